This design comes from an exercise in tuning for small area on the open sky130 flow, not from production work. Where RTL was checked, it was by simulation tests only, not by an equivalence proof against the original. The runs stand in the order in which they began. Some may have run side by side, so a run need not build on the results above it, and the first need not be the original design. Some runs may be left out. An edit can pass the tests and still lose a function that they never use. Function not checked in runs 15 and 30 to 32: the RTL went through the layout flow alone. Power and IR drop assume default switching activity.

==> design/flow/design.v <==
module ats_timer_array #(
    parameter int unsigned NUM_CLOCKS = 16,
    parameter int unsigned NUM_ALARMS = 24,
    parameter int unsigned CNT_W      = 16,
    parameter int unsigned PULSE_LEN  = 2
) (
    input  logic                  clk,
    input  logic                  reset,
    input  logic                  cmd_valid,
    output logic                  cmd_ready,
    input  logic [31:0]           cmd_data,
    output logic                  rsp_valid,
    output logic                  rsp_ack,
    output logic [NUM_ALARMS-1:0] alarm_pulse,
    output logic [NUM_ALARMS-1:0] alarm_pending,
    input  logic [NUM_ALARMS-1:0] pend_clr,
    output logic                  irq
);
    localparam logic [2:0] OP_NOP     = 3'b000;
    localparam logic [2:0] OP_SET_CLK = 3'b001;
    localparam logic [2:0] OP_CLK_EN  = 3'b010;
    localparam logic [2:0] OP_MODE    = 3'b011;
    localparam logic [2:0] OP_SET_ALM = 3'b101;
    localparam logic [2:0] OP_SET_TMR = 3'b110;
    localparam logic [2:0] OP_ALM_EN  = 3'b111;
    logic [2:0]            pre;
    logic                  active, clk_lock, alm_lock;
    logic [CNT_W-1:0]      cnt     [NUM_CLOCKS];
    logic [1:0]            rate    [NUM_CLOCKS];
    logic [NUM_CLOCKS-1:0] clk_en;
    logic [NUM_ALARMS-1:0] alm_en, alm_rep;
    logic [3:0]            alm_clk [NUM_ALARMS];
    logic [CNT_W-1:0]      alm_val [NUM_ALARMS];
    logic [3:0]            pcnt    [NUM_ALARMS];
    logic [2:0]       op;
    logic [3:0]       c_idx, ref_clk;
    logic [4:0]       a_idx;
    logic [CNT_W-1:0] cmd_val, ref_cnt;
    logic             c_idx_ok, a_idx_ok, ref_ok, cmd_ok, cmd_acc, cmd_do;
    logic             unused_cmd_bits;
    assign op       = cmd_data[31:29];
    assign c_idx    = cmd_data[28:25];
    assign a_idx    = cmd_data[28:24];
    assign ref_clk  = cmd_data[19:16];
    assign cmd_val  = cmd_data[CNT_W-1:0];
    assign c_idx_ok = ({1'b0, c_idx} < 5'(NUM_CLOCKS));
    assign a_idx_ok = ({1'b0, a_idx} < 6'(NUM_ALARMS));
    assign ref_ok   = ({1'b0, ref_clk} < 5'(NUM_CLOCKS));
    assign cmd_acc  = cmd_valid && cmd_ready;
    assign cmd_do   = cmd_acc && cmd_ok;
    assign unused_cmd_bits = ^cmd_data;
    always_comb begin
        cmd_ok = 1'b0;
        case (op)
            OP_NOP, OP_MODE:       cmd_ok = 1'b1;
            OP_SET_CLK, OP_CLK_EN: cmd_ok = c_idx_ok && !clk_lock;
            OP_SET_ALM:            cmd_ok = a_idx_ok && ref_ok && !alm_lock;
            OP_SET_TMR:            cmd_ok = a_idx_ok && ref_ok && !alm_lock && (cmd_val != '0);
            OP_ALM_EN:             cmd_ok = a_idx_ok && !alm_lock;
            default:               cmd_ok = 1'b0;
        endcase
    end
    always_comb begin
        ref_cnt = '0;
        for (int c = 0; c < NUM_CLOCKS; c++)
            if (ref_clk == 4'(c)) ref_cnt = cnt[c];
    end
    logic [3:0]            tick;
    logic [NUM_CLOCKS-1:0] clk_step, clk_set, clk_wen;
    assign tick = {&pre, &pre[1:0], pre[0], 1'b1};
    always_comb begin
        clk_step = '0;
        clk_set  = '0;
        clk_wen  = '0;
        for (int c = 0; c < NUM_CLOCKS; c++) begin
            clk_step[c] = active && clk_en[c] && tick[rate[c]];
            clk_set[c]  = cmd_do && (op == OP_SET_CLK) && (c_idx == 4'(c));
            clk_wen[c]  = cmd_do && (op == OP_CLK_EN) && (c_idx == 4'(c));
        end
    end
    logic [NUM_ALARMS-1:0] alm_wr, fire;
    always_comb begin : fire_detect
        logic [CNT_W-1:0] sel_cnt;
        logic             sel_step, sel_set;
        alm_wr = '0;
        fire   = '0;
        for (int i = 0; i < NUM_ALARMS; i++) begin
            sel_cnt  = '0;
            sel_step = 1'b0;
            sel_set  = 1'b0;
            for (int c = 0; c < NUM_CLOCKS; c++) begin
                if (alm_clk[i] == 4'(c)) begin
                    sel_cnt  = cnt[c];
                    sel_step = clk_step[c];
                    sel_set  = clk_set[c];
                end
            end
            alm_wr[i] = cmd_do && (a_idx == 5'(i)) &&
                        ((op == OP_SET_ALM) || (op == OP_SET_TMR) || (op == OP_ALM_EN));
            fire[i]   = alm_en[i] && sel_step && !sel_set && !alm_wr[i] &&
                        (CNT_W'(sel_cnt + CNT_W'(1)) == alm_val[i]);
        end
    end
    always_ff @(posedge clk) begin
        if (reset) begin
            pre           <= '0;
            active        <= 1'b1;
            clk_lock      <= 1'b0;
            alm_lock      <= 1'b0;
            cmd_ready     <= 1'b0;
            rsp_valid     <= 1'b0;
            rsp_ack       <= 1'b0;
            clk_en        <= '0;
            alm_en        <= '0;
            alm_rep       <= '0;
            alarm_pulse   <= '0;
            alarm_pending <= '0;
            for (int c = 0; c < NUM_CLOCKS; c++) begin
                cnt[c]  <= '0;
                rate[c] <= '0;
            end
            for (int i = 0; i < NUM_ALARMS; i++) begin
                alm_clk[i] <= '0;
                alm_val[i] <= '0;
                pcnt[i]    <= '0;
            end
        end else begin
            cmd_ready <= 1'b1;
            rsp_valid <= cmd_acc;
            rsp_ack   <= cmd_acc && cmd_ok;
            if (active) pre <= pre + 3'd1;
            if (cmd_do && (op == OP_MODE)) begin
                active   <= cmd_data[28];
                clk_lock <= cmd_data[27];
                alm_lock <= cmd_data[26];
            end
            for (int c = 0; c < NUM_CLOCKS; c++) begin
                if (clk_set[c]) begin
                    cnt[c]    <= cmd_val;
                    rate[c]   <= cmd_data[23:22];
                    clk_en[c] <= 1'b1;
                end else begin
                    if (clk_step[c]) cnt[c] <= cnt[c] + CNT_W'(1);
                    if (clk_wen[c])  clk_en[c] <= cmd_data[23];
                end
            end
            for (int i = 0; i < NUM_ALARMS; i++) begin
                if (alm_wr[i]) begin
                    alarm_pulse[i] <= 1'b0;
                    pcnt[i]        <= '0;
                    case (op)
                        OP_SET_ALM: begin
                            alm_en[i]  <= 1'b1;
                            alm_rep[i] <= cmd_data[23];
                            alm_clk[i] <= ref_clk;
                            alm_val[i] <= cmd_val;
                        end
                        OP_SET_TMR: begin
                            alm_en[i]  <= 1'b1;
                            alm_rep[i] <= 1'b0;
                            alm_clk[i] <= ref_clk;
                            alm_val[i] <= CNT_W'(ref_cnt + cmd_val);
                        end
                        default: alm_en[i] <= cmd_data[23];
                    endcase
                end else if (fire[i]) begin
                    alarm_pulse[i] <= 1'b1;
                    pcnt[i]        <= 4'(PULSE_LEN - 1);
                    if (!alm_rep[i]) alm_en[i] <= 1'b0;
                end else if (pcnt[i] != '0) begin
                    pcnt[i] <= pcnt[i] - 4'd1;
                end else begin
                    alarm_pulse[i] <= 1'b0;
                end
                if (fire[i])           alarm_pending[i] <= 1'b1;
                else if (pend_clr[i])  alarm_pending[i] <= 1'b0;
            end
        end
    end
    assign irq = |alarm_pending;
endmodule
==> design/flow/run.sh <==
#!/bin/bash
# synth_recipe.tcl (not shown) runs the flow's synth.tcl, then flattens the netlist and writes it again
# the make line also repeats each setting of config.mk as NAME=value (left out here)
make -C /OpenROAD-flow-scripts/flow DESIGN_CONFIG=/design/flow/config.mk WORK_HOME=/design/flow/orfs CLKGATE_MAP_FILE= SYNTH_SCRIPT=/design/flow/synth_recipe.tcl finish
==> design/flow/config.mk <==
export PLATFORM = sky130hd
export DESIGN_NAME = ats_timer_array
export DESIGN_NICKNAME = ats_timer_array
export VERILOG_FILES = /design/flow/design.v
export SDC_FILE = /design/flow/constraint.sdc
export NUM_CORES = 8
export LEC_CHECK = 0
export ABC_AREA = 1
export CAP_MARGIN = 20
export CORE_MARGIN = 2
export CORE_UTILIZATION = 20
export PLACE_DENSITY = 0.28
export SLEW_MARGIN = 20
==> design/flow/constraint.sdc <==
create_clock -name core_clock -period 9.0 [get_ports {clk}]
set_input_delay 1.8000 -clock core_clock [delete_from_list [all_inputs] [get_ports {clk}]]
set_output_delay 1.8000 -clock core_clock [all_outputs]
set_load 0.01 [all_outputs]
==> results of run 1 <==
## Yosys cell counts, types with 8 or more instances
library cell	n	area share, %
ha_1	105	1.1
o21a_1	8	0.051
buf_2	161	0.68
buf_4	16	0.10
and3_1	21	0.11
nand3b_1	81	0.52
nand4_1	959	5.1
nand2_2	19	0.10
or2_2	24	0.13
a22oi_1	8	0.051
nor4_1	25	0.13
a31oi_1	30	0.16
nor3_2	8	0.068
xnor2_1	79	0.59
o21bai_1	19	0.12
clkbuf_1	1233	3.9
inv_2	62	0.20
nor2_2	130	0.69
o21ai_0	1512	6.4
nor3_1	277	1.2
a221oi_1	9	0.067
xor2_1	346	2.6
clkinv_1	112	0.36
a21oi_1	1577	6.7
inv_1	2448	7.8
o221ai_1	87	0.65
o22ai_1	241	1.3
o21ai_1	26	0.11
nand2_1	7838	25
nor2_4	23	0.22
nand3_1	1513	6.4
o211ai_1	56	0.36
a211oi_1	68	0.43
buf_1	48	0.15
o2111ai_1	41	0.30
dfxtp_1	985	17
a21o_1	19	0.12
xnor3_1	15	0.29
nor2_1	2715	8.6
nand3_2	11	0.093
## per-layer routing
layer  vias to the layer above  GRT usage, %
li1                      74200             -
met1                     87000          59.5
met3                      3272          17.6
met5                         -             0
met2                     13300          59.3
met4                       124          28.7
## cell type report
| type | count | area share, % |
|---|---|---|
| multi-input combinational | 17900 | 59.8 |
| sequential | 985 | 14.2 |
| timing repair buffer | 1376 | 8.13 |
| inverter | 2622 | 7.06 |
| tap | 7810 | 7.01 |
| clock buffer | 215 | 3.16 |
| clock inverter | 52 | 0.438 |
| antenna | 134 | 0.240 |
## placed cells by master (no fill, tap or decap), types with 346 or more instances in the layout
| cell type | synthesis | routed |
|---|---|---|
| a21oi_1 | 1577 | 1577 |
| xor2_1 | 346 | 346 |
| nand4_1 | 959 | 959 |
| buf_4 | 16 | 1206 |
| nand3_1 | 1513 | 1509 |
| nand2_1 | 7838 | 7831 |
| o21ai_0 | 1512 | 1506 |
| nor2_1 | 2715 | 2622 |
| dfxtp_1 | 985 | 934 |
| inv_1 | 2448 | 2369 |
## flip-flops by register name, indices dropped and copies added (netlist names)
register       cells
alm_val          384
cnt              256
alm_clk           96
pcnt              96
rate              32
alarm_pending     24
alarm_pulse       24
alm_en            24
alm_rep           24
clk_en            16
pre                3
active             1
alm_lock           1
clk_lock           1
cmd_ready          1
rsp_ack            1
rsp_valid          1
## cell families (layout without fill, tap and decap cells)
logic type | after synthesis | in the layout | synth area share, %
XOR/XNOR | 445 | 445 | 3.54
buffers and inverters | 4083 | 4265 | 13.2
adder cells (fa/ha/maj) | 106 | 106 | 1.13
AO/OA/AOI/OAI | 3725 | 3725 | 17.0
other | 0 | 134 | 0
multiplexers | 6 | 6 | 0.0509
flip-flops | 985 | 985 | 16.7
AND/OR/NAND/NOR | 13700 | 13700 | 48.4
## worst paths after layout
| path | from | to | slack, ns | depth (start not counted) |
|---|---|---|---|---|
| max reg2reg | cnt[3][0] | pcnt[4][3] | 1.68 | 25 |
| max | cmd_data[17] | alm_val[0][12] | 0.62 | 37 |
| min | pcnt[13][1] | pcnt[13][1] | 0.46 | 2 |
| min reg2reg | pcnt[13][1] | pcnt[13][1] | 0.46 | 2 |
## where the power goes
group / switching [mW] / internal (mW)
combinational: 1.30 / 0.600
clock: 2.79 / 3.68
sequential: 0.110 / 4.54
total: 4.20 / 8.82
## worst min-delay path: stages, from the launching register on
cell and delay (ns):
dfxtp_1 0.30, nand2_1 0.06, a21oi_1 0.05
## through the flow
stage               instances  setup WS (ns)
floorplan               23000           2.21
global placement        30700         0.0976
detailed placement      30700         0.0537
CTS                     31000           1.00
global route            31000          0.394
finish                  31100          0.620
==> impl_metrics.csv, run 1 <==
group,metric,value,unit
routing,wl_met1,594000,µm
sta,finalSetupViolCount,0,
clocking,cts.sinks,985,
status,status,"timing/DRC/antenna clean",
synth,ys_ff_latch,985,
global_route,grt-ovfl-total,0,
place,portBuffers,108,
power_and_ir_drop,fin_total_pwr,13.0,mW
cells_and_area,fin_nets,23200,
global_route,grt_usage,44.9,%
place,hpwl,1080000,µm
run,cap_violations,0,
synth,yosys_warnings,6,
clocking,cts.clk_slew.worst_paths,0.05,ns
floorplanning,dieArea,596000,µm²
global_route,grt_max_degree,133,
worst_setup_path,cpLargestDelayFamily,"compound AO/OA/AOI/OAI gates",
cells_and_area,multiInputGateArea,83400,µm²
routing,wire_per_inst,45.0,µm
floorplanning,core,589000,µm²
power_and_ir_drop,ir_drop,142,µV
clocking,cts_tree,"built",
cells_and_area,drive_gt1_share,8.97,%
sta,period_share,93.1,%
global_route,grt_pass1_vias,152000,
place,gp_congestion,1.09,
worst_setup_path,crit_path_max_fanout,15,
synth,syn_nets,23200,
synth,ys_types,61,
worst_setup_path,worstPathBufferInverterCount,10,
sta,fmax,119,MHz
power_and_ir_drop,p_per_area,93.4,nW/µm²
sta,whs,0.458,ns
worst_setup_path,cp-start-kind,"input pin",
routing,met2_length,525000,µm
routing,via_per_inst,5.71,
floorplanning,fp-row-count,282,
sta,setup_tns,0,ns
sta,min_period,8.38,ns
cells_and_area,final_util,23.7,%
clocking,postCtsSetupRepairBufs,0,
power_and_ir_drop,leakage,55.2,nW
synth,synth_edf_count,0,
hold_path,min_path_type,"flip-flop to flip-flop",
clocking,cts_resized,0,
sta,finalClockSkew,0.108,ns
sta,final_hold_viol_count,0,
synth,synth_area,118000,µm²
worst_setup_path,max_stage_delay,0.68,ns
synth,ys_async_sr_fraction,0,%
synth,synth.avg_cell_area,5.13,µm²
global_route,grt_antenna_before_repair,203,
routing,drt_iter0_drc,31800,
routing,wl,1400000,µm
floorplanning,die_width,772,µm
routing,drc,0,
clocking,cts_htree_levels,4,
cells_and_area,area_growth,18.2,%
routing,routed-wl-met3,175000,µm
clocking,root_buffer,"clkbuf_16",
synth,synth_flop_cell,"dfxtp_1",
routing,vias,178000,
cells_and_area,design_area,139000,µm²
floorplanning,die_h,772,µm
global_route,grt_pass1_wl,1750000,µm
routing,detail-route-antenna-nets,0,
clocking,cts_buffers,155,
worst_setup_path,crit_required,9.78,ns
worst_setup_path,endpoint_kind,"flip-flop",
worst_setup_path,arrival,9.16,ns
worst_setup_path,cp_slowest_cell,"o32ai_1",
floorplanning,io_pins,111,
clocking,clock_latency,0.98,ns
routing,first_pass_iters,6,
cells_and_area,nFillCells,68900,
routing,top_layer,"met5",
worst_setup_path,critPathKind,"input pin to flip-flop",
sta,slew_headroom,8.78,%
sta,slew_viol_final,0,
synth,synthCells,23000,
sta,rsz0062_at_grt,"no",
sta,worstMarginPinSlew,1.36,ns
place,place_area,134000,µm²
synth,seq_area_frac_synth,16.7,%
clocking,holdBufCountCts,0,
floorplanning,initial_core_util,20.0,%
clocking,clockBufferDepth,4,
cells_and_area,seqCellArea,19800,µm²
==> inputs of run 2 (changes only) <==
==> design/flow/design.v (replaced) <==
module ats_timer_array #(
    parameter int unsigned NUM_CLOCKS = 16,
    parameter int unsigned NUM_ALARMS = 24,
    parameter int unsigned CNT_W      = 16,
    parameter int unsigned PULSE_LEN  = 2
) (
    input  logic                  clk,
    input  logic                  reset,
    input  logic                  cmd_valid,
    output logic                  cmd_ready,
    input  logic [31:0]           cmd_data,
    output logic                  rsp_valid,
    output logic                  rsp_ack,
    output logic [NUM_ALARMS-1:0] alarm_pulse,
    output logic [NUM_ALARMS-1:0] alarm_pending,
    input  logic [NUM_ALARMS-1:0] pend_clr,
    output logic                  irq
);
    localparam int NC = 16;
    localparam int NA = 24;
    localparam int W  = 16;
    localparam logic [2:0] OP_NOP     = 3'b000;
    localparam logic [2:0] OP_SET_CLK = 3'b001;
    localparam logic [2:0] OP_CLK_EN  = 3'b010;
    localparam logic [2:0] OP_MODE    = 3'b011;
    localparam logic [2:0] OP_SET_ALM = 3'b101;
    localparam logic [2:0] OP_SET_TMR = 3'b110;
    localparam logic [2:0] OP_ALM_EN  = 3'b111;
    logic [2:0]   pre;
    logic         active, clk_lock, alm_lock;
    logic [W-1:0] cnt   [NC];
    logic [1:0]   rate  [NC];
    logic [NC-1:0] clk_en;
    logic [W-1:0] dst  [NA];
    logic [3:0]   aclk  [NA];
    logic [NA-1:0] alm_en, alm_rep, pc;
    logic         ld_q;           
    logic [3:0]   ld_clk;         
    logic [W-1:0] xd;             
    logic [2:0]   op;
    logic [3:0]   c_idx, ref_clk;
    logic [4:0]   a_idx;
    logic [W-1:0] cmd_val;
    logic         cmd_ok, cmd_acc, cmd_do;
    assign op      = cmd_data[31:29];
    assign c_idx   = cmd_data[28:25];
    assign a_idx   = cmd_data[28:24];
    assign ref_clk = cmd_data[19:16];
    assign cmd_val = cmd_data[W-1:0];
    assign cmd_acc = cmd_valid && cmd_ready;
    assign cmd_do  = cmd_acc && cmd_ok && !reset;
    logic a_idx_ok;
    assign a_idx_ok = (a_idx < 5'd24);
    always_comb begin
        case (op)
            OP_NOP, OP_MODE:       cmd_ok = 1'b1;
            OP_SET_CLK, OP_CLK_EN: cmd_ok = !clk_lock;
            OP_SET_TMR:            cmd_ok = a_idx_ok && !alm_lock && (cmd_val != '0);
            OP_SET_ALM, OP_ALM_EN: cmd_ok = a_idx_ok && !alm_lock;
            default:               cmd_ok = 1'b0;
        endcase
    end
    logic do_setclk, do_clken, do_mode, do_alm, do_almld;
    assign do_setclk = cmd_do && (op == OP_SET_CLK);
    assign do_clken  = cmd_do && (op == OP_CLK_EN);
    assign do_mode   = cmd_do && (op == OP_MODE);
    assign do_alm    = cmd_do && op[2];
    assign do_almld  = do_alm && (op[1:0] != 2'b11);
    logic [3:0]    tick;
    logic [NC-1:0] clk_step, clk_set, stp;
    assign tick = {&pre, &pre[1:0], pre[0], 1'b1};
    always_comb begin
        for (int c = 0; c < NC; c++) begin
            clk_step[c] = active && clk_en[c] && tick[rate[c]];
            clk_set[c]  = do_setclk && (c_idx == 4'(c));
            stp[c]      = clk_step[c] && !clk_set[c];
        end
    end
    logic [3:0]   msel;
    logic [W-1:0] mcnt, sub_b, x, xr;
    logic         x_cin;
    assign msel  = op[2] ? ref_clk : c_idx;
    always_comb begin
        mcnt = '0;
        for (int c = 0; c < NC; c++)
            if (msel == 4'(c)) mcnt = cnt[c];
    end
    assign sub_b = (op[2:1] == 2'b11) ? '0 : mcnt;
    assign x_cin = op[2] ? !clk_step[ref_clk] : 1'b1;
    assign x     = cmd_val + ~sub_b + W'(x_cin);
    assign xr    = reset ? '0 : x;
    logic [NA-1:0] fire, wr;
    for (genvar i = 0; i < NA; i++) begin : g_alm
        logic         st, pend, wrl, rw, zero;
        logic [W:0]   cy;
        logic [W-1:0] opb, sum;
        assign st   = stp[aclk[i]];
        assign pend = ld_q && (aclk[i] == ld_clk);
        assign wr[i] = do_alm && (a_idx == 5'(i));
        assign wrl  = do_almld && (a_idx == 5'(i));
        assign rw   = reset || wrl;
        assign cy[0] = !st;
        for (genvar b = 0; b < W; b++) begin : g_fa
            assign opb[b]  = !(pend && xd[b]);
            assign sum[b]  = dst[i][b] ^ opb[b] ^ cy[b];
            assign cy[b+1] = (dst[i][b] & opb[b]) | (cy[b] & (dst[i][b] ^ opb[b]));
        end
        assign zero    = (sum == '0);
        assign fire[i] = alm_en[i] && st && !wr[i] && zero;
        always_ff @(posedge clk) begin
            dst[i] <= rw ? xr : sum;
            if (reset) begin
                aclk[i]    <= '0;
                alm_en[i]  <= 1'b0;
                alm_rep[i] <= 1'b0;
            end else if (wr[i]) begin
                if (wrl) begin
                    aclk[i]    <= ref_clk;
                    alm_en[i]  <= 1'b1;
                    alm_rep[i] <= !op[1] && cmd_data[23];
                end else begin
                    alm_en[i]  <= cmd_data[23];
                end
            end else if (fire[i] && !alm_rep[i]) begin
                alm_en[i] <= 1'b0;
            end
            pc[i]          <= !reset && fire[i];
            alarm_pulse[i] <= !reset && (fire[i] || (pc[i] && !wr[i]));
            if (reset)              alarm_pending[i] <= 1'b0;
            else if (fire[i])       alarm_pending[i] <= 1'b1;
            else if (pend_clr[i])   alarm_pending[i] <= 1'b0;
        end
    end
    logic [W-1:0] valr;
    assign valr = reset ? '0 : cmd_val;
    for (genvar c = 0; c < NC; c++) begin : g_clk
        logic [W:0]   ic;
        logic [W-1:0] inc;
        assign ic[0] = clk_step[c];
        for (genvar b = 0; b < W; b++) begin : g_inc
            assign inc[b]  = cnt[c][b] ^ ic[b];
            assign ic[b+1] = cnt[c][b] & ic[b];
        end
        always_ff @(posedge clk) begin
            cnt[c] <= (reset || clk_set[c]) ? valr : inc;
            if (reset) begin
                rate[c]   <= '0;
                clk_en[c] <= 1'b0;
            end else if (clk_set[c]) begin
                rate[c]   <= cmd_data[23:22];
                clk_en[c] <= 1'b1;
            end else if (do_clken && (c_idx == 4'(c))) begin
                clk_en[c] <= cmd_data[23];
            end
        end
    end
    always_ff @(posedge clk) begin
        if (reset) begin
            pre       <= '0;
            active    <= 1'b1;
            clk_lock  <= 1'b0;
            alm_lock  <= 1'b0;
            cmd_ready <= 1'b0;
            rsp_valid <= 1'b0;
            rsp_ack   <= 1'b0;
            ld_q      <= 1'b0;
        end else begin
            cmd_ready <= 1'b1;
            rsp_valid <= cmd_acc;
            rsp_ack   <= cmd_acc && cmd_ok;
            ld_q      <= do_setclk;
            if (active) pre <= pre + 3'd1;
            if (do_mode) begin
                active   <= cmd_data[28];
                clk_lock <= cmd_data[27];
                alm_lock <= cmd_data[26];
            end
        end
        ld_clk <= c_idx;
        xd     <= x;
    end
    assign irq = |alarm_pending;
endmodule
==> impl_metrics.csv, run 2 <==
group,metric,value,unit
sta,slew_viol_final,0,
synth,synth_area,55000,µm²
cells_and_area,nFillCells,29500,
cells_and_area,reg.largest.list,"dst x384, cnt x256, aclk x96",
synth,seq_area_frac_synth,34.0,%
routing,via_per_inst,4.55,
synth,synth_most_common_cell,"nand2_1",
global_route,grt_usage,19.9,%
routing,first_pass_iters,6,
routing,vias,52600,
global_route,grt_pass1_wl,401000,µm
clocking,cts.sinks,934,
sta,finalClockSkew,0.0636,ns
routing,wire_per_inst,24.5,µm
synth,ys_top_cells_by_count,"nand2_1, nand3_1, dfxtp_1",
cells_and_area,largest-register,"dst",
status,status,"complete, but fails checks",
sta,worstMarginPinSlew,1.20,ns
clocking,cts_tree,"built",
place,gp_congestion,0.856,
sta,slew_headroom,19.6,%
place,portBuffers,108,
clocking,clockBufferDepth,4,
floorplanning,io_pins,111,
clocking,root_buffer,"clkbuf_16",
floorplanning,die_width,529,µm
synth,synth_top_area_share,34.0,%
cells_and_area,area_growth,36.0,%
power_and_ir_drop,switching_share,35.0,%
sta,min_period,10.10,ns
status,so_faults,"negative setup slack",
sta,period_share,112,%
synth,synth.avg_cell_area,7.65,µm²
worst_setup_path,critPathKind,"input pin to flip-flop",
cells_and_area,fin_nets,8526,
power_and_ir_drop,p_per_area,183,nW/µm²
synth,synthCells,7198,
clocking,cts_htree_levels,4,
routing,detail-route-antenna-nets,0,
worst_setup_path,endpoint_kind,"flip-flop",
sta,setup_tns,-91.03,ns
power_and_ir_drop,ir_drop,115,µV
global_route,grt_antenna_before_repair,28,
synth,yosys_warnings,5,
routing,wl,283000,µm
worst_setup_path,max_stage_delay,0.58,ns
global_route,grt_max_degree,110,
clocking,clock_latency,0.83,ns
power_and_ir_drop,leakage,30.7,nW
power_and_ir_drop,fin_total_pwr,13.7,mW
sta,finalSetupViolCount,140,
global_route,grt_pass1_vias,53100,
place,hpwl,201000,µm
hold_path,min_path_type,"flip-flop to flip-flop",
sta,whs,0.452,ns
clocking,cts.clk_slew.worst_paths,0.06,ns
floorplanning,core,274000,µm²
worst_setup_path,arrival,10.75,ns
cells_and_area,drive_gt1_share,25.2,%
worst_setup_path,crit_required,9.65,ns
floorplanning,dieArea,279000,µm²
floorplanning,fp-row-count,192,
synth,syn_nets,7875,
power_and_ir_drop,clock_power_share,41.7,%
routing,drt_iter0_drc,3850,
worst_setup_path,cp-start-kind,"input pin",
run,cap_violations,0,
cells_and_area,final_common_cell,"nand2_1",
sta,rsz0062_at_grt,"yes",
synth,ys_async_sr_fraction,0,%
sta,fmax,99.0,MHz
synth,synth_edf_count,0,
power_and_ir_drop,seq_power_share,34.2,%
worst_setup_path,cp_slowest_cell,"fa_1",
synth,ys_types,59,
synth,synth_area_leaders,"dfxtp_1, fa_1, nand3_1, nand2_1, o21ai_0",
floorplanning,initial_core_util,20.1,%
worst_setup_path,crit_path_max_fanout,6,
power_and_ir_drop,p_int,8.89,mW
clocking,cts_buffers,140,
clocking,holdBufCountCts,0,
synth,synth_flop_cell,"dfxtp_1",
synth,synth_top_area_cell,"dfxtp_1",
floorplanning,die_h,529,µm
worst_setup_path,worst_path_most_repeated_cell,"fa_2",
power_and_ir_drop,combPwrFrac,24.1,%
power_and_ir_drop,p_switching,4.79,mW
synth,ys_ff_latch,934,
cells_and_area,largest_reg_flops,384,
global_route,grt-ovfl-total,0,
routing,drc,0,
sta,final_hold_viol_count,0,
cells_and_area,final_cell_mix,"nand2_1, dfxtp_1, nand3_1",
sta,setup_slack,-1.10,ns
run 2: cell count changes after synthesis, sizes merged, moves of 106 or more:
cell,change
o21ai,-731
nand3,-525
a21oi,-1340
buf,-106
o22ai,-178
ha,+151
nand4,-814
xor2,-271
nor3,-214
inv,-1666
nand2,-6777
fa,+361
clkbuf,-923
nor2,-2192
run 2: routing by layer:
metal	GRT usage (%)	up-vias	share of wire, %
met5	0	-	0.0088
met4	5.33	4	2.8
met3	2.16	347	4.2
met2	32.8	1234	46
met1	27.4	26000	47
li1	-	25000	-
run 2: metrics by stage:
stage / utilization, % / setup slack, ns / instance area (µm²) / instances
2_1_floorplan: - / -0.915 / 55900 / 7198
3_3_place_gp: 24.1 / -2.91 / 65900 / 11200
3_5_place_dp: 24.1 / -2.93 / 66000 / 11200
4_1_cts: 26.4 / -1.31 / 72100 / 11500
5_1_grt: 27.3 / -1.43 / 74800 / 11500
6_report: 27.4 / -1.10 / 74800 / 11600
run 2: worst paths after layout:
| kind | startpoint | to | slack [ns] | cells past startpoint |
|---|---|---|---|---|
| setup / recovery | cmd_data[8] | alm_en[3] | -1.10 | 46 |
| hold / removal | pc[16] | alarm_pulse[16] | 0.45 | 2 |
| setup reg to reg | pre[0] | alm_en[11] | -0.28 | 39 |
| hold reg to reg | pc[16] | alarm_pulse[16] | 0.45 | 2 |
run 2: layout make-up:
| class | instances | area [µm²] | share of cell area, % |
|---|---|---|---|
| Clock buffer | 210 | 4130 | 5.52 |
| Timing Repair Buffer | 938 | 8570 | 11.4 |
| Sequential cell | 934 | 18700 | 25.0 |
| Antenna cell | 11 | 27.5 | 0.0368 |
| Clock inverter | 34 | 467 | 0.624 |
| Multi-Input combinational cell | 4973 | 35200 | 47.0 |
| Inverter | 862 | 3290 | 4.39 |
| Tap cell | 3589 | 4490 | 6.00 |
run 2: kinds of logic after synthesis:
family / after synthesis / synth area share [%]
buffers and inverters: 1294 / 9.14
adder cells (fa/ha/maj): 618 / 19.0
XOR/XNOR: 83 / 1.32
AO/OA/AOI/OAI: 1195 / 11.5
flip-flops: 934 / 34.0
AND/OR/NAND/NOR: 3074 / 25.1
run 2: worst max-delay path: cells and delay by family:
family | cells | cell delay (ns)
adder cells (fa/ha/maj) | 15 | 5.42
buffers and inverters | 11 | 1.26
AND/OR/NAND/NOR | 19 | 2.17
AO/OA/AOI/OAI | 1 | 0.06
run 2: repair_timing:
item | CTS | global route
resized for setup | 379 | 456
cloned | 4 | 6
setup buffers | 39 | 72
pin swaps | 93 | 141
endpoints found under the setup margin | 205 | 173
run 2: power by group through the flow:
| stage | Sequential (mW) | Clock (mW) | Combinational, mW |
|---|---|---|---|
| 6_report | 4.68 | 5.70 | 3.30 |
| 5_1_grt | 4.72 | 6.06 | 3.57 |
| 4_1_cts | 4.68 | 5.91 | 3.31 |
| 3_5_place_dp | 4.76 | 0 | 3.27 |
| 3_3_place_gp | 4.76 | 0 | 3.27 |
| 2_1_floorplan | 4.71 | 0 | 1.36 |
==> inputs of run 3 (changes only) <==
--- a/design/flow/design.v
+++ b/design/flow/design.v
@@ -34,9 +34,11 @@
     logic [W-1:0] dst  [NA];
     logic [3:0]   aclk  [NA];
     logic [NA-1:0] alm_en, alm_rep, pc;
-    logic         ld_q;           
-    logic [3:0]   ld_clk;         
-    logic [W-1:0] xd;             
+    logic [NA-1:0] pend;          
+    logic         wl_q;           
+    logic         rst_q;          
+    logic [4:0]   wl_alm;         
+    logic [W-1:0] xd;
     logic [2:0]   op;
     logic [3:0]   c_idx, ref_clk;
     logic [4:0]   a_idx;
@@ -67,13 +69,12 @@
     assign do_alm    = cmd_do && op[2];
     assign do_almld  = do_alm && (op[1:0] != 2'b11);
     logic [3:0]    tick;
-    logic [NC-1:0] clk_step, clk_set, stp;
+    logic [NC-1:0] clk_step, clk_set;
     assign tick = {&pre, &pre[1:0], pre[0], 1'b1};
     always_comb begin
         for (int c = 0; c < NC; c++) begin
             clk_step[c] = active && clk_en[c] && tick[rate[c]];
             clk_set[c]  = do_setclk && (c_idx == 4'(c));
-            stp[c]      = clk_step[c] && !clk_set[c];
         end
     end
     logic [3:0]   msel;
@@ -86,35 +87,36 @@
             if (msel == 4'(c)) mcnt = cnt[c];
     end
     assign sub_b = (op[2:1] == 2'b11) ? '0 : mcnt;
-    assign x_cin = op[2] ? !clk_step[ref_clk] : 1'b1;
+    assign x_cin = !clk_step[msel];
     assign x     = cmd_val + ~sub_b + W'(x_cin);
-    assign xr    = reset ? '0 : x;
+    assign xr    = reset ? '0 : (op[2] ? x : ~x);
     logic [NA-1:0] fire, wr;
     for (genvar i = 0; i < NA; i++) begin : g_alm
-        logic         st, pend, wrl, rw, zero;
+        logic         st, ld, pw, pa, zero;
         logic [W:0]   cy;
-        logic [W-1:0] opb, sum;
-        assign st   = stp[aclk[i]];
-        assign pend = ld_q && (aclk[i] == ld_clk);
+        logic [W-1:0] opa, opb, sum;
+        assign st    = clk_step[aclk[i]];
+        assign pw    = rst_q || (wl_q && (wl_alm == 5'(i)));
+        assign pa    = pw || pend[i];
+        assign ld    = do_setclk && (aclk[i] == c_idx);
         assign wr[i] = do_alm && (a_idx == 5'(i));
-        assign wrl  = do_almld && (a_idx == 5'(i));
-        assign rw   = reset || wrl;
         assign cy[0] = !st;
         for (genvar b = 0; b < W; b++) begin : g_fa
-            assign opb[b]  = !(pend && xd[b]);
-            assign sum[b]  = dst[i][b] ^ opb[b] ^ cy[b];
-            assign cy[b+1] = (dst[i][b] & opb[b]) | (cy[b] & (dst[i][b] ^ opb[b]));
+            assign opa[b]  = dst[i][b] || pw;
+            assign opb[b]  = xd[b] || !pa;
+            assign sum[b]  = opa[b] ^ opb[b] ^ cy[b];
+            assign cy[b+1] = (opa[b] & opb[b]) | (cy[b] & (opa[b] ^ opb[b]));
         end
         assign zero    = (sum == '0);
-        assign fire[i] = alm_en[i] && st && !wr[i] && zero;
+        assign fire[i] = alm_en[i] && st && !ld && !wr[i] && zero;
         always_ff @(posedge clk) begin
-            dst[i] <= rw ? xr : sum;
+            dst[i] <= sum;
             if (reset) begin
                 aclk[i]    <= '0;
                 alm_en[i]  <= 1'b0;
                 alm_rep[i] <= 1'b0;
             end else if (wr[i]) begin
-                if (wrl) begin
+                if (op[1:0] != 2'b11) begin
                     aclk[i]    <= ref_clk;
                     alm_en[i]  <= 1'b1;
                     alm_rep[i] <= !op[1] && cmd_data[23];
@@ -125,6 +127,7 @@
                 alm_en[i] <= 1'b0;
             end
             pc[i]          <= !reset && fire[i];
+            pend[i]        <= ld;
             alarm_pulse[i] <= !reset && (fire[i] || (pc[i] && !wr[i]));
             if (reset)              alarm_pending[i] <= 1'b0;
             else if (fire[i])       alarm_pending[i] <= 1'b1;
@@ -163,12 +166,10 @@
             cmd_ready <= 1'b0;
             rsp_valid <= 1'b0;
             rsp_ack   <= 1'b0;
-            ld_q      <= 1'b0;
         end else begin
             cmd_ready <= 1'b1;
             rsp_valid <= cmd_acc;
             rsp_ack   <= cmd_acc && cmd_ok;
-            ld_q      <= do_setclk;
             if (active) pre <= pre + 3'd1;
             if (do_mode) begin
                 active   <= cmd_data[28];
@@ -176,8 +177,10 @@
                 alm_lock <= cmd_data[26];
             end
         end
-        ld_clk <= c_idx;
-        xd     <= x;
+        wl_alm <= a_idx;
+        rst_q  <= reset;
+        wl_q   <= do_almld;
+        xd     <= xr;
     end
     assign irq = |alarm_pending;
 endmodule
==> impl_metrics.csv, run 3 <==
group,metric,value,unit
worst_setup_path,crit_required,9.64,ns
clocking,cts.sinks,960,
status,status,"timing/DRC/antenna clean",
floorplanning,io_pins,111,
synth,synth_top_area_cell,"dfxtp_1",
run,cap_violations,0,
worst_setup_path,cp_slowest_cell,"fa_1",
global_route,grt_pass1_vias,44100,
floorplanning,fp-row-count,188,
sta,min_period,8.84,ns
clocking,cts.clk_slew.worst_paths,0.05,ns
synth,synth.avg_cell_area,8.20,µm²
floorplanning,die_width,518,µm
synth,synth_area_leaders,"dfxtp_1, fa_1, nand2_1, ha_1, o21ai_0",
worst_setup_path,arrival,9.48,ns
synth,synthCells,6440,
global_route,grt_max_degree,69,
worst_setup_path,worst_path_most_repeated_cell,"fa_2",
synth,ys_ff_latch,960,
synth,syn_nets,7117,
cells_and_area,final_common_cell,"nand2_1",
routing,met2_length,100000,µm
cells_and_area,area_growth,27.0,%
power_and_ir_drop,leakage,27.3,nW
sta,slew_headroom,21.9,%
cells_and_area,largest_reg_flops,384,
sta,finalSetupViolCount,0,
routing,first_pass_iters,5,
cells_and_area,reg.largest.list,"dst x384, cnt x256, aclk x96",
routing,wl,215000,µm
place,portBuffers,108,
place,place_inst,10100,
clocking,holdBufCountCts,0,
routing,wl_met1,101000,µm
clocking,cts_htree_levels,4,
synth,synth_area,52800,µm²
global_route,grt_pass1_wl,312000,µm
floorplanning,initial_core_util,20.1,%
worst_setup_path,crit_path_max_fanout,7,
floorplanning,die_h,518,µm
place,gp_congestion,0.815,
sta,slew_viol_final,0,
synth,yosys_warnings,5,
routing,routed-wl-met3,7410,µm
global_route,grt_antenna_before_repair,12,
clocking,clockBufferDepth,3,
synth,synth_edf_count,0,
worst_setup_path,endpoint_kind,"flip-flop",
power_and_ir_drop,ir_drop,180,µV
place,hpwl,154000,µm
global_route,grt-ovfl-total,0,
hold_path,min_path_type,"flip-flop to flip-flop",
synth,ys_async_sr_fraction,0,%
routing,vias,43600,
global_route,grt_usage,15.8,%
routing,wire_per_inst,20.5,µm
cells_and_area,final_cell_mix,"nand2_1, dfxtp_1, inv_1",
sta,rsz0062_at_grt,"yes",
floorplanning,dieArea,268000,µm²
worst_setup_path,max_stage_delay,0.48,ns
clocking,cts_buffers,139,
clocking,root_buffer,"clkbuf_16",
sta,worstMarginPinSlew,1.17,ns
worst_setup_path,critPathKind,"flip-flop to flip-flop",
synth,ys_types,59,
sta,finalClockSkew,0.0346,ns
worst_setup_path,cp-start-kind,"flip-flop",
cells_and_area,layoutNonFillerInstCount,10500,
sta,period_share,98.2,%
worst_setup_path,r2r_setup_slack,0.16,ns
cells_and_area,largest-register,"dst",
routing,drc,0,
routing,via_per_inst,4.17,
routing,top_layer,"met5",
synth,seq_area_frac_synth,36.4,%
cells_and_area,nFillCells,28600,
cells_and_area,seqCellArea,19200,µm²
sta,fmax,113,MHz
synth,synth_most_common_cell,"nand2_1",
sta,final_hold_viol_count,0,
clocking,cts_tree,"built",
routing,detail-route-antenna-nets,0,
routing,drt_iter0_drc,2303,
clocking,clock_latency,0.79,ns
cells_and_area,drive_gt1_share,23.7,%
cells_and_area,multiInputGateArea,31400,µm²
floorplanning,core,263000,µm²
synth,synth_top_area_share,36.4,%
synth,synth_flop_cell,"dfxtp_1",
cells_and_area,final_util,25.6,%
cells_and_area,fin_nets,7508,
synth,ys_top_cells_by_count,"nand2_1, dfxtp_1, inv_1",
power_and_ir_drop,p_per_area,229,nW/µm²
==> run 3: cell types whose count changed after synthesis, moves of 55 or more <==
cell      previous run  this run
o21ai_0            745       509
o21ai_1             61       146
nand3_1            996       253
clkbuf_1           312       194
inv_1              801       553
nand4_1            148        85
o22ai_1             63         8
nor2_1             658       389
or2_2                4       302
nand2_1           1066      1302
a21oi_1            238       419
==> run 3: cells by family (layout without fill, tap and decap cells) <==
family | count (synthesis) | in the layout | synth area share, %
compound gates | 1152 | 1152 | 11.3
xor+xnor | 151 | 151 | 2.52
fa+ha+maj | 618 | 618 | 19.8
buf+inv | 923 | 1419 | 7.07
flops | 960 | 960 | 36.4
other cells | 0 | 3 | 0
simple gates | 2636 | 2636 | 22.9
==> run 3: timing repair <==
action | 4_1_cts | 5_1_grt
gates cloned | 3 | 0
resized for setup | 331 | 313
hold endpoints to repair | 0 | 0
setup buffers | 37 | 45
pin swaps | 126 | 238
setup endpoints to repair | 113 | 97
==> run 3: where the power goes <==
part	total [mW]	switching, mW	internal, mW
registers	5.53	0.238	5.29
clock network	5.50	2.27	3.23
logic	4.37	2.54	1.83
==> run 3: routing by layer <==
| layer | global-route usage (%) | vias up |
|---|---|---|
| met3 | 2.30 | 249 |
| met4 | 4.40 | 2 |
| met5 | 0 | - |
| li1 | - | 21700 |
| met2 | 26.1 | 639 |
| met1 | 21.3 | 21100 |
==> run 3: stage by stage <==
stage | worst slack (ns) | power [mW] | area, µm² | TNS (ns) | hold WS [ns]
after floorplan | 0.0111 | 8.18 | 52800 | 0 | 0.415
after global placement | -1.10 | 9.66 | 60100 | -67.37 | 0.423
after detailed placement | -1.06 | 9.68 | 60100 | -65.68 | 0.431
after CTS | 0.000639 | 15.6 | 65900 | 0 | 0.440
after global routing | -0.266 | 16.5 | 67100 | -1.53 | 0.451
final | 0.165 | 15.4 | 67100 | 0 | 0.435
==> run 3: final timing paths <==
check / startpoint / end / cells after the start
worst max-delay path: pre[1] / alm_en[13] / 43
worst min-delay path: pc[18] / alarm_pulse[18] / 2
worst max register to register: pre[1] / alm_en[13] / 43
worst min register to register: pc[18] / alarm_pulse[18] / 2
==> run 3: worst max-delay path, delay by kind of cell, from the launching register on <==
| family | cells | cell delay [ns] |
|---|---|---|
| fa+ha+maj | 17 | 5.69 |
| simple gates | 13 | 1.45 |
| buf+inv | 9 | 0.86 |
| flops | 1 | 0.35 |
| compound gates | 4 | 0.34 |
==> run 3: cell type report <==
cell class / instances / share of cell area [%]
Clock inverter: 41 / 0.584
Tap cell: 3515 / 6.56
Inverter: 593 / 3.38
Multi-Input combinational cell: 4557 / 46.8
Timing Repair Buffer: 580 / 7.89
Clock buffer: 205 / 6.13
Sequential cell: 960 / 28.7
Antenna cell: 3 / 0.0112
==> inputs of run 4 (changes only) <==
--- a/design/flow/design.v
+++ b/design/flow/design.v
@@ -68,13 +68,28 @@
     assign do_mode   = cmd_do && (op == OP_MODE);
     assign do_alm    = cmd_do && op[2];
     assign do_almld  = do_alm && (op[1:0] != 2'b11);
-    logic [3:0]    tick;
-    logic [NC-1:0] clk_step, clk_set;
-    assign tick = {&pre, &pre[1:0], pre[0], 1'b1};
+    logic [2:0]    pre_d;
+    logic          active_d;
+    logic [3:0]    tick_d;
+    logic [1:0]    rate_d [NC];
+    logic [NC-1:0] clk_step, clk_set, en_d, step_d;
+    assign pre_d    = reset ? 3'd0 : (active ? pre + 3'd1 : pre);
+    assign active_d = reset || (do_mode ? cmd_data[28] : active);
+    assign tick_d   = {&pre_d, &pre_d[1:0], pre_d[0], 1'b1};
     always_comb begin
         for (int c = 0; c < NC; c++) begin
-            clk_step[c] = active && clk_en[c] && tick[rate[c]];
-            clk_set[c]  = do_setclk && (c_idx == 4'(c));
+            clk_set[c] = do_setclk && (c_idx == 4'(c));
+            if (reset) begin
+                rate_d[c] = '0;
+                en_d[c]   = 1'b0;
+            end else if (clk_set[c]) begin
+                rate_d[c] = cmd_data[23:22];
+                en_d[c]   = 1'b1;
+            end else begin
+                rate_d[c] = rate[c];
+                en_d[c]   = (do_clken && (c_idx == 4'(c))) ? cmd_data[23] : clk_en[c];
+            end
+            step_d[c] = active_d && en_d[c] && tick_d[rate_d[c]];
         end
     end
     logic [3:0]   msel;
@@ -145,22 +160,16 @@
             assign ic[b+1] = cnt[c][b] & ic[b];
         end
         always_ff @(posedge clk) begin
-            cnt[c] <= (reset || clk_set[c]) ? valr : inc;
-            if (reset) begin
-                rate[c]   <= '0;
-                clk_en[c] <= 1'b0;
-            end else if (clk_set[c]) begin
-                rate[c]   <= cmd_data[23:22];
-                clk_en[c] <= 1'b1;
-            end else if (do_clken && (c_idx == 4'(c))) begin
-                clk_en[c] <= cmd_data[23];
-            end
+            cnt[c]      <= (reset || clk_set[c]) ? valr : inc;
+            rate[c]     <= rate_d[c];
+            clk_en[c]   <= en_d[c];
+            clk_step[c] <= step_d[c];
         end
     end
     always_ff @(posedge clk) begin
+        pre    <= pre_d;
+        active <= active_d;
         if (reset) begin
-            pre       <= '0;
-            active    <= 1'b1;
             clk_lock  <= 1'b0;
             alm_lock  <= 1'b0;
             cmd_ready <= 1'b0;
@@ -170,9 +179,7 @@
             cmd_ready <= 1'b1;
             rsp_valid <= cmd_acc;
             rsp_ack   <= cmd_acc && cmd_ok;
-            if (active) pre <= pre + 3'd1;
             if (do_mode) begin
-                active   <= cmd_data[28];
                 clk_lock <= cmd_data[27];
                 alm_lock <= cmd_data[26];
             end
==> impl_metrics.csv, run 4 <==
group,metric,value,unit
synth,synth_most_common_cell,"nand2_1",
run,cap_violations,0,
place,portBuffers,108,
cells_and_area,reg.largest.list,"dst x384, cnt x256, aclk x96",
worst_setup_path,endpoint_kind,"flip-flop",
power_and_ir_drop,switching_share,33.0,%
synth,synth_top_area_cell,"dfxtp_1",
global_route,grt_max_degree,109,
sta,final_hold_viol_count,0,
status,status,"timing/DRC/antenna clean",
power_and_ir_drop,leakage,26.8,nW
power_and_ir_drop,fin_total_pwr,15.4,mW
sta,setup_slack,0.433,ns
synth,syn_nets,7199,
routing,via_per_inst,4.18,
sta,period_share,95.2,%
synth,ys_async_sr_fraction,0,%
synth,synthMuxAreaShare,0.0187,%
cells_and_area,final_cell_mix,"nand2_1, dfxtp_1, o21ai_0",
routing,wire_per_inst,20.4,µm
power_and_ir_drop,seq_power_share,36.5,%
worst_setup_path,crit_path_max_fanout,4,
place,place_ws,-0.338,ns
clocking,cts_buffers,139,
floorplanning,die_width,521,µm
synth,synth_comb_area_leader,"simple AND/OR/NAND/NOR gates",
clocking,clock_latency,0.81,ns
synth,synth-compound-area-share,11.3,%
worst_setup_path,crit_required,9.64,ns
sta,whs,0.442,ns
global_route,grt_antenna_before_repair,13,
cells_and_area,area_growth,23.5,%
place,gp_congestion,0.793,
clocking,cts.sinks,976,
routing,vias,43500,
sta,min_period,8.57,ns
worst_setup_path,cp_slowest_cell,"fa_1",
sta,slew_viol_final,0,
sta,finalClockSkew,0.0708,ns
sta,finalSetupViolCount,0,
synth,ys_top_cells_by_count,"nand2_1, dfxtp_1, o21ai_0",
cells_and_area,fin_nets,7458,
global_route,grt-ovfl-total,0,
power_and_ir_drop,p_switching,5.06,mW
routing,first_pass_iters,5,
floorplanning,io_pins,111,
hold_path,min_path_type,"flip-flop to flip-flop",
synth,synth_area,53400,µm²
global_route,grt_pass1_vias,44700,
synth,synth_flop_cell,"dfxtp_1",
floorplanning,dieArea,271000,µm²
synth,yosys_warnings,6,
clocking,cts.clk_slew.worst_paths,0.06,ns
routing,drc,0,
synth,synth_top_area_share,36.6,%
floorplanning,core,265000,µm²
synth,synthCells,6523,
worst_setup_path,max_stage_delay,0.50,ns
routing,detail-route-antenna-nets,0,
sta,slew_headroom,23.8,%
cells_and_area,drive_gt1_share,17.3,%
sta,fmax,117,MHz
clocking,cts_htree_levels,4,
worst_setup_path,cp-start-kind,"flip-flop",
worst_setup_path,worst_path_most_repeated_cell,"fa_1",
synth,synth_edf_count,0,
synth,synth_area_leaders,"dfxtp_1, fa_1, nand2_1, ha_1, o21ai_0",
synth,synth.avg_cell_area,8.19,µm²
place,hpwl,153000,µm
synth,ys_ff_latch,976,
clocking,cts_tree,"built",
cells_and_area,largest-register,"dst",
floorplanning,die_h,521,µm
power_and_ir_drop,p_int,10.3,mW
global_route,grt_pass1_wl,312000,µm
floorplanning,fp-row-count,189,
synth,synth-simple-area-share,22.9,%
sta,worstMarginPinSlew,1.13,ns
cells_and_area,final_common_cell,"nand2_1",
power_and_ir_drop,combPwrFrac,27.1,%
synth,seq_area_frac_synth,36.6,%
global_route,grt_usage,15.6,%
cells_and_area,largest_reg_flops,384,
worst_setup_path,critPathKind,"flip-flop to flip-flop",
routing,drt_iter0_drc,2328,
floorplanning,initial_core_util,20.1,%
routing,wl,213000,µm
synth,ys_types,57,
synth,synthXorXnorAreaFrac,2.56,%
worst_setup_path,arrival,9.21,ns
power_and_ir_drop,ir_drop,170,µV
synth,yosys.area_share.adder,19.5,%
power_and_ir_drop,clock_power_share,36.5,%
power_and_ir_drop,p_per_area,233,nW/µm²
clocking,root_buffer,"clkbuf_16",
clocking,clockBufferDepth,3,
-- run 4: cell count changes after synthesis, sizes merged, moves of 23 or more --
cell / before / now
nor3: 54 / 82
nand2: 1332 / 1281
a211oi: 16 / 42
nand3b: 32 / 4
nand3: 255 / 283
o21ai: 657 / 634
nor2: 438 / 500
nor4: 93 / 118
-- run 4: logic make-up after synthesis --
| group | count (synthesis) |
|---|---|
| multiplexers | 1 |
| AND/OR/NAND/NOR | 2684 |
| adder cells (fa/ha/maj) | 617 |
| flip-flops | 976 |
| AO/OA/AOI/OAI | 1144 |
| XOR/XNOR | 156 |
| buffers and inverters | 945 |
-- run 4: repair_timing --
item / 4_1_cts / 5_1_grt
gates resized for setup: 64 / 190
pin swaps: 16 / 32
setup buffers: 3 / 13
hold buffers: 0 / 0
endpoints found under the setup margin: 55 / 79
-- run 4: path summary, 6_finish.rpt --
| path | start | endpoint | slack, ns | cells after the start |
|---|---|---|---|---|
| max | clk_step[5] | alm_en[10] | 0.43 | 34 |
| min | pc[4] | alarm_pulse[4] | 0.44 | 2 |
| max reg2reg | clk_step[5] | alm_en[10] | 0.43 | 34 |
| min reg2reg | pc[4] | alarm_pulse[4] | 0.44 | 2 |
-- run 4: layout make-up --
cell class	count	area [µm²]
fillers	29000	199000
repair buffers	465	4330
flip-flops and latches	976	19500
clock buffers	212	4060
diodes	4	10.0
inverters	598	2270
clock inverters	30	539
well taps	3533	4420
multi-input cells	4602	30800
-- run 4: through the flow --
stage | TNS, ns | cell area, µm² | util (%) | std cells
5_1_grt | -0.00417 | 65900 | 24.9 | 10400
3_3_place_gp | -6.23 | 60500 | 22.8 | 10200
3_5_place_dp | -5.44 | 60500 | 22.8 | 10200
4_1_cts | 0 | 65300 | 24.6 | 10400
6_report | 0 | 66000 | 24.9 | 10400
2_1_floorplan | 0 | 53400 | - | 6523
-- run 4: metal layers --
layer / up-vias / track usage [%] / routed length [µm] / part of all wire, %
met5: - / 0 / 0 / 0
met4: 0 / 3.34 / 4210 / 2.0
met3: 220 / 1.94 / 6030 / 2.8
met2: 594 / 26.3 / 100000 / 47
met1: 21000 / 21.3 / 102000 / 48
li1: 21700 / - / - / -
-- run 4: worst max-delay path: cells and delay by family (launching register included) --
kind | cells | cell delay, ns
buffers and inverters | 8 | 0.85
flip-flops | 1 | 0.35
AND/OR/NAND/NOR | 8 | 1.07
AO/OA/AOI/OAI | 3 | 0.37
adder cells (fa/ha/maj) | 15 | 5.78
-- run 4: power groups by stage --
stage	Sequential, mW	Combinational [mW]	Clock, mW
after floorplan	5.61	2.65	0
after global placement	5.67	4.10	0
after detailed placement	5.68	4.10	0
after CTS	5.61	4.18	5.83
after global routing	5.70	4.78	5.99
final	5.60	4.16	5.60
==> inputs of run 5 (changes only) <==
==> design/flow/flow/run.sh (new file) <==
#!/bin/bash
# Layout flow: the standard synthesis, then the combinational logic is
# re-mapped for area by ABC (registers, adder cells and tie cells are kept as
# standard synthesis made them), then the standard layout from floorplan on.
set -euo pipefail
here=$(pwd)
fl=$here/flow
res=$here/orfs/results/$FLOW_PLATFORM/ats_timer_array/base
lib=$FLOW_HOME/platforms/$FLOW_PLATFORM/lib/sky130_fd_sc_hd__tt_025C_1v80.lib

bash standard.sh synth > synth.log 2>&1

cp $res/1_2_yosys.v $here/1_2_yosys.standard.v
REMAP_IN=$here/1_2_yosys.standard.v REMAP_OUT=$here/1_2_yosys.remap.v \
REMAP_LIB=$lib REMAP_TOP=$FLOW_TOP REMAP_DONT_USE="$(cat $fl/dont_use.txt)" \
REMAP_SCRIPT=$fl/remap.abc \
  yosys -c $fl/remap.tcl > remap.log 2>&1
cp $here/1_2_yosys.remap.v $res/1_2_yosys.v
rm -f $res/1_synth.odb $res/1_synth.sdc

bash standard.sh \
  "CTS_ARGS=-sink_clustering_enable -repair_clock_nets -sink_clustering_size 12 -sink_clustering_max_diameter 50 -buf_list sky130_fd_sc_hd__clkbuf_8 -dont_use_dummy_load" \
  finish > layout.log 2>&1
==> design/flow/flow/dont_use.txt (new file) <==
sky130_fd_sc_hd__probe_p_8 sky130_fd_sc_hd__probec_p_8 sky130_fd_sc_hd__lpflow_bleeder_1 sky130_fd_sc_hd__lpflow_clkbufkapwr_1 sky130_fd_sc_hd__lpflow_clkbufkapwr_16 sky130_fd_sc_hd__lpflow_clkbufkapwr_2 sky130_fd_sc_hd__lpflow_clkbufkapwr_4 sky130_fd_sc_hd__lpflow_clkbufkapwr_8 sky130_fd_sc_hd__lpflow_clkinvkapwr_1 sky130_fd_sc_hd__lpflow_clkinvkapwr_16 sky130_fd_sc_hd__lpflow_clkinvkapwr_2 sky130_fd_sc_hd__lpflow_clkinvkapwr_4 sky130_fd_sc_hd__lpflow_clkinvkapwr_8 sky130_fd_sc_hd__lpflow_decapkapwr_12 sky130_fd_sc_hd__lpflow_decapkapwr_3 sky130_fd_sc_hd__lpflow_decapkapwr_4 sky130_fd_sc_hd__lpflow_decapkapwr_6 sky130_fd_sc_hd__lpflow_decapkapwr_8 sky130_fd_sc_hd__lpflow_inputiso0n_1 sky130_fd_sc_hd__lpflow_inputiso0p_1 sky130_fd_sc_hd__lpflow_inputiso1n_1 sky130_fd_sc_hd__lpflow_inputiso1p_1 sky130_fd_sc_hd__lpflow_inputisolatch_1 sky130_fd_sc_hd__lpflow_isobufsrc_1 sky130_fd_sc_hd__lpflow_isobufsrc_16 sky130_fd_sc_hd__lpflow_isobufsrc_2 sky130_fd_sc_hd__lpflow_isobufsrc_4 sky130_fd_sc_hd__lpflow_isobufsrc_8 sky130_fd_sc_hd__lpflow_isobufsrckapwr_16 sky130_fd_sc_hd__lpflow_lsbuf_lh_hl_isowell_tap_1 sky130_fd_sc_hd__lpflow_lsbuf_lh_hl_isowell_tap_2 sky130_fd_sc_hd__lpflow_lsbuf_lh_hl_isowell_tap_4 sky130_fd_sc_hd__lpflow_lsbuf_lh_isowell_4 sky130_fd_sc_hd__lpflow_lsbuf_lh_isowell_tap_1 sky130_fd_sc_hd__lpflow_lsbuf_lh_isowell_tap_2 sky130_fd_sc_hd__lpflow_lsbuf_lh_isowell_tap_4 sky130_fd_sc_hd__fill_1 sky130_fd_sc_hd__fill_2 sky130_fd_sc_hd__fill_4 sky130_fd_sc_hd__fill_8
==> design/flow/flow/remap.abc (new file) <==
strash
dch -f
amap
strash
dch -f
amap
strash
dch -f
amap
topo
==> design/flow/flow/remap.tcl (new file) <==
# Re-map the combinational logic of a mapped netlist; registers, adders and
# tie cells are kept as they are (same instances, same names).
# env: REMAP_IN, REMAP_OUT, REMAP_LIB, REMAP_DONT_USE, REMAP_SCRIPT
yosys -import
set lib $::env(REMAP_LIB)
read_liberty -ignore_miss_func $lib
blackbox sky130_fd_sc_hd__df* sky130_fd_sc_hd__edf* sky130_fd_sc_hd__sdf* sky130_fd_sc_hd__dl* sky130_fd_sc_hd__sedf* sky130_fd_sc_hd__conb* sky130_fd_sc_hd__fa_* sky130_fd_sc_hd__ha_*
read_verilog $::env(REMAP_IN)
hierarchy -top $::env(REMAP_TOP)
flatten
opt_clean
set du {}
foreach c $::env(REMAP_DONT_USE) { lappend du -dont_use $c }
abc -liberty $lib {*}$du -script $::env(REMAP_SCRIPT)
opt_clean -purge
splitnets
opt_clean -purge
hilomap -singleton -hicell sky130_fd_sc_hd__conb_1 HI -locell sky130_fd_sc_hd__conb_1 LO
insbuf -buf sky130_fd_sc_hd__buf_4 A X
opt_clean -purge
tee -o $::env(REMAP_OUT).stat stat -liberty $lib
write_verilog -noattr -nohex -nodec $::env(REMAP_OUT)
==> design/flow/standard.sh (new file) <==
#!/bin/bash
# synth_recipe.tcl (not shown) runs the flow's synth.tcl, then flattens the netlist and writes it again
# the make line also repeats each setting of config.mk as NAME=value (left out here)
make -C /OpenROAD-flow-scripts/flow DESIGN_CONFIG=/design/flow/config.mk WORK_HOME=/design/flow/orfs CLKGATE_MAP_FILE= SYNTH_SCRIPT=/design/flow/synth_recipe.tcl "${@:-finish}"
removed: design/flow/run.sh
==> impl_metrics.csv, run 5 <==
group,metric,value,unit
synth,synthCells,5190,
sta,slew_viol_final,0,
clocking,clock_latency,0.98,ns
worst_setup_path,critPathKind,"flip-flop to flip-flop",
cells_and_area,largest_reg_flops,384,
power_and_ir_drop,p_per_area,207,nW/µm²
cells_and_area,design_area,63500,µm²
floorplanning,initial_core_util,20.1,%
power_and_ir_drop,leakage,22.7,nW
clocking,holdBufCountCts,0,
clocking,clockBufferDepth,3,
synth,synth_area,49500,µm²
worst_setup_path,max_stage_delay,0.53,ns
cells_and_area,final_cell_mix,"dfxtp_1, or2_0, nor2_1",
cells_and_area,final_common_cell,"dfxtp_1",
sta,finalClockSkew,0.131,ns
clocking,root_buffer,"clkbuf_8",
global_route,grt_pass1_vias,43300,
sta,setup_tns,0,ns
floorplanning,fp-row-count,182,
clocking,cts_htree_levels,4,
floorplanning,die_h,502,µm
synth,yosys_warnings,6,
sta,setup_slack,0.260,ns
routing,drc,0,
cells_and_area,largest-register,"dst",
floorplanning,io_pins,111,
worst_setup_path,crit_required,9.83,ns
place,hpwl,163000,µm
cells_and_area,area_growth,28.4,%
global_route,grt_usage,18.0,%
worst_setup_path,endpoint_kind,"flip-flop",
clocking,cts_buffers,192,
routing,drt_iter0_drc,2363,
worst_setup_path,crit_end,"alarm_pulse[8]",
routing,via_per_inst,4.51,
worst_setup_path,arrival,9.57,ns
worst_setup_path,cpLargestDelayFamily,"adder cells",
global_route,grt_pass1_wl,326000,µm
sta,final_hold_viol_count,0,
place,portBuffers,108,
routing,wire_per_inst,24.5,µm
floorplanning,core,246000,µm²
floorplanning,die_width,502,µm
sta,period_share,97.1,%
status,status,"timing/DRC/antenna clean",
worst_setup_path,worstPathBufferInverterCount,7,
worst_setup_path,timing.rr.start,"clk_step[15]",
worst_setup_path,cp-start-kind,"flip-flop",
cells_and_area,drive_gt1_share,20.2,%
clocking,cts.sinks,976,
worst_setup_path,cp_num_cells,31,
routing,detail-route-antenna-nets,0,
worst_setup_path,r2r_setup_slack,0.26,ns
clocking,cts.clk_slew.worst_paths,0.07,ns
place,gp_congestion,0.825,
clocking,cts_tree,"built",
worst_setup_path,crit_start,"clk_step[15]",
cells_and_area,reg.largest.list,"dst x384, cnt x256, aclk x96",
global_route,grt_antenna_before_repair,19,
hold_path,min_path_type,"flip-flop to flip-flop",
worst_setup_path,worst_path_most_repeated_cell,"fa_2",
worst_setup_path,ff2ff_path_depth,31,
worst_setup_path,worstReg2RegEnd,"alarm_pulse[8]",
synth,syn_nets,5866,
cells_and_area,fin_nets,6735,
place,place_area,59200,µm²
global_route,grt_max_degree,54,
sta,min_period,8.74,ns
sta,worstMarginPinSlew,1.00,ns
sta,slew_headroom,32.5,%
routing,first_pass_iters,6,
synth,synth.avg_cell_area,9.54,µm²
floorplanning,dieArea,252000,µm²
run,cap_violations,0,
power_and_ir_drop,ir_drop,116,µV
worst_setup_path,crit_path_max_fanout,6,
global_route,grt-ovfl-total,0,
routing,vias,41900,
sta,finalSetupViolCount,0,
hold_path,hp-start,"pc[1]",
routing,wl,227000,µm
sta,fmax,114,MHz
worst_setup_path,cp_slowest_cell,"or4_1",
place,place_ws,-1.10,ns
run 5: through the flow:
step / cells / power [mW] / hold slack [ns] / utilization [%]
floorplan: 5190 / 7.80 / 0.403 / -
global placement: 9043 / 9.35 / 0.426 / 24.1
detailed placement: 9043 / 9.34 / 0.418 / 24.1
CTS: 9265 / 13.5 / 0.430 / 25.6
global route: 9280 / 14.2 / 0.444 / 25.8
finish: 9300 / 13.2 / 0.425 / 25.8
run 5: timing repair:
action                                  in CTS  in global routing
pin swaps                                   78                150
gates resized for setup                    248                125
setup buffers                               28                 11
endpoints found under the setup margin      81                 91
cloned                                       3                  0
run 5: layout make-up:
cell class	instances	area (µm²)
Fill cell	26400	182000
Multi-Input combinational cell	3747	29500
Sequential cell	976	19600
Timing Repair Buffer	696	5870
Tap cell	3220	4030
Clock buffer	192	2640
Inverter	443	1770
Antenna cell	23	57.6
Timing Repair inverter	3	33.8
run 5: how the worst min path moves through the flow:
stage	endpoint	slack (ns)	cells past startpoint
after detailed placement	alarm_pulse[1]	0.42	1
after global placement	alarm_pulse[23]	0.43	1
after floorplan	alarm_pulse[2]	0.40	1
after global routing	alarm_pulse[1]	0.44	1
final	alarm_pulse[1]	0.43	1
after CTS	alarm_pulse[1]	0.43	1
run 5: worst register-to-register path: cells and delay by family, from the launching register on:
family,cells,cell delay [ns]
adder cells (fa/ha/maj),15,5.25
AND/OR/NAND/NOR,4,1.70
buffers and inverters,7,0.58
AO/OA/AOI/OAI,5,0.77
flip-flops,1,0.36
run 5: report_power, final:
group	internal [mW]	total [mW]	switching, mW
Combinational	1.52	3.66	2.14
Sequential	5.34	5.69	0.354
Clock	1.85	3.83	1.97
run 5: routing by layer:
layer / part of all wire [%] / GRT usage (%) / up-vias
met2: 46 / 29.6 / 879
met3: 3.8 / 2.68 / 276
met1: 47 / 24.5 / 20600
met4: 2.2 / 4.46 / 2
met5: 0.0053 / 0 / -
li1: - / - / 20200
==> inputs of run 6 (changes only) <==
==> design/flow/run.sh (new file) <==
#!/bin/bash
# synth_recipe.tcl (not shown) runs the flow's synth.tcl, then flattens the netlist and writes it again
# the make line also repeats each setting of config.mk as NAME=value (left out here)
make -C /OpenROAD-flow-scripts/flow DESIGN_CONFIG=/design/flow/config.mk WORK_HOME=/design/flow/orfs CLKGATE_MAP_FILE= SYNTH_SCRIPT=/design/flow/synth_recipe.tcl finish
--- a/design/flow/config.mk
+++ b/design/flow/config.mk
@@ -8,6 +8,9 @@
 export ABC_AREA = 1
 export CAP_MARGIN = 20
 export CORE_MARGIN = 2
-export CORE_UTILIZATION = 20
-export PLACE_DENSITY = 0.28
+export CORE_UTILIZATION = 50
+export CTS_BUF_LIST = sky130_fd_sc_hd__clkbuf_4 sky130_fd_sc_hd__clkbuf_8
+export CTS_CLUSTER_DIAMETER = 50
+export CTS_CLUSTER_SIZE = 20
+export PLACE_DENSITY = 0.65
 export SLEW_MARGIN = 20
removed: design/flow/flow/run.sh
removed: design/flow/flow/dont_use.txt
removed: design/flow/flow/remap.abc
removed: design/flow/flow/remap.tcl
removed: design/flow/standard.sh
==> impl_metrics.csv, run 6 <==
group,metric,value,unit
synth,seq_area_frac_synth,36.6,%
clocking,cts.clk_slew.worst_paths,0.10,ns
cells_and_area,fin_nets,7266,
synth,synthCells,6523,
floorplanning,initial_core_util,50.6,%
synth,synth.avg_cell_area,8.19,µm²
place,place_ws,-0.0385,ns
cells_and_area,reg.largest.list,"dst x384, cnt x256, aclk x96",
global_route,grt_usage,28.1,%
routing,vias,43800,
floorplanning,fp-row-count,119,
synth,yosys_warnings,6,
clocking,clockBufferDepth,3,
routing,wl,154000,µm
sta,slew_headroom,30.5,%
place,place_area,56300,µm²
worst_setup_path,timing.rr.start,"clk_step[6]",
cells_and_area,final_common_cell,"nand2_1",
floorplanning,die_width,331,µm
sta,finalClockSkew,0.0553,ns
global_route,grt-ovfl-total,0,
status,status,"timing/DRC/antenna clean",
sta,period_share,95.9,%
power_and_ir_drop,leakage,25.0,nW
routing,wire_per_inst,19.0,µm
synth,ys_types,57,
worst_setup_path,max_stage_delay,0.50,ns
cells_and_area,layoutNonFillerInstCount,8079,
hold_path,hp-start,"pc[4]",
clocking,root_buffer,"clkbuf_8",
worst_setup_path,critPathKind,"flip-flop to flip-flop",
synth,syn_nets,7199,
clocking,cts_htree_levels,3,
routing,drt_iter0_drc,3134,
cells_and_area,area_growth,11.8,%
power_and_ir_drop,ir_drop,128,µV
power_and_ir_drop,fin_total_pwr,13.2,mW
clocking,clock_latency,0.81,ns
sta,finalSetupViolCount,0,
cells_and_area,largest_reg_flops,384,
cells_and_area,largest-register,"dst",
routing,routed-wl-met3,9900,µm
synth,synth_area_leaders,"dfxtp_1, fa_1, nand2_1, ha_1, o21ai_0",
floorplanning,die_h,331,µm
sta,final_hold_viol_count,0,
worst_setup_path,worst_path_most_repeated_cell,"fa_1",
cells_and_area,multiInputGateArea,30600,µm²
place,place_inst,7851,
routing,top_layer,"met5",
global_route,grt_max_degree,83,
routing,detail-route-antenna-nets,0,
global_route,grt_pass1_wl,239000,µm
worst_setup_path,cp-start-kind,"flip-flop",
place,portBuffers,108,
cells_and_area,drive_gt1_share,14.6,%
cells_and_area,final_util,56.5,%
sta,min_period,8.63,ns
clocking,cts_buffers,117,
sta,worstMarginPinSlew,1.04,ns
worst_setup_path,arrival,9.36,ns
cells_and_area,seqCellArea,19600,µm²
synth,ys_ff_latch,976,
synth,ys_async_sr_fraction,0,%
routing,via_per_inst,5.42,
floorplanning,io_pins,111,
synth,synth_area,53400,µm²
worst_setup_path,cp_slowest_cell,"fa_1",
synth,synth_edf_count,0,
synth,ys_top_cells_by_count,"nand2_1, dfxtp_1, o21ai_0",
worst_setup_path,r2r_setup_slack,0.37,ns
hold_path,min_path_type,"flip-flop to flip-flop",
place,hpwl,106000,µm
cells_and_area,nFillCells,9734,
synth,synth_top_area_share,36.6,%
routing,first_pass_iters,6,
routing,drc,0,
global_route,grt_pass1_vias,42500,
clocking,cts.sinks,976,
sta,fmax,116,MHz
synth,synth_most_common_cell,"nand2_1",
run,cap_violations,0,
routing,met2_length,70700,µm
sta,slew_viol_final,0,
power_and_ir_drop,p_per_area,221,nW/µm²
worst_setup_path,crit_start,"clk_step[6]",
worst_setup_path,crit_path_max_fanout,4,
floorplanning,core,106000,µm²
clocking,cts_tree,"built",
worst_setup_path,endpoint_kind,"flip-flop",
worst_setup_path,crit_required,9.74,ns
routing,wl_met1,65300,µm
global_route,grt_antenna_before_repair,8,
cells_and_area,final_cell_mix,"nand2_1, dfxtp_1, o21ai_0",
synth,synth_top_area_cell,"dfxtp_1",
sta,setup_slack,0.373,ns
cells_and_area,design_area,59700,µm²
floorplanning,dieArea,109000,µm²
place,gp_congestion,0.902,
synth,synth_flop_cell,"dfxtp_1",
-- run 6: worst paths after layout --
kind / to / depth (start not counted)
hold reg to reg: alarm_pulse[4] / 2
setup reg to reg: alarm_pending[14] / 32
setup / recovery: alarm_pending[14] / 32
hold / removal: alarm_pulse[4] / 2
-- run 6: report_power, final --
| group | internal, mW | leakage (nW) | switching [mW] |
|---|---|---|---|
| clock | 1.85 | 1.42 | 1.87 |
| sequential | 5.36 | 8.09 | 0.239 |
| combinational | 1.57 | 15.5 | 2.29 |
-- run 6: kinds of logic (layout without fill, tap and decap cells) --
kind of cell               Yosys count  count (layout)  share of synthesized area, %
xor gates and xnor gates           156             156                          2.56
and+or+nand+nor                   2684            2684                          22.9
AOI/OAI and AO/OA                 1144            1144                          11.3
adders and majority gates          617             617                          19.5
other                                0               3                             0
DFF                                976             976                          36.6
buffers and inverters              945            1107                          7.08
muxes                                1               1                        0.0187
-- run 6: repair_timing --
item,in CTS,in global routing
hold buffers,0,0
setup endpoints to repair,12,65
pin swaps,2,34
setup buffers,3,6
gates resized for setup,18,168
-- run 6: routing by layer --
layer  global-route usage (%)  vias up
met5                        0        -
met1                     36.4    20700
met3                     4.52      382
li1                         -    21300
met2                     46.3     1373
met4                     12.5        8
-- run 6: layout make-up --
type	instances	share of cell area, %
inverter	598	3.79
timing repair buffer	295	4.57
sequential	976	32.8
antenna	3	0.0126
clock inverter	69	1.48
multi-input combinational	4602	51.3
tap	1391	2.92
clock buffer	145	3.22
-- run 6: critical path: cells and delay by family, from the launching register on --
family,cells,cell delay (ns)
simple gates,7,1.15
compound gates,2,0.22
fa+ha+maj,15,5.81
buf+inv,8,1.01
flops,1,0.37
-- run 6: stage by stage --
step           hold WS, ns  setup TNS [ns]
4_1_cts              0.440               0
3_3_place_gp         0.423               0
6_report             0.448               0
5_1_grt              0.466         -0.0329
2_1_floorplan        0.415               0
3_5_place_dp         0.425         -0.0747
==> inputs of run 7 (changes only) <==
==> design/flow/flow/run.sh (new file) <==
#!/bin/bash
# Layout flow: the standard synthesis, then the combinational logic is
# re-mapped for area by ABC (registers, adder cells and tie cells are kept as
# standard synthesis made them), then the standard layout from floorplan on.
set -euo pipefail
here=$(pwd)
fl=$here/flow
res=$here/orfs/results/$FLOW_PLATFORM/ats_timer_array/base
lib=$FLOW_HOME/platforms/$FLOW_PLATFORM/lib/sky130_fd_sc_hd__tt_025C_1v80.lib

bash standard.sh synth > synth.log 2>&1

cp $res/1_2_yosys.v $here/1_2_yosys.standard.v
REMAP_IN=$here/1_2_yosys.standard.v REMAP_OUT=$here/1_2_yosys.remap.v \
REMAP_LIB=$lib REMAP_TOP=$FLOW_TOP REMAP_DONT_USE="$(cat $fl/dont_use.txt)" \
REMAP_SCRIPT=$fl/remap.abc \
  yosys -c $fl/remap.tcl > remap.log 2>&1
cp $here/1_2_yosys.remap.v $res/1_2_yosys.v
rm -f $res/1_synth.odb $res/1_synth.sdc

bash standard.sh \
  "CTS_ARGS=-sink_clustering_enable -repair_clock_nets -sink_clustering_size 12 -sink_clustering_max_diameter 50 -buf_list sky130_fd_sc_hd__clkbuf_8 -dont_use_dummy_load" \
  finish > layout.log 2>&1
==> design/flow/flow/dont_use.txt (new file) <==
sky130_fd_sc_hd__probe_p_8 sky130_fd_sc_hd__probec_p_8 sky130_fd_sc_hd__lpflow_bleeder_1 sky130_fd_sc_hd__lpflow_clkbufkapwr_1 sky130_fd_sc_hd__lpflow_clkbufkapwr_16 sky130_fd_sc_hd__lpflow_clkbufkapwr_2 sky130_fd_sc_hd__lpflow_clkbufkapwr_4 sky130_fd_sc_hd__lpflow_clkbufkapwr_8 sky130_fd_sc_hd__lpflow_clkinvkapwr_1 sky130_fd_sc_hd__lpflow_clkinvkapwr_16 sky130_fd_sc_hd__lpflow_clkinvkapwr_2 sky130_fd_sc_hd__lpflow_clkinvkapwr_4 sky130_fd_sc_hd__lpflow_clkinvkapwr_8 sky130_fd_sc_hd__lpflow_decapkapwr_12 sky130_fd_sc_hd__lpflow_decapkapwr_3 sky130_fd_sc_hd__lpflow_decapkapwr_4 sky130_fd_sc_hd__lpflow_decapkapwr_6 sky130_fd_sc_hd__lpflow_decapkapwr_8 sky130_fd_sc_hd__lpflow_inputiso0n_1 sky130_fd_sc_hd__lpflow_inputiso0p_1 sky130_fd_sc_hd__lpflow_inputiso1n_1 sky130_fd_sc_hd__lpflow_inputiso1p_1 sky130_fd_sc_hd__lpflow_inputisolatch_1 sky130_fd_sc_hd__lpflow_isobufsrc_1 sky130_fd_sc_hd__lpflow_isobufsrc_16 sky130_fd_sc_hd__lpflow_isobufsrc_2 sky130_fd_sc_hd__lpflow_isobufsrc_4 sky130_fd_sc_hd__lpflow_isobufsrc_8 sky130_fd_sc_hd__lpflow_isobufsrckapwr_16 sky130_fd_sc_hd__lpflow_lsbuf_lh_hl_isowell_tap_1 sky130_fd_sc_hd__lpflow_lsbuf_lh_hl_isowell_tap_2 sky130_fd_sc_hd__lpflow_lsbuf_lh_hl_isowell_tap_4 sky130_fd_sc_hd__lpflow_lsbuf_lh_isowell_4 sky130_fd_sc_hd__lpflow_lsbuf_lh_isowell_tap_1 sky130_fd_sc_hd__lpflow_lsbuf_lh_isowell_tap_2 sky130_fd_sc_hd__lpflow_lsbuf_lh_isowell_tap_4 sky130_fd_sc_hd__fill_1 sky130_fd_sc_hd__fill_2 sky130_fd_sc_hd__fill_4 sky130_fd_sc_hd__fill_8
==> design/flow/flow/remap.abc (new file) <==
strash
dch -f
amap
strash
dch -f
amap
strash
dch -f
amap
topo
==> design/flow/flow/remap.tcl (new file) <==
# Re-map the combinational logic of a mapped netlist; registers, adders and
# tie cells are kept as they are (same instances, same names).
# env: REMAP_IN, REMAP_OUT, REMAP_LIB, REMAP_DONT_USE, REMAP_SCRIPT
yosys -import
set lib $::env(REMAP_LIB)
read_liberty -ignore_miss_func $lib
blackbox sky130_fd_sc_hd__df* sky130_fd_sc_hd__edf* sky130_fd_sc_hd__sdf* sky130_fd_sc_hd__dl* sky130_fd_sc_hd__sedf* sky130_fd_sc_hd__conb* sky130_fd_sc_hd__fa_* sky130_fd_sc_hd__ha_*
read_verilog $::env(REMAP_IN)
hierarchy -top $::env(REMAP_TOP)
flatten
opt_clean
set du {}
foreach c $::env(REMAP_DONT_USE) { lappend du -dont_use $c }
abc -liberty $lib {*}$du -script $::env(REMAP_SCRIPT)
opt_clean -purge
splitnets
opt_clean -purge
hilomap -singleton -hicell sky130_fd_sc_hd__conb_1 HI -locell sky130_fd_sc_hd__conb_1 LO
insbuf -buf sky130_fd_sc_hd__buf_4 A X
opt_clean -purge
tee -o $::env(REMAP_OUT).stat stat -liberty $lib
write_verilog -noattr -nohex -nodec $::env(REMAP_OUT)
==> design/flow/standard.sh (new file) <==
#!/bin/bash
# synth_recipe.tcl (not shown) runs the flow's synth.tcl, then flattens the netlist and writes it again
# the make line also repeats each setting of config.mk as NAME=value (left out here)
make -C /OpenROAD-flow-scripts/flow DESIGN_CONFIG=/design/flow/config.mk WORK_HOME=/design/flow/orfs CLKGATE_MAP_FILE= SYNTH_SCRIPT=/design/flow/synth_recipe.tcl "${@:-finish}"
==> design/flow/config.mk (replaced) <==
export PLATFORM = sky130hd
export DESIGN_NAME = ats_timer_array
export DESIGN_NICKNAME = ats_timer_array
export VERILOG_FILES = /design/flow/design.v
export SDC_FILE = /design/flow/constraint.sdc
export NUM_CORES = 8
export LEC_CHECK = 0
export ABC_AREA = 1
export CAP_MARGIN = 20
export CORE_MARGIN = 2
export CORE_UTILIZATION = 45
export CTS_BUF_LIST = sky130_fd_sc_hd__clkbuf_8
export CTS_CLUSTER_DIAMETER = 50
export CTS_CLUSTER_SIZE = 12
export PLACE_DENSITY = 0.6
export SLEW_MARGIN = 20
removed: design/flow/run.sh
==> impl_metrics.csv, run 7 <==
group,metric,value,unit
cells_and_area,reg.largest.list,"dst x384, cnt x256, aclk x96",
global_route,grt_usage,29.8,%
clocking,holdBufCountCts,0,
worst_setup_path,crit_required,9.72,ns
synth,yosys_warnings,6,
routing,first_pass_iters,6,
worst_setup_path,arrival,9.50,ns
routing,wl,168000,µm
status,status,"timing/DRC/antenna clean",
power_and_ir_drop,leakage,21.6,nW
routing,drt_iter0_drc,3778,
sta,setup_slack,0.220,ns
cells_and_area,drive_gt1_share,16.7,%
worst_setup_path,cp_slowest_cell,"or4b_4",
place,place_area,55800,µm²
global_route,grt_pass1_vias,41300,
clocking,clockBufferDepth,3,
cells_and_area,largest-register,"dst",
cells_and_area,area_growth,19.3,%
routing,via_per_inst,5.81,
sta,finalClockSkew,0.0921,ns
run,cap_violations,0,
floorplanning,dieArea,113000,µm²
cells_and_area,nFillCells,9979,
global_route,grt_max_degree,92,
global_route,grt_antenna_before_repair,12,
clocking,cts_htree_levels,4,
global_route,grt-ovfl-total,0,
synth,synth.avg_cell_area,9.54,µm²
sta,rsz0062_at_grt,"yes",
synth,synthCells,5190,
sta,final_hold_viol_count,0,
worst_setup_path,critPathKind,"flip-flop to flip-flop",
sta,slew_viol_final,0,
cells_and_area,largest_reg_flops,384,
sta,fmax,114,MHz
sta,slew_headroom,19.1,%
sta,worstMarginPinSlew,1.20,ns
cells_and_area,final_common_cell,"dfxtp_1",
floorplanning,io_pins,111,
worst_setup_path,endpoint_kind,"flip-flop",
sta,min_period,8.78,ns
cells_and_area,final_cell_mix,"dfxtp_1, or2_0, nor2_1",
clocking,clock_latency,0.85,ns
routing,vias,42300,
floorplanning,die_width,336,µm
cells_and_area,fin_nets,6542,
worst_setup_path,crit_path_max_fanout,5,
power_and_ir_drop,p_per_area,204,nW/µm²
synth,syn_nets,5866,
clocking,root_buffer,"clkbuf_8",
clocking,cts_tree,"built",
hold_path,min_path_type,"flip-flop to flip-flop",
place,portBuffers,108,
place,hpwl,116000,µm
cells_and_area,design_area,59000,µm²
routing,detail-route-antenna-nets,0,
floorplanning,core,109000,µm²
floorplanning,initial_core_util,45.4,%
synth,synth_area,49500,µm²
routing,wire_per_inst,23.0,µm
worst_setup_path,cp-start-kind,"flip-flop",
place,gp_congestion,0.931,
cells_and_area,final_util,54.2,%
sta,period_share,97.6,%
clocking,cts.sinks,976,
routing,drc,0,
worst_setup_path,worst_path_most_repeated_cell,"fa_2",
worst_setup_path,max_stage_delay,0.54,ns
sta,finalSetupViolCount,0,
clocking,cts.clk_slew.worst_paths,0.08,ns
clocking,cts_buffers,132,
floorplanning,fp-row-count,121,
floorplanning,die_h,336,µm
global_route,grt_pass1_wl,254000,µm
place,place_ws,-0.731,ns
power_and_ir_drop,ir_drop,112,µV
## run 7: timing repair
action | 4_1_cts | 5_1_grt
cloned | 0 | 1
pin swaps | 42 | 108
resized for setup | 191 | 129
endpoints found under the setup margin | 70 | 89
setup buffers | 18 | 25
## run 7: layout make-up
| cell class | instances | area, µm² | area share (%) |
|---|---|---|---|
| Clock buffer | 132 | 1820 | 3.08 |
| Tap cell | 1414 | 1770 | 3.00 |
| Antenna cell | 6 | 15.0 | 0.0254 |
| Sequential cell | 976 | 19600 | 33.2 |
| Multi-Input combinational cell | 3747 | 29400 | 49.7 |
| Inverter | 443 | 1740 | 2.95 |
| Timing Repair Buffer | 566 | 4740 | 8.02 |
## run 7: worst max-delay path, delay by kind of cell (launching register included)
kind / cells / cell delay [ns]
AO/OA/AOI/OAI: 6 / 0.90
flip-flops: 1 / 0.38
AND/OR/NAND/NOR: 5 / 1.37
adder cells (fa/ha/maj): 15 / 4.93
buffers and inverters: 9 / 1.05
## run 7: power breakdown
| part | internal, mW | total, mW | switching [mW] | leakage, nW |
|---|---|---|---|---|
| Clock | 1.30 | 2.92 | 1.62 | 0.949 |
| Combinational | 1.44 | 3.48 | 2.04 | 12.5 |
| Sequential | 5.33 | 5.63 | 0.298 | 8.09 |
| Total | 8.07 | 12.0 | 3.95 | 21.6 |
## run 7: path summary, 6_finish.rpt
kind | slack (ns) | cells past startpoint | endpoint | startpoint
hold / removal | 0.43 | 1 | alarm_pulse[5] | pc[5]
hold reg to reg | 0.43 | 1 | alarm_pulse[5] | pc[5]
setup / recovery | 0.22 | 35 | alm_en[4] | clk_step[6]
setup reg to reg | 0.22 | 35 | alm_en[4] | clk_step[6]
## run 7: layer usage
layer  vias up  global-route usage, %  wire length [µm]  share of wire, %
met3       376                   5.05             13500               8.1
met5         -                      0                73             0.044
li1      19800                      -                 -                 -
met4         6                   12.7              7680               4.6
met2      1692                   46.3             74500                44
met1     20500                   40.9             71800                43
## run 7: through the flow
stage	setup TNS, ns	power, mW	hold slack (ns)	std cells
after floorplan	-0.384	7.80	0.403	5190
after global placement	-24.00	8.87	0.410	7101
after detailed placement	-29.54	9.01	0.414	7101
after CTS	-0.0114	12.0	0.431	7251
after global routing	-0.208	12.8	0.451	7280
final	0	12.0	0.432	7284
==> inputs of run 8 (changes only) <==
--- a/design/flow/flow/run.sh
+++ b/design/flow/flow/run.sh
@@ -20,4 +20,5 @@
 
 bash standard.sh \
   "CTS_ARGS=-sink_clustering_enable -repair_clock_nets -sink_clustering_size 12 -sink_clustering_max_diameter 50 -buf_list sky130_fd_sc_hd__clkbuf_8 -dont_use_dummy_load" \
+  "RECOVER_POWER=100" "BUFFER_PORTS_ARGS=-buffer_cell sky130_fd_sc_hd__buf_2" \
   finish > layout.log 2>&1
==> impl_metrics.csv, run 8 <==
group,metric,value,unit
status,status,"complete, but fails checks",
status,so_faults,"max-capacitance violations, max-slew violations",
cells_and_area,fin_nets,6508,
power_and_ir_drop,p_int,7.89,mW
clocking,cts.sinks,976,
global_route,grt-ovfl-total,0,
worst_setup_path,crit_path_max_fanout,3,
worst_setup_path,max_stage_delay,0.55,ns
sta,setup_slack,0.238,ns
sta,whs,0.432,ns
cells_and_area,reg.largest.list,"dst x384, cnt x256, aclk x96",
routing,via_per_inst,5.79,
routing,detail-route-antenna-nets,0,
place,hpwl,113000,µm
floorplanning,die_h,336,µm
cells_and_area,area_growth,17.4,%
worst_setup_path,critPathKind,"flip-flop to flip-flop",
sta,period_share,97.4,%
sta,final_hold_viol_count,0,
place,place_ws,-0.705,ns
routing,wl,164000,µm
synth,yosys_warnings,6,
global_route,grt_max_degree,118,
sta,slew_viol_final,145,
worst_setup_path,arrival,9.47,ns
worst_setup_path,endpoint_kind,"flip-flop",
power_and_ir_drop,p_switching,3.88,mW
synth,synth_area,49500,µm²
place,place_inst,7096,
floorplanning,core,109000,µm²
sta,finalClockSkew,0.0700,ns
clocking,cts_tree,"built",
cells_and_area,largest-register,"dst",
synth,synth.avg_cell_area,9.54,µm²
power_and_ir_drop,fin_total_pwr,11.8,mW
clocking,clockBufferDepth,3,
cells_and_area,largest_reg_flops,384,
cells_and_area,seqCellArea,19600,µm²
sta,min_period,8.76,ns
routing,drc,0,
sta,fmax,114,MHz
cells_and_area,drive_gt1_share,17.9,%
floorplanning,die_width,336,µm
clocking,clock_latency,0.82,ns
clocking,cts.clk_slew.worst_paths,0.08,ns
sta,finalSetupViolCount,0,
global_route,grt_antenna_before_repair,11,
sta,worstMarginPinSlew,2.99,ns
worst_setup_path,cp_slowest_cell,"or4_4",
cells_and_area,final_cell_mix,"dfxtp_1, or2_0, nor2_1",
sta,setup_tns,0,ns
worst_setup_path,worst_path_most_repeated_cell,"fa_2",
worst_setup_path,cp-start-kind,"flip-flop",
floorplanning,initial_core_util,45.4,%
floorplanning,dieArea,113000,µm²
clocking,root_buffer,"clkbuf_8",
place,gp_congestion,0.936,
run,cap_violations,5,
global_route,grt_pass1_wl,249000,µm
global_route,grt_pass1_vias,40900,
cells_and_area,layoutNonFillerInstCount,7247,
cells_and_area,multiInputGateArea,29400,µm²
sta,slew_headroom,-99.2,%
place,portBuffers,108,
cells_and_area,final_common_cell,"dfxtp_1",
worst_setup_path,crit_required,9.71,ns
power_and_ir_drop,p_per_area,202,nW/µm²
power_and_ir_drop,ir_drop,120,µV
routing,first_pass_iters,6,
power_and_ir_drop,switching_share,33.0,%
power_and_ir_drop,seq_power_share,47.7,%
hold_path,min_path_type,"flip-flop to flip-flop",
clocking,cts_buffers,117,
cells_and_area,nFillCells,9933,
power_and_ir_drop,combPwrFrac,29.4,%
routing,vias,42000,
floorplanning,fp-row-count,121,
clocking,cts_htree_levels,3,
routing,drt_iter0_drc,3613,
floorplanning,io_pins,111,
synth,synthCells,5190,
synth,syn_nets,5866,
power_and_ir_drop,leakage,21.4,nW
routing,wire_per_inst,22.6,µm
global_route,grt_usage,29.0,%
power_and_ir_drop,clock_power_share,23.0,%
## run 8: power by group through the flow
stage                     registers, mW  clock network [mW]  logic, mW
final                              5.61                2.71       3.45
after global routing               5.70                2.92       3.94
after CTS                          5.61                2.76       3.39
after detailed placement           5.70                   0       3.28
after global placement             5.67                   0       3.18
after floorplan                    5.63                   0       2.17
## run 8: final timing paths
check             from                to  slack [ns]  depth (start not counted)
max          wl_alm[4]  alarm_pending[8]        0.24                         32
min              pc[4]    alarm_pulse[4]        0.43                          1
max reg2reg  wl_alm[4]  alarm_pending[8]        0.24                         32
min reg2reg      pc[4]    alarm_pulse[4]        0.43                          1
## run 8: per-stage QoR
| step | area, µm² | utilization, % |
|---|---|---|
| floorplan | 49800 | - |
| global placement | 55200 | 50.7 |
| detailed placement | 55300 | 50.7 |
| CTS | 57400 | 52.7 |
| global route | 58100 | 53.3 |
| finish | 58100 | 53.3 |
## run 8: layer usage
metal	global-route usage, %	up-vias	wire (µm)
met5	0	-	0
met4	11.7	0	6830
met3	4.25	322	12200
met2	45.4	1519	72900
met1	40.3	20400	71800
li1	-	19700	-
## run 8: area by class of cell
cell class                 instances  area share (%)
tap                             1414            3.04
sequential                       976            33.7
inverter                         443            3.00
antenna                            3          0.0129
clock buffer                     117            2.77
multi-input combinational       3747            50.5
timing repair buffer             547            6.97
## run 8: timing repair
item	4_1_cts	5_1_grt
cloned	0	0
setup buffers	11	20
hold buffers	0	0
pin swaps	51	113
endpoints found under the setup margin	68	90
resized for setup	161	163
## run 8: critical path: cells and delay by family, from the launching register on
| kind | cells | cell delay (ns) |
|---|---|---|
| AO/OA/AOI/OAI | 2 | 0.36 |
| adder cells (fa/ha/maj) | 15 | 5.20 |
| flip-flops | 1 | 0.34 |
| buffers and inverters | 7 | 0.59 |
| AND/OR/NAND/NOR | 8 | 2.16 |
==> inputs of run 9 (changes only) <==
--- a/design/flow/flow/run.sh
+++ b/design/flow/flow/run.sh
@@ -20,5 +20,5 @@
 
 bash standard.sh \
   "CTS_ARGS=-sink_clustering_enable -repair_clock_nets -sink_clustering_size 12 -sink_clustering_max_diameter 50 -buf_list sky130_fd_sc_hd__clkbuf_8 -dont_use_dummy_load" \
-  "RECOVER_POWER=100" "BUFFER_PORTS_ARGS=-buffer_cell sky130_fd_sc_hd__buf_2" \
+  "RECOVER_POWER=100" "GPL_KEEP_OVERFLOW=0" "BUFFER_PORTS_ARGS=-buffer_cell sky130_fd_sc_hd__buf_2" \
   finish > layout.log 2>&1
==> impl_metrics.csv, run 9 <==
group,metric,value,unit
power_and_ir_drop,p_switching,3.93,mW
cells_and_area,final_common_cell,"dfxtp_1",
routing,drt_iter0_drc,4070,
clocking,cts_htree_levels,3,
sta,final_hold_viol_count,0,
synth,syn_nets,5866,
cells_and_area,nFillCells,9885,
cells_and_area,reg.largest.list,"dst x384, cnt x256, aclk x96",
clocking,cts_tree,"built",
cells_and_area,drive_gt1_share,16.5,%
worst_setup_path,max_stage_delay,0.55,ns
cells_and_area,largest_reg_flops,384,
sta,finalSetupViolCount,0,
clocking,clock_latency,0.83,ns
worst_setup_path,worst_path_most_repeated_cell,"fa_1",
sta,finalClockSkew,0.0798,ns
power_and_ir_drop,p_int,7.93,mW
power_and_ir_drop,combPwrFrac,28.7,%
floorplanning,dieArea,113000,µm²
worst_setup_path,cpLargestDelayFamily,"adder cells",
routing,detail-route-antenna-nets,0,
cells_and_area,fin_nets,6282,
place,place_inst,6740,
sta,min_period,8.78,ns
power_and_ir_drop,seq_power_share,48.0,%
routing,via_per_inst,5.93,
clocking,root_buffer,"clkbuf_8",
sta,slew_viol_final,30,
global_route,grt_pass1_wl,251000,µm
global_route,grt_usage,29.5,%
cells_and_area,final_cell_mix,"dfxtp_1, or2_0, nor2_1",
sta,fmax,114,MHz
global_route,grt_pass1_vias,40200,
routing,drc,0,
worst_setup_path,arrival,9.44,ns
place,hpwl,110000,µm
clocking,cts.clk_slew.worst_paths,0.08,ns
synth,yosys_warnings,6,
power_and_ir_drop,switching_share,33.1,%
synth,synth_area,49500,µm²
power_and_ir_drop,fin_total_pwr,11.9,mW
worst_setup_path,cp-start-kind,"flip-flop",
clocking,cts.sinks,976,
clocking,cts_buffers,121,
routing,wire_per_inst,23.8,µm
sta,worstMarginPinSlew,2.76,ns
floorplanning,fp-row-count,121,
sta,slew_headroom,-83.7,%
clocking,clockBufferDepth,3,
worst_setup_path,cp_slowest_cell,"or4b_4",
routing,first_pass_iters,8,
cells_and_area,layoutNonFillerInstCount,7027,
power_and_ir_drop,leakage,20.7,nW
floorplanning,io_pins,111,
sta,period_share,97.6,%
hold_path,min_path_type,"flip-flop to flip-flop",
floorplanning,core,109000,µm²
global_route,grt-ovfl-total,0,
power_and_ir_drop,ir_drop,140,µV
power_and_ir_drop,p_per_area,205,nW/µm²
worst_setup_path,critPathKind,"flip-flop to flip-flop",
status,so_faults,"max-capacitance violations, max-slew violations",
routing,wl,167000,µm
cells_and_area,largest-register,"dst",
global_route,grt_max_degree,82,
floorplanning,die_h,336,µm
cells_and_area,area_growth,16.9,%
worst_setup_path,endpoint_kind,"flip-flop",
worst_setup_path,crit_path_max_fanout,5,
synth,synth.avg_cell_area,9.54,µm²
power_and_ir_drop,clock_power_share,23.3,%
place,portBuffers,108,
run,cap_violations,1,
worst_setup_path,worstPathBufferInverterCount,7,
synth,synthCells,5190,
status,status,"complete, but fails checks",
place,place_ws,-1.86,ns
global_route,grt_antenna_before_repair,10,
sta,setup_slack,0.219,ns
floorplanning,die_width,336,µm
floorplanning,initial_core_util,45.4,%
routing,vias,41600,
worst_setup_path,crit_required,9.66,ns
worst_setup_path,r2r_setup_slack,0.22,ns
place,gp_congestion,0.880,
clocking,holdBufCountCts,0,
[run 9: changes by cell type in the layout (fill, tap and decap cells not counted), moves of 12 or more]
| cell | previous run | this run |
|---|---|---|
| clkinv_2 | 10 | 30 |
| buf_12 | 18 | 45 |
| fa_1 | 183 | 208 |
| fa_2 | 179 | 154 |
| clkinv_8 | 0 | 12 |
| nor2_1 | 542 | 496 |
| dfxtp_1 | 947 | 916 |
| clkinv_1 | 410 | 375 |
| buf_4 | 413 | 128 |
| nor2_4 | 24 | 68 |
| dfxtp_4 | 5 | 25 |
[run 9: layout make-up]
type	count	area, µm²	area share [%]
inverter	443	1890	3.27
timing repair inverter	6	72.6	0.125
timing repair buffer	311	2960	5.10
antenna	9	22.5	0.0389
clock buffer	121	1670	2.88
sequential	976	19700	34.0
tap	1414	1770	3.06
multi-input combinational	3747	29800	51.5
[run 9: per-layer routing]
layer | wire [µm] | track usage [%] | part of all wire (%) | vias to the layer above
met4 | 8050 | 12.4 | 4.8 | 2
met5 | 9 | 0 | 0.0054 | -
met2 | 74500 | 46.2 | 44 | 1829
met1 | 71600 | 40.2 | 43 | 20100
met3 | 13300 | 4.80 | 8.0 | 472
li1 | - | - | - | 19200
[run 9: power groups by stage]
stage	combinational, mW	sequential (mW)	clock, mW
final	3.40	5.69	2.77
after global routing	3.87	5.79	2.98
after CTS	3.32	5.70	2.81
after detailed placement	3.18	5.79	0
after global placement	2.90	5.86	0
after floorplan	2.17	5.63	0
[run 9: worst reg2reg max path, delay by kind of cell, from the launching register on]
family	cells	cell delay (ns)
adders and majority gates	15	5.19
and+or+nand+nor	5	1.43
AOI/OAI and AO/OA	6	0.87
buffers and inverters	7	0.75
DFF	1	0.43
[run 9: final timing paths]
check	from	end	cells past startpoint
worst min-delay path	pc[5]	alarm_pulse[5]	1
worst max register to register	clk_step[6]	alm_en[4]	33
worst min register to register	pc[5]	alarm_pulse[5]	1
worst max-delay path	clk_step[6]	alm_en[4]	33
[run 9: timing repair]
action,4_1_cts,5_1_grt
setup endpoints to repair,110,95
gates cloned,6,0
gates resized for setup,331,137
pin swaps,59,118
setup buffers,114,37
[run 9: through the flow]
step	cell area, µm²	setup TNS (ns)	util (%)	hold slack (ns)
2_1_floorplan	49800	-0.384	-	0.403
3_5_place_dp	53200	-93.02	48.8	0.419
6_report	57900	0	53.1	0.429
4_1_cts	57200	0	52.4	0.427
3_3_place_gp	51900	-3184.63	47.6	0.410
5_1_grt	57900	-0.145	53.1	0.459
==> inputs of run 10 (changes only) <==
--- a/design/flow/design.v
+++ b/design/flow/design.v
@@ -37,7 +37,6 @@
     logic [NA-1:0] pend;          
     logic         wl_q;           
     logic         rst_q;          
-    logic [4:0]   wl_alm;         
     logic [W-1:0] xd;
     logic [2:0]   op;
     logic [3:0]   c_idx, ref_clk;
@@ -108,11 +107,13 @@
     logic [NA-1:0] fire, wr;
     for (genvar i = 0; i < NA; i++) begin : g_alm
         logic         st, ld, pw, pa, zero;
+        logic [3:0]   aclk_d;
         logic [W:0]   cy;
         logic [W-1:0] opa, opb, sum;
-        assign st    = clk_step[aclk[i]];
-        assign pw    = rst_q || (wl_q && (wl_alm == 5'(i)));
-        assign pa    = pw || pend[i];
+        assign aclk_d = reset ? 4'd0 :
+                        (wr[i] && (op[1:0] != 2'b11)) ? ref_clk : aclk[i];
+        assign pw    = rst_q || (wl_q && pend[i]);
+        assign pa    = rst_q || pend[i];
         assign ld    = do_setclk && (aclk[i] == c_idx);
         assign wr[i] = do_alm && (a_idx == 5'(i));
         assign cy[0] = !st;
@@ -125,14 +126,14 @@
         assign zero    = (sum == '0);
         assign fire[i] = alm_en[i] && st && !ld && !wr[i] && zero;
         always_ff @(posedge clk) begin
-            dst[i] <= sum;
+            dst[i]  <= sum;
+            aclk[i] <= aclk_d;
+            st      <= step_d[aclk_d];
             if (reset) begin
-                aclk[i]    <= '0;
                 alm_en[i]  <= 1'b0;
                 alm_rep[i] <= 1'b0;
             end else if (wr[i]) begin
                 if (op[1:0] != 2'b11) begin
-                    aclk[i]    <= ref_clk;
                     alm_en[i]  <= 1'b1;
                     alm_rep[i] <= !op[1] && cmd_data[23];
                 end else begin
@@ -142,7 +143,7 @@
                 alm_en[i] <= 1'b0;
             end
             pc[i]          <= !reset && fire[i];
-            pend[i]        <= ld;
+            pend[i]        <= ld || (do_almld && (a_idx == 5'(i)));
             alarm_pulse[i] <= !reset && (fire[i] || (pc[i] && !wr[i]));
             if (reset)              alarm_pending[i] <= 1'b0;
             else if (fire[i])       alarm_pending[i] <= 1'b1;
@@ -172,11 +173,9 @@
         if (reset) begin
             clk_lock  <= 1'b0;
             alm_lock  <= 1'b0;
-            cmd_ready <= 1'b0;
             rsp_valid <= 1'b0;
             rsp_ack   <= 1'b0;
         end else begin
-            cmd_ready <= 1'b1;
             rsp_valid <= cmd_acc;
             rsp_ack   <= cmd_acc && cmd_ok;
             if (do_mode) begin
@@ -184,10 +183,10 @@
                 alm_lock <= cmd_data[26];
             end
         end
-        wl_alm <= a_idx;
         rst_q  <= reset;
         wl_q   <= do_almld;
         xd     <= xr;
     end
-    assign irq = |alarm_pending;
+    assign irq       = |alarm_pending;
+    assign cmd_ready = !rst_q;
 endmodule
==> design/flow/run.sh (new file) <==
#!/bin/bash
# synth_recipe.tcl (not shown) runs the flow's synth.tcl, then flattens the netlist and writes it again
# the make line also repeats each setting of config.mk as NAME=value (left out here)
make -C /OpenROAD-flow-scripts/flow DESIGN_CONFIG=/design/flow/config.mk WORK_HOME=/design/flow/orfs CLKGATE_MAP_FILE= SYNTH_SCRIPT=/design/flow/synth_recipe.tcl finish
--- a/design/flow/config.mk
+++ b/design/flow/config.mk
@@ -8,9 +8,9 @@
 export ABC_AREA = 1
 export CAP_MARGIN = 20
 export CORE_MARGIN = 2
-export CORE_UTILIZATION = 45
-export CTS_BUF_LIST = sky130_fd_sc_hd__clkbuf_8
+export CORE_UTILIZATION = 50
+export CTS_BUF_LIST = sky130_fd_sc_hd__clkbuf_4 sky130_fd_sc_hd__clkbuf_8
 export CTS_CLUSTER_DIAMETER = 50
-export CTS_CLUSTER_SIZE = 12
-export PLACE_DENSITY = 0.6
+export CTS_CLUSTER_SIZE = 20
+export PLACE_DENSITY = 0.65
 export SLEW_MARGIN = 20
removed: design/flow/flow/run.sh
removed: design/flow/flow/dont_use.txt
removed: design/flow/flow/remap.abc
removed: design/flow/flow/remap.tcl
removed: design/flow/standard.sh
==> impl_metrics.csv, run 10 <==
group,metric,value,unit
status,status,"timing/DRC/antenna clean",
synth,ys_async_sr_fraction,0,%
worst_setup_path,cp-start-kind,"flip-flop",
synth,synthCells,6647,
floorplanning,die_h,334,µm
floorplanning,fp-row-count,120,
worst_setup_path,arrival,9.47,ns
sta,finalSetupViolCount,0,
routing,vias,45600,
sta,whs,0.435,ns
floorplanning,io_pins,111,
place,gp_congestion,0.920,
routing,wire_per_inst,19.5,µm
global_route,grt_pass1_vias,43700,
global_route,grt_usage,28.6,%
synth,yosys_warnings,6,
synth,synth_most_common_cell,"nand2_1",
synth,ys_top_cells_by_count,"nand2_1, dfxtp_1, nand3_1",
clocking,cts.sinks,994,
global_route,grt-ovfl-total,0,
global_route,grt_antenna_before_repair,6,
sta,worstMarginPinSlew,1.23,ns
synth,synth_area_leaders,"dfxtp_1, fa_1, nand2_1, ha_1, nand3_1",
cells_and_area,layoutNonFillerInstCount,8223,
cells_and_area,seqCellArea,19900,µm²
floorplanning,die_width,334,µm
worst_setup_path,ff2ff_path_depth,30,
hold_path,hp-start,"pc[7]",
sta,min_period,8.67,ns
sta,slew_viol_final,0,
cells_and_area,largest_reg_flops,384,
synth,synth_top_area_share,36.6,%
power_and_ir_drop,ir_drop,140,µV
sta,setup_slack,0.335,ns
cells_and_area,final_cell_mix,"nand2_1, dfxtp_1, nand3_1",
clocking,holdBufCountCts,0,
routing,detail-route-antenna-nets,0,
synth,synth.avg_cell_area,8.17,µm²
synth,synth_edf_count,0,
clocking,cts_buffers,117,
synth,seq_area_frac_synth,36.6,%
cells_and_area,drive_gt1_share,13.6,%
floorplanning,dieArea,111000,µm²
routing,via_per_inst,5.55,
worst_setup_path,critPathKind,"flip-flop to flip-flop",
global_route,grt_max_degree,82,
worst_setup_path,max_stage_delay,0.52,ns
cells_and_area,multiInputGateArea,31300,µm²
worst_setup_path,cp_slowest_cell,"fa_1",
sta,finalClockSkew,0.0690,ns
routing,wl,161000,µm
synth,ys_types,58,
worst_setup_path,endpoint_kind,"flip-flop",
sta,slew_headroom,17.6,%
cells_and_area,area_growth,10.6,%
sta,period_share,96.3,%
hold_path,whs_path_depth,2,
cells_and_area,largest-register,"dst",
cells_and_area,nFillCells,9812,
floorplanning,core,107000,µm²
worst_setup_path,crit_path_max_fanout,12,
worst_setup_path,r2r_setup_slack,0.33,ns
clocking,clockBufferDepth,3,
synth,syn_nets,7323,
sta,fmax,115,MHz
place,place_inst,7992,
routing,first_pass_iters,6,
global_route,grt_pass1_wl,249000,µm
worst_setup_path,worst_path_most_repeated_cell,"fa_1",
power_and_ir_drop,p_per_area,236,nW/µm²
sta,setup_tns,0,ns
floorplanning,initial_core_util,50.6,%
hold_path,hold_end,"alarm_pulse[7]",
power_and_ir_drop,leakage,26.5,nW
place,portBuffers,108,
routing,drt_iter0_drc,4415,
synth,synth_area,54300,µm²
worst_setup_path,crit_required,9.80,ns
run,cap_violations,0,
clocking,cts_htree_levels,3,
routing,drc,0,
synth,ys_ff_latch,994,
clocking,clock_latency,0.86,ns
clocking,root_buffer,"clkbuf_8",
cells_and_area,final_common_cell,"nand2_1",
synth,synth_flop_cell,"dfxtp_1",
synth,synth_top_area_cell,"dfxtp_1",
hold_path,min_path_type,"flip-flop to flip-flop",
place,hpwl,109000,µm
place,place_ws,0.0228,ns
clocking,cts_tree,"built",
clocking,cts.clk_slew.worst_paths,0.10,ns
cells_and_area,reg.largest.list,"dst x384, cnt x256, aclk x96",
cells_and_area,fin_nets,7389,
worst_setup_path,worstReg2RegEnd,"alarm_pending[12]",
sta,final_hold_viol_count,0,
worst_setup_path,timing.rr.start,"rst_q",
run 10: worst max path at each step:
stage,end,startpoint
3_5_place_dp,alarm_pending[12],rst_q
3_3_place_gp,alarm_pending[12],rst_q
4_1_cts,alarm_pending[12],rst_q
2_1_floorplan,alm_en[22],rst_q
5_1_grt,alm_en[12],rst_q
6_report,alarm_pending[12],rst_q
run 10: report_power, final:
part / internal, mW / total (mW) / leakage [nW] / switching [mW]
clock: 1.83 / 3.83 / 1.45 / 1.99
combinational: 1.94 / 4.57 / 16.8 / 2.63
sequential: 5.50 / 5.76 / 8.22 / 0.260
run 10: critical path, delay by kind of cell (launching register included):
kind / cells / cell delay (ns)
compound gates: 1 / 0.07
fa+ha+maj: 15 / 6.05
buf+inv: 7 / 0.92
flops: 1 / 0.45
simple gates: 7 / 1.13
run 10: area by class of cell:
type,count,area share (%)
Clock inverter,94,1.88
Sequential cell,994,33.1
Clock buffer,130,2.93
Timing Repair Buffer,255,3.71
Inverter,536,3.37
Antenna cell,2,0.00833
Multi-Input combinational cell,4809,52.0
Tap cell,1403,2.92
run 10: timing repair:
action                                  in CTS  in global routing
setup buffers                                0                  5
gates cloned                                 0                  0
pin swaps                                    0                  3
endpoints found under the setup margin       4                 42
resized for setup                            1                 31
run 10: metal layers:
layer	part of all wire [%]	global-route usage [%]	routed length (µm)	up-vias
li1	-	-	-	21600
met1	43	39.0	68300	21800
met2	44	45.1	71400	1876
met3	8.9	5.37	14300	382
met4	4.1	10.4	6610	8
met5	0.022	0	36	-
run 10: metrics by stage:
stage | total power, mW | util (%) | area [µm²]
global route | 15.2 | 56.0 | 60100
CTS | 14.2 | 55.7 | 59800
floorplan | 9.12 | - | 54300
detailed placement | 10.4 | 53.0 | 56900
finish | 14.2 | 56.0 | 60100
global placement | 10.2 | 53.0 | 56900
run 10: kinds of logic after synthesis:
kind of cell	synth area share, %
and+or+nand+nor	28.7
DFF	36.6
buffers and inverters	6.27
AOI/OAI and AO/OA	6.60
adders and majority gates	19.2
xor gates and xnor gates	2.60
muxes	0.0184
==> inputs of run 11 (changes only) <==
==> design/flow/flow/run.sh (new file) <==
#!/bin/bash
# Layout flow: the standard synthesis, then the combinational logic is
# re-mapped for area by ABC (registers, adder cells and tie cells are kept as
# standard synthesis made them), then the standard layout from floorplan on.
set -euo pipefail
here=$(pwd)
fl=$here/flow
res=$here/orfs/results/$FLOW_PLATFORM/ats_timer_array/base
lib=$FLOW_HOME/platforms/$FLOW_PLATFORM/lib/sky130_fd_sc_hd__tt_025C_1v80.lib

bash standard.sh synth > synth.log 2>&1

cp $res/1_2_yosys.v $here/1_2_yosys.standard.v
REMAP_IN=$here/1_2_yosys.standard.v REMAP_OUT=$here/1_2_yosys.remap.v \
REMAP_LIB=$lib REMAP_TOP=$FLOW_TOP REMAP_DONT_USE="$(cat $fl/dont_use.txt)" \
REMAP_SCRIPT=$fl/remap.abc \
  yosys -c $fl/remap.tcl > remap.log 2>&1
cp $here/1_2_yosys.remap.v $res/1_2_yosys.v
rm -f $res/1_synth.odb $res/1_synth.sdc

bash standard.sh \
  "CTS_ARGS=-sink_clustering_enable -repair_clock_nets -sink_clustering_size 8 -sink_clustering_max_diameter 30 -buf_list sky130_fd_sc_hd__clkbuf_4 -dont_use_dummy_load" \
  finish > layout.log 2>&1
==> design/flow/flow/dont_use.txt (new file) <==
sky130_fd_sc_hd__probe_p_8 sky130_fd_sc_hd__probec_p_8 sky130_fd_sc_hd__lpflow_bleeder_1 sky130_fd_sc_hd__lpflow_clkbufkapwr_1 sky130_fd_sc_hd__lpflow_clkbufkapwr_16 sky130_fd_sc_hd__lpflow_clkbufkapwr_2 sky130_fd_sc_hd__lpflow_clkbufkapwr_4 sky130_fd_sc_hd__lpflow_clkbufkapwr_8 sky130_fd_sc_hd__lpflow_clkinvkapwr_1 sky130_fd_sc_hd__lpflow_clkinvkapwr_16 sky130_fd_sc_hd__lpflow_clkinvkapwr_2 sky130_fd_sc_hd__lpflow_clkinvkapwr_4 sky130_fd_sc_hd__lpflow_clkinvkapwr_8 sky130_fd_sc_hd__lpflow_decapkapwr_12 sky130_fd_sc_hd__lpflow_decapkapwr_3 sky130_fd_sc_hd__lpflow_decapkapwr_4 sky130_fd_sc_hd__lpflow_decapkapwr_6 sky130_fd_sc_hd__lpflow_decapkapwr_8 sky130_fd_sc_hd__lpflow_inputiso0n_1 sky130_fd_sc_hd__lpflow_inputiso0p_1 sky130_fd_sc_hd__lpflow_inputiso1n_1 sky130_fd_sc_hd__lpflow_inputiso1p_1 sky130_fd_sc_hd__lpflow_inputisolatch_1 sky130_fd_sc_hd__lpflow_isobufsrc_1 sky130_fd_sc_hd__lpflow_isobufsrc_16 sky130_fd_sc_hd__lpflow_isobufsrc_2 sky130_fd_sc_hd__lpflow_isobufsrc_4 sky130_fd_sc_hd__lpflow_isobufsrc_8 sky130_fd_sc_hd__lpflow_isobufsrckapwr_16 sky130_fd_sc_hd__lpflow_lsbuf_lh_hl_isowell_tap_1 sky130_fd_sc_hd__lpflow_lsbuf_lh_hl_isowell_tap_2 sky130_fd_sc_hd__lpflow_lsbuf_lh_hl_isowell_tap_4 sky130_fd_sc_hd__lpflow_lsbuf_lh_isowell_4 sky130_fd_sc_hd__lpflow_lsbuf_lh_isowell_tap_1 sky130_fd_sc_hd__lpflow_lsbuf_lh_isowell_tap_2 sky130_fd_sc_hd__lpflow_lsbuf_lh_isowell_tap_4 sky130_fd_sc_hd__fill_1 sky130_fd_sc_hd__fill_2 sky130_fd_sc_hd__fill_4 sky130_fd_sc_hd__fill_8
==> design/flow/flow/remap.abc (new file) <==
strash
dch -f
amap
strash
dch -f
amap
strash
dch -f
amap
topo
==> design/flow/flow/remap.tcl (new file) <==
# Re-map the combinational logic of a mapped netlist; registers, adders and
# tie cells are kept as they are (same instances, same names).
# env: REMAP_IN, REMAP_OUT, REMAP_LIB, REMAP_DONT_USE, REMAP_SCRIPT
yosys -import
set lib $::env(REMAP_LIB)
read_liberty -ignore_miss_func $lib
blackbox sky130_fd_sc_hd__df* sky130_fd_sc_hd__edf* sky130_fd_sc_hd__sdf* sky130_fd_sc_hd__dl* sky130_fd_sc_hd__sedf* sky130_fd_sc_hd__conb* sky130_fd_sc_hd__fa_* sky130_fd_sc_hd__ha_*
read_verilog $::env(REMAP_IN)
hierarchy -top $::env(REMAP_TOP)
flatten
opt_clean
set du {}
foreach c $::env(REMAP_DONT_USE) { lappend du -dont_use $c }
abc -liberty $lib {*}$du -script $::env(REMAP_SCRIPT)
opt_clean -purge
splitnets
opt_clean -purge
hilomap -singleton -hicell sky130_fd_sc_hd__conb_1 HI -locell sky130_fd_sc_hd__conb_1 LO
insbuf -buf sky130_fd_sc_hd__buf_4 A X
opt_clean -purge
tee -o $::env(REMAP_OUT).stat stat -liberty $lib
write_verilog -noattr -nohex -nodec $::env(REMAP_OUT)
==> design/flow/standard.sh (new file) <==
#!/bin/bash
# synth_recipe.tcl (not shown) runs the flow's synth.tcl, then flattens the netlist and writes it again
# the make line also repeats each setting of config.mk as NAME=value (left out here)
make -C /OpenROAD-flow-scripts/flow DESIGN_CONFIG=/design/flow/config.mk WORK_HOME=/design/flow/orfs CLKGATE_MAP_FILE= SYNTH_SCRIPT=/design/flow/synth_recipe.tcl "${@:-finish}"
==> design/flow/config.mk (replaced) <==
export PLATFORM = sky130hd
export DESIGN_NAME = ats_timer_array
export DESIGN_NICKNAME = ats_timer_array
export VERILOG_FILES = /design/flow/design.v
export SDC_FILE = /design/flow/constraint.sdc
export NUM_CORES = 8
export LEC_CHECK = 0
export ABC_AREA = 1
export CAP_MARGIN = 20
export CORE_MARGIN = 2
export CORE_UTILIZATION = 45
export CTS_BUF_LIST = sky130_fd_sc_hd__clkbuf_8
export CTS_CLUSTER_DIAMETER = 50
export CTS_CLUSTER_SIZE = 12
export PLACE_DENSITY = 0.6
export SLEW_MARGIN = 20
removed: design/flow/run.sh
==> impl_metrics.csv, run 11 <==
group,metric,value,unit
cells_and_area,layoutNonFillerInstCount,7296,
worst_setup_path,cp_slowest_cell,"fa_1",
clocking,root_buffer,"clkbuf_4",
global_route,grt_usage,28.9,%
routing,via_per_inst,5.72,
worst_setup_path,worst_path_most_repeated_cell,"fa_1",
cells_and_area,final_cell_mix,"dfxtp_1, or2_0, clkinv_1",
clocking,clockBufferDepth,3,
clocking,clock_latency,1.20,ns
global_route,grt_antenna_before_repair,16,
place,gp_congestion,0.923,
cells_and_area,drive_gt1_share,9.64,%
sta,slew_viol_final,0,
clocking,cts_buffers,241,
global_route,grt_max_degree,70,
floorplanning,initial_core_util,45.3,%
floorplanning,die_h,338,µm
clocking,postCtsSetupRepairBufs,0,
worst_setup_path,arrival,9.66,ns
sta,min_period,8.64,ns
power_and_ir_drop,leakage,20.8,nW
power_and_ir_drop,ir_drop,90.3,µV
worst_setup_path,crit_path_max_fanout,11,
worst_setup_path,r2r_setup_slack,0.36,ns
worst_setup_path,critPathKind,"flip-flop to flip-flop",
worst_setup_path,crit_required,10.03,ns
worst_setup_path,ff2ff_path_depth,29,
synth,synth_area,50100,µm²
sta,slew_headroom,20.6,%
cells_and_area,seqCellArea,19900,µm²
sta,finalSetupViolCount,0,
worst_setup_path,max_stage_delay,0.54,ns
cells_and_area,reg.largest.list,"dst x384, cnt x256, aclk x96",
clocking,holdBufCountCts,0,
routing,vias,41700,
global_route,grt_pass1_vias,40800,
sta,whs,0.430,ns
cells_and_area,area_growth,12.9,%
synth,synth.avg_cell_area,9.47,µm²
clocking,cts.sinks,994,
synth,yosys_warnings,6,
run,cap_violations,0,
sta,worstMarginPinSlew,1.18,ns
place,portBuffers,108,
hold_path,whs_path_depth,2,
sta,finalClockSkew,0.151,ns
routing,first_pass_iters,6,
routing,wl,164000,µm
sta,fmax,116,MHz
cells_and_area,final_common_cell,"dfxtp_1",
cells_and_area,multiInputGateArea,28500,µm²
place,hpwl,110000,µm
floorplanning,die_width,338,µm
routing,drc,0,
cells_and_area,largest_reg_flops,384,
clocking,cts.clk_slew.worst_paths,0.08,ns
sta,rsz0062_at_grt,"yes",
cells_and_area,largest-register,"dst",
floorplanning,dieArea,114000,µm²
sta,period_share,96.0,%
global_route,grt_pass1_wl,248000,µm
routing,drt_iter0_drc,3799,
routing,wire_per_inst,22.4,µm
routing,detail-route-antenna-nets,0,
worst_setup_path,cp-start-kind,"flip-flop",
floorplanning,fp-row-count,122,
sta,final_hold_viol_count,0,
place,place_inst,7045,
synth,synthCells,5288,
status,status,"timing/DRC/antenna clean",
cells_and_area,nFillCells,10500,
clocking,cts_tree,"built",
floorplanning,core,111000,µm²
cells_and_area,fin_nets,6476,
global_route,grt-ovfl-total,0,
clocking,cts_htree_levels,4,
worst_setup_path,endpoint_kind,"flip-flop",
hold_path,min_path_type,"flip-flop to flip-flop",
floorplanning,io_pins,111,
synth,syn_nets,5964,
power_and_ir_drop,p_per_area,230,nW/µm²
==> run 11: path summary, 6_finish.rpt <==
check	to	from
worst min-delay path	alarm_pulse[4]	pc[4]
worst max register to register	alm_en[11]	rst_q
worst min register to register	alarm_pulse[4]	pc[4]
worst max-delay path	alm_en[11]	rst_q
==> run 11: cell type report <==
| class | instances | share of cell area [%] |
|---|---|---|
| multi-input cells | 3751 | 50.4 |
| repair buffers | 293 | 4.43 |
| well taps | 1488 | 3.29 |
| inverters | 519 | 3.45 |
| flip-flops and latches | 994 | 35.2 |
| clock buffers | 241 | 3.20 |
| diodes | 10 | 0.0442 |
==> run 11: layer usage <==
layer,vias up,wire length [µm],GRT usage [%]
met5,-,27,0
met4,4,6240,12.1
met3,400,13300,5.44
met2,1672,73600,45.4
met1,20000,70400,39.1
li1,19700,-,-
==> run 11: through the flow <==
stage	worst slack (ns)	TNS, ns	instance area (µm²)	power, mW	util, %
3_3_place_gp	0.136	0	54400	9.93	49.2
6_report	0.363	0	56600	13.0	51.2
3_5_place_dp	0.116	0	54400	10.1	49.2
5_1_grt	-0.0209	-0.0500	56600	14.0	51.2
4_1_cts	0.0116	0	56200	13.0	50.9
2_1_floorplan	0.0428	0	50100	8.70	-
==> run 11: critical path: cells and delay by family (launching register included) <==
kind | cells | cell delay, ns
adder cells (fa/ha/maj) | 15 | 6.08
AND/OR/NAND/NOR | 7 | 1.36
buffers and inverters | 5 | 0.48
flip-flops | 1 | 0.36
AO/OA/AOI/OAI | 2 | 0.21
==> run 11: what timing repair did <==
item,4_1_cts,5_1_grt
endpoints found under the setup margin,0,65
resized for setup,0,88
hold endpoints to repair,0,0
==> run 11: power breakdown <==
group | internal [mW] | switching (mW)
clock network | 1.20 | 1.67
registers | 5.49 | 0.317
logic | 1.85 | 2.47
total | 8.54 | 4.46
==> inputs of run 12 (changes only) <==
--- a/design/flow/flow/run.sh
+++ b/design/flow/flow/run.sh
@@ -19,5 +19,5 @@
 rm -f $res/1_synth.odb $res/1_synth.sdc
 
 bash standard.sh \
-  "CTS_ARGS=-sink_clustering_enable -repair_clock_nets -sink_clustering_size 8 -sink_clustering_max_diameter 30 -buf_list sky130_fd_sc_hd__clkbuf_4 -dont_use_dummy_load" \
+  "CTS_ARGS=-sink_clustering_enable -repair_clock_nets -sink_clustering_size 12 -sink_clustering_max_diameter 50 -buf_list sky130_fd_sc_hd__clkbuf_8 -dont_use_dummy_load" \
   finish > layout.log 2>&1
==> impl_metrics.csv, run 12 <==
group,metric,value,unit
status,status,"timing/DRC/antenna clean",
cells_and_area,final_common_cell,"dfxtp_1",
routing,via_per_inst,5.71,
floorplanning,initial_core_util,45.3,%
clocking,cts.sinks,994,
floorplanning,fp-row-count,122,
cells_and_area,fin_nets,6356,
global_route,grt_max_degree,70,
synth,synthCells,5288,
power_and_ir_drop,ir_drop,119,µV
floorplanning,die_h,338,µm
worst_setup_path,crit_path_max_fanout,15,
place,gp_congestion,0.923,
global_route,grt_pass1_vias,39700,
worst_setup_path,crit_required,9.71,ns
sta,period_share,95.4,%
synth,yosys_warnings,6,
clocking,clockBufferDepth,3,
worst_setup_path,cpLargestDelayFamily,"adder cells",
global_route,grt_antenna_before_repair,12,
worst_setup_path,endpoint_kind,"flip-flop",
power_and_ir_drop,leakage,20.5,nW
sta,slew_viol_final,0,
clocking,root_buffer,"clkbuf_8",
worst_setup_path,cp_slowest_cell,"fa_1",
worst_setup_path,crit_start,"rst_q",
clocking,clock_latency,0.80,ns
synth,synth.avg_cell_area,9.47,µm²
sta,finalClockSkew,0.0993,ns
place,place_ws,0.116,ns
floorplanning,io_pins,111,
routing,first_pass_iters,6,
floorplanning,core,111000,µm²
global_route,grt_usage,28.6,%
sta,slew_headroom,17.8,%
worst_setup_path,worst_path_most_repeated_cell,"fa_1",
worst_setup_path,arrival,9.30,ns
sta,finalSetupViolCount,0,
routing,drt_iter0_drc,3976,
worst_setup_path,timing.rr.start,"rst_q",
hold_path,min_path_type,"flip-flop to flip-flop",
hold_path,hp-start,"pc[4]",
worst_setup_path,cp-start-kind,"flip-flop",
run,cap_violations,0,
clocking,cts_tree,"built",
synth,synth_area,50100,µm²
routing,drc,0,
sta,final_hold_viol_count,0,
floorplanning,die_width,338,µm
global_route,grt_pass1_wl,246000,µm
place,hpwl,110000,µm
sta,worstMarginPinSlew,1.22,ns
sta,fmax,116,MHz
worst_setup_path,critPathKind,"flip-flop to flip-flop",
place,place_area,54400,µm²
floorplanning,dieArea,114000,µm²
power_and_ir_drop,p_per_area,229,nW/µm²
cells_and_area,reg.largest.list,"dst x384, cnt x256, aclk x96",
place,place_inst,7045,
routing,vias,40900,
routing,wl,163000,µm
routing,wire_per_inst,22.7,µm
global_route,grt-ovfl-total,0,
cells_and_area,final_cell_mix,"dfxtp_1, or2_0, clkinv_1",
cells_and_area,design_area,56400,µm²
place,portBuffers,108,
sta,whs,0.430,ns
synth,syn_nets,5964,
cells_and_area,layoutNonFillerInstCount,7168,
worst_setup_path,max_stage_delay,0.54,ns
cells_and_area,largest-register,"dst",
sta,setup_slack,0.411,ns
cells_and_area,area_growth,12.5,%
cells_and_area,largest_reg_flops,384,
sta,min_period,8.59,ns
clocking,postCtsSetupRepairBufs,0,
clocking,cts.clk_slew.worst_paths,0.08,ns
clocking,cts_buffers,121,
clocking,cts_htree_levels,3,
worst_setup_path,worstPathBufferInverterCount,5,
clocking,holdBufCountCts,0,
cells_and_area,drive_gt1_share,7.57,%
routing,detail-route-antenna-nets,0,
[run 12: cell count changes in the layout (fill, tap and decap cells not counted), sizes merged]
cell,change
clkbuf,-120
diode,-8
[run 12: layer usage]
layer | part of all wire (%) | global-route usage, % | up-vias
met5 | 0.0098 | 0 | -
met4 | 4.1 | 10.7 | 2
met3 | 7.3 | 4.93 | 360
met2 | 45 | 45.2 | 1403
met1 | 44 | 39.1 | 19800
li1 | - | - | 19300
[run 12: worst paths after layout]
| kind | slack (ns) | cells after the start | endpoint |
|---|---|---|---|
| max | 0.41 | 29 | alm_en[11] |
| min | 0.43 | 2 | alarm_pulse[4] |
| max reg2reg | 0.41 | 29 | alm_en[11] |
| min reg2reg | 0.43 | 2 | alarm_pulse[4] |
[run 12: power breakdown]
group	switching [mW]	internal, mW	total (mW)
Combinational	2.46	1.84	4.31
Sequential	0.317	5.49	5.81
Clock	1.60	1.18	2.78
[run 12: area by class of cell]
type / instances / area [µm²]
diodes: 2 / 5.00
flip-flops and latches: 994 / 19900
well taps: 1488 / 1860
multi-input cells: 3751 / 28500
inverters: 519 / 1950
fillers: 10400 / 54200
clock buffers: 121 / 1670
repair buffers: 293 / 2500
[run 12: timing repair]
item / in CTS / in global routing
hold endpoints to repair: 0 / 0
endpoints found under the setup margin: 0 / 51
gates resized for setup: 0 / 77
[run 12: tightest hold or removal path, cell delays in order (launching register included)]
cell and delay, ns:
dfxtp_1 0.30, clkinv_1 0.04, a21oi_1 0.05
[run 12: through the flow]
stage | TNS [ns] | total power, mW | utilization [%]
floorplan | 0 | 8.70 | -
global placement | 0 | 9.93 | 49.2
detailed placement | 0 | 10.1 | 49.2
CTS | 0 | 12.9 | 50.7
global route | -0.0861 | 13.8 | 51.0
finish | 0 | 12.9 | 51.0
==> inputs of run 13 (changes only) <==
--- a/design/flow/flow/run.sh
+++ b/design/flow/flow/run.sh
@@ -20,4 +20,5 @@
 
 bash standard.sh \
   "CTS_ARGS=-sink_clustering_enable -repair_clock_nets -sink_clustering_size 12 -sink_clustering_max_diameter 50 -buf_list sky130_fd_sc_hd__clkbuf_8 -dont_use_dummy_load" \
+  "GPL_KEEP_OVERFLOW=0" \
   finish > layout.log 2>&1
==> impl_metrics.csv, run 13 <==
group,metric,value,unit
status,status,"timing/DRC/antenna clean",
synth,synth.avg_cell_area,9.47,µm²
global_route,busiest_layer,"met2",
cells_and_area,fin_nets,6310,
worst_setup_path,max_stage_delay,0.53,ns
worst_setup_path,critPathKind,"flip-flop to flip-flop",
sta,worstMarginPinSlew,1.20,ns
worst_setup_path,endpoint_kind,"flip-flop",
place,hpwl,112000,µm
routing,drt_iter0_drc,3788,
sta,finalClockSkew,0.0802,ns
clocking,cts.clk_slew.worst_paths,0.08,ns
worst_setup_path,crit_required,9.70,ns
global_route,grt_use_met3,4.97,%
clocking,root_buffer,"clkbuf_8",
routing,wire_per_inst,23.1,µm
sta,finalSetupViolCount,0,
synth,synthCells,5288,
sta,slew_viol_final,0,
floorplanning,dieArea,114000,µm²
global_route,grt_max_degree,168,
power_and_ir_drop,leakage,20.7,nW
sta,setup_tns,0,ns
worst_setup_path,r2r_setup_slack,0.19,ns
clocking,cts_htree_levels,4,
worst_setup_path,crit_path_max_fanout,16,
routing,via_per_inst,5.78,
worst_setup_path,cpLargestDelayFamily,"adder cells",
global_route,met1_usage,39.6,%
sta,slew_headroom,19.7,%
worst_setup_path,timing.rr.start,"rst_q",
power_and_ir_drop,p_per_area,228,nW/µm²
sta,period_share,97.9,%
floorplanning,initial_core_util,45.3,%
cells_and_area,drive_gt1_share,9.48,%
worst_setup_path,arrival,9.50,ns
clocking,clockBufferDepth,3,
global_route,grt_pass1_wl,247000,µm
run,cap_violations,0,
clocking,cts_tree,"built",
worst_setup_path,worstReg2RegEnd,"alm_en[1]",
worst_setup_path,worstPathBufferInverterCount,7,
floorplanning,die_width,338,µm
clocking,cts_buffers,131,
global_route,grt_pass1_vias,39400,
sta,min_period,8.81,ns
cells_and_area,largest_reg_flops,384,
power_and_ir_drop,ir_drop,111,µV
cells_and_area,nFillCells,10200,
cells_and_area,largest-register,"dst",
synth,syn_nets,5964,
routing,detail-route-antenna-nets,0,
worst_setup_path,ff2ff_path_depth,33,
hold_path,min_path_type,"flip-flop to flip-flop",
floorplanning,die_h,338,µm
floorplanning,core,111000,µm²
sta,whs,0.391,ns
routing,vias,41200,
hold_path,hp-start,"pc[13]",
place,gp_congestion,0.883,
clocking,cts.sinks,994,
sta,setup_slack,0.193,ns
cells_and_area,area_growth,15.2,%
synth,synth_area,50100,µm²
cells_and_area,reg.largest.list,"dst x384, cnt x256, aclk x96",
routing,first_pass_iters,7,
sta,final_hold_viol_count,0,
floorplanning,io_pins,111,
clocking,holdBufCountCts,0,
routing,wl,165000,µm
hold_path,hold_end,"alarm_pulse[13]",
worst_setup_path,cp_slowest_cell,"or4_1",
global_route,gr-usage-met2,44.9,%
power_and_ir_drop,fin_total_pwr,13.2,mW
place,portBuffers,108,
global_route,grt-ovfl-total,0,
floorplanning,fp-row-count,122,
routing,drc,0,
sta,fmax,114,MHz
sta,rsz0062_at_grt,"yes",
worst_setup_path,worst_path_most_repeated_cell,"fa_1",
synth,yosys_warnings,6,
place,place_ws,-2.60,ns
cells_and_area,final_cell_mix,"dfxtp_1, or2_0, clkinv_1",
global_route,grt_usage,28.9,%
cells_and_area,final_common_cell,"dfxtp_1",
global_route,grt_antenna_before_repair,14,
clocking,clock_latency,0.83,ns
worst_setup_path,cp-start-kind,"flip-flop",
hold_path,whs_path_depth,2,
==> run 13: repair_timing <==
item,in CTS,in global routing
resized for setup,102,160
setup endpoints to repair,127,109
endpoints found under the hold margin,0,0
setup buffers,29,31
pin swaps,18,14
gates cloned,1,0
==> run 13: final cells by class <==
class | count | area, µm² | share of cell area (%)
antenna | 8 | 20.0 | 0.0347
clock buffer | 131 | 1800 | 3.13
inverter | 519 | 1980 | 3.44
multi-input combinational | 3751 | 29300 | 50.7
sequential | 994 | 19900 | 34.6
tap | 1488 | 1860 | 3.23
timing repair buffer | 237 | 2810 | 4.88
==> run 13: how the worst max path moves through the flow <==
stage	end	start	slack (ns)	depth (start not counted)
after detailed placement	xd[14]	cmd_data[31]	-2.60	30
final	alm_en[1]	rst_q	0.19	33
after global routing	alm_en[9]	rst_q	-0.14	30
after floorplan	alm_en[23]	rst_q	0.04	28
after global placement	g_alm[1].st	reset	-12.57	18
after CTS	alm_en[17]	rst_q	-0.18	30
==> run 13: report_power, final <==
group / total [mW] / leakage, nW / switching, mW / internal [mW]
combinational: 4.33 / 11.5 / 2.41 / 1.92
sequential: 5.91 / 8.23 / 0.419 / 5.49
clock: 2.92 / 0.942 / 1.63 / 1.29
total: 13.2 / 20.7 / 4.46 / 8.70
==> run 13: per-stage QoR <==
| stage | cell area, µm² | util [%] | cells |
|---|---|---|---|
| floorplan | 50100 | - | 5288 |
| global placement | 52900 | 47.8 | 6860 |
| detailed placement | 54500 | 49.3 | 6928 |
| CTS | 56900 | 51.4 | 7089 |
| global route | 57700 | 52.2 | 7122 |
| finish | 57700 | 52.2 | 7128 |
==> run 13: worst min-delay path: stages, from the launching register on <==
cell and delay (ns):
dfxtp_1 0.30, clkinv_1 0.03, o21ai_0 0.06
==> run 13: metal layers <==
metal  routed length (µm)  share of wire, %
met5                   74             0.045
met4                 7210               4.4
met3                12600               7.6
met2                74000                45
met1                70800                43
==> inputs of run 14 (changes only) <==
--- a/design/flow/flow/run.sh
+++ b/design/flow/flow/run.sh
@@ -19,6 +19,5 @@
 rm -f $res/1_synth.odb $res/1_synth.sdc
 
 bash standard.sh \
-  "CTS_ARGS=-sink_clustering_enable -repair_clock_nets -sink_clustering_size 12 -sink_clustering_max_diameter 50 -buf_list sky130_fd_sc_hd__clkbuf_8 -dont_use_dummy_load" \
-  "GPL_KEEP_OVERFLOW=0" \
+  "CTS_ARGS=-sink_clustering_enable -repair_clock_nets -sink_clustering_size 16 -sink_clustering_max_diameter 55 -buf_list sky130_fd_sc_hd__clkbuf_8 -dont_use_dummy_load" \
   finish > layout.log 2>&1
==> impl_metrics.csv, run 14 <==
group,metric,value,unit
status,status,"timing/DRC/antenna clean",
sta,finalSetupViolCount,0,
synth,yosys_warnings,6,
cells_and_area,largest-register,"dst",
cells_and_area,drive_gt1_share,7.41,%
worst_setup_path,worstPathBufferInverterCount,5,
floorplanning,io_pins,111,
routing,first_pass_iters,6,
routing,wl,163000,µm
floorplanning,die_h,338,µm
clocking,clockBufferDepth,3,
sta,setup_slack,0.370,ns
floorplanning,core,111000,µm²
place,portBuffers,108,
sta,slew_viol_final,0,
sta,whs,0.402,ns
cells_and_area,nFillCells,10400,
synth,synth.avg_cell_area,9.47,µm²
worst_setup_path,crit_path_max_fanout,7,
clocking,cts_tree,"built",
cells_and_area,multiInputGateArea,28500,µm²
floorplanning,fp-row-count,122,
routing,wire_per_inst,22.7,µm
sta,final_hold_viol_count,0,
routing,detail-route-antenna-nets,0,
clocking,root_buffer,"clkbuf_8",
place,place_ws,0.116,ns
cells_and_area,final_common_cell,"dfxtp_1",
clocking,holdBufCountCts,0,
synth,syn_nets,5964,
cells_and_area,final_util,50.9,%
global_route,grt_pass1_wl,246000,µm
sta,finalClockSkew,0.102,ns
clocking,cts_buffers,112,
worst_setup_path,arrival,9.28,ns
clocking,cts_htree_levels,3,
worst_setup_path,cpLargestDelayFamily,"adder cells",
cells_and_area,reg.largest.list,"dst x384, cnt x256, aclk x96",
global_route,grt_max_degree,70,
power_and_ir_drop,ir_drop,140,µV
hold_path,min_path_type,"flip-flop to flip-flop",
global_route,grt-ovfl-total,0,
global_route,grt_pass1_vias,39700,
worst_setup_path,crit_required,9.65,ns
global_route,grt_usage,28.6,%
routing,vias,40900,
sta,period_share,95.9,%
worst_setup_path,worst_path_most_repeated_cell,"fa_1",
sta,fmax,116,MHz
worst_setup_path,endpoint_kind,"flip-flop",
synth,synth_area,50100,µm²
clocking,clock_latency,0.81,ns
power_and_ir_drop,leakage,20.5,nW
worst_setup_path,cp-start-kind,"flip-flop",
sta,worstMarginPinSlew,1.17,ns
global_route,grt_antenna_before_repair,10,
floorplanning,initial_core_util,45.3,%
routing,drt_iter0_drc,3710,
clocking,cts.sinks,994,
worst_setup_path,critPathKind,"flip-flop to flip-flop",
floorplanning,dieArea,114000,µm²
power_and_ir_drop,p_per_area,227,nW/µm²
cells_and_area,seqCellArea,19900,µm²
routing,drc,0,
sta,min_period,8.63,ns
cells_and_area,fin_nets,6347,
routing,via_per_inst,5.72,
synth,synthCells,5288,
place,gp_congestion,0.923,
worst_setup_path,cp_slowest_cell,"fa_1",
floorplanning,die_width,338,µm
run,cap_violations,0,
worst_setup_path,max_stage_delay,0.53,ns
clocking,cts.clk_slew.worst_paths,0.10,ns
cells_and_area,largest_reg_flops,384,
cells_and_area,final_cell_mix,"dfxtp_1, or2_0, clkinv_1",
sta,setup_tns,0,ns
power_and_ir_drop,fin_total_pwr,12.8,mW
place,hpwl,110000,µm
cells_and_area,area_growth,12.3,%
sta,slew_headroom,22.0,%
run 14: worst paths after layout:
check                           start  slack (ns)  cells after the start             end
worst max-delay path            rst_q        0.37                     30      alm_en[10]
worst min-delay path            pc[9]        0.40                      2  alarm_pulse[9]
worst max register to register  rst_q        0.37                     30      alm_en[10]
worst min register to register  pc[9]        0.40                      2  alarm_pulse[9]
run 14: tightest hold or removal path, delay by kind of cell, from the launching register on:
| family | cells | cell delay (ns) |
|---|---|---|
| buffers and inverters | 1 | 0.04 |
| flip-flops | 1 | 0.31 |
| AO/OA/AOI/OAI | 1 | 0.05 |
run 14: cell type report:
class / instances / area share (%)
Antenna cell: 2 / 0.00890
Multi-Input combinational cell: 3751 / 50.6
Timing Repair Buffer: 293 / 4.45
Tap cell: 1488 / 3.31
Inverter: 519 / 3.47
Clock buffer: 112 / 2.74
Sequential cell: 994 / 35.4
run 14: metrics by stage:
| stage | instance area (µm²) | instances |
|---|---|---|
| finish | 56200 | 7159 |
| detailed placement | 54400 | 7045 |
| CTS | 56000 | 7157 |
| global placement | 54400 | 7045 |
| floorplan | 50100 | 5288 |
| global route | 56200 | 7158 |
run 14: power by group:
part | internal, mW | switching, mW | leakage, nW
registers | 5.49 | 0.318 | 8.23
clock network | 1.10 | 1.58 | 0.805
logic | 1.84 | 2.46 | 11.4
run 14: repair_timing:
action                                  in CTS  in global routing
setup buffers                                0                  0
resized for setup                            0                 76
endpoints found under the setup margin       0                 53
run 14: routing by layer:
| metal | vias to the layer above | global-route usage, % | wire length [µm] |
|---|---|---|---|
| met5 | - | 0 | 14 |
| met4 | 2 | 10.5 | 6760 |
| met3 | 362 | 4.93 | 12000 |
| met2 | 1464 | 45.2 | 72600 |
| met1 | 19800 | 39.2 | 71300 |
| li1 | 19300 | - | - |
==> inputs of run 15 (changes only) <==
--- a/design/flow/design.v
+++ b/design/flow/design.v
@@ -105,24 +105,21 @@
     assign x     = cmd_val + ~sub_b + W'(x_cin);
     assign xr    = reset ? '0 : (op[2] ? x : ~x);
     logic [NA-1:0] fire, wr;
+    logic [W-1:0]  xdn;
+    assign xdn = ~xd;
     for (genvar i = 0; i < NA; i++) begin : g_alm
         logic         st, ld, pw, pa, zero;
         logic [3:0]   aclk_d;
-        logic [W:0]   cy;
-        logic [W-1:0] opa, opb, sum;
+        logic [W-1:0] sum;
         assign aclk_d = reset ? 4'd0 :
                         (wr[i] && (op[1:0] != 2'b11)) ? ref_clk : aclk[i];
         assign pw    = rst_q || (wl_q && pend[i]);
         assign pa    = rst_q || pend[i];
         assign ld    = do_setclk && (aclk[i] == c_idx);
         assign wr[i] = do_alm && (a_idx == 5'(i));
-        assign cy[0] = !st;
-        for (genvar b = 0; b < W; b++) begin : g_fa
-            assign opa[b]  = dst[i][b] || pw;
-            assign opb[b]  = xd[b] || !pa;
-            assign sum[b]  = opa[b] ^ opb[b] ^ cy[b];
-            assign cy[b+1] = (opa[b] & opb[b]) | (cy[b] & (opa[b] ^ opb[b]));
-        end
+        ats_timer_array_dsum u_sum (
+            .d(dst[i]), .xdn(xdn), .pw(pw), .pa(pa), .st(st), .sum(sum)
+        );
         assign zero    = (sum == '0);
         assign fire[i] = alm_en[i] && st && !ld && !wr[i] && zero;
         always_ff @(posedge clk) begin
@@ -153,15 +150,13 @@
     logic [W-1:0] valr;
     assign valr = reset ? '0 : cmd_val;
     for (genvar c = 0; c < NC; c++) begin : g_clk
-        logic [W:0]   ic;
-        logic [W-1:0] inc;
-        assign ic[0] = clk_step[c];
-        for (genvar b = 0; b < W; b++) begin : g_inc
-            assign inc[b]  = cnt[c][b] ^ ic[b];
-            assign ic[b+1] = cnt[c][b] & ic[b];
-        end
+        logic [W-1:0] cnt_d;
+        ats_timer_array_cnext u_next (
+            .cnt(cnt[c]), .step(clk_step[c]), .ld(reset || clk_set[c]),
+            .val(valr), .nxt(cnt_d)
+        );
         always_ff @(posedge clk) begin
-            cnt[c]      <= (reset || clk_set[c]) ? valr : inc;
+            cnt[c]      <= cnt_d;
             rate[c]     <= rate_d[c];
             clk_en[c]   <= en_d[c];
             clk_step[c] <= step_d[c];
@@ -190,3 +185,35 @@
     assign irq       = |alarm_pending;
     assign cmd_ready = !rst_q;
 endmodule
+module ats_timer_array_dsum (
+    input  logic [15:0] d,
+    input  logic [15:0] xdn,
+    input  logic        pw,
+    input  logic        pa,
+    input  logic        st,
+    output logic [15:0] sum
+);
+    logic [16:0] cy;
+    logic [15:0] opa, opb;
+    assign cy[0] = !st;
+    for (genvar b = 0; b < 16; b++) begin : g_fa
+        assign opa[b]  = d[b] || pw;
+        assign opb[b]  = !(xdn[b] && pa);
+        assign sum[b]  = opa[b] ^ opb[b] ^ cy[b];
+        assign cy[b+1] = (opa[b] & opb[b]) | (cy[b] & (opa[b] ^ opb[b]));
+    end
+endmodule
+module ats_timer_array_cnext (
+    input  logic [15:0] cnt,
+    input  logic        step,
+    input  logic        ld,
+    input  logic [15:0] val,
+    output logic [15:0] nxt
+);
+    logic [16:0] ic;
+    assign ic[0] = step;
+    for (genvar b = 0; b < 16; b++) begin : g_inc
+        assign nxt[b]   = ld ? val[b] : (cnt[b] ^ ic[b]);
+        assign ic[b+1]  = cnt[b] & ic[b];
+    end
+endmodule
==> design/flow/flow/run.sh (replaced) <==
#!/bin/bash
# Layout flow:
#  1. the standard synthesis, run on the design with the RTL bodies of the
#     two arithmetic helper modules (ats_timer_array_dsum, _cnext) replaced by
#     the cell-level versions in cells.v (same ports, same function; they hold
#     no registers, so the registers are those of the standard synthesis);
#  2. the rest of the combinational logic re-mapped for area by ABC (registers,
#     adder cells, tie cells and the helper modules' cells are kept as they are);
#  3. the standard layout from floorplan on, with the clock tree built from
#     clkbuf_8 without dummy loads.
set -euo pipefail
here=$(pwd)
fl=$here/flow
res=$here/orfs/results/$FLOW_PLATFORM/ats_timer_array/base
lib=$FLOW_HOME/platforms/$FLOW_PLATFORM/lib/sky130_fd_sc_hd__tt_025C_1v80.lib

python3 $fl/swap.py $FLOW_DESIGN $fl/cells.v $here/design_cells.v > swap.log 2>&1
bash standard.sh VERILOG_FILES=$here/design_cells.v synth > synth.log 2>&1

cp $res/1_2_yosys.v $here/1_2_yosys.standard.v
REMAP_IN=$here/1_2_yosys.standard.v REMAP_OUT=$here/1_2_yosys.remap.v \
REMAP_LIB=$lib REMAP_TOP=$FLOW_TOP REMAP_DONT_USE="$(cat $fl/dont_use.txt)" \
REMAP_SCRIPT=$fl/remap.abc REMAP_KEEP='*u_*' REMAP_KEEP_CELLS=$fl/keep_cells.v \
  yosys -c $fl/remap.tcl > remap.log 2>&1
cp $here/1_2_yosys.remap.v $res/1_2_yosys.v
rm -f $res/1_synth.odb $res/1_synth.sdc

bash standard.sh VERILOG_FILES=$here/design_cells.v \
  "CTS_ARGS=-sink_clustering_enable -repair_clock_nets -sink_clustering_size 12 -sink_clustering_max_diameter 50 -buf_list sky130_fd_sc_hd__clkbuf_8 -dont_use_dummy_load" \
  finish > layout.log 2>&1
==> design/flow/flow/cells.v (new file) <==
// Cell-level versions of the two arithmetic helper modules of the RTL, used in
// place of their RTL bodies by run.sh. Same ports and function.
module ats_timer_array_dsum (d, xdn, pw, pa, st, sum);
  input [15:0] d;
  input [15:0] xdn;
  input pw;
  input pa;
  input st;
  output [15:0] sum;
  wire [16:0] cy;
  wire [15:0] opa, opb;
  sky130_fd_sc_hd__clkinv_1 u_cin (.A(st), .Y(cy[0]));
  genvar b;
  generate for (b = 0; b < 16; b = b + 1) begin : g_fa
    sky130_fd_sc_hd__or2_0   u_a  (.A(d[b]), .B(pw), .X(opa[b]));
    sky130_fd_sc_hd__nand2_1 u_b  (.A(xdn[b]), .B(pa), .Y(opb[b]));
    sky130_fd_sc_hd__fa_1    u_fa (.A(opa[b]), .B(opb[b]), .CIN(cy[b]), .COUT(cy[b+1]), .SUM(sum[b]));
  end endgenerate
endmodule

module ats_timer_array_cnext (cnt, step, ld, val, nxt);
  input [15:0] cnt;
  input step;
  input ld;
  input [15:0] val;
  output [15:0] nxt;
  wire [16:0] ic;
  wire [15:0] s;
  wire nld;
  assign ic[0] = step;
  sky130_fd_sc_hd__clkinv_1 u_nld (.A(ld), .Y(nld));
  genvar b;
  generate for (b = 0; b < 16; b = b + 1) begin : g_inc
    sky130_fd_sc_hd__ha_1  u_ha (.A(cnt[b]), .B(ic[b]), .COUT(ic[b+1]), .SUM(s[b]));
    sky130_fd_sc_hd__a22o_1 u_mx (.A1(ld), .A2(val[b]), .B1(nld), .B2(s[b]), .X(nxt[b]));
  end endgenerate
endmodule
==> design/flow/flow/keep_cells.v (new file) <==
(* blackbox *) module KEEP_or2_0 (A, B, X); input A, B; output X; endmodule
(* blackbox *) module KEEP_nand2_1 (A, B, Y); input A, B; output Y; endmodule
(* blackbox *) module KEEP_clkinv_1 (A, Y); input A; output Y; endmodule
(* blackbox *) module KEEP_a22o_1 (A1, A2, B1, B2, X); input A1, A2, B1, B2; output X; endmodule
--- a/design/flow/flow/remap.tcl
+++ b/design/flow/flow/remap.tcl
@@ -1,5 +1,6 @@
 # Re-map the combinational logic of a mapped netlist; registers, adders and
-# tie cells are kept as they are (same instances, same names).
+# tie cells are kept as they are (same instances, same names), and so are the
+# cells of the instances matching REMAP_KEEP (the cell-level helper modules).
 # env: REMAP_IN, REMAP_OUT, REMAP_LIB, REMAP_DONT_USE, REMAP_SCRIPT
 yosys -import
 set lib $::env(REMAP_LIB)
@@ -7,12 +8,23 @@
 blackbox sky130_fd_sc_hd__df* sky130_fd_sc_hd__edf* sky130_fd_sc_hd__sdf* sky130_fd_sc_hd__dl* sky130_fd_sc_hd__sedf* sky130_fd_sc_hd__conb* sky130_fd_sc_hd__fa_* sky130_fd_sc_hd__ha_*
 read_verilog $::env(REMAP_IN)
 hierarchy -top $::env(REMAP_TOP)
+if {[info exists ::env(REMAP_KEEP)]} {
+  read_verilog $::env(REMAP_KEEP_CELLS)
+  foreach c {or2_0 nand2_1 clkinv_1 a22o_1} {
+    chtype -map sky130_fd_sc_hd__$c KEEP_$c c:$::env(REMAP_KEEP)
+  }
+}
 flatten
 opt_clean
 set du {}
 foreach c $::env(REMAP_DONT_USE) { lappend du -dont_use $c }
 abc -liberty $lib {*}$du -script $::env(REMAP_SCRIPT)
 opt_clean -purge
+if {[info exists ::env(REMAP_KEEP)]} {
+  foreach c {or2_0 nand2_1 clkinv_1 a22o_1} {
+    chtype -map KEEP_$c sky130_fd_sc_hd__$c
+  }
+}
 splitnets
 opt_clean -purge
 hilomap -singleton -hicell sky130_fd_sc_hd__conb_1 HI -locell sky130_fd_sc_hd__conb_1 LO
==> design/flow/flow/swap.py (new file) <==
# Replace the RTL bodies of the modules defined in cells.v by their cell-level versions.
import re, sys
design, cells, out = sys.argv[1:4]
t = open(design).read()
c = open(cells).read()
for name in re.findall(r'^module\s+(\w+)', c, re.M):
    t, n = re.subn(r'^module\s+%s\b.*?^endmodule\b' % name, '', t, flags=re.M | re.S)
    assert n == 1, name
open(out, 'w').write(t + '\n' + c)
==> impl_metrics.csv, run 15 <==
group,metric,value,unit
cells_and_area,fin_nets,6018,
power_and_ir_drop,switching_share,31.9,%
sta,final_hold_viol_count,0,
power_and_ir_drop,seq_power_share,47.8,%
synth,synth_area,49300,µm²
synth,synthCells,4888,
floorplanning,dieArea,112000,µm²
routing,wl,159000,µm
cells_and_area,largest_reg_flops,384,
floorplanning,io_pins,111,
cells_and_area,final_cell_mix,"dfxtp_1, nand2_1, or2_0",
power_and_ir_drop,clock_power_share,24.7,%
sta,period_share,97.7,%
cells_and_area,largest-register,"dst",
worst_setup_path,endpoint_kind,"flip-flop",
sta,finalSetupViolCount,0,
hold_path,hold_end,"alarm_pulse[3]",
sta,worstMarginPinSlew,1.18,ns
status,status,"timing/DRC/antenna clean",
floorplanning,core,109000,µm²
worst_setup_path,worstReg2RegEnd,"alarm_pending[21]",
clocking,holdBufCountCts,0,
routing,drt_iter0_drc,3431,
cells_and_area,final_util,51.5,%
floorplanning,die_h,335,µm
place,place_area,53700,µm²
place,portBuffers,108,
sta,rsz0062_at_grt,"yes",
worst_setup_path,r2r_setup_slack,0.21,ns
place,hpwl,108000,µm
hold_path,hp-start,"pc[3]",
floorplanning,initial_core_util,45.3,%
sta,finalClockSkew,0.101,ns
power_and_ir_drop,leakage,21.0,nW
clocking,root_buffer,"clkbuf_8",
clocking,clockBufferDepth,3,
routing,drc,0,
power_and_ir_drop,combPwrFrac,27.5,%
cells_and_area,drive_gt1_share,9.47,%
worst_setup_path,critPathKind,"flip-flop to flip-flop",
clocking,cts_tree,"built",
cells_and_area,final_common_cell,"dfxtp_1",
sta,slew_viol_final,0,
synth,synth.avg_cell_area,10.1,µm²
clocking,cts_buffers,131,
cells_and_area,reg.largest.list,"dst x384, cnt x256, aclk x96",
hold_path,whs_path_depth,1,
clocking,cts.sinks,994,
sta,slew_headroom,20.8,%
clocking,cts.clk_slew.worst_paths,0.08,ns
sta,fmax,114,MHz
worst_setup_path,arrival,9.50,ns
power_and_ir_drop,p_int,8.04,mW
worst_setup_path,cp-start-kind,"flip-flop",
clocking,clock_latency,0.85,ns
hold_path,min_path_type,"flip-flop to flip-flop",
worst_setup_path,crit_required,9.71,ns
clocking,cts_htree_levels,4,
routing,first_pass_iters,6,
synth,syn_nets,5604,
global_route,grt_pass1_wl,242000,µm
routing,wire_per_inst,23.6,µm
power_and_ir_drop,p_switching,3.77,mW
run,cap_violations,0,
power_and_ir_drop,p_per_area,210,nW/µm²
worst_setup_path,timing.rr.start,"rst_q",
global_route,grt_max_degree,149,
floorplanning,fp-row-count,121,
routing,via_per_inst,5.97,
cells_and_area,design_area,56100,µm²
global_route,grt_usage,28.2,%
routing,vias,40100,
place,gp_congestion,0.861,
floorplanning,die_width,335,µm
power_and_ir_drop,ir_drop,130,µV
sta,min_period,8.79,ns
cells_and_area,area_growth,13.6,%
global_route,grt_pass1_vias,39300,
worst_setup_path,ff2ff_path_depth,26,
worst_setup_path,crit_path_max_fanout,11,
global_route,grt_antenna_before_repair,6,
synth,yosys_warnings,11,
power_and_ir_drop,fin_total_pwr,11.8,mW
global_route,grt-ovfl-total,0,
routing,detail-route-antenna-nets,0,
==> run 15: worst max-delay path by stage <==
| stage | slack, ns | to | depth (start not counted) | start |
|---|---|---|---|---|
| 2_1_floorplan | 0.02 | alm_en[11] | 25 | rst_q |
| 3_3_place_gp | -0.14 | alm_en[6] | 26 | rst_q |
| 3_5_place_dp | -0.25 | alm_en[6] | 26 | rst_q |
| 4_1_cts | 0.001 | alm_en[1] | 27 | rst_q |
| 5_1_grt | -0.04 | alarm_pulse[23] | 28 | wl_q |
| 6_report | 0.21 | alarm_pending[21] | 26 | rst_q |
==> run 15: per-stage QoR <==
stage | setup TNS, ns | std cells | worst slack (ns) | hold slack, ns
final | 0 | 6719 | 0.205 | 0.426
after global routing | -0.135 | 6718 | -0.0443 | 0.447
after CTS | 0 | 6712 | 0.00149 | 0.428
after detailed placement | -3.80 | 6576 | -0.247 | 0.411
after global placement | -0.929 | 6576 | -0.141 | 0.411
after floorplan | 0 | 4888 | 0.0209 | 0.403
==> run 15: layer usage <==
metal  wire length [µm]  vias up  share of wire, %  GRT usage (%)
met5                  0        -                 0              0
met4               6300        0               4.0           11.3
met3              11300      328               7.1           4.53
met2              70400     1506                44           43.4
met1              70700    19900                45           39.7
li1                   -    18400                 -              -
==> run 15: area by class of cell <==
type                       count  area (µm²)
sequential                   994       19900
tap                         1414        1770
clock buffer                 131        1800
timing repair buffer         304        2680
fill                        9978       52800
antenna                        5        12.5
timing repair inverter         1        16.3
inverter                     349        1330
multi-input combinational   3521       28600
==> run 15: timing repair <==
action | 4_1_cts | 5_1_grt
setup buffers | 4 | 2
gates cloned | 1 | 0
gates resized for setup | 48 | 133
pin swaps | 1 | 18
endpoints found under the setup margin | 58 | 82
==> run 15: worst max-delay path, cell delays in order (launching register included) <==
cell	delay, ns
dfxtp_4	0.38
buf_12	0.14
clkinv_8	0.09
o21ai_1	0.11
or2_0	0.25
fa_1	0.45
fa_1	0.41
fa_1	0.42
fa_1	0.41
fa_1	0.40
fa_1	0.41
fa_1	0.41
fa_1	0.39
fa_1	0.39
fa_1	0.40
fa_1	0.39
fa_1	0.39
fa_1	0.40
fa_1	0.40
fa_1	0.39
fa_1	0.49
nor4_2	0.19
nand3_1	0.10
or4_4	0.57
nor2_4	0.15
clkinv_2	0.10
o31ai_1	0.07
==> run 15: power groups by stage <==
| stage | clock, mW | sequential, mW | combinational (mW) |
|---|---|---|---|
| 6_report | 2.92 | 5.64 | 3.25 |
| 5_1_grt | 3.14 | 5.73 | 3.66 |
| 4_1_cts | 2.98 | 5.64 | 3.15 |
| 3_5_place_dp | 0 | 5.73 | 3.08 |
| 3_3_place_gp | 0 | 5.70 | 3.00 |
| 2_1_floorplan | 0 | 5.64 | 2.05 |
==> inputs of run 16 (changes only) <==
--- a/design/flow/design.v
+++ b/design/flow/design.v
@@ -113,14 +113,14 @@
         logic [W-1:0] sum;
         assign aclk_d = reset ? 4'd0 :
                         (wr[i] && (op[1:0] != 2'b11)) ? ref_clk : aclk[i];
-        assign pw    = rst_q || (wl_q && pend[i]);
-        assign pa    = rst_q || pend[i];
+        assign pw    = wl_q && pend[i];
+        assign pa    = pend[i];
         assign ld    = do_setclk && (aclk[i] == c_idx);
         assign wr[i] = do_alm && (a_idx == 5'(i));
         ats_timer_array_dsum u_sum (
-            .d(dst[i]), .xdn(xdn), .pw(pw), .pa(pa), .st(st), .sum(sum)
+            .d(dst[i]), .xdn(xdn), .pw(pw), .pa(pa), .st(st), .sum(sum),
+            .zero(zero)
         );
-        assign zero    = (sum == '0);
         assign fire[i] = alm_en[i] && st && !ld && !wr[i] && zero;
         always_ff @(posedge clk) begin
             dst[i]  <= sum;
@@ -140,7 +140,7 @@
                 alm_en[i] <= 1'b0;
             end
             pc[i]          <= !reset && fire[i];
-            pend[i]        <= ld || (do_almld && (a_idx == 5'(i)));
+            pend[i]        <= reset || ld || (do_almld && (a_idx == 5'(i)));
             alarm_pulse[i] <= !reset && (fire[i] || (pc[i] && !wr[i]));
             if (reset)              alarm_pending[i] <= 1'b0;
             else if (fire[i])       alarm_pending[i] <= 1'b1;
@@ -179,7 +179,7 @@
             end
         end
         rst_q  <= reset;
-        wl_q   <= do_almld;
+        wl_q   <= reset || do_almld;
         xd     <= xr;
     end
     assign irq       = |alarm_pending;
@@ -191,7 +191,8 @@
     input  logic        pw,
     input  logic        pa,
     input  logic        st,
-    output logic [15:0] sum
+    output logic [15:0] sum,
+    output logic        zero
 );
     logic [16:0] cy;
     logic [15:0] opa, opb;
@@ -202,6 +203,7 @@
         assign sum[b]  = opa[b] ^ opb[b] ^ cy[b];
         assign cy[b+1] = (opa[b] & opb[b]) | (cy[b] & (opa[b] ^ opb[b]));
     end
+    assign zero = (sum == '0);
 endmodule
 module ats_timer_array_cnext (
     input  logic [15:0] cnt,
--- a/design/flow/flow/cells.v
+++ b/design/flow/flow/cells.v
@@ -1,13 +1,15 @@
 // Cell-level versions of the two arithmetic helper modules of the RTL, used in
 // place of their RTL bodies by run.sh. Same ports and function.
-module ats_timer_array_dsum (d, xdn, pw, pa, st, sum);
+module ats_timer_array_dsum (d, xdn, pw, pa, st, sum, zero);
   input [15:0] d;
   input [15:0] xdn;
   input pw;
   input pa;
   input st;
   output [15:0] sum;
+  output zero;
   wire [16:0] cy;
+  wire za, zb, zc, zd, zlo;
   wire [15:0] opa, opb;
   sky130_fd_sc_hd__clkinv_1 u_cin (.A(st), .Y(cy[0]));
   genvar b;
@@ -16,6 +18,13 @@
     sky130_fd_sc_hd__nand2_1 u_b  (.A(xdn[b]), .B(pa), .Y(opb[b]));
     sky130_fd_sc_hd__fa_1    u_fa (.A(opa[b]), .B(opb[b]), .CIN(cy[b]), .COUT(cy[b+1]), .SUM(sum[b]));
   end endgenerate
+  // zero: the late (high) sum bits enter at the last gates
+  sky130_fd_sc_hd__nor4_1 u_za (.A(sum[0]), .B(sum[1]), .C(sum[2]), .D(sum[3]), .Y(za));
+  sky130_fd_sc_hd__nor4_1 u_zb (.A(sum[4]), .B(sum[5]), .C(sum[6]), .D(sum[7]), .Y(zb));
+  sky130_fd_sc_hd__nor4_1 u_zc (.A(sum[8]), .B(sum[9]), .C(sum[10]), .D(sum[11]), .Y(zc));
+  sky130_fd_sc_hd__nor4_1 u_zd (.A(sum[15]), .B(sum[14]), .C(sum[13]), .D(sum[12]), .Y(zd));
+  sky130_fd_sc_hd__and3_1 u_zl (.A(za), .B(zb), .C(zc), .X(zlo));
+  sky130_fd_sc_hd__and2_0 u_z  (.A(zd), .B(zlo), .X(zero));
 endmodule
 
 module ats_timer_array_cnext (cnt, step, ld, val, nxt);
==> design/flow/flow/keep_cells.v (replaced) <==
(* blackbox *) module KEEP_or2_0 (A, B, X); input A, B; output X; endmodule
(* blackbox *) module KEEP_nand2_1 (A, B, Y); input A, B; output Y; endmodule
(* blackbox *) module KEEP_clkinv_1 (A, Y); input A; output Y; endmodule
(* blackbox *) module KEEP_a22o_1 (A1, A2, B1, B2, X); input A1, A2, B1, B2; output X; endmodule
(* blackbox *) module KEEP_nor4_1 (A, B, C, D, Y); input A, B, C, D; output Y; endmodule
(* blackbox *) module KEEP_and3_1 (A, B, C, X); input A, B, C; output X; endmodule
(* blackbox *) module KEEP_and2_0 (A, B, X); input A, B; output X; endmodule
--- a/design/flow/flow/remap.tcl
+++ b/design/flow/flow/remap.tcl
@@ -10,7 +10,7 @@
 hierarchy -top $::env(REMAP_TOP)
 if {[info exists ::env(REMAP_KEEP)]} {
   read_verilog $::env(REMAP_KEEP_CELLS)
-  foreach c {or2_0 nand2_1 clkinv_1 a22o_1} {
+  foreach c {or2_0 nand2_1 clkinv_1 a22o_1 nor4_1 and3_1 and2_0} {
     chtype -map sky130_fd_sc_hd__$c KEEP_$c c:$::env(REMAP_KEEP)
   }
 }
@@ -21,7 +21,7 @@
 abc -liberty $lib {*}$du -script $::env(REMAP_SCRIPT)
 opt_clean -purge
 if {[info exists ::env(REMAP_KEEP)]} {
-  foreach c {or2_0 nand2_1 clkinv_1 a22o_1} {
+  foreach c {or2_0 nand2_1 clkinv_1 a22o_1 nor4_1 and3_1 and2_0} {
     chtype -map KEEP_$c sky130_fd_sc_hd__$c
   }
 }
==> impl_metrics.csv, run 16 <==
group,metric,value,unit
floorplanning,core,109000,µm²
power_and_ir_drop,p_switching,4.16,mW
cells_and_area,nFillCells,9930,
sta,final_hold_viol_count,0,
clocking,root_buffer,"clkbuf_8",
sta,finalClockSkew,0.0736,ns
clocking,cts_buffers,130,
sta,rsz0062_at_grt,"no",
place,place_area,53100,µm²
synth,synth.avg_cell_area,10.4,µm²
routing,drc,0,
clocking,cts_tree,"built",
global_route,grt_antenna_before_repair,4,
worst_setup_path,cp_slowest_cell,"fa_1",
global_route,grt_pass1_vias,38400,
sta,setup_tns,0,ns
routing,wire_per_inst,23.3,µm
clocking,cts.clk_slew.worst_paths,0.07,ns
routing,via_per_inst,6.01,
place,hpwl,103000,µm
sta,fmax,114,MHz
global_route,grt_pass1_wl,234000,µm
floorplanning,die_width,334,µm
worst_setup_path,crit_required,9.68,ns
global_route,grt_max_degree,75,
worst_setup_path,cp-start-kind,"flip-flop",
sta,min_period,8.75,ns
floorplanning,initial_core_util,45.2,%
power_and_ir_drop,leakage,21.0,nW
routing,wl,152000,µm
place,portBuffers,108,
clocking,postCtsSetupRepairBufs,0,
clocking,clockBufferDepth,3,
cells_and_area,multiInputGateArea,28100,µm²
sta,period_share,97.2,%
power_and_ir_drop,clock_power_share,22.8,%
routing,detail-route-antenna-nets,0,
place,gp_congestion,0.894,
power_and_ir_drop,p_int,8.50,mW
cells_and_area,largest_reg_flops,384,
worst_setup_path,worst_path_most_repeated_cell,"fa_1",
routing,vias,39300,
clocking,cts_htree_levels,4,
sta,finalSetupViolCount,0,
worst_setup_path,crit_path_max_fanout,17,
routing,first_pass_iters,8,
power_and_ir_drop,p_per_area,230,nW/µm²
status,status,"timing/DRC/antenna clean",
clocking,clock_latency,0.85,ns
worst_setup_path,endpoint_kind,"flip-flop",
cells_and_area,design_area,55000,µm²
cells_and_area,largest-register,"dst",
cells_and_area,reg.largest.list,"dst x384, cnt x256, aclk x96",
floorplanning,fp-row-count,121,
cells_and_area,seqCellArea,19900,µm²
power_and_ir_drop,switching_share,32.9,%
sta,slew_viol_final,0,
run,cap_violations,0,
global_route,grt-ovfl-total,0,
hold_path,min_path_type,"flip-flop to flip-flop",
power_and_ir_drop,ir_drop,115,µV
cells_and_area,final_cell_mix,"dfxtp_1, nand2_1, or2_0",
synth,synthCells,4735,
clocking,cts.sinks,994,
floorplanning,dieArea,112000,µm²
synth,syn_nets,5451,
routing,drt_iter0_drc,3635,
cells_and_area,drive_gt1_share,6.64,%
floorplanning,io_pins,111,
cells_and_area,area_growth,12.2,%
synth,yosys_warnings,11,
synth,synth_area,49000,µm²
cells_and_area,fin_nets,5836,
cells_and_area,final_common_cell,"dfxtp_1",
power_and_ir_drop,seq_power_share,45.4,%
worst_setup_path,arrival,9.43,ns
global_route,grt_usage,27.2,%
worst_setup_path,critPathKind,"flip-flop to flip-flop",
sta,slew_headroom,21.4,%
floorplanning,die_h,334,µm
power_and_ir_drop,combPwrFrac,31.8,%
sta,worstMarginPinSlew,1.18,ns
worst_setup_path,max_stage_delay,0.46,ns
run 16: timing repair:
| action | CTS | global route |
|---|---|---|
| gates resized for setup | 0 | 14 |
| hold buffers | 0 | 0 |
| setup endpoints to repair | 0 | 20 |
run 16: through the flow:
step / utilization [%] / power [mW] / std cells / hold slack (ns) / worst slack (ns)
2_1_floorplan: - / 8.60 / 4735 / 0.418 / 0.0333
3_3_place_gp: 49.0 / 9.67 / 6402 / 0.438 / 0.275
3_5_place_dp: 49.0 / 9.83 / 6402 / 0.443 / 0.164
4_1_cts: 50.6 / 12.7 / 6532 / 0.395 / 0.194
5_1_grt: 50.7 / 13.6 / 6533 / 0.422 / 0.00542
6_report: 50.7 / 12.7 / 6533 / 0.408 / 0.249
run 16: final timing paths:
| kind | from | end | slack [ns] | cells after the start |
|---|---|---|---|---|
| setup / recovery | wl_q | alm_en[6] | 0.25 | 26 |
| hold / removal | pc[11] | alarm_pulse[11] | 0.41 | 1 |
| setup reg to reg | wl_q | alm_en[6] | 0.25 | 26 |
| hold reg to reg | pc[11] | alarm_pulse[11] | 0.41 | 1 |
run 16: power by group through the flow:
stage	clock [mW]	combinational, mW	sequential, mW
floorplan	0	2.84	5.76
global placement	0	3.87	5.80
detailed placement	0	3.99	5.84
CTS	2.94	4.03	5.75
global route	3.11	4.66	5.85
finish	2.88	4.03	5.75
run 16: critical path: cells and delay by family, from the launching register on:
family / cells / cell delay [ns]
compound gates: 1 / 0.14
fa+ha+maj: 16 / 6.36
buf+inv: 2 / 0.41
flops: 1 / 0.32
simple gates: 7 / 1.39
run 16: area by class of cell:
type,instances,share of cell area (%)
Inverter,287,1.97
Antenna cell,1,0.00455
Clock buffer,130,3.25
Multi-Input combinational cell,3430,51.0
Timing Repair Buffer,277,4.34
Sequential cell,994,36.2
Tap cell,1414,3.22
run 16: layer usage:
metal	share of wire, %	track usage, %
met5	0.023	0
met2	45	42.0
met1	45	38.5
met4	3.2	9.07
met3	7.7	5.02
==> inputs of run 17 (changes only) <==
--- a/design/flow/flow/run.sh
+++ b/design/flow/flow/run.sh
@@ -26,5 +26,5 @@
 rm -f $res/1_synth.odb $res/1_synth.sdc
 
 bash standard.sh VERILOG_FILES=$here/design_cells.v \
-  "CTS_ARGS=-sink_clustering_enable -repair_clock_nets -sink_clustering_size 12 -sink_clustering_max_diameter 50 -buf_list sky130_fd_sc_hd__clkbuf_8 -dont_use_dummy_load" \
+  "CTS_ARGS=-sink_clustering_enable -repair_clock_nets -sink_clustering_size 16 -sink_clustering_max_diameter 55 -buf_list sky130_fd_sc_hd__clkbuf_8 -dont_use_dummy_load" \
   finish > layout.log 2>&1
==> impl_metrics.csv, run 17 <==
group,metric,value,unit
worst_setup_path,cp_slowest_cell,"fa_1",
worst_setup_path,arrival,9.37,ns
routing,via_per_inst,6.01,
routing,vias,39200,
cells_and_area,reg.largest.list,"dst x384, cnt x256, aclk x96",
place,hpwl,103000,µm
cells_and_area,largest_reg_flops,384,
floorplanning,die_h,334,µm
cells_and_area,area_growth,11.7,%
floorplanning,initial_core_util,45.2,%
place,place_inst,6402,
worst_setup_path,crit_path_max_fanout,8,
clocking,clock_latency,0.82,ns
sta,finalClockSkew,0.0980,ns
sta,fmax,115,MHz
power_and_ir_drop,fin_total_pwr,12.4,mW
cells_and_area,final_common_cell,"dfxtp_1",
routing,detail-route-antenna-nets,0,
worst_setup_path,max_stage_delay,0.47,ns
run,cap_violations,0,
clocking,holdBufCountCts,0,
global_route,grt_max_degree,75,
place,portBuffers,108,
cells_and_area,largest-register,"dst",
power_and_ir_drop,ir_drop,106,µV
floorplanning,die_width,334,µm
floorplanning,io_pins,111,
routing,drc,0,
status,status,"timing/DRC/antenna clean",
cells_and_area,seqCellArea,19900,µm²
worst_setup_path,cpLargestDelayFamily,"adder cells",
global_route,grt-ovfl-total,0,
worst_setup_path,cp-start-kind,"flip-flop",
sta,finalSetupViolCount,0,
routing,wire_per_inst,23.3,µm
global_route,grt_usage,27.0,%
global_route,grt_antenna_before_repair,3,
place,gp_congestion,0.894,
cells_and_area,nFillCells,9975,
clocking,cts.clk_slew.worst_paths,0.09,ns
synth,synth.avg_cell_area,10.4,µm²
floorplanning,fp-row-count,121,
sta,worstMarginPinSlew,1.12,ns
cells_and_area,drive_gt1_share,6.35,%
place,place_area,53100,µm²
routing,first_pass_iters,10,
clocking,cts_buffers,112,
cells_and_area,fin_nets,5820,
sta,slew_viol_final,0,
floorplanning,core,109000,µm²
power_and_ir_drop,leakage,20.9,nW
clocking,cts.sinks,994,
synth,yosys_warnings,11,
sta,final_hold_viol_count,0,
sta,min_period,8.72,ns
worst_setup_path,worst_path_most_repeated_cell,"fa_1",
cells_and_area,multiInputGateArea,28100,µm²
cells_and_area,final_util,50.5,%
cells_and_area,design_area,54800,µm²
clocking,root_buffer,"clkbuf_8",
sta,period_share,96.9,%
synth,synth_area,49000,µm²
clocking,cts_htree_levels,3,
synth,syn_nets,5451,
clocking,clockBufferDepth,3,
synth,synthCells,4735,
worst_setup_path,worstPathBufferInverterCount,3,
power_and_ir_drop,p_per_area,227,nW/µm²
routing,drt_iter0_drc,3628,
routing,wl,152000,µm
hold_path,min_path_type,"flip-flop to flip-flop",
worst_setup_path,crit_required,9.64,ns
global_route,grt_pass1_vias,38300,
worst_setup_path,endpoint_kind,"flip-flop",
global_route,grt_pass1_wl,233000,µm
cells_and_area,final_cell_mix,"dfxtp_1, nand2_1, or2_0",
clocking,cts_tree,"built",
sta,slew_headroom,25.1,%
floorplanning,dieArea,112000,µm²
cells_and_area,layoutNonFillerInstCount,6517,
worst_setup_path,critPathKind,"flip-flop to flip-flop",
## run 17: path summary, 6_finish.rpt
| kind | startpoint | cells after the start | to | slack, ns |
|---|---|---|---|---|
| worst max-delay path | wl_q | 26 | alm_en[23] | 0.28 |
| worst min-delay path | pc[3] | 1 | alarm_pulse[3] | 0.44 |
| worst max register to register | wl_q | 26 | alm_en[23] | 0.28 |
| worst min register to register | pc[3] | 1 | alarm_pulse[3] | 0.44 |
## run 17: metrics by stage
step / hold WS (ns) / TNS (ns) / setup WS, ns
2_1_floorplan: 0.418 / 0 / 0.0333
3_3_place_gp: 0.438 / 0 / 0.275
3_5_place_dp: 0.443 / 0 / 0.164
4_1_cts: 0.438 / 0 / 0.178
5_1_grt: 0.465 / -0.0210 / -0.0210
6_report: 0.437 / 0 / 0.275
## run 17: power by group
| group | switching (mW) | internal (mW) |
|---|---|---|
| Clock | 1.56 | 1.10 |
| Sequential | 0.254 | 5.49 |
| Combinational | 2.30 | 1.73 |
| Total | 4.11 | 8.32 |
## run 17: cell type report
cell class              instances  area share, %
clock buffers                 112           2.81
well taps                    1414           3.23
diodes                          1        0.00457
inverters                     287           1.98
flip-flops and latches        994           36.3
repair buffers                279           4.44
multi-input cells            3430           51.2
## run 17: worst reg2reg max path: stages, from the launching register on
cell,delay (ns)
dfxtp_1,0.32
clkinvlp_4,0.14
buf_12,0.14
clkbuf_16,0.18
nor2b_1,0.08
or2_0,0.23
fa_1,0.44
fa_1,0.39
fa_1,0.40
fa_1,0.38
fa_1,0.39
fa_1,0.39
fa_1,0.39
fa_1,0.40
fa_1,0.39
fa_1,0.40
fa_1,0.39
fa_1,0.40
fa_1,0.39
fa_1,0.40
fa_1,0.39
fa_1,0.47
nor4_1,0.41
and2_0,0.29
nand3b_1,0.19
nor2_1,0.12
o22ai_1,0.08
## run 17: timing repair
item / 4_1_cts / 5_1_grt
hold endpoints to repair: 0 / 0
endpoints found under the setup margin: 0 / 29
resized for setup: 0 / 14
setup buffers: 0 / 1
## run 17: layer usage
| layer | share of wire [%] | up-vias | global-route usage [%] |
|---|---|---|---|
| met5 | 0.014 | - | 0 |
| met1 | 45 | 19500 | 38.4 |
| met4 | 3.1 | 4 | 8.05 |
| met2 | 45 | 1398 | 42.1 |
| met3 | 7.2 | 272 | 4.69 |
| li1 | - | 18000 | - |
==> inputs of run 18 (changes only) <==
--- a/design/flow/config.mk
+++ b/design/flow/config.mk
@@ -6,11 +6,11 @@
 export NUM_CORES = 8
 export LEC_CHECK = 0
 export ABC_AREA = 1
-export CAP_MARGIN = 20
+export CAP_MARGIN = 0
 export CORE_MARGIN = 2
 export CORE_UTILIZATION = 45
 export CTS_BUF_LIST = sky130_fd_sc_hd__clkbuf_8
 export CTS_CLUSTER_DIAMETER = 50
 export CTS_CLUSTER_SIZE = 12
 export PLACE_DENSITY = 0.6
-export SLEW_MARGIN = 20
+export SLEW_MARGIN = 0
==> impl_metrics.csv, run 18 <==
group,metric,value,unit
cells_and_area,largest_reg_flops,384,
clocking,clockBufferDepth,3,
global_route,grt_antenna_before_repair,3,
worst_setup_path,r2r_setup_slack,0.27,ns
clocking,cts_htree_levels,3,
sta,fmax,115,MHz
clocking,cts_tree,"built",
global_route,grt_pass1_wl,233000,µm
sta,slew_headroom,9.27,%
sta,finalClockSkew,0.0894,ns
global_route,busiest_layer,"met2",
floorplanning,die_width,334,µm
worst_setup_path,cpLargestDelayFamily,"adder cells",
power_and_ir_drop,fin_total_pwr,12.4,mW
worst_setup_path,cp-start-kind,"flip-flop",
cells_and_area,nFillCells,10000,
cells_and_area,largest-register,"dst",
routing,drt_iter0_drc,3684,
sta,whs,0.451,ns
cells_and_area,drive_gt1_share,6.39,%
global_route,grt_usage,27.0,%
routing,via_per_inst,6.00,
place,hpwl,103000,µm
synth,synthCells,4735,
hold_path,hold_end,"alarm_pulse[12]",
global_route,gr-usage-met2,41.8,%
synth,yosys_warnings,11,
worst_setup_path,ff2ff_path_depth,26,
cells_and_area,final_cell_mix,"dfxtp_1, nand2_1, or2_0",
cells_and_area,seqCellArea,19900,µm²
routing,drc,0,
clocking,cts_buffers,111,
floorplanning,fp-row-count,121,
clocking,cts.clk_slew.worst_paths,0.10,ns
sta,worstMarginPinSlew,1.36,ns
floorplanning,io_pins,111,
worst_setup_path,worstPathBufferInverterCount,3,
global_route,grt_use_met3,4.57,%
power_and_ir_drop,p_per_area,227,nW/µm²
floorplanning,core,109000,µm²
cells_and_area,layoutNonFillerInstCount,6517,
cells_and_area,area_growth,11.8,%
hold_path,whs_path_depth,1,
clocking,cts.sinks,994,
clocking,clock_latency,0.81,ns
global_route,grt_max_degree,75,
routing,wire_per_inst,23.3,µm
synth,synth_area,49000,µm²
sta,period_share,97.0,%
place,place_inst,6402,
sta,finalSetupViolCount,0,
cells_and_area,fin_nets,5820,
global_route,met1_usage,38.3,%
place,place_ws,0.189,ns
sta,setup_slack,0.268,ns
worst_setup_path,cp_slowest_cell,"fa_1",
routing,wl,152000,µm
worst_setup_path,worstReg2RegEnd,"alarm_pending[17]",
hold_path,hp-start,"pc[12]",
sta,min_period,8.73,ns
routing,detail-route-antenna-nets,0,
worst_setup_path,critPathKind,"flip-flop to flip-flop",
cells_and_area,final_util,50.5,%
sta,slew_viol_final,0,
global_route,grt-ovfl-total,0,
worst_setup_path,arrival,9.44,ns
routing,vias,39100,
floorplanning,initial_core_util,45.2,%
worst_setup_path,endpoint_kind,"flip-flop",
synth,synth.avg_cell_area,10.4,µm²
worst_setup_path,timing.rr.start,"wl_q",
clocking,root_buffer,"clkbuf_8",
power_and_ir_drop,leakage,21.0,nW
place,gp_congestion,0.894,
synth,syn_nets,5451,
cells_and_area,multiInputGateArea,28100,µm²
worst_setup_path,crit_path_max_fanout,9,
sta,final_hold_viol_count,0,
run,cap_violations,0,
floorplanning,dieArea,112000,µm²
worst_setup_path,crit_required,9.71,ns
routing,first_pass_iters,9,
cells_and_area,reg.largest.list,"dst x384, cnt x256, aclk x96",
floorplanning,die_h,334,µm
hold_path,min_path_type,"flip-flop to flip-flop",
global_route,grt_pass1_vias,38200,
worst_setup_path,worst_path_most_repeated_cell,"fa_1",
place,portBuffers,108,
worst_setup_path,max_stage_delay,0.46,ns
status,status,"timing/DRC/antenna clean",
cells_and_area,final_common_cell,"dfxtp_1",
power_and_ir_drop,ir_drop,136,µV
==> run 18: per-stage QoR <==
stage               area (µm²)  TNS (ns)
floorplan                49000         0
global placement         53100         0
detailed placement       53100         0
CTS                      54700         0
global route             54800   -0.0210
finish                   54800         0
==> run 18: worst register-to-register path: cells and delay by family (launching register included) <==
| kind | cells | cell delay, ns |
|---|---|---|
| buf+inv | 3 | 0.53 |
| flops | 1 | 0.34 |
| fa+ha+maj | 16 | 6.37 |
| compound gates | 1 | 0.10 |
| simple gates | 6 | 1.31 |
==> run 18: cell type report <==
type,count,area share [%]
well taps,1414,3.23
inverters,287,1.98
repair buffers,280,4.45
multi-input cells,3430,51.2
clock buffers,111,2.79
diodes,1,0.00457
flip-flops and latches,994,36.3
==> run 18: worst max path at each step <==
stage | startpoint | endpoint | slack [ns] | cells past startpoint
2_1_floorplan | cmd_data[25] | xd[14] | 0.03 | 31
3_3_place_gp | wl_q | alarm_pending[17] | 0.28 | 26
3_5_place_dp | wl_q | alarm_pending[17] | 0.19 | 26
4_1_cts | wl_q | alarm_pending[17] | 0.14 | 26
5_1_grt | wl_q | alm_en[5] | -0.02 | 26
6_report | wl_q | alarm_pending[17] | 0.27 | 26
==> run 18: power breakdown <==
part / switching [mW] / internal [mW] / leakage [nW] / total, mW
clock: 1.56 / 1.09 / 0.798 / 2.65
sequential: 0.256 / 5.49 / 8.23 / 5.75
combinational: 2.29 / 1.72 / 11.9 / 4.01
total: 4.11 / 8.30 / 21.0 / 12.4
==> run 18: timing repair <==
item                                    in CTS  in global routing
setup buffers                                0                  2
hold endpoints to repair                     0                  0
endpoints found under the setup margin       0                 26
gates resized for setup                      0                 18
hold buffers                                 0                  0
==> run 18: layer usage <==
metal  wire, µm  part of all wire, %  up-vias
li1           -                    -    18100
met5          8               0.0053        -
met3      11700                  7.7      274
met4       4860                  3.2        2
met2      67300                   44     1374
met1      67800                   45    19400
==> inputs of run 19 (changes only) <==
--- a/design/flow/flow/run.sh
+++ b/design/flow/flow/run.sh
@@ -27,4 +27,5 @@
 
 bash standard.sh VERILOG_FILES=$here/design_cells.v \
   "CTS_ARGS=-sink_clustering_enable -repair_clock_nets -sink_clustering_size 16 -sink_clustering_max_diameter 55 -buf_list sky130_fd_sc_hd__clkbuf_8 -dont_use_dummy_load" \
+  "BUFFER_PORTS_ARGS=-buffer_cell sky130_fd_sc_hd__buf_1" \
   finish > layout.log 2>&1
--- a/design/flow/config.mk
+++ b/design/flow/config.mk
@@ -6,11 +6,11 @@
 export NUM_CORES = 8
 export LEC_CHECK = 0
 export ABC_AREA = 1
-export CAP_MARGIN = 0
+export CAP_MARGIN = 20
 export CORE_MARGIN = 2
 export CORE_UTILIZATION = 45
 export CTS_BUF_LIST = sky130_fd_sc_hd__clkbuf_8
 export CTS_CLUSTER_DIAMETER = 50
 export CTS_CLUSTER_SIZE = 12
 export PLACE_DENSITY = 0.6
-export SLEW_MARGIN = 0
+export SLEW_MARGIN = 20
==> impl_metrics.csv, run 19 <==
group,metric,value,unit
worst_setup_path,worst_path_most_repeated_cell,"fa_1",
clocking,cts_htree_levels,3,
sta,fmax,115,MHz
floorplanning,core,109000,µm²
cells_and_area,final_common_cell,"dfxtp_1",
clocking,cts.clk_slew.worst_paths,0.08,ns
status,status,"timing/DRC/antenna clean",
cells_and_area,reg.largest.list,"dst x384, cnt x256, aclk x96",
cells_and_area,final_cell_mix,"dfxtp_1, nand2_1, or2_0",
sta,worstMarginPinSlew,1.04,ns
worst_setup_path,cp_num_cells,26,
sta,period_share,96.5,%
power_and_ir_drop,ir_drop,121,µV
worst_setup_path,ff2ff_path_depth,26,
worst_setup_path,crit_start,"wl_q",
routing,wire_per_inst,23.1,µm
worst_setup_path,crit_end,"alarm_pending[2]",
place,hpwl,104000,µm
hold_path,min_path_type,"flip-flop to flip-flop",
routing,wl,151000,µm
routing,via_per_inst,6.03,
clocking,root_buffer,"clkbuf_8",
worst_setup_path,worstPathBufferInverterCount,3,
sta,finalSetupViolCount,0,
clocking,cts_buffers,108,
power_and_ir_drop,p_per_area,229,nW/µm²
clocking,cts.sinks,994,
run,cap_violations,0,
cells_and_area,final_util,49.8,%
worst_setup_path,endpoint_kind,"flip-flop",
global_route,grt_pass1_vias,38500,
global_route,grt_antenna_before_repair,7,
synth,syn_nets,5451,
clocking,holdBufCountCts,0,
worst_setup_path,cp-start-kind,"flip-flop",
sta,rsz0062_at_grt,"no",
worst_setup_path,crit_path_max_fanout,21,
floorplanning,fp-row-count,121,
global_route,grt_max_degree,85,
floorplanning,dieArea,112000,µm²
routing,vias,39300,
floorplanning,die_width,334,µm
clocking,clock_latency,0.83,ns
worst_setup_path,arrival,9.39,ns
routing,detail-route-antenna-nets,0,
cells_and_area,largest_reg_flops,384,
cells_and_area,drive_gt1_share,6.24,%
synth,synth.avg_cell_area,10.4,µm²
sta,finalClockSkew,0.101,ns
cells_and_area,fin_nets,5818,
power_and_ir_drop,leakage,20.6,nW
floorplanning,initial_core_util,45.2,%
place,gp_congestion,0.901,
worst_setup_path,worstReg2RegEnd,"alarm_pending[2]",
worst_setup_path,max_stage_delay,0.47,ns
cells_and_area,area_growth,10.2,%
sta,slew_viol_final,0,
routing,drc,0,
routing,first_pass_iters,9,
routing,drt_iter0_drc,4146,
floorplanning,io_pins,111,
sta,min_period,8.69,ns
clocking,clockBufferDepth,3,
cells_and_area,largest-register,"dst",
worst_setup_path,critPathKind,"flip-flop to flip-flop",
sta,final_hold_viol_count,0,
sta,slew_headroom,30.9,%
worst_setup_path,timing.rr.start,"wl_q",
floorplanning,die_h,334,µm
global_route,grt-ovfl-total,0,
synth,synthCells,4735,
cells_and_area,nFillCells,10100,
place,portBuffers,108,
global_route,grt_usage,27.0,%
clocking,cts_tree,"built",
global_route,grt_pass1_wl,233000,µm
synth,yosys_warnings,11,
worst_setup_path,r2r_setup_slack,0.31,ns
synth,synth_area,49000,µm²
sta,setup_tns,0,ns
worst_setup_path,crit_required,9.70,ns
worst_setup_path,cpLargestDelayFamily,"adder cells",
worst_setup_path,cp_slowest_cell,"fa_1",
-- run 19: worst min-delay path by stage --
stage / startpoint / endpoint / slack [ns] / depth (start not counted)
after floorplan: alm_rep[5] / alm_rep[5] / 0.42 / 2
after global placement: alm_rep[4] / alm_rep[4] / 0.44 / 2
after detailed placement: pc[13] / alarm_pulse[13] / 0.44 / 1
after CTS: pc[7] / alarm_pulse[7] / 0.41 / 1
after global routing: pc[7] / alarm_pulse[7] / 0.42 / 1
final: pc[7] / alarm_pulse[7] / 0.40 / 1
-- run 19: area by class of cell --
type                    instances  area (µm²)  area share [%]
inverters                     287        1080            2.00
flip-flops and latches        994       19900            36.8
diodes                          5        12.5          0.0232
multi-input cells            3430       28000            51.9
well taps                    1414        1770            3.27
clock buffers                 108        1490            2.75
repair buffers                281        1770            3.28
-- run 19: power breakdown --
part,switching [mW],total (mW),internal [mW]
combinational,2.29,4.01,1.71
sequential,0.251,5.74,5.49
clock,1.55,2.61,1.06
-- run 19: worst register-to-register path: cells and delay by family, from the launching register on --
| kind | cells | cell delay, ns |
|---|---|---|
| adder cells (fa/ha/maj) | 16 | 6.50 |
| flip-flops | 1 | 0.31 |
| AO/OA/AOI/OAI | 1 | 0.10 |
| AND/OR/NAND/NOR | 6 | 1.26 |
| buffers and inverters | 3 | 0.47 |
-- run 19: through the flow --
step / cells / instance area, µm² / setup slack [ns] / power, mW / hold slack (ns)
2_1_floorplan: 4735 / 49000 / 0.0333 / 8.60 / 0.418
3_3_place_gp: 6406 / 52500 / 0.378 / 9.65 / 0.436
3_5_place_dp: 6406 / 52500 / 0.252 / 9.82 / 0.444
4_1_cts: 6514 / 54000 / 0.246 / 12.5 / 0.411
5_1_grt: 6517 / 54000 / 0.00288 / 13.3 / 0.420
6_report: 6519 / 54000 / 0.314 / 12.4 / 0.398
-- run 19: layer usage --
layer  track usage, %  share of wire (%)  vias up
met3             5.33                8.1      315
met2             41.3                 44     1590
met4             8.99                3.6        6
met5                0              0.025        -
met1             38.1                 45    19300
li1                 -                  -    18000
-- run 19: repair_timing --
item | CTS | global route
resized for setup | 0 | 8
endpoints found under the setup margin | 0 | 10
setup buffers | 0 | 0
==> inputs of run 20 (changes only) <==
--- a/design/flow/flow/run.sh
+++ b/design/flow/flow/run.sh
@@ -5,7 +5,8 @@
 #     the cell-level versions in cells.v (same ports, same function; they hold
 #     no registers, so the registers are those of the standard synthesis);
 #  2. the rest of the combinational logic re-mapped for area by ABC (registers,
-#     adder cells, tie cells and the helper modules' cells are kept as they are);
+#     adder cells, tie cells and the helper modules' cells are kept as they are),
+#     with a few ABC scripts, keeping the smallest result;
 #  3. the standard layout from floorplan on, with the clock tree built from
 #     clkbuf_8 without dummy loads.
 set -euo pipefail
@@ -18,11 +19,19 @@
 bash standard.sh VERILOG_FILES=$here/design_cells.v synth > synth.log 2>&1
 
 cp $res/1_2_yosys.v $here/1_2_yosys.standard.v
-REMAP_IN=$here/1_2_yosys.standard.v REMAP_OUT=$here/1_2_yosys.remap.v \
-REMAP_LIB=$lib REMAP_TOP=$FLOW_TOP REMAP_DONT_USE="$(cat $fl/dont_use.txt)" \
-REMAP_SCRIPT=$fl/remap.abc REMAP_KEEP='*u_*' REMAP_KEEP_CELLS=$fl/keep_cells.v \
-  yosys -c $fl/remap.tcl > remap.log 2>&1
-cp $here/1_2_yosys.remap.v $res/1_2_yosys.v
+outs=""
+for s in $fl/remap_*.abc; do
+  n=$(basename $s .abc)
+  REMAP_IN=$here/1_2_yosys.standard.v REMAP_OUT=$here/1_2_yosys.$n.v \
+  REMAP_LIB=$lib REMAP_TOP=$FLOW_TOP REMAP_DONT_USE="$(cat $fl/dont_use.txt)" \
+  REMAP_SCRIPT=$s REMAP_KEEP='*u_*' REMAP_KEEP_CELLS=$fl/keep_cells.v \
+    yosys -c $fl/remap.tcl > $n.log 2>&1 &
+  outs="$outs $here/1_2_yosys.$n.v"
+done
+wait
+best=$(python3 $fl/pick.py $outs 2> pick.log)
+echo "picked $best" >> pick.log
+cp $best $res/1_2_yosys.v
 rm -f $res/1_synth.odb $res/1_synth.sdc
 
 bash standard.sh VERILOG_FILES=$here/design_cells.v \
==> design/flow/flow/pick.py (new file) <==
# Print the remapped netlist (of those given) with the smallest cell area.
import re, sys
best = None
for v in sys.argv[1:]:
    try:
        a = float(re.search(r'Chip area for module .*?: ([\d.]+)', open(v + '.stat').read()).group(1))
    except Exception:
        continue
    print('%s %.1f' % (v, a), file=sys.stderr)
    if best is None or a < best[0]:
        best = (a, v)
print(best[1])
==> design/flow/flow/remap_n4.abc (new file) <==
strash
rewrite
refactor
balance
dch -f
amap
strash
dch -f
amap
strash
dch -f
amap
topo
==> design/flow/flow/remap_p3.abc (new file) <==
strash
ifraig
dch -f
amap
strash
dch -f
amap
strash
dch -f
amap
strash
dch -f
amap
topo
==> design/flow/flow/remap_p6.abc (new file) <==
strash
&get -n
&fraig -x
&put
dch -f
amap
strash
dch -f
amap
topo
==> design/flow/flow/remap_q1.abc (new file) <==
strash
ifraig
dch -f
amap
strash
dch -f
amap
strash
dch -f
amap
strash
dch -f
amap
strash
dch -f
amap
strash
dch -f
amap
strash
dch -f
amap
topo
==> design/flow/flow/remap_q3.abc (new file) <==
strash
ifraig
dc2
dch -f
amap
strash
dch -f
amap
strash
dch -f
amap
strash
dch -f
amap
strash
dch -f
amap
strash
dch -f
amap
strash
dch -f
amap
topo
removed: design/flow/flow/remap.abc
==> impl_metrics.csv, run 20 <==
group,metric,value,unit
worst_setup_path,crit_path_max_fanout,12,
clocking,cts.clk_slew.worst_paths,0.09,ns
worst_setup_path,arrival,9.42,ns
floorplanning,die_h,334,µm
place,portBuffers,108,
routing,wl,153000,µm
sta,whs,0.457,ns
power_and_ir_drop,p_per_area,230,nW/µm²
synth,yosys_warnings,11,
synth,synth_area,48900,µm²
global_route,grt_max_degree,157,
worst_setup_path,max_stage_delay,0.46,ns
place,hpwl,106000,µm
cells_and_area,seqCellArea,19900,µm²
cells_and_area,final_cell_mix,"dfxtp_1, nand2_1, or2_0",
cells_and_area,final_common_cell,"dfxtp_1",
synth,syn_nets,5405,
worst_setup_path,timing.rr.start,"wl_q",
routing,detail-route-antenna-nets,0,
cells_and_area,fin_nets,5752,
sta,rsz0062_at_grt,"no",
sta,slew_headroom,23.0,%
cells_and_area,nFillCells,10100,
worst_setup_path,worstReg2RegEnd,"alarm_pulse[0]",
sta,period_share,96.4,%
worst_setup_path,ff2ff_path_depth,26,
floorplanning,die_width,334,µm
global_route,grt_pass1_wl,235000,µm
global_route,grt_pass1_vias,38800,
clocking,cts_buffers,107,
cells_and_area,multiInputGateArea,27900,µm²
global_route,grt-ovfl-total,0,
floorplanning,core,107000,µm²
worst_setup_path,worst_path_most_repeated_cell,"fa_1",
worst_setup_path,crit_end,"alarm_pulse[0]",
worst_setup_path,r2r_setup_slack,0.32,ns
cells_and_area,drive_gt1_share,6.22,%
worst_setup_path,crit_required,9.74,ns
worst_setup_path,cp-start-kind,"flip-flop",
sta,slew_viol_final,0,
sta,final_hold_viol_count,0,
floorplanning,io_pins,111,
floorplanning,initial_core_util,45.5,%
worst_setup_path,crit_start,"wl_q",
cells_and_area,reg.largest.list,"dst x384, cnt x256, aclk x96",
worst_setup_path,cp_slowest_cell,"fa_1",
power_and_ir_drop,leakage,20.6,nW
clocking,cts_tree,"built",
synth,synth.avg_cell_area,10.4,µm²
routing,vias,39000,
routing,via_per_inst,6.05,
place,gp_congestion,0.919,
clocking,clock_latency,0.85,ns
run,cap_violations,0,
sta,worstMarginPinSlew,1.14,ns
status,status,"timing/DRC/antenna clean",
floorplanning,fp-row-count,120,
cells_and_area,area_growth,9.99,%
sta,min_period,8.68,ns
cells_and_area,largest_reg_flops,384,
sta,finalSetupViolCount,0,
routing,wire_per_inst,23.8,µm
sta,fmax,115,MHz
floorplanning,dieArea,111000,µm²
global_route,grt_antenna_before_repair,6,
routing,drc,0,
sta,finalClockSkew,0.106,ns
worst_setup_path,endpoint_kind,"flip-flop",
sta,setup_tns,0,ns
power_and_ir_drop,ir_drop,127,µV
cells_and_area,largest-register,"dst",
routing,drt_iter0_drc,3515,
clocking,holdBufCountCts,0,
clocking,root_buffer,"clkbuf_8",
clocking,cts.sinks,994,
routing,first_pass_iters,6,
clocking,cts_htree_levels,3,
worst_setup_path,critPathKind,"flip-flop to flip-flop",
synth,synthCells,4689,
hold_path,min_path_type,"flip-flop to flip-flop",
global_route,grt_usage,27.4,%
clocking,clockBufferDepth,3,
[run 20: layout make-up]
cell class	count	area share (%)
Timing Repair Buffer	262	3.02
Tap cell	1403	3.27
Antenna cell	6	0.0279
Multi-Input combinational cell	3376	51.8
Sequential cell	994	37.0
Clock buffer	107	2.74
Inverter	295	2.08
[run 20: critical path, delay by kind of cell (launching register included)]
family / cells / cell delay (ns)
compound gates: 1 / 0.12
fa+ha+maj: 16 / 6.43
buf+inv: 3 / 0.49
flops: 1 / 0.32
simple gates: 6 / 1.30
[run 20: per-layer routing]
layer  up-vias  wire length, µm  global-route usage (%)
met3       279            12100                    5.00
met1     19400            68100                    38.5
met2      1474            68500                    42.6
met4         4             4770                    9.00
met5         -               23                       0
li1      17900                -                       -
[run 20: how the worst min path moves through the flow]
stage | startpoint | to | slack [ns] | depth (start not counted)
finish | alm_rep[15] | alm_rep[15] | 0.46 | 2
global route | pc[20] | alarm_pulse[20] | 0.48 | 1
CTS | pc[4] | alarm_pulse[4] | 0.46 | 1
detailed placement | pc[10] | alarm_pulse[10] | 0.44 | 1
global placement | alm_rep[7] | alm_rep[7] | 0.44 | 2
floorplan | alm_rep[5] | alm_rep[5] | 0.42 | 2
[run 20: metrics by stage]
stage	instance area, µm²	power [mW]	cells	setup WS (ns)	util [%]
after floorplan	48900	8.61	4689	0.380	-
after global placement	52200	9.68	6328	0.313	48.6
after detailed placement	52200	9.84	6328	0.263	48.6
after CTS	53700	12.4	6435	0.233	50.0
after global routing	53700	13.3	6441	0.00716	50.1
final	53800	12.4	6443	0.320	50.1
[run 20: power breakdown]
part           total, mW  internal (mW)  leakage, nW  switching, mW
Sequential          5.75           5.49         8.23          0.253
Clock               2.59           1.05        0.769           1.54
Combinational       4.04           1.71         11.5           2.32
Total               12.4           8.26         20.6           4.12
[run 20: what timing repair did]
item / 4_1_cts / 5_1_grt
setup buffers: 0 / 1
resized for setup: 0 / 5
setup endpoints to repair: 0 / 7
==> inputs of run 21 (changes only) <==
--- a/design/flow/config.mk
+++ b/design/flow/config.mk
@@ -8,9 +8,9 @@
 export ABC_AREA = 1
 export CAP_MARGIN = 20
 export CORE_MARGIN = 2
-export CORE_UTILIZATION = 45
+export CORE_UTILIZATION = 55
 export CTS_BUF_LIST = sky130_fd_sc_hd__clkbuf_8
 export CTS_CLUSTER_DIAMETER = 50
 export CTS_CLUSTER_SIZE = 12
-export PLACE_DENSITY = 0.6
+export PLACE_DENSITY = 0.7
 export SLEW_MARGIN = 20
==> impl_metrics.csv, run 21 <==
group,metric,value,unit
synth,yosys_warnings,11,
clocking,cts.sinks,994,
hold_path,hp-start,"alm_rep[2]",
worst_setup_path,arrival,9.47,ns
cells_and_area,final_cell_mix,"dfxtp_1, nand2_1, or2_0",
clocking,clock_latency,0.80,ns
clocking,cts_buffers,102,
global_route,grt-ovfl-total,0,
sta,rsz0062_at_grt,"no",
run,cap_violations,0,
routing,first_pass_iters,9,
clocking,cts.clk_slew.worst_paths,0.09,ns
routing,wl,146000,µm
cells_and_area,final_common_cell,"dfxtp_1",
cells_and_area,drive_gt1_share,5.95,%
worst_setup_path,crit_required,9.74,ns
cells_and_area,design_area,53300,µm²
clocking,cts_htree_levels,3,
power_and_ir_drop,p_per_area,230,nW/µm²
cells_and_area,reg.largest.list,"dst x384, cnt x256, aclk x96",
place,gp_congestion,0.962,
synth,synthCells,4689,
place,hpwl,101000,µm
global_route,busiest_layer,"met2",
synth,syn_nets,5405,
power_and_ir_drop,seq_power_share,46.9,%
floorplanning,core,88200,µm²
sta,fmax,115,MHz
power_and_ir_drop,clock_power_share,20.5,%
sta,period_share,97.0,%
cells_and_area,area_growth,9.09,%
cells_and_area,fin_nets,5741,
floorplanning,die_width,302,µm
global_route,grt_antenna_before_repair,8,
worst_setup_path,ff2ff_path_depth,26,
worst_setup_path,timing.rr.start,"wl_q",
sta,finalSetupViolCount,0,
sta,slew_viol_final,0,
power_and_ir_drop,ir_drop,157,µV
power_and_ir_drop,p_switching,4.07,mW
power_and_ir_drop,switching_share,33.2,%
sta,final_hold_viol_count,0,
routing,vias,39300,
power_and_ir_drop,combPwrFrac,32.6,%
power_and_ir_drop,leakage,20.5,nW
worst_setup_path,worstReg2RegEnd,"alarm_pulse[6]",
status,status,"timing/DRC/antenna clean",
cells_and_area,nFillCells,7497,
sta,finalClockSkew,0.0950,ns
sta,slew_headroom,26.8,%
global_route,grt_use_met3,6.11,%
place,place_area,51800,µm²
sta,worstMarginPinSlew,1.09,ns
hold_path,whs_path_depth,2,
worst_setup_path,r2r_setup_slack,0.27,ns
hold_path,hold_end,"alm_rep[2]",
routing,wire_per_inst,23.5,µm
cells_and_area,multiInputGateArea,27900,µm²
worst_setup_path,crit_path_max_fanout,10,
routing,via_per_inst,6.35,
clocking,cts_tree,"built",
routing,drc,0,
power_and_ir_drop,p_int,8.20,mW
global_route,grt_max_degree,88,
clocking,holdBufCountCts,0,
global_route,grt_pass1_vias,38500,
hold_path,min_path_type,"flip-flop to flip-flop",
sta,min_period,8.73,ns
cells_and_area,largest-register,"dst",
synth,synth.avg_cell_area,10.4,µm²
cells_and_area,largest_reg_flops,384,
sta,setup_tns,0,ns
routing,drt_iter0_drc,4124,
global_route,grt_pass1_wl,225000,µm
floorplanning,fp-row-count,109,
clocking,root_buffer,"clkbuf_8",
floorplanning,die_h,302,µm
global_route,grt_usage,32.0,%
routing,detail-route-antenna-nets,0,
worst_setup_path,cp-start-kind,"flip-flop",
floorplanning,io_pins,111,
worst_setup_path,critPathKind,"flip-flop to flip-flop",
global_route,gr-usage-met2,50.1,%
synth,synth_area,48900,µm²
worst_setup_path,endpoint_kind,"flip-flop",
place,portBuffers,108,
clocking,clockBufferDepth,3,
floorplanning,dieArea,91300,µm²
floorplanning,initial_core_util,55.4,%
power_and_ir_drop,fin_total_pwr,12.3,mW
global_route,met1_usage,43.6,%
cells_and_area,seqCellArea,19900,µm²
-- run 21: worst max-delay path, cell delays in order, from the launching register on --
cell and delay, ns:
dfxtp_1 0.31, clkinv_1 0.07, buf_4 0.23, nor2b_1 0.08
or2_0 0.24, fa_1 0.44, fa_1 0.40, fa_1 0.39
fa_1 0.39, fa_1 0.41, fa_1 0.39, fa_1 0.39
fa_1 0.39, fa_1 0.39, fa_1 0.39, fa_1 0.39
fa_1 0.40, fa_1 0.40, fa_1 0.39, fa_1 0.38
fa_1 0.49, nor4_2 0.28, and2_1 0.21, nand2_1 0.07
or3_1 0.45, nor2_1 0.18, a31o_1 0.11
-- run 21: power groups by stage --
stage	logic (mW)	clock network [mW]	registers, mW
after floorplan	2.86	0	5.76
after global placement	3.80	0	5.80
after detailed placement	3.97	0	5.85
after CTS	4.00	2.55	5.76
after global routing	4.63	2.71	5.86
final	4.00	2.51	5.75
-- run 21: layout make-up --
| class | instances | share of cell area, % |
|---|---|---|
| timing repair buffer | 256 | 2.92 |
| sequential | 994 | 37.3 |
| multi-input combinational | 3376 | 52.3 |
| tap | 1165 | 2.73 |
| clock buffer | 102 | 2.63 |
| inverter | 295 | 2.09 |
| antenna | 2 | 0.00939 |
-- run 21: per-layer routing --
| layer | wire (µm) | part of all wire, % |
|---|---|---|
| met5 | 54 | 0.037 |
| met4 | 6730 | 4.6 |
| met3 | 13400 | 9.2 |
| met2 | 65500 | 45 |
| met1 | 59800 | 41 |
-- run 21: how the worst max path moves through the flow --
stage                     startpoint              to  slack [ns]  cells past startpoint
after floorplan                reset     g_alm[7].st        0.38                     16
after global placement          wl_q      alm_en[16]        0.35                     26
after detailed placement       xd[0]  alarm_pulse[6]        0.26                     24
after CTS                       wl_q  alarm_pulse[6]        0.22                     26
after global routing            wl_q      alm_en[19]       0.009                     26
final                           wl_q  alarm_pulse[6]        0.27                     26
-- run 21: repair_timing --
action | in CTS | in global routing
hold endpoints to repair | 0 | 0
setup buffers | 0 | 2
gates resized for setup | 0 | 7
endpoints found under the setup margin | 0 | 19
-- run 21: stage by stage --
stage | hold slack [ns] | setup WS [ns] | util (%) | cells
6_report | 0.454 | 0.273 | 60.4 | 6190
3_5_place_dp | 0.443 | 0.263 | 58.7 | 6084
3_3_place_gp | 0.436 | 0.346 | 58.7 | 6083
4_1_cts | 0.459 | 0.225 | 60.3 | 6186
2_1_floorplan | 0.418 | 0.380 | - | 4689
5_1_grt | 0.475 | 0.00942 | 60.4 | 6190
==> inputs of run 22 (changes only) <==
--- a/design/flow/flow/run.sh
+++ b/design/flow/flow/run.sh
@@ -35,6 +35,6 @@
 rm -f $res/1_synth.odb $res/1_synth.sdc
 
 bash standard.sh VERILOG_FILES=$here/design_cells.v \
-  "CTS_ARGS=-sink_clustering_enable -repair_clock_nets -sink_clustering_size 16 -sink_clustering_max_diameter 55 -buf_list sky130_fd_sc_hd__clkbuf_8 -dont_use_dummy_load" \
+  "CTS_ARGS=-sink_clustering_enable -repair_clock_nets -sink_clustering_size 16 -sink_clustering_max_diameter 70 -buf_list sky130_fd_sc_hd__clkbuf_8 -dont_use_dummy_load" \
   "BUFFER_PORTS_ARGS=-buffer_cell sky130_fd_sc_hd__buf_1" \
   finish > layout.log 2>&1
--- a/design/flow/config.mk
+++ b/design/flow/config.mk
@@ -8,9 +8,9 @@
 export ABC_AREA = 1
 export CAP_MARGIN = 20
 export CORE_MARGIN = 2
-export CORE_UTILIZATION = 55
+export CORE_UTILIZATION = 45
 export CTS_BUF_LIST = sky130_fd_sc_hd__clkbuf_8
 export CTS_CLUSTER_DIAMETER = 50
 export CTS_CLUSTER_SIZE = 12
-export PLACE_DENSITY = 0.7
+export PLACE_DENSITY = 0.6
 export SLEW_MARGIN = 20
==> impl_metrics.csv, run 22 <==
group,metric,value,unit
cells_and_area,area_growth,9.29,%
routing,detail-route-antenna-nets,0,
sta,period_share,96.7,%
sta,finalClockSkew,0.122,ns
floorplanning,io_pins,111,
worst_setup_path,crit_path_max_fanout,12,
cells_and_area,reg.largest.list,"dst x384, cnt x256, aclk x96",
synth,synth.avg_cell_area,10.4,µm²
floorplanning,die_width,334,µm
hold_path,whs_path_depth,1,
sta,min_period,8.70,ns
clocking,cts.clk_slew.worst_paths,0.10,ns
worst_setup_path,arrival,9.41,ns
floorplanning,fp-row-count,120,
place,gp_congestion,0.919,
routing,routed-wl-met3,12500,µm
routing,wire_per_inst,23.9,µm
clocking,clockBufferDepth,3,
global_route,grt_max_degree,157,
cells_and_area,drive_gt1_share,5.77,%
routing,wl,153000,µm
clocking,cts.sinks,994,
global_route,grt_usage,27.4,%
power_and_ir_drop,seq_power_share,47.5,%
sta,final_hold_viol_count,0,
power_and_ir_drop,clock_power_share,19.0,%
global_route,grt-ovfl-total,0,
clocking,root_buffer,"clkbuf_8",
sta,setup_tns,0,ns
routing,vias,38800,
worst_setup_path,ff2ff_path_depth,26,
run,cap_violations,0,
global_route,grt_pass1_vias,38600,
sta,worstMarginPinSlew,1.14,ns
cells_and_area,final_common_cell,"dfxtp_1",
synth,yosys_warnings,11,
clocking,cts_buffers,81,
worst_setup_path,cp-start-kind,"flip-flop",
sta,finalSetupViolCount,0,
routing,first_pass_iters,6,
floorplanning,initial_core_util,45.5,%
power_and_ir_drop,p_switching,4.07,mW
power_and_ir_drop,combPwrFrac,33.4,%
sta,fmax,115,MHz
power_and_ir_drop,switching_share,33.7,%
worst_setup_path,crit_start,"wl_q",
clocking,clock_latency,0.78,ns
floorplanning,dieArea,111000,µm²
status,status,"timing/DRC/antenna clean",
global_route,grt_antenna_before_repair,6,
routing,via_per_inst,6.06,
cells_and_area,final_cell_mix,"dfxtp_1, nand2_1, or2_0",
worst_setup_path,crit_required,9.71,ns
place,place_ws,0.263,ns
power_and_ir_drop,leakage,20.4,nW
routing,drc,0,
worst_setup_path,endpoint_kind,"flip-flop",
sta,rsz0062_at_grt,"no",
worst_setup_path,critPathKind,"flip-flop to flip-flop",
place,hpwl,106000,µm
cells_and_area,largest_reg_flops,384,
cells_and_area,fin_nets,5728,
synth,syn_nets,5405,
clocking,cts_tree,"built",
worst_setup_path,timing.rr.start,"wl_q",
hold_path,min_path_type,"flip-flop to flip-flop",
routing,drt_iter0_drc,3643,
synth,synth_area,48900,µm²
routing,met2_length,68400,µm
routing,top_layer,"met5",
cells_and_area,largest-register,"dst",
power_and_ir_drop,p_per_area,226,nW/µm²
place,portBuffers,108,
global_route,grt_pass1_wl,235000,µm
synth,synthCells,4689,
sta,slew_viol_final,0,
sta,setup_slack,0.297,ns
power_and_ir_drop,ir_drop,128,µV
hold_path,hp-start,"pc[2]",
clocking,cts_htree_levels,3,
cells_and_area,nFillCells,10100,
power_and_ir_drop,p_int,8.01,mW
cells_and_area,final_util,49.8,%
floorplanning,core,107000,µm²
floorplanning,die_h,334,µm
routing,wl_met1,67500,µm
sta,slew_headroom,23.6,%
## run 22: cell count changes in the layout (fill, tap and decap cells not counted), sizes merged
cell    before  now
buf        255  258
clkbuf     103   87
## run 22: power groups by stage
stage          clock, mW  sequential, mW  combinational (mW)
2_1_floorplan          0            5.76                2.86
3_3_place_gp           0            5.81                3.87
3_5_place_dp           0            5.84                4.00
4_1_cts             2.36            5.75                4.04
5_1_grt             2.51            5.85                4.64
6_report            2.30            5.74                4.04
## run 22: per-layer routing
metal,up-vias,GRT usage (%)
met4,6,8.14
met1,19300,38.5
met3,271,5.20
li1,17800,-
met5,-,0
met2,1455,42.8
## run 22: worst max-delay path, stage by stage, from the launching register on
cell,delay (ns)
dfxtp_1,0.34
clkinvlp_4,0.09
buf_4,0.17
clkbuf_16,0.22
nor2b_1,0.07
or2_0,0.23
fa_1,0.45
fa_1,0.40
fa_1,0.39
fa_1,0.39
fa_1,0.39
fa_1,0.39
fa_1,0.41
fa_1,0.41
fa_1,0.40
fa_1,0.40
fa_1,0.39
fa_1,0.39
fa_1,0.38
fa_1,0.39
fa_1,0.39
fa_1,0.46
nor4_1,0.40
and2_0,0.28
nand3b_1,0.15
nor2_1,0.16
a31o_1,0.12
## run 22: layout make-up
type                    count  area (µm²)  area share [%]
clock buffers              81        1110            2.09
multi-input cells        3376       27900            52.2
well taps                1403        1760            3.29
repair buffers            264        1650            3.09
inverters                 295        1120            2.09
flip-flops and latches    994       19900            37.3
diodes                      2        5.00         0.00937
## run 22: what timing repair did
item,4_1_cts,5_1_grt
hold buffers,0,0
setup buffers,0,3
endpoints found under the setup margin,0,13
gates resized for setup,0,5
## run 22: per-stage QoR
step,hold WS [ns],instance area (µm²),cells,power (mW)
3_3_place_gp,0.435,52200,6328,9.68
4_1_cts,0.459,53300,6409,12.1
5_1_grt,0.479,53400,6414,13.0
2_1_floorplan,0.418,48900,4689,8.61
3_5_place_dp,0.441,52200,6328,9.84
6_report,0.454,53400,6415,12.1
## run 22: worst paths after layout
path | slack (ns) | endpoint
max | 0.30 | alarm_pulse[0]
min | 0.45 | alarm_pulse[2]
max reg2reg | 0.30 | alarm_pulse[0]
min reg2reg | 0.45 | alarm_pulse[2]
==> inputs of run 23 (changes only) <==
--- a/design/flow/design.v
+++ b/design/flow/design.v
@@ -108,7 +108,7 @@
     logic [W-1:0]  xdn;
     assign xdn = ~xd;
     for (genvar i = 0; i < NA; i++) begin : g_alm
-        logic         st, ld, pw, pa, zero;
+        logic         nst, ld, pw, pa, zero;
         logic [3:0]   aclk_d;
         logic [W-1:0] sum;
         assign aclk_d = reset ? 4'd0 :
@@ -118,14 +118,14 @@
         assign ld    = do_setclk && (aclk[i] == c_idx);
         assign wr[i] = do_alm && (a_idx == 5'(i));
         ats_timer_array_dsum u_sum (
-            .d(dst[i]), .xdn(xdn), .pw(pw), .pa(pa), .st(st), .sum(sum),
+            .d(dst[i]), .xdn(xdn), .pw(pw), .pa(pa), .nst(nst), .sum(sum),
             .zero(zero)
         );
-        assign fire[i] = alm_en[i] && st && !ld && !wr[i] && zero;
+        assign fire[i] = alm_en[i] && !nst && !ld && !wr[i] && zero;
         always_ff @(posedge clk) begin
             dst[i]  <= sum;
             aclk[i] <= aclk_d;
-            st      <= step_d[aclk_d];
+            nst     <= !step_d[aclk_d];
             if (reset) begin
                 alm_en[i]  <= 1'b0;
                 alm_rep[i] <= 1'b0;
@@ -190,13 +190,13 @@
     input  logic [15:0] xdn,
     input  logic        pw,
     input  logic        pa,
-    input  logic        st,
+    input  logic        nst,
     output logic [15:0] sum,
     output logic        zero
 );
     logic [16:0] cy;
     logic [15:0] opa, opb;
-    assign cy[0] = !st;
+    assign cy[0] = nst;
     for (genvar b = 0; b < 16; b++) begin : g_fa
         assign opa[b]  = d[b] || pw;
         assign opb[b]  = !(xdn[b] && pa);
--- a/design/flow/flow/run.sh
+++ b/design/flow/flow/run.sh
@@ -35,6 +35,6 @@
 rm -f $res/1_synth.odb $res/1_synth.sdc
 
 bash standard.sh VERILOG_FILES=$here/design_cells.v \
-  "CTS_ARGS=-sink_clustering_enable -repair_clock_nets -sink_clustering_size 16 -sink_clustering_max_diameter 70 -buf_list sky130_fd_sc_hd__clkbuf_8 -dont_use_dummy_load" \
+  "CTS_ARGS=-sink_clustering_enable -repair_clock_nets -sink_clustering_size 16 -sink_clustering_max_diameter 60 -buf_list sky130_fd_sc_hd__clkbuf_8 -dont_use_dummy_load" \
   "BUFFER_PORTS_ARGS=-buffer_cell sky130_fd_sc_hd__buf_1" \
   finish > layout.log 2>&1
--- a/design/flow/flow/cells.v
+++ b/design/flow/flow/cells.v
@@ -1,17 +1,17 @@
 // Cell-level versions of the two arithmetic helper modules of the RTL, used in
 // place of their RTL bodies by run.sh. Same ports and function.
-module ats_timer_array_dsum (d, xdn, pw, pa, st, sum, zero);
+module ats_timer_array_dsum (d, xdn, pw, pa, nst, sum, zero);
   input [15:0] d;
   input [15:0] xdn;
   input pw;
   input pa;
-  input st;
+  input nst;
   output [15:0] sum;
   output zero;
   wire [16:0] cy;
   wire za, zb, zc, zd, zlo;
   wire [15:0] opa, opb;
-  sky130_fd_sc_hd__clkinv_1 u_cin (.A(st), .Y(cy[0]));
+  assign cy[0] = nst;
   genvar b;
   generate for (b = 0; b < 16; b = b + 1) begin : g_fa
     sky130_fd_sc_hd__or2_0   u_a  (.A(d[b]), .B(pw), .X(opa[b]));
@@ -40,7 +40,11 @@
   sky130_fd_sc_hd__clkinv_1 u_nld (.A(ld), .Y(nld));
   genvar b;
   generate for (b = 0; b < 16; b = b + 1) begin : g_inc
-    sky130_fd_sc_hd__ha_1  u_ha (.A(cnt[b]), .B(ic[b]), .COUT(ic[b+1]), .SUM(s[b]));
+    if (b < 15) begin : g_ha
+      sky130_fd_sc_hd__ha_1  u_ha (.A(cnt[b]), .B(ic[b]), .COUT(ic[b+1]), .SUM(s[b]));
+    end else begin : g_x
+      sky130_fd_sc_hd__xor2_1 u_x (.A(cnt[b]), .B(ic[b]), .X(s[b]));
+    end
     sky130_fd_sc_hd__a22o_1 u_mx (.A1(ld), .A2(val[b]), .B1(nld), .B2(s[b]), .X(nxt[b]));
   end endgenerate
 endmodule
--- a/design/flow/flow/keep_cells.v
+++ b/design/flow/flow/keep_cells.v
@@ -5,3 +5,4 @@
 (* blackbox *) module KEEP_nor4_1 (A, B, C, D, Y); input A, B, C, D; output Y; endmodule
 (* blackbox *) module KEEP_and3_1 (A, B, C, X); input A, B, C; output X; endmodule
 (* blackbox *) module KEEP_and2_0 (A, B, X); input A, B; output X; endmodule
+(* blackbox *) module KEEP_xor2_1 (A, B, X); input A, B; output X; endmodule
--- a/design/flow/flow/remap.tcl
+++ b/design/flow/flow/remap.tcl
@@ -10,7 +10,7 @@
 hierarchy -top $::env(REMAP_TOP)
 if {[info exists ::env(REMAP_KEEP)]} {
   read_verilog $::env(REMAP_KEEP_CELLS)
-  foreach c {or2_0 nand2_1 clkinv_1 a22o_1 nor4_1 and3_1 and2_0} {
+  foreach c {or2_0 nand2_1 clkinv_1 a22o_1 nor4_1 and3_1 and2_0 xor2_1} {
     chtype -map sky130_fd_sc_hd__$c KEEP_$c c:$::env(REMAP_KEEP)
   }
 }
@@ -21,7 +21,7 @@
 abc -liberty $lib {*}$du -script $::env(REMAP_SCRIPT)
 opt_clean -purge
 if {[info exists ::env(REMAP_KEEP)]} {
-  foreach c {or2_0 nand2_1 clkinv_1 a22o_1 nor4_1 and3_1 and2_0} {
+  foreach c {or2_0 nand2_1 clkinv_1 a22o_1 nor4_1 and3_1 and2_0 xor2_1} {
     chtype -map KEEP_$c sky130_fd_sc_hd__$c
   }
 }
--- a/design/flow/config.mk
+++ b/design/flow/config.mk
@@ -8,9 +8,9 @@
 export ABC_AREA = 1
 export CAP_MARGIN = 20
 export CORE_MARGIN = 2
-export CORE_UTILIZATION = 45
+export CORE_UTILIZATION = 55
 export CTS_BUF_LIST = sky130_fd_sc_hd__clkbuf_8
 export CTS_CLUSTER_DIAMETER = 50
 export CTS_CLUSTER_SIZE = 12
-export PLACE_DENSITY = 0.6
+export PLACE_DENSITY = 0.7
 export SLEW_MARGIN = 20
==> impl_metrics.csv, run 23 <==
group,metric,value,unit
worst_setup_path,cp_slowest_cell,"or4_1",
cells_and_area,largest-register,"dst",
worst_setup_path,worst_path_most_repeated_cell,"fa_1",
routing,wl,147000,µm
cells_and_area,final_common_cell,"dfxtp_1",
global_route,grt_max_degree,72,
floorplanning,core,88000,µm²
worst_setup_path,worstReg2RegEnd,"alm_en[22]",
clocking,cts.sinks,994,
worst_setup_path,crit_required,9.61,ns
global_route,grt-ovfl-total,0,
clocking,cts.clk_slew.worst_paths,0.10,ns
synth,synth_area,48600,µm²
floorplanning,die_h,301,µm
worst_setup_path,endpoint_kind,"flip-flop",
place,portBuffers,108,
sta,period_share,97.5,%
power_and_ir_drop,leakage,20.4,nW
routing,first_pass_iters,9,
sta,finalSetupViolCount,0,
global_route,grt_usage,32.4,%
floorplanning,dieArea,90800,µm²
cells_and_area,reg.largest.list,"dst x384, cnt x256, aclk x96",
worst_setup_path,cp-start-kind,"flip-flop",
floorplanning,die_width,301,µm
clocking,cts_htree_levels,3,
place,gp_congestion,0.919,
synth,syn_nets,5407,
power_and_ir_drop,ir_drop,162,µV
power_and_ir_drop,fin_total_pwr,12.2,mW
routing,via_per_inst,6.34,
global_route,grt_pass1_vias,37900,
cells_and_area,final_cell_mix,"dfxtp_1, nand2_1, or2_0",
worst_setup_path,timing.rr.start,"wl_q",
worst_setup_path,crit_path_max_fanout,5,
routing,vias,39200,
cells_and_area,fin_nets,5723,
worst_setup_path,cpLargestDelayFamily,"adder cells",
worst_setup_path,crit_start,"wl_q",
synth,synthCells,4707,
worst_setup_path,r2r_setup_slack,0.22,ns
cells_and_area,final_util,60.3,%
sta,setup_tns,0,ns
worst_setup_path,worstPathBufferInverterCount,2,
place,hpwl,101000,µm
clocking,cts_tree,"built",
worst_setup_path,max_stage_delay,0.60,ns
synth,synth.avg_cell_area,10.3,µm²
worst_setup_path,cp_num_cells,25,
clocking,root_buffer,"clkbuf_8",
cells_and_area,area_growth,9.15,%
hold_path,min_path_type,"flip-flop to flip-flop",
power_and_ir_drop,p_per_area,230,nW/µm²
floorplanning,initial_core_util,55.3,%
clocking,clock_latency,0.76,ns
clocking,holdBufCountCts,0,
cells_and_area,drive_gt1_share,5.74,%
floorplanning,io_pins,111,
sta,slew_viol_final,0,
global_route,grt_pass1_wl,226000,µm
cells_and_area,largest_reg_flops,384,
worst_setup_path,crit_end,"alm_en[22]",
routing,detail-route-antenna-nets,0,
routing,drt_iter0_drc,4331,
routing,drc,0,
synth,yosys_warnings,11,
sta,fmax,114,MHz
run,cap_violations,0,
sta,worstMarginPinSlew,1.12,ns
sta,min_period,8.78,ns
clocking,clockBufferDepth,3,
worst_setup_path,critPathKind,"flip-flop to flip-flop",
clocking,cts_buffers,88,
floorplanning,fp-row-count,109,
hold_path,hp-start,"pc[5]",
sta,final_hold_viol_count,0,
worst_setup_path,ff2ff_path_depth,25,
global_route,grt_antenna_before_repair,3,
status,status,"timing/DRC/antenna clean",
routing,wire_per_inst,23.8,µm
sta,slew_headroom,25.0,%
sta,finalClockSkew,0.0755,ns
worst_setup_path,arrival,9.39,ns
==> run 23: final cells by class <==
class                      count  area, µm²
multi-input combinational   3456      28100
tap                         1165       1460
sequential                   994      19900
fill                        7567      34900
inverter                     233        883
timing repair buffer         250       1540
clock buffer                  88       1210
antenna                        2       5.00
==> run 23: stage by stage <==
stage	hold WS (ns)	worst slack, ns	area, µm²	std cells
after floorplan	0.420	0.544	48700	4707
after global placement	0.431	0.198	51700	6091
after detailed placement	0.439	0.0165	51700	6091
after CTS	0.431	0.0232	52900	6179
after global routing	0.446	-0.0338	53100	6187
final	0.442	0.222	53100	6188
==> run 23: worst min-delay path, stage by stage (launching register included) <==
cell and delay, ns:
dfxtp_1 0.30, clkinv_1 0.03, o21ai_0 0.07
==> run 23: how the worst min path moves through the flow <==
stage,end,cells past startpoint,slack [ns]
after floorplan,alm_rep[16],2,0.42
after global placement,alarm_pulse[9],2,0.43
after detailed placement,alm_rep[19],2,0.44
after CTS,alarm_pulse[5],2,0.43
after global routing,alarm_pulse[5],2,0.45
final,alarm_pulse[5],2,0.44
==> run 23: metal layers <==
layer	share of wire (%)	up-vias	global-route usage, %	wire length (µm)
met4	4.4	2	12.0	6430
met2	44	1862	49.2	64400
met3	10	360	6.94	15000
met1	42	19200	45.4	61400
met5	0.010	-	0	15
li1	-	17800	-	-
==> run 23: power breakdown <==
| part | internal, mW | total [mW] | switching, mW |
|---|---|---|---|
| clock network | 0.872 | 2.34 | 1.47 |
| logic | 1.74 | 4.09 | 2.35 |
| registers | 5.49 | 5.76 | 0.265 |
| total | 8.10 | 12.2 | 4.08 |
==> run 23: repair_timing <==
| action | CTS | global route |
|---|---|---|
| setup buffers | 0 | 7 |
| gates resized for setup | 0 | 17 |
| setup endpoints to repair | 0 | 43 |
==> inputs of run 24 (changes only) <==
--- a/design/flow/flow/run.sh
+++ b/design/flow/flow/run.sh
@@ -35,6 +35,6 @@
 rm -f $res/1_synth.odb $res/1_synth.sdc
 
 bash standard.sh VERILOG_FILES=$here/design_cells.v \
-  "CTS_ARGS=-sink_clustering_enable -repair_clock_nets -sink_clustering_size 16 -sink_clustering_max_diameter 60 -buf_list sky130_fd_sc_hd__clkbuf_8 -dont_use_dummy_load" \
+  "CTS_ARGS=-sink_clustering_enable -repair_clock_nets -sink_clustering_size 16 -sink_clustering_max_diameter 70 -buf_list sky130_fd_sc_hd__clkbuf_8 -dont_use_dummy_load" \
   "BUFFER_PORTS_ARGS=-buffer_cell sky130_fd_sc_hd__buf_1" \
   finish > layout.log 2>&1
--- a/design/flow/config.mk
+++ b/design/flow/config.mk
@@ -8,9 +8,9 @@
 export ABC_AREA = 1
 export CAP_MARGIN = 20
 export CORE_MARGIN = 2
-export CORE_UTILIZATION = 55
+export CORE_UTILIZATION = 65
 export CTS_BUF_LIST = sky130_fd_sc_hd__clkbuf_8
 export CTS_CLUSTER_DIAMETER = 50
 export CTS_CLUSTER_SIZE = 12
-export PLACE_DENSITY = 0.7
+export PLACE_DENSITY = 0.78
 export SLEW_MARGIN = 20
==> impl_metrics.csv, run 24 <==
group,metric,value,unit
sta,finalClockSkew,0.0701,ns
floorplanning,io_pins,111,
worst_setup_path,crit_start,"wl_q",
clocking,cts.clk_slew.worst_paths,0.11,ns
sta,worstMarginPinSlew,1.05,ns
power_and_ir_drop,ir_drop,146,µV
cells_and_area,final_util,70.8,%
cells_and_area,design_area,52500,µm²
routing,wl,141000,µm
routing,detail-route-antenna-nets,0,
global_route,grt_antenna_before_repair,6,
floorplanning,die_h,277,µm
synth,synthCells,4707,
place,portBuffers,108,
floorplanning,fp-row-count,100,
clocking,cts.sinks,994,
worst_setup_path,r2r_setup_slack,0.21,ns
cells_and_area,final_cell_mix,"dfxtp_1, nand2_1, or2_0",
sta,fmax,114,MHz
floorplanning,dieArea,77000,µm²
sta,setup_slack,0.209,ns
cells_and_area,final_common_cell,"dfxtp_1",
worst_setup_path,endpoint_kind,"flip-flop",
global_route,grt_pass1_vias,38100,
cells_and_area,largest_reg_flops,384,
sta,rsz0062_at_grt,"no",
global_route,grt_usage,36.6,%
clocking,root_buffer,"clkbuf_8",
sta,slew_headroom,30.0,%
sta,setup_tns,0,ns
cells_and_area,largest-register,"dst",
place,place_ws,0.0117,ns
place,gp_congestion,0.928,
power_and_ir_drop,leakage,20.3,nW
place,hpwl,97200,µm
worst_setup_path,crit_path_max_fanout,11,
clocking,cts_tree,"built",
worst_setup_path,cp-start-kind,"flip-flop",
routing,drc,0,
routing,first_pass_iters,9,
worst_setup_path,crit_required,9.59,ns
cells_and_area,drive_gt1_share,5.36,%
routing,via_per_inst,6.56,
power_and_ir_drop,fin_total_pwr,12.0,mW
hold_path,min_path_type,"flip-flop to flip-flop",
cells_and_area,nFillCells,5614,
clocking,cts_htree_levels,3,
sta,final_hold_viol_count,0,
worst_setup_path,crit_end,"alm_en[21]",
status,status,"timing/DRC/antenna clean",
floorplanning,core,74200,µm²
global_route,grt_pass1_wl,219000,µm
clocking,clock_latency,0.74,ns
clocking,clockBufferDepth,3,
cells_and_area,fin_nets,5698,
worst_setup_path,timing.rr.start,"wl_q",
floorplanning,initial_core_util,65.5,%
clocking,postCtsSetupRepairBufs,0,
worst_setup_path,ff2ff_path_depth,26,
synth,synth_area,48600,µm²
sta,slew_viol_final,0,
sta,min_period,8.79,ns
place,place_area,51400,µm²
global_route,grt_max_degree,72,
worst_setup_path,critPathKind,"flip-flop to flip-flop",
synth,yosys_warnings,11,
worst_setup_path,worstReg2RegEnd,"alm_en[21]",
power_and_ir_drop,p_per_area,228,nW/µm²
clocking,cts_buffers,72,
sta,finalSetupViolCount,0,
cells_and_area,area_growth,8.00,%
cells_and_area,reg.largest.list,"dst x384, cnt x256, aclk x96",
routing,drt_iter0_drc,4237,
sta,period_share,97.7,%
run,cap_violations,0,
global_route,grt-ovfl-total,0,
synth,syn_nets,5407,
worst_setup_path,arrival,9.38,ns
floorplanning,die_width,277,µm
routing,wire_per_inst,23.7,µm
routing,vias,39200,
synth,synth.avg_cell_area,10.3,µm²
[run 24: critical path: stages (launching register included)]
cell and delay, ns:
dfxtp_1 0.32, clkinv_1 0.11, buf_6 0.17, buf_6 0.21, nor2b_1 0.08, or2_0 0.23, fa_1 0.45, fa_1 0.39
fa_1 0.39, fa_1 0.43, fa_1 0.41, fa_1 0.40, fa_1 0.40, fa_1 0.39, fa_1 0.41, fa_1 0.41
fa_1 0.40, fa_1 0.39, fa_1 0.39, fa_1 0.39, fa_1 0.38, fa_1 0.47, nor4_1 0.33, and2_0 0.33
nand2_1 0.19, nor2_1 0.12, o22ai_1 0.09
[run 24: final cells by class]
class | instances | area (µm²) | share of cell area (%)
timing repair buffer | 241 | 1420 | 2.70
inverter | 233 | 880 | 1.68
sequential | 994 | 19900 | 37.9
multi-input combinational | 3456 | 28100 | 53.5
antenna | 5 | 12.5 | 0.0238
clock buffer | 72 | 991 | 1.89
tap | 969 | 1210 | 2.31
[run 24: layer usage]
metal | track usage (%) | routed length (µm) | vias to the layer above
li1 | - | - | 17700
met1 | 49.7 | 56100 | 18900
met2 | 55.7 | 62300 | 2084
met3 | 8.76 | 15400 | 470
met4 | 16.7 | 7480 | 0
met5 | 0 | 0 | -
[run 24: stage by stage]
stage	cells	hold WS [ns]
2_1_floorplan	4707	0.420
3_3_place_gp	5893	0.432
3_5_place_dp	5893	0.442
4_1_cts	5965	0.463
5_1_grt	5968	0.476
6_report	5970	0.465
[run 24: where the power goes]
| group | total, mW | switching [mW] | leakage (nW) | internal (mW) |
|---|---|---|---|---|
| Sequential | 5.76 | 0.268 | 8.24 | 5.49 |
| Clock | 2.15 | 1.43 | 0.518 | 0.722 |
| Combinational | 4.08 | 2.35 | 11.5 | 1.73 |
[run 24: worst min-delay path by stage]
stage | start | to | slack, ns | depth (start not counted)
after floorplan | alm_rep[16] | alm_rep[16] | 0.42 | 2
after global routing | pc[9] | alarm_pulse[9] | 0.48 | 2
final | pc[9] | alarm_pulse[9] | 0.47 | 2
after detailed placement | alm_rep[18] | alm_rep[18] | 0.44 | 2
after CTS | pc[9] | alarm_pulse[9] | 0.46 | 2
after global placement | alm_rep[19] | alm_rep[19] | 0.43 | 2
[run 24: what timing repair did]
item | CTS | global route
gates resized for setup | 0 | 23
hold buffers | 0 | 0
endpoints found under the setup margin | 0 | 27
==> inputs of run 25 (changes only) <==
--- a/design/flow/config.mk
+++ b/design/flow/config.mk
@@ -8,9 +8,9 @@
 export ABC_AREA = 1
 export CAP_MARGIN = 20
 export CORE_MARGIN = 2
-export CORE_UTILIZATION = 65
+export CORE_UTILIZATION = 55
 export CTS_BUF_LIST = sky130_fd_sc_hd__clkbuf_8
 export CTS_CLUSTER_DIAMETER = 50
 export CTS_CLUSTER_SIZE = 12
-export PLACE_DENSITY = 0.78
+export PLACE_DENSITY = 0.7
 export SLEW_MARGIN = 20
==> impl_metrics.csv, run 25 <==
group,metric,value,unit
status,status,"timing/DRC/antenna clean",
sta,setup_tns,0,ns
worst_setup_path,timing.rr.start,"wl_q",
cells_and_area,final_cell_mix,"dfxtp_1, nand2_1, or2_0",
routing,detail-route-antenna-nets,0,
cells_and_area,area_growth,8.61,%
sta,slew_headroom,25.9,%
worst_setup_path,cp_slowest_cell,"or4_1",
clocking,clock_latency,0.73,ns
place,place_ws,0.0165,ns
power_and_ir_drop,combPwrFrac,33.9,%
sta,period_share,97.2,%
power_and_ir_drop,p_int,7.97,mW
global_route,grt_pass1_vias,37600,
floorplanning,dieArea,90800,µm²
worst_setup_path,arrival,9.40,ns
worst_setup_path,crit_path_max_fanout,7,
worst_setup_path,crit_required,9.65,ns
global_route,grt_pass1_wl,226000,µm
power_and_ir_drop,p_per_area,228,nW/µm²
clocking,root_buffer,"clkbuf_8",
cells_and_area,reg.largest.list,"dst x384, cnt x256, aclk x96",
synth,synthCells,4707,
sta,setup_slack,0.251,ns
clocking,cts_htree_levels,3,
place,portBuffers,108,
sta,slew_viol_final,0,
power_and_ir_drop,switching_share,33.8,%
power_and_ir_drop,seq_power_share,47.8,%
global_route,grt_max_degree,72,
worst_setup_path,cp-start-kind,"flip-flop",
sta,finalClockSkew,0.0632,ns
routing,wl,147000,µm
cells_and_area,largest_reg_flops,384,
floorplanning,core,88000,µm²
worst_setup_path,worst_path_most_repeated_cell,"fa_1",
global_route,grt-ovfl-total,0,
cells_and_area,largest-register,"dst",
power_and_ir_drop,leakage,20.3,nW
hold_path,hp-start,"pc[5]",
floorplanning,die_h,301,µm
cells_and_area,final_common_cell,"dfxtp_1",
routing,drt_iter0_drc,4171,
power_and_ir_drop,p_switching,4.07,mW
floorplanning,die_width,301,µm
routing,drc,0,
routing,vias,39100,
run,cap_violations,0,
sta,final_hold_viol_count,0,
clocking,cts_tree,"built",
routing,wire_per_inst,23.9,µm
synth,synth.avg_cell_area,10.3,µm²
sta,finalSetupViolCount,0,
clocking,clockBufferDepth,3,
routing,first_pass_iters,10,
sta,fmax,114,MHz
floorplanning,fp-row-count,109,
cells_and_area,fin_nets,5702,
global_route,grt_antenna_before_repair,3,
cells_and_area,final_util,60.0,%
sta,min_period,8.75,ns
power_and_ir_drop,clock_power_share,18.2,%
worst_setup_path,crit_start,"wl_q",
floorplanning,io_pins,111,
clocking,cts_buffers,74,
place,place_area,51700,µm²
worst_setup_path,critPathKind,"flip-flop to flip-flop",
worst_setup_path,endpoint_kind,"flip-flop",
clocking,postCtsSetupRepairBufs,0,
clocking,cts.sinks,994,
sta,whs,0.458,ns
cells_and_area,design_area,52800,µm²
cells_and_area,drive_gt1_share,5.30,%
clocking,holdBufCountCts,0,
place,hpwl,101000,µm
synth,synth_area,48600,µm²
synth,syn_nets,5407,
floorplanning,initial_core_util,55.3,%
worst_setup_path,max_stage_delay,0.59,ns
hold_path,min_path_type,"flip-flop to flip-flop",
sta,worstMarginPinSlew,1.11,ns
global_route,grt_usage,32.3,%
routing,via_per_inst,6.34,
synth,yosys_warnings,11,
cells_and_area,nFillCells,7583,
place,gp_congestion,0.919,
clocking,cts.clk_slew.worst_paths,0.10,ns
power_and_ir_drop,ir_drop,166,µV
run 25: layer usage:
metal / wire length, µm / global-route usage (%) / up-vias
li1: - / - / 17700
met4: 6030 / 12.1 / 2
met1: 60800 / 45.4 / 19100
met5: 14 / 0 / -
met2: 64500 / 49.1 / 1925
met3: 15700 / 6.96 / 352
run 25: cell type report:
| cell class | instances | area, µm² | share of cell area [%] |
|---|---|---|---|
| Multi-Input combinational cell | 3456 | 28100 | 53.1 |
| Timing Repair Buffer | 243 | 1480 | 2.80 |
| Antenna cell | 1 | 2.50 | 0.00474 |
| Clock buffer | 74 | 1020 | 1.93 |
| Inverter | 233 | 888 | 1.68 |
| Sequential cell | 994 | 19900 | 37.7 |
| Tap cell | 1165 | 1460 | 2.76 |
run 25: repair_timing:
| action | in CTS | in global routing |
|---|---|---|
| pin swaps | 0 | 1 |
| setup endpoints to repair | 1 | 28 |
| resized for setup | 1 | 16 |
run 25: final timing paths:
check,end,slack (ns),cells after the start
min,alarm_pulse[5],0.46,2
max,alarm_pulse[22],0.25,25
max reg2reg,alarm_pulse[22],0.25,25
min reg2reg,alarm_pulse[5],0.46,2
run 25: power by group through the flow:
stage               Sequential, mW  Combinational [mW]  Clock, mW
floorplan                     5.76                2.87          0
global route                  5.86                4.69       2.37
CTS                           5.76                4.05       2.22
finish                        5.76                4.09       2.19
global placement              5.81                3.84          0
detailed placement            5.86                4.02          0
run 25: per-stage QoR:
step,power (mW),instances
6_report,12.0,6166
5_1_grt,12.9,6166
4_1_cts,12.0,6165
3_5_place_dp,9.87,6091
3_3_place_gp,9.65,6091
2_1_floorplan,8.63,4707
run 25: critical path: cells and delay by family (launching register included):
kind                     cells  cell delay (ns)
buffers and inverters        1             0.14
AO/OA/AOI/OAI                1             0.11
AND/OR/NAND/NOR              7             1.63
flip-flops                   1             0.34
adder cells (fa/ha/maj)     16             6.46
==> inputs of run 26 (changes only) <==
--- a/design/flow/config.mk
+++ b/design/flow/config.mk
@@ -12,5 +12,6 @@
 export CTS_BUF_LIST = sky130_fd_sc_hd__clkbuf_8
 export CTS_CLUSTER_DIAMETER = 50
 export CTS_CLUSTER_SIZE = 12
+export GPL_ROUTABILITY_DRIVEN = 0
 export PLACE_DENSITY = 0.7
 export SLEW_MARGIN = 20
==> impl_metrics.csv, run 26 <==
group,metric,value,unit
status,status,"timing/DRC/antenna clean",
routing,drt_iter0_drc,4171,
hold_path,min_path_type,"flip-flop to flip-flop",
cells_and_area,multiInputGateArea,28100,µm²
cells_and_area,final_util,60.0,%
sta,period_share,97.2,%
cells_and_area,final_cell_mix,"dfxtp_1, nand2_1, or2_0",
floorplanning,dieArea,90800,µm²
cells_and_area,reg.largest.list,"dst x384, cnt x256, aclk x96",
worst_setup_path,critPathKind,"flip-flop to flip-flop",
worst_setup_path,cp-start-kind,"flip-flop",
power_and_ir_drop,switching_share,33.8,%
routing,first_pass_iters,10,
floorplanning,die_h,301,µm
synth,syn_nets,5407,
floorplanning,initial_core_util,55.3,%
global_route,grt_pass1_wl,226000,µm
cells_and_area,nFillCells,7583,
sta,min_period,8.75,ns
clocking,clock_latency,0.73,ns
cells_and_area,final_common_cell,"dfxtp_1",
global_route,grt_pass1_vias,37600,
cells_and_area,seqCellArea,19900,µm²
worst_setup_path,worstReg2RegEnd,"alarm_pulse[22]",
sta,slew_headroom,25.9,%
cells_and_area,largest_reg_flops,384,
cells_and_area,design_area,52800,µm²
clocking,cts_buffers,74,
clocking,cts_tree,"built",
clocking,root_buffer,"clkbuf_8",
sta,final_hold_viol_count,0,
worst_setup_path,arrival,9.40,ns
worst_setup_path,endpoint_kind,"flip-flop",
power_and_ir_drop,leakage,20.3,nW
routing,wire_per_inst,23.9,µm
power_and_ir_drop,seq_power_share,47.8,%
floorplanning,io_pins,111,
global_route,grt_max_degree,72,
sta,setup_slack,0.251,ns
power_and_ir_drop,ir_drop,166,µV
cells_and_area,area_growth,8.61,%
synth,synth_area,48600,µm²
cells_and_area,drive_gt1_share,5.30,%
power_and_ir_drop,p_int,7.97,mW
run,cap_violations,0,
sta,slew_viol_final,0,
sta,finalClockSkew,0.0632,ns
cells_and_area,largest-register,"dst",
global_route,grt-ovfl-total,0,
floorplanning,fp-row-count,109,
clocking,cts.clk_slew.worst_paths,0.10,ns
sta,worstMarginPinSlew,1.11,ns
clocking,cts.sinks,994,
worst_setup_path,crit_path_max_fanout,7,
hold_path,whs_path_depth,2,
cells_and_area,fin_nets,5702,
routing,via_per_inst,6.34,
routing,detail-route-antenna-nets,0,
power_and_ir_drop,p_switching,4.07,mW
worst_setup_path,crit_required,9.65,ns
place,place_area,51700,µm²
synth,synth.avg_cell_area,10.3,µm²
sta,fmax,114,MHz
power_and_ir_drop,combPwrFrac,33.9,%
worst_setup_path,timing.rr.start,"wl_q",
power_and_ir_drop,clock_power_share,18.2,%
power_and_ir_drop,p_per_area,228,nW/µm²
place,portBuffers,108,
clocking,cts_htree_levels,3,
place,hpwl,101000,µm
place,place_ws,0.0165,ns
routing,wl,147000,µm
sta,finalSetupViolCount,0,
synth,synthCells,4707,
hold_path,hold_end,"alarm_pulse[5]",
floorplanning,die_width,301,µm
routing,vias,39100,
global_route,grt_antenna_before_repair,3,
clocking,clockBufferDepth,3,
routing,drc,0,
hold_path,hp-start,"pc[5]",
worst_setup_path,r2r_setup_slack,0.25,ns
global_route,grt_usage,32.3,%
worst_setup_path,ff2ff_path_depth,25,
floorplanning,core,88000,µm²
synth,yosys_warnings,11,
-- run 26: cell counts in the layout (fill, tap and decap cells not counted) --
Identical to the previous run, type by type.
-- run 26: routing by layer --
metal	up-vias	wire length, µm	global-route usage [%]
li1	17700	-	-
met1	19100	60800	45.4
met2	1925	64500	49.1
met3	352	15700	6.96
met4	2	6030	12.1
met5	-	14	0
-- run 26: worst max path at each step --
| stage | depth (start not counted) | slack, ns | start | end |
|---|---|---|---|---|
| finish | 25 | 0.25 | wl_q | alarm_pulse[22] |
| floorplan | 26 | 0.54 | wl_q | alarm_pulse[9] |
| detailed placement | 25 | 0.02 | wl_q | alarm_pulse[13] |
| CTS | 25 | 0.10 | wl_q | alarm_pulse[13] |
| global route | 25 | -0.02 | wl_q | alarm_pulse[22] |
| global placement | 25 | 0.20 | wl_q | alarm_pulse[17] |
-- run 26: critical path, stage by stage, from the launching register on --
cell	delay (ns)
dfxtp_1	0.34
clkinv_4	0.14
nor2b_1	0.08
or2_0	0.23
fa_1	0.45
fa_1	0.41
fa_1	0.40
fa_1	0.40
fa_1	0.41
fa_1	0.39
fa_1	0.39
fa_1	0.39
fa_1	0.38
fa_1	0.39
fa_1	0.40
fa_1	0.39
fa_1	0.41
fa_1	0.39
fa_1	0.39
fa_1	0.47
nor4_2	0.29
and2_1	0.22
nand2_1	0.06
or4_1	0.59
nor2_1	0.16
a31o_1	0.11
-- run 26: final cells by class --
class / instances / area share [%]
well taps: 1165 / 2.76
clock buffers: 74 / 1.93
repair buffers: 243 / 2.80
diodes: 1 / 0.00474
inverters: 233 / 1.68
multi-input cells: 3456 / 53.1
flip-flops and latches: 994 / 37.7
-- run 26: timing repair --
| item | in CTS | in global routing |
|---|---|---|
| hold buffers | 0 | 0 |
| setup endpoints to repair | 1 | 28 |
| setup buffers | 0 | 0 |
| pin swaps | 0 | 1 |
| gates resized for setup | 1 | 16 |
-- run 26: power groups by stage --
stage	combinational (mW)	sequential [mW]	clock [mW]
2_1_floorplan	2.87	5.76	0
3_3_place_gp	3.84	5.81	0
3_5_place_dp	4.02	5.86	0
4_1_cts	4.05	5.76	2.22
5_1_grt	4.69	5.86	2.37
6_report	4.09	5.76	2.19
-- run 26: per-stage QoR --
stage	cells	hold WS, ns	total power, mW	TNS, ns
after floorplan	4707	0.420	8.63	0
after global placement	6091	0.431	9.65	0
after detailed placement	6091	0.439	9.87	0
after CTS	6165	0.464	12.0	0
after global routing	6166	0.475	12.9	-0.0189
final	6166	0.458	12.0	0
==> inputs of run 27 (changes only) <==
--- a/design/flow/config.mk
+++ b/design/flow/config.mk
@@ -12,6 +12,6 @@
 export CTS_BUF_LIST = sky130_fd_sc_hd__clkbuf_8
 export CTS_CLUSTER_DIAMETER = 50
 export CTS_CLUSTER_SIZE = 12
-export GPL_ROUTABILITY_DRIVEN = 0
 export PLACE_DENSITY = 0.7
 export SLEW_MARGIN = 20
+export TNS_END_PERCENT = 20
==> impl_metrics.csv, run 27 <==
group,metric,value,unit
clocking,cts_tree,"built",
sta,min_period,8.75,ns
sta,worstMarginPinSlew,1.11,ns
cells_and_area,final_common_cell,"dfxtp_1",
place,place_ws,0.0165,ns
power_and_ir_drop,combPwrFrac,33.9,%
cells_and_area,final_cell_mix,"dfxtp_1, nand2_1, or2_0",
floorplanning,dieArea,90800,µm²
power_and_ir_drop,switching_share,33.8,%
synth,synth_area,48600,µm²
clocking,clock_latency,0.73,ns
worst_setup_path,crit_required,9.65,ns
floorplanning,die_h,301,µm
sta,finalClockSkew,0.0632,ns
routing,drt_iter0_drc,4171,
synth,syn_nets,5407,
sta,fmax,114,MHz
global_route,grt_pass1_vias,37600,
global_route,grt_usage,32.3,%
hold_path,hp-start,"pc[5]",
worst_setup_path,max_stage_delay,0.59,ns
power_and_ir_drop,seq_power_share,47.8,%
power_and_ir_drop,leakage,20.3,nW
cells_and_area,largest_reg_flops,384,
cells_and_area,reg.largest.list,"dst x384, cnt x256, aclk x96",
run,cap_violations,0,
cells_and_area,largest-register,"dst",
routing,wire_per_inst,23.9,µm
sta,slew_viol_final,0,
sta,finalSetupViolCount,0,
power_and_ir_drop,p_per_area,228,nW/µm²
worst_setup_path,timing.rr.start,"wl_q",
global_route,grt_pass1_wl,226000,µm
clocking,cts_htree_levels,3,
global_route,grt_antenna_before_repair,3,
clocking,clockBufferDepth,3,
worst_setup_path,worstPathBufferInverterCount,1,
clocking,cts.sinks,994,
clocking,cts.clk_slew.worst_paths,0.10,ns
synth,yosys_warnings,11,
floorplanning,initial_core_util,55.3,%
global_route,grt-ovfl-total,0,
sta,period_share,97.2,%
cells_and_area,fin_nets,5702,
worst_setup_path,worst_path_most_repeated_cell,"fa_1",
power_and_ir_drop,p_switching,4.07,mW
sta,final_hold_viol_count,0,
floorplanning,io_pins,111,
worst_setup_path,cp_slowest_cell,"or4_1",
sta,setup_slack,0.251,ns
floorplanning,fp-row-count,109,
place,place_area,51700,µm²
cells_and_area,design_area,52800,µm²
place,hpwl,101000,µm
worst_setup_path,arrival,9.40,ns
cells_and_area,area_growth,8.61,%
clocking,holdBufCountCts,0,
worst_setup_path,cpLargestDelayFamily,"adder cells",
routing,detail-route-antenna-nets,0,
routing,first_pass_iters,10,
routing,vias,39100,
worst_setup_path,critPathKind,"flip-flop to flip-flop",
clocking,cts_buffers,74,
place,gp_congestion,0.919,
sta,slew_headroom,25.9,%
routing,drc,0,
worst_setup_path,cp-start-kind,"flip-flop",
synth,synth.avg_cell_area,10.3,µm²
worst_setup_path,endpoint_kind,"flip-flop",
floorplanning,core,88000,µm²
hold_path,min_path_type,"flip-flop to flip-flop",
global_route,grt_max_degree,72,
place,portBuffers,108,
cells_and_area,drive_gt1_share,5.30,%
worst_setup_path,crit_path_max_fanout,7,
worst_setup_path,crit_start,"wl_q",
power_and_ir_drop,p_int,7.97,mW
routing,wl,147000,µm
synth,synthCells,4707,
power_and_ir_drop,clock_power_share,18.2,%
floorplanning,die_width,301,µm
power_and_ir_drop,ir_drop,166,µV
status,status,"timing/DRC/antenna clean",
routing,via_per_inst,6.34,
power_and_ir_drop,fin_total_pwr,12.0,mW
clocking,root_buffer,"clkbuf_8",
[run 27: timing repair]
item                                    in CTS  in global routing
resized for setup                            1                 16
pin swaps                                    0                  1
setup buffers                                0                  0
hold endpoints to repair                     0                  0
endpoints found under the setup margin       1                 28
[run 27: worst paths after layout]
check | depth (start not counted) | endpoint | slack [ns]
setup reg to reg | 25 | alarm_pulse[22] | 0.25
hold reg to reg | 2 | alarm_pulse[5] | 0.46
setup / recovery | 25 | alarm_pulse[22] | 0.25
hold / removal | 2 | alarm_pulse[5] | 0.46
[run 27: cell type report]
type                            count  area (µm²)
Timing Repair Buffer              243        1480
Fill cell                        7583       35200
Antenna cell                        1        2.50
Clock buffer                       74        1020
Tap cell                         1165        1460
Inverter                          233         888
Multi-Input combinational cell   3456       28100
Sequential cell                   994       19900
[run 27: tightest hold or removal path, stage by stage, from the launching register on]
cell	delay, ns
dfxtp_1	0.31
clkinv_1	0.03
o21ai_0	0.07
[run 27: routing by layer]
layer	vias up	track usage [%]	routed length, µm
met4	2	12.1	6030
met5	-	0	14
met3	352	6.96	15700
met1	19100	45.4	60800
li1	17700	-	-
met2	1925	49.1	64500
[run 27: power groups by stage]
stage                     Sequential (mW)  Clock (mW)  Combinational, mW
after floorplan                      5.76           0               2.87
final                                5.76        2.19               4.09
after detailed placement             5.86           0               4.02
after global routing                 5.86        2.37               4.69
after global placement               5.81           0               3.84
after CTS                            5.76        2.22               4.05
[run 27: stage by stage]
| step | hold WS [ns] | util [%] | instances | TNS (ns) |
|---|---|---|---|---|
| after floorplan | 0.420 | - | 4707 | 0 |
| after global placement | 0.431 | 58.8 | 6091 | 0 |
| after detailed placement | 0.439 | 58.8 | 6091 | 0 |
| after CTS | 0.464 | 59.9 | 6165 | 0 |
| after global routing | 0.475 | 60.0 | 6166 | -0.0189 |
| final | 0.458 | 60.0 | 6166 | 0 |
==> inputs of run 28 (changes only) <==
--- a/design/flow/config.mk
+++ b/design/flow/config.mk
@@ -12,6 +12,6 @@
 export CTS_BUF_LIST = sky130_fd_sc_hd__clkbuf_8
 export CTS_CLUSTER_DIAMETER = 50
 export CTS_CLUSTER_SIZE = 12
+export GPL_TIMING_DRIVEN = 0
 export PLACE_DENSITY = 0.7
 export SLEW_MARGIN = 20
-export TNS_END_PERCENT = 20
==> impl_metrics.csv, run 28 <==
group,metric,value,unit
global_route,grt_usage,32.2,%
sta,rsz0062_at_grt,"yes",
sta,period_share,98.1,%
routing,wl,147000,µm
floorplanning,die_h,301,µm
worst_setup_path,r2r_setup_slack,0.17,ns
clocking,cts.sinks,994,
cells_and_area,fin_nets,5682,
sta,min_period,8.83,ns
floorplanning,core,88000,µm²
cells_and_area,reg.largest.list,"dst x384, cnt x256, aclk x96",
cells_and_area,final_cell_mix,"dfxtp_1, nand2_1, or2_0",
run,cap_violations,0,
clocking,cts_tree,"built",
cells_and_area,area_growth,10.2,%
worst_setup_path,worstReg2RegEnd,"alarm_pulse[9]",
power_and_ir_drop,ir_drop,168,µV
floorplanning,fp-row-count,109,
place,place_ws,-1.88,ns
power_and_ir_drop,p_per_area,226,nW/µm²
sta,final_hold_viol_count,0,
worst_setup_path,cp-start-kind,"flip-flop",
worst_setup_path,timing.rr.start,"wl_q",
synth,yosys_warnings,11,
sta,slew_viol_final,0,
place,hpwl,104000,µm
global_route,grt_pass1_vias,38100,
clocking,cts.clk_slew.worst_paths,0.11,ns
clocking,cts_htree_levels,3,
routing,wire_per_inst,23.9,µm
worst_setup_path,crit_end,"alarm_pulse[9]",
floorplanning,io_pins,111,
cells_and_area,final_common_cell,"dfxtp_1",
worst_setup_path,endpoint_kind,"flip-flop",
global_route,grt_pass1_wl,226000,µm
clocking,holdBufCountCts,0,
worst_setup_path,ff2ff_path_depth,26,
global_route,grt_max_degree,93,
clocking,clockBufferDepth,3,
sta,worstMarginPinSlew,1.10,ns
hold_path,min_path_type,"flip-flop to flip-flop",
sta,finalClockSkew,0.0796,ns
sta,slew_headroom,26.5,%
routing,drt_iter0_drc,3834,
status,status,"timing/DRC/antenna clean",
synth,synth.avg_cell_area,10.3,µm²
worst_setup_path,crit_start,"wl_q",
clocking,cts_buffers,73,
clocking,root_buffer,"clkbuf_8",
worst_setup_path,crit_required,9.62,ns
floorplanning,initial_core_util,55.3,%
routing,first_pass_iters,8,
synth,synthCells,4707,
sta,fmax,113,MHz
worst_setup_path,arrival,9.45,ns
routing,drc,0,
synth,synth_area,48600,µm²
power_and_ir_drop,leakage,20.5,nW
worst_setup_path,crit_path_max_fanout,16,
sta,finalSetupViolCount,0,
place,portBuffers,108,
cells_and_area,largest-register,"dst",
routing,via_per_inst,6.35,
global_route,grt-ovfl-total,0,
cells_and_area,drive_gt1_share,7.01,%
clocking,clock_latency,0.75,ns
sta,setup_slack,0.172,ns
floorplanning,dieArea,90800,µm²
synth,syn_nets,5407,
power_and_ir_drop,fin_total_pwr,12.1,mW
routing,vias,39100,
global_route,grt_antenna_before_repair,4,
floorplanning,die_width,301,µm
place,gp_congestion,0.884,
worst_setup_path,critPathKind,"flip-flop to flip-flop",
cells_and_area,largest_reg_flops,384,
routing,detail-route-antenna-nets,0,
==> run 28: repair_timing <==
item / CTS / global route
gates resized for setup: 25 / 83
pin swaps: 0 / 12
setup buffers: 0 / 5
endpoints found under the setup margin: 78 / 63
gates cloned: 1 / 1
==> run 28: worst min-delay path by stage <==
| stage | start | endpoint | slack, ns | cells past startpoint |
|---|---|---|---|---|
| CTS | pc[9] | alarm_pulse[9] | 0.45 | 2 |
| detailed placement | alm_rep[19] | alm_rep[19] | 0.44 | 2 |
| floorplan | alm_rep[16] | alm_rep[16] | 0.42 | 2 |
| global placement | alm_rep[19] | alm_rep[19] | 0.44 | 2 |
| global route | alm_rep[9] | alm_rep[9] | 0.48 | 2 |
| finish | alm_rep[5] | alm_rep[5] | 0.46 | 2 |
==> run 28: where the power goes <==
part	switching [mW]	internal, mW	leakage, nW	total, mW
Combinational	2.36	1.78	11.8	4.14
Sequential	0.288	5.49	8.24	5.78
Clock	1.44	0.732	0.525	2.18
==> run 28: worst max-delay path: stages (launching register included) <==
cell      delay [ns]
dfxtp_4         0.44
inv_6           0.17
nor2b_4         0.11
or2_0           0.25
fa_2            0.42
fa_1            0.38
fa_1            0.39
fa_1            0.40
fa_1            0.39
fa_1            0.39
fa_1            0.40
fa_1            0.38
fa_1            0.39
fa_1            0.39
fa_1            0.39
fa_1            0.39
fa_1            0.41
fa_1            0.41
fa_1            0.40
fa_1            0.46
nor4_1          0.26
and2_0          0.16
nand2_1         0.07
or4_4           0.53
nor2_2          0.12
clkinv_1        0.10
o21ai_2         0.12
==> run 28: cell type report <==
cell class,instances,area (µm²)
Tap cell,1165,1460
Buffer,24,180
Multi-Input combinational cell,3456,28300
Antenna cell,2,5.00
Inverter,233,935
Clock buffer,73,1000
Fill cell,7409,34400
Timing Repair inverter,2,20.0
Timing Repair Buffer,198,1720
Sequential cell,994,19900
==> run 28: through the flow <==
step	instance area, µm²	util [%]	cells	hold WS (ns)	TNS [ns]
after global routing	53600	60.9	6146	0.482	-0.165
final	53600	60.9	6147	0.463	0
after detailed placement	52200	59.3	6065	0.440	-27.19
after CTS	53300	60.5	6139	0.446	0
after floorplan	48700	-	4707	0.420	0
after global placement	50500	57.5	5980	0.437	-4722.97
==> run 28: layer usage <==
layer / up-vias / part of all wire (%) / GRT usage (%)
met3: 378 / 9.9 / 6.35
met5: - / 0.0089 / 0
li1: 17700 / - / -
met1: 19200 / 42 / 45.1
met2: 1844 / 44 / 49.2
met4: 2 / 4.6 / 12.4
==> inputs of run 29 (changes only) <==
--- a/design/flow/design.v
+++ b/design/flow/design.v
@@ -108,7 +108,7 @@
     logic [W-1:0]  xdn;
     assign xdn = ~xd;
     for (genvar i = 0; i < NA; i++) begin : g_alm
-        logic         nst, ld, pw, pa, zero;
+        logic         nst, ld, pw, pa, fe;
         logic [3:0]   aclk_d;
         logic [W-1:0] sum;
         assign aclk_d = reset ? 4'd0 :
@@ -117,11 +117,11 @@
         assign pa    = pend[i];
         assign ld    = do_setclk && (aclk[i] == c_idx);
         assign wr[i] = do_alm && (a_idx == 5'(i));
+        assign fe = alm_en[i] && !nst && !ld && !wr[i];
         ats_timer_array_dsum u_sum (
-            .d(dst[i]), .xdn(xdn), .pw(pw), .pa(pa), .nst(nst), .sum(sum),
-            .zero(zero)
+            .d(dst[i]), .xdn(xdn), .pw(pw), .pa(pa), .nst(nst), .fe(fe),
+            .sum(sum), .fire(fire[i])
         );
-        assign fire[i] = alm_en[i] && !nst && !ld && !wr[i] && zero;
         always_ff @(posedge clk) begin
             dst[i]  <= sum;
             aclk[i] <= aclk_d;
@@ -191,8 +191,9 @@
     input  logic        pw,
     input  logic        pa,
     input  logic        nst,
+    input  logic        fe,
     output logic [15:0] sum,
-    output logic        zero
+    output logic        fire
 );
     logic [16:0] cy;
     logic [15:0] opa, opb;
@@ -203,7 +204,7 @@
         assign sum[b]  = opa[b] ^ opb[b] ^ cy[b];
         assign cy[b+1] = (opa[b] & opb[b]) | (cy[b] & (opa[b] ^ opb[b]));
     end
-    assign zero = (sum == '0);
+    assign fire = fe && (sum == '0);
 endmodule
 module ats_timer_array_cnext (
     input  logic [15:0] cnt,
--- a/design/flow/flow/cells.v
+++ b/design/flow/flow/cells.v
@@ -1,15 +1,16 @@
 // Cell-level versions of the two arithmetic helper modules of the RTL, used in
 // place of their RTL bodies by run.sh. Same ports and function.
-module ats_timer_array_dsum (d, xdn, pw, pa, nst, sum, zero);
+module ats_timer_array_dsum (d, xdn, pw, pa, nst, fe, sum, fire);
   input [15:0] d;
   input [15:0] xdn;
   input pw;
   input pa;
   input nst;
+  input fe;
   output [15:0] sum;
-  output zero;
+  output fire;
   wire [16:0] cy;
-  wire za, zb, zc, zd, zlo;
+  wire za, zb, zc, zd, zl;
   wire [15:0] opa, opb;
   assign cy[0] = nst;
   genvar b;
@@ -18,13 +19,13 @@
     sky130_fd_sc_hd__nand2_1 u_b  (.A(xdn[b]), .B(pa), .Y(opb[b]));
     sky130_fd_sc_hd__fa_1    u_fa (.A(opa[b]), .B(opb[b]), .CIN(cy[b]), .COUT(cy[b+1]), .SUM(sum[b]));
   end endgenerate
-  // zero: the late (high) sum bits enter at the last gates
+  // fire = fe && (sum == 0): the late (high) sum bits enter at the last gate
   sky130_fd_sc_hd__nor4_1 u_za (.A(sum[0]), .B(sum[1]), .C(sum[2]), .D(sum[3]), .Y(za));
   sky130_fd_sc_hd__nor4_1 u_zb (.A(sum[4]), .B(sum[5]), .C(sum[6]), .D(sum[7]), .Y(zb));
   sky130_fd_sc_hd__nor4_1 u_zc (.A(sum[8]), .B(sum[9]), .C(sum[10]), .D(sum[11]), .Y(zc));
   sky130_fd_sc_hd__nor4_1 u_zd (.A(sum[15]), .B(sum[14]), .C(sum[13]), .D(sum[12]), .Y(zd));
-  sky130_fd_sc_hd__and3_1 u_zl (.A(za), .B(zb), .C(zc), .X(zlo));
-  sky130_fd_sc_hd__and2_0 u_z  (.A(zd), .B(zlo), .X(zero));
+  sky130_fd_sc_hd__and4_1 u_zl (.A(za), .B(zb), .C(zc), .D(fe), .X(zl));
+  sky130_fd_sc_hd__and2_0 u_z  (.A(zd), .B(zl), .X(fire));
 endmodule
 
 module ats_timer_array_cnext (cnt, step, ld, val, nxt);
--- a/design/flow/flow/keep_cells.v
+++ b/design/flow/flow/keep_cells.v
@@ -6,3 +6,4 @@
 (* blackbox *) module KEEP_and3_1 (A, B, C, X); input A, B, C; output X; endmodule
 (* blackbox *) module KEEP_and2_0 (A, B, X); input A, B; output X; endmodule
 (* blackbox *) module KEEP_xor2_1 (A, B, X); input A, B; output X; endmodule
+(* blackbox *) module KEEP_and4_1 (A, B, C, D, X); input A, B, C, D; output X; endmodule
--- a/design/flow/flow/remap.tcl
+++ b/design/flow/flow/remap.tcl
@@ -10,7 +10,7 @@
 hierarchy -top $::env(REMAP_TOP)
 if {[info exists ::env(REMAP_KEEP)]} {
   read_verilog $::env(REMAP_KEEP_CELLS)
-  foreach c {or2_0 nand2_1 clkinv_1 a22o_1 nor4_1 and3_1 and2_0 xor2_1} {
+  foreach c {or2_0 nand2_1 clkinv_1 a22o_1 nor4_1 and3_1 and2_0 xor2_1 and4_1} {
     chtype -map sky130_fd_sc_hd__$c KEEP_$c c:$::env(REMAP_KEEP)
   }
 }
@@ -21,7 +21,7 @@
 abc -liberty $lib {*}$du -script $::env(REMAP_SCRIPT)
 opt_clean -purge
 if {[info exists ::env(REMAP_KEEP)]} {
-  foreach c {or2_0 nand2_1 clkinv_1 a22o_1 nor4_1 and3_1 and2_0 xor2_1} {
+  foreach c {or2_0 nand2_1 clkinv_1 a22o_1 nor4_1 and3_1 and2_0 xor2_1 and4_1} {
     chtype -map KEEP_$c sky130_fd_sc_hd__$c
   }
 }
--- a/design/flow/config.mk
+++ b/design/flow/config.mk
@@ -12,6 +12,5 @@
 export CTS_BUF_LIST = sky130_fd_sc_hd__clkbuf_8
 export CTS_CLUSTER_DIAMETER = 50
 export CTS_CLUSTER_SIZE = 12
-export GPL_TIMING_DRIVEN = 0
 export PLACE_DENSITY = 0.7
 export SLEW_MARGIN = 20
==> impl_metrics.csv, run 29 <==
group,metric,value,unit
status,status,"timing/DRC/antenna clean",
clocking,cts.sinks,994,
cells_and_area,drive_gt1_share,4.94,%
hold_path,hp-start,"pc[4]",
routing,drt_iter0_drc,4224,
cells_and_area,nFillCells,7582,
cells_and_area,layoutNonFillerInstCount,6135,
worst_setup_path,crit_required,9.60,ns
routing,via_per_inst,6.34,
place,gp_congestion,0.937,
sta,min_period,8.63,ns
worst_setup_path,ff2ff_path_depth,26,
routing,detail-route-antenna-nets,0,
hold_path,min_path_type,"flip-flop to flip-flop",
sta,slew_viol_final,0,
floorplanning,fp-row-count,109,
clocking,cts.clk_slew.worst_paths,0.10,ns
clocking,cts_buffers,73,
floorplanning,die_width,302,µm
global_route,met1_usage,44.1,%
cells_and_area,area_growth,7.96,%
routing,first_pass_iters,8,
global_route,busiest_layer,"met2",
global_route,grt_pass1_vias,37600,
cells_and_area,fin_nets,5664,
global_route,grt_max_degree,74,
clocking,cts_htree_levels,3,
clocking,cts_tree,"built",
routing,vias,38900,
place,place_inst,6054,
synth,yosys_warnings,11,
sta,finalSetupViolCount,0,
floorplanning,die_h,302,µm
sta,worstMarginPinSlew,1.20,ns
sta,finalClockSkew,0.0703,ns
sta,fmax,116,MHz
synth,synth_area,48700,µm²
cells_and_area,final_util,59.7,%
routing,drc,0,
sta,setup_tns,0,ns
worst_setup_path,critPathKind,"flip-flop to flip-flop",
global_route,grt_antenna_before_repair,13,
hold_path,whs_path_depth,1,
synth,synth.avg_cell_area,10.4,µm²
floorplanning,core,88100,µm²
global_route,grt_use_met3,6.63,%
global_route,grt_pass1_wl,223000,µm
clocking,root_buffer,"clkbuf_8",
cells_and_area,largest-register,"dst",
worst_setup_path,worstReg2RegEnd,"alm_en[5]",
worst_setup_path,arrival,9.24,ns
global_route,gr-usage-met2,48.3,%
clocking,postCtsSetupRepairBufs,0,
place,portBuffers,108,
synth,synthCells,4668,
cells_and_area,final_cell_mix,"dfxtp_1, nand2_1, or2_0",
routing,wire_per_inst,23.8,µm
run,cap_violations,0,
clocking,clockBufferDepth,3,
sta,slew_headroom,20.2,%
synth,syn_nets,5368,
worst_setup_path,timing.rr.start,"wl_q",
sta,period_share,95.9,%
worst_setup_path,crit_path_max_fanout,14,
floorplanning,initial_core_util,55.3,%
worst_setup_path,endpoint_kind,"flip-flop",
cells_and_area,reg.largest.list,"dst x384, cnt x256, aclk x96",
sta,rsz0062_at_grt,"no",
worst_setup_path,cp-start-kind,"flip-flop",
place,hpwl,99400,µm
sta,whs,0.437,ns
power_and_ir_drop,leakage,20.2,nW
power_and_ir_drop,p_per_area,228,nW/µm²
floorplanning,io_pins,111,
power_and_ir_drop,ir_drop,165,µV
worst_setup_path,r2r_setup_slack,0.37,ns
cells_and_area,largest_reg_flops,384,
global_route,grt-ovfl-total,0,
hold_path,hold_end,"alarm_pulse[4]",
floorplanning,dieArea,90900,µm²
routing,wl,146000,µm
cells_and_area,final_common_cell,"dfxtp_1",
sta,final_hold_viol_count,0,
global_route,grt_usage,31.9,%
power_and_ir_drop,fin_total_pwr,12.0,mW
clocking,clock_latency,0.74,ns
-- run 29: changes by cell type in the layout (fill, tap and decap cells not counted), sizes merged, moves of 26 or more --
cell,previous run,this run
nor3,25,55
o221ai,84,139
nor2,306,258
nand3,39,12
o22ai,223,134
a21oi,137,105
and4,0,26
clkinv,228,272
-- run 29: how the worst max path moves through the flow --
| stage | startpoint | slack [ns] | to |
|---|---|---|---|
| after global placement | wl_q | 0.43 | alm_en[5] |
| after floorplan | cmd_data[31] | 0.86 | xd[14] |
| final | wl_q | 0.37 | alm_en[5] |
| after CTS | wl_q | 0.30 | alm_en[19] |
| after global routing | pend[7] | 0.002 | alm_en[7] |
| after detailed placement | wl_q | 0.31 | alm_en[19] |
-- run 29: stage by stage --
step                      worst slack (ns)  cell area, µm²
after floorplan                      0.862           48700
after global placement               0.433           51500
after detailed placement             0.306           51500
after CTS                            0.301           52500
after global routing               0.00180           52600
final                                0.367           52600
-- run 29: layer usage --
| metal | vias to the layer above | wire [µm] | part of all wire, % |
|---|---|---|---|
| met2 | 1775 | 63600 | 44 |
| met1 | 19000 | 60900 | 42 |
| met3 | 418 | 13600 | 9.3 |
| met4 | 6 | 7770 | 5.3 |
| li1 | 17700 | - | - |
| met5 | - | 40 | 0.027 |
-- run 29: critical path, cell delays in order (launching register included) --
cell	delay [ns]
dfxtp_1	0.31
clkinv_1	0.06
buf_6	0.25
nor2b_1	0.10
or2_0	0.25
fa_1	0.45
fa_1	0.39
fa_1	0.38
fa_1	0.39
fa_1	0.38
fa_1	0.39
fa_1	0.40
fa_1	0.41
fa_1	0.40
fa_1	0.39
fa_1	0.39
fa_1	0.39
fa_1	0.39
fa_1	0.38
fa_1	0.39
fa_1	0.46
nor4_1	0.43
and2_0	0.19
clkinv_1	0.19
nor2_1	0.14
nor2_1	0.05
o22a_1	0.18
-- run 29: what timing repair did --
item	in CTS	in global routing
endpoints found under the setup margin	0	5
gates resized for setup	0	2
hold buffers	0	0
-- run 29: final cells by class --
class / count / area (µm²) / share of cell area (%)
Multi-Input combinational cell: 3372 / 27700 / 52.6
Tap cell: 1165 / 1460 / 2.77
Antenna cell: 8 / 20.0 / 0.0381
Sequential cell: 994 / 19900 / 37.9
Inverter: 278 / 1050 / 1.99
Clock buffer: 73 / 1000 / 1.91
Timing Repair Buffer: 245 / 1470 / 2.79
-- run 29: where the power goes --
group          leakage, nW  internal, mW  switching, mW
sequential            8.24          5.49          0.263
combinational         11.4          1.71           2.34
clock                0.525         0.732           1.45
total                 20.2          7.94           4.05
==> inputs of run 30 (changes only) <==
--- a/design/flow/design.v
+++ b/design/flow/design.v
@@ -111,6 +111,7 @@
         logic         nst, ld, pw, pa, fe;
         logic [3:0]   aclk_d;
         logic [W-1:0] sum;
+        assign nst    = !clk_step[aclk[i]];
         assign aclk_d = reset ? 4'd0 :
                         (wr[i] && (op[1:0] != 2'b11)) ? ref_clk : aclk[i];
         assign pw    = wl_q && pend[i];
@@ -125,7 +126,6 @@
         always_ff @(posedge clk) begin
             dst[i]  <= sum;
             aclk[i] <= aclk_d;
-            nst     <= !step_d[aclk_d];
             if (reset) begin
                 alm_en[i]  <= 1'b0;
                 alm_rep[i] <= 1'b0;
==> impl_metrics.csv, run 30 <==
group,metric,value,unit
sta,rsz0062_at_grt,"yes",
worst_setup_path,max_stage_delay,0.46,ns
routing,detail-route-antenna-nets,0,
clocking,cts_buffers,73,
routing,drt_iter0_drc,3986,
floorplanning,core,87000,µm²
routing,first_pass_iters,9,
clocking,clock_latency,0.75,ns
floorplanning,fp-row-count,108,
power_and_ir_drop,p_per_area,226,nW/µm²
routing,wire_per_inst,23.4,µm
global_route,grt-ovfl-total,0,
clocking,cts.clk_slew.worst_paths,0.10,ns
sta,whs,0.434,ns
sta,slew_viol_final,0,
routing,vias,39300,
sta,period_share,97.8,%
sta,setup_slack,0.195,ns
synth,synth_area,48500,µm²
cells_and_area,fin_nets,5782,
status,status,"timing/DRC/antenna clean",
clocking,cts_htree_levels,3,
worst_setup_path,arrival,9.44,ns
cells_and_area,final_cell_mix,"dfxtp_1, nand2_1, or2_0",
global_route,grt_pass1_wl,226000,µm
sta,setup_tns,0,ns
worst_setup_path,cp_slowest_cell,"fa_1",
cells_and_area,drive_gt1_share,7.42,%
clocking,cts_tree,"built",
global_route,grt_antenna_before_repair,4,
sta,fmax,114,MHz
clocking,cts.sinks,970,
floorplanning,dieArea,90500,µm²
worst_setup_path,r2r_setup_slack,0.20,ns
cells_and_area,area_growth,9.86,%
clocking,root_buffer,"clkbuf_8",
worst_setup_path,crit_required,9.63,ns
place,hpwl,102000,µm
cells_and_area,final_util,61.2,%
sta,finalSetupViolCount,0,
power_and_ir_drop,leakage,20.4,nW
hold_path,hp-start,"pc[23]",
clocking,holdBufCountCts,0,
worst_setup_path,cp-start-kind,"flip-flop",
sta,final_hold_viol_count,0,
global_route,grt_max_degree,107,
sta,worstMarginPinSlew,1.15,ns
routing,via_per_inst,6.31,
cells_and_area,largest-register,"dst",
hold_path,min_path_type,"flip-flop to flip-flop",
worst_setup_path,ff2ff_path_depth,26,
worst_setup_path,critPathKind,"flip-flop to flip-flop",
cells_and_area,largest_reg_flops,384,
cells_and_area,final_common_cell,"dfxtp_1",
cells_and_area,design_area,53200,µm²
worst_setup_path,crit_path_max_fanout,10,
floorplanning,die_width,301,µm
global_route,grt_pass1_vias,38400,
sta,finalClockSkew,0.0747,ns
place,place_area,51800,µm²
place,portBuffers,108,
worst_setup_path,endpoint_kind,"flip-flop",
power_and_ir_drop,ir_drop,155,µV
place,place_ws,-0.126,ns
floorplanning,initial_core_util,55.7,%
routing,drc,0,
place,gp_congestion,0.986,
run,cap_violations,0,
synth,syn_nets,5422,
cells_and_area,reg.largest.list,"dst x384, cnt x256, aclk x96",
routing,wl,146000,µm
synth,synthCells,4722,
synth,synth.avg_cell_area,10.3,µm²
synth,yosys_warnings,11,
worst_setup_path,worst_path_most_repeated_cell,"fa_1",
hold_path,hold_end,"alarm_pulse[23]",
sta,slew_headroom,23.1,%
floorplanning,io_pins,111,
worst_setup_path,timing.rr.start,"clk_step[12]",
global_route,grt_usage,32.2,%
clocking,clockBufferDepth,3,
worst_setup_path,worstReg2RegEnd,"alm_en[16]",
hold_path,whs_path_depth,2,
sta,min_period,8.80,ns
floorplanning,die_h,301,µm
-- run 30: changes by cell type in the layout (fill, tap and decap cells not counted), sizes merged, moves of 25 or more --
cell,change
o221ai,-84
a221oi,-51
nand2,-25
a21oi,-41
o22a,+48
o21ai,-63
o22ai,+247
buf,+59
nor3,-41
-- run 30: worst max path at each step --
stage / startpoint / end / slack [ns] / cells past startpoint
after floorplan: clk_step[7] / alm_en[4] / 0.61 / 27
after global placement: clk_step[4] / alm_en[2] / -0.01 / 27
after detailed placement: clk_step[14] / alarm_pulse[12] / -0.13 / 27
after CTS: clk_step[2] / alarm_pulse[11] / 0.02 / 26
after global routing: aclk[18][0] / alarm_pending[18] / -0.07 / 24
final: clk_step[12] / alm_en[16] / 0.20 / 26
-- run 30: per-layer routing --
metal	vias to the layer above	share of wire, %	global-route usage [%]
met5	-	0.016	0
met4	4	4.6	13.8
met3	407	9.0	6.15
li1	17900	-	-
met1	19200	42	44.7
met2	1804	44	49.4
-- run 30: area by class of cell --
| class | instances | area (µm²) |
|---|---|---|
| sequential | 970 | 19500 |
| timing repair buffer | 309 | 2180 |
| tap | 1155 | 1450 |
| clock buffer | 73 | 1000 |
| antenna | 1 | 2.50 |
| fill | 7423 | 33800 |
| multi-input combinational | 3409 | 27900 |
| inverter | 319 | 1230 |
-- run 30: report_power, final --
group | internal, mW | leakage (nW) | switching [mW] | total [mW]
clock | 0.731 | 0.525 | 1.42 | 2.15
combinational | 1.79 | 11.8 | 2.40 | 4.19
sequential | 5.39 | 8.06 | 0.268 | 5.66
-- run 30: repair_timing --
item / CTS / global route
setup endpoints to repair: 18 / 89
gates cloned: 0 / 1
setup buffers: 0 / 6
pin swaps: 0 / 7
gates resized for setup: 5 / 101
-- run 30: metrics by stage --
step / power (mW) / cells
after floorplan: 8.58 / 4722
after global placement: 9.61 / 6155
after detailed placement: 9.83 / 6155
after CTS: 12.0 / 6228
after global routing: 12.9 / 6236
final: 12.0 / 6236
-- run 30: worst max-delay path, delay by kind of cell (launching register included) --
| kind | cells | cell delay (ns) |
|---|---|---|
| DFF | 1 | 0.43 |
| and+or+nand+nor | 2 | 0.55 |
| AOI/OAI and AO/OA | 6 | 0.91 |
| adders and majority gates | 16 | 6.46 |
| buffers and inverters | 2 | 0.35 |
==> inputs of run 31 (changes only) <==
--- a/design/flow/design.v
+++ b/design/flow/design.v
@@ -108,10 +108,9 @@
     logic [W-1:0]  xdn;
     assign xdn = ~xd;
     for (genvar i = 0; i < NA; i++) begin : g_alm
-        logic         nst, ld, pw, pa, fe;
+        logic         nst, ld, pw, pa, fe, nfire;
         logic [3:0]   aclk_d;
         logic [W-1:0] sum;
-        assign nst    = !clk_step[aclk[i]];
         assign aclk_d = reset ? 4'd0 :
                         (wr[i] && (op[1:0] != 2'b11)) ? ref_clk : aclk[i];
         assign pw    = wl_q && pend[i];
@@ -121,11 +120,13 @@
         assign fe = alm_en[i] && !nst && !ld && !wr[i];
         ats_timer_array_dsum u_sum (
             .d(dst[i]), .xdn(xdn), .pw(pw), .pa(pa), .nst(nst), .fe(fe),
-            .sum(sum), .fire(fire[i])
+            .sum(sum), .nfire(nfire)
         );
+        assign fire[i] = !nfire;
         always_ff @(posedge clk) begin
             dst[i]  <= sum;
             aclk[i] <= aclk_d;
+            nst     <= !step_d[aclk_d];
             if (reset) begin
                 alm_en[i]  <= 1'b0;
                 alm_rep[i] <= 1'b0;
@@ -193,7 +194,7 @@
     input  logic        nst,
     input  logic        fe,
     output logic [15:0] sum,
-    output logic        fire
+    output logic        nfire
 );
     logic [16:0] cy;
     logic [15:0] opa, opb;
@@ -204,7 +205,7 @@
         assign sum[b]  = opa[b] ^ opb[b] ^ cy[b];
         assign cy[b+1] = (opa[b] & opb[b]) | (cy[b] & (opa[b] ^ opb[b]));
     end
-    assign fire = fe && (sum == '0);
+    assign nfire = !(fe && (sum == '0));
 endmodule
 module ats_timer_array_cnext (
     input  logic [15:0] cnt,
--- a/design/flow/flow/cells.v
+++ b/design/flow/flow/cells.v
@@ -1,6 +1,6 @@
 // Cell-level versions of the two arithmetic helper modules of the RTL, used in
 // place of their RTL bodies by run.sh. Same ports and function.
-module ats_timer_array_dsum (d, xdn, pw, pa, nst, fe, sum, fire);
+module ats_timer_array_dsum (d, xdn, pw, pa, nst, fe, sum, nfire);
   input [15:0] d;
   input [15:0] xdn;
   input pw;
@@ -8,7 +8,7 @@
   input nst;
   input fe;
   output [15:0] sum;
-  output fire;
+  output nfire;
   wire [16:0] cy;
   wire za, zb, zc, zd, zl;
   wire [15:0] opa, opb;
@@ -19,13 +19,13 @@
     sky130_fd_sc_hd__nand2_1 u_b  (.A(xdn[b]), .B(pa), .Y(opb[b]));
     sky130_fd_sc_hd__fa_1    u_fa (.A(opa[b]), .B(opb[b]), .CIN(cy[b]), .COUT(cy[b+1]), .SUM(sum[b]));
   end endgenerate
-  // fire = fe && (sum == 0): the late (high) sum bits enter at the last gate
+  // nfire = !(fe && (sum == 0)): the late (high) sum bits enter at the last gate
   sky130_fd_sc_hd__nor4_1 u_za (.A(sum[0]), .B(sum[1]), .C(sum[2]), .D(sum[3]), .Y(za));
   sky130_fd_sc_hd__nor4_1 u_zb (.A(sum[4]), .B(sum[5]), .C(sum[6]), .D(sum[7]), .Y(zb));
   sky130_fd_sc_hd__nor4_1 u_zc (.A(sum[8]), .B(sum[9]), .C(sum[10]), .D(sum[11]), .Y(zc));
   sky130_fd_sc_hd__nor4_1 u_zd (.A(sum[15]), .B(sum[14]), .C(sum[13]), .D(sum[12]), .Y(zd));
   sky130_fd_sc_hd__and4_1 u_zl (.A(za), .B(zb), .C(zc), .D(fe), .X(zl));
-  sky130_fd_sc_hd__and2_0 u_z  (.A(zd), .B(zl), .X(fire));
+  sky130_fd_sc_hd__nand2_1 u_z (.A(zd), .B(zl), .Y(nfire));
 endmodule
 
 module ats_timer_array_cnext (cnt, step, ld, val, nxt);
==> impl_metrics.csv, run 31 <==
group,metric,value,unit
status,status,"timing/DRC/antenna clean",
worst_setup_path,crit_required,9.55,ns
global_route,grt-ovfl-total,0,
sta,worstMarginPinSlew,1.09,ns
power_and_ir_drop,fin_total_pwr,12.0,mW
clocking,holdBufCountCts,0,
power_and_ir_drop,p_per_area,228,nW/µm²
worst_setup_path,worst_path_most_repeated_cell,"fa_1",
synth,synthCells,4694,
place,place_inst,6085,
worst_setup_path,arrival,9.22,ns
routing,drc,0,
sta,setup_tns,0,ns
routing,drt_iter0_drc,4082,
sta,finalSetupViolCount,0,
floorplanning,die_h,301,µm
clocking,clockBufferDepth,3,
worst_setup_path,cp_num_cells,22,
clocking,cts.clk_slew.worst_paths,0.10,ns
clocking,cts_tree,"built",
cells_and_area,area_growth,8.19,%
routing,wire_per_inst,23.9,µm
sta,final_hold_viol_count,0,
hold_path,min_path_type,"flip-flop to flip-flop",
cells_and_area,layoutNonFillerInstCount,6162,
cells_and_area,final_common_cell,"dfxtp_1",
global_route,grt_antenna_before_repair,10,
place,gp_congestion,0.947,
cells_and_area,drive_gt1_share,4.89,%
worst_setup_path,critPathKind,"flip-flop to flip-flop",
sta,rsz0062_at_grt,"no",
global_route,gr-usage-met2,50.1,%
clocking,clock_latency,0.75,ns
floorplanning,core,88100,µm²
run,cap_violations,0,
routing,vias,39300,
cells_and_area,largest_reg_flops,384,
worst_setup_path,crit_path_max_fanout,17,
global_route,met1_usage,44.1,%
worst_setup_path,cpLargestDelayFamily,"adder cells",
worst_setup_path,cp_slowest_cell,"dfxtp_1",
cells_and_area,reg.largest.list,"dst x384, cnt x256, aclk x96",
worst_setup_path,ff2ff_path_depth,22,
power_and_ir_drop,ir_drop,172,µV
worst_setup_path,max_stage_delay,0.51,ns
clocking,root_buffer,"clkbuf_8",
routing,via_per_inst,6.38,
hold_path,whs_path_depth,1,
cells_and_area,largest-register,"dst",
power_and_ir_drop,leakage,20.1,nW
synth,synth.avg_cell_area,10.4,µm²
worst_setup_path,cp_cell_sequence,"nor2b_1 -> or2_0 -> fa_1 -> fa_1 -> fa_1 -> fa_1 -> fa_1 -> fa_1 -> fa_1 -> fa_1 -> fa_1 -> fa_1 -> fa_1 -> fa_1 -> fa_1 -> fa_1 -> fa_1 -> fa_1 -> nor4_1 -> nand2_1 -> o21ai_0 -> o32ai_1",
routing,first_pass_iters,9,
place,portBuffers,108,
floorplanning,io_pins,111,
global_route,grt_pass1_vias,38500,
cells_and_area,final_cell_mix,"dfxtp_1, nand2_1, or2_0",
sta,period_share,96.3,%
floorplanning,initial_core_util,55.2,%
global_route,grt_use_met3,6.71,%
cells_and_area,fin_nets,5696,
sta,slew_viol_final,0,
place,hpwl,101000,µm
clocking,cts_resized,0,
clocking,cts.sinks,994,
worst_setup_path,worstPathBufferInverterCount,0,
clocking,cts_buffers,74,
global_route,grt_pass1_wl,227000,µm
global_route,busiest_layer,"met2",
global_route,grt_max_degree,137,
synth,syn_nets,5394,
floorplanning,die_width,301,µm
global_route,grt_usage,32.3,%
synth,synth_area,48700,µm²
floorplanning,dieArea,90900,µm²
sta,finalClockSkew,0.101,ns
worst_setup_path,cp-start-kind,"flip-flop",
clocking,postCtsSetupRepairBufs,0,
clocking,cts_htree_levels,3,
routing,wl,147000,µm
floorplanning,fp-row-count,109,
sta,min_period,8.67,ns
sta,fmax,115,MHz
worst_setup_path,endpoint_kind,"flip-flop",
synth,yosys_warnings,11,
sta,slew_headroom,27.4,%
routing,detail-route-antenna-nets,0,
run 31: cell types whose count changed in the layout (fill, tap and decap cells not counted), sizes merged, moves of 17 or more:
cell | previous run | this run
o21ai | 72 | 110
o22a | 78 | 4
buf | 303 | 245
dfxtp | 970 | 994
nor2 | 281 | 318
a31oi | 28 | 11
or3 | 41 | 24
and2 | 28 | 0
a22oi | 33 | 66
o22ai | 381 | 280
o221ai | 55 | 116
o311ai | 0 | 21
run 31: path summary, 6_finish.rpt:
kind / slack, ns / to / start
worst max-delay path: 0.33 / alm_en[3] / pend[3]
worst min-delay path: 0.44 / alarm_pulse[5] / pc[5]
worst max register to register: 0.33 / alm_en[3] / pend[3]
worst min register to register: 0.44 / alarm_pulse[5] / pc[5]
run 31: worst register-to-register path: stages, from the launching register on:
cell	delay, ns
dfxtp_1	0.51
nor2b_1	0.24
or2_0	0.23
fa_1	0.44
fa_1	0.38
fa_1	0.41
fa_1	0.40
fa_1	0.40
fa_1	0.40
fa_1	0.39
fa_1	0.39
fa_1	0.39
fa_1	0.39
fa_1	0.39
fa_1	0.39
fa_1	0.39
fa_1	0.39
fa_1	0.42
fa_1	0.47
nor4_1	0.47
nand2_1	0.30
o21ai_0	0.23
o32ai_1	0.10
run 31: metrics by stage:
stage | instance area [µm²] | util (%) | setup slack, ns | hold slack (ns)
floorplan | 48700 | - | 1.02 | 0.403
global placement | 51600 | 58.6 | 0.562 | 0.410
detailed placement | 51600 | 58.6 | 0.466 | 0.415
CTS | 52600 | 59.7 | 0.423 | 0.442
global route | 52600 | 59.8 | 0.0886 | 0.452
finish | 52700 | 59.8 | 0.332 | 0.437
run 31: final cells by class:
type / count / area (µm²)
fill: 7505 / 35500
multi-input combinational: 3388 / 27700
sequential: 994 / 19900
timing repair buffer: 250 / 1530
tap: 1165 / 1460
inverter: 288 / 1090
clock buffer: 74 / 1020
antenna: 3 / 7.51
run 31: routing by layer:
layer | routed length (µm) | part of all wire [%] | vias up
met3 | 13600 | 9.3 | 379
met5 | 84 | 0.057 | -
met1 | 61200 | 42 | 19300
met4 | 6630 | 4.5 | 14
met2 | 65500 | 45 | 1768
li1 | - | - | 17800
run 31: power by group:
group / total, mW / internal, mW / leakage (nW) / switching [mW]
Combinational: 4.02 / 1.71 / 11.4 / 2.31
Clock: 2.19 / 0.741 / 0.532 / 1.45
Sequential: 5.76 / 5.49 / 8.24 / 0.275
==> inputs of run 32 (changes only) <==
--- a/design/flow/config.mk
+++ b/design/flow/config.mk
@@ -8,9 +8,9 @@
 export ABC_AREA = 1
 export CAP_MARGIN = 20
 export CORE_MARGIN = 2
-export CORE_UTILIZATION = 55
+export CORE_UTILIZATION = 60
 export CTS_BUF_LIST = sky130_fd_sc_hd__clkbuf_8
 export CTS_CLUSTER_DIAMETER = 50
 export CTS_CLUSTER_SIZE = 12
-export PLACE_DENSITY = 0.7
+export PLACE_DENSITY = 0.74
 export SLEW_MARGIN = 20
==> impl_metrics.csv, run 32 <==
group,metric,value,unit
cells_and_area,fin_nets,5702,
worst_setup_path,cp-start-kind,"flip-flop",
clocking,root_buffer,"clkbuf_8",
floorplanning,die_width,289,µm
sta,finalSetupViolCount,0,
clocking,clock_latency,0.74,ns
power_and_ir_drop,p_int,7.93,mW
worst_setup_path,cpLargestDelayFamily,"adder cells",
floorplanning,dieArea,83400,µm²
routing,vias,39100,
worst_setup_path,ff2ff_path_depth,26,
cells_and_area,final_cell_mix,"dfxtp_1, nand2_1, or2_0",
cells_and_area,reg.largest.list,"dst x384, cnt x256, aclk x96",
global_route,grt_pass1_vias,37900,
sta,worstMarginPinSlew,1.11,ns
cells_and_area,largest_reg_flops,384,
power_and_ir_drop,clock_power_share,18.2,%
sta,rsz0062_at_grt,"no",
worst_setup_path,max_stage_delay,0.47,ns
sta,slew_headroom,26.0,%
routing,drc,0,
global_route,grt_pass1_wl,220000,µm
worst_setup_path,critPathKind,"flip-flop to flip-flop",
place,portBuffers,108,
power_and_ir_drop,p_per_area,227,nW/µm²
routing,wl,142000,µm
cells_and_area,area_growth,7.98,%
power_and_ir_drop,seq_power_share,48.3,%
synth,yosys_warnings,11,
cells_and_area,largest-register,"dst",
clocking,cts.sinks,994,
worst_setup_path,cp_num_cells,26,
cells_and_area,final_common_cell,"dfxtp_1",
synth,synth_area,48700,µm²
power_and_ir_drop,ir_drop,132,µV
status,status,"timing/DRC/antenna clean",
worst_setup_path,crit_path_max_fanout,10,
global_route,grt_usage,34.0,%
hold_path,whs_path_depth,1,
sta,finalClockSkew,0.0601,ns
worst_setup_path,arrival,9.25,ns
hold_path,min_path_type,"flip-flop to flip-flop",
routing,via_per_inst,6.45,
floorplanning,core,80400,µm²
routing,drt_iter0_drc,3878,
routing,first_pass_iters,9,
routing,wire_per_inst,23.4,µm
global_route,grt-ovfl-total,0,
clocking,cts_htree_levels,3,
sta,final_hold_viol_count,0,
power_and_ir_drop,switching_share,33.6,%
place,place_ws,0.381,ns
floorplanning,io_pins,111,
worst_setup_path,r2r_setup_slack,0.31,ns
synth,synthCells,4694,
floorplanning,fp-row-count,104,
sta,slew_viol_final,0,
floorplanning,die_h,289,µm
sta,fmax,115,MHz
floorplanning,initial_core_util,60.5,%
power_and_ir_drop,leakage,20.2,nW
clocking,clockBufferDepth,3,
sta,period_share,96.5,%
synth,synth.avg_cell_area,10.4,µm²
clocking,postCtsSetupRepairBufs,0,
global_route,grt_antenna_before_repair,12,
clocking,cts.clk_slew.worst_paths,0.11,ns
sta,min_period,8.69,ns
worst_setup_path,worstPathBufferInverterCount,2,
place,hpwl,100000,µm
global_route,grt_max_degree,65,
place,gp_congestion,0.952,
worst_setup_path,cp_slowest_cell,"fa_1",
power_and_ir_drop,combPwrFrac,33.4,%
synth,syn_nets,5394,
clocking,cts_tree,"built",
worst_setup_path,endpoint_kind,"flip-flop",
cells_and_area,drive_gt1_share,5.08,%
sta,setup_tns,0,ns
run,cap_violations,0,
worst_setup_path,worst_path_most_repeated_cell,"fa_1",
power_and_ir_drop,p_switching,4.01,mW
worst_setup_path,crit_required,9.56,ns
clocking,cts_buffers,73,
sta,setup_slack,0.314,ns
routing,detail-route-antenna-nets,0,
[run 32: changes by cell type in the layout (fill, tap and decap cells not counted), sizes merged]
cell	previous run	this run
buf	245	252
diode	3	4
clkinv	287	286
clkbuf	79	78
clkinvlp	0	1
[run 32: worst paths after layout]
| path | from | end |
|---|---|---|
| max | wl_q | alm_en[14] |
| min | pc[5] | alarm_pulse[5] |
| max reg2reg | wl_q | alm_en[14] |
| min reg2reg | pc[5] | alarm_pulse[5] |
[run 32: timing repair]
action / in CTS / in global routing
resized for setup: 0 / 1
hold buffers: 0 / 0
setup endpoints to repair: 0 / 1
[run 32: layer usage]
metal / track usage, % / up-vias / wire [µm]
li1: - / 17800 / -
met1: 46.9 / 19100 / 59200
met2: 51.9 / 1789 / 61900
met3: 7.70 / 405 / 13900
met4: 14.3 / 12 / 6980
met5: 0 / - / 138
[run 32: layout make-up]
type	instances	area (µm²)
inverter	288	1090
fill	6559	27900
tap	1060	1330
multi-input combinational	3388	27600
clock buffer	73	1000
antenna	4	10.0
sequential	994	19900
timing repair buffer	257	1580
[run 32: worst reg2reg max path: stages (launching register included)]
cell and delay, ns:
dfxtp_1 0.34, clkinvlp_4 0.25, buf_12 0.19, nor2b_1 0.08, or2_0 0.23, fa_1 0.45, fa_1 0.39, fa_1 0.39
fa_1 0.40, fa_1 0.40, fa_1 0.39, fa_1 0.39, fa_1 0.41, fa_1 0.41, fa_1 0.40, fa_1 0.40
fa_1 0.40, fa_1 0.39, fa_1 0.39, fa_1 0.39, fa_1 0.47, nor4_1 0.45, nand2_1 0.20, nor2_1 0.14
nor2_1 0.05, nor2_1 0.08, a211oi_1 0.06
[run 32: power groups by stage]
stage	Combinational, mW	Sequential (mW)	Clock (mW)
after floorplan	2.84	5.76	0
after global placement	3.76	5.81	0
after detailed placement	3.94	5.87	0
after CTS	3.98	5.78	2.20
after global routing	4.59	5.87	2.34
final	3.99	5.77	2.18
[run 32: through the flow]
stage               area [µm²]  std cells  hold WS [ns]  util, %  power, mW
floorplan                48700       4694         0.403        -       8.60
CTS                      52500       6060         0.427     65.3       12.0
detailed placement       51500       5987         0.413     64.1       9.80
global route             52500       6061         0.449     65.3       12.8
global placement         51500       5986         0.408     64.0       9.57
finish                   52600       6064         0.426     65.3       11.9
==> inputs of run 33 (changes only) <==
--- a/design/flow/design.v
+++ b/design/flow/design.v
@@ -108,7 +108,7 @@
     logic [W-1:0]  xdn;
     assign xdn = ~xd;
     for (genvar i = 0; i < NA; i++) begin : g_alm
-        logic         nst, ld, pw, pa, fe, nfire;
+        logic         nst, ld, pw, pa, fe;
         logic [3:0]   aclk_d;
         logic [W-1:0] sum;
         assign aclk_d = reset ? 4'd0 :
@@ -120,9 +120,8 @@
         assign fe = alm_en[i] && !nst && !ld && !wr[i];
         ats_timer_array_dsum u_sum (
             .d(dst[i]), .xdn(xdn), .pw(pw), .pa(pa), .nst(nst), .fe(fe),
-            .sum(sum), .nfire(nfire)
+            .sum(sum), .fire(fire[i])
         );
-        assign fire[i] = !nfire;
         always_ff @(posedge clk) begin
             dst[i]  <= sum;
             aclk[i] <= aclk_d;
@@ -194,7 +193,7 @@
     input  logic        nst,
     input  logic        fe,
     output logic [15:0] sum,
-    output logic        nfire
+    output logic        fire
 );
     logic [16:0] cy;
     logic [15:0] opa, opb;
@@ -205,7 +204,7 @@
         assign sum[b]  = opa[b] ^ opb[b] ^ cy[b];
         assign cy[b+1] = (opa[b] & opb[b]) | (cy[b] & (opa[b] ^ opb[b]));
     end
-    assign nfire = !(fe && (sum == '0));
+    assign fire = fe && (sum == '0);
 endmodule
 module ats_timer_array_cnext (
     input  logic [15:0] cnt,
--- a/design/flow/flow/run.sh
+++ b/design/flow/flow/run.sh
@@ -35,6 +35,6 @@
 rm -f $res/1_synth.odb $res/1_synth.sdc
 
 bash standard.sh VERILOG_FILES=$here/design_cells.v \
-  "CTS_ARGS=-sink_clustering_enable -repair_clock_nets -sink_clustering_size 16 -sink_clustering_max_diameter 70 -buf_list sky130_fd_sc_hd__clkbuf_8 -dont_use_dummy_load" \
+  "CTS_ARGS=-sink_clustering_enable -repair_clock_nets -sink_clustering_size 24 -sink_clustering_max_diameter 80 -buf_list sky130_fd_sc_hd__clkbuf_16 -dont_use_dummy_load" \
   "BUFFER_PORTS_ARGS=-buffer_cell sky130_fd_sc_hd__buf_1" \
   finish > layout.log 2>&1
--- a/design/flow/flow/cells.v
+++ b/design/flow/flow/cells.v
@@ -1,6 +1,6 @@
 // Cell-level versions of the two arithmetic helper modules of the RTL, used in
 // place of their RTL bodies by run.sh. Same ports and function.
-module ats_timer_array_dsum (d, xdn, pw, pa, nst, fe, sum, nfire);
+module ats_timer_array_dsum (d, xdn, pw, pa, nst, fe, sum, fire);
   input [15:0] d;
   input [15:0] xdn;
   input pw;
@@ -8,7 +8,7 @@
   input nst;
   input fe;
   output [15:0] sum;
-  output nfire;
+  output fire;
   wire [16:0] cy;
   wire za, zb, zc, zd, zl;
   wire [15:0] opa, opb;
@@ -19,13 +19,13 @@
     sky130_fd_sc_hd__nand2_1 u_b  (.A(xdn[b]), .B(pa), .Y(opb[b]));
     sky130_fd_sc_hd__fa_1    u_fa (.A(opa[b]), .B(opb[b]), .CIN(cy[b]), .COUT(cy[b+1]), .SUM(sum[b]));
   end endgenerate
-  // nfire = !(fe && (sum == 0)): the late (high) sum bits enter at the last gate
+  // fire = fe && (sum == 0): the late (high) sum bits enter at the last gate
   sky130_fd_sc_hd__nor4_1 u_za (.A(sum[0]), .B(sum[1]), .C(sum[2]), .D(sum[3]), .Y(za));
   sky130_fd_sc_hd__nor4_1 u_zb (.A(sum[4]), .B(sum[5]), .C(sum[6]), .D(sum[7]), .Y(zb));
   sky130_fd_sc_hd__nor4_1 u_zc (.A(sum[8]), .B(sum[9]), .C(sum[10]), .D(sum[11]), .Y(zc));
   sky130_fd_sc_hd__nor4_1 u_zd (.A(sum[15]), .B(sum[14]), .C(sum[13]), .D(sum[12]), .Y(zd));
   sky130_fd_sc_hd__and4_1 u_zl (.A(za), .B(zb), .C(zc), .D(fe), .X(zl));
-  sky130_fd_sc_hd__nand2_1 u_z (.A(zd), .B(zl), .Y(nfire));
+  sky130_fd_sc_hd__and2_0 u_z  (.A(zd), .B(zl), .X(fire));
 endmodule
 
 module ats_timer_array_cnext (cnt, step, ld, val, nxt);
--- a/design/flow/config.mk
+++ b/design/flow/config.mk
@@ -8,9 +8,9 @@
 export ABC_AREA = 1
 export CAP_MARGIN = 20
 export CORE_MARGIN = 2
-export CORE_UTILIZATION = 60
+export CORE_UTILIZATION = 55
 export CTS_BUF_LIST = sky130_fd_sc_hd__clkbuf_8
 export CTS_CLUSTER_DIAMETER = 50
 export CTS_CLUSTER_SIZE = 12
-export PLACE_DENSITY = 0.74
+export PLACE_DENSITY = 0.7
 export SLEW_MARGIN = 20
==> impl_metrics.csv, run 33 <==
group,metric,value,unit
status,status,"timing/DRC/antenna clean",
place,portBuffers,108,
place,place_ws,0.306,ns
cells_and_area,area_growth,8.59,%
sta,final_hold_viol_count,0,
worst_setup_path,critPathKind,"flip-flop to flip-flop",
routing,drt_iter0_drc,4312,
clocking,cts.sinks,994,
routing,wire_per_inst,23.8,µm
power_and_ir_drop,leakage,20.3,nW
global_route,grt_max_degree,74,
routing,via_per_inst,6.35,
clocking,cts_buffers,52,
clocking,holdBufCountCts,0,
worst_setup_path,r2r_setup_slack,0.39,ns
sta,setup_slack,0.386,ns
worst_setup_path,worstReg2RegEnd,"alm_en[12]",
worst_setup_path,crit_start,"pend[12]",
cells_and_area,final_cell_mix,"dfxtp_1, nand2_1, or2_0",
place,hpwl,99400,µm
global_route,grt_pass1_wl,223000,µm
sta,whs,0.435,ns
hold_path,min_path_type,"flip-flop to flip-flop",
synth,synthCells,4668,
cells_and_area,largest_reg_flops,384,
sta,rsz0062_at_grt,"no",
cells_and_area,reg.largest.list,"dst x384, cnt x256, aclk x96",
routing,vias,38800,
place,gp_congestion,0.937,
clocking,cts_htree_levels,2,
cells_and_area,final_util,60.0,%
cells_and_area,final_common_cell,"dfxtp_1",
sta,slew_headroom,22.3,%
routing,drc,0,
sta,setup_tns,0,ns
routing,first_pass_iters,6,
worst_setup_path,crit_end,"alm_en[12]",
synth,yosys_warnings,11,
floorplanning,die_h,302,µm
routing,wl,145000,µm
floorplanning,io_pins,111,
global_route,grt_antenna_before_repair,7,
clocking,cts_tree,"built",
synth,syn_nets,5368,
worst_setup_path,crit_path_max_fanout,17,
synth,synth.avg_cell_area,10.4,µm²
floorplanning,core,88100,µm²
floorplanning,initial_core_util,55.3,%
sta,finalSetupViolCount,0,
worst_setup_path,crit_required,9.52,ns
cells_and_area,fin_nets,5643,
run,cap_violations,0,
sta,worstMarginPinSlew,1.16,ns
cells_and_area,drive_gt1_share,4.59,%
clocking,cts.clk_slew.worst_paths,0.10,ns
cells_and_area,largest-register,"dst",
sta,slew_viol_final,0,
routing,detail-route-antenna-nets,0,
global_route,grt-ovfl-total,0,
global_route,grt_usage,31.9,%
worst_setup_path,timing.rr.start,"pend[12]",
power_and_ir_drop,fin_total_pwr,12.3,mW
floorplanning,die_width,302,µm
power_and_ir_drop,p_per_area,233,nW/µm²
worst_setup_path,arrival,9.13,ns
worst_setup_path,ff2ff_path_depth,23,
sta,fmax,116,MHz
clocking,postCtsSetupRepairBufs,0,
clocking,clockBufferDepth,3,
clocking,root_buffer,"clkbuf_16",
floorplanning,dieArea,90900,µm²
clocking,cts_resized,0,
worst_setup_path,cp-start-kind,"flip-flop",
sta,finalClockSkew,0.0623,ns
synth,synth_area,48700,µm²
worst_setup_path,endpoint_kind,"flip-flop",
sta,min_period,8.61,ns
power_and_ir_drop,ir_drop,234,µV
clocking,clock_latency,0.66,ns
global_route,grt_pass1_vias,37400,
floorplanning,fp-row-count,109,
sta,period_share,95.7,%
==> run 33: how the worst min path moves through the flow <==
stage                 from  slack (ns)         endpoint  cells past startpoint
finish               pc[5]        0.44   alarm_pulse[5]                      1
global route         pc[5]        0.45   alarm_pulse[5]                      1
CTS                 pc[19]        0.44  alarm_pulse[19]                      1
detailed placement  pc[19]        0.42  alarm_pulse[19]                      1
global placement    pc[19]        0.41  alarm_pulse[19]                      1
floorplan           pc[16]        0.40  alarm_pulse[16]                      1
==> run 33: report_power, final <==
| group | internal, mW | switching (mW) |
|---|---|---|
| logic | 1.72 | 2.35 |
| registers | 5.49 | 0.264 |
| clock network | 1.03 | 1.46 |
==> run 33: layout make-up <==
class                           instances  area [µm²]
Inverter                              278        1050
Fill cell                            7537       35200
Timing Repair Buffer                  245        1470
Clock buffer                           52        1300
Tap cell                             1165        1460
Antenna cell                            6        15.0
Sequential cell                       994       19900
Multi-Input combinational cell       3372       27700
==> run 33: layer usage <==
| metal | wire length (µm) | part of all wire [%] | vias to the layer above | GRT usage (%) |
|---|---|---|---|---|
| met5 | 16 | 0.011 | - | 0 |
| li1 | - | - | 17600 | - |
| met1 | 60800 | 42 | 19000 | 44.6 |
| met2 | 63200 | 43 | 1770 | 48.3 |
| met3 | 13400 | 9.2 | 400 | 5.53 |
| met4 | 8010 | 5.5 | 2 | 14.9 |
==> run 33: critical path, cell delays in order (launching register included) <==
cell and delay (ns):
dfxtp_1 0.51, nor2b_1 0.24, or2_0 0.23, fa_1 0.45
fa_1 0.40, fa_1 0.38, fa_1 0.40, fa_1 0.40
fa_1 0.40, fa_1 0.41, fa_1 0.41, fa_1 0.40
fa_1 0.42, fa_1 0.40, fa_1 0.40, fa_1 0.39
fa_1 0.39, fa_1 0.41, fa_1 0.47, nor4_1 0.40
and2_0 0.19, clkinv_1 0.12, o21ai_0 0.17, o22ai_1 0.08
==> run 33: per-stage QoR <==
step | cell area (µm²) | std cells
after floorplan | 48700 | 4668
after global placement | 51500 | 6054
after detailed placement | 51500 | 6054
after CTS | 52800 | 6106
after global routing | 52900 | 6106
final | 52900 | 6112
==> inputs of run 34 (changes only) <==
--- a/design/flow/flow/run.sh
+++ b/design/flow/flow/run.sh
@@ -35,6 +35,6 @@
 rm -f $res/1_synth.odb $res/1_synth.sdc
 
 bash standard.sh VERILOG_FILES=$here/design_cells.v \
-  "CTS_ARGS=-sink_clustering_enable -repair_clock_nets -sink_clustering_size 24 -sink_clustering_max_diameter 80 -buf_list sky130_fd_sc_hd__clkbuf_16 -dont_use_dummy_load" \
+  "CTS_ARGS=-sink_clustering_enable -repair_clock_nets -sink_clustering_size 10 -sink_clustering_max_diameter 45 -buf_list sky130_fd_sc_hd__clkbuf_4 -dont_use_dummy_load" \
   "BUFFER_PORTS_ARGS=-buffer_cell sky130_fd_sc_hd__buf_1" \
   finish > layout.log 2>&1
==> impl_metrics.csv, run 34 <==
group,metric,value,unit
routing,drt_iter0_drc,4038,
routing,first_pass_iters,9,
worst_setup_path,endpoint_kind,"flip-flop",
global_route,grt_pass1_vias,38100,
sta,worstMarginPinSlew,1.17,ns
sta,slew_viol_final,0,
routing,drc,0,
cells_and_area,final_common_cell,"dfxtp_1",
global_route,grt_pass1_wl,225000,µm
floorplanning,core,88100,µm²
synth,synthCells,4668,
power_and_ir_drop,ir_drop,142,µV
sta,final_hold_viol_count,0,
floorplanning,fp-row-count,109,
clocking,cts_htree_levels,4,
cells_and_area,final_util,59.7,%
worst_setup_path,max_stage_delay,0.46,ns
floorplanning,io_pins,111,
cells_and_area,seqCellArea,19900,µm²
hold_path,hp-start,"pc[19]",
routing,top_layer,"met5",
clocking,postCtsSetupRepairBufs,0,
cells_and_area,fin_nets,5728,
synth,syn_nets,5368,
worst_setup_path,cp_slowest_cell,"fa_1",
clocking,cts.sinks,994,
power_and_ir_drop,leakage,20.3,nW
place,hpwl,99400,µm
hold_path,whs_path_depth,1,
cells_and_area,multiInputGateArea,27700,µm²
sta,period_share,96.2,%
sta,setup_tns,0,ns
cells_and_area,area_growth,8.01,%
cells_and_area,reg.largest.list,"dst x384, cnt x256, aclk x96",
routing,wl,147000,µm
routing,via_per_inst,6.35,
sta,finalSetupViolCount,0,
power_and_ir_drop,fin_total_pwr,12.0,mW
routing,wl_met1,60600,µm
clocking,cts_buffers,137,
cells_and_area,largest-register,"dst",
clocking,clockBufferDepth,3,
synth,synth_area,48700,µm²
routing,wire_per_inst,23.7,µm
power_and_ir_drop,p_per_area,229,nW/µm²
worst_setup_path,worst_path_most_repeated_cell,"fa_1",
sta,min_period,8.66,ns
hold_path,min_path_type,"flip-flop to flip-flop",
floorplanning,die_h,302,µm
status,status,"timing/DRC/antenna clean",
global_route,grt_antenna_before_repair,11,
synth,synth.avg_cell_area,10.4,µm²
clocking,cts_tree,"built",
worst_setup_path,crit_required,9.99,ns
worst_setup_path,worstPathBufferInverterCount,3,
place,gp_congestion,0.937,
worst_setup_path,timing.rr.start,"wl_q",
routing,detail-route-antenna-nets,0,
global_route,grt_usage,32.4,%
floorplanning,die_width,302,µm
place,portBuffers,108,
sta,setup_slack,0.342,ns
routing,met2_length,64100,µm
run,cap_violations,0,
clocking,cts.clk_slew.worst_paths,0.11,ns
worst_setup_path,crit_path_max_fanout,14,
sta,fmax,115,MHz
cells_and_area,nFillCells,7639,
cells_and_area,largest_reg_flops,384,
worst_setup_path,worstReg2RegEnd,"alm_en[5]",
cells_and_area,drive_gt1_share,6.15,%
worst_setup_path,ff2ff_path_depth,26,
global_route,grt_max_degree,74,
routing,routed-wl-met3,14100,µm
sta,finalClockSkew,0.106,ns
worst_setup_path,cpLargestDelayFamily,"adder cells",
synth,yosys_warnings,11,
worst_setup_path,cp-start-kind,"flip-flop",
floorplanning,dieArea,90900,µm²
global_route,grt-ovfl-total,0,
place,place_ws,0.306,ns
worst_setup_path,critPathKind,"flip-flop to flip-flop",
sta,rsz0062_at_grt,"no",
sta,whs,0.437,ns
worst_setup_path,arrival,9.65,ns
routing,vias,39300,
clocking,root_buffer,"clkbuf_4",
clocking,clock_latency,1.12,ns
hold_path,hold_end,"alarm_pulse[19]",
cells_and_area,final_cell_mix,"dfxtp_1, nand2_1, or2_0",
floorplanning,initial_core_util,55.3,%
sta,slew_headroom,21.6,%
worst_setup_path,r2r_setup_slack,0.34,ns
run 34: where the power goes:
group	total, mW	switching [mW]	internal [mW]
clock network	2.21	1.51	0.700
logic	4.06	2.34	1.72
registers	5.75	0.263	5.49
run 34: repair_timing:
item | 4_1_cts | 5_1_grt
gates resized for setup | 0 | 2
endpoints found under the setup margin | 0 | 8
hold buffers | 0 | 0
run 34: worst register-to-register path, delay by kind of cell (launching register included):
family,cells,cell delay (ns)
AO/OA/AOI/OAI,1,0.18
adder cells (fa/ha/maj),16,6.40
buffers and inverters,3,0.50
flip-flops,1,0.32
AND/OR/NAND/NOR,6,1.19
run 34: final cells by class:
type / instances / share of cell area [%]
multi-input combinational: 3372 / 52.6
sequential: 994 / 37.8
timing repair buffer: 245 / 2.79
tap: 1165 / 2.77
inverter: 278 / 1.99
clock buffer: 137 / 1.96
antenna: 10 / 0.0476
run 34: routing by layer:
metal  track usage, %  vias to the layer above
met4             16.7                        8
met5                0                        -
met3             6.90                      450
met1             44.2                    19200
li1                 -                    17900
met2             48.5                     1839
run 34: per-stage QoR:
| step | instances | cell area [µm²] |
|---|---|---|
| 2_1_floorplan | 4668 | 48700 |
| 3_3_place_gp | 6054 | 51500 |
| 3_5_place_dp | 6054 | 51500 |
| 4_1_cts | 6191 | 52500 |
| 5_1_grt | 6197 | 52600 |
| 6_report | 6201 | 52600 |
run 34: worst max-delay path by stage:
stage               depth (start not counted)              to    startpoint  slack [ns]
detailed placement                         26      alm_en[19]          wl_q        0.31
CTS                                        26      alm_en[19]          wl_q        0.33
global placement                           26       alm_en[5]          wl_q        0.43
global route                               23  alarm_pulse[7]       pend[7]        0.01
finish                                     26       alm_en[5]          wl_q        0.34
floorplan                                  30          xd[14]  cmd_data[31]        0.86
==> inputs of run 35 (changes only) <==
--- a/design/flow/flow/run.sh
+++ b/design/flow/flow/run.sh
@@ -35,6 +35,6 @@
 rm -f $res/1_synth.odb $res/1_synth.sdc
 
 bash standard.sh VERILOG_FILES=$here/design_cells.v \
-  "CTS_ARGS=-sink_clustering_enable -repair_clock_nets -sink_clustering_size 10 -sink_clustering_max_diameter 45 -buf_list sky130_fd_sc_hd__clkbuf_4 -dont_use_dummy_load" \
+  "CTS_ARGS=-sink_clustering_enable -repair_clock_nets -sink_clustering_size 16 -sink_clustering_max_diameter 70 -buf_list sky130_fd_sc_hd__clkbuf_8 -dont_use_dummy_load" \
   "BUFFER_PORTS_ARGS=-buffer_cell sky130_fd_sc_hd__buf_1" \
   finish > layout.log 2>&1
--- a/design/flow/config.mk
+++ b/design/flow/config.mk
@@ -12,5 +12,5 @@
 export CTS_BUF_LIST = sky130_fd_sc_hd__clkbuf_8
 export CTS_CLUSTER_DIAMETER = 50
 export CTS_CLUSTER_SIZE = 12
-export PLACE_DENSITY = 0.7
+export PLACE_DENSITY = 0.62
 export SLEW_MARGIN = 20
==> impl_metrics.csv, run 35 <==
group,metric,value,unit
cells_and_area,seqCellArea,19900,µm²
worst_setup_path,cp-start-kind,"flip-flop",
global_route,grt_pass1_vias,37300,
power_and_ir_drop,ir_drop,175,µV
cells_and_area,fin_nets,5658,
routing,wire_per_inst,24.3,µm
routing,wl,149000,µm
floorplanning,fp-row-count,109,
sta,final_hold_viol_count,0,
synth,syn_nets,5368,
sta,slew_viol_final,0,
power_and_ir_drop,leakage,20.1,nW
synth,yosys_warnings,11,
hold_path,hp-start,"pc[6]",
routing,vias,38700,
status,status,"timing/DRC/antenna clean",
cells_and_area,nFillCells,7742,
worst_setup_path,critPathKind,"flip-flop to flip-flop",
sta,slew_headroom,18.5,%
clocking,cts.clk_slew.worst_paths,0.11,ns
clocking,cts_buffers,73,
worst_setup_path,worst_path_most_repeated_cell,"fa_1",
routing,detail-route-antenna-nets,0,
global_route,grt_usage,32.8,%
synth,synth_area,48700,µm²
cells_and_area,reg.largest.list,"dst x384, cnt x256, aclk x96",
floorplanning,initial_core_util,55.3,%
cells_and_area,final_common_cell,"dfxtp_1",
clocking,clockBufferDepth,3,
place,hpwl,102000,µm
worst_setup_path,worstPathBufferInverterCount,3,
sta,rsz0062_at_grt,"no",
worst_setup_path,endpoint_kind,"flip-flop",
synth,synth.avg_cell_area,10.4,µm²
clocking,cts_tree,"built",
sta,min_period,8.65,ns
place,portBuffers,108,
worst_setup_path,arrival,9.25,ns
cells_and_area,largest-register,"dst",
routing,top_layer,"met5",
global_route,grt_max_degree,66,
routing,first_pass_iters,6,
routing,wl_met1,64800,µm
sta,finalSetupViolCount,0,
clocking,postCtsSetupRepairBufs,0,
floorplanning,dieArea,90900,µm²
worst_setup_path,worstReg2RegEnd,"alm_en[2]",
worst_setup_path,r2r_setup_slack,0.35,ns
routing,drc,0,
floorplanning,die_h,302,µm
clocking,root_buffer,"clkbuf_8",
floorplanning,die_width,302,µm
floorplanning,io_pins,111,
sta,period_share,96.1,%
worst_setup_path,ff2ff_path_depth,25,
worst_setup_path,cpLargestDelayFamily,"adder cells",
place,gp_congestion,0.894,
hold_path,whs_path_depth,1,
routing,routed-wl-met3,12300,µm
routing,met2_length,66300,µm
power_and_ir_drop,p_per_area,228,nW/µm²
clocking,holdBufCountCts,0,
cells_and_area,drive_gt1_share,4.92,%
hold_path,min_path_type,"flip-flop to flip-flop",
global_route,grt_pass1_wl,228000,µm
worst_setup_path,cp_slowest_cell,"fa_1",
sta,whs,0.436,ns
hold_path,hold_end,"alarm_pulse[6]",
sta,fmax,116,MHz
sta,setup_tns,0,ns
run,cap_violations,0,
synth,synthCells,4668,
floorplanning,core,88100,µm²
routing,drt_iter0_drc,3992,
clocking,clock_latency,0.74,ns
cells_and_area,final_cell_mix,"dfxtp_1, nand2_1, or2_0",
global_route,grt-ovfl-total,0,
cells_and_area,multiInputGateArea,27700,µm²
sta,finalClockSkew,0.0426,ns
worst_setup_path,crit_required,9.60,ns
worst_setup_path,max_stage_delay,0.46,ns
sta,worstMarginPinSlew,1.22,ns
cells_and_area,area_growth,7.94,%
worst_setup_path,crit_path_max_fanout,24,
global_route,grt_antenna_before_repair,13,
clocking,cts.sinks,994,
routing,via_per_inst,6.33,
clocking,cts_htree_levels,3,
worst_setup_path,timing.rr.start,"wl_q",
cells_and_area,largest_reg_flops,384,
run 35: worst max-delay path by stage:
stage	startpoint	to	slack [ns]	cells past startpoint
4_1_cts	wl_q	alm_en[2]	0.32	25
3_3_place_gp	wl_q	alm_en[11]	0.40	25
5_1_grt	wl_q	alarm_pending[20]	0.01	26
3_5_place_dp	pend[2]	alm_en[2]	0.37	23
6_report	wl_q	alm_en[2]	0.35	25
2_1_floorplan	cmd_data[31]	xd[14]	0.86	30
run 35: power breakdown:
part           leakage (nW)  switching (mW)  total (mW)  internal (mW)
clock network         0.525            1.47        2.20          0.732
registers              8.24           0.260        5.75           5.49
logic                  11.4            2.31        4.02           1.71
run 35: repair_timing:
item	in CTS	in global routing
gates resized for setup	0	4
endpoints found under the setup margin	0	5
hold endpoints to repair	0	0
run 35: final cells by class:
cell class                      instances  share of cell area [%]
Timing Repair Buffer                  239                    2.75
Inverter                              278                    1.99
Clock buffer                           73                    1.91
Sequential cell                       994                    37.9
Multi-Input combinational cell       3372                    52.7
Antenna cell                            3                  0.0143
Tap cell                             1165                    2.77
run 35: routing by layer:
metal | GRT usage [%] | vias up
met5 | 0 | -
met4 | 10.5 | 14
met3 | 5.17 | 301
met2 | 50.9 | 1551
met1 | 47.0 | 19200
li1 | - | 17700
run 35: per-stage QoR:
| stage | setup slack, ns | utilization [%] | power, mW | area [µm²] | std cells |
|---|---|---|---|---|---|
| 2_1_floorplan | 0.862 | - | 8.62 | 48700 | 4668 |
| 3_3_place_gp | 0.402 | 58.5 | 9.68 | 51500 | 6048 |
| 3_5_place_dp | 0.368 | 58.5 | 9.83 | 51500 | 6048 |
| 4_1_cts | 0.316 | 59.6 | 12.0 | 52500 | 6121 |
| 5_1_grt | 0.0117 | 59.7 | 12.9 | 52600 | 6123 |
| 6_report | 0.352 | 59.7 | 12.0 | 52600 | 6124 |

re-timing with driven ports:
No port has a modelled driver above. Below, the same layouts with a new extraction and two added sets of constraints. Step 1 (the two cells are an assumption about what drives the block):
set clk [get_ports {clk}]
set_driving_cell -lib_cell sky130_fd_sc_hd__clkbuf_16 $clk
set_driving_cell -lib_cell sky130_fd_sc_hd__buf_2 [delete_from_list [all_inputs] $clk]
Step 2 also shifts input and output timing later by t, the mid clock arrival at the registers, as if the neighbouring blocks saw the same clock. Slacks: ideal ports / drivers / drivers and shift; pairs: ideal ports / drivers.
run	shift t [ns]	slack for setup (ns)	hold WS [ns]	worst setup path at the end	worst slew at a driven data input, ns
run 1	1.074	0.620 / 0.731 / -0.343	0.458 / 0.458 / 0.458	input to register	0.33
run 2	0.888	-1.104 / -1.064 / -1.952	0.452 / 0.452 / 0.452	input to register	0.07
run 3	0.865	0.165 / 0.165 / 0.165	0.435 / 0.435 / 0.435	register to register	0.19
run 4	0.861	0.433 / 0.433 / 0.433	0.442 / 0.442 / 0.442	register to register	0.20
run 5	0.997	0.260 / 0.260 / -0.005	0.425 / 0.425 / 0.425	input to register	0.15
run 6	0.853	0.373 / 0.373 / 0.373	0.448 / 0.448 / 0.448	register to register	0.15
run 7	0.875	0.220 / 0.220 / 0.220	0.432 / 0.432 / 0.432	register to register	0.08
run 8	0.851	0.238 / 0.238 / 0.238	0.432 / 0.432 / 0.432	register to register	0.10
run 9	0.863	0.219 / 0.219 / -0.242	0.429 / 0.429 / 0.429	input to register	0.08
run 10	0.901	0.335 / 0.335 / 0.335	0.435 / 0.435 / 0.435	register to register	0.10
run 11	1.192	0.363 / 0.363 / 0.363	0.430 / 0.430 / 0.430	register to register	0.20
run 12	0.832	0.411 / 0.411 / 0.411	0.430 / 0.430 / 0.430	register to register	0.21
run 13	0.863	0.193 / 0.193 / -0.532	0.391 / 0.391 / 0.391	input to register	0.12
run 14	0.827	0.370 / 0.370 / 0.370	0.402 / 0.402 / 0.402	register to register	0.22
run 15	0.869	0.205 / 0.205 / 0.205	0.426 / 0.426 / 0.426	register to register	0.18
run 16	0.873	0.249 / 0.249 / 0.249	0.408 / 0.408 / 0.408	register to register	0.10
run 17	0.833	0.275 / 0.275 / 0.275	0.437 / 0.437 / 0.437	register to register	0.10
run 18	0.827	0.268 / 0.268 / 0.268	0.451 / 0.451 / 0.451	register to register	0.09
run 19	0.847	0.314 / 0.314 / 0.314	0.398 / 0.398 / 0.398	register to register	0.10
run 20	0.864	0.320 / 0.320 / 0.320	0.457 / 0.457 / 0.457	register to register	0.14
run 21	0.825	0.273 / 0.273 / 0.246	0.454 / 0.454 / 0.454	input to register	0.16
run 22	0.792	0.297 / 0.297 / 0.297	0.454 / 0.454 / 0.454	register to register	0.14
run 23	0.794	0.222 / 0.222 / 0.222	0.442 / 0.442 / 0.442	register to register	0.07
run 24	0.775	0.209 / 0.209 / 0.209	0.465 / 0.465 / 0.465	register to register	0.13
run 25	0.762	0.251 / 0.251 / 0.251	0.458 / 0.458 / 0.458	register to register	0.06
run 26	0.762	0.251 / 0.251 / 0.251	0.458 / 0.458 / 0.458	register to register	0.06
run 27	0.762	0.251 / 0.251 / 0.251	0.458 / 0.458 / 0.458	register to register	0.06
run 28	0.766	0.172 / 0.172 / -0.236	0.463 / 0.463 / 0.463	input to register	0.07
run 29	0.774	0.367 / 0.367 / 0.367	0.437 / 0.437 / 0.437	register to register	0.15
run 30	0.777	0.195 / 0.195 / 0.195	0.434 / 0.434 / 0.434	register to register	0.13
run 31	0.763	0.332 / 0.332 / 0.332	0.437 / 0.437 / 0.437	register to register	0.14
run 32	0.760	0.314 / 0.314 / 0.314	0.426 / 0.426 / 0.426	register to register	0.16
run 33	0.693	0.386 / 0.386 / 0.386	0.435 / 0.435 / 0.435	register to register	0.16
run 34	1.117	0.342 / 0.342 / 0.342	0.437 / 0.437 / 0.437	register to register	0.16
run 35	0.784	0.352 / 0.352 / 0.352	0.436 / 0.436 / 0.436	register to register	0.15
For run 1, which loses most, drivers alone change the setup slack by +0.111 ns; drivers and shift together by -0.963 ns.
